Source: an optimization exercise on an open RTL-to-GDS flow (aim: small area and a short achievable clock period). Production flows keep margins and buffers that such runs may drop.
Where RTL was checked, it was by simulation tests only, not by an equivalence proof against the original.
Runs are listed by start time; runs that overlapped did not see each other's results, and the first one shown may already differ from the original design.
Some runs may be left out. An edit can pass the tests and still lose a function that they never use.
The RTL of runs 2, 3, 5, 6, 8 to 11 and 20 was laid out without a check of its function.
Power is estimated from default activity; no workload was simulated.

## flow/config.mk

```make
export PLATFORM = sky130hd
export DESIGN_NAME = cpu_top
export DESIGN_NICKNAME = cpu_top
export VERILOG_FILES = /design/flow/design.v
export SDC_FILE = /design/flow/constraint.sdc
export NUM_CORES = 4
export LEC_CHECK = 0
export CAP_MARGIN = 20
export CORE_MARGIN = 2
export CORE_UTILIZATION = 40
export SLEW_MARGIN = 20
```

## flow/constraint.sdc

```tcl
create_clock -name core_clock -period 5.0 [get_ports {clk}]
set_input_delay 1.0000 -clock core_clock [delete_from_list [all_inputs] [get_ports {clk}]]
set_output_delay 1.0000 -clock core_clock [all_outputs]
set_load 0.01 [all_outputs]
```

## flow/design.v

```verilog
`default_nettype none
package cpu_pkg;
    typedef logic signed [15:0] data_t;
    localparam logic [4:0] REG_CODE_0 = 5'b10001;
    localparam logic [4:0] REG_CODE_1 = 5'b10010;
    localparam logic [4:0] REG_CODE_2 = 5'b01000;
    localparam logic [4:0] REG_CODE_3 = 5'b10111;
    localparam logic [4:0] REG_CODE_4 = 5'b11111;
    localparam logic [4:0] REG_CODE_5 = 5'b10000;
    localparam logic [5:0] OPC_RTYPE = 6'b000000;
    localparam logic [5:0] OPC_ADDI  = 6'b001000;
    localparam logic [5:0] FN_ADD   = 6'b100000;
    localparam logic [5:0] FN_MULT  = 6'b011000;
    localparam logic [5:0] FN_SHL   = 6'b000000;
    localparam logic [5:0] FN_SHR   = 6'b000010;
    localparam logic [5:0] FN_RELU  = 6'b110001;
    localparam logic [5:0] FN_LEAKY = 6'b110010;
    localparam int OPB_ADD   = 0;    
    localparam int OPB_SHL   = 1;
    localparam int OPB_SHR   = 2;
    localparam int OPB_MULT  = 3;
    localparam int OPB_LEAKY = 4;
    localparam int OPB_RELU  = 5;
    localparam int NOPB      = 6;
endpackage
`default_nettype wire
`default_nettype none
module inst_decoder (
    input  wire logic          clk,
    input  wire logic          rst_n,
    input  wire logic          in_valid,
    input  wire logic [31:0]   instruction,
    output logic               valid_q,
    output logic               fail_q,
    output logic [5:0]         rs_sel_q,    
    output logic [5:0]         rt_sel_q,    
    output logic               imm_a_q,     
    output logic               imm_b_q,     
    output logic [15:0]        imm_q,
    output logic [2:0]         wr_q,
    output logic [cpu_pkg::NOPB-1:0] op_q
);
    function automatic logic [5:0] onehot(input logic [4:0] code);
        logic [5:0] oh;
        oh[0] = (code == cpu_pkg::REG_CODE_0);
        oh[1] = (code == cpu_pkg::REG_CODE_1);
        oh[2] = (code == cpu_pkg::REG_CODE_2);
        oh[3] = (code == cpu_pkg::REG_CODE_3);
        oh[4] = (code == cpu_pkg::REG_CODE_4);
        oh[5] = (code == cpu_pkg::REG_CODE_5);
        onehot = oh;
    endfunction
    function automatic logic [2:0] encode(input logic [5:0] oh);
        encode = {oh[4] | oh[5], oh[2] | oh[3], oh[1] | oh[3] | oh[5]};
    endfunction
    logic [5:0] opcode, funct;
    logic [5:0] rs_oh, rt_oh, rd_oh;
    logic       is_addi, is_r;
    logic       f_add, f_mult, f_shl, f_shr, f_relu, f_leaky;
    logic       op_ok, fail;
    logic [cpu_pkg::NOPB-1:0] op;
    assign opcode = instruction[31:26];
    assign funct  = instruction[5:0];
    assign rs_oh  = onehot(instruction[25:21]);
    assign rt_oh  = onehot(instruction[20:16]);
    assign rd_oh  = onehot(instruction[15:11]);
    assign is_addi = (opcode == cpu_pkg::OPC_ADDI);
    assign is_r    = (opcode == cpu_pkg::OPC_RTYPE);
    assign f_add   = is_r && (funct == cpu_pkg::FN_ADD);
    assign f_mult  = is_r && (funct == cpu_pkg::FN_MULT);
    assign f_shl   = is_r && (funct == cpu_pkg::FN_SHL);
    assign f_shr   = is_r && (funct == cpu_pkg::FN_SHR);
    assign f_relu  = is_r && (funct == cpu_pkg::FN_RELU);
    assign f_leaky = is_r && (funct == cpu_pkg::FN_LEAKY);
    assign op_ok = is_addi | f_add | f_mult | f_shl | f_shr | f_relu | f_leaky;
    assign fail  = !op_ok || !(|rs_oh) || !(|rt_oh) || (!is_addi && !(|rd_oh));
    assign op[cpu_pkg::OPB_ADD]   = is_addi | f_add;
    assign op[cpu_pkg::OPB_SHL]   = f_shl;
    assign op[cpu_pkg::OPB_SHR]   = f_shr;
    assign op[cpu_pkg::OPB_MULT]  = f_mult;
    assign op[cpu_pkg::OPB_LEAKY] = f_leaky;
    assign op[cpu_pkg::OPB_RELU]  = f_relu;
    always_ff @(posedge clk or negedge rst_n) begin
        if (!rst_n) begin
            valid_q <= 1'b0;
        end else begin
            valid_q <= in_valid;
        end
    end
    always_ff @(posedge clk) begin
        fail_q   <= fail;
        rs_sel_q <= (f_shl | f_shr) ? 6'd0 : rs_oh;
        rt_sel_q <= is_addi ? 6'd0 : rt_oh;
        imm_a_q  <= f_shl | f_shr;
        imm_b_q  <= is_addi;
        imm_q    <= instruction[15:0];
        wr_q     <= encode(is_addi ? rt_oh : rd_oh);
        op_q     <= op;
    end
endmodule
`default_nettype wire
`default_nettype none
module radix4_multiplier (
    input  wire logic [15:0] a,
    input  wire logic [15:0] b,
    output logic [15:0] r0,
    output logic [15:0] r1,
    output logic        cin
);
    logic [7:0]  one, two, neg;
    logic [16:0] pp [8];
    logic [16:0] ax;
    logic [16:0] a2;
    assign ax = {a[15], a};
    assign a2 = {a, 1'b0};
    for (genvar j = 0; j < 8; j++) begin : g_booth
        logic b0, b1, b2;
        if (j == 0) begin : g_first
            assign b0 = 1'b0;
        end else begin : g_rest
            assign b0 = b[2*j-1];
        end
        assign b1 = b[2*j];
        assign b2 = b[2*j+1];
        assign one[j] = b1 ^ b0;
        assign two[j] = (b2 & ~b1 & ~b0) | (~b2 & b1 & b0);
        assign neg[j] = b2;
        assign pp[j] = (({17{one[j]}} & ax) | ({17{two[j]}} & a2)) ^ {17{neg[j]}};
    end
    logic s1, c2, s3, c4, s5, c6, s7, c8, s9, c10, s11, c12, s13, c14, s15, c16, s17, c18, s19, c20, s21, c22, s23, c24, s25, c26, s27, c28, s29, c30, s31, c32, s33, c34, s35, c36, s37, c38, s39, c40, s41, c42, s43, c44, s45, c46, s47, c48, s49, c50, s51, c52, s53, c54, s55, c56, s57, c58, s59, c60, s61, c62, s63, c64, s65, c66, s67, c68, s69, c70, s71, c72, s73, c74, s75, c76, s77, c78, s79, c80, s81, c82, s83, c84, s85, c86, s87, c88, s89, c90, s91, c92, s93, c94, s95, c96, s97, c98, s99, c100, s101, c102, s103, c104, s105, c106, s107, c108, s109, c110, s111, c112, s113, c114, s115, c116, s117, c118, s119, c120, s121, c122, s123, c124, s125, c126, s127, c128, s129, c130, s131, c132, s133, c134, s135, c136, s137, c138, s139, c140, s141, c142, s143, c144, s145, c146, s147, c148, s149, c150, s151, c152, s153, c154, s155, c156, s157, c158, s159, c160, s161, c162, s163, c164, s165, c166, s167, c168, s169, c170, s171, c172, s173, c174, s175, c176, s177, c178, s179, c180, s181, c182, s183, c184, s185, c186, s187, c188, s189, c190, s191, c192, s193, c194, s195, c196, s197, c198, s199, c200, s201, c202, s203, c204, s205, c206, s207, c208, s209, c210, s211, c212, s213, c214, s215, c216, s217, c218, s219, c220, s221, c222, s223, c224, s225, c226;
    assign s1 = neg[5] ^ pp[0][10];
    assign c2 = neg[5] & pp[0][10];
    assign s3 = pp[0][11] ^ pp[1][9];
    assign c4 = pp[0][11] & pp[1][9];
    assign s5 = neg[6] ^ pp[0][12] ^ pp[1][10];
    assign c6 = (neg[6] & pp[0][12]) | (neg[6] & pp[1][10]) | (pp[0][12] & pp[1][10]);
    assign s7 = pp[2][8] ^ pp[3][6];
    assign c8 = pp[2][8] & pp[3][6];
    assign s9 = pp[0][13] ^ pp[1][11] ^ pp[2][9];
    assign c10 = (pp[0][13] & pp[1][11]) | (pp[0][13] & pp[2][9]) | (pp[1][11] & pp[2][9]);
    assign s11 = pp[3][7] ^ pp[4][5];
    assign c12 = pp[3][7] & pp[4][5];
    assign s13 = neg[7] ^ pp[0][14] ^ pp[1][12];
    assign c14 = (neg[7] & pp[0][14]) | (neg[7] & pp[1][12]) | (pp[0][14] & pp[1][12]);
    assign s15 = pp[2][10] ^ pp[3][8] ^ pp[4][6];
    assign c16 = (pp[2][10] & pp[3][8]) | (pp[2][10] & pp[4][6]) | (pp[3][8] & pp[4][6]);
    assign s17 = pp[5][4] ^ pp[6][2];
    assign c18 = pp[5][4] & pp[6][2];
    assign s19 = pp[0][15] ^ pp[1][13] ^ pp[2][11];
    assign c20 = (pp[0][15] & pp[1][13]) | (pp[0][15] & pp[2][11]) | (pp[1][13] & pp[2][11]);
    assign s21 = pp[3][9] ^ pp[4][7] ^ pp[5][5];
    assign c22 = (pp[3][9] & pp[4][7]) | (pp[3][9] & pp[5][5]) | (pp[4][7] & pp[5][5]);
    assign s23 = pp[6][3] ^ pp[7][1];
    assign c24 = pp[6][3] & pp[7][1];
    assign s25 = pp[0][16] ^ pp[1][14] ^ pp[2][12];
    assign c26 = (pp[0][16] & pp[1][14]) | (pp[0][16] & pp[2][12]) | (pp[1][14] & pp[2][12]);
    assign s27 = pp[3][10] ^ pp[4][8] ^ pp[5][6];
    assign c28 = (pp[3][10] & pp[4][8]) | (pp[3][10] & pp[5][6]) | (pp[4][8] & pp[5][6]);
    assign s29 = pp[6][4] ^ pp[7][2];
    assign c30 = pp[6][4] & pp[7][2];
    assign s31 = pp[0][16] ^ pp[1][15] ^ pp[2][13];
    assign c32 = (pp[0][16] & pp[1][15]) | (pp[0][16] & pp[2][13]) | (pp[1][15] & pp[2][13]);
    assign s33 = pp[3][11] ^ pp[4][9] ^ pp[5][7];
    assign c34 = (pp[3][11] & pp[4][9]) | (pp[3][11] & pp[5][7]) | (pp[4][9] & pp[5][7]);
    assign s35 = pp[6][5] ^ pp[7][3];
    assign c36 = pp[6][5] & pp[7][3];
    assign s37 = ~pp[0][16] ^ ~pp[1][16] ^ pp[2][14];
    assign c38 = (~pp[0][16] & ~pp[1][16]) | (~pp[0][16] & pp[2][14]) | (~pp[1][16] & pp[2][14]);
    assign s39 = pp[3][12] ^ pp[4][10] ^ pp[5][8];
    assign c40 = (pp[3][12] & pp[4][10]) | (pp[3][12] & pp[5][8]) | (pp[4][10] & pp[5][8]);
    assign s41 = pp[6][6] ^ pp[7][4];
    assign c42 = pp[6][6] & pp[7][4];
    assign s43 = 1'b1 ^ pp[2][15] ^ pp[3][13];
    assign c44 = (1'b1 & pp[2][15]) | (1'b1 & pp[3][13]) | (pp[2][15] & pp[3][13]);
    assign s45 = pp[4][11] ^ pp[5][9] ^ pp[6][7];
    assign c46 = (pp[4][11] & pp[5][9]) | (pp[4][11] & pp[6][7]) | (pp[5][9] & pp[6][7]);
    assign s47 = ~pp[2][16] ^ pp[3][14] ^ pp[4][12];
    assign c48 = (~pp[2][16] & pp[3][14]) | (~pp[2][16] & pp[4][12]) | (pp[3][14] & pp[4][12]);
    assign s49 = 1'b1 ^ pp[3][15];
    assign c50 = 1'b1 & pp[3][15];
    assign s51 = neg[3] ^ pp[0][6];
    assign c52 = neg[3] & pp[0][6];
    assign s53 = pp[0][7] ^ pp[1][5];
    assign c54 = pp[0][7] & pp[1][5];
    assign s55 = neg[4] ^ pp[0][8] ^ pp[1][6];
    assign c56 = (neg[4] & pp[0][8]) | (neg[4] & pp[1][6]) | (pp[0][8] & pp[1][6]);
    assign s57 = pp[2][4] ^ pp[3][2];
    assign c58 = pp[2][4] & pp[3][2];
    assign s59 = pp[0][9] ^ pp[1][7] ^ pp[2][5];
    assign c60 = (pp[0][9] & pp[1][7]) | (pp[0][9] & pp[2][5]) | (pp[1][7] & pp[2][5]);
    assign s61 = pp[3][3] ^ pp[4][1];
    assign c62 = pp[3][3] & pp[4][1];
    assign s63 = pp[1][8] ^ pp[2][6] ^ pp[3][4];
    assign c64 = (pp[1][8] & pp[2][6]) | (pp[1][8] & pp[3][4]) | (pp[2][6] & pp[3][4]);
    assign s65 = pp[4][2] ^ pp[5][0] ^ s1;
    assign c66 = (pp[4][2] & pp[5][0]) | (pp[4][2] & s1) | (pp[5][0] & s1);
    assign s67 = pp[2][7] ^ pp[3][5] ^ pp[4][3];
    assign c68 = (pp[2][7] & pp[3][5]) | (pp[2][7] & pp[4][3]) | (pp[3][5] & pp[4][3]);
    assign s69 = pp[5][1] ^ c2 ^ s3;
    assign c70 = (pp[5][1] & c2) | (pp[5][1] & s3) | (c2 & s3);
    assign s71 = pp[4][4] ^ pp[5][2] ^ pp[6][0];
    assign c72 = (pp[4][4] & pp[5][2]) | (pp[4][4] & pp[6][0]) | (pp[5][2] & pp[6][0]);
    assign s73 = c4 ^ s7 ^ s5;
    assign c74 = (c4 & s7) | (c4 & s5) | (s7 & s5);
    assign s75 = pp[5][3] ^ pp[6][1] ^ c8;
    assign c76 = (pp[5][3] & pp[6][1]) | (pp[5][3] & c8) | (pp[6][1] & c8);
    assign s77 = s11 ^ c6 ^ s9;
    assign c78 = (s11 & c6) | (s11 & s9) | (c6 & s9);
    assign s79 = pp[7][0] ^ c12 ^ s17;
    assign c80 = (pp[7][0] & c12) | (pp[7][0] & s17) | (c12 & s17);
    assign s81 = c10 ^ s13 ^ s15;
    assign c82 = (c10 & s13) | (c10 & s15) | (s13 & s15);
    assign s83 = c18 ^ s23 ^ c14;
    assign c84 = (c18 & s23) | (c18 & c14) | (s23 & c14);
    assign s85 = c16 ^ s19 ^ s21;
    assign c86 = (c16 & s19) | (c16 & s21) | (s19 & s21);
    assign s87 = c24 ^ s29 ^ c20;
    assign c88 = (c24 & s29) | (c24 & c20) | (s29 & c20);
    assign s89 = c22 ^ s25 ^ s27;
    assign c90 = (c22 & s25) | (c22 & s27) | (s25 & s27);
    assign s91 = c30 ^ s35 ^ c26;
    assign c92 = (c30 & s35) | (c30 & c26) | (s35 & c26);
    assign s93 = c28 ^ s31 ^ s33;
    assign c94 = (c28 & s31) | (c28 & s33) | (s31 & s33);
    assign s95 = c36 ^ s41 ^ c32;
    assign c96 = (c36 & s41) | (c36 & c32) | (s41 & c32);
    assign s97 = c34 ^ s37 ^ s39;
    assign c98 = (c34 & s37) | (c34 & s39) | (s37 & s39);
    assign s99 = pp[7][5] ^ c42 ^ c38;
    assign c100 = (pp[7][5] & c42) | (pp[7][5] & c38) | (c42 & c38);
    assign s101 = c40 ^ s43 ^ s45;
    assign c102 = (c40 & s43) | (c40 & s45) | (s43 & s45);
    assign s103 = pp[5][10] ^ pp[6][8] ^ pp[7][6];
    assign c104 = (pp[5][10] & pp[6][8]) | (pp[5][10] & pp[7][6]) | (pp[6][8] & pp[7][6]);
    assign s105 = c44 ^ c46 ^ s47;
    assign c106 = (c44 & c46) | (c44 & s47) | (c46 & s47);
    assign s107 = pp[4][13] ^ pp[5][11] ^ pp[6][9];
    assign c108 = (pp[4][13] & pp[5][11]) | (pp[4][13] & pp[6][9]) | (pp[5][11] & pp[6][9]);
    assign s109 = pp[7][7] ^ s49 ^ c48;
    assign c110 = (pp[7][7] & s49) | (pp[7][7] & c48) | (s49 & c48);
    assign s111 = ~pp[3][16] ^ pp[4][14] ^ pp[5][12];
    assign c112 = (~pp[3][16] & pp[4][14]) | (~pp[3][16] & pp[5][12]) | (pp[4][14] & pp[5][12]);
    assign s113 = pp[6][10] ^ pp[7][8] ^ c50;
    assign c114 = (pp[6][10] & pp[7][8]) | (pp[6][10] & c50) | (pp[7][8] & c50);
    assign s115 = 1'b1 ^ pp[4][15] ^ pp[5][13];
    assign c116 = (1'b1 & pp[4][15]) | (1'b1 & pp[5][13]) | (pp[4][15] & pp[5][13]);
    assign s117 = pp[6][11] ^ pp[7][9];
    assign c118 = pp[6][11] & pp[7][9];
    assign s119 = ~pp[4][16] ^ pp[5][14] ^ pp[6][12];
    assign c120 = (~pp[4][16] & pp[5][14]) | (~pp[4][16] & pp[6][12]) | (pp[5][14] & pp[6][12]);
    assign s121 = 1'b1 ^ pp[5][15];
    assign c122 = 1'b1 & pp[5][15];
    assign s123 = neg[2] ^ pp[0][4];
    assign c124 = neg[2] & pp[0][4];
    assign s125 = pp[0][5] ^ pp[1][3];
    assign c126 = pp[0][5] & pp[1][3];
    assign s127 = pp[1][4] ^ pp[2][2] ^ pp[3][0];
    assign c128 = (pp[1][4] & pp[2][2]) | (pp[1][4] & pp[3][0]) | (pp[2][2] & pp[3][0]);
    assign s129 = pp[2][3] ^ pp[3][1] ^ c52;
    assign c130 = (pp[2][3] & pp[3][1]) | (pp[2][3] & c52) | (pp[3][1] & c52);
    assign s131 = pp[4][0] ^ c54 ^ s57;
    assign c132 = (pp[4][0] & c54) | (pp[4][0] & s57) | (c54 & s57);
    assign s133 = c58 ^ s61 ^ c56;
    assign c134 = (c58 & s61) | (c58 & c56) | (s61 & c56);
    assign s135 = c62 ^ c60 ^ s63;
    assign c136 = (c62 & c60) | (c62 & s63) | (c60 & s63);
    assign s137 = c64 ^ s67 ^ c66;
    assign c138 = (c64 & s67) | (c64 & c66) | (s67 & c66);
    assign s139 = c68 ^ s71 ^ c70;
    assign c140 = (c68 & s71) | (c68 & c70) | (s71 & c70);
    assign s141 = c72 ^ s75 ^ c74;
    assign c142 = (c72 & s75) | (c72 & c74) | (s75 & c74);
    assign s143 = c76 ^ s79 ^ c78;
    assign c144 = (c76 & s79) | (c76 & c78) | (s79 & c78);
    assign s145 = c80 ^ c82 ^ s83;
    assign c146 = (c80 & c82) | (c80 & s83) | (c82 & s83);
    assign s147 = c84 ^ c86 ^ s87;
    assign c148 = (c84 & c86) | (c84 & s87) | (c86 & s87);
    assign s149 = c88 ^ c90 ^ s91;
    assign c150 = (c88 & c90) | (c88 & s91) | (c90 & s91);
    assign s151 = c92 ^ c94 ^ s95;
    assign c152 = (c92 & c94) | (c92 & s95) | (c94 & s95);
    assign s153 = c96 ^ c98 ^ s99;
    assign c154 = (c96 & c98) | (c96 & s99) | (c98 & s99);
    assign s155 = s103 ^ c100 ^ c102;
    assign c156 = (s103 & c100) | (s103 & c102) | (c100 & c102);
    assign s157 = c104 ^ s107 ^ c106;
    assign c158 = (c104 & s107) | (c104 & c106) | (s107 & c106);
    assign s159 = c108 ^ s111 ^ s113;
    assign c160 = (c108 & s111) | (c108 & s113) | (s111 & s113);
    assign s161 = s117 ^ c112 ^ s115;
    assign c162 = (s117 & c112) | (s117 & s115) | (c112 & s115);
    assign s163 = pp[7][10] ^ c118 ^ c116;
    assign c164 = (pp[7][10] & c118) | (pp[7][10] & c116) | (c118 & c116);
    assign s165 = pp[6][13] ^ pp[7][11] ^ s121;
    assign c166 = (pp[6][13] & pp[7][11]) | (pp[6][13] & s121) | (pp[7][11] & s121);
    assign s167 = ~pp[5][16] ^ pp[6][14] ^ pp[7][12];
    assign c168 = (~pp[5][16] & pp[6][14]) | (~pp[5][16] & pp[7][12]) | (pp[6][14] & pp[7][12]);
    assign s169 = 1'b1 ^ pp[6][15];
    assign c170 = 1'b1 & pp[6][15];
    assign s171 = neg[1] ^ pp[0][2];
    assign c172 = neg[1] & pp[0][2];
    assign s173 = pp[0][3] ^ pp[1][1];
    assign c174 = pp[0][3] & pp[1][1];
    assign s175 = pp[1][2] ^ pp[2][0] ^ s123;
    assign c176 = (pp[1][2] & pp[2][0]) | (pp[1][2] & s123) | (pp[2][0] & s123);
    assign s177 = pp[2][1] ^ c124 ^ s125;
    assign c178 = (pp[2][1] & c124) | (pp[2][1] & s125) | (c124 & s125);
    assign s179 = c126 ^ s51 ^ s127;
    assign c180 = (c126 & s51) | (c126 & s127) | (s51 & s127);
    assign s181 = s53 ^ c128 ^ s129;
    assign c182 = (s53 & c128) | (s53 & s129) | (c128 & s129);
    assign s183 = s55 ^ c130 ^ s131;
    assign c184 = (s55 & c130) | (s55 & s131) | (c130 & s131);
    assign s185 = s59 ^ c132 ^ s133;
    assign c186 = (s59 & c132) | (s59 & s133) | (c132 & s133);
    assign s187 = s65 ^ c134 ^ s135;
    assign c188 = (s65 & c134) | (s65 & s135) | (c134 & s135);
    assign s189 = s69 ^ c136 ^ s137;
    assign c190 = (s69 & c136) | (s69 & s137) | (c136 & s137);
    assign s191 = s73 ^ c138 ^ s139;
    assign c192 = (s73 & c138) | (s73 & s139) | (c138 & s139);
    assign s193 = s77 ^ c140 ^ s141;
    assign c194 = (s77 & c140) | (s77 & s141) | (c140 & s141);
    assign s195 = s81 ^ c142 ^ s143;
    assign c196 = (s81 & c142) | (s81 & s143) | (c142 & s143);
    assign s197 = s85 ^ c144 ^ s145;
    assign c198 = (s85 & c144) | (s85 & s145) | (c144 & s145);
    assign s199 = s89 ^ c146 ^ s147;
    assign c200 = (s89 & c146) | (s89 & s147) | (c146 & s147);
    assign s201 = s93 ^ c148 ^ s149;
    assign c202 = (s93 & c148) | (s93 & s149) | (c148 & s149);
    assign s203 = s97 ^ c150 ^ s151;
    assign c204 = (s97 & c150) | (s97 & s151) | (c150 & s151);
    assign s205 = s101 ^ c152 ^ s153;
    assign c206 = (s101 & c152) | (s101 & s153) | (c152 & s153);
    assign s207 = s105 ^ c154 ^ s155;
    assign c208 = (s105 & c154) | (s105 & s155) | (c154 & s155);
    assign s209 = s109 ^ c156 ^ s157;
    assign c210 = (s109 & c156) | (s109 & s157) | (c156 & s157);
    assign s211 = c110 ^ s159 ^ c158;
    assign c212 = (c110 & s159) | (c110 & c158) | (s159 & c158);
    assign s213 = c114 ^ s161 ^ c160;
    assign c214 = (c114 & s161) | (c114 & c160) | (s161 & c160);
    assign s215 = s119 ^ c162 ^ s163;
    assign c216 = (s119 & c162) | (s119 & s163) | (c162 & s163);
    assign s217 = c120 ^ s165 ^ c164;
    assign c218 = (c120 & s165) | (c120 & c164) | (s165 & c164);
    assign s219 = c122 ^ s167 ^ c166;
    assign c220 = (c122 & s167) | (c122 & c166) | (s167 & c166);
    assign s221 = pp[7][13] ^ s169 ^ c168;
    assign c222 = (pp[7][13] & s169) | (pp[7][13] & c168) | (s169 & c168);
    assign s223 = ~pp[6][16] ^ pp[7][14] ^ c170;
    assign c224 = (~pp[6][16] & pp[7][14]) | (~pp[6][16] & c170) | (pp[7][14] & c170);
    assign s225 = 1'b1 ^ pp[7][15];
    assign c226 = 1'b1 & pp[7][15];
    logic [14:0] lo_x, lo_y;
    logic [15:0] lo_sum;
    assign lo_x[0] = neg[0];
    assign lo_y[0] = pp[0][0];
    assign lo_x[1] = pp[0][1];
    assign lo_y[1] = 1'b0;
    assign lo_x[2] = pp[1][0];
    assign lo_y[2] = s171;
    assign lo_x[3] = c172;
    assign lo_y[3] = s173;
    assign lo_x[4] = c174;
    assign lo_y[4] = s175;
    assign lo_x[5] = c176;
    assign lo_y[5] = s177;
    assign lo_x[6] = c178;
    assign lo_y[6] = s179;
    assign lo_x[7] = c180;
    assign lo_y[7] = s181;
    assign lo_x[8] = c182;
    assign lo_y[8] = s183;
    assign lo_x[9] = c184;
    assign lo_y[9] = s185;
    assign lo_x[10] = c186;
    assign lo_y[10] = s187;
    assign lo_x[11] = c188;
    assign lo_y[11] = s189;
    assign lo_x[12] = c190;
    assign lo_y[12] = s191;
    assign lo_x[13] = c192;
    assign lo_y[13] = s193;
    assign lo_x[14] = c194;
    assign lo_y[14] = s195;
    assign lo_sum = {1'b0, lo_x} + {1'b0, lo_y};
    assign cin = lo_sum[15];
    assign r0[0] = c196;
    assign r1[0] = s197;
    assign r0[1] = c198;
    assign r1[1] = s199;
    assign r0[2] = c200;
    assign r1[2] = s201;
    assign r0[3] = c202;
    assign r1[3] = s203;
    assign r0[4] = c204;
    assign r1[4] = s205;
    assign r0[5] = c206;
    assign r1[5] = s207;
    assign r0[6] = c208;
    assign r1[6] = s209;
    assign r0[7] = c210;
    assign r1[7] = s211;
    assign r0[8] = s213;
    assign r1[8] = c212;
    assign r0[9] = s215;
    assign r1[9] = c214;
    assign r0[10] = c216;
    assign r1[10] = s217;
    assign r0[11] = s219;
    assign r1[11] = c218;
    assign r0[12] = s221;
    assign r1[12] = c220;
    assign r0[13] = s223;
    assign r1[13] = c222;
    assign r0[14] = s225;
    assign r1[14] = c224;
    assign r0[15] = ~pp[7][16];
    assign r1[15] = c226;
endmodule
`default_nettype wire
`default_nettype none
module execute_stage (
    input  wire logic          clk,
    input  wire logic          rst_n,
    input  wire logic          valid_1,
    input  wire logic          fail_1,
    input  wire logic [2:0]    wr_1,
    input  wire logic [cpu_pkg::NOPB-1:0] op_1,
    input  wire logic [15:0]   a_1,
    input  wire logic [15:0]   b_1,
    output logic [5:0]         we,
    output logic [15:0]        wd,
    output logic               done,
    output logic               done_fail
);
    logic                      valid_2, fail_2;
    logic [2:0]                wr_2;
    logic [cpu_pkg::NOPB-1:0]  op_2;
    logic [15:0]               a_2, b_2;
    always_ff @(posedge clk or negedge rst_n) begin
        if (!rst_n) begin
            valid_2 <= 1'b0;
        end else begin
            valid_2 <= valid_1;
        end
    end
    always_ff @(posedge clk) begin
        fail_2 <= fail_1;
        wr_2   <= wr_1;
        op_2   <= op_1;
        a_2    <= a_1;
        b_2    <= b_1;
    end
    logic [15:0] m0, m1;
    logic        mc;
    radix4_multiplier i_mult (
        .a   (a_2),
        .b   (b_2),
        .r0  (m0),
        .r1  (m1),
        .cin (mc)
    );
    logic        neg_b, use_mul;
    logic [4:0]  shamt;
    logic [15:0] other;
    assign neg_b   = b_2[15];
    assign shamt   = a_2[10:6];
    assign use_mul = op_2[cpu_pkg::OPB_MULT] | (op_2[cpu_pkg::OPB_LEAKY] & neg_b);
    always_comb begin
        other = '0;
        if (op_2[cpu_pkg::OPB_ADD])
            other = a_2;
        if (op_2[cpu_pkg::OPB_SHL])
            other = b_2 << shamt;
        if (op_2[cpu_pkg::OPB_SHR])
            other = 16'($signed(b_2) >>> shamt);
        if ((op_2[cpu_pkg::OPB_RELU] | op_2[cpu_pkg::OPB_LEAKY]) & ~neg_b)
            other = b_2;
    end
    logic        valid_3, fail_3;
    logic [5:0]  we_3;
    logic [15:0] x_3, y_3;
    logic        c_3;
    always_ff @(posedge clk or negedge rst_n) begin
        if (!rst_n) begin
            valid_3 <= 1'b0;
            we_3    <= '0;
        end else begin
            valid_3 <= valid_2;
            for (int g = 0; g < 6; g++)
                we_3[g] <= valid_2 & ~fail_2 & (wr_2 == 3'(g));
        end
    end
    always_ff @(posedge clk) begin
        fail_3 <= fail_2;
        x_3    <= use_mul ? m0 : other;
        y_3    <= use_mul ? m1 : ({16{op_2[cpu_pkg::OPB_ADD]}} & b_2);
        c_3    <= use_mul & mc;
    end
    assign wd        = x_3 + y_3 + 16'(c_3);
    assign we        = we_3;
    assign done      = valid_3;
    assign done_fail = valid_3 & fail_3;
endmodule
`default_nettype wire
`default_nettype none
module reg_file (
    input  wire logic          clk,
    input  wire logic          rst_n,
    input  wire logic [5:0]    we,         
    input  wire logic [15:0]   wd,
    input  wire logic          done,       
    input  wire logic          done_fail,
    input  wire logic [5:0]    rs_sel,
    input  wire logic [5:0]    rt_sel,
    input  wire logic          imm_a,
    input  wire logic          imm_b,
    input  wire logic [15:0]   imm,
    output logic [15:0]        a,
    output logic [15:0]        b,
    output logic               out_valid,
    output logic               instruction_fail,
    output logic [15:0]        out_0,
    output logic [15:0]        out_1,
    output logic [15:0]        out_2,
    output logic [15:0]        out_3,
    output logic [15:0]        out_4,
    output logic [15:0]        out_5
);
    logic [15:0] regs [6];
    for (genvar g = 0; g < 6; g++) begin : g_reg
        always_ff @(posedge clk or negedge rst_n) begin
            if (!rst_n) begin
                regs[g] <= '0;
            end else if (we[g]) begin
                regs[g] <= wd;
            end
        end
    end
    always_ff @(posedge clk or negedge rst_n) begin
        if (!rst_n) begin
            out_valid        <= 1'b0;
            instruction_fail <= 1'b0;
        end else begin
            out_valid        <= done;
            instruction_fail <= done_fail;
        end
    end
    always_comb begin
        a = {16{imm_a}} & imm;
        b = {16{imm_b}} & imm;
        for (int g = 0; g < 6; g++) begin
            a = a | ({16{rs_sel[g]}} & regs[g]);
            b = b | ({16{rt_sel[g]}} & regs[g]);
        end
    end
    assign out_0 = {16{out_valid}} & regs[0];
    assign out_1 = {16{out_valid}} & regs[1];
    assign out_2 = {16{out_valid}} & regs[2];
    assign out_3 = {16{out_valid}} & regs[3];
    assign out_4 = {16{out_valid}} & regs[4];
    assign out_5 = {16{out_valid}} & regs[5];
endmodule
`default_nettype wire
`default_nettype none
module cpu_top #(
    parameter int FRAC_BITS = 15
) (
    input  wire logic         clk,
    input  wire logic         rst_n,
    input  wire logic         in_valid,
    input  wire logic [31:0]  instruction,
    output logic              out_valid,
    output logic              instruction_fail,
    output cpu_pkg::data_t    out_0,
    output cpu_pkg::data_t    out_1,
    output cpu_pkg::data_t    out_2,
    output cpu_pkg::data_t    out_3,
    output cpu_pkg::data_t    out_4,
    output cpu_pkg::data_t    out_5
);
    logic                      valid_1, fail_1;
    logic [5:0]                rs_sel, rt_sel;
    logic                      imm_a, imm_b;
    logic [15:0]               imm;
    logic [2:0]                wr_1;
    logic [cpu_pkg::NOPB-1:0]  op_1;
    logic [15:0]               a_1, b_1;
    logic [5:0]                we;
    logic [15:0]               wd;
    logic                      done, done_fail;
    inst_decoder i_decoder (
        .clk         (clk),
        .rst_n       (rst_n),
        .in_valid    (in_valid),
        .instruction (instruction),
        .valid_q     (valid_1),
        .fail_q      (fail_1),
        .rs_sel_q    (rs_sel),
        .rt_sel_q    (rt_sel),
        .imm_a_q     (imm_a),
        .imm_b_q     (imm_b),
        .imm_q       (imm),
        .wr_q        (wr_1),
        .op_q        (op_1)
    );
    reg_file i_regs (
        .clk              (clk),
        .rst_n            (rst_n),
        .we               (we),
        .wd               (wd),
        .done             (done),
        .done_fail        (done_fail),
        .rs_sel           (rs_sel),
        .rt_sel           (rt_sel),
        .imm_a            (imm_a),
        .imm_b            (imm_b),
        .imm              (imm),
        .a                (a_1),
        .b                (b_1),
        .out_valid        (out_valid),
        .instruction_fail (instruction_fail),
        .out_0            (out_0),
        .out_1            (out_1),
        .out_2            (out_2),
        .out_3            (out_3),
        .out_4            (out_4),
        .out_5            (out_5)
    );
    execute_stage i_execute (
        .clk       (clk),
        .rst_n     (rst_n),
        .valid_1   (valid_1),
        .fail_1    (fail_1),
        .wr_1      (wr_1),
        .op_1      (op_1),
        .a_1       (a_1),
        .b_1       (b_1),
        .we        (we),
        .wd        (wd),
        .done      (done),
        .done_fail (done_fail)
    );
endmodule
`default_nettype wire
```

## flow/run.sh

```bash
#!/bin/bash
# synth_recipe.tcl (not shown) runs the flow's synth.tcl, then flattens the netlist and writes it again
# the make line also repeats each setting of config.mk as NAME=value (left out here)
make -C /OpenROAD-flow-scripts/flow DESIGN_CONFIG=/design/flow/config.mk WORK_HOME=/design/flow/orfs CLKGATE_MAP_FILE= SYNTH_SCRIPT=/design/flow/synth_recipe.tcl finish
```

==> run_results.csv, run 1 <==
group,metric,value,unit
global_route,grt_first_pass_wirelength,105,mm
power_and_ir_drop,switching_share,24.0,%
clocking,clock_sinks,223,
timing,period_minus_slack,4490,ps
logic_synthesis,synth_edf_count,0,
power_and_ir_drop,p_leak,8.44,nW
timing,tns,0,ps
global_route,grt-ovfl-total,0,
timing,hold_violations,0,
layout,fill_cells,4525,
clocking,clk_latency,570,ps
min_path,min_to,"i_execute.wr_2[2]",
timing,worstMarginPinSlew,1140,ps
die,fp-row-count,79,
drt,vias,18100,
timing,finalClockSkew,38.8,ps
drt,drt_wl_total,68.3,mm
power_and_ir_drop,power.total,3.98,mW
drt,drc,0,
power_and_ir_drop,seqPwrFrac,46.1,%
worst_setup_path,end_kind,"flip-flop",
worst_setup_path,critical_path.max_stage_delay,650,ps
logic_synthesis,async_flop_share,48.0,%
timing,clock.fmax,223,MHz
clocking,ctsHoldBuffers,0,
die,dieWidth,221,µm
place,finalWeightedCongestion,0.932,
timing,rsz0062_at_grt,"no",
place,dpl.hpwl,48.0,mm
power_and_ir_drop,p_per_area,186,nW/µm²
logic_synthesis,yosysTopAreaCellShare,14.2,%
logic_synthesis,synth_area_leaders,"dfrtp_1 (14%), dfxtp_1 (12%), fa_1 (9.7%)",
logic_synthesis,seq_area_frac_synth,26.5,%
global_route,grt_usage,27.2,%
worst_setup_path,path_cells,"nand2_1 -> a211oi_1 -> nor2_1 -> a221oi_1 -> ha_1 -> inv_1 -> fa_1 -> fa_1 -> fa_1 -> inv_1 -> ha_1 -> a21o_1 -> a21o_1 -> a211oi_1 -> a21oi_1",
worst_setup_path,r2r_slack,510,ps
worst_setup_path,rr_startpoint,"i_execute.b_2[2]",
die,fp.dieArea,48900,µm²
clocking,cts_buffer_depth,3,
place,port-buffer-count,132,
worst_setup_path,cp_common_cell,"fa_1",
worst_setup_path,cp-start-kind,"flip-flop",
timing,slew_headroom,23.7,%
timing,finalSetupViolations,0,
power_and_ir_drop,power_frac_comb,3.8,%
drt,first_iter_violations,2252,
timing,hold_slack,329,ps
logic_synthesis,synth_ff_type,"dfxtp_1",
clocking,cts_root_buf,"clkbuf_16",
layout,final_layout_size_suffix_gt1_share,9.97,%
drt,dr.pass1.iters,8,
min_path,holdPathStages,0,
worst_setup_path,slowest_stage,"dfxtp_1",
die,die_y,221,µm
layout,seqCellArea,5010,µm²
min_path,hp-class,"reg -> reg",
clocking,cts_made_buffers,26,
layout,multiInputGateArea,12400,µm²
drt,via_per_inst,6.22,
global_route,antenna_found_initial,2,
worst_setup_path,timing.rr.end,"i_execute.c_3",
die,pin_count,133,
timing,min_period_over_period,89.9,%
clocking,htree_levels,1,
global_route,grt_pass1_vias,17300,
layout,layout.nets,2449,
global_route,grt_start_max_net_pins,78,
layout,post-route-util,46.0,%
logic_synthesis,netlist_instances,2286,
clocking,cts_resized,0,
power_and_ir_drop,pwr-share-clk,50.1,%
layout,final_cell_mix,"nor2_1 (203), nand2_1 (202), a21oi_1 (174)",
clocking,clkTransAtPathRegs,60,ps
logic_synthesis,syn-cell-area,18900,µm²
drt,wl_per_cell,23.5,µm
worst_setup_path,criticalPathCategory,"reg -> reg",
run,maxCapViolCount,0,
die,start_util,40.5,%
layout,synthToLayoutAreaGrowth,13.6,%
power_and_ir_drop,p_sw,0.957,mW
logic_synthesis,ys_seq_elements,223,
worst_setup_path,arrival,4910,ps
logic_synthesis,synth.largest_area_cell,"dfrtp_1",
power_and_ir_drop,p_int,3.02,mW
logic_synthesis,avgSynthCellArea,8.25,µm²
logic_synthesis,yosysWarnings,6,
die,core_area,46600,µm²
layout,final_common_cell,"nor2_1",
min_path,hold_start,"i_decoder.wr_q[2]",
clocking,cts_tree,"built",
clocking,cts_post_setup_buffers_inserted,0,
run_status,outcome,"complete, no violations",
worst_setup_path,critPathMaxFanout,17,
timing,drv_slew,0,
worst_setup_path,rr_worst_depth,15,
drt,ant_nets,0,
logic_synthesis,syn_nets,2459,
logic_synthesis,yosysUniqueCellTypes,77,
power_and_ir_drop,ir_worst_vdd,0.248,mV
worst_setup_path,crit_required,5420,ps
==> metal layers <==
layer	wire length, µm	GRT usage (%)	vias up
met5	0	0	-
met4	1890	7.77	0
li1	-	-	8143
met1	29300	38.7	8830
met2	31200	43.1	982
met3	5910	3.70	120
==> power by group through the flow <==
stage | Combinational, mW | Sequential [mW] | Clock (mW)
after global placement | 0.146 | 1.87 | 0
after global routing | 0.170 | 1.83 | 2.10
final | 0.152 | 1.83 | 1.99
after floorplan | 0.0770 | 1.85 | 0
after detailed placement | 0.148 | 1.87 | 0
after CTS | 0.149 | 1.83 | 2.02
==> cell families (layout without fill, tap and decap cells) <==
kind of cell | Yosys count | after routing | synth area share, %
xor+xnor | 41 | 41 | 1.90
fa+ha+maj | 166 | 166 | 14.3
simple gates | 722 | 722 | 18.3
buf+inv | 361 | 371 | 7.84
flops | 223 | 223 | 26.5
mux | 103 | 103 | 7.48
other cells | 0 | 1 | 0
compound gates | 670 | 670 | 23.7
==> synthesized netlist by cell type (47+ instances only) <==
cell type,number
clkbuf_1,171
fa_1,91
nand2_1,202
inv_1,115
nor2_1,203
ha_1,47
a221oi_1,58
o22ai_1,53
nand3_1,72
mux2_2,63
dfxtp_1,116
a22oi_1,112
dfrtp_1,107
and2_1,107
a21oi_1,174
o21ai_0,116
nor2b_1,51
==> critical path, delay by kind of cell, from the launching register on <==
kind	cells	cell delay, ps
AOI/OAI and AO/OA	6	1240
adders and majority gates	5	1830
buffers and inverters	2	90
DFF	1	650
and+or+nand+nor	2	530
==> area by class of cell <==
| cell class | instances | share of cell area, % |
|---|---|---|
| antenna | 1 | 0.0117 |
| clock buffer | 30 | 3.35 |
| clock inverter | 18 | 0.900 |
| inverter | 117 | 2.05 |
| multi-input combinational | 1702 | 57.8 |
| sequential | 223 | 23.4 |
| tap | 607 | 3.55 |
| timing repair buffer | 206 | 8.96 |
==> flip-flops by register name (all words and copies together) (netlist names), 3 cells and up <==
name / cells
i_execute.op_2: 6
i_execute.a_2: 16
i_regs.regs: 96
i_execute.wr_2: 3
i_decoder.rs_sel_q: 6
i_execute.we_3: 6
i_decoder.wr_q: 3
i_decoder.imm_q: 16
i_execute.y_3: 16
i_decoder.op_q: 6
i_decoder.rt_sel_q: 6
i_execute.x_3: 16
i_execute.b_2: 16
==> metrics by stage <==
stage	worst slack, ps	cell area, µm²	cells
global placement	606	20500	2854
floorplan	781	18900	2286
finish	506	21400	2904
global route	200	21400	2903
CTS	526	21400	2902
detailed placement	559	20500	2854
==> worst max-delay path by stage <==
stage	start	endpoint	slack (ps)	cells after the start
2_1_floorplan	i_execute.b_2[3]	i_execute.c_3	780	14
3_3_place_gp	i_execute.b_2[2]	i_execute.c_3	610	15
3_5_place_dp	i_execute.b_2[2]	i_execute.c_3	560	14
4_1_cts	i_execute.b_2[2]	i_execute.c_3	530	14
5_1_grt	i_execute.b_2[2]	i_execute.c_3	200	15
6_report	i_execute.b_2[2]	i_execute.c_3	510	15
==> run 2, diff against run 1 <==
==> flow/design.v (replaced) <==
`default_nettype none
package cpu_pkg;
    typedef logic signed [15:0] data_t;
    localparam logic [4:0] REG_CODE_0 = 5'b10001;
    localparam logic [4:0] REG_CODE_1 = 5'b10010;
    localparam logic [4:0] REG_CODE_2 = 5'b01000;
    localparam logic [4:0] REG_CODE_3 = 5'b10111;
    localparam logic [4:0] REG_CODE_4 = 5'b11111;
    localparam logic [4:0] REG_CODE_5 = 5'b10000;
    localparam logic [5:0] OPC_RTYPE = 6'b000000;
    localparam logic [5:0] OPC_ADDI  = 6'b001000;
    localparam logic [5:0] FN_ADD   = 6'b100000;
    localparam logic [5:0] FN_MULT  = 6'b011000;
    localparam logic [5:0] FN_SHL   = 6'b000000;
    localparam logic [5:0] FN_SHR   = 6'b000010;
    localparam logic [5:0] FN_RELU  = 6'b110001;
    localparam logic [5:0] FN_LEAKY = 6'b110010;
    typedef logic [2:0] op_t;
    localparam op_t OP_ADD   = 3'd0;
    localparam op_t OP_ADDI  = 3'd1;
    localparam op_t OP_SHL   = 3'd2;
    localparam op_t OP_SHR   = 3'd3;
    localparam op_t OP_MULT  = 3'd4;
    localparam op_t OP_LEAKY = 3'd5;
    localparam op_t OP_RELU  = 3'd6;
    localparam op_t OP_FAIL  = 3'd7;
endpackage
`default_nettype wire
`default_nettype none
module inst_decoder (
    input  wire logic          clk,
    input  wire logic          rst_n,
    input  wire logic          in_valid,
    input  wire logic [31:0]   instruction,
    output logic               valid_q,
    output cpu_pkg::op_t       op_q,
    output logic [5:0]         rs_sel_q,    
    output logic [5:0]         rt_sel_q,    
    output logic [15:0]        imm_q,
    output logic [2:0]         wr_q
);
    function automatic logic [5:0] onehot(input logic [4:0] code);
        logic [5:0] oh;
        oh[0] = (code == cpu_pkg::REG_CODE_0);
        oh[1] = (code == cpu_pkg::REG_CODE_1);
        oh[2] = (code == cpu_pkg::REG_CODE_2);
        oh[3] = (code == cpu_pkg::REG_CODE_3);
        oh[4] = (code == cpu_pkg::REG_CODE_4);
        oh[5] = (code == cpu_pkg::REG_CODE_5);
        onehot = oh;
    endfunction
    function automatic logic [2:0] encode(input logic [5:0] oh);
        encode = {oh[4] | oh[5], oh[2] | oh[3], oh[1] | oh[3] | oh[5]};
    endfunction
    logic [5:0]    opcode, funct;
    logic [5:0]    rs_oh, rt_oh, rd_oh;
    logic          is_addi, is_r, fail;
    cpu_pkg::op_t  op;
    assign opcode = instruction[31:26];
    assign funct  = instruction[5:0];
    assign rs_oh  = onehot(instruction[25:21]);
    assign rt_oh  = onehot(instruction[20:16]);
    assign rd_oh  = onehot(instruction[15:11]);
    assign is_addi = (opcode == cpu_pkg::OPC_ADDI);
    assign is_r    = (opcode == cpu_pkg::OPC_RTYPE);
    always_comb begin
        op = cpu_pkg::OP_FAIL;
        if (is_addi) begin
            op = cpu_pkg::OP_ADDI;
        end else if (is_r) begin
            case (funct)
                cpu_pkg::FN_ADD:   op = cpu_pkg::OP_ADD;
                cpu_pkg::FN_MULT:  op = cpu_pkg::OP_MULT;
                cpu_pkg::FN_SHL:   op = cpu_pkg::OP_SHL;
                cpu_pkg::FN_SHR:   op = cpu_pkg::OP_SHR;
                cpu_pkg::FN_RELU:  op = cpu_pkg::OP_RELU;
                cpu_pkg::FN_LEAKY: op = cpu_pkg::OP_LEAKY;
                default:           op = cpu_pkg::OP_FAIL;
            endcase
        end
    end
    assign fail = (op == cpu_pkg::OP_FAIL) || !(|rs_oh) || !(|rt_oh)
               || (!is_addi && !(|rd_oh));
    always_ff @(posedge clk or negedge rst_n) begin
        if (!rst_n) begin
            valid_q <= 1'b0;
        end else begin
            valid_q <= in_valid;
        end
    end
    always_ff @(posedge clk) begin
        op_q     <= fail ? cpu_pkg::OP_FAIL : op;
        rs_sel_q <= rs_oh;
        rt_sel_q <= rt_oh;
        imm_q    <= instruction[15:0];
        wr_q     <= encode(is_addi ? rt_oh : rd_oh);
    end
endmodule
`default_nettype wire
`default_nettype none
module radix4_multiplier (
    input  wire logic [15:0] a,
    input  wire logic [7:0]  one,
    input  wire logic [7:0]  two,
    input  wire logic [7:0]  neg,
    output logic [24:0] r0,     
    output logic [24:0] r1,     
    output logic [20:0] r2,     
    output logic        rx,     
    output logic        cin     
);
    logic [16:0] pp [8];
    logic [16:0] ax, a2;
    assign ax = {a[15], a};
    assign a2 = {a, 1'b0};
    for (genvar j = 0; j < 8; j++) begin : g_pp
        assign pp[j] = (({17{one[j]}} & ax) | ({17{two[j]}} & a2)) ^ {17{neg[j]}};
    end
    logic s1, c2, s3, c4, s5, c6, s7, c8, s9, c10, s11, c12, s13, c14, s15, c16, s17, c18, s19, c20, s21, c22, s23, c24, s25, c26, s27, c28, s29, c30, s31, c32, s33, c34, s35, c36, s37, c38, s39, c40, s41, c42, s43, c44, s45, c46, s47, c48, s49, c50, s51, c52, s53, c54, s55, c56, s57, c58, s59, c60, s61, c62, s63, c64, s65, c66, s67, c68, s69, c70, s71, c72, s73, c74, s75, c76, s77, c78, s79, c80, s81, c82, s83, c84, s85, c86, s87, c88, s89, c90, s91, c92, s93, c94, s95, c96, s97, c98, s99, c100, s101, c102, s103, c104, s105, c106, s107, c108, s109, c110, s111, c112, s113, c114, s115, c116, s117, c118, s119, c120, s121, c122, s123, c124, s125, c126, s127, c128, s129, c130, s131, c132, s133, c134, s135, c136, s137, c138, s139, c140, s141, c142, s143, c144, s145, c146, s147, c148, s149, c150, s151, c152, s153, c154, s155, c156, s157, c158, s159, c160, s161, c162, s163, c164, s165, c166, s167, c168, s169, c170, s171, c172, s173, c174, s175, c176, s177, c178, s179, c180, s181, c182, s183, c184, s185, c186;
    assign s1 = pp[0][10] ^ pp[1][8];
    assign c2 = pp[0][10] & pp[1][8];
    assign s3 = pp[0][11] ^ pp[1][9];
    assign c4 = pp[0][11] & pp[1][9];
    assign s5 = pp[0][12] ^ pp[1][10] ^ pp[2][8];
    assign c6 = (pp[0][12] & pp[1][10]) | (pp[0][12] & pp[2][8]) | (pp[1][10] & pp[2][8]);
    assign s7 = pp[3][6] ^ pp[4][4];
    assign c8 = pp[3][6] & pp[4][4];
    assign s9 = pp[0][13] ^ pp[1][11] ^ pp[2][9];
    assign c10 = (pp[0][13] & pp[1][11]) | (pp[0][13] & pp[2][9]) | (pp[1][11] & pp[2][9]);
    assign s11 = pp[3][7] ^ pp[4][5];
    assign c12 = pp[3][7] & pp[4][5];
    assign s13 = pp[0][14] ^ pp[1][12] ^ pp[2][10];
    assign c14 = (pp[0][14] & pp[1][12]) | (pp[0][14] & pp[2][10]) | (pp[1][12] & pp[2][10]);
    assign s15 = pp[3][8] ^ pp[4][6] ^ pp[5][4];
    assign c16 = (pp[3][8] & pp[4][6]) | (pp[3][8] & pp[5][4]) | (pp[4][6] & pp[5][4]);
    assign s17 = pp[6][2] ^ pp[7][0];
    assign c18 = pp[6][2] & pp[7][0];
    assign s19 = pp[0][15] ^ pp[1][13] ^ pp[2][11];
    assign c20 = (pp[0][15] & pp[1][13]) | (pp[0][15] & pp[2][11]) | (pp[1][13] & pp[2][11]);
    assign s21 = pp[3][9] ^ pp[4][7] ^ pp[5][5];
    assign c22 = (pp[3][9] & pp[4][7]) | (pp[3][9] & pp[5][5]) | (pp[4][7] & pp[5][5]);
    assign s23 = pp[6][3] ^ pp[7][1];
    assign c24 = pp[6][3] & pp[7][1];
    assign s25 = pp[0][16] ^ pp[1][14] ^ pp[2][12];
    assign c26 = (pp[0][16] & pp[1][14]) | (pp[0][16] & pp[2][12]) | (pp[1][14] & pp[2][12]);
    assign s27 = pp[3][10] ^ pp[4][8] ^ pp[5][6];
    assign c28 = (pp[3][10] & pp[4][8]) | (pp[3][10] & pp[5][6]) | (pp[4][8] & pp[5][6]);
    assign s29 = pp[6][4] ^ pp[7][2];
    assign c30 = pp[6][4] & pp[7][2];
    assign s31 = pp[0][16] ^ pp[1][15] ^ pp[2][13];
    assign c32 = (pp[0][16] & pp[1][15]) | (pp[0][16] & pp[2][13]) | (pp[1][15] & pp[2][13]);
    assign s33 = pp[3][11] ^ pp[4][9] ^ pp[5][7];
    assign c34 = (pp[3][11] & pp[4][9]) | (pp[3][11] & pp[5][7]) | (pp[4][9] & pp[5][7]);
    assign s35 = pp[6][5] ^ pp[7][3];
    assign c36 = pp[6][5] & pp[7][3];
    assign s37 = ~pp[0][16] ^ ~pp[1][16] ^ pp[2][14];
    assign c38 = (~pp[0][16] & ~pp[1][16]) | (~pp[0][16] & pp[2][14]) | (~pp[1][16] & pp[2][14]);
    assign s39 = pp[3][12] ^ pp[4][10] ^ pp[5][8];
    assign c40 = (pp[3][12] & pp[4][10]) | (pp[3][12] & pp[5][8]) | (pp[4][10] & pp[5][8]);
    assign s41 = pp[6][6] ^ pp[7][4];
    assign c42 = pp[6][6] & pp[7][4];
    assign s43 = pp[2][15] ^ pp[3][13] ^ pp[4][11];
    assign c44 = (pp[2][15] & pp[3][13]) | (pp[2][15] & pp[4][11]) | (pp[3][13] & pp[4][11]);
    assign s45 = pp[5][9] ^ pp[6][7] ^ pp[7][5];
    assign c46 = (pp[5][9] & pp[6][7]) | (pp[5][9] & pp[7][5]) | (pp[6][7] & pp[7][5]);
    assign s47 = ~pp[2][16] ^ pp[3][14] ^ pp[4][12];
    assign c48 = (~pp[2][16] & pp[3][14]) | (~pp[2][16] & pp[4][12]) | (pp[3][14] & pp[4][12]);
    assign s49 = pp[3][15] ^ pp[4][13];
    assign c50 = pp[3][15] & pp[4][13];
    assign s51 = pp[0][6] ^ pp[1][4];
    assign c52 = pp[0][6] & pp[1][4];
    assign s53 = pp[0][7] ^ pp[1][5];
    assign c54 = pp[0][7] & pp[1][5];
    assign s55 = pp[0][8] ^ pp[1][6] ^ pp[2][4];
    assign c56 = (pp[0][8] & pp[1][6]) | (pp[0][8] & pp[2][4]) | (pp[1][6] & pp[2][4]);
    assign s57 = pp[3][2] ^ pp[4][0];
    assign c58 = pp[3][2] & pp[4][0];
    assign s59 = pp[0][9] ^ pp[1][7] ^ pp[2][5];
    assign c60 = (pp[0][9] & pp[1][7]) | (pp[0][9] & pp[2][5]) | (pp[1][7] & pp[2][5]);
    assign s61 = pp[3][3] ^ pp[4][1];
    assign c62 = pp[3][3] & pp[4][1];
    assign s63 = pp[2][6] ^ pp[3][4] ^ pp[4][2];
    assign c64 = (pp[2][6] & pp[3][4]) | (pp[2][6] & pp[4][2]) | (pp[3][4] & pp[4][2]);
    assign s65 = pp[5][0] ^ neg[5] ^ s1;
    assign c66 = (pp[5][0] & neg[5]) | (pp[5][0] & s1) | (neg[5] & s1);
    assign s67 = pp[2][7] ^ pp[3][5] ^ pp[4][3];
    assign c68 = (pp[2][7] & pp[3][5]) | (pp[2][7] & pp[4][3]) | (pp[3][5] & pp[4][3]);
    assign s69 = pp[5][1] ^ c2 ^ s3;
    assign c70 = (pp[5][1] & c2) | (pp[5][1] & s3) | (c2 & s3);
    assign s71 = pp[5][2] ^ pp[6][0] ^ neg[6];
    assign c72 = (pp[5][2] & pp[6][0]) | (pp[5][2] & neg[6]) | (pp[6][0] & neg[6]);
    assign s73 = c4 ^ s5 ^ s7;
    assign c74 = (c4 & s5) | (c4 & s7) | (s5 & s7);
    assign s75 = pp[5][3] ^ pp[6][1] ^ c6;
    assign c76 = (pp[5][3] & pp[6][1]) | (pp[5][3] & c6) | (pp[6][1] & c6);
    assign s77 = c8 ^ s9 ^ s11;
    assign c78 = (c8 & s9) | (c8 & s11) | (s9 & s11);
    assign s79 = neg[7] ^ c10 ^ c12;
    assign c80 = (neg[7] & c10) | (neg[7] & c12) | (c10 & c12);
    assign s81 = s13 ^ s15 ^ s17;
    assign c82 = (s13 & s15) | (s13 & s17) | (s15 & s17);
    assign s83 = c14 ^ c16 ^ c18;
    assign c84 = (c14 & c16) | (c14 & c18) | (c16 & c18);
    assign s85 = s19 ^ s21 ^ s23;
    assign c86 = (s19 & s21) | (s19 & s23) | (s21 & s23);
    assign s87 = c20 ^ c22 ^ c24;
    assign c88 = (c20 & c22) | (c20 & c24) | (c22 & c24);
    assign s89 = s25 ^ s27 ^ s29;
    assign c90 = (s25 & s27) | (s25 & s29) | (s27 & s29);
    assign s91 = c26 ^ c28 ^ c30;
    assign c92 = (c26 & c28) | (c26 & c30) | (c28 & c30);
    assign s93 = s31 ^ s33 ^ s35;
    assign c94 = (s31 & s33) | (s31 & s35) | (s33 & s35);
    assign s95 = c32 ^ c34 ^ c36;
    assign c96 = (c32 & c34) | (c32 & c36) | (c34 & c36);
    assign s97 = s37 ^ s39 ^ s41;
    assign c98 = (s37 & s39) | (s37 & s41) | (s39 & s41);
    assign s99 = 1'b1 ^ c38 ^ c40;
    assign c100 = (1'b1 & c38) | (1'b1 & c40) | (c38 & c40);
    assign s101 = c42 ^ s43 ^ s45;
    assign c102 = (c42 & s43) | (c42 & s45) | (s43 & s45);
    assign s103 = pp[5][10] ^ pp[6][8] ^ pp[7][6];
    assign c104 = (pp[5][10] & pp[6][8]) | (pp[5][10] & pp[7][6]) | (pp[6][8] & pp[7][6]);
    assign s105 = c44 ^ c46 ^ s47;
    assign c106 = (c44 & c46) | (c44 & s47) | (c46 & s47);
    assign s107 = pp[5][11] ^ pp[6][9] ^ pp[7][7];
    assign c108 = (pp[5][11] & pp[6][9]) | (pp[5][11] & pp[7][7]) | (pp[6][9] & pp[7][7]);
    assign s109 = 1'b1 ^ c48 ^ s49;
    assign c110 = (1'b1 & c48) | (1'b1 & s49) | (c48 & s49);
    assign s111 = ~pp[3][16] ^ pp[4][14] ^ pp[5][12];
    assign c112 = (~pp[3][16] & pp[4][14]) | (~pp[3][16] & pp[5][12]) | (pp[4][14] & pp[5][12]);
    assign s113 = pp[6][10] ^ pp[7][8] ^ c50;
    assign c114 = (pp[6][10] & pp[7][8]) | (pp[6][10] & c50) | (pp[7][8] & c50);
    assign s115 = pp[4][15] ^ pp[5][13] ^ pp[6][11];
    assign c116 = (pp[4][15] & pp[5][13]) | (pp[4][15] & pp[6][11]) | (pp[5][13] & pp[6][11]);
    assign s117 = pp[7][9] ^ 1'b1;
    assign c118 = pp[7][9] & 1'b1;
    assign s119 = ~pp[4][16] ^ pp[5][14] ^ pp[6][12];
    assign c120 = (~pp[4][16] & pp[5][14]) | (~pp[4][16] & pp[6][12]) | (pp[5][14] & pp[6][12]);
    assign s121 = pp[5][15] ^ pp[6][13];
    assign c122 = pp[5][15] & pp[6][13];
    assign s123 = pp[0][4] ^ pp[1][2];
    assign c124 = pp[0][4] & pp[1][2];
    assign s125 = pp[0][5] ^ pp[1][3];
    assign c126 = pp[0][5] & pp[1][3];
    assign s127 = pp[2][2] ^ pp[3][0] ^ neg[3];
    assign c128 = (pp[2][2] & pp[3][0]) | (pp[2][2] & neg[3]) | (pp[3][0] & neg[3]);
    assign s129 = pp[2][3] ^ pp[3][1] ^ c52;
    assign c130 = (pp[2][3] & pp[3][1]) | (pp[2][3] & c52) | (pp[3][1] & c52);
    assign s131 = neg[4] ^ c54 ^ s55;
    assign c132 = (neg[4] & c54) | (neg[4] & s55) | (c54 & s55);
    assign s133 = c56 ^ c58 ^ s59;
    assign c134 = (c56 & c58) | (c56 & s59) | (c58 & s59);
    assign s135 = c60 ^ c62 ^ s63;
    assign c136 = (c60 & c62) | (c60 & s63) | (c62 & s63);
    assign s137 = c64 ^ c66 ^ s67;
    assign c138 = (c64 & c66) | (c64 & s67) | (c66 & s67);
    assign s139 = c68 ^ c70 ^ s71;
    assign c140 = (c68 & c70) | (c68 & s71) | (c70 & s71);
    assign s141 = c72 ^ c74 ^ s75;
    assign c142 = (c72 & c74) | (c72 & s75) | (c74 & s75);
    assign s143 = c76 ^ c78 ^ s79;
    assign c144 = (c76 & c78) | (c76 & s79) | (c78 & s79);
    assign s145 = c80 ^ c82 ^ s83;
    assign c146 = (c80 & c82) | (c80 & s83) | (c82 & s83);
    assign s147 = c84 ^ c86 ^ s87;
    assign c148 = (c84 & c86) | (c84 & s87) | (c86 & s87);
    assign s149 = c88 ^ c90 ^ s91;
    assign c150 = (c88 & c90) | (c88 & s91) | (c90 & s91);
    assign s151 = c92 ^ c94 ^ s95;
    assign c152 = (c92 & c94) | (c92 & s95) | (c94 & s95);
    assign s153 = c96 ^ c98 ^ s99;
    assign c154 = (c96 & c98) | (c96 & s99) | (c98 & s99);
    assign s155 = c100 ^ c102 ^ s103;
    assign c156 = (c100 & c102) | (c100 & s103) | (c102 & s103);
    assign s157 = c104 ^ c106 ^ s107;
    assign c158 = (c104 & c106) | (c104 & s107) | (c106 & s107);
    assign s159 = c108 ^ c110 ^ s111;
    assign c160 = (c108 & c110) | (c108 & s111) | (c110 & s111);
    assign s161 = c112 ^ c114 ^ s115;
    assign c162 = (c112 & c114) | (c112 & s115) | (c114 & s115);
    assign s163 = pp[7][10] ^ c116 ^ c118;
    assign c164 = (pp[7][10] & c116) | (pp[7][10] & c118) | (c116 & c118);
    assign s165 = pp[7][11] ^ 1'b1 ^ c120;
    assign c166 = (pp[7][11] & 1'b1) | (pp[7][11] & c120) | (1'b1 & c120);
    assign s167 = ~pp[5][16] ^ pp[6][14] ^ pp[7][12];
    assign c168 = (~pp[5][16] & pp[6][14]) | (~pp[5][16] & pp[7][12]) | (pp[6][14] & pp[7][12]);
    assign s169 = pp[6][15] ^ pp[7][13];
    assign c170 = pp[6][15] & pp[7][13];
    assign s171 = pp[0][2] ^ pp[1][0];
    assign c172 = pp[0][2] & pp[1][0];
    assign s173 = pp[0][3] ^ pp[1][1];
    assign c174 = pp[0][3] & pp[1][1];
    assign s175 = pp[2][0] ^ neg[2] ^ s123;
    assign c176 = (pp[2][0] & neg[2]) | (pp[2][0] & s123) | (neg[2] & s123);
    assign s177 = pp[2][1] ^ c124 ^ s125;
    assign c178 = (pp[2][1] & c124) | (pp[2][1] & s125) | (c124 & s125);
    assign s179 = s51 ^ c126 ^ s127;
    assign c180 = (s51 & c126) | (s51 & s127) | (c126 & s127);
    assign s181 = s53 ^ c128 ^ s129;
    assign c182 = (s53 & c128) | (s53 & s129) | (c128 & s129);
    assign s183 = s57 ^ c130 ^ s131;
    assign c184 = (s57 & c130) | (s57 & s131) | (c130 & s131);
    assign s185 = s61 ^ c132 ^ s133;
    assign c186 = (s61 & c132) | (s61 & s133) | (c132 & s133);
    logic [5:0] lo_x, lo_y;
    logic [6:0] lo_sum;
    assign lo_x[0] = pp[0][0];
    assign lo_y[0] = neg[0];
    assign lo_x[1] = pp[0][1];
    assign lo_y[1] = 1'b0;
    assign lo_x[2] = neg[1];
    assign lo_y[2] = s171;
    assign lo_x[3] = c172;
    assign lo_y[3] = s173;
    assign lo_x[4] = c174;
    assign lo_y[4] = s175;
    assign lo_x[5] = c176;
    assign lo_y[5] = s177;
    assign lo_sum = {1'b0, lo_x} + {1'b0, lo_y};
    assign cin = lo_sum[6];
    assign r0[0] = c178;
    assign r1[0] = s179;
    assign r0[1] = c180;
    assign r1[1] = s181;
    assign r0[2] = c182;
    assign r1[2] = s183;
    assign r0[3] = c184;
    assign r1[3] = s185;
    assign r0[4] = s65;
    assign r1[4] = c134;
    assign r2[0] = s135;
    assign r0[5] = s69;
    assign r1[5] = c136;
    assign r2[1] = s137;
    assign r0[6] = s73;
    assign r1[6] = c138;
    assign r2[2] = s139;
    assign r0[7] = s77;
    assign r1[7] = c140;
    assign r2[3] = s141;
    assign r0[8] = s81;
    assign r1[8] = c142;
    assign r2[4] = s143;
    assign r0[9] = s85;
    assign r1[9] = c144;
    assign r2[5] = s145;
    assign r0[10] = s89;
    assign r1[10] = c146;
    assign r2[6] = s147;
    assign r0[11] = s93;
    assign r1[11] = c148;
    assign r2[7] = s149;
    assign r0[12] = s97;
    assign r1[12] = c150;
    assign r2[8] = s151;
    assign r0[13] = s101;
    assign r1[13] = c152;
    assign r2[9] = s153;
    assign r0[14] = s105;
    assign r1[14] = c154;
    assign r2[10] = s155;
    assign r0[15] = s109;
    assign r1[15] = c156;
    assign r2[11] = s157;
    assign r0[16] = s113;
    assign r1[16] = c158;
    assign r2[12] = s159;
    assign r0[17] = s117;
    assign r1[17] = c160;
    assign r2[13] = s161;
    assign r0[18] = s119;
    assign r1[18] = c162;
    assign r2[14] = s163;
    assign r0[19] = s121;
    assign r1[19] = c164;
    assign r2[15] = s165;
    assign r0[20] = c122;
    assign r1[20] = c166;
    assign r2[16] = s167;
    assign r0[21] = 1'b1;
    assign r1[21] = c168;
    assign r2[17] = s169;
    assign r0[22] = ~pp[6][16];
    assign r1[22] = pp[7][14];
    assign r2[18] = c170;
    assign r0[23] = pp[7][15];
    assign r1[23] = 1'b1;
    assign r2[19] = 1'b0;
    assign r0[24] = ~pp[7][16];
    assign r1[24] = 1'b0;
    assign r2[20] = 1'b0;
    assign rx = c186;
endmodule
module mul_sum (
    input  wire logic [24:0] r0,
    input  wire logic [24:0] r1,
    input  wire logic [20:0] r2,
    input  wire logic        rx,
    input  wire logic        cin,
    output logic [15:0] p
);
    logic [24:0] x, y;
    logic [24:0] sum;
    logic [20:0] fs, fc;
    assign fs = r0[24:4] ^ r1[24:4] ^ r2;
    assign fc = (r0[24:4] & r1[24:4]) | (r0[24:4] & r2) | (r1[24:4] & r2);
    assign x = {fs, r0[3:0]};
    assign y = {fc[19:0], rx, r1[3:0]};
    assign sum = x + y + 25'(cin);
    assign p = sum[24:9];
endmodule
`default_nettype wire
`default_nettype none
module execute_stage (
    input  wire logic          clk,
    input  wire logic          rst_n,
    input  wire logic          valid_1,
    input  wire cpu_pkg::op_t  op_1,
    input  wire logic [2:0]    wr_1,
    input  wire logic [15:0]   a_1,
    input  wire logic [15:0]   b_1,
    output logic               done,
    output logic [5:0]         we,
    output logic [15:0]        wd
);
    localparam int K  = 6;     
    localparam int K3 = 10;    
    localparam int W  = 31 - K;
    logic [7:0] one_1, two_1, neg_1;
    for (genvar j = 0; j < 8; j++) begin : g_enc
        logic b0, b1, b2;
        if (j == 0) begin : g_first
            assign b0 = 1'b0;
        end else begin : g_rest
            assign b0 = b_1[2*j-1];
        end
        assign b1 = b_1[2*j];
        assign b2 = b_1[2*j+1];
        assign one_1[j] = b1 ^ b0;
        assign two_1[j] = (b2 & ~b1 & ~b0) | (~b2 & b1 & b0);
        assign neg_1[j] = b2;
    end
    logic          valid_2;
    cpu_pkg::op_t  op_2;
    logic [2:0]    wr_2;
    logic [15:0]   a_2;
    logic [7:0]    one_2, two_2, neg_2;
    always_ff @(posedge clk or negedge rst_n) begin
        if (!rst_n) begin
            valid_2 <= 1'b0;
        end else begin
            valid_2 <= valid_1;
        end
    end
    always_ff @(posedge clk) begin
        op_2  <= op_1;
        wr_2  <= wr_1;
        a_2   <= a_1;
        one_2 <= one_1;
        two_2 <= two_1;
        neg_2 <= neg_1;
    end
    logic [15:0] b_2;
    for (genvar j = 0; j < 8; j++) begin : g_dec
        assign b_2[2*j+1] = neg_2[j];
        if (j == 0) begin : g_first
            assign b_2[0] = one_2[0];
        end else begin : g_rest
            assign b_2[2*j] = one_2[j] ^ neg_2[j-1];
        end
    end
    logic [W-1:0]     m0, m1;
    logic [30-K3:0]   m2;
    logic             mx, mc;
    radix4_multiplier i_mult (
        .a   (a_2),
        .one (one_2),
        .two (two_2),
        .neg (neg_2),
        .r0  (m0),
        .r1  (m1),
        .r2  (m2),
        .rx  (mx),
        .cin (mc)
    );
    logic        neg_b, use_mul;
    logic [4:0]  shamt;
    logic [15:0] other, addend;
    assign neg_b   = b_2[15];
    assign shamt   = a_2[10:6];
    assign use_mul = (op_2 == cpu_pkg::OP_MULT) | ((op_2 == cpu_pkg::OP_LEAKY) & neg_b);
    always_comb begin
        case (op_2)
            cpu_pkg::OP_ADD,
            cpu_pkg::OP_ADDI:  other = a_2;
            cpu_pkg::OP_SHL:   other = b_2 << shamt;
            cpu_pkg::OP_SHR:   other = 16'($signed(b_2) >>> shamt);
            default:           other = neg_b ? 16'd0 : b_2;    
        endcase
    end
    assign addend = (op_2 == cpu_pkg::OP_ADD || op_2 == cpu_pkg::OP_ADDI) ? b_2 : 16'd0;
    logic          valid_3;
    logic [5:0]    we_3;
    logic [W-1:0]  r0_3, r1_3;
    logic [30-K3:0] r2_3;
    logic          rx_3, cin_3;
    always_ff @(posedge clk or negedge rst_n) begin
        if (!rst_n) begin
            valid_3 <= 1'b0;
            we_3    <= '0;
        end else begin
            valid_3 <= valid_2;
            for (int g = 0; g < 6; g++)
                we_3[g] <= valid_2 & (op_2 != cpu_pkg::OP_FAIL) & (wr_2 == 3'(g));
        end
    end
    always_ff @(posedge clk) begin
        r0_3  <= use_mul ? m0 : {other, {(15-K){1'b0}}};
        r1_3  <= use_mul ? m1 : {addend, {(15-K){1'b0}}};
        r2_3  <= {(31-K3){use_mul}} & m2;
        rx_3  <= use_mul & mx;
        cin_3 <= use_mul & mc;
    end
    mul_sum i_sum (
        .r0  (r0_3),
        .r1  (r1_3),
        .r2  (r2_3),
        .rx  (rx_3),
        .cin (cin_3),
        .p   (wd)
    );
    assign done = valid_3;
    assign we   = we_3;
endmodule
`default_nettype wire
`default_nettype none
module reg_file (
    input  wire logic          clk,
    input  wire logic          rst_n,
    input  wire logic          done,       
    input  wire logic [5:0]    we,         
    input  wire logic [15:0]   wd,
    input  wire logic [5:0]    rs_sel,
    input  wire logic [5:0]    rt_sel,
    input  wire logic          imm_a,      
    input  wire logic          imm_b,      
    input  wire logic [15:0]   imm,
    output logic [15:0]        a,
    output logic [15:0]        b,
    output logic               out_valid,
    output logic               instruction_fail,
    output logic [15:0]        out_0,
    output logic [15:0]        out_1,
    output logic [15:0]        out_2,
    output logic [15:0]        out_3,
    output logic [15:0]        out_4,
    output logic [15:0]        out_5
);
    logic [15:0] regs [6];
    logic [5:0]  written;      
    logic [5:0]  show;         
    for (genvar g = 0; g < 6; g++) begin : g_reg
        always_ff @(posedge clk) begin
            if (we[g]) begin
                regs[g] <= wd;
            end
        end
    end
    always_ff @(posedge clk or negedge rst_n) begin
        if (!rst_n) begin
            written          <= '0;
            show             <= '0;
            out_valid        <= 1'b0;
            instruction_fail <= 1'b0;
        end else begin
            written          <= written | we;
            show             <= {6{done}} & (written | we);
            out_valid        <= done;
            instruction_fail <= done & ~(|we);
        end
    end
    always_comb begin
        a = {16{imm_a}} & imm;
        b = {16{imm_b}} & imm;
        for (int g = 0; g < 6; g++) begin
            a = a | ({16{rs_sel[g] & written[g] & ~imm_a}} & regs[g]);
            b = b | ({16{rt_sel[g] & written[g] & ~imm_b}} & regs[g]);
        end
    end
    assign out_0 = {16{show[0]}} & regs[0];
    assign out_1 = {16{show[1]}} & regs[1];
    assign out_2 = {16{show[2]}} & regs[2];
    assign out_3 = {16{show[3]}} & regs[3];
    assign out_4 = {16{show[4]}} & regs[4];
    assign out_5 = {16{show[5]}} & regs[5];
endmodule
`default_nettype wire
`default_nettype none
module cpu_top #(
    parameter int FRAC_BITS = 15
) (
    input  wire logic         clk,
    input  wire logic         rst_n,
    input  wire logic         in_valid,
    input  wire logic [31:0]  instruction,
    output logic              out_valid,
    output logic              instruction_fail,
    output cpu_pkg::data_t    out_0,
    output cpu_pkg::data_t    out_1,
    output cpu_pkg::data_t    out_2,
    output cpu_pkg::data_t    out_3,
    output cpu_pkg::data_t    out_4,
    output cpu_pkg::data_t    out_5
);
    logic          valid_1;
    cpu_pkg::op_t  op_1;
    logic [5:0]    rs_sel, rt_sel;
    logic [15:0]   imm;
    logic [2:0]    wr_1;
    logic [15:0]   a_1, b_1;
    logic          done;
    logic [5:0]    we;
    logic [15:0]   wd;
    inst_decoder i_decoder (
        .clk         (clk),
        .rst_n       (rst_n),
        .in_valid    (in_valid),
        .instruction (instruction),
        .valid_q     (valid_1),
        .op_q        (op_1),
        .rs_sel_q    (rs_sel),
        .rt_sel_q    (rt_sel),
        .imm_q       (imm),
        .wr_q        (wr_1)
    );
    reg_file i_regs (
        .clk              (clk),
        .rst_n            (rst_n),
        .done             (done),
        .we               (we),
        .wd               (wd),
        .rs_sel           (rs_sel),
        .rt_sel           (rt_sel),
        .imm_a            (op_1 == cpu_pkg::OP_SHL || op_1 == cpu_pkg::OP_SHR),
        .imm_b            (op_1 == cpu_pkg::OP_ADDI),
        .imm              (imm),
        .a                (a_1),
        .b                (b_1),
        .out_valid        (out_valid),
        .instruction_fail (instruction_fail),
        .out_0            (out_0),
        .out_1            (out_1),
        .out_2            (out_2),
        .out_3            (out_3),
        .out_4            (out_4),
        .out_5            (out_5)
    );
    execute_stage i_execute (
        .clk     (clk),
        .rst_n   (rst_n),
        .valid_1 (valid_1),
        .op_1    (op_1),
        .wr_1    (wr_1),
        .a_1     (a_1),
        .b_1     (b_1),
        .done    (done),
        .we      (we),
        .wd      (wd)
    );
endmodule
`default_nettype wire
--- a/flow/config.mk
+++ b/flow/config.mk
@@ -6,6 +6,8 @@
 export NUM_CORES = 4
 export LEC_CHECK = 0
+export ABC_CLOCK_PERIOD_IN_PS = 2500
 export CAP_MARGIN = 20
 export CORE_MARGIN = 2
-export CORE_UTILIZATION = 40
+export CORE_UTILIZATION = 55
+export SETUP_SLACK_MARGIN = 2.3
 export SLEW_MARGIN = 20
==> run 2 against run 1 <==
  * Still clean
  * Design area decreased by 1.7%
  * Synthesized cell count decreased by 25%
  * Via count decreased by 18%
  * Critical endpoint is now i_regs.regs[3][13]
  * Area after synthesis decreased by 8.7%
==> run_results.csv, run 2 <==
group,metric,value,unit
run_status,outcome,"complete, no violations",
clocking,clock_sinks,270,
logic_synthesis,yosysUniqueCellTypes,73,
timing,slew_headroom,23.5,%
layout,post-route-util,68.5,%
clocking,cts_root_buf,"clkbuf_16",
logic_synthesis,syn-cell-area,17200,µm²
timing,rsz0062_at_grt,"yes",
place,dpl.hpwl,38.9,mm
drt,drt_wl_total,60.7,mm
timing,clock.fmax,322,MHz
worst_setup_path,critical_path.max_stage_delay,540,ps
clocking,cts_buffer_depth,3,
logic_synthesis,avgSynthCellArea,10.1,µm²
layout,layout.nets,1998,
global_route,grt_start_max_net_pins,59,
global_route,grt_first_pass_wirelength,90.6,mm
die,die_y,181,µm
worst_setup_path,end_kind,"flip-flop",
run,maxCapViolCount,0,
drt,dr.pass1.iters,9,
clocking,cts_tree,"built",
timing,period_minus_slack,3110,ps
timing,tns,0,ps
worst_setup_path,critPathTopFamily,"compound AO/OA/AOI/OAI gates",
drt,vias,14900,
global_route,grt-ovfl-total,0,
layout,final_cell_mix,"a22oi_1 (174), and2_1 (135), dfxtp_1 (109)",
worst_setup_path,cp-start-kind,"flip-flop",
clocking,cts_made_buffers,30,
place,finalWeightedCongestion,0.924,
logic_synthesis,async_flop_share,8.52,%
logic_synthesis,seq_area_frac_synth,37.6,%
drt,first_iter_violations,2117,
drt,ant_nets,0,
die,core_area,30700,µm²
worst_setup_path,cp_num_buf_inv,4,
die,pin_count,133,
logic_synthesis,syn_nets,1883,
min_path,hp-class,"reg -> reg",
global_route,grt_pass1_vias,14800,
layout,fill_cells,2368,
clocking,htree_levels,1,
logic_synthesis,synth_ff_type,"dfxtp_1",
die,dieWidth,181,µm
place,port-buffer-count,132,
layout,seqCellArea,6630,µm²
drt,drc,0,
logic_synthesis,netlist_instances,1712,
timing,hold_violations,0,
global_route,antenna_found_initial,1,
worst_setup_path,crit_required,5360,ps
logic_synthesis,yosysWarnings,6,
worst_setup_path,slowest_stage,"fa_1",
worst_setup_path,arrival,3460,ps
global_route,grt_usage,36.1,%
layout,fin_area,21100,µm²
layout,multiInputGateArea,10500,µm²
logic_synthesis,post-synth-top-count-cell,"a22oi_1",
timing,finalSetupViolations,0,
timing,min_period_over_period,62.1,%
layout,final_common_cell,"a22oi_1",
logic_synthesis,yosysTopAreaCellShare,17.6,%
timing,finalClockSkew,13.6,ps
layout,largest_reg_flops,96,
clocking,clk_latency,560,ps
place,placed_cell_area,18800,µm²
die,start_util,56.0,%
timing,worstMarginPinSlew,1150,ps
layout,largest_registers,"i_regs.regs: 96 flops, i_execute.r0_3: 25 flops, i_execute.r1_3: 25 flops",
worst_setup_path,path_cells,"inv_2 -> fa_1 -> inv_2 -> ha_4 -> a21oi_4 -> o21ai_1 -> a211oi_2 -> buf_4 -> a211oi_4 -> or3_4 -> buf_4 -> a211oi_4 -> a2bb2oi_4",
drt,via_per_inst,6.62,
clocking,ctsHoldBuffers,0,
timing,drv_slew,0,
layout,final_layout_size_suffix_gt1_share,17.5,%
die,fp-row-count,64,
drt,wl_per_cell,27.0,µm
clocking,clkTransAtPathRegs,60,ps
logic_synthesis,ys_top_cells_by_count,"a22oi_1 (186), dfxtp_1 (151), and2_1 (135)",
logic_synthesis,synth_edf_count,96,
worst_setup_path,criticalPathCategory,"reg -> reg",
die,fp.dieArea,32700,µm²
logic_synthesis,synth.largest_area_cell,"dfxtp_1",
layout,synthToLayoutAreaGrowth,22.3,%
layout,largest-register,"i_regs.regs",
worst_setup_path,critPathMaxFanout,6,
logic_synthesis,ys_seq_elements,270,
logic_synthesis,synth_area_leaders,"dfxtp_1 (18%), edfxtp_1 (17%), fa_1 (9.8%)",
run 2: cell types whose count changed in the layout (fill, tap and decap cells not counted), moves of 51 or more:
| cell | before | now |
|---|---|---|
| dlygate4sd2_1 | 0 | 80 |
| xnor2_1 | 17 | 106 |
| mux2_2 | 63 | 9 |
| o21ai_0 | 116 | 60 |
| dfrtp_1 | 106 | 17 |
| edfxtp_1 | 0 | 96 |
| inv_1 | 115 | 64 |
| a21oi_1 | 174 | 41 |
| nand2_1 | 202 | 76 |
| nor2_1 | 203 | 57 |
| clkdlybuf4s50_1 | 131 | 35 |
| a22oi_1 | 112 | 174 |
run 2: metrics by stage:
step	worst slack [ps]	std cells	hold slack [ps]
final	1890	2248	327
after global routing	1810	2247	330
after CTS	1970	2207	327
after detailed placement	1590	2115	312
after global placement	1630	2114	312
after floorplan	2160	1712	310
run 2: cells by family (layout without fill, tap and decap cells):
| family | after synthesis | in the layout | synth area share [%] |
|---|---|---|---|
| AO/OA/AOI/OAI | 437 | 437 | 18.1 |
| XOR/XNOR | 171 | 171 | 8.70 |
| adder cells (fa/ha/maj) | 136 | 136 | 13.5 |
| buffers and inverters | 225 | 364 | 5.10 |
| flip-flops | 270 | 270 | 37.6 |
| multiplexers | 46 | 46 | 3.18 |
| other | 0 | 1 | 0 |
| AND/OR/NAND/NOR | 427 | 427 | 13.7 |
run 2: timing repair:
| item | 4_1_cts | 5_1_grt |
|---|---|---|
| cloned | 0 | 0 |
| resized for setup | 222 | 78 |
| setup buffers | 36 | 40 |
| endpoints found under the setup margin | 253 | 153 |
| pin swaps | 29 | 19 |
run 2: cell type report:
type                    instances  area share [%]
flip-flops and latches        270            31.5
clock inverters                18           0.779
repair buffers                235            10.5
well taps                     396            2.35
diodes                          1          0.0119
inverters                      73            1.32
clock buffers                  38            3.86
multi-input cells            1217            49.7
run 2: per-layer routing:
metal  share of wire (%)  vias to the layer above  global-route usage [%]
met5               0.020                        -                       0
met4                 3.8                        2                    13.5
met3                  11                      195                    7.24
met2                  47                     1059                    58.8
met1                  38                     7274                    47.9
li1                    -                     6360                       -
run 2: final timing paths:
path | startpoint | to | slack, ps | cells after the start
max reg2reg | i_execute.r2_3[3] | i_regs.regs[3][13] | 1890 | 13
max in group asynchronous | rst_n | i_regs.show[5] | 4190 | 1
max | i_execute.r2_3[3] | i_regs.regs[3][13] | 1890 | 13
min | i_decoder.wr_q[2] | i_execute.wr_2[2] | 330 | 0
min reg2reg | i_decoder.wr_q[2] | i_execute.wr_2[2] | 330 | 0
min in group asynchronous | rst_n | i_regs.instruction_fail | 410 | 1
Power of run 2 is not shown: the default activity estimate is doubtful for this run.
==> run 3, diff against run 2 <==
--- a/flow/config.mk
+++ b/flow/config.mk
@@ -6,8 +6,6 @@
 export NUM_CORES = 4
 export LEC_CHECK = 0
-export ABC_CLOCK_PERIOD_IN_PS = 2500
 export CAP_MARGIN = 20
 export CORE_MARGIN = 2
 export CORE_UTILIZATION = 55
-export SETUP_SLACK_MARGIN = 2.3
 export SLEW_MARGIN = 20
==> run 3 against run 2 <==
  * Worst setup slack got worse by 550 ps
  * Final cell count decreased by 3.3%
  * Register-to-register slack lost 550 ps
  * Wire length decreased by 6.4%
  * Clock skew shrank 3.1 ps
==> run_results.csv, run 3 <==
group,metric,value,unit
run_status,outcome,"complete, no violations",
logic_synthesis,synth_area_leaders,"dfxtp_1 (18%), edfxtp_1 (17%), fa_1 (9.8%)",
drt,ant_nets,0,
drt,via_per_inst,6.62,
timing,slew_headroom,22.4,%
die,die_y,181,µm
worst_setup_path,end_kind,"flip-flop",
logic_synthesis,seq_area_frac_synth,37.6,%
timing,worstMarginPinSlew,1160,ps
worst_setup_path,criticalPathCategory,"reg -> reg",
drt,first_iter_violations,1837,
logic_synthesis,synth_ff_type,"dfxtp_1",
timing,min_period_over_period,73.2,%
clocking,clk_latency,550,ps
drt,drt_wl_total,56.8,mm
logic_synthesis,syn-cell-area,17200,µm²
place,port-buffer-count,132,
layout,largest-register,"i_regs.regs",
place,finalWeightedCongestion,0.944,
timing,rsz0062_at_grt,"no",
logic_synthesis,synth.largest_area_cell,"dfxtp_1",
worst_setup_path,cp-start-kind,"flip-flop",
worst_setup_path,crit_required,5430,ps
die,pin_count,133,
logic_synthesis,post-synth-top-count-cell,"a22oi_1",
global_route,grt_pass1_vias,14000,
layout,fill_cells,2517,
logic_synthesis,yosysUniqueCellTypes,73,
clocking,clock_sinks,270,
layout,synthToLayoutAreaGrowth,14.5,%
clocking,cts_made_buffers,31,
drt,vias,14400,
logic_synthesis,yosysTopAreaCellShare,17.6,%
clocking,cts_root_buf,"clkbuf_16",
timing,clock.fmax,273,MHz
die,fp-row-count,64,
logic_synthesis,async_flop_share,8.52,%
die,fp.dieArea,32700,µm²
logic_synthesis,synth_edf_count,96,
worst_setup_path,arrival,4090,ps
timing,period_minus_slack,3660,ps
layout,final_layout_size_suffix_gt1_share,7.03,%
clocking,cts_buffer_depth,3,
logic_synthesis,ys_seq_elements,270,
clocking,ctsHoldBuffers,0,
die,dieWidth,181,µm
logic_synthesis,ys_top_cells_by_count,"a22oi_1 (186), dfxtp_1 (151), and2_1 (135)",
layout,layout.nets,1924,
drt,drc,0,
global_route,antenna_found_initial,0,
layout,final_cell_mix,"a22oi_1 (186), dfxtp_1 (148), and2_1 (135)",
layout,antenna_cells_inserted,0,
place,dpl.hpwl,38.7,mm
min_path,hp-class,"reg -> reg",
logic_synthesis,avgSynthCellArea,10.1,µm²
clocking,htree_levels,1,
logic_synthesis,syn_nets,1883,
clocking,clkTransAtPathRegs,60,ps
timing,finalSetupViolations,0,
clocking,cts_tree,"built",
timing,tns,0,ps
layout,largest_registers,"i_regs.regs: 96 flops, i_execute.r0_3: 25 flops, i_execute.r1_3: 25 flops",
timing,drv_slew,0,
die,start_util,56.0,%
run,maxCapViolCount,0,
global_route,grt-ovfl-total,0,
clocking,cts_resized,0,
logic_synthesis,yosysWarnings,6,
drt,wl_per_cell,26.1,µm
layout,largest_reg_flops,96,
logic_synthesis,netlist_instances,1712,
drt,dr.pass1.iters,9,
layout,final_common_cell,"a22oi_1",
timing,finalClockSkew,10.5,ps
timing,hold_violations,0,
global_route,grt_first_pass_wirelength,85.5,mm
die,core_area,30700,µm²
global_route,grt_start_max_net_pins,47,
global_route,grt_usage,34.2,%
clocking,cts_post_setup_buffers_inserted,0,
worst_setup_path,critPathMaxFanout,19,
run 3: path summary, 6_finish.rpt:
path | to | from | cells after the start | slack, ps
worst max-delay path | i_execute.r2_3[6] | i_execute.neg_2[4] | 6 | 1340
worst max register to register | i_execute.r2_3[6] | i_execute.neg_2[4] | 6 | 1340
worst min register to register | i_execute.wr_2[2] | i_decoder.wr_q[2] | 0 | 330
worst min-delay path | i_execute.wr_2[2] | i_decoder.wr_q[2] | 0 | 330
min in group asynchronous | i_regs.out_valid | rst_n | 1 | 420
max in group asynchronous | i_regs.show[4] | rst_n | 1 | 4230
run 3: worst max-delay path, cell delays in order (launching register included):
cell,delay [ps]
dfxtp_1,960
inv_1,650
xnor2_1,440
fa_1,490
fa_1,430
fa_1,510
nor2_1,40
run 3: metrics by stage:
stage | instances | utilization, % | cell area [µm²] | setup WS [ps] | hold WS, ps
after floorplan | 1712 | - | 17200 | 1460 | 310
after global placement | 2116 | 60.7 | 18700 | 1580 | 311
after detailed placement | 2116 | 60.7 | 18700 | 1490 | 312
after CTS | 2173 | 64.1 | 19700 | 1450 | 326
after global routing | 2173 | 64.1 | 19700 | 1300 | 334
final | 2173 | 64.1 | 19700 | 1340 | 325
run 3: cell type report:
class	count	area [µm²]	area share [%]
repair buffers	160	1530	7.74
clock buffers	49	960	4.87
multi-input cells	1217	9860	50.0
inverters	73	274	1.39
flip-flops and latches	270	6480	32.9
well taps	396	495	2.51
clock inverters	8	108	0.546
run 3: routing by layer:
layer	up-vias	GRT usage (%)	share of wire, %	wire length, µm
met2	931	53.1	45	25700
li1	6230	-	-	-
met3	150	5.66	10	5840
met5	-	0	0	0
met4	0	11.2	3.3	1880
met1	7071	49.0	41	23300
run 3: cells by family after synthesis:
family,count (synthesis),share of synthesized area [%]
simple gates,427,13.7
xor+xnor,171,8.70
fa+ha+maj,136,13.5
mux,46,3.18
flops,270,37.6
compound gates,437,18.1
buf+inv,225,5.10
Power of run 3 is not shown: the default activity estimate is doubtful for this run.
==> run 4, diff against run 3 <==
--- a/flow/design.v
+++ b/flow/design.v
@@ -418,4 +418,5 @@
     input  wire logic          valid_1,
     input  wire cpu_pkg::op_t  op_1,
+    input  wire logic [15:0]   imm_1,
     input  wire logic [2:0]    wr_1,
     input  wire logic [15:0]   a_1,
@@ -428,5 +429,10 @@
     localparam int K3 = 10;    
     localparam int W  = 31 - K;
-    logic [7:0] one_1, two_1, neg_1;
+    logic        is_shr, big;
+    logic [3:0]  m;
+    logic [7:0]  one_1, two_1, neg_1;
+    assign is_shr = (op_1 == cpu_pkg::OP_SHR);
+    assign big    = imm_1[10];
+    assign m      = ~imm_1[9:6] & {4{~big}};
     for (genvar j = 0; j < 8; j++) begin : g_enc
         logic b0, b1, b2;
@@ -438,7 +444,7 @@
         assign b1 = b_1[2*j];
         assign b2 = b_1[2*j+1];
-        assign one_1[j] = b1 ^ b0;
-        assign two_1[j] = (b2 & ~b1 & ~b0) | (~b2 & b1 & b0);
-        assign neg_1[j] = b2;
+        assign one_1[j] = is_shr ? (m == 4'(2*j))   : (b1 ^ b0);
+        assign two_1[j] = is_shr ? (m == 4'(2*j+1)) : ((b2 & ~b1 & ~b0) | (~b2 & b1 & b0));
+        assign neg_1[j] = ~is_shr & b2;
     end
     logic          valid_2;
@@ -490,5 +496,6 @@
     assign neg_b   = b_2[15];
     assign shamt   = a_2[10:6];
-    assign use_mul = (op_2 == cpu_pkg::OP_MULT) | ((op_2 == cpu_pkg::OP_LEAKY) & neg_b);
+    assign use_mul = (op_2 == cpu_pkg::OP_MULT) | (op_2 == cpu_pkg::OP_SHR)
+                   | ((op_2 == cpu_pkg::OP_LEAKY) & neg_b);
     always_comb begin
         case (op_2)
@@ -496,5 +503,4 @@
             cpu_pkg::OP_ADDI:  other = a_2;
             cpu_pkg::OP_SHL:   other = b_2 << shamt;
-            cpu_pkg::OP_SHR:   other = 16'($signed(b_2) >>> shamt);
             default:           other = neg_b ? 16'd0 : b_2;    
         endcase
@@ -641,7 +647,7 @@
         .we               (we),
         .wd               (wd),
-        .rs_sel           (rs_sel),
+        .rs_sel           ((op_1 == cpu_pkg::OP_SHR) ? rt_sel : rs_sel),
         .rt_sel           (rt_sel),
-        .imm_a            (op_1 == cpu_pkg::OP_SHL || op_1 == cpu_pkg::OP_SHR),
+        .imm_a            (op_1 == cpu_pkg::OP_SHL),
         .imm_b            (op_1 == cpu_pkg::OP_ADDI),
         .imm              (imm),
@@ -662,4 +668,5 @@
         .valid_1 (valid_1),
         .op_1    (op_1),
+        .imm_1   (imm),
         .wr_1    (wr_1),
         .a_1     (a_1),
--- a/flow/config.mk
+++ b/flow/config.mk
@@ -9,3 +9,4 @@
 export CORE_MARGIN = 2
 export CORE_UTILIZATION = 55
+export SETUP_SLACK_MARGIN = 1.95
 export SLEW_MARGIN = 20
==> run 4 against run 3 <==
  * Still clean
  * Critical path depth rose by 5
  * Hold slack gained 1.6 ps
  * Worst setup slack improved by 590 ps
  * Non-clock buffer count increased by 9
  * Sequential share of layout area increased by 0.23 points
  * Final cell count is 2.4% lower
  * Via count down 1.7%
  * Register-to-register slack better by 590 ps
  * Clock-buffer cell count decreased by 15
  * First-iteration DRC count down 5.7%
  * Wire length grew 0.59%
  * Synthesized cell count is 3.7% lower
  * Critical endpoint is now i_regs.regs[3][9]
==> run_results.csv, run 4 <==
group,metric,value,unit
layout,antenna_cells_inserted,0,
drt,wl_per_cell,27.0,µm
drt,drt_wl_total,57.1,mm
place,port-buffer-count,132,
layout,final_common_cell,"a22oi_1",
drt,ant_nets,0,
worst_setup_path,critPathCapture,"i_regs.regs[3][9]",
worst_setup_path,cp-start-kind,"flip-flop",
logic_synthesis,async_flop_share,8.52,%
layout,fill_cells,2411,
timing,period_minus_slack,3080,ps
global_route,grt_first_pass_wirelength,85.3,mm
clocking,ctsHoldBuffers,0,
logic_synthesis,netlist_instances,1648,
drt,dr.pass1.iters,9,
clocking,cts_tree,"built",
global_route,grt_usage,35.8,%
worst_setup_path,critical_path.max_stage_delay,520,ps
place,finalWeightedCongestion,0.910,
timing,finalSetupViolations,0,
timing,min_period_over_period,61.5,%
die,pin_count,133,
run_status,outcome,"complete, no violations",
logic_synthesis,seq_area_frac_synth,38.6,%
logic_synthesis,post-synth-top-count-cell,"a22oi_1",
layout,final_layout_size_suffix_gt1_share,11.6,%
clocking,clock_sinks,270,
timing,clock.fmax,325,MHz
layout,synthToLayoutAreaGrowth,17.3,%
worst_setup_path,crit_required,5260,ps
logic_synthesis,synth_ff_type,"dfxtp_1",
die,fp.dieArea,31900,µm²
worst_setup_path,end_kind,"flip-flop",
layout,multiInputGateArea,9790,µm²
timing,drv_slew,0,
logic_synthesis,yosysUniqueCellTypes,76,
layout,layout.nets,1879,
die,start_util,56.2,%
worst_setup_path,startpoint,"i_execute.r0_3[4]",
worst_setup_path,r2r_slack,1920,ps
clocking,clkTransAtPathRegs,60,ps
clocking,cts_made_buffers,29,
global_route,grt_pass1_vias,13900,
global_route,antenna_found_initial,1,
worst_setup_path,rr_startpoint,"i_execute.r0_3[4]",
die,die_y,179,µm
drt,drc,0,
timing,finalClockSkew,21.0,ps
min_path,hp-class,"reg -> reg",
drt,first_iter_violations,1732,
layout,final_cell_mix,"a22oi_1 (187), clkdlybuf4s50_1 (131), and2_1 (130)",
logic_synthesis,syn-cell-area,16800,µm²
worst_setup_path,critPathMaxFanout,6,
clocking,htree_levels,1,
worst_setup_path,arrival,3340,ps
run,maxCapViolCount,0,
worst_setup_path,slowest_stage,"fa_1",
logic_synthesis,synth_edf_count,96,
drt,vias,14100,
layout,largest_registers,"i_regs.regs: 96 flops, i_execute.r0_3: 25 flops, i_execute.r1_3: 25 flops",
die,core_area,29900,µm²
timing,rsz0062_at_grt,"yes",
global_route,grt_start_max_net_pins,35,
die,dieWidth,179,µm
logic_synthesis,synth_area_leaders,"dfxtp_1 (18%), edfxtp_1 (17%), fa_1 (10%)",
global_route,grt-ovfl-total,0,
timing,slew_headroom,19.5,%
logic_synthesis,avgSynthCellArea,10.2,µm²
logic_synthesis,syn_nets,1819,
logic_synthesis,yosysWarnings,6,
die,fp-row-count,63,
layout,seqCellArea,6530,µm²
worst_setup_path,path_cells,"inv_2 -> fa_1 -> inv_1 -> ha_2 -> o21a_1 -> o211a_4 -> or3_4 -> a41o_1 -> buf_6 -> a211oi_4 -> xnor2_2",
clocking,cts_buffer_depth,3,
logic_synthesis,ys_top_cells_by_count,"a22oi_1 (187), dfxtp_1 (151), xnor2_1 (132)",
place,dpl.hpwl,38.1,mm
logic_synthesis,yosysTopAreaCellShare,18.0,%
layout,largest_reg_flops,96,
clocking,clk_latency,560,ps
timing,tns,0,ps
timing,hold_slack,327,ps
timing,hold_violations,0,
logic_synthesis,synth.largest_area_cell,"dfxtp_1",
logic_synthesis,ys_seq_elements,270,
timing,worstMarginPinSlew,1200,ps
drt,via_per_inst,6.67,
clocking,cts_root_buf,"clkbuf_16",
worst_setup_path,rr_worst_depth,11,
worst_setup_path,criticalPathCategory,"reg -> reg",
worst_setup_path,timing.rr.end,"i_regs.regs[3][9]",
layout,largest-register,"i_regs.regs",
==> run 4: cell types whose count changed in the layout (fill, tap and decap cells not counted), sizes merged, moves of 7 or more <==
cell	change
xor2	-15
xnor2	+18
nor2b	+7
clkbuf	-15
buf	+9
o22ai	+10
nor2	+11
nand3	-9
o21ai	-14
mux2i	-22
a21oi	-11
==> run 4: cell families (layout without fill, tap and decap cells) <==
| group | count (synthesis) | count (layout) | synth area share, % |
|---|---|---|---|
| AO/OA/AOI/OAI | 423 | 423 | 18.6 |
| buffers and inverters | 208 | 290 | 4.93 |
| XOR/XNOR | 174 | 174 | 9.08 |
| adder cells (fa/ha/maj) | 136 | 136 | 13.9 |
| AND/OR/NAND/NOR | 420 | 420 | 13.6 |
| multiplexers | 17 | 17 | 1.34 |
| flip-flops | 270 | 270 | 38.6 |
==> run 4: critical path: cells and delay by family, from the launching register on <==
family / cells / cell delay (ps)
buffers and inverters: 3 / 230
AND/OR/NAND/NOR: 1 / 340
AO/OA/AOI/OAI: 4 / 960
adder cells (fa/ha/maj): 2 / 760
flip-flops: 1 / 320
XOR/XNOR: 1 / 180
==> run 4: per-layer routing <==
metal	global-route usage (%)	vias to the layer above	routed length (µm)
li1	-	6043	-
met1	48.2	6881	22400
met5	0	-	0
met4	15.1	0	2400
met3	7.78	203	6320
met2	56.1	1011	26000
==> run 4: worst min path at each step <==
stage,from,endpoint,cells after the start
after CTS,i_decoder.wr_q[2],i_execute.wr_2[2],0
after detailed placement,i_decoder.wr_q[2],i_execute.wr_2[2],0
after floorplan,i_decoder.wr_q[0],i_execute.wr_2[0],0
final,i_decoder.wr_q[2],i_execute.wr_2[2],0
after global placement,i_decoder.wr_q[2],i_execute.wr_2[2],0
after global routing,i_decoder.wr_q[2],i_execute.wr_2[2],0
==> run 4: per-stage QoR <==
step	setup slack, ps	utilization, %	area (µm²)	cells
final	1920	65.9	19700	2120
after global routing	1860	65.9	19700	2120
after CTS	1850	65.2	19500	2113
after detailed placement	1380	61.1	18200	2055
after global placement	1510	61.1	18200	2055
after floorplan	1960	-	16800	1648
==> run 4: cell type report <==
type	instances	area share (%)
multi-input combinational	1170	49.7
sequential	270	33.1
timing repair buffer	169	8.26
clock buffer	34	3.93
tap	390	2.48
inverter	68	1.35
clock inverter	19	1.18
==> run 4: what timing repair did <==
| action | 4_1_cts | 5_1_grt |
|---|---|---|
| gates cloned | 0 | 0 |
| setup buffers | 5 | 7 |
| setup endpoints to repair | 187 | 100 |
| pin swaps | 3 | 14 |
| resized for setup | 49 | 33 |
| hold endpoints to repair | 0 | 0 |
Power of run 4 is not shown: the default activity estimate is doubtful for this run.
==> run 5, diff against run 4 <==
--- a/flow/design.v
+++ b/flow/design.v
@@ -408,5 +408,318 @@
     assign x = {fs, r0[3:0]};
     assign y = {fc[19:0], rx, r1[3:0]};
-    assign sum = x + y + 25'(cin);
+    logic [24:0] g0, p0;
+    assign g0 = x & y;
+    assign p0 = x ^ y;
+    logic gc0;
+    assign gc0 = g0[0] | (p0[0] & cin);
+    logic gl1_1, pl1_1;
+    assign gl1_1 = g0[1] | (p0[1] & gc0);
+    assign pl1_1 = p0[1] & p0[0];
+    logic gl1_2, pl1_2;
+    assign gl1_2 = g0[2] | (p0[2] & g0[1]);
+    assign pl1_2 = p0[2] & p0[1];
+    logic gl1_3, pl1_3;
+    assign gl1_3 = g0[3] | (p0[3] & g0[2]);
+    assign pl1_3 = p0[3] & p0[2];
+    logic gl1_4, pl1_4;
+    assign gl1_4 = g0[4] | (p0[4] & g0[3]);
+    assign pl1_4 = p0[4] & p0[3];
+    logic gl1_5, pl1_5;
+    assign gl1_5 = g0[5] | (p0[5] & g0[4]);
+    assign pl1_5 = p0[5] & p0[4];
+    logic gl1_6, pl1_6;
+    assign gl1_6 = g0[6] | (p0[6] & g0[5]);
+    assign pl1_6 = p0[6] & p0[5];
+    logic gl1_7, pl1_7;
+    assign gl1_7 = g0[7] | (p0[7] & g0[6]);
+    assign pl1_7 = p0[7] & p0[6];
+    logic gl1_8, pl1_8;
+    assign gl1_8 = g0[8] | (p0[8] & g0[7]);
+    assign pl1_8 = p0[8] & p0[7];
+    logic gl1_9, pl1_9;
+    assign gl1_9 = g0[9] | (p0[9] & g0[8]);
+    assign pl1_9 = p0[9] & p0[8];
+    logic gl1_10, pl1_10;
+    assign gl1_10 = g0[10] | (p0[10] & g0[9]);
+    assign pl1_10 = p0[10] & p0[9];
+    logic gl1_11, pl1_11;
+    assign gl1_11 = g0[11] | (p0[11] & g0[10]);
+    assign pl1_11 = p0[11] & p0[10];
+    logic gl1_12, pl1_12;
+    assign gl1_12 = g0[12] | (p0[12] & g0[11]);
+    assign pl1_12 = p0[12] & p0[11];
+    logic gl1_13, pl1_13;
+    assign gl1_13 = g0[13] | (p0[13] & g0[12]);
+    assign pl1_13 = p0[13] & p0[12];
+    logic gl1_14, pl1_14;
+    assign gl1_14 = g0[14] | (p0[14] & g0[13]);
+    assign pl1_14 = p0[14] & p0[13];
+    logic gl1_15, pl1_15;
+    assign gl1_15 = g0[15] | (p0[15] & g0[14]);
+    assign pl1_15 = p0[15] & p0[14];
+    logic gl1_16, pl1_16;
+    assign gl1_16 = g0[16] | (p0[16] & g0[15]);
+    assign pl1_16 = p0[16] & p0[15];
+    logic gl1_17, pl1_17;
+    assign gl1_17 = g0[17] | (p0[17] & g0[16]);
+    assign pl1_17 = p0[17] & p0[16];
+    logic gl1_18, pl1_18;
+    assign gl1_18 = g0[18] | (p0[18] & g0[17]);
+    assign pl1_18 = p0[18] & p0[17];
+    logic gl1_19, pl1_19;
+    assign gl1_19 = g0[19] | (p0[19] & g0[18]);
+    assign pl1_19 = p0[19] & p0[18];
+    logic gl1_20, pl1_20;
+    assign gl1_20 = g0[20] | (p0[20] & g0[19]);
+    assign pl1_20 = p0[20] & p0[19];
+    logic gl1_21, pl1_21;
+    assign gl1_21 = g0[21] | (p0[21] & g0[20]);
+    assign pl1_21 = p0[21] & p0[20];
+    logic gl1_22, pl1_22;
+    assign gl1_22 = g0[22] | (p0[22] & g0[21]);
+    assign pl1_22 = p0[22] & p0[21];
+    logic gl1_23, pl1_23;
+    assign gl1_23 = g0[23] | (p0[23] & g0[22]);
+    assign pl1_23 = p0[23] & p0[22];
+    logic gl1_24, pl1_24;
+    assign gl1_24 = g0[24] | (p0[24] & g0[23]);
+    assign pl1_24 = p0[24] & p0[23];
+    logic gl2_2, pl2_2;
+    assign gl2_2 = gl1_2 | (pl1_2 & gc0);
+    assign pl2_2 = pl1_2 & p0[0];
+    logic gl2_3, pl2_3;
+    assign gl2_3 = gl1_3 | (pl1_3 & gl1_1);
+    assign pl2_3 = pl1_3 & pl1_1;
+    logic gl2_4, pl2_4;
+    assign gl2_4 = gl1_4 | (pl1_4 & gl1_2);
+    assign pl2_4 = pl1_4 & pl1_2;
+    logic gl2_5, pl2_5;
+    assign gl2_5 = gl1_5 | (pl1_5 & gl1_3);
+    assign pl2_5 = pl1_5 & pl1_3;
+    logic gl2_6, pl2_6;
+    assign gl2_6 = gl1_6 | (pl1_6 & gl1_4);
+    assign pl2_6 = pl1_6 & pl1_4;
+    logic gl2_7, pl2_7;
+    assign gl2_7 = gl1_7 | (pl1_7 & gl1_5);
+    assign pl2_7 = pl1_7 & pl1_5;
+    logic gl2_8, pl2_8;
+    assign gl2_8 = gl1_8 | (pl1_8 & gl1_6);
+    assign pl2_8 = pl1_8 & pl1_6;
+    logic gl2_9, pl2_9;
+    assign gl2_9 = gl1_9 | (pl1_9 & gl1_7);
+    assign pl2_9 = pl1_9 & pl1_7;
+    logic gl2_10, pl2_10;
+    assign gl2_10 = gl1_10 | (pl1_10 & gl1_8);
+    assign pl2_10 = pl1_10 & pl1_8;
+    logic gl2_11, pl2_11;
+    assign gl2_11 = gl1_11 | (pl1_11 & gl1_9);
+    assign pl2_11 = pl1_11 & pl1_9;
+    logic gl2_12, pl2_12;
+    assign gl2_12 = gl1_12 | (pl1_12 & gl1_10);
+    assign pl2_12 = pl1_12 & pl1_10;
+    logic gl2_13, pl2_13;
+    assign gl2_13 = gl1_13 | (pl1_13 & gl1_11);
+    assign pl2_13 = pl1_13 & pl1_11;
+    logic gl2_14, pl2_14;
+    assign gl2_14 = gl1_14 | (pl1_14 & gl1_12);
+    assign pl2_14 = pl1_14 & pl1_12;
+    logic gl2_15, pl2_15;
+    assign gl2_15 = gl1_15 | (pl1_15 & gl1_13);
+    assign pl2_15 = pl1_15 & pl1_13;
+    logic gl2_16, pl2_16;
+    assign gl2_16 = gl1_16 | (pl1_16 & gl1_14);
+    assign pl2_16 = pl1_16 & pl1_14;
+    logic gl2_17, pl2_17;
+    assign gl2_17 = gl1_17 | (pl1_17 & gl1_15);
+    assign pl2_17 = pl1_17 & pl1_15;
+    logic gl2_18, pl2_18;
+    assign gl2_18 = gl1_18 | (pl1_18 & gl1_16);
+    assign pl2_18 = pl1_18 & pl1_16;
+    logic gl2_19, pl2_19;
+    assign gl2_19 = gl1_19 | (pl1_19 & gl1_17);
+    assign pl2_19 = pl1_19 & pl1_17;
+    logic gl2_20, pl2_20;
+    assign gl2_20 = gl1_20 | (pl1_20 & gl1_18);
+    assign pl2_20 = pl1_20 & pl1_18;
+    logic gl2_21, pl2_21;
+    assign gl2_21 = gl1_21 | (pl1_21 & gl1_19);
+    assign pl2_21 = pl1_21 & pl1_19;
+    logic gl2_22, pl2_22;
+    assign gl2_22 = gl1_22 | (pl1_22 & gl1_20);
+    assign pl2_22 = pl1_22 & pl1_20;
+    logic gl2_23, pl2_23;
+    assign gl2_23 = gl1_23 | (pl1_23 & gl1_21);
+    assign pl2_23 = pl1_23 & pl1_21;
+    logic gl2_24, pl2_24;
+    assign gl2_24 = gl1_24 | (pl1_24 & gl1_22);
+    assign pl2_24 = pl1_24 & pl1_22;
+    logic gl3_4, pl3_4;
+    assign gl3_4 = gl2_4 | (pl2_4 & gc0);
+    assign pl3_4 = pl2_4 & p0[0];
+    logic gl3_5, pl3_5;
+    assign gl3_5 = gl2_5 | (pl2_5 & gl1_1);
+    assign pl3_5 = pl2_5 & pl1_1;
+    logic gl3_6, pl3_6;
+    assign gl3_6 = gl2_6 | (pl2_6 & gl2_2);
+    assign pl3_6 = pl2_6 & pl2_2;
+    logic gl3_7, pl3_7;
+    assign gl3_7 = gl2_7 | (pl2_7 & gl2_3);
+    assign pl3_7 = pl2_7 & pl2_3;
+    logic gl3_8, pl3_8;
+    assign gl3_8 = gl2_8 | (pl2_8 & gl2_4);
+    assign pl3_8 = pl2_8 & pl2_4;
+    logic gl3_9, pl3_9;
+    assign gl3_9 = gl2_9 | (pl2_9 & gl2_5);
+    assign pl3_9 = pl2_9 & pl2_5;
+    logic gl3_10, pl3_10;
+    assign gl3_10 = gl2_10 | (pl2_10 & gl2_6);
+    assign pl3_10 = pl2_10 & pl2_6;
+    logic gl3_11, pl3_11;
+    assign gl3_11 = gl2_11 | (pl2_11 & gl2_7);
+    assign pl3_11 = pl2_11 & pl2_7;
+    logic gl3_12, pl3_12;
+    assign gl3_12 = gl2_12 | (pl2_12 & gl2_8);
+    assign pl3_12 = pl2_12 & pl2_8;
+    logic gl3_13, pl3_13;
+    assign gl3_13 = gl2_13 | (pl2_13 & gl2_9);
+    assign pl3_13 = pl2_13 & pl2_9;
+    logic gl3_14, pl3_14;
+    assign gl3_14 = gl2_14 | (pl2_14 & gl2_10);
+    assign pl3_14 = pl2_14 & pl2_10;
+    logic gl3_15, pl3_15;
+    assign gl3_15 = gl2_15 | (pl2_15 & gl2_11);
+    assign pl3_15 = pl2_15 & pl2_11;
+    logic gl3_16, pl3_16;
+    assign gl3_16 = gl2_16 | (pl2_16 & gl2_12);
+    assign pl3_16 = pl2_16 & pl2_12;
+    logic gl3_17, pl3_17;
+    assign gl3_17 = gl2_17 | (pl2_17 & gl2_13);
+    assign pl3_17 = pl2_17 & pl2_13;
+    logic gl3_18, pl3_18;
+    assign gl3_18 = gl2_18 | (pl2_18 & gl2_14);
+    assign pl3_18 = pl2_18 & pl2_14;
+    logic gl3_19, pl3_19;
+    assign gl3_19 = gl2_19 | (pl2_19 & gl2_15);
+    assign pl3_19 = pl2_19 & pl2_15;
+    logic gl3_20, pl3_20;
+    assign gl3_20 = gl2_20 | (pl2_20 & gl2_16);
+    assign pl3_20 = pl2_20 & pl2_16;
+    logic gl3_21, pl3_21;
+    assign gl3_21 = gl2_21 | (pl2_21 & gl2_17);
+    assign pl3_21 = pl2_21 & pl2_17;
+    logic gl3_22, pl3_22;
+    assign gl3_22 = gl2_22 | (pl2_22 & gl2_18);
+    assign pl3_22 = pl2_22 & pl2_18;
+    logic gl3_23, pl3_23;
+    assign gl3_23 = gl2_23 | (pl2_23 & gl2_19);
+    assign pl3_23 = pl2_23 & pl2_19;
+    logic gl3_24, pl3_24;
+    assign gl3_24 = gl2_24 | (pl2_24 & gl2_20);
+    assign pl3_24 = pl2_24 & pl2_20;
+    logic gl4_8, pl4_8;
+    assign gl4_8 = gl3_8 | (pl3_8 & gc0);
+    assign pl4_8 = pl3_8 & p0[0];
+    logic gl4_9, pl4_9;
+    assign gl4_9 = gl3_9 | (pl3_9 & gl1_1);
+    assign pl4_9 = pl3_9 & pl1_1;
+    logic gl4_10, pl4_10;
+    assign gl4_10 = gl3_10 | (pl3_10 & gl2_2);
+    assign pl4_10 = pl3_10 & pl2_2;
+    logic gl4_11, pl4_11;
+    assign gl4_11 = gl3_11 | (pl3_11 & gl2_3);
+    assign pl4_11 = pl3_11 & pl2_3;
+    logic gl4_12, pl4_12;
+    assign gl4_12 = gl3_12 | (pl3_12 & gl3_4);
+    assign pl4_12 = pl3_12 & pl3_4;
+    logic gl4_13, pl4_13;
+    assign gl4_13 = gl3_13 | (pl3_13 & gl3_5);
+    assign pl4_13 = pl3_13 & pl3_5;
+    logic gl4_14, pl4_14;
+    assign gl4_14 = gl3_14 | (pl3_14 & gl3_6);
+    assign pl4_14 = pl3_14 & pl3_6;
+    logic gl4_15, pl4_15;
+    assign gl4_15 = gl3_15 | (pl3_15 & gl3_7);
+    assign pl4_15 = pl3_15 & pl3_7;
+    logic gl4_16, pl4_16;
+    assign gl4_16 = gl3_16 | (pl3_16 & gl3_8);
+    assign pl4_16 = pl3_16 & pl3_8;
+    logic gl4_17, pl4_17;
+    assign gl4_17 = gl3_17 | (pl3_17 & gl3_9);
+    assign pl4_17 = pl3_17 & pl3_9;
+    logic gl4_18, pl4_18;
+    assign gl4_18 = gl3_18 | (pl3_18 & gl3_10);
+    assign pl4_18 = pl3_18 & pl3_10;
+    logic gl4_19, pl4_19;
+    assign gl4_19 = gl3_19 | (pl3_19 & gl3_11);
+    assign pl4_19 = pl3_19 & pl3_11;
+    logic gl4_20, pl4_20;
+    assign gl4_20 = gl3_20 | (pl3_20 & gl3_12);
+    assign pl4_20 = pl3_20 & pl3_12;
+    logic gl4_21, pl4_21;
+    assign gl4_21 = gl3_21 | (pl3_21 & gl3_13);
+    assign pl4_21 = pl3_21 & pl3_13;
+    logic gl4_22, pl4_22;
+    assign gl4_22 = gl3_22 | (pl3_22 & gl3_14);
+    assign pl4_22 = pl3_22 & pl3_14;
+    logic gl4_23, pl4_23;
+    assign gl4_23 = gl3_23 | (pl3_23 & gl3_15);
+    assign pl4_23 = pl3_23 & pl3_15;
+    logic gl4_24, pl4_24;
+    assign gl4_24 = gl3_24 | (pl3_24 & gl3_16);
+    assign pl4_24 = pl3_24 & pl3_16;
+    logic gl5_16, pl5_16;
+    assign gl5_16 = gl4_16 | (pl4_16 & gc0);
+    assign pl5_16 = pl4_16 & p0[0];
+    logic gl5_17, pl5_17;
+    assign gl5_17 = gl4_17 | (pl4_17 & gl1_1);
+    assign pl5_17 = pl4_17 & pl1_1;
+    logic gl5_18, pl5_18;
+    assign gl5_18 = gl4_18 | (pl4_18 & gl2_2);
+    assign pl5_18 = pl4_18 & pl2_2;
+    logic gl5_19, pl5_19;
+    assign gl5_19 = gl4_19 | (pl4_19 & gl2_3);
+    assign pl5_19 = pl4_19 & pl2_3;
+    logic gl5_20, pl5_20;
+    assign gl5_20 = gl4_20 | (pl4_20 & gl3_4);
+    assign pl5_20 = pl4_20 & pl3_4;
+    logic gl5_21, pl5_21;
+    assign gl5_21 = gl4_21 | (pl4_21 & gl3_5);
+    assign pl5_21 = pl4_21 & pl3_5;
+    logic gl5_22, pl5_22;
+    assign gl5_22 = gl4_22 | (pl4_22 & gl3_6);
+    assign pl5_22 = pl4_22 & pl3_6;
+    logic gl5_23, pl5_23;
+    assign gl5_23 = gl4_23 | (pl4_23 & gl3_7);
+    assign pl5_23 = pl4_23 & pl3_7;
+    logic gl5_24, pl5_24;
+    assign gl5_24 = gl4_24 | (pl4_24 & gl4_8);
+    assign pl5_24 = pl4_24 & pl4_8;
+    logic [24:0] carry;
+    assign carry[0] = cin;
+    assign carry[1] = gc0;
+    assign carry[2] = gl1_1;
+    assign carry[3] = gl2_2;
+    assign carry[4] = gl2_3;
+    assign carry[5] = gl3_4;
+    assign carry[6] = gl3_5;
+    assign carry[7] = gl3_6;
+    assign carry[8] = gl3_7;
+    assign carry[9] = gl4_8;
+    assign carry[10] = gl4_9;
+    assign carry[11] = gl4_10;
+    assign carry[12] = gl4_11;
+    assign carry[13] = gl4_12;
+    assign carry[14] = gl4_13;
+    assign carry[15] = gl4_14;
+    assign carry[16] = gl4_15;
+    assign carry[17] = gl5_16;
+    assign carry[18] = gl5_17;
+    assign carry[19] = gl5_18;
+    assign carry[20] = gl5_19;
+    assign carry[21] = gl5_20;
+    assign carry[22] = gl5_21;
+    assign carry[23] = gl5_22;
+    assign carry[24] = gl5_23;
+    assign sum = p0 ^ carry;
     assign p = sum[24:9];
 endmodule
==> run 5 against run 4 <==
  * Clock skew up 3.7 ps
  * Non-clock buffer count down 8
  * First-iteration DRC count up 19%
  * Core utilization down 1.1 points
  * Die area down 0.44%
  * Hold slack worse by 12 ps
  * Global-route usage down 1.0 points
  * Design area down 1.9%
  * Critical path type unchanged
  * Critical endpoint is now i_regs.regs[5][14]
==> run_results.csv, run 5 <==
group,metric,value,unit
run_status,outcome,"complete, no violations",
timing,finalSetupViolations,0,
worst_setup_path,crit_required,5260,ps
worst_setup_path,r2r_slack,1920,ps
logic_synthesis,synth_edf_count,96,
timing,clock.fmax,325,MHz
timing,period_minus_slack,3080,ps
global_route,antenna_found_initial,0,
drt,drc,0,
clocking,cts_made_buffers,29,
logic_synthesis,synth.largest_area_cell,"dfxtp_1",
worst_setup_path,cp_num_buf_inv,2,
global_route,grt_pass1_vias,13700,
layout,post-route-util,64.9,%
layout,synthToLayoutAreaGrowth,15.6,%
die,pin_count,133,
clocking,clk_latency,550,ps
die,die_y,178,µm
logic_synthesis,ys_seq_elements,270,
layout,layout.nets,1855,
clocking,htree_levels,1,
drt,via_per_inst,6.63,
logic_synthesis,async_flop_share,8.52,%
drt,wl_per_cell,26.3,µm
worst_setup_path,critPathMaxFanout,6,
timing,tns,0,ps
drt,drt_wl_total,55.1,mm
logic_synthesis,seq_area_frac_synth,38.8,%
die,fp.dieArea,31800,µm²
die,dieWidth,178,µm
clocking,cts_buffer_depth,3,
timing,hold_violations,0,
global_route,grt_usage,34.8,%
global_route,grt_first_pass_wirelength,82.6,mm
layout,largest-register,"i_regs.regs",
logic_synthesis,yosysWarnings,6,
clocking,clock_sinks,270,
layout,fill_cells,2409,
worst_setup_path,arrival,3340,ps
min_path,min_to,"i_execute.wr_2[0]",
worst_setup_path,end_kind,"flip-flop",
worst_setup_path,slowest_stage,"fa_1",
min_path,hold_start,"i_decoder.wr_q[0]",
layout,final_layout_size_suffix_gt1_share,9.73,%
global_route,grt-ovfl-total,0,
logic_synthesis,yosysUniqueCellTypes,76,
worst_setup_path,rr_startpoint,"i_execute.r0_3[7]",
die,start_util,56.1,%
min_path,hp-class,"reg -> reg",
worst_setup_path,timing.rr.end,"i_regs.regs[5][14]",
clocking,cts_tree,"built",
logic_synthesis,syn-cell-area,16700,µm²
worst_setup_path,rr_worst_depth,11,
global_route,grt_start_max_net_pins,42,
die,core_area,29800,µm²
timing,worstMarginPinSlew,1230,ps
place,placed_cell_area,18200,µm²
logic_synthesis,post-synth-top-count-cell,"a22oi_1",
logic_synthesis,netlist_instances,1632,
timing,slew_headroom,17.4,%
worst_setup_path,path_cells,"inv_2 -> fa_1 -> inv_1 -> ha_1 -> nand4_1 -> a21oi_2 -> a21oi_4 -> o31a_1 -> o31a_1 -> mux2i_1 -> a2111o_1",
clocking,cts_root_buf,"clkbuf_16",
layout,largest_registers,"i_regs.regs: 96 flops, i_execute.r0_3: 25 flops, i_execute.r1_3: 25 flops",
logic_synthesis,ys_top_cells_by_count,"a22oi_1 (181), dfxtp_1 (151), xnor2_1 (128)",
drt,dr.pass1.iters,8,
clocking,clkTransAtPathRegs,70,ps
worst_setup_path,criticalPathCategory,"reg -> reg",
place,port-buffer-count,132,
drt,vias,13900,
logic_synthesis,avgSynthCellArea,10.2,µm²
drt,first_iter_violations,2060,
place,finalWeightedCongestion,0.919,
place,dpl.hpwl,36.8,mm
clocking,ctsHoldBuffers,0,
layout,final_cell_mix,"a22oi_1 (181), clkdlybuf4s50_1 (131), dfxtp_1 (126)",
worst_setup_path,cp-start-kind,"flip-flop",
worst_setup_path,critPathTopFamily,"compound AO/OA/AOI/OAI gates",
timing,drv_slew,0,
worst_setup_path,critical_path.max_stage_delay,530,ps
timing,finalClockSkew,24.7,ps
timing,rsz0062_at_grt,"yes",
layout,fin_area,19300,µm²
logic_synthesis,synth_ff_type,"dfxtp_1",
layout,final_common_cell,"a22oi_1",
min_path,holdPathStages,0,
layout,largest_reg_flops,96,
run,maxCapViolCount,0,
die,fp-row-count,63,
drt,ant_nets,0,
logic_synthesis,yosysTopAreaCellShare,18.1,%
worst_setup_path,cp_common_cell,"o31a_1",
timing,min_period_over_period,61.5,%
logic_synthesis,synth_area_leaders,"dfxtp_1 (18%), edfxtp_1 (17%), fa_1 (10%)",
logic_synthesis,syn_nets,1803,
[run 5: cell types whose count changed after synthesis, moves of 6 or more]
cell | previous run | this run
o22ai_1 | 16 | 22
o221ai_1 | 2 | 11
mux2i_1 | 9 | 26
nor2b_1 | 13 | 47
a31oi_1 | 11 | 4
and2_1 | 130 | 108
a22oi_1 | 187 | 181
a21oi_1 | 39 | 32
a222oi_1 | 26 | 17
nand2_1 | 77 | 59
o21ai_0 | 48 | 62
[run 5: final cells by class]
cell class	count	area [µm²]	area share [%]
Antenna cell	1	2.50	0.0129
Clock buffer	38	811	4.19
Clock inverter	15	145	0.751
Inverter	68	259	1.34
Multi-Input combinational cell	1154	9560	49.5
Sequential cell	270	6530	33.8
Tap cell	390	488	2.52
Timing Repair Buffer	161	1540	7.96
[run 5: kinds of logic after synthesis]
logic type | after synthesis | synth area share (%)
buffers and inverters | 208 | 4.97
and+or+nand+nor | 400 | 13.2
muxes | 33 | 2.10
xor gates and xnor gates | 170 | 8.91
adders and majority gates | 136 | 14.0
AOI/OAI and AO/OA | 415 | 18.1
DFF | 270 | 38.8
[run 5: how the worst max path moves through the flow]
stage | start | to | slack (ps) | cells after the start
after global placement | i_execute.r0_3[8] | i_regs.regs[1][14] | 1580 | 11
after CTS | i_execute.r0_3[7] | i_regs.regs[5][14] | 1910 | 11
final | i_execute.r0_3[7] | i_regs.regs[5][14] | 1920 | 11
after detailed placement | i_execute.r0_3[8] | i_regs.regs[5][14] | 1580 | 11
after global routing | i_execute.r0_3[7] | i_regs.regs[5][14] | 1820 | 11
after floorplan | i_execute.neg_2[0] | i_execute.r1_3[2] | 1880 | 10
[run 5: per-layer routing]
layer	global-route usage [%]	share of wire, %	vias to the layer above
met5	0	0	-
met4	13.4	4.3	0
met3	8.48	12	197
met2	53.9	44	1003
met1	47.3	39	6731
li1	-	-	5966
[run 5: worst register-to-register path: stages, from the launching register on]
cell	delay, ps
dfxtp_2	320
inv_2	30
fa_1	530
inv_1	40
ha_1	280
nand4_1	110
a21oi_2	180
a21oi_4	90
o31a_1	340
o31a_1	350
mux2i_1	150
a2111o_1	390
[run 5: through the flow]
step / worst slack [ps] / std cells / hold slack [ps]
6_report: 1920 / 2097 / 314
5_1_grt: 1820 / 2096 / 317
4_1_cts: 1910 / 2092 / 317
3_5_place_dp: 1580 / 2037 / 314
3_3_place_gp: 1580 / 2037 / 314
2_1_floorplan: 1880 / 1632 / 310
[run 5: what timing repair did]
action,in CTS,in global routing
pin swaps,6,2
setup buffers,2,4
setup endpoints to repair,163,102
resized for setup,35,24
gates cloned,0,0
Power of run 5 is not shown: the default activity estimate is doubtful for this run.
==> run 6, diff against run 5 <==
--- a/flow/design.v
+++ b/flow/design.v
@@ -29,14 +29,11 @@
 `default_nettype none
 module inst_decoder (
-    input  wire logic          clk,
-    input  wire logic          rst_n,
-    input  wire logic          in_valid,
     input  wire logic [31:0]   instruction,
-    output logic               valid_q,
-    output cpu_pkg::op_t       op_q,
-    output logic [5:0]         rs_sel_q,    
-    output logic [5:0]         rt_sel_q,    
-    output logic [15:0]        imm_q,
-    output logic [2:0]         wr_q
+    output cpu_pkg::op_t       op,
+    output logic [5:0]         a_sel,       
+    output logic [5:0]         b_sel,       
+    output logic               imm_a,       
+    output logic               imm_b,       
+    output logic [2:0]         wr
 );
     function automatic logic [5:0] onehot(input logic [4:0] code);
@@ -56,5 +53,5 @@
     logic [5:0]    rs_oh, rt_oh, rd_oh;
     logic          is_addi, is_r, fail;
-    cpu_pkg::op_t  op;
+    cpu_pkg::op_t  dec;
     assign opcode = instruction[31:26];
     assign funct  = instruction[5:0];
@@ -65,35 +62,28 @@
     assign is_r    = (opcode == cpu_pkg::OPC_RTYPE);
     always_comb begin
-        op = cpu_pkg::OP_FAIL;
+        dec = cpu_pkg::OP_FAIL;
         if (is_addi) begin
-            op = cpu_pkg::OP_ADDI;
+            dec = cpu_pkg::OP_ADDI;
         end else if (is_r) begin
             case (funct)
-                cpu_pkg::FN_ADD:   op = cpu_pkg::OP_ADD;
-                cpu_pkg::FN_MULT:  op = cpu_pkg::OP_MULT;
-                cpu_pkg::FN_SHL:   op = cpu_pkg::OP_SHL;
-                cpu_pkg::FN_SHR:   op = cpu_pkg::OP_SHR;
-                cpu_pkg::FN_RELU:  op = cpu_pkg::OP_RELU;
-                cpu_pkg::FN_LEAKY: op = cpu_pkg::OP_LEAKY;
-                default:           op = cpu_pkg::OP_FAIL;
+                cpu_pkg::FN_ADD:   dec = cpu_pkg::OP_ADD;
+                cpu_pkg::FN_MULT:  dec = cpu_pkg::OP_MULT;
+                cpu_pkg::FN_SHL:   dec = cpu_pkg::OP_SHL;
+                cpu_pkg::FN_SHR:   dec = cpu_pkg::OP_SHR;
+                cpu_pkg::FN_RELU:  dec = cpu_pkg::OP_RELU;
+                cpu_pkg::FN_LEAKY: dec = cpu_pkg::OP_LEAKY;
+                default:           dec = cpu_pkg::OP_FAIL;
             endcase
         end
     end
-    assign fail = (op == cpu_pkg::OP_FAIL) || !(|rs_oh) || !(|rt_oh)
+    assign fail = (dec == cpu_pkg::OP_FAIL) || !(|rs_oh) || !(|rt_oh)
                || (!is_addi && !(|rd_oh));
-    always_ff @(posedge clk or negedge rst_n) begin
-        if (!rst_n) begin
-            valid_q <= 1'b0;
-        end else begin
-            valid_q <= in_valid;
-        end
-    end
-    always_ff @(posedge clk) begin
-        op_q     <= fail ? cpu_pkg::OP_FAIL : op;
-        rs_sel_q <= rs_oh;
-        rt_sel_q <= rt_oh;
-        imm_q    <= instruction[15:0];
-        wr_q     <= encode(is_addi ? rt_oh : rd_oh);
-    end
+    assign op = fail ? cpu_pkg::OP_FAIL : dec;
+    assign imm_a = is_r && (funct == cpu_pkg::FN_SHL);
+    assign imm_b = is_addi;
+    assign a_sel = (is_r && (funct == cpu_pkg::FN_SHR)) ? rt_oh
+                 : (imm_a ? 6'd0 : rs_oh);
+    assign b_sel = imm_b ? 6'd0 : rt_oh;
+    assign wr    = encode(is_addi ? rt_oh : rd_oh);
 endmodule
 `default_nettype wire
@@ -408,318 +398,5 @@
     assign x = {fs, r0[3:0]};
     assign y = {fc[19:0], rx, r1[3:0]};
-    logic [24:0] g0, p0;
-    assign g0 = x & y;
-    assign p0 = x ^ y;
-    logic gc0;
-    assign gc0 = g0[0] | (p0[0] & cin);
-    logic gl1_1, pl1_1;
-    assign gl1_1 = g0[1] | (p0[1] & gc0);
-    assign pl1_1 = p0[1] & p0[0];
-    logic gl1_2, pl1_2;
-    assign gl1_2 = g0[2] | (p0[2] & g0[1]);
-    assign pl1_2 = p0[2] & p0[1];
-    logic gl1_3, pl1_3;
-    assign gl1_3 = g0[3] | (p0[3] & g0[2]);
-    assign pl1_3 = p0[3] & p0[2];
-    logic gl1_4, pl1_4;
-    assign gl1_4 = g0[4] | (p0[4] & g0[3]);
-    assign pl1_4 = p0[4] & p0[3];
-    logic gl1_5, pl1_5;
-    assign gl1_5 = g0[5] | (p0[5] & g0[4]);
-    assign pl1_5 = p0[5] & p0[4];
-    logic gl1_6, pl1_6;
-    assign gl1_6 = g0[6] | (p0[6] & g0[5]);
-    assign pl1_6 = p0[6] & p0[5];
-    logic gl1_7, pl1_7;
-    assign gl1_7 = g0[7] | (p0[7] & g0[6]);
-    assign pl1_7 = p0[7] & p0[6];
-    logic gl1_8, pl1_8;
-    assign gl1_8 = g0[8] | (p0[8] & g0[7]);
-    assign pl1_8 = p0[8] & p0[7];
-    logic gl1_9, pl1_9;
-    assign gl1_9 = g0[9] | (p0[9] & g0[8]);
-    assign pl1_9 = p0[9] & p0[8];
-    logic gl1_10, pl1_10;
-    assign gl1_10 = g0[10] | (p0[10] & g0[9]);
-    assign pl1_10 = p0[10] & p0[9];
-    logic gl1_11, pl1_11;
-    assign gl1_11 = g0[11] | (p0[11] & g0[10]);
-    assign pl1_11 = p0[11] & p0[10];
-    logic gl1_12, pl1_12;
-    assign gl1_12 = g0[12] | (p0[12] & g0[11]);
-    assign pl1_12 = p0[12] & p0[11];
-    logic gl1_13, pl1_13;
-    assign gl1_13 = g0[13] | (p0[13] & g0[12]);
-    assign pl1_13 = p0[13] & p0[12];
-    logic gl1_14, pl1_14;
-    assign gl1_14 = g0[14] | (p0[14] & g0[13]);
-    assign pl1_14 = p0[14] & p0[13];
-    logic gl1_15, pl1_15;
-    assign gl1_15 = g0[15] | (p0[15] & g0[14]);
-    assign pl1_15 = p0[15] & p0[14];
-    logic gl1_16, pl1_16;
-    assign gl1_16 = g0[16] | (p0[16] & g0[15]);
-    assign pl1_16 = p0[16] & p0[15];
-    logic gl1_17, pl1_17;
-    assign gl1_17 = g0[17] | (p0[17] & g0[16]);
-    assign pl1_17 = p0[17] & p0[16];
-    logic gl1_18, pl1_18;
-    assign gl1_18 = g0[18] | (p0[18] & g0[17]);
-    assign pl1_18 = p0[18] & p0[17];
-    logic gl1_19, pl1_19;
-    assign gl1_19 = g0[19] | (p0[19] & g0[18]);
-    assign pl1_19 = p0[19] & p0[18];
-    logic gl1_20, pl1_20;
-    assign gl1_20 = g0[20] | (p0[20] & g0[19]);
-    assign pl1_20 = p0[20] & p0[19];
-    logic gl1_21, pl1_21;
-    assign gl1_21 = g0[21] | (p0[21] & g0[20]);
-    assign pl1_21 = p0[21] & p0[20];
-    logic gl1_22, pl1_22;
-    assign gl1_22 = g0[22] | (p0[22] & g0[21]);
-    assign pl1_22 = p0[22] & p0[21];
-    logic gl1_23, pl1_23;
-    assign gl1_23 = g0[23] | (p0[23] & g0[22]);
-    assign pl1_23 = p0[23] & p0[22];
-    logic gl1_24, pl1_24;
-    assign gl1_24 = g0[24] | (p0[24] & g0[23]);
-    assign pl1_24 = p0[24] & p0[23];
-    logic gl2_2, pl2_2;
-    assign gl2_2 = gl1_2 | (pl1_2 & gc0);
-    assign pl2_2 = pl1_2 & p0[0];
-    logic gl2_3, pl2_3;
-    assign gl2_3 = gl1_3 | (pl1_3 & gl1_1);
-    assign pl2_3 = pl1_3 & pl1_1;
-    logic gl2_4, pl2_4;
-    assign gl2_4 = gl1_4 | (pl1_4 & gl1_2);
-    assign pl2_4 = pl1_4 & pl1_2;
-    logic gl2_5, pl2_5;
-    assign gl2_5 = gl1_5 | (pl1_5 & gl1_3);
-    assign pl2_5 = pl1_5 & pl1_3;
-    logic gl2_6, pl2_6;
-    assign gl2_6 = gl1_6 | (pl1_6 & gl1_4);
-    assign pl2_6 = pl1_6 & pl1_4;
-    logic gl2_7, pl2_7;
-    assign gl2_7 = gl1_7 | (pl1_7 & gl1_5);
-    assign pl2_7 = pl1_7 & pl1_5;
-    logic gl2_8, pl2_8;
-    assign gl2_8 = gl1_8 | (pl1_8 & gl1_6);
-    assign pl2_8 = pl1_8 & pl1_6;
-    logic gl2_9, pl2_9;
-    assign gl2_9 = gl1_9 | (pl1_9 & gl1_7);
-    assign pl2_9 = pl1_9 & pl1_7;
-    logic gl2_10, pl2_10;
-    assign gl2_10 = gl1_10 | (pl1_10 & gl1_8);
-    assign pl2_10 = pl1_10 & pl1_8;
-    logic gl2_11, pl2_11;
-    assign gl2_11 = gl1_11 | (pl1_11 & gl1_9);
-    assign pl2_11 = pl1_11 & pl1_9;
-    logic gl2_12, pl2_12;
-    assign gl2_12 = gl1_12 | (pl1_12 & gl1_10);
-    assign pl2_12 = pl1_12 & pl1_10;
-    logic gl2_13, pl2_13;
-    assign gl2_13 = gl1_13 | (pl1_13 & gl1_11);
-    assign pl2_13 = pl1_13 & pl1_11;
-    logic gl2_14, pl2_14;
-    assign gl2_14 = gl1_14 | (pl1_14 & gl1_12);
-    assign pl2_14 = pl1_14 & pl1_12;
-    logic gl2_15, pl2_15;
-    assign gl2_15 = gl1_15 | (pl1_15 & gl1_13);
-    assign pl2_15 = pl1_15 & pl1_13;
-    logic gl2_16, pl2_16;
-    assign gl2_16 = gl1_16 | (pl1_16 & gl1_14);
-    assign pl2_16 = pl1_16 & pl1_14;
-    logic gl2_17, pl2_17;
-    assign gl2_17 = gl1_17 | (pl1_17 & gl1_15);
-    assign pl2_17 = pl1_17 & pl1_15;
-    logic gl2_18, pl2_18;
-    assign gl2_18 = gl1_18 | (pl1_18 & gl1_16);
-    assign pl2_18 = pl1_18 & pl1_16;
-    logic gl2_19, pl2_19;
-    assign gl2_19 = gl1_19 | (pl1_19 & gl1_17);
-    assign pl2_19 = pl1_19 & pl1_17;
-    logic gl2_20, pl2_20;
-    assign gl2_20 = gl1_20 | (pl1_20 & gl1_18);
-    assign pl2_20 = pl1_20 & pl1_18;
-    logic gl2_21, pl2_21;
-    assign gl2_21 = gl1_21 | (pl1_21 & gl1_19);
-    assign pl2_21 = pl1_21 & pl1_19;
-    logic gl2_22, pl2_22;
-    assign gl2_22 = gl1_22 | (pl1_22 & gl1_20);
-    assign pl2_22 = pl1_22 & pl1_20;
-    logic gl2_23, pl2_23;
-    assign gl2_23 = gl1_23 | (pl1_23 & gl1_21);
-    assign pl2_23 = pl1_23 & pl1_21;
-    logic gl2_24, pl2_24;
-    assign gl2_24 = gl1_24 | (pl1_24 & gl1_22);
-    assign pl2_24 = pl1_24 & pl1_22;
-    logic gl3_4, pl3_4;
-    assign gl3_4 = gl2_4 | (pl2_4 & gc0);
-    assign pl3_4 = pl2_4 & p0[0];
-    logic gl3_5, pl3_5;
-    assign gl3_5 = gl2_5 | (pl2_5 & gl1_1);
-    assign pl3_5 = pl2_5 & pl1_1;
-    logic gl3_6, pl3_6;
-    assign gl3_6 = gl2_6 | (pl2_6 & gl2_2);
-    assign pl3_6 = pl2_6 & pl2_2;
-    logic gl3_7, pl3_7;
-    assign gl3_7 = gl2_7 | (pl2_7 & gl2_3);
-    assign pl3_7 = pl2_7 & pl2_3;
-    logic gl3_8, pl3_8;
-    assign gl3_8 = gl2_8 | (pl2_8 & gl2_4);
-    assign pl3_8 = pl2_8 & pl2_4;
-    logic gl3_9, pl3_9;
-    assign gl3_9 = gl2_9 | (pl2_9 & gl2_5);
-    assign pl3_9 = pl2_9 & pl2_5;
-    logic gl3_10, pl3_10;
-    assign gl3_10 = gl2_10 | (pl2_10 & gl2_6);
-    assign pl3_10 = pl2_10 & pl2_6;
-    logic gl3_11, pl3_11;
-    assign gl3_11 = gl2_11 | (pl2_11 & gl2_7);
-    assign pl3_11 = pl2_11 & pl2_7;
-    logic gl3_12, pl3_12;
-    assign gl3_12 = gl2_12 | (pl2_12 & gl2_8);
-    assign pl3_12 = pl2_12 & pl2_8;
-    logic gl3_13, pl3_13;
-    assign gl3_13 = gl2_13 | (pl2_13 & gl2_9);
-    assign pl3_13 = pl2_13 & pl2_9;
-    logic gl3_14, pl3_14;
-    assign gl3_14 = gl2_14 | (pl2_14 & gl2_10);
-    assign pl3_14 = pl2_14 & pl2_10;
-    logic gl3_15, pl3_15;
-    assign gl3_15 = gl2_15 | (pl2_15 & gl2_11);
-    assign pl3_15 = pl2_15 & pl2_11;
-    logic gl3_16, pl3_16;
-    assign gl3_16 = gl2_16 | (pl2_16 & gl2_12);
-    assign pl3_16 = pl2_16 & pl2_12;
-    logic gl3_17, pl3_17;
-    assign gl3_17 = gl2_17 | (pl2_17 & gl2_13);
-    assign pl3_17 = pl2_17 & pl2_13;
-    logic gl3_18, pl3_18;
-    assign gl3_18 = gl2_18 | (pl2_18 & gl2_14);
-    assign pl3_18 = pl2_18 & pl2_14;
-    logic gl3_19, pl3_19;
-    assign gl3_19 = gl2_19 | (pl2_19 & gl2_15);
-    assign pl3_19 = pl2_19 & pl2_15;
-    logic gl3_20, pl3_20;
-    assign gl3_20 = gl2_20 | (pl2_20 & gl2_16);
-    assign pl3_20 = pl2_20 & pl2_16;
-    logic gl3_21, pl3_21;
-    assign gl3_21 = gl2_21 | (pl2_21 & gl2_17);
-    assign pl3_21 = pl2_21 & pl2_17;
-    logic gl3_22, pl3_22;
-    assign gl3_22 = gl2_22 | (pl2_22 & gl2_18);
-    assign pl3_22 = pl2_22 & pl2_18;
-    logic gl3_23, pl3_23;
-    assign gl3_23 = gl2_23 | (pl2_23 & gl2_19);
-    assign pl3_23 = pl2_23 & pl2_19;
-    logic gl3_24, pl3_24;
-    assign gl3_24 = gl2_24 | (pl2_24 & gl2_20);
-    assign pl3_24 = pl2_24 & pl2_20;
-    logic gl4_8, pl4_8;
-    assign gl4_8 = gl3_8 | (pl3_8 & gc0);
-    assign pl4_8 = pl3_8 & p0[0];
-    logic gl4_9, pl4_9;
-    assign gl4_9 = gl3_9 | (pl3_9 & gl1_1);
-    assign pl4_9 = pl3_9 & pl1_1;
-    logic gl4_10, pl4_10;
-    assign gl4_10 = gl3_10 | (pl3_10 & gl2_2);
-    assign pl4_10 = pl3_10 & pl2_2;
-    logic gl4_11, pl4_11;
-    assign gl4_11 = gl3_11 | (pl3_11 & gl2_3);
-    assign pl4_11 = pl3_11 & pl2_3;
-    logic gl4_12, pl4_12;
-    assign gl4_12 = gl3_12 | (pl3_12 & gl3_4);
-    assign pl4_12 = pl3_12 & pl3_4;
-    logic gl4_13, pl4_13;
-    assign gl4_13 = gl3_13 | (pl3_13 & gl3_5);
-    assign pl4_13 = pl3_13 & pl3_5;
-    logic gl4_14, pl4_14;
-    assign gl4_14 = gl3_14 | (pl3_14 & gl3_6);
-    assign pl4_14 = pl3_14 & pl3_6;
-    logic gl4_15, pl4_15;
-    assign gl4_15 = gl3_15 | (pl3_15 & gl3_7);
-    assign pl4_15 = pl3_15 & pl3_7;
-    logic gl4_16, pl4_16;
-    assign gl4_16 = gl3_16 | (pl3_16 & gl3_8);
-    assign pl4_16 = pl3_16 & pl3_8;
-    logic gl4_17, pl4_17;
-    assign gl4_17 = gl3_17 | (pl3_17 & gl3_9);
-    assign pl4_17 = pl3_17 & pl3_9;
-    logic gl4_18, pl4_18;
-    assign gl4_18 = gl3_18 | (pl3_18 & gl3_10);
-    assign pl4_18 = pl3_18 & pl3_10;
-    logic gl4_19, pl4_19;
-    assign gl4_19 = gl3_19 | (pl3_19 & gl3_11);
-    assign pl4_19 = pl3_19 & pl3_11;
-    logic gl4_20, pl4_20;
-    assign gl4_20 = gl3_20 | (pl3_20 & gl3_12);
-    assign pl4_20 = pl3_20 & pl3_12;
-    logic gl4_21, pl4_21;
-    assign gl4_21 = gl3_21 | (pl3_21 & gl3_13);
-    assign pl4_21 = pl3_21 & pl3_13;
-    logic gl4_22, pl4_22;
-    assign gl4_22 = gl3_22 | (pl3_22 & gl3_14);
-    assign pl4_22 = pl3_22 & pl3_14;
-    logic gl4_23, pl4_23;
-    assign gl4_23 = gl3_23 | (pl3_23 & gl3_15);
-    assign pl4_23 = pl3_23 & pl3_15;
-    logic gl4_24, pl4_24;
-    assign gl4_24 = gl3_24 | (pl3_24 & gl3_16);
-    assign pl4_24 = pl3_24 & pl3_16;
-    logic gl5_16, pl5_16;
-    assign gl5_16 = gl4_16 | (pl4_16 & gc0);
-    assign pl5_16 = pl4_16 & p0[0];
-    logic gl5_17, pl5_17;
-    assign gl5_17 = gl4_17 | (pl4_17 & gl1_1);
-    assign pl5_17 = pl4_17 & pl1_1;
-    logic gl5_18, pl5_18;
-    assign gl5_18 = gl4_18 | (pl4_18 & gl2_2);
-    assign pl5_18 = pl4_18 & pl2_2;
-    logic gl5_19, pl5_19;
-    assign gl5_19 = gl4_19 | (pl4_19 & gl2_3);
-    assign pl5_19 = pl4_19 & pl2_3;
-    logic gl5_20, pl5_20;
-    assign gl5_20 = gl4_20 | (pl4_20 & gl3_4);
-    assign pl5_20 = pl4_20 & pl3_4;
-    logic gl5_21, pl5_21;
-    assign gl5_21 = gl4_21 | (pl4_21 & gl3_5);
-    assign pl5_21 = pl4_21 & pl3_5;
-    logic gl5_22, pl5_22;
-    assign gl5_22 = gl4_22 | (pl4_22 & gl3_6);
-    assign pl5_22 = pl4_22 & pl3_6;
-    logic gl5_23, pl5_23;
-    assign gl5_23 = gl4_23 | (pl4_23 & gl3_7);
-    assign pl5_23 = pl4_23 & pl3_7;
-    logic gl5_24, pl5_24;
-    assign gl5_24 = gl4_24 | (pl4_24 & gl4_8);
-    assign pl5_24 = pl4_24 & pl4_8;
-    logic [24:0] carry;
-    assign carry[0] = cin;
-    assign carry[1] = gc0;
-    assign carry[2] = gl1_1;
-    assign carry[3] = gl2_2;
-    assign carry[4] = gl2_3;
-    assign carry[5] = gl3_4;
-    assign carry[6] = gl3_5;
-    assign carry[7] = gl3_6;
-    assign carry[8] = gl3_7;
-    assign carry[9] = gl4_8;
-    assign carry[10] = gl4_9;
-    assign carry[11] = gl4_10;
-    assign carry[12] = gl4_11;
-    assign carry[13] = gl4_12;
-    assign carry[14] = gl4_13;
-    assign carry[15] = gl4_14;
-    assign carry[16] = gl4_15;
-    assign carry[17] = gl5_16;
-    assign carry[18] = gl5_17;
-    assign carry[19] = gl5_18;
-    assign carry[20] = gl5_19;
-    assign carry[21] = gl5_20;
-    assign carry[22] = gl5_21;
-    assign carry[23] = gl5_22;
-    assign carry[24] = gl5_23;
-    assign sum = p0 ^ carry;
+    assign sum = x + y + 25'(cin);
     assign p = sum[24:9];
 endmodule
@@ -729,10 +406,10 @@
     input  wire logic          clk,
     input  wire logic          rst_n,
-    input  wire logic          valid_1,
-    input  wire cpu_pkg::op_t  op_1,
-    input  wire logic [15:0]   imm_1,
-    input  wire logic [2:0]    wr_1,
-    input  wire logic [15:0]   a_1,
-    input  wire logic [15:0]   b_1,
+    input  wire logic          in_valid,
+    input  wire cpu_pkg::op_t  op_0,
+    input  wire logic [15:0]   imm_0,
+    input  wire logic [2:0]    wr_0,
+    input  wire logic [15:0]   a_0,
+    input  wire logic [15:0]   b_0,
     output logic               done,
     output logic [5:0]         we,
@@ -744,8 +421,8 @@
     logic        is_shr, big;
     logic [3:0]  m;
-    logic [7:0]  one_1, two_1, neg_1;
-    assign is_shr = (op_1 == cpu_pkg::OP_SHR);
-    assign big    = imm_1[10];
-    assign m      = ~imm_1[9:6] & {4{~big}};
+    logic [7:0]  one_0, two_0, neg_0;
+    assign is_shr = (op_0 == cpu_pkg::OP_SHR);
+    assign big    = imm_0[10];
+    assign m      = ~imm_0[9:6] & {4{~big}};
     for (genvar j = 0; j < 8; j++) begin : g_enc
         logic b0, b1, b2;
@@ -753,39 +430,39 @@
             assign b0 = 1'b0;
         end else begin : g_rest
-            assign b0 = b_1[2*j-1];
+            assign b0 = b_0[2*j-1];
         end
-        assign b1 = b_1[2*j];
-        assign b2 = b_1[2*j+1];
-        assign one_1[j] = is_shr ? (m == 4'(2*j))   : (b1 ^ b0);
-        assign two_1[j] = is_shr ? (m == 4'(2*j+1)) : ((b2 & ~b1 & ~b0) | (~b2 & b1 & b0));
-        assign neg_1[j] = ~is_shr & b2;
+        assign b1 = b_0[2*j];
+        assign b2 = b_0[2*j+1];
+        assign one_0[j] = is_shr ? (m == 4'(2*j))   : (b1 ^ b0);
+        assign two_0[j] = is_shr ? (m == 4'(2*j+1)) : ((b2 & ~b1 & ~b0) | (~b2 & b1 & b0));
+        assign neg_0[j] = ~is_shr & b2;
     end
-    logic          valid_2;
-    cpu_pkg::op_t  op_2;
-    logic [2:0]    wr_2;
-    logic [15:0]   a_2;
-    logic [7:0]    one_2, two_2, neg_2;
+    logic          valid_1;
+    cpu_pkg::op_t  op_1;
+    logic [2:0]    wr_1;
+    logic [15:0]   a_1;
+    logic [7:0]    one_1, two_1, neg_1;
     always_ff @(posedge clk or negedge rst_n) begin
         if (!rst_n) begin
-            valid_2 <= 1'b0;
+            valid_1 <= 1'b0;
         end else begin
-            valid_2 <= valid_1;
+            valid_1 <= in_valid;
         end
     end
     always_ff @(posedge clk) begin
-        op_2  <= op_1;
-        wr_2  <= wr_1;
-        a_2   <= a_1;
-        one_2 <= one_1;
-        two_2 <= two_1;
-        neg_2 <= neg_1;
+        op_1  <= op_0;
+        wr_1  <= wr_0;
+        a_1   <= a_0;
+        one_1 <= one_0;
+        two_1 <= two_0;
+        neg_1 <= neg_0;
     end
-    logic [15:0] b_2;
+    logic [15:0] b_1;
     for (genvar j = 0; j < 8; j++) begin : g_dec
-        assign b_2[2*j+1] = neg_2[j];
+        assign b_1[2*j+1] = neg_1[j];
         if (j == 0) begin : g_first
-            assign b_2[0] = one_2[0];
+            assign b_1[0] = one_1[0];
         end else begin : g_rest
-            assign b_2[2*j] = one_2[j] ^ neg_2[j-1];
+            assign b_1[2*j] = one_1[j] ^ neg_1[j-1];
         end
     end
@@ -794,8 +471,8 @@
     logic             mx, mc;
     radix4_multiplier i_mult (
-        .a   (a_2),
-        .one (one_2),
-        .two (two_2),
-        .neg (neg_2),
+        .a   (a_1),
+        .one (one_1),
+        .two (two_1),
+        .neg (neg_1),
         .r0  (m0),
         .r1  (m1),
@@ -807,22 +484,51 @@
     logic [4:0]  shamt;
     logic [15:0] other, addend;
-    assign neg_b   = b_2[15];
-    assign shamt   = a_2[10:6];
-    assign use_mul = (op_2 == cpu_pkg::OP_MULT) | (op_2 == cpu_pkg::OP_SHR)
-                   | ((op_2 == cpu_pkg::OP_LEAKY) & neg_b);
+    assign neg_b   = b_1[15];
+    assign shamt   = a_1[10:6];
+    assign use_mul = (op_1 == cpu_pkg::OP_MULT) | (op_1 == cpu_pkg::OP_SHR)
+                   | ((op_1 == cpu_pkg::OP_LEAKY) & neg_b);
     always_comb begin
-        case (op_2)
+        case (op_1)
             cpu_pkg::OP_ADD,
-            cpu_pkg::OP_ADDI:  other = a_2;
-            cpu_pkg::OP_SHL:   other = b_2 << shamt;
-            default:           other = neg_b ? 16'd0 : b_2;    
+            cpu_pkg::OP_ADDI:  other = a_1;
+            cpu_pkg::OP_SHL:   other = b_1 << shamt;
+            default:           other = neg_b ? 16'd0 : b_1;    
         endcase
     end
-    assign addend = (op_2 == cpu_pkg::OP_ADD || op_2 == cpu_pkg::OP_ADDI) ? b_2 : 16'd0;
+    assign addend = (op_1 == cpu_pkg::OP_ADD || op_1 == cpu_pkg::OP_ADDI) ? b_1 : 16'd0;
+    logic          valid_2;
+    logic [5:0]    we_2;
+    logic [W-1:0]  r0_2, r1_2;
+    logic [30-K3:0] r2_2;
+    logic          rx_2, cin_2;
+    always_ff @(posedge clk or negedge rst_n) begin
+        if (!rst_n) begin
+            valid_2 <= 1'b0;
+            we_2    <= '0;
+        end else begin
+            valid_2 <= valid_1;
+            for (int g = 0; g < 6; g++)
+                we_2[g] <= valid_1 & (op_1 != cpu_pkg::OP_FAIL) & (wr_1 == 3'(g));
+        end
+    end
+    always_ff @(posedge clk) begin
+        r0_2  <= use_mul ? m0 : {other, {(15-K){1'b0}}};
+        r1_2  <= use_mul ? m1 : {addend, {(15-K){1'b0}}};
+        r2_2  <= {(31-K3){use_mul}} & m2;
+        rx_2  <= use_mul & mx;
+        cin_2 <= use_mul & mc;
+    end
+    logic [15:0] sum_2;
+    mul_sum i_sum (
+        .r0  (r0_2),
+        .r1  (r1_2),
+        .r2  (r2_2),
+        .rx  (rx_2),
+        .cin (cin_2),
+        .p   (sum_2)
+    );
     logic          valid_3;
     logic [5:0]    we_3;
-    logic [W-1:0]  r0_3, r1_3;
-    logic [30-K3:0] r2_3;
-    logic          rx_3, cin_3;
+    logic [15:0]   wd_3;
     always_ff @(posedge clk or negedge rst_n) begin
         if (!rst_n) begin
@@ -831,25 +537,13 @@
         end else begin
             valid_3 <= valid_2;
-            for (int g = 0; g < 6; g++)
-                we_3[g] <= valid_2 & (op_2 != cpu_pkg::OP_FAIL) & (wr_2 == 3'(g));
+            we_3    <= we_2;
         end
     end
     always_ff @(posedge clk) begin
-        r0_3  <= use_mul ? m0 : {other, {(15-K){1'b0}}};
-        r1_3  <= use_mul ? m1 : {addend, {(15-K){1'b0}}};
-        r2_3  <= {(31-K3){use_mul}} & m2;
-        rx_3  <= use_mul & mx;
-        cin_3 <= use_mul & mc;
+        wd_3 <= sum_2;
     end
-    mul_sum i_sum (
-        .r0  (r0_3),
-        .r1  (r1_3),
-        .r2  (r2_3),
-        .rx  (rx_3),
-        .cin (cin_3),
-        .p   (wd)
-    );
     assign done = valid_3;
     assign we   = we_3;
+    assign wd   = wd_3;
 endmodule
 `default_nettype wire
@@ -861,10 +555,10 @@
     input  wire logic [5:0]    we,         
     input  wire logic [15:0]   wd,
-    input  wire logic [5:0]    rs_sel,
-    input  wire logic [5:0]    rt_sel,
+    input  wire logic [5:0]    a_sel,
+    input  wire logic [5:0]    b_sel,
     input  wire logic          imm_a,      
     input  wire logic          imm_b,      
     input  wire logic [15:0]   imm,
-    output logic [15:0]        a,
+    output logic [15:0]        a,          
     output logic [15:0]        b,
     output logic               out_valid,
@@ -900,10 +594,16 @@
         end
     end
+    logic [5:0] a_reg, b_reg;
+    logic       a_wd, b_wd;
+    assign a_reg = a_sel & written & ~we;
+    assign b_reg = b_sel & written & ~we;
+    assign a_wd  = |(a_sel & we);
+    assign b_wd  = |(b_sel & we);
     always_comb begin
-        a = {16{imm_a}} & imm;
-        b = {16{imm_b}} & imm;
+        a = ({16{imm_a}} & imm) | ({16{a_wd}} & wd);
+        b = ({16{imm_b}} & imm) | ({16{b_wd}} & wd);
         for (int g = 0; g < 6; g++) begin
-            a = a | ({16{rs_sel[g] & written[g] & ~imm_a}} & regs[g]);
-            b = b | ({16{rt_sel[g] & written[g] & ~imm_b}} & regs[g]);
+            a = a | ({16{a_reg[g]}} & regs[g]);
+            b = b | ({16{b_reg[g]}} & regs[g]);
         end
     end
@@ -933,24 +633,20 @@
     output cpu_pkg::data_t    out_5
 );
-    logic          valid_1;
-    cpu_pkg::op_t  op_1;
-    logic [5:0]    rs_sel, rt_sel;
-    logic [15:0]   imm;
-    logic [2:0]    wr_1;
-    logic [15:0]   a_1, b_1;
+    cpu_pkg::op_t  op;
+    logic [5:0]    a_sel, b_sel;
+    logic          imm_a, imm_b;
+    logic [2:0]    wr;
+    logic [15:0]   a, b;
     logic          done;
     logic [5:0]    we;
     logic [15:0]   wd;
     inst_decoder i_decoder (
-        .clk         (clk),
-        .rst_n       (rst_n),
-        .in_valid    (in_valid),
         .instruction (instruction),
-        .valid_q     (valid_1),
-        .op_q        (op_1),
-        .rs_sel_q    (rs_sel),
-        .rt_sel_q    (rt_sel),
-        .imm_q       (imm),
-        .wr_q        (wr_1)
+        .op          (op),
+        .a_sel       (a_sel),
+        .b_sel       (b_sel),
+        .imm_a       (imm_a),
+        .imm_b       (imm_b),
+        .wr          (wr)
     );
     reg_file i_regs (
@@ -960,11 +656,11 @@
         .we               (we),
         .wd               (wd),
-        .rs_sel           ((op_1 == cpu_pkg::OP_SHR) ? rt_sel : rs_sel),
-        .rt_sel           (rt_sel),
-        .imm_a            (op_1 == cpu_pkg::OP_SHL),
-        .imm_b            (op_1 == cpu_pkg::OP_ADDI),
-        .imm              (imm),
-        .a                (a_1),
-        .b                (b_1),
+        .a_sel            (a_sel),
+        .b_sel            (b_sel),
+        .imm_a            (imm_a),
+        .imm_b            (imm_b),
+        .imm              (instruction[15:0]),
+        .a                (a),
+        .b                (b),
         .out_valid        (out_valid),
         .instruction_fail (instruction_fail),
@@ -977,15 +673,15 @@
     );
     execute_stage i_execute (
-        .clk     (clk),
-        .rst_n   (rst_n),
-        .valid_1 (valid_1),
-        .op_1    (op_1),
-        .imm_1   (imm),
-        .wr_1    (wr_1),
-        .a_1     (a_1),
-        .b_1     (b_1),
-        .done    (done),
-        .we      (we),
-        .wd      (wd)
+        .clk      (clk),
+        .rst_n    (rst_n),
+        .in_valid (in_valid),
+        .op_0     (op),
+        .imm_0    (instruction[15:0]),
+        .wr_0     (wr),
+        .a_0      (a),
+        .b_0      (b),
+        .done     (done),
+        .we       (we),
+        .wd       (wd)
     );
 endmodule
==> flow/flow/run.sh (new file) <==
#!/bin/bash
# The standard layout, with plain buffers (not delay cells) on the ports.
set -euo pipefail
bash standard.sh BUFFER_PORTS_ARGS="-buffer_cell sky130_fd_sc_hd__buf_2" finish > standard_flow.log 2>&1
==> flow/standard.sh (new file) <==
#!/bin/bash
# synth_recipe.tcl (not shown) runs the flow's synth.tcl, then flattens the netlist and writes it again
# the make line also repeats each setting of config.mk as NAME=value (left out here)
make -C /OpenROAD-flow-scripts/flow DESIGN_CONFIG=/design/flow/config.mk WORK_HOME=/design/flow/orfs CLKGATE_MAP_FILE= SYNTH_SCRIPT=/design/flow/synth_recipe.tcl "${@:-finish}"
removed: flow/run.sh
==> run 6 against run 5 <==
  * Still clean
  * Final cell count rose by 5.6%
  * Synthesized cell count rose by 4.7%
  * Worst setup slack improved by 66 ps
  * Sequential cell count fell by 12
  * Clock-buffer cell count rose by 3
  * Wire length rose by 3.8%
  * Via count rose by 4.3%
==> run_results.csv, run 6 <==
group,metric,value,unit
global_route,antenna_found_initial,2,
layout,final_common_cell,"a22oi_1",
global_route,grt_first_pass_wirelength,86.1,mm
timing,finalSetupViolations,0,
clocking,cts_root_buf,"clkbuf_16",
layout,largest-register,"i_regs.regs",
worst_setup_path,slowest_stage,"dfxtp_1",
run,maxCapViolCount,0,
drt,via_per_inst,6.55,
drt,vias,14500,
logic_synthesis,synthSimpleGateAreaFrac,15.0,%
timing,finalClockSkew,36.7,ps
min_path,hp-class,"reg -> reg",
drt,wl_per_cell,25.8,µm
place,placed_cell_area,17900,µm²
timing,worst_slack,1990,ps
logic_synthesis,ys_seq_elements,258,
layout,largest_registers,"i_regs.regs: 96 flops, i_execute.r0_2: 25 flops, i_execute.r1_2: 25 flops",
die,fp.dieArea,32200,µm²
die,dieWidth,179,µm
logic_synthesis,netlist_instances,1709,
logic_synthesis,yosysUniqueCellTypes,76,
logic_synthesis,synth_xor_area_share,8.43,%
logic_synthesis,avgSynthCellArea,9.90,µm²
worst_setup_path,cp-start-kind,"flip-flop",
worst_setup_path,path_cells,"buf_4 -> a22oi_1 -> xor2_1 -> fa_1 -> fa_1 -> fa_1 -> o22ai_1",
worst_setup_path,arrival,3450,ps
die,die_y,179,µm
layout,multiInputGateArea,9960,µm²
worst_setup_path,criticalPathCategory,"reg -> reg",
logic_synthesis,syn_nets,1880,
drt,drt_wl_total,57.2,mm
timing,hold_violations,0,
logic_synthesis,synth_area_leaders,"edfxtp_1 (17%), dfxtp_1 (16%), fa_1 (9.9%)",
worst_setup_path,critical_path.max_stage_delay,570,ps
logic_synthesis,yosysWarnings,6,
drt,first_iter_violations,2032,
layout,final_cell_mix,"a22oi_1 (179), buf_2 (132), and2_1 (130)",
clocking,clkTransAtPathRegs,60,ps
clocking,clk_latency,570,ps
layout,post-route-util,63.1,%
clocking,clock_sinks,258,
power_and_ir_drop,p_leak,7.85,nW
logic_synthesis,synth_comb_area_leader,"compound AO/OA/AOI/OAI gates",
logic_synthesis,synth_fa_ha_area_share,13.8,%
place,finalWeightedCongestion,0.956,
die,core_area,30400,µm²
die,start_util,55.6,%
die,fp-row-count,64,
layout,final_layout_size_suffix_gt1_share,17.7,%
place,dpl.hpwl,40.0,mm
power_and_ir_drop,ir_worst_vdd,0.307,mV
worst_setup_path,cp_num_buf_inv,1,
logic_synthesis,seq_area_frac_synth,37.1,%
worst_setup_path,cp_common_cell,"fa_1",
timing,slew_headroom,23.3,%
worst_setup_path,timing.rr.end,"i_execute.r1_2[15]",
timing,min_period_over_period,60.2,%
global_route,grt_pass1_vias,14100,
logic_synthesis,synth_ff_type,"dfxtp_1",
worst_setup_path,rr_startpoint,"i_execute.a_1[4]",
layout,fin_area,19200,µm²
clocking,cts_tree,"built",
worst_setup_path,critPathMaxFanout,11,
clocking,htree_levels,1,
layout,largest_reg_flops,96,
worst_setup_path,critPathCapture,"i_execute.r1_2[15]",
power_and_ir_drop,p_per_area,229,nW/µm²
clocking,cts_made_buffers,27,
logic_synthesis,muxShareOfSynthArea,2.32,%
worst_setup_path,r2r_slack,1990,ps
layout,fill_cells,2594,
die,pin_count,133,
clocking,cts_buffer_depth,3,
timing,worstMarginPinSlew,1150,ps
drt,dr.pass1.iters,9,
timing,drv_slew,0,
worst_setup_path,critical_path_depth,7,
clocking,ctsHoldBuffers,0,
drt,drc,0,
place,port-buffer-count,132,
worst_setup_path,critPathTopFamily,"adder cells",
logic_synthesis,ys_top_cells_by_count,"a22oi_1 (181), dfxtp_1 (133), and2_1 (132)",
logic_synthesis,syn-cell-area,16900,µm²
layout,layout.nets,1966,
timing,rsz0062_at_grt,"no",
worst_setup_path,rr_worst_depth,7,
timing,period_minus_slack,3010,ps
timing,tns,0,ps
worst_setup_path,crit_required,5440,ps
logic_synthesis,yosysTopAreaCellShare,17.0,%
place,pre_cts_slack,1210,ps
logic_synthesis,synth_compound_area_share,18.4,%
layout,synthToLayoutAreaGrowth,13.4,%
timing,clock.fmax,332,MHz
logic_synthesis,synth.largest_area_cell,"edfxtp_1",
drt,ant_nets,0,
global_route,grt-ovfl-total,0,
worst_setup_path,end_kind,"flip-flop",
logic_synthesis,post-synth-top-count-cell,"a22oi_1",
worst_setup_path,startpoint,"i_execute.a_1[4]",
layout,seqCellArea,6300,µm²
logic_synthesis,async_flop_share,11.2,%
logic_synthesis,synth_edf_count,96,
run_status,outcome,"complete, no violations",
global_route,grt_start_max_net_pins,33,
global_route,grt_usage,34.6,%
[run 6: cell count changes after synthesis, moves of 8 or more]
cell     before  now
a21oi_1      32   72
and2_1      108  132
and3_1       18    7
buf_2         4   14
dfxtp_1     151  133
nand2_1      59   92
nand3_1      38   30
nand4_1       9   23
nor2_1       63   75
nor2b_1      47   12
o22ai_1      22    9
xnor2_1     128  110
xor2_1       42   53
[run 6: where the power goes]
group | total, mW | leakage [nW] | switching [mW] | internal [mW]
clock | 2.03 | 0.446 | 0.831 | 1.20
combinational | 0.155 | 4.82 | 0.0980 | 0.0571
sequential | 2.20 | 2.58 | 0.0238 | 2.18
total | 4.39 | 7.85 | 0.953 | 3.44
[run 6: cells by family (layout without fill, tap and decap cells)]
family	after synthesis	after routing
compound gates	443	443
xor+xnor	163	163
fa+ha+maj	136	136
buf+inv	214	321
flops	258	258
mux	37	37
other cells	0	2
simple gates	458	458
[run 6: timing repair]
action,CTS,global route
endpoints found under the hold margin,0,0
resized for setup,20,24
gates cloned,0,0
pin swaps,4,6
setup buffers,11,13
endpoints found under the setup margin,52,46
[run 6: metrics by stage]
stage	hold slack (ps)	std cells	power [mW]
after global placement	332	2137	2.40
after floorplan	331	1709	2.33
final	343	2214	4.39
after global routing	348	2213	4.51
after detailed placement	335	2138	2.40
after CTS	346	2199	4.40
[run 6: worst min-delay path by stage]
stage	start	endpoint	slack, ps	cells after the start
after floorplan	i_execute.valid_2	i_execute.valid_3	330	0
after global placement	i_execute.we_2[4]	i_execute.we_3[4]	330	0
after detailed placement	i_execute.we_2[0]	i_execute.we_3[0]	330	0
after CTS	i_execute.we_2[4]	i_execute.we_3[4]	350	0
after global routing	i_execute.we_2[4]	i_execute.we_3[4]	350	0
final	i_execute.we_2[4]	i_execute.we_3[4]	340	0
[run 6: final cells by class]
class | count | share of cell area (%)
diodes | 2 | 0.0261
inverters | 71 | 1.41
repair buffers | 200 | 6.53
clock buffers | 41 | 4.11
clock inverters | 9 | 0.593
flip-flops and latches | 258 | 32.8
well taps | 396 | 2.58
multi-input cells | 1237 | 51.9
[run 6: metal layers]
metal	vias up	GRT usage, %	routed length [µm]
met5	-	0	13
li1	6312	-	-
met1	7098	49.5	23600
met2	927	53.1	25500
met4	2	12.7	2170
met3	161	5.90	5920
==> run 7, diff against run 6 <==
==> flow/design.v: back to that of run 4 <==
==> run 7 against run 6 <==
  * Still clean
  * Worst setup slack worse by 40 ps
  * Hold slack worse by 17 ps
  * Die area is 0.77% lower
  * Maximum frequency is 1.3% lower
  * Sequential share of layout area is 1.4 points higher
  * Critical path depth is 5 higher
  * Via count is 3.5% lower
  * First-iteration DRC count is 10% lower
  * Non-clock buffer count is 29 lower
==> run_results.csv, run 7 <==
group,metric,value,unit
run_status,outcome,"complete, no violations",
worst_setup_path,end_kind,"flip-flop",
timing,drv_slew,0,
logic_synthesis,syn_nets,1819,
global_route,grt_pass1_vias,13600,
drt,drc,0,
global_route,grt_usage,35.2,%
drt,first_iter_violations,1823,
logic_synthesis,synth_area_leaders,"dfxtp_1 (18%), edfxtp_1 (17%), fa_1 (10%)",
die,die_y,179,µm
layout,final_cell_mix,"a22oi_1 (187), buf_2 (132), and2_1 (130), dfxtp_1 (130), xnor2_1 (125)",
timing,period_minus_slack,3050,ps
clocking,cts_buffer_depth,3,
run,maxCapViolCount,0,
drt,dr.pass1.iters,8,
global_route,grt_util_met1,49.0,%
clocking,cts_root_buf,"clkbuf_16",
clocking,clk_latency,600,ps
logic_synthesis,synth_comb_area_leader,"compound AO/OA/AOI/OAI gates",
die,dieWidth,179,µm
timing,hold_violations,0,
logic_synthesis,synth_ff_type,"dfxtp_1",
layout,largest-register,"i_regs.regs",
worst_setup_path,arrival,3400,ps
layout,final_cells,2123,
drt,vias,14000,
global_route,gr-max-usage-layer,"met2",
clocking,clkTransAtPathRegs,60,ps
drt,ant_nets,0,
logic_synthesis,avgSynthCellArea,10.2,µm²
timing,clock.fmax,328,MHz
timing,rsz0062_at_grt,"yes",
logic_synthesis,ys_top_cells_by_count,"a22oi_1 (187), dfxtp_1 (151), xnor2_1 (132)",
drt,wl_per_cell,26.4,µm
place,dp_cells,2057,
worst_setup_path,cp-start-kind,"flip-flop",
logic_synthesis,syn-cell-area,16800,µm²
logic_synthesis,seq_area_frac_synth,38.6,%
logic_synthesis,synth_fa_ha_area_share,13.9,%
clocking,cts_made_buffers,30,
layout,final_common_cell,"a22oi_1",
logic_synthesis,netlist_instances,1648,
clocking,htree_levels,1,
worst_setup_path,rr_startpoint,"i_execute.r0_3[8]",
logic_synthesis,synth_compound_area_share,18.6,%
logic_synthesis,synth.largest_area_cell,"dfxtp_1",
place,finalWeightedCongestion,0.924,
logic_synthesis,yosysWarnings,6,
global_route,grt_first_pass_wirelength,83.8,mm
layout,fill_cells,2451,
global_route,grt_util_met2,55.4,%
logic_synthesis,post-synth-top-count-cell,"a22oi_1",
die,fp-row-count,63,
layout,layout.nets,1882,
die,pin_count,133,
global_route,antenna_found_initial,0,
layout,synthToLayoutAreaGrowth,13.1,%
die,core_area,29900,µm²
clocking,cts_tree,"built",
worst_setup_path,critPathMaxFanout,6,
drt,via_per_inst,6.59,
logic_synthesis,synthSimpleGateAreaFrac,13.6,%
global_route,grt_start_max_net_pins,39,
clocking,ctsHoldBuffers,0,
logic_synthesis,ys_seq_elements,270,
timing,finalSetupViolations,0,
timing,min_period_over_period,61.0,%
drt,drt_wl_total,56.1,mm
timing,finalClockSkew,58.1,ps
worst_setup_path,r2r_slack,1950,ps
layout,largest_reg_flops,96,
worst_setup_path,rr_worst_depth,12,
logic_synthesis,async_flop_share,8.52,%
clocking,clock_sinks,270,
global_route,use_met3,6.19,%
logic_synthesis,synth_xor_area_share,9.08,%
worst_setup_path,crit_required,5340,ps
place,dpl.hpwl,37.4,mm
logic_synthesis,muxShareOfSynthArea,1.34,%
timing,slew_headroom,21.6,%
timing,worstMarginPinSlew,1170,ps
die,fp.dieArea,31900,µm²
global_route,grt-ovfl-total,0,
logic_synthesis,yosysUniqueCellTypes,76,
layout,final_layout_size_suffix_gt1_share,18.2,%
worst_setup_path,startpoint,"i_execute.r0_3[8]",
layout,largest_registers,"i_regs.regs: 96 flops, i_execute.r0_3: 25 flops, i_execute.r1_3: 25 flops",
worst_setup_path,timing.rr.end,"i_regs.regs[5][7]",
logic_synthesis,yosysTopAreaCellShare,18.0,%
logic_synthesis,synth_edf_count,96,
min_path,hp-class,"reg -> reg",
timing,tns,0,ps
layout,antenna_cells_inserted,0,
place,port-buffer-count,132,
worst_setup_path,criticalPathCategory,"reg -> reg",
die,start_util,56.2,%
worst_setup_path,critPathCapture,"i_regs.regs[5][7]",
run 7: changes by cell type in the layout (fill, tap and decap cells not counted), sizes merged, moves of 15 or more:
| cell | change |
|---|---|
| nand4 | -15 |
| nand2 | -15 |
| xnor2 | +22 |
| a21oi | -35 |
| buf | -29 |
| dfxtp | +18 |
| mux2i | -19 |
run 7: metrics by stage:
step	hold WS (ps)	worst slack [ps]	utilization (%)	cell area (µm²)
2_1_floorplan	310	1960	-	16800
4_1_cts	329	1930	63.0	18800
3_5_place_dp	316	1390	58.9	17600
3_3_place_gp	314	1510	58.9	17600
6_report	325	1950	63.6	19000
5_1_grt	341	1900	63.6	19000
run 7: cell families after synthesis:
logic type,Yosys count
AO/OA/AOI/OAI,423
XOR/XNOR,174
adder cells (fa/ha/maj),136
buffers and inverters,208
flip-flops,270
multiplexers,17
AND/OR/NAND/NOR,420
run 7: what timing repair did:
action | 4_1_cts | 5_1_grt
pin swaps | 6 | 10
setup buffers | 4 | 8
resized for setup | 41 | 24
setup endpoints to repair | 105 | 92
run 7: area by class of cell:
type | instances | area [µm²] | share of cell area [%]
multi-input combinational | 1170 | 9770 | 51.4
sequential | 270 | 6510 | 34.3
timing repair buffer | 171 | 978 | 5.15
clock buffer | 47 | 920 | 4.84
tap | 390 | 488 | 2.57
inverter | 68 | 262 | 1.38
clock inverter | 7 | 66.3 | 0.349
run 7: critical path: stages, from the launching register on:
cell	delay, ps
dfxtp_1	320
fa_1	480
ha_1	360
nand4_1	170
nor2_1	230
o211a_4	250
buf_12	120
o21ai_2	70
buf_4	140
o21bai_2	220
a21oi_2	110
xnor2_2	150
buf_4	170
run 7: metal layers:
metal | vias up | wire, µm
li1 | 6046 | -
met1 | 6833 | 22600
met2 | 954 | 25500
met3 | 155 | 5820
met4 | 0 | 2160
met5 | - | 0
run 7: worst min-delay path by stage:
stage | start | end | slack (ps) | cells after the start
2_1_floorplan | i_decoder.wr_q[0] | i_execute.wr_2[0] | 310 | 0
3_3_place_gp | i_decoder.wr_q[1] | i_execute.wr_2[1] | 310 | 0
3_5_place_dp | i_decoder.wr_q[0] | i_execute.wr_2[0] | 320 | 0
4_1_cts | i_decoder.wr_q[2] | i_execute.wr_2[2] | 330 | 0
5_1_grt | i_decoder.wr_q[0] | i_execute.wr_2[0] | 340 | 0
6_report | i_decoder.wr_q[2] | i_execute.wr_2[2] | 330 | 0
Power of run 7 is not shown: the default activity estimate is doubtful for this run.
==> run 8, diff against run 7 <==
==> flow/design.v: back to that of run 6 <==
--- a/flow/config.mk
+++ b/flow/config.mk
@@ -9,4 +9,4 @@
 export CORE_MARGIN = 2
 export CORE_UTILIZATION = 55
-export SETUP_SLACK_MARGIN = 1.95
+export SETUP_SLACK_MARGIN = 2.3
 export SLEW_MARGIN = 20
==> run 8 against run 7 <==
  * Still clean
  * Global-route usage decreased by 0.35 points
  * Maximum frequency increased by 6.1%
  * Via count increased by 7.5%
  * Clock-buffer cell count decreased by 16
  * First-iteration DRC count increased by 9.4%
  * Worst setup slack improved by 170 ps
  * Synthesized cell count increased by 3.7%
  * Area after synthesis increased by 0.80%
  * Register-to-register slack improved by 240 ps
  * Wire length increased by 4.8%
  * Sequential cell count decreased by 12
  * Sequential share of layout area decreased by 3.5 points
==> run_results.csv, run 8 <==
group,metric,value,unit
run_status,outcome,"complete, no violations",
global_route,grt_start_max_net_pins,32,
timing,tns,0,ps
logic_synthesis,synthSimpleGateAreaFrac,15.0,%
timing,finalSetupViolations,0,
die,fp-row-count,64,
logic_synthesis,yosysUniqueCellTypes,76,
drt,via_per_inst,6.57,
die,start_util,55.6,%
min_path,hp-class,"reg -> reg",
logic_synthesis,syn-cell-area,16900,µm²
logic_synthesis,netlist_instances,1709,
worst_setup_path,end_kind,"flip-flop",
layout,antenna_cells_inserted,0,
logic_synthesis,yosysWarnings,6,
timing,rsz0062_at_grt,"yes",
drt,wl_per_cell,25.6,µm
layout,largest_registers,"i_regs.regs: 96 flops, i_execute.r0_2: 25 flops, i_execute.r1_2: 25 flops",
logic_synthesis,synth_edf_count,96,
drt,vias,15000,
timing,drv_slew,0,
clocking,cts_made_buffers,27,
logic_synthesis,synth.largest_area_cell,"edfxtp_1",
drt,drt_wl_total,58.7,mm
worst_setup_path,slowest_stage,"or4_4",
layout,synthToLayoutAreaGrowth,22.6,%
logic_synthesis,synth_ff_type,"dfxtp_1",
clocking,cts_root_buf,"clkbuf_16",
power_and_ir_drop,ir_worst_vdd,0.308,mV
worst_setup_path,rr_startpoint,"i_execute.we_3[4]",
timing,slew_headroom,38.8,%
global_route,grt_pass1_vias,14500,
clocking,ctsHoldBuffers,0,
timing,hold_violations,0,
place,dpl.hpwl,39.6,mm
logic_synthesis,synth_compound_area_share,18.4,%
die,fp.dieArea,32200,µm²
worst_setup_path,critical_path.max_stage_delay,550,ps
layout,multiInputGateArea,10500,µm²
drt,ant_nets,0,
layout,seqCellArea,6390,µm²
clocking,htree_levels,1,
logic_synthesis,post-synth-top-count-cell,"a22oi_1",
global_route,grt-ovfl-total,0,
die,dieWidth,179,µm
power_and_ir_drop,p_per_area,220,nW/µm²
logic_synthesis,avgSynthCellArea,9.90,µm²
layout,largest-register,"i_regs.regs",
worst_setup_path,timing.rr.end,"i_execute.two_1[6]",
logic_synthesis,synth_fa_ha_area_share,13.8,%
clocking,cts_tree,"built",
logic_synthesis,yosysTopAreaCellShare,17.0,%
die,core_area,30400,µm²
clocking,clkTransAtPathRegs,60,ps
worst_setup_path,cp-start-kind,"input pin",
min_path,holdPathStages,0,
logic_synthesis,synth_comb_area_leader,"compound AO/OA/AOI/OAI gates",
timing,finalClockSkew,19.4,ps
min_path,hold_start,"i_execute.we_2[0]",
layout,layout.nets,2044,
drt,dr.pass1.iters,7,
clocking,clock_sinks,258,
worst_setup_path,critPathTopFamily,"simple AND/OR/NAND/NOR gates",
logic_synthesis,ys_top_cells_by_count,"a22oi_1 (181), dfxtp_1 (133), and2_1 (132)",
layout,post-route-util,68.2,%
worst_setup_path,cp_num_buf_inv,3,
power_and_ir_drop,p_leak,8.46,nW
logic_synthesis,ys_seq_elements,258,
global_route,antenna_found_initial,1,
place,port-buffer-count,132,
layout,final_layout_size_suffix_gt1_share,26.9,%
worst_setup_path,critPathMaxFanout,8,
timing,period_minus_slack,2880,ps
timing,worstMarginPinSlew,918,ps
worst_setup_path,r2r_slack,2190,ps
timing,clock.fmax,348,MHz
layout,largest_reg_flops,96,
drt,first_iter_violations,1995,
logic_synthesis,synth_xor_area_share,8.43,%
logic_synthesis,async_flop_share,11.2,%
worst_setup_path,path_cells,"buf_8 -> or4_4 -> nor4_4 -> buf_4 -> nand2b_4 -> nand4b_1 -> nand2_2 -> a221o_2 -> buf_12 -> nand2_1 -> nand4_1",
die,die_y,179,µm
worst_setup_path,rr_worst_depth,9,
layout,fill_cells,2451,
timing,min_period_over_period,57.5,%
clocking,cts_buffer_depth,3,
die,pin_count,133,
global_route,grt_first_pass_wirelength,87.1,mm
drt,drc,0,
layout,final_common_cell,"a22oi_1",
min_path,min_to,"i_execute.we_3[0]",
logic_synthesis,syn_nets,1880,
worst_setup_path,arrival,3290,ps
clocking,clk_latency,560,ps
worst_setup_path,criticalPathCategory,"in -> reg",
place,finalWeightedCongestion,0.925,
logic_synthesis,muxShareOfSynthArea,2.32,%
run,maxCapViolCount,0,
logic_synthesis,synth_area_leaders,"edfxtp_1 (17%), dfxtp_1 (16%), fa_1 (9.9%)",
global_route,grt_usage,34.9,%
logic_synthesis,seq_area_frac_synth,37.1,%
layout,final_cell_mix,"a22oi_1 (163), and2_1 (130), buf_2 (125)",
worst_setup_path,crit_required,5420,ps
run 8: cell types whose count changed in the layout (fill, tap and decap cells not counted), moves of 14 or more:
cell,before,now
a21oi_2,5,21
a22oi_1,187,163
a22oi_2,2,18
and3_1,20,5
buf_4,37,95
buf_6,0,33
dfxtp_1,130,99
dfxtp_4,2,26
mux2i_1,9,28
nand4_1,8,23
xnor2_1,125,107
xor2_1,37,51
run 8: per-layer routing:
metal	wire, µm	global-route usage, %	vias up
li1	-	-	6471
met1	23900	49.9	7384
met2	26500	54.0	995
met3	5920	5.55	193
met4	2440	12.1	0
met5	0	0	-
run 8: repair_timing:
| action | CTS | global route |
|---|---|---|
| gates resized for setup | 140 | 113 |
| cloned | 4 | 4 |
| pin swaps | 51 | 60 |
| setup endpoints to repair | 120 | 72 |
| setup buffers | 51 | 43 |
run 8: worst max path at each step:
stage / startpoint / to / slack (ps) / depth (start not counted)
2_1_floorplan: instruction[16] / i_execute.two_1[4] / 1840 / 9
6_report: instruction[31] / i_execute.a_1[8] / 2120 / 11
3_5_place_dp: instruction[26] / i_execute.a_1[8] / 1060 / 8
4_1_cts: instruction[3] / i_execute.a_1[8] / 2200 / 11
5_1_grt: instruction[31] / i_execute.a_1[15] / 2030 / 11
3_3_place_gp: instruction[26] / i_execute.a_1[6] / 1110 / 8
run 8: kinds of logic (layout without fill, tap and decap cells):
group	after synthesis	after routing
fa+ha+maj	136	136
mux	37	37
compound gates	443	445
simple gates	458	460
buf+inv	214	395
xor+xnor	163	163
flops	258	258
run 8: report_power, final:
part           switching [mW]  internal [mW]
Clock                   0.859           1.34
Combinational           0.105         0.0716
Sequential             0.0252           2.17
run 8: area by class of cell:
class	count	share of cell area, %
Clock inverter	19	1.32
Multi-Input combinational cell	1241	50.6
Timing Repair Buffer	274	10.2
Clock buffer	31	3.42
Tap cell	396	2.39
Sequential cell	258	30.8
Inverter	71	1.34
run 8: per-stage QoR:
| stage | total power [mW] | cells | cell area, µm² | setup WS [ps] | hold slack [ps] |
|---|---|---|---|---|---|
| 6_report | 4.57 | 2290 | 20800 | 2120 | 347 |
| 5_1_grt | 4.68 | 2290 | 20800 | 2030 | 358 |
| 4_1_cts | 4.57 | 2243 | 19900 | 2200 | 348 |
| 3_5_place_dp | 2.40 | 2138 | 18000 | 1060 | 335 |
| 3_3_place_gp | 2.40 | 2138 | 18000 | 1110 | 332 |
| 2_1_floorplan | 2.33 | 1709 | 17300 | 1840 | 331 |
==> run 9, diff against run 8 <==
--- a/flow/design.v
+++ b/flow/design.v
@@ -571,11 +571,11 @@
     output logic [15:0]        out_5
 );
-    logic [15:0] regs [6];
+    logic [15:0] regs_n [6];   
     logic [5:0]  written;      
-    logic [5:0]  show;         
+    logic [5:0]  hide;         
     for (genvar g = 0; g < 6; g++) begin : g_reg
         always_ff @(posedge clk) begin
             if (we[g]) begin
-                regs[g] <= wd;
+                regs_n[g] <= ~wd;
             end
         end
@@ -584,10 +584,10 @@
         if (!rst_n) begin
             written          <= '0;
-            show             <= '0;
+            hide             <= '1;
             out_valid        <= 1'b0;
             instruction_fail <= 1'b0;
         end else begin
             written          <= written | we;
-            show             <= {6{done}} & (written | we);
+            hide             <= ~({6{done}} & (written | we));
             out_valid        <= done;
             instruction_fail <= done & ~(|we);
@@ -604,14 +604,14 @@
         b = ({16{imm_b}} & imm) | ({16{b_wd}} & wd);
         for (int g = 0; g < 6; g++) begin
-            a = a | ({16{a_reg[g]}} & regs[g]);
-            b = b | ({16{b_reg[g]}} & regs[g]);
+            a = a | ({16{a_reg[g]}} & ~regs_n[g]);
+            b = b | ({16{b_reg[g]}} & ~regs_n[g]);
         end
     end
-    assign out_0 = {16{show[0]}} & regs[0];
-    assign out_1 = {16{show[1]}} & regs[1];
-    assign out_2 = {16{show[2]}} & regs[2];
-    assign out_3 = {16{show[3]}} & regs[3];
-    assign out_4 = {16{show[4]}} & regs[4];
-    assign out_5 = {16{show[5]}} & regs[5];
+    assign out_0 = ~({16{hide[0]}} | regs_n[0]);
+    assign out_1 = ~({16{hide[1]}} | regs_n[1]);
+    assign out_2 = ~({16{hide[2]}} | regs_n[2]);
+    assign out_3 = ~({16{hide[3]}} | regs_n[3]);
+    assign out_4 = ~({16{hide[4]}} | regs_n[4]);
+    assign out_5 = ~({16{hide[5]}} | regs_n[5]);
 endmodule
 `default_nettype wire
--- a/flow/config.mk
+++ b/flow/config.mk
@@ -9,4 +9,4 @@
 export CORE_MARGIN = 2
 export CORE_UTILIZATION = 55
-export SETUP_SLACK_MARGIN = 2.3
+export SETUP_SLACK_MARGIN = 1.95
 export SLEW_MARGIN = 20
==> run 9 against run 8 <==
  * Clock power is 2% lower
  * Synthesized cell count is 3.4% higher
  * Sequential share of layout area is 1.5 points higher
  * Final cell count is 0.31% lower
  * Power is 2.0% lower
  * Maximum frequency is 11% lower
  * Core utilization is 2.6 points lower
  * Design area is 5.8% lower
  * Global-route usage is 0.34 points higher
  * Critical path type unchanged
==> run_results.csv, run 9 <==
group,metric,value,unit
die,die_y,178,µm
worst_setup_path,arrival,3670,ps
logic_synthesis,post-synth-top-count-cell,"nor2_1",
worst_setup_path,path_cells,"buf_6 -> or4_4 -> or3_4 -> or4_4 -> mux2i_4 -> a22oi_1 -> nand3_1 -> a221oi_4 -> buf_12 -> o211ai_1",
die,fp.dieArea,31800,µm²
global_route,grt_pass1_vias,14200,
layout,seqCellArea,6310,µm²
clocking,clk_latency,580,ps
min_path,hp-class,"reg -> reg",
drt,drc,0,
logic_synthesis,synth.largest_area_cell,"edfxtp_1",
layout,largest-register,"i_regs.regs_n",
clocking,cts_made_buffers,28,
clocking,clkTransAtPathRegs,60,ps
place,port-buffer-count,132,
logic_synthesis,syn_nets,1938,
drt,drt_wl_total,56.2,mm
clocking,cts_buffer_depth,3,
logic_synthesis,netlist_instances,1767,
timing,period_minus_slack,3230,ps
drt,wl_per_cell,24.6,µm
layout,fill_cells,2478,
power_and_ir_drop,p_per_area,229,nW/µm²
min_path,holdPathStages,0,
logic_synthesis,avgSynthCellArea,9.46,µm²
logic_synthesis,syn-cell-area,16700,µm²
worst_setup_path,cp_common_cell,"or4_4",
worst_setup_path,rr_worst_depth,10,
drt,first_iter_violations,1665,
layout,largest_registers,"i_regs.regs_n: 96 flops, i_execute.r0_2: 25 flops, i_execute.r1_2: 25 flops",
drt,ant_nets,0,
timing,finalClockSkew,18.4,ps
layout,final_cells,2283,
logic_synthesis,synth_ff_type,"dfxtp_1",
run_status,outcome,"complete, no violations",
timing,worstMarginPinSlew,881,ps
place,dp_cells,2189,
drt,vias,14600,
power_and_ir_drop,p_leak,7.37,nW
global_route,antenna_found_initial,0,
global_route,grt_start_max_net_pins,32,
logic_synthesis,yosysUniqueCellTypes,74,
place,finalWeightedCongestion,0.948,
worst_setup_path,slowest_stage,"or4_4",
power_and_ir_drop,ir_worst_vdd,0.281,mV
die,start_util,56.1,%
run,maxCapViolCount,0,
logic_synthesis,async_flop_share,11.2,%
worst_setup_path,cp_num_buf_inv,2,
layout,synthToLayoutAreaGrowth,17.0,%
logic_synthesis,synth_edf_count,96,
die,pin_count,133,
timing,drv_slew,0,
layout,post-route-util,65.6,%
worst_setup_path,critPathMaxFanout,13,
timing,clock.fmax,309,MHz
timing,tns,0,ps
logic_synthesis,yosysWarnings,6,
timing,finalSetupViolations,0,
drt,dr.pass1.iters,6,
clocking,ctsHoldBuffers,0,
layout,layout.nets,2044,
global_route,grt_usage,35.2,%
layout,multiInputGateArea,9920,µm²
worst_setup_path,critical_path_depth,10,
timing,rsz0062_at_grt,"yes",
clocking,htree_levels,1,
die,fp-row-count,63,
clocking,cts_root_buf,"clkbuf_16",
layout,final_cell_mix,"nor2_1 (212), buf_2 (130), a22oi_1 (125)",
worst_setup_path,crit_required,5440,ps
layout,antenna_cells_inserted,0,
logic_synthesis,yosysTopAreaCellShare,17.3,%
logic_synthesis,ys_top_cells_by_count,"nor2_1 (215), dfxtp_1 (133), a22oi_1 (125)",
layout,largest_reg_flops,96,
logic_synthesis,seq_area_frac_synth,37.6,%
layout,final_layout_size_suffix_gt1_share,19.7,%
logic_synthesis,synth_area_leaders,"edfxtp_1 (17%), dfxtp_1 (16%), fa_1 (10%)",
place,dpl.hpwl,37.9,mm
worst_setup_path,end_kind,"flip-flop",
worst_setup_path,criticalPathCategory,"in -> reg",
global_route,grt_first_pass_wirelength,84.6,mm
die,dieWidth,178,µm
layout,final_common_cell,"nor2_1",
worst_setup_path,critical_path.max_stage_delay,530,ps
timing,hold_violations,0,
drt,via_per_inst,6.40,
worst_setup_path,critPathTopFamily,"simple AND/OR/NAND/NOR gates",
clocking,clock_sinks,258,
timing,min_period_over_period,64.7,%
clocking,cts_tree,"built",
global_route,grt-ovfl-total,0,
worst_setup_path,cp-start-kind,"input pin",
die,core_area,29800,µm²
logic_synthesis,ys_seq_elements,258,
timing,slew_headroom,41.2,%
[run 9: path summary, 6_finish.rpt]
| path | from | end | slack, ps |
|---|---|---|---|
| setup reg to reg | i_execute.r2_2[1] | i_execute.wd_3[15] | 1810 |
| hold / removal | i_execute.we_2[2] | i_execute.we_3[2] | 350 |
| hold reg to reg | i_execute.we_2[2] | i_execute.we_3[2] | 350 |
| setup / recovery | instruction[28] | i_execute.a_1[15] | 1770 |
| min in group asynchronous | rst_n | i_regs.written[3] | 440 |
| max in group asynchronous | rst_n | i_regs.written[1] | 4150 |
[run 9: area by class of cell]
type / instances / share of cell area, %
Clock buffer: 42 / 4.48
Clock inverter: 8 / 0.506
Inverter: 86 / 1.65
Multi-Input combinational cell: 1276 / 50.7
Sequential cell: 258 / 32.3
Tap cell: 390 / 2.50
Timing Repair Buffer: 223 / 7.85
[run 9: cell families after synthesis]
logic type	after synthesis	share of synthesized area, %
AOI/OAI and AO/OA	433	18.3
and+or+nand+nor	522	14.6
adders and majority gates	136	14.0
muxes	22	1.54
buffers and inverters	233	5.41
DFF	258	37.6
xor gates and xnor gates	163	8.54
[run 9: power breakdown]
part	internal, mW	switching, mW	total [mW]
Combinational	0.0465	0.0813	0.128
Clock	1.27	0.891	2.16
Sequential	2.18	0.0114	2.19
[run 9: routing by layer]
layer | global-route usage (%) | up-vias | wire, µm
li1 | - | 6487 | -
met1 | 49.6 | 7050 | 23000
met2 | 54.4 | 898 | 25000
met3 | 5.54 | 177 | 5580
met4 | 14.2 | 0 | 2570
met5 | 0 | - | 0
[run 9: stage by stage]
step,cell area (µm²),total power [mW],hold WS (ps),worst slack (ps)
finish,19600,4.48,350,1770
CTS,19000,4.50,349,1660
global placement,17700,2.35,332,771
floorplan,16800,2.29,331,1370
global route,19600,4.60,356,1700
detailed placement,17700,2.35,336,681
[run 9: repair_timing]
item	in CTS	in global routing
setup buffers	22	20
setup endpoints to repair	57	48
hold endpoints to repair	0	0
pin swaps	12	29
gates resized for setup	32	76
cloned	1	1
==> run 10, diff against run 9 <==
==> flow/flow/run.sh (replaced) <==
#!/bin/bash
# The standard layout, with plain buffers (not delay cells) on the ports.
set -euo pipefail
bash standard.sh BUFFER_PORTS_ARGS="-buffer_cell sky130_fd_sc_hd__buf_1" finish > standard_flow.log 2>&1
==> run 10 against run 9 <==
  * Wire length grew 3.0%
  * Core utilization shrank 0.69 points
  * Via count grew 1.7%
  * Worst setup slack lost 31 ps
  * Critical path type unchanged
  * Largest cell class unchanged
  * Largest power group is now the clock network
==> run_results.csv, run 10 <==
group,metric,value,unit
layout,largest-register,"i_regs.regs_n",
worst_setup_path,arrival,3680,ps
timing,finalSetupViolations,0,
global_route,grt_pass1_vias,14400,
logic_synthesis,syn_nets,1938,
worst_setup_path,critical_path.max_stage_delay,550,ps
run,maxCapViolCount,0,
clocking,clk_latency,550,ps
drt,first_iter_violations,1793,
clocking,htree_levels,1,
timing,clock.fmax,306,MHz
logic_synthesis,async_flop_share,11.2,%
logic_synthesis,netlist_instances,1767,
clocking,cts_root_buf,"clkbuf_16",
logic_synthesis,synth.largest_area_cell,"edfxtp_1",
global_route,antenna_found_initial,0,
layout,layout.nets,2057,
logic_synthesis,avgSynthCellArea,9.46,µm²
timing,period_minus_slack,3260,ps
min_path,hold_start,"i_execute.valid_2",
die,die_y,178,µm
drt,dr.pass1.iters,8,
die,fp-row-count,63,
global_route,grt_start_max_net_pins,40,
place,finalWeightedCongestion,0.995,
worst_setup_path,rr_worst_depth,10,
layout,synthToLayoutAreaGrowth,15.8,%
clocking,cts_made_buffers,29,
min_path,hp-class,"reg -> reg",
timing,finalClockSkew,14.1,ps
worst_setup_path,timing.rr.end,"i_execute.wd_3[15]",
run_status,outcome,"complete, no violations",
timing,min_period_over_period,65.3,%
logic_synthesis,yosysUniqueCellTypes,74,
die,pin_count,133,
worst_setup_path,r2r_slack,1850,ps
worst_setup_path,slowest_stage,"or4_4",
worst_setup_path,critPathMaxFanout,8,
drt,wl_per_cell,25.2,µm
drt,drc,0,
drt,via_per_inst,6.47,
layout,final_cell_mix,"nor2_1 (214), buf_1 (131), a22oi_1 (125)",
worst_setup_path,criticalPathCategory,"in -> reg",
global_route,grt-ovfl-total,0,
worst_setup_path,rr_startpoint,"i_execute.r2_2[1]",
logic_synthesis,seq_area_frac_synth,37.6,%
layout,final_layout_size_suffix_gt1_share,12.9,%
clocking,clock_sinks,258,
power_and_ir_drop,power.total,4.53,mW
place,dpl.hpwl,38.9,mm
global_route,grt_first_pass_wirelength,86.1,mm
layout,final_common_cell,"nor2_1",
layout,antenna_cells_inserted,0,
die,start_util,56.1,%
timing,hold_violations,0,
die,core_area,29800,µm²
logic_synthesis,ys_top_cells_by_count,"nor2_1 (215), dfxtp_1 (133), a22oi_1 (125)",
clocking,ctsHoldBuffers,0,
clocking,clkTransAtPathRegs,60,ps
timing,tns,0,ps
logic_synthesis,post-synth-top-count-cell,"nor2_1",
worst_setup_path,end_kind,"flip-flop",
timing,drv_slew,0,
drt,vias,14900,
worst_setup_path,cp_common_cell,"or4_4",
min_path,min_to,"i_execute.valid_3",
power_and_ir_drop,ir_worst_vdd,0.268,mV
logic_synthesis,ys_seq_elements,258,
place,port-buffer-count,132,
worst_setup_path,cp-start-kind,"input pin",
layout,largest_registers,"i_regs.regs_n: 96 flops, i_execute.r0_2: 25 flops, i_execute.r1_2: 25 flops",
logic_synthesis,syn-cell-area,16700,µm²
layout,largest_reg_flops,96,
timing,slew_headroom,32.2,%
timing,rsz0062_at_grt,"yes",
clocking,cts_buffer_depth,3,
power_and_ir_drop,p_per_area,234,nW/µm²
min_path,holdPathStages,0,
drt,drt_wl_total,57.8,mm
die,dieWidth,178,µm
logic_synthesis,synth_ff_type,"dfxtp_1",
logic_synthesis,synth_edf_count,96,
power_and_ir_drop,p_leak,6.88,nW
layout,post-route-util,64.9,%
drt,ant_nets,0,
worst_setup_path,path_cells,"buf_1 -> or4_4 -> or3_4 -> or4_4 -> mux2i_2 -> a22oi_1 -> nand3_1 -> a221oi_4 -> buf_6 -> o211ai_1",
timing,hold_slack,347,ps
die,fp.dieArea,31800,µm²
logic_synthesis,yosysWarnings,6,
timing,worstMarginPinSlew,1020,ps
clocking,cts_tree,"built",
logic_synthesis,synth_area_leaders,"edfxtp_1 (17%), dfxtp_1 (16%), fa_1 (10%)",
worst_setup_path,crit_required,5420,ps
logic_synthesis,yosysTopAreaCellShare,17.3,%
global_route,grt_usage,36.0,%
run 10: cell counts after synthesis:
No cell type changed its count.
run 10: worst max-delay path by stage:
stage	cells past startpoint	from	end
3_5_place_dp	9	instruction[28]	i_execute.a_1[6]
6_report	10	instruction[28]	i_execute.a_1[12]
2_1_floorplan	10	instruction[28]	i_execute.a_1[10]
5_1_grt	10	instruction[28]	i_execute.a_1[6]
3_3_place_gp	9	instruction[28]	i_execute.a_1[2]
4_1_cts	10	i_execute.r0_2[5]	i_execute.wd_3[15]
run 10: where the power goes:
group | switching [mW] | total (mW) | internal (mW)
Sequential | 0.0132 | 2.19 | 2.18
Combinational | 0.0789 | 0.120 | 0.0414
Clock | 0.889 | 2.22 | 1.33
run 10: kinds of logic after synthesis:
group	Yosys count	share of synthesized area [%]
AOI/OAI and AO/OA	433	18.3
DFF	258	37.6
muxes	22	1.54
adders and majority gates	136	14.0
xor gates and xnor gates	163	8.54
and+or+nand+nor	522	14.6
buffers and inverters	233	5.41
run 10: stage by stage:
stage	instances	cell area (µm²)	setup WS [ps]
6_report	2298	19300	1740
5_1_grt	2298	19300	1720
4_1_cts	2272	18900	1780
3_5_place_dp	2194	17600	791
3_3_place_gp	2194	17600	930
2_1_floorplan	1767	16800	1370
run 10: layer usage:
layer  track usage, %  routed length (µm)  vias to the layer above
met2             56.4               26000                      973
met5                0                   0                        -
met1             48.8               22900                     7179
met4             15.9                2570                        0
li1                 -                   -                     6510
met3             6.93                6410                      199
run 10: critical path: cells and delay by family:
kind / cells / cell delay [ps]
AO/OA/AOI/OAI: 3 / 600
buffers and inverters: 2 / 290
multiplexers: 1 / 200
AND/OR/NAND/NOR: 4 / 1600
run 10: area by class of cell:
class	count	area [µm²]
fillers	2580	10500
multi-input cells	1276	9810
flip-flops and latches	258	6310
repair buffers	235	1430
clock buffers	31	743
well taps	390	488
inverters	86	323
clock inverters	22	243
run 10: timing repair:
item / CTS / global route
resized for setup: 41 / 51
endpoints found under the setup margin: 63 / 44
pin swaps: 8 / 26
setup buffers: 23 / 25
cloned: 2 / 1
==> run 11, diff against run 10 <==
--- a/flow/design.v
+++ b/flow/design.v
@@ -33,5 +33,4 @@
     output logic [5:0]         a_sel,       
     output logic [5:0]         b_sel,       
-    output logic               imm_a,       
     output logic               imm_b,       
     output logic [2:0]         wr
@@ -80,8 +79,6 @@
                || (!is_addi && !(|rd_oh));
     assign op = fail ? cpu_pkg::OP_FAIL : dec;
-    assign imm_a = is_r && (funct == cpu_pkg::FN_SHL);
     assign imm_b = is_addi;
-    assign a_sel = (is_r && (funct == cpu_pkg::FN_SHR)) ? rt_oh
-                 : (imm_a ? 6'd0 : rs_oh);
+    assign a_sel = rs_oh;
     assign b_sel = imm_b ? 6'd0 : rt_oh;
     assign wr    = encode(is_addi ? rt_oh : rd_oh);
@@ -453,5 +450,9 @@
         op_1  <= op_0;
         wr_1  <= wr_0;
-        a_1   <= a_0;
+        case (op_0)
+            cpu_pkg::OP_SHR: a_1 <= b_0;
+            cpu_pkg::OP_SHL: a_1 <= imm_0;
+            default:         a_1 <= a_0;
+        endcase
         one_1 <= one_0;
         two_1 <= two_0;
@@ -497,6 +498,6 @@
     end
     assign addend = (op_1 == cpu_pkg::OP_ADD || op_1 == cpu_pkg::OP_ADDI) ? b_1 : 16'd0;
-    logic          valid_2;
-    logic [5:0]    we_2;
+    logic          valid_2, wv_2;    
+    logic [2:0]    wr_2;
     logic [W-1:0]  r0_2, r1_2;
     logic [30-K3:0] r2_2;
@@ -505,12 +506,12 @@
         if (!rst_n) begin
             valid_2 <= 1'b0;
-            we_2    <= '0;
+            wv_2    <= 1'b0;
         end else begin
             valid_2 <= valid_1;
-            for (int g = 0; g < 6; g++)
-                we_2[g] <= valid_1 & (op_1 != cpu_pkg::OP_FAIL) & (wr_1 == 3'(g));
+            wv_2    <= valid_1 & (op_1 != cpu_pkg::OP_FAIL);
         end
     end
     always_ff @(posedge clk) begin
+        wr_2  <= wr_1;
         r0_2  <= use_mul ? m0 : {other, {(15-K){1'b0}}};
         r1_2  <= use_mul ? m1 : {addend, {(15-K){1'b0}}};
@@ -528,21 +529,24 @@
         .p   (sum_2)
     );
-    logic          valid_3;
-    logic [5:0]    we_3;
+    logic          valid_3, wv_3;
+    logic [2:0]    wr_3;
     logic [15:0]   wd_3;
     always_ff @(posedge clk or negedge rst_n) begin
         if (!rst_n) begin
             valid_3 <= 1'b0;
-            we_3    <= '0;
+            wv_3    <= 1'b0;
         end else begin
             valid_3 <= valid_2;
-            we_3    <= we_2;
+            wv_3    <= wv_2;
         end
     end
     always_ff @(posedge clk) begin
+        wr_3 <= wr_2;
         wd_3 <= sum_2;
     end
     assign done = valid_3;
-    assign we   = we_3;
+    for (genvar g = 0; g < 6; g++) begin : g_we
+        assign we[g] = wv_3 & (wr_3 == 3'(g));
+    end
     assign wd   = wd_3;
 endmodule
@@ -557,5 +561,4 @@
     input  wire logic [5:0]    a_sel,
     input  wire logic [5:0]    b_sel,
-    input  wire logic          imm_a,      
     input  wire logic          imm_b,      
     input  wire logic [15:0]   imm,
@@ -601,5 +604,5 @@
     assign b_wd  = |(b_sel & we);
     always_comb begin
-        a = ({16{imm_a}} & imm) | ({16{a_wd}} & wd);
+        a = {16{a_wd}} & wd;
         b = ({16{imm_b}} & imm) | ({16{b_wd}} & wd);
         for (int g = 0; g < 6; g++) begin
@@ -635,5 +638,5 @@
     cpu_pkg::op_t  op;
     logic [5:0]    a_sel, b_sel;
-    logic          imm_a, imm_b;
+    logic          imm_b;
     logic [2:0]    wr;
     logic [15:0]   a, b;
@@ -646,5 +649,4 @@
         .a_sel       (a_sel),
         .b_sel       (b_sel),
-        .imm_a       (imm_a),
         .imm_b       (imm_b),
         .wr          (wr)
@@ -658,5 +660,4 @@
         .a_sel            (a_sel),
         .b_sel            (b_sel),
-        .imm_a            (imm_a),
         .imm_b            (imm_b),
         .imm              (instruction[15:0]),
==> run 11 against run 10 <==
  * Still clean
  * Clock power down 6%
  * Die area fell by 1.1%
  * Synthesized cell count is 2.8% lower
  * Sequential power is essentially flat
  * Worst setup slack better by 270 ps
  * Wire length decreased by 5.7%
  * Clock skew grew 26 ps
  * Design area decreased by 3.2%
==> run_results.csv, run 11 <==
group,metric,value,unit
die,pin_count,133,
worst_setup_path,critical_path.max_stage_delay,630,ps
layout,largest_reg_flops,96,
layout,final_cell_mix,"nor2_1 (198), buf_1 (131), a22oi_1 (125)",
clocking,clock_sinks,254,
place,pre_cts_slack,996,ps
layout,final_layout_size_suffix_gt1_share,11.3,%
die,core_area,29600,µm²
logic_synthesis,post-synth-top-count-cell,"nor2_1",
drt,via_per_inst,6.47,
run,maxCapViolCount,0,
logic_synthesis,synth.largest_area_cell,"edfxtp_1",
die,fp-row-count,63,
worst_setup_path,path_cells,"and4bb_4 -> nor2b_1 -> nand3_1 -> o22ai_1 -> nor4_1 -> a21oi_1 -> a211o_1",
global_route,grt_pass1_vias,14100,
global_route,grt_usage,34.7,%
logic_synthesis,yosysUniqueCellTypes,82,
clocking,ctsHoldBuffers,0,
timing,tns,0,ps
timing,worst_slack,2010,ps
worst_setup_path,rr_startpoint,"i_execute.wr_3[0]",
layout,largest_registers,"i_regs.regs_n: 96 flops, i_execute.r0_2: 25 flops, i_execute.r1_2: 25 flops",
clocking,clkTransAtPathRegs,60,ps
worst_setup_path,startpoint,"i_execute.wr_3[0]",
global_route,grt_first_pass_wirelength,83.6,mm
min_path,hold_start,"i_execute.wr_1[0]",
drt,drt_wl_total,54.5,mm
drt,first_iter_violations,1663,
logic_synthesis,synth_edf_count,96,
power_and_ir_drop,p_per_area,233,nW/µm²
run_status,outcome,"complete, no violations",
die,start_util,55.7,%
drt,wl_per_cell,24.6,µm
timing,slew_headroom,33.7,%
layout,layout.nets,1974,
logic_synthesis,avgSynthCellArea,9.62,µm²
logic_synthesis,yosysTopAreaCellShare,17.4,%
clocking,cts_root_buf,"clkbuf_16",
timing,finalClockSkew,39.9,ps
logic_synthesis,ys_top_cells_by_count,"nor2_1 (200), dfxtp_1 (139), a22oi_1 (125)",
logic_synthesis,ys_seq_elements,254,
layout,largest-register,"i_regs.regs_n",
layout,synthToLayoutAreaGrowth,13.4,%
drt,ant_nets,0,
place,finalWeightedCongestion,0.963,
timing,drv_slew,0,
logic_synthesis,synth_ff_type,"dfxtp_1",
clocking,cts_buffer_depth,3,
worst_setup_path,arrival,3470,ps
worst_setup_path,cp-start-kind,"flip-flop",
logic_synthesis,seq_area_frac_synth,37.2,%
clocking,cts_tree,"built",
power_and_ir_drop,p_leak,6.52,nW
logic_synthesis,async_flop_share,7.48,%
min_path,hp-class,"reg -> reg",
layout,final_common_cell,"nor2_1",
place,placed_cell_area,17300,µm²
timing,worstMarginPinSlew,993,ps
place,dpl.hpwl,38.0,mm
clocking,clk_latency,590,ps
timing,finalSetupViolations,0,
logic_synthesis,synth_area_leaders,"edfxtp_1 (17%), dfxtp_1 (17%), fa_1 (10%)",
place,port-buffer-count,132,
drt,dr.pass1.iters,6,
power_and_ir_drop,ir_worst_vdd,0.269,mV
logic_synthesis,netlist_instances,1718,
worst_setup_path,crit_required,5480,ps
worst_setup_path,critPathTopFamily,"simple AND/OR/NAND/NOR gates",
drt,vias,14300,
logic_synthesis,syn_nets,1889,
timing,rsz0062_at_grt,"yes",
timing,hold_violations,0,
global_route,grt-ovfl-total,0,
worst_setup_path,critPathMaxFanout,20,
drt,drc,0,
worst_setup_path,slowest_stage,"and4bb_4",
clocking,cts_made_buffers,28,
clocking,htree_levels,1,
timing,clock.fmax,334,MHz
layout,post-route-util,63.2,%
layout,fin_area,18700,µm²
timing,min_period_over_period,59.9,%
die,fp.dieArea,31400,µm²
die,dieWidth,177,µm
logic_synthesis,yosysWarnings,6,
die,die_y,177,µm
layout,antenna_cells_inserted,0,
timing,period_minus_slack,2990,ps
worst_setup_path,criticalPathCategory,"reg -> reg",
logic_synthesis,syn-cell-area,16500,µm²
worst_setup_path,end_kind,"flip-flop",
worst_setup_path,cp_num_buf_inv,0,
global_route,antenna_found_initial,1,
global_route,grt_start_max_net_pins,42,
-- run 11: cell type report --
class                   count  area, µm²
inverters                  95        367
multi-input cells        1228       9720
flip-flops and latches    254       6170
repair buffers            196       1040
clock buffers              35        790
clock inverters            17        151
fillers                  2601      10900
well taps                 390        488
-- run 11: cell families after synthesis --
family	after synthesis	synth area share, %
AO/OA/AOI/OAI	439	18.8
adder cells (fa/ha/maj)	136	14.1
AND/OR/NAND/NOR	457	13.7
flip-flops	254	37.2
buffers and inverters	236	5.59
XOR/XNOR	168	8.91
multiplexers	28	1.74
-- run 11: through the flow --
stage	power (mW)	std cells	hold slack (ps)
floorplan	2.27	1718	310
global placement	2.32	2139	313
detailed placement	2.32	2139	312
CTS	4.38	2206	326
global route	4.47	2215	331
finish	4.36	2215	326
-- run 11: timing repair --
action / CTS / global route
setup buffers: 15 / 9
pin swaps: 8 / 9
gates resized for setup: 33 / 32
gates cloned: 0 / 0
endpoints found under the setup margin: 63 / 48
-- run 11: layer usage --
metal  vias up  global-route usage (%)  share of wire, %
li1       6291                       -                 -
met1      6949                    48.2                41
met2       922                    54.1                45
met3       159                    6.41                10
met4         0                    13.0               3.7
met5         -                       0                 0
-- run 11: final timing paths --
check                                         end  slack, ps  depth (start not counted)
max in group asynchronous          i_execute.wv_3       4260                          1
worst min register to register  i_execute.wr_2[0]        330                          0
min in group asynchronous       i_regs.written[0]        370                          1
worst min-delay path            i_execute.wr_2[0]        330                          0
worst max register to register   i_execute.a_1[6]       2010                          7
worst max-delay path             i_execute.a_1[6]       2010                          7
-- run 11: report_power, final --
part | switching (mW) | internal [mW]
registers | 0.0173 | 2.15
logic | 0.0801 | 0.0422
clock network | 0.895 | 1.18
total | 0.993 | 3.37
==> run 12, diff against run 11 <==
--- a/flow/design.v
+++ b/flow/design.v
@@ -91,6 +91,6 @@
     input  wire logic [7:0]  two,
     input  wire logic [7:0]  neg,
-    output logic [24:0] r0,     
-    output logic [24:0] r1,     
+    output logic [22:0] r0,     
+    output logic [22:0] r1,     
     output logic [20:0] r2,     
     output logic        rx,     
@@ -291,6 +291,6 @@
     assign s185 = s61 ^ c132 ^ s133;
     assign c186 = (s61 & c132) | (s61 & s133) | (c132 & s133);
-    logic [5:0] lo_x, lo_y;
-    logic [6:0] lo_sum;
+    logic [7:0] lo_x, lo_y;
+    logic [8:0] lo_sum;
     assign lo_x[0] = pp[0][0];
     assign lo_y[0] = neg[0];
@@ -305,82 +305,82 @@
     assign lo_x[5] = c176;
     assign lo_y[5] = s177;
+    assign lo_x[6] = c178;
+    assign lo_y[6] = s179;
+    assign lo_x[7] = c180;
+    assign lo_y[7] = s181;
     assign lo_sum = {1'b0, lo_x} + {1'b0, lo_y};
-    assign cin = lo_sum[6];
-    assign r0[0] = c178;
-    assign r1[0] = s179;
-    assign r0[1] = c180;
-    assign r1[1] = s181;
-    assign r0[2] = c182;
-    assign r1[2] = s183;
-    assign r0[3] = c184;
-    assign r1[3] = s185;
-    assign r0[4] = s65;
-    assign r1[4] = c134;
+    assign cin = lo_sum[8];
+    assign r0[0] = c182;
+    assign r1[0] = s183;
+    assign r0[1] = c184;
+    assign r1[1] = s185;
+    assign r0[2] = s65;
+    assign r1[2] = c134;
     assign r2[0] = s135;
-    assign r0[5] = s69;
-    assign r1[5] = c136;
+    assign r0[3] = s69;
+    assign r1[3] = c136;
     assign r2[1] = s137;
-    assign r0[6] = s73;
-    assign r1[6] = c138;
+    assign r0[4] = s73;
+    assign r1[4] = c138;
     assign r2[2] = s139;
-    assign r0[7] = s77;
-    assign r1[7] = c140;
+    assign r0[5] = s77;
+    assign r1[5] = c140;
     assign r2[3] = s141;
-    assign r0[8] = s81;
-    assign r1[8] = c142;
+    assign r0[6] = s81;
+    assign r1[6] = c142;
     assign r2[4] = s143;
-    assign r0[9] = s85;
-    assign r1[9] = c144;
+    assign r0[7] = s85;
+    assign r1[7] = c144;
     assign r2[5] = s145;
-    assign r0[10] = s89;
-    assign r1[10] = c146;
+    assign r0[8] = s89;
+    assign r1[8] = c146;
     assign r2[6] = s147;
-    assign r0[11] = s93;
-    assign r1[11] = c148;
+    assign r0[9] = s93;
+    assign r1[9] = c148;
     assign r2[7] = s149;
-    assign r0[12] = s97;
-    assign r1[12] = c150;
+    assign r0[10] = s97;
+    assign r1[10] = c150;
     assign r2[8] = s151;
-    assign r0[13] = s101;
-    assign r1[13] = c152;
+    assign r0[11] = s101;
+    assign r1[11] = c152;
     assign r2[9] = s153;
-    assign r0[14] = s105;
-    assign r1[14] = c154;
+    assign r0[12] = s105;
+    assign r1[12] = c154;
     assign r2[10] = s155;
-    assign r0[15] = s109;
-    assign r1[15] = c156;
+    assign r0[13] = s109;
+    assign r1[13] = c156;
     assign r2[11] = s157;
-    assign r0[16] = s113;
-    assign r1[16] = c158;
+    assign r0[14] = s113;
+    assign r1[14] = c158;
     assign r2[12] = s159;
-    assign r0[17] = s117;
-    assign r1[17] = c160;
+    assign r0[15] = s117;
+    assign r1[15] = c160;
     assign r2[13] = s161;
-    assign r0[18] = s119;
-    assign r1[18] = c162;
+    assign r0[16] = s119;
+    assign r1[16] = c162;
     assign r2[14] = s163;
-    assign r0[19] = s121;
-    assign r1[19] = c164;
+    assign r0[17] = s121;
+    assign r1[17] = c164;
     assign r2[15] = s165;
-    assign r0[20] = c122;
-    assign r1[20] = c166;
+    assign r0[18] = c122;
+    assign r1[18] = c166;
     assign r2[16] = s167;
-    assign r0[21] = 1'b1;
-    assign r1[21] = c168;
+    assign r0[19] = 1'b1;
+    assign r1[19] = c168;
     assign r2[17] = s169;
-    assign r0[22] = ~pp[6][16];
-    assign r1[22] = pp[7][14];
+    assign r0[20] = ~pp[6][16];
+    assign r1[20] = pp[7][14];
     assign r2[18] = c170;
-    assign r0[23] = pp[7][15];
-    assign r1[23] = 1'b1;
+    assign r0[21] = pp[7][15];
+    assign r1[21] = 1'b1;
     assign r2[19] = 1'b0;
-    assign r0[24] = ~pp[7][16];
-    assign r1[24] = 1'b0;
+    assign r0[22] = ~pp[7][16];
+    assign r1[22] = 1'b0;
     assign r2[20] = 1'b0;
     assign rx = c186;
 endmodule
 module mul_sum (
-    input  wire logic [24:0] r0,
-    input  wire logic [24:0] r1,
+    input  wire logic [22:0] r0,
+    input  wire logic [22:0] r1,
     input  wire logic [20:0] r2,
     input  wire logic        rx,
@@ -388,13 +388,13 @@
     output logic [15:0] p
 );
-    logic [24:0] x, y;
-    logic [24:0] sum;
+    logic [22:0] x, y;
+    logic [22:0] sum;
     logic [20:0] fs, fc;
-    assign fs = r0[24:4] ^ r1[24:4] ^ r2;
-    assign fc = (r0[24:4] & r1[24:4]) | (r0[24:4] & r2) | (r1[24:4] & r2);
-    assign x = {fs, r0[3:0]};
-    assign y = {fc[19:0], rx, r1[3:0]};
-    assign sum = x + y + 25'(cin);
-    assign p = sum[24:9];
+    assign fs = r0[22:2] ^ r1[22:2] ^ r2;
+    assign fc = (r0[22:2] & r1[22:2]) | (r0[22:2] & r2) | (r1[22:2] & r2);
+    assign x = {fs, r0[1:0]};
+    assign y = {fc[19:0], rx, r1[1:0]};
+    assign sum = x + y + 23'(cin);
+    assign p = sum[22:7];
 endmodule
 `default_nettype wire
@@ -413,5 +413,5 @@
     output logic [15:0]        wd
 );
-    localparam int K  = 6;     
+    localparam int K  = 8;     
     localparam int K3 = 10;    
     localparam int W  = 31 - K;
==> run 12 against run 11 <==
  * Still clean on timing, DRC and antenna
  * Critical endpoint is now i_execute.two_1[1]
  * Largest cell class unchanged
  * Sequential power barely moved
  * Hold slack worse by 4.9 ps
  * Wire length down 0.47%
==> run_results.csv, run 12 <==
group,metric,value,unit
run_status,outcome,"complete, no violations",
power_and_ir_drop,p_leak,6.46,nW
layout,largest-register,"i_regs.regs_n",
logic_synthesis,yosysWarnings,6,
global_route,antenna_found_initial,1,
drt,ant_nets,0,
timing,drv_slew,0,
run,maxCapViolCount,0,
min_path,hold_start,"i_execute.wr_1[1]",
logic_synthesis,synth.largest_area_cell,"edfxtp_1",
worst_setup_path,end_kind,"flip-flop",
clocking,clk_latency,560,ps
logic_synthesis,ys_top_cells_by_count,"nor2_1 (175), dfxtp_1 (135), a22oi_1 (125)",
layout,post-route-util,64.2,%
drt,first_iter_violations,1535,
logic_synthesis,synth_area_leaders,"edfxtp_1 (18%), dfxtp_1 (17%), fa_1 (10%)",
layout,synthToLayoutAreaGrowth,14.3,%
timing,min_period_over_period,60.7,%
clocking,clock_sinks,250,
logic_synthesis,avgSynthCellArea,9.68,µm²
drt,dr.pass1.iters,6,
clocking,cts_made_buffers,27,
logic_synthesis,netlist_instances,1674,
timing,finalClockSkew,13.3,ps
drt,drc,0,
logic_synthesis,syn-cell-area,16200,µm²
die,die_y,176,µm
layout,fill_cells,2468,
die,fp.dieArea,30800,µm²
drt,via_per_inst,6.52,
layout,layout.nets,1930,
worst_setup_path,cp-start-kind,"input pin",
timing,tns,0,ps
die,fp-row-count,62,
logic_synthesis,post-synth-top-count-cell,"nor2_1",
clocking,cts_root_buf,"clkbuf_16",
worst_setup_path,criticalPathCategory,"in -> reg",
logic_synthesis,synth_edf_count,96,
logic_synthesis,syn_nets,1845,
clocking,cts_buffer_depth,3,
worst_setup_path,critical_path.max_stage_delay,550,ps
worst_setup_path,path_cells,"buf_8 -> or2_0 -> or4b_4 -> buf_4 -> o22ai_1 -> o41a_2 -> a2111o_1 -> or4b_4 -> nand3_2",
worst_setup_path,arrival,3530,ps
timing,hold_violations,0,
logic_synthesis,ys_seq_elements,250,
timing,period_minus_slack,3030,ps
timing,slew_headroom,30.1,%
die,start_util,56.1,%
worst_setup_path,crit_required,5500,ps
layout,multiInputGateArea,9630,µm²
layout,largest_registers,"i_regs.regs_n: 96 flops, i_execute.r0_2: 23 flops, i_execute.r1_2: 23 flops",
layout,final_cell_mix,"nor2_1 (173), buf_1 (129), a22oi_1 (125)",
timing,clock.fmax,330,MHz
power_and_ir_drop,power.total,4.21,mW
worst_setup_path,critPathMaxFanout,11,
place,finalWeightedCongestion,0.968,
worst_setup_path,cp_common_cell,"or4b_4",
die,pin_count,133,
worst_setup_path,slowest_stage,"or4b_4",
timing,worstMarginPinSlew,1050,ps
min_path,hp-class,"reg -> reg",
layout,largest_reg_flops,96,
logic_synthesis,synth_ff_type,"dfxtp_1",
power_and_ir_drop,ir_worst_vdd,0.305,mV
global_route,grt_usage,34.7,%
clocking,clkTransAtPathRegs,60,ps
die,core_area,28900,µm²
global_route,grt_first_pass_wirelength,82.7,mm
layout,seqCellArea,6100,µm²
timing,rsz0062_at_grt,"yes",
drt,vias,14100,
layout,final_layout_size_suffix_gt1_share,12.9,%
worst_setup_path,startpoint,"instruction[16]",
timing,finalSetupViolations,0,
clocking,htree_levels,1,
logic_synthesis,async_flop_share,7.60,%
place,dpl.hpwl,37.8,mm
logic_synthesis,yosysTopAreaCellShare,17.8,%
worst_setup_path,rr_startpoint,"i_execute.r2_2[5]",
die,dieWidth,176,µm
global_route,grt_start_max_net_pins,45,
global_route,grt_pass1_vias,14000,
drt,wl_per_cell,25.0,µm
drt,drt_wl_total,54.3,mm
logic_synthesis,yosysUniqueCellTypes,74,
logic_synthesis,seq_area_frac_synth,37.5,%
clocking,cts_tree,"built",
power_and_ir_drop,p_per_area,227,nW/µm²
layout,final_common_cell,"nor2_1",
place,port-buffer-count,132,
global_route,grt-ovfl-total,0,
run 12: cell types whose count changed in the layout (fill, tap and decap cells not counted), sizes merged, moves of 7 or more:
cell     delta
a21oi      -29
or4         -7
o21ai      +11
o22ai      +10
inv        -14
a221o       -8
nand2       -8
a2111oi     +8
nor4       -10
mux2        +7
nor2       -26
run 12: path summary, 6_finish.rpt:
check	slack (ps)	cells past startpoint	to
min in group asynchronous	420	1	i_execute.wv_3
max	1970	9	i_execute.two_1[1]
min reg2reg	320	0	i_execute.wr_2[1]
max in group asynchronous	4210	1	i_regs.hide[2]
min	320	0	i_execute.wr_2[1]
max reg2reg	1970	11	i_execute.wd_3[4]
run 12: critical path: cells and delay by family:
| family | cells | cell delay, ps |
|---|---|---|
| buffers and inverters | 2 | 250 |
| AND/OR/NAND/NOR | 4 | 1340 |
| AO/OA/AOI/OAI | 3 | 920 |
run 12: area by class of cell:
type	count	share of cell area, %
multi-input cells	1194	52.0
flip-flops and latches	250	32.9
repair buffers	200	5.91
clock buffers	39	4.30
well taps	384	2.59
inverters	86	1.76
clock inverters	11	0.466
diodes	3	0.0405
run 12: stage by stage:
stage | hold slack [ps] | cell area, µm² | cells | setup WS (ps)
detailed placement | 312 | 17000 | 2088 | 966
floorplan | 310 | 16300 | 1674 | 1720
finish | 322 | 18500 | 2167 | 1970
CTS | 324 | 18200 | 2154 | 1850
global placement | 312 | 17000 | 2088 | 1070
global route | 323 | 18500 | 2164 | 1880
run 12: what timing repair did:
| item | CTS | global route |
|---|---|---|
| gates resized for setup | 46 | 60 |
| pin swaps | 11 | 24 |
| cloned | 1 | 0 |
| hold buffers | 0 | 0 |
| setup buffers | 15 | 10 |
| endpoints found under the setup margin | 66 | 60 |
run 12: kinds of logic (layout without fill, tap and decap cells):
family | Yosys count | after routing | synth area share [%]
AND/OR/NAND/NOR | 410 | 410 | 12.2
AO/OA/AOI/OAI | 446 | 446 | 19.3
adder cells (fa/ha/maj) | 136 | 136 | 14.4
other | 0 | 3 | 0
multiplexers | 38 | 38 | 2.45
buffers and inverters | 230 | 336 | 5.37
flip-flops | 250 | 250 | 37.5
XOR/XNOR | 164 | 164 | 8.86
run 12: per-layer routing:
layer  track usage [%]  vias up  wire, µm
li1                  -     6182         -
met1              46.9     6805     21700
met2              55.8      945     24600
met3              6.54      201      5600
met4              12.7        0      2430
met5                 0        -         0
run 12: power by group:
group	switching [mW]	internal, mW
sequential	0.0163	2.11
combinational	0.0721	0.0404
clock	0.846	1.12
==> run 13, diff against run 12 <==
--- a/flow/config.mk
+++ b/flow/config.mk
@@ -9,4 +9,6 @@
 export CORE_MARGIN = 2
 export CORE_UTILIZATION = 55
+export CTS_CLUSTER_DIAMETER = 100
+export CTS_CLUSTER_SIZE = 30
 export SETUP_SLACK_MARGIN = 1.95
 export SLEW_MARGIN = 20
==> run 13 against run 12 <==
  * Hold slack improved by 3.6 ps
  * First-iteration DRC count up 6.0%
  * Via count down 0.74%
  * Clock skew up 15 ps
  * Still clean
  * Register-to-register slack barely moved
  * Largest power group unchanged
  * Highest routed layer unchanged
==> run_results.csv, run 13 <==
group,metric,value,unit
run_status,outcome,"complete, no violations",
layout,largest-register,"i_regs.regs_n",
timing,min_period_over_period,62.9,%
layout,post-route-util,62.3,%
timing,hold_slack,325,ps
layout,layout.nets,1913,
drt,drc,0,
drt,dr.pass1.iters,6,
worst_setup_path,rr_startpoint,"i_execute.two_1[5]",
global_route,grt-ovfl-total,0,
min_path,holdPathStages,0,
logic_synthesis,ys_top_cells_by_count,"nor2_1 (175), dfxtp_1 (135), a22oi_1 (125)",
timing,clock.fmax,318,MHz
place,port-buffer-count,132,
power_and_ir_drop,power.total,3.46,mW
die,fp.dieArea,30800,µm²
timing,worstMarginPinSlew,1050,ps
place,finalWeightedCongestion,0.968,
power_and_ir_drop,switching_share,23.0,%
power_and_ir_drop,power_frac_comb,3.2,%
timing,hold_violations,0,
die,die_y,176,µm
power_and_ir_drop,ir_worst_vdd,0.281,mV
clocking,clock_sinks,250,
global_route,grt_usage,34.5,%
layout,final_cell_mix,"nor2_1 (175), buf_1 (128), a22oi_1 (125)",
global_route,grt_start_max_net_pins,45,
drt,vias,14000,
clocking,htree_levels,1,
min_path,hold_start,"i_execute.wr_1[1]",
die,dieWidth,176,µm
timing,finalSetupViolations,0,
logic_synthesis,yosysWarnings,6,
layout,largest_reg_flops,96,
layout,fill_cells,2507,
logic_synthesis,avgSynthCellArea,9.68,µm²
min_path,min_to,"i_execute.wr_2[1]",
layout,antenna_cells_inserted,0,
power_and_ir_drop,p_leak,6.17,nW
place,dp_cells,2088,
global_route,antenna_found_initial,1,
worst_setup_path,startpoint,"instruction[16]",
clocking,clk_latency,510,ps
worst_setup_path,criticalPathCategory,"in -> reg",
layout,final_common_cell,"nor2_1",
global_route,grt_first_pass_wirelength,82.2,mm
logic_synthesis,yosysUniqueCellTypes,74,
layout,final_cells,2132,
timing,rsz0062_at_grt,"yes",
worst_setup_path,timing.rr.end,"i_execute.r1_2[13]",
logic_synthesis,post-synth-top-count-cell,"nor2_1",
logic_synthesis,synth_edf_count,96,
power_and_ir_drop,p_int,2.67,mW
logic_synthesis,async_flop_share,7.60,%
place,pre_cts_slack,966,ps
worst_setup_path,arrival,3590,ps
clocking,cts_tree,"built",
clocking,cts_root_buf,"clkbuf_16",
die,core_area,28900,µm²
clocking,cts_buffer_depth,3,
die,pin_count,133,
logic_synthesis,ys_seq_elements,250,
timing,finalClockSkew,28.3,ps
power_and_ir_drop,p_sw,0.798,mW
worst_setup_path,end_kind,"flip-flop",
logic_synthesis,yosysTopAreaCellShare,17.8,%
logic_synthesis,netlist_instances,1674,
drt,wl_per_cell,25.3,µm
worst_setup_path,cp-start-kind,"input pin",
place,dpl.hpwl,37.8,mm
worst_setup_path,critPathMaxFanout,6,
power_and_ir_drop,seqPwrFrac,61.4,%
global_route,grt_pass1_vias,13900,
die,start_util,56.1,%
layout,fin_area,18000,µm²
logic_synthesis,syn_nets,1845,
min_path,hp-class,"reg -> reg",
layout,synthToLayoutAreaGrowth,10.9,%
drt,drt_wl_total,53.9,mm
worst_setup_path,crit_required,5440,ps
logic_synthesis,seq_area_frac_synth,37.5,%
drt,first_iter_violations,1627,
timing,period_minus_slack,3150,ps
timing,worst_slack,1850,ps
logic_synthesis,synth_ff_type,"dfxtp_1",
layout,seqCellArea,6100,µm²
clocking,clkTransAtPathRegs,110,ps
timing,slew_headroom,29.6,%
power_and_ir_drop,pwr-share-clk,35.4,%
place,placed_cell_area,17000,µm²
clocking,cts_made_buffers,13,
logic_synthesis,syn-cell-area,16200,µm²
worst_setup_path,rr_worst_depth,6,
timing,tns,0,ps
layout,final_layout_size_suffix_gt1_share,10.8,%
drt,ant_nets,0,
logic_synthesis,synth_area_leaders,"edfxtp_1 (18%), dfxtp_1 (17%), fa_1 (10%)",
timing,drv_slew,0,
die,fp-row-count,62,
drt,via_per_inst,6.58,
worst_setup_path,r2r_slack,1970,ps
logic_synthesis,synth.largest_area_cell,"edfxtp_1",
power_and_ir_drop,p_per_area,193,nW/µm²
layout,largest_registers,"i_regs.regs_n: 96 flops, i_execute.r0_2: 23 flops, i_execute.r1_2: 23 flops",
layout,multiInputGateArea,9590,µm²
run,maxCapViolCount,0,
==> run 13: cell counts after synthesis <==
Identical to the previous run, type by type.
==> run 13: per-layer routing <==
layer  share of wire, %  track usage, %  vias up
li1                   -               -     6126
met3                9.7            6.34      165
met2                 46            55.5      910
met4                4.0            12.1        0
met5                  0               0        -
met1                 41            46.9     6828
==> run 13: power by group through the flow <==
stage          registers, mW  logic [mW]  clock network (mW)
2_1_floorplan           2.16      0.0606                   0
3_3_place_gp            2.17       0.102                   0
6_report                2.13       0.112                1.23
4_1_cts                 2.13       0.108                1.24
5_1_grt                 2.13       0.123                1.32
3_5_place_dp            2.17       0.104                   0
==> run 13: what timing repair did <==
item / in CTS / in global routing
pin swaps: 12 / 12
gates resized for setup: 51 / 46
hold buffers: 0 / 0
setup endpoints to repair: 70 / 62
gates cloned: 1 / 0
setup buffers: 17 / 5
==> run 13: final cells by class <==
| cell class | count | area share (%) |
|---|---|---|
| multi-input cells | 1194 | 53.4 |
| flip-flops and latches | 250 | 33.9 |
| repair buffers | 197 | 5.97 |
| well taps | 384 | 2.67 |
| clock buffers | 17 | 1.89 |
| inverters | 86 | 1.82 |
| clock inverters | 4 | 0.334 |
==> run 13: how the worst max path moves through the flow <==
stage | end | slack [ps]
2_1_floorplan | i_execute.two_1[1] | 1720
4_1_cts | i_execute.two_1[1] | 1840
3_5_place_dp | i_execute.two_1[1] | 970
6_report | i_execute.two_1[1] | 1850
5_1_grt | i_execute.two_1[1] | 1810
3_3_place_gp | i_execute.two_1[1] | 1070
==> run 13: critical path, stage by stage <==
cell	delay [ps]
buf_8	90
or2_0	220
or4b_4	560
a22oi_2	250
o31ai_4	120
a2111o_2	480
and2_4	190
buf_12	130
or4b_4	480
nand3_2	70
==> run 13: cells by family after synthesis <==
group / synth area share [%]
AOI/OAI and AO/OA: 19.3
and+or+nand+nor: 12.2
DFF: 37.5
buffers and inverters: 5.37
xor gates and xnor gates: 8.86
adders and majority gates: 14.4
muxes: 2.45
==> run 14, diff against run 13 <==
--- a/flow/config.mk
+++ b/flow/config.mk
@@ -8,7 +8,6 @@
 export CAP_MARGIN = 20
 export CORE_MARGIN = 2
-export CORE_UTILIZATION = 55
-export CTS_CLUSTER_DIAMETER = 100
-export CTS_CLUSTER_SIZE = 30
+export CORE_UTILIZATION = 65
+export PLACE_DENSITY = 0.72
 export SETUP_SLACK_MARGIN = 1.95
 export SLEW_MARGIN = 20
==> run 14 against run 13 <==
  * Still clean on timing, DRC and antenna
  * Die area is 15% lower
  * Final cell count is 2.2% lower
  * Synthesized cell count stayed put
  * Largest power group unchanged
==> run_results.csv, run 14 <==
group,metric,value,unit
die,die_y,162,µm
drt,vias,14300,
layout,largest_reg_flops,96,
logic_synthesis,syn_nets,1845,
clocking,cts_tree,"built",
worst_setup_path,critical_path.max_stage_delay,720,ps
clocking,cts_made_buffers,27,
global_route,gr-max-usage-layer,"met2",
power_and_ir_drop,p_per_area,233,nW/µm²
layout,largest_registers,"i_regs.regs_n: 96 flops, i_execute.r0_2: 23 flops, i_execute.r1_2: 23 flops",
place,dpl.hpwl,35.2,mm
worst_setup_path,crit_required,5480,ps
timing,finalSetupViolations,0,
global_route,grt_usage,38.3,%
logic_synthesis,synth_comb_area_leader,"compound AO/OA/AOI/OAI gates",
timing,drv_slew,0,
worst_setup_path,cp-start-kind,"input pin",
drt,dr.pass1.iters,6,
timing,worst_slack,1930,ps
drt,wl_per_cell,24.6,µm
global_route,grt_first_pass_wirelength,78.2,mm
drt,ant_nets,0,
global_route,grt-ovfl-total,0,
layout,seqCellArea,6110,µm²
logic_synthesis,synth_fa_ha_area_share,14.4,%
place,finalWeightedCongestion,1.04,
clocking,cts_root_buf,"clkbuf_16",
worst_setup_path,critPathCapture,"i_execute.two_1[1]",
logic_synthesis,async_flop_share,7.60,%
logic_synthesis,synthSimpleGateAreaFrac,12.2,%
clocking,htree_levels,1,
logic_synthesis,synth_edf_count,96,
layout,synthToLayoutAreaGrowth,11.4,%
timing,hold_violations,0,
logic_synthesis,synth_ff_type,"dfxtp_1",
logic_synthesis,synth_compound_area_share,19.3,%
die,start_util,66.4,%
worst_setup_path,cp_num_buf_inv,2,
power_and_ir_drop,ir_worst_vdd,0.352,mV
worst_setup_path,r2r_slack,2040,ps
logic_synthesis,yosysTopAreaCellShare,17.8,%
global_route,grt_pass1_vias,13900,
timing,finalClockSkew,15.1,ps
clocking,clkTransAtPathRegs,60,ps
power_and_ir_drop,p_leak,6.28,nW
worst_setup_path,rr_worst_depth,6,
global_route,antenna_found_initial,0,
timing,period_minus_slack,3070,ps
drt,first_iter_violations,2093,
layout,antenna_cells_inserted,0,
worst_setup_path,rr_startpoint,"i_execute.two_1[6]",
drt,via_per_inst,6.88,
clocking,cts_buffer_depth,3,
logic_synthesis,ys_seq_elements,250,
global_route,grt_util_met2,60.6,%
global_route,grt_start_max_net_pins,45,
die,fp.dieArea,26200,µm²
worst_setup_path,critPathMaxFanout,25,
worst_setup_path,startpoint,"instruction[26]",
logic_synthesis,yosysUniqueCellTypes,74,
run_status,outcome,"complete, no violations",
die,pin_count,133,
worst_setup_path,path_cells,"buf_1 -> nor3_2 -> and3_1 -> buf_4 -> or4b_4 -> o221ai_1 -> a2111o_1 -> or4b_1 -> nand3_1",
layout,final_layout_size_suffix_gt1_share,10.7,%
min_path,hp-class,"reg -> reg",
drt,drc,0,
logic_synthesis,avgSynthCellArea,9.68,µm²
logic_synthesis,seq_area_frac_synth,37.5,%
die,dieWidth,162,µm
layout,final_common_cell,"nor2_1",
drt,drt_wl_total,51.3,mm
run,maxCapViolCount,0,
layout,layout.nets,1911,
timing,rsz0062_at_grt,"yes",
layout,multiInputGateArea,9460,µm²
timing,worstMarginPinSlew,1000,ps
worst_setup_path,slowest_stage,"or4b_4",
timing,min_period_over_period,61.3,%
logic_synthesis,netlist_instances,1674,
timing,slew_headroom,33.2,%
global_route,grt_util_met1,50.9,%
layout,fill_cells,1780,
worst_setup_path,critical_path_depth,9,
global_route,use_met3,8.63,%
worst_setup_path,timing.rr.end,"i_execute.r2_2[10]",
worst_setup_path,arrival,3550,ps
layout,largest-register,"i_regs.regs_n",
logic_synthesis,muxShareOfSynthArea,2.45,%
worst_setup_path,end_kind,"flip-flop",
logic_synthesis,synth_area_leaders,"edfxtp_1 (18%), dfxtp_1 (17%), fa_1 (10%)",
layout,final_cell_mix,"nor2_1 (175), buf_1 (129), a22oi_1 (125)",
logic_synthesis,synth_xor_area_share,8.86,%
logic_synthesis,ys_top_cells_by_count,"nor2_1 (175), dfxtp_1 (135), a22oi_1 (125)",
die,fp-row-count,57,
logic_synthesis,post-synth-top-count-cell,"nor2_1",
timing,clock.fmax,326,MHz
die,core_area,24400,µm²
clocking,clock_sinks,250,
logic_synthesis,syn-cell-area,16200,µm²
worst_setup_path,criticalPathCategory,"in -> reg",
place,pre_cts_slack,1260,ps
clocking,clk_latency,540,ps
timing,tns,0,ps
place,port-buffer-count,132,
logic_synthesis,synth.largest_area_cell,"edfxtp_1",
logic_synthesis,yosysWarnings,6,
worst_setup_path,critPathTopFamily,"simple AND/OR/NAND/NOR gates",
[run 14: what timing repair did]
| action | in CTS | in global routing |
|---|---|---|
| hold buffers | 0 | 0 |
| setup buffers | 5 | 10 |
| endpoints found under the setup margin | 53 | 64 |
| pin swaps | 3 | 10 |
| resized for setup | 26 | 46 |
[run 14: layout make-up]
type	instances	share of cell area [%]
multi-input cells	1194	52.4
flip-flops and latches	250	33.8
repair buffers	181	4.93
clock buffers	28	3.78
well taps	324	2.25
inverters	86	1.81
clock inverters	22	1.03
[run 14: kinds of logic (layout without fill, tap and decap cells)]
kind of cell             Yosys count  count (layout)
buffers and inverters            230             317
AND/OR/NAND/NOR                  410             410
AO/OA/AOI/OAI                    446             446
multiplexers                      38              38
adder cells (fa/ha/maj)          136             136
flip-flops                       250             250
XOR/XNOR                         164             164
[run 14: stage by stage]
step                hold WS (ps)  util, %  std cells  total power, mW  area [µm²]
floorplan                    310        -       1674             2.22       16300
global placement             310     69.0       2020             2.27       16800
detailed placement           313     69.0       2020             2.27       16800
CTS                          326     73.0       2075             4.20       17800
global route                 333     74.0       2085             4.30       18100
finish                       321     74.0       2085             4.20       18100
[run 14: layer usage]
metal / routed length, µm / part of all wire [%]
met4: 2360 / 4.6
met3: 6100 / 12
met2: 23800 / 46
met1: 19100 / 37
met5: 0 / 0
[run 14: worst min-delay path by stage]
stage | from | end | slack [ps] | cells after the start
global route | i_execute.wr_2[1] | i_execute.wr_3[1] | 330 | 0
floorplan | i_execute.wr_1[0] | i_execute.wr_2[0] | 310 | 0
finish | i_execute.wr_2[0] | i_execute.wr_3[0] | 320 | 0
CTS | i_execute.wr_1[1] | i_execute.wr_2[1] | 330 | 0
global placement | i_execute.wr_2[0] | i_execute.wr_3[0] | 310 | 0
detailed placement | i_execute.wr_1[1] | i_execute.wr_2[1] | 310 | 0
[run 14: worst register-to-register path, cell delays in order (launching register included)]
cell	delay, ps
dfxtp_1	980
a22oi_1	190
xor2_1	210
fa_1	500
fa_1	410
fa_1	520
nor2_1	40
[run 14: report_power, final]
part | switching (mW) | internal [mW]
sequential | 0.0167 | 2.11
combinational | 0.0708 | 0.0373
clock | 0.859 | 1.11
total | 0.946 | 3.26
==> run 15, diff against run 14 <==
--- a/flow/config.mk
+++ b/flow/config.mk
@@ -8,6 +8,6 @@
 export CAP_MARGIN = 20
 export CORE_MARGIN = 2
-export CORE_UTILIZATION = 65
-export PLACE_DENSITY = 0.72
+export CORE_UTILIZATION = 70
+export PLACE_DENSITY = 0.8
 export SETUP_SLACK_MARGIN = 1.95
 export SLEW_MARGIN = 20
==> run 15 against run 14 <==
  * Critical path type unchanged
  * Largest cell class unchanged
  * Global-route usage increased by 3.5 points
  * Still clean on timing, DRC and antenna
  * Clock power decreased by 8%
  * Sequential share of layout area increased by 0.11 points
  * Hold slack improved by 4.7 ps
  * Core utilization increased by 5.2 points
  * Sequential power about the same
  * Non-clock buffer count increased by 10
  * Combinational power about the same
==> run_results.csv, run 15 <==
group,metric,value,unit
layout,fill_cells,1499,
run,maxCapViolCount,0,
layout,largest_registers,"i_regs.regs_n: 96 flops, i_execute.r0_2: 23 flops, i_execute.r1_2: 23 flops",
global_route,antenna_found_initial,0,
timing,hold_violations,0,
power_and_ir_drop,ir_worst_vdd,0.293,mV
power_and_ir_drop,power.total,4.05,mW
clocking,cts_tree,"built",
worst_setup_path,path_cells,"buf_4 -> or2_1 -> or4b_4 -> a22oi_2 -> o31ai_4 -> a2111o_2 -> and2_4 -> or4b_1 -> nand3_1",
place,finalWeightedCongestion,1.00,
logic_synthesis,seq_area_frac_synth,37.5,%
logic_synthesis,ys_seq_elements,250,
clocking,cts_made_buffers,25,
drt,via_per_inst,7.18,
die,dieWidth,156,µm
logic_synthesis,syn_nets,1845,
clocking,cts_buffer_depth,3,
timing,rsz0062_at_grt,"yes",
global_route,grt_usage,41.8,%
timing,drv_slew,0,
drt,drt_wl_total,52.3,mm
timing,worstMarginPinSlew,1160,ps
logic_synthesis,syn-cell-area,16200,µm²
timing,min_period_over_period,61.3,%
worst_setup_path,cp_num_buf_inv,1,
worst_setup_path,critPathTopFamily,"simple AND/OR/NAND/NOR gates",
worst_setup_path,criticalPathCategory,"in -> reg",
layout,layout.nets,1919,
power_and_ir_drop,p_leak,6.31,nW
clocking,clock_sinks,250,
die,start_util,71.3,%
global_route,grt-ovfl-total,0,
timing,finalSetupViolations,0,
worst_setup_path,critical_path_depth,9,
clocking,clk_latency,540,ps
drt,first_iter_violations,2391,
die,pin_count,133,
die,fp.dieArea,24400,µm²
min_path,hp-class,"reg -> reg",
clocking,clkTransAtPathRegs,70,ps
drt,dr.pass1.iters,12,
worst_setup_path,rr_worst_depth,7,
drt,ant_nets,0,
worst_setup_path,timing.rr.end,"i_execute.r2_2[5]",
drt,wl_per_cell,25.5,µm
layout,synthToLayoutAreaGrowth,11.1,%
worst_setup_path,cp-start-kind,"input pin",
layout,fin_area,18000,µm²
worst_setup_path,arrival,3530,ps
global_route,grt_first_pass_wirelength,78.8,mm
worst_setup_path,critical_path.max_stage_delay,550,ps
logic_synthesis,synth.largest_area_cell,"edfxtp_1",
logic_synthesis,synth_area_leaders,"edfxtp_1 (18%), dfxtp_1 (17%), fa_1 (10%)",
logic_synthesis,synth_edf_count,96,
timing,hold_slack,326,ps
clocking,htree_levels,1,
worst_setup_path,crit_required,5470,ps
die,fp-row-count,55,
place,dpl.hpwl,35.1,mm
drt,vias,14700,
clocking,ctsHoldBuffers,0,
clocking,cts_root_buf,"clkbuf_16",
timing,finalClockSkew,16.7,ps
timing,tns,0,ps
logic_synthesis,avgSynthCellArea,9.68,µm²
min_path,hold_start,"i_execute.wr_2[2]",
logic_synthesis,yosysWarnings,6,
logic_synthesis,async_flop_share,7.60,%
run_status,outcome,"complete, no violations",
logic_synthesis,yosysUniqueCellTypes,74,
timing,slew_headroom,22.6,%
logic_synthesis,ys_top_cells_by_count,"nor2_1 (175), dfxtp_1 (135), a22oi_1 (125)",
die,die_y,156,µm
layout,final_layout_size_suffix_gt1_share,10.6,%
worst_setup_path,end_kind,"flip-flop",
die,core_area,22700,µm²
layout,largest-register,"i_regs.regs_n",
min_path,min_to,"i_execute.wr_3[2]",
logic_synthesis,netlist_instances,1674,
power_and_ir_drop,p_per_area,225,nW/µm²
layout,final_cell_mix,"nor2_1 (175), buf_1 (130), a22oi_1 (125)",
timing,clock.fmax,326,MHz
worst_setup_path,critPathMaxFanout,8,
logic_synthesis,post-synth-top-count-cell,"nor2_1",
place,port-buffer-count,132,
worst_setup_path,slowest_stage,"or4b_4",
logic_synthesis,synth_ff_type,"dfxtp_1",
global_route,grt_start_max_net_pins,45,
min_path,holdPathStages,0,
logic_synthesis,yosysTopAreaCellShare,17.8,%
layout,largest_reg_flops,96,
drt,drc,0,
place,placed_cell_area,16800,µm²
layout,final_common_cell,"nor2_1",
worst_setup_path,r2r_slack,2030,ps
worst_setup_path,rr_startpoint,"i_execute.neg_1[5]",
timing,period_minus_slack,3060,ps
layout,antenna_cells_inserted,0,
global_route,grt_pass1_vias,14400,
[run 15: cell count changes in the layout (fill, tap and decap cells not counted), sizes merged]
cell / previous run / this run
inv: 87 / 88
bufinv: 2 / 1
clkinvlp: 6 / 1
clkinv: 13 / 6
clkbuf: 31 / 36
buf: 178 / 190
[run 15: routing by layer]
layer  global-route usage (%)  routed length (µm)
met1                     55.1               18700
met3                     7.78                6750
met5                     1.04                  39
met4                     21.5                3000
met2                     66.4               23800
[run 15: worst max-delay path by stage]
stage                           start                  to
floorplan             instruction[18]  i_execute.two_1[1]
global placement      instruction[19]  i_execute.two_1[1]
detailed placement    instruction[19]  i_execute.two_1[1]
CTS                 i_execute.wr_3[2]    i_execute.a_1[9]
global route          instruction[18]  i_execute.two_1[1]
finish                instruction[16]  i_execute.two_1[1]
[run 15: cells by family (layout without fill, tap and decap cells)]
group / Yosys count / in the layout / synth area share (%)
mux: 38 / 38 / 2.45
simple gates: 410 / 410 / 12.2
flops: 250 / 250 / 37.5
buf+inv: 230 / 322 / 5.37
fa+ha+maj: 136 / 136 / 14.4
xor+xnor: 164 / 164 / 8.86
compound gates: 446 / 446 / 19.3
[run 15: where the power goes]
part / switching [mW] / total [mW] / internal, mW
clock network: 0.806 / 1.81 / 1.01
logic: 0.0692 / 0.107 / 0.0380
registers: 0.0188 / 2.13 / 2.11
total: 0.894 / 4.05 / 3.16
[run 15: through the flow]
step	setup slack (ps)	instances	utilization, %
after floorplan	1720	1674	-
after global placement	1140	1982	74.0
after detailed placement	996	1982	74.0
after CTS	1860	2036	78.1
after global routing	1910	2051	79.3
final	1940	2051	79.3
[run 15: what timing repair did]
item                                    in CTS  in global routing
endpoints found under the setup margin      67                 62
setup buffers                                9                 14
cloned                                       0                  1
pin swaps                                   10                 10
gates resized for setup                     38                 39
[run 15: area by class of cell]
type	instances	area [µm²]	share of cell area, %
clock buffer	35	683	3.80
clock inverter	10	83.8	0.466
multi-input combinational	1194	9430	52.4
tap	285	357	1.98
timing repair buffer	191	1010	5.62
inverter	86	327	1.81
sequential	250	6110	33.9
==> run 16, diff against run 15 <==
--- a/flow/config.mk
+++ b/flow/config.mk
@@ -8,6 +8,8 @@
 export CAP_MARGIN = 20
 export CORE_MARGIN = 2
-export CORE_UTILIZATION = 70
-export PLACE_DENSITY = 0.8
+export CORE_UTILIZATION = 65
+export CTS_CLUSTER_DIAMETER = 70
+export CTS_CLUSTER_SIZE = 20
+export PLACE_DENSITY = 0.72
 export SETUP_SLACK_MARGIN = 1.95
 export SLEW_MARGIN = 20
==> run 16 against run 15 <==
  * Hold slack improved by 5.1 ps
  * Final cell count rose by 0.59%
  * Non-clock buffer count fell by 13
  * Sequential share of layout area rose by 0.45 points
  * Sequential power barely moved
  * Critical path depth did not move
  * Critical endpoint unchanged
  * Highest routed layer is now met4
==> run_results.csv, run 16 <==
group,metric,value,unit
clocking,htree_levels,1,
logic_synthesis,ys_top_cells_by_count,"nor2_1 (175), dfxtp_1 (135), a22oi_1 (125)",
clocking,clkTransAtPathRegs,80,ps
clocking,cts_made_buffers,18,
timing,clock.fmax,326,MHz
logic_synthesis,syn_nets,1845,
global_route,grt_util_met2,60.4,%
clocking,ctsHoldBuffers,0,
global_route,grt_util_met1,50.6,%
logic_synthesis,ys_seq_elements,250,
worst_setup_path,cp-start-kind,"input pin",
min_path,hp-class,"reg -> reg",
place,port-buffer-count,132,
place,dp_cells,2020,
logic_synthesis,yosysUniqueCellTypes,74,
die,pin_count,133,
clocking,clk_latency,510,ps
power_and_ir_drop,p_per_area,214,nW/µm²
timing,rsz0062_at_grt,"yes",
logic_synthesis,synth_edf_count,96,
global_route,gr-max-usage-layer,"met2",
drt,drt_wl_total,50.2,mm
clocking,clock_sinks,250,
logic_synthesis,seq_area_frac_synth,37.5,%
run,maxCapViolCount,0,
layout,layout.nets,1899,
logic_synthesis,avgSynthCellArea,9.68,µm²
die,core_area,24400,µm²
timing,tns,0,ps
power_and_ir_drop,ir_worst_vdd,0.289,mV
drt,wl_per_cell,24.3,µm
min_path,hold_start,"i_execute.wr_1[1]",
layout,antenna_cells_inserted,0,
place,placed_cell_area,16800,µm²
layout,post-route-util,72.8,%
global_route,grt_start_max_net_pins,45,
layout,largest_reg_flops,96,
global_route,grt_first_pass_wirelength,77.2,mm
worst_setup_path,rr_startpoint,"i_execute.r0_2[11]",
global_route,use_met3,8.35,%
timing,min_period_over_period,61.4,%
power_and_ir_drop,seqPwrFrac,55.8,%
global_route,antenna_found_initial,0,
logic_synthesis,yosysWarnings,6,
timing,slew_headroom,37.4,%
die,start_util,66.4,%
drt,ant_nets,0,
clocking,cts_tree,"built",
timing,period_minus_slack,3070,ps
logic_synthesis,syn-cell-area,16200,µm²
layout,synthToLayoutAreaGrowth,9.63,%
global_route,grt_pass1_vias,13700,
logic_synthesis,yosysTopAreaCellShare,17.8,%
timing,worst_slack,1930,ps
timing,finalSetupViolations,0,
layout,fin_area,17800,µm²
drt,first_iter_violations,1863,
layout,largest-register,"i_regs.regs_n",
drt,vias,14300,
layout,fill_cells,1825,
layout,final_cells,2063,
die,fp-row-count,57,
global_route,grt-ovfl-total,0,
place,pre_cts_slack,1260,ps
worst_setup_path,startpoint,"instruction[16]",
timing,hold_violations,0,
drt,drc,0,
die,dieWidth,162,µm
power_and_ir_drop,power_frac_comb,2.9,%
power_and_ir_drop,p_int,2.99,mW
place,dpl.hpwl,35.2,mm
power_and_ir_drop,switching_share,21.4,%
power_and_ir_drop,p_sw,0.815,mW
timing,drv_slew,0,
worst_setup_path,end_kind,"flip-flop",
logic_synthesis,post-synth-top-count-cell,"nor2_1",
worst_setup_path,critPathMaxFanout,8,
timing,finalClockSkew,13.8,ps
layout,largest_registers,"i_regs.regs_n: 96 flops, i_execute.r0_2: 23 flops, i_execute.r1_2: 23 flops",
drt,dr.pass1.iters,8,
power_and_ir_drop,p_leak,6.15,nW
global_route,grt_usage,37.9,%
die,fp.dieArea,26200,µm²
place,finalWeightedCongestion,1.04,
logic_synthesis,async_flop_share,7.60,%
worst_setup_path,criticalPathCategory,"in -> reg",
logic_synthesis,synth.largest_area_cell,"edfxtp_1",
logic_synthesis,synth_area_leaders,"edfxtp_1 (18%), dfxtp_1 (17%), fa_1 (10%)",
logic_synthesis,netlist_instances,1674,
layout,final_layout_size_suffix_gt1_share,9.66,%
clocking,cts_root_buf,"clkbuf_16",
power_and_ir_drop,pwr-share-clk,41.3,%
layout,final_cell_mix,"nor2_1 (174), buf_1 (129), a22oi_1 (125)",
layout,final_common_cell,"nor2_1",
drt,via_per_inst,6.91,
worst_setup_path,arrival,3510,ps
run_status,outcome,"complete, no violations",
clocking,cts_buffer_depth,3,
timing,worstMarginPinSlew,938,ps
die,die_y,162,µm
logic_synthesis,synth_ff_type,"dfxtp_1",
worst_setup_path,crit_required,5440,ps
[run 16: cell counts after synthesis]
Identical to the previous run, type by type.
[run 16: power groups by stage]
stage	registers (mW)	logic (mW)	clock network [mW]
floorplan	2.16	0.0606	0
global placement	2.17	0.0996	0
global route	2.13	0.120	1.66
CTS	2.13	0.105	1.59
detailed placement	2.17	0.102	0
finish	2.13	0.110	1.57
[run 16: path summary, 6_finish.rpt]
path                                            to  slack [ps]  cells past startpoint
worst max register to register  i_execute.wd_3[15]        1950                     10
worst max-delay path            i_execute.two_1[1]        1930                      9
worst min-delay path             i_execute.wr_2[1]         330                      0
worst min register to register   i_execute.wr_2[1]         330                      0
max in group asynchronous           i_regs.hide[5]        4210                      1
min in group asynchronous        i_execute.valid_2         430                      1
[run 16: kinds of logic after synthesis]
logic type	count (synthesis)	synth area share (%)
xor gates and xnor gates	164	8.86
buffers and inverters	230	5.37
AOI/OAI and AO/OA	446	19.3
adders and majority gates	136	14.4
DFF	250	37.5
muxes	38	2.45
and+or+nand+nor	410	12.2
[run 16: layer usage]
metal / vias to the layer above / part of all wire [%]
met2: 1011 / 47
met5: - / 0
met1: 6902 / 38
li1: 6108 / -
met3: 234 / 11
met4: 0 / 4.3
[run 16: cell type report]
type / count / area, µm² / area share (%)
Clock buffer: 23 / 490 / 2.76
Clock inverter: 8 / 131 / 0.740
Inverter: 86 / 327 / 1.84
Multi-Input combinational cell: 1194 / 9420 / 53.0
Sequential cell: 250 / 6110 / 34.4
Tap cell: 324 / 405 / 2.28
Timing Repair Buffer: 178 / 883 / 4.97
[run 16: timing repair]
action                     4_1_cts  5_1_grt
gates resized for setup         34       45
setup endpoints to repair       54       61
pin swaps                       10        6
setup buffers                    8        4
[run 16: per-stage QoR]
stage          hold WS, ps  total power [mW]
6_report               331              3.81
3_3_place_gp           310              2.27
4_1_cts                331              3.82
5_1_grt                339              3.90
3_5_place_dp           313              2.27
2_1_floorplan          310              2.22
[run 16: critical path, stage by stage]
cell      delay, ps
buf_8           110
or2_0           230
or4b_4          570
a22oi_2         230
o31ai_4         130
a2111o_2        490
and2_4          180
or4b_1          490
nand3_1          80
==> run 17, diff against run 16 <==
--- a/flow/config.mk
+++ b/flow/config.mk
@@ -8,8 +8,8 @@
 export CAP_MARGIN = 20
 export CORE_MARGIN = 2
-export CORE_UTILIZATION = 65
+export CORE_UTILIZATION = 70
 export CTS_CLUSTER_DIAMETER = 70
 export CTS_CLUSTER_SIZE = 20
-export PLACE_DENSITY = 0.72
+export PLACE_DENSITY = 0.8
 export SETUP_SLACK_MARGIN = 1.95
 export SLEW_MARGIN = 20
==> run 17 against run 16 <==
  * Sequential share of layout area down 0.12 points
  * Final cell count down 1.5%
  * Sequential cell count unchanged
  * Power up 0.52%
  * Register-to-register slack better by 70 ps
  * Largest cell class unchanged
  * Area after synthesis unchanged
  * Still clean
==> run_results.csv, run 17 <==
group,metric,value,unit
timing,slew_headroom,35.2,%
clocking,cts_made_buffers,18,
worst_setup_path,rr_startpoint,"i_execute.a_1[15]",
global_route,grt_usage,41.8,%
clocking,cts_buffer_depth,3,
layout,fin_area,17800,µm²
logic_synthesis,yosysWarnings,6,
timing,hold_violations,0,
logic_synthesis,synth_xor_area_share,8.86,%
layout,largest_registers,"i_regs.regs_n: 96 flops, i_execute.r0_2: 23 flops, i_execute.r1_2: 23 flops",
logic_synthesis,synthSimpleGateAreaFrac,12.2,%
layout,final_cells,2033,
run_status,outcome,"complete, no violations",
layout,final_cell_mix,"nor2_1 (173), buf_1 (129), a22oi_1 (125)",
logic_synthesis,syn-cell-area,16200,µm²
min_path,hold_start,"i_execute.wr_1[2]",
timing,period_minus_slack,3090,ps
worst_setup_path,startpoint,"instruction[16]",
logic_synthesis,avgSynthCellArea,9.68,µm²
layout,final_layout_size_suffix_gt1_share,10.3,%
layout,antenna_cells_inserted,0,
timing,rsz0062_at_grt,"yes",
logic_synthesis,synth_area_leaders,"edfxtp_1 (18%), dfxtp_1 (17%), fa_1 (10%)",
die,fp.dieArea,24400,µm²
worst_setup_path,criticalPathCategory,"in -> reg",
min_path,min_to,"i_execute.wr_2[2]",
layout,largest_reg_flops,96,
timing,finalSetupViolations,0,
global_route,grt_start_max_net_pins,45,
timing,drv_slew,0,
drt,wl_per_cell,25.6,µm
drt,ant_nets,0,
min_path,hp-class,"reg -> reg",
logic_synthesis,synth_comb_area_leader,"compound AO/OA/AOI/OAI gates",
worst_setup_path,timing.rr.end,"i_execute.r2_2[9]",
worst_setup_path,crit_required,5450,ps
logic_synthesis,synth_edf_count,96,
die,fp-row-count,55,
place,placed_cell_area,16800,µm²
layout,final_common_cell,"nor2_1",
power_and_ir_drop,power.total,3.83,mW
die,die_y,156,µm
timing,tns,0,ps
worst_setup_path,critPathMaxFanout,5,
logic_synthesis,seq_area_frac_synth,37.5,%
worst_setup_path,r2r_slack,2020,ps
timing,worstMarginPinSlew,970,ps
power_and_ir_drop,p_per_area,215,nW/µm²
place,finalWeightedCongestion,1.00,
place,pre_cts_slack,996,ps
logic_synthesis,synth_ff_type,"dfxtp_1",
clocking,cts_root_buf,"clkbuf_16",
timing,worst_slack,1910,ps
global_route,grt-ovfl-total,0,
global_route,grt_pass1_vias,14300,
die,start_util,71.3,%
layout,post-route-util,78.5,%
global_route,antenna_found_initial,1,
place,dp_cells,1982,
layout,layout.nets,1908,
timing,finalClockSkew,15.5,ps
die,core_area,22700,µm²
logic_synthesis,yosysUniqueCellTypes,74,
logic_synthesis,synth.largest_area_cell,"edfxtp_1",
clocking,ctsHoldBuffers,0,
clocking,clock_sinks,250,
logic_synthesis,netlist_instances,1674,
timing,clock.fmax,324,MHz
place,port-buffer-count,132,
logic_synthesis,ys_top_cells_by_count,"nor2_1 (175), dfxtp_1 (135), a22oi_1 (125)",
min_path,holdPathStages,0,
clocking,clkTransAtPathRegs,80,ps
logic_synthesis,syn_nets,1845,
timing,min_period_over_period,61.8,%
drt,first_iter_violations,2056,
logic_synthesis,yosysTopAreaCellShare,17.8,%
clocking,clk_latency,510,ps
clocking,htree_levels,1,
logic_synthesis,muxShareOfSynthArea,2.45,%
logic_synthesis,synth_compound_area_share,19.3,%
layout,synthToLayoutAreaGrowth,9.99,%
drt,vias,14600,
worst_setup_path,rr_worst_depth,8,
worst_setup_path,arrival,3540,ps
die,pin_count,133,
drt,dr.pass1.iters,6,
place,dpl.hpwl,35.1,mm
timing,hold_slack,328,ps
worst_setup_path,cp-start-kind,"input pin",
layout,largest-register,"i_regs.regs_n",
worst_setup_path,end_kind,"flip-flop",
drt,drc,0,
drt,via_per_inst,7.19,
logic_synthesis,post-synth-top-count-cell,"nor2_1",
global_route,grt_first_pass_wirelength,78.7,mm
power_and_ir_drop,p_leak,6.20,nW
logic_synthesis,synth_fa_ha_area_share,14.4,%
clocking,cts_tree,"built",
logic_synthesis,ys_seq_elements,250,
drt,drt_wl_total,52.0,mm
run,maxCapViolCount,0,
die,dieWidth,156,µm
power_and_ir_drop,ir_worst_vdd,0.254,mV
logic_synthesis,async_flop_share,7.60,%
run 17: how the worst max path moves through the flow:
stage	end	slack (ps)	cells after the start
after floorplan	i_execute.two_1[1]	1720	9
after global placement	i_execute.two_1[1]	1140	8
after CTS	i_execute.two_1[1]	1900	9
after global routing	i_execute.two_1[1]	1870	9
after detailed placement	i_execute.two_1[1]	1000	8
final	i_execute.two_1[1]	1910	9
run 17: cell type report:
| type | count | area [µm²] |
|---|---|---|
| fillers | 1520 | 4890 |
| clock inverters | 6 | 93.8 |
| flip-flops and latches | 250 | 6110 |
| multi-input cells | 1194 | 9450 |
| well taps | 285 | 357 |
| inverters | 86 | 327 |
| repair buffers | 187 | 961 |
| clock buffers | 25 | 529 |
run 17: cells by family (layout without fill, tap and decap cells):
kind of cell,after synthesis,count (layout)
flip-flops,250,250
XOR/XNOR,164,164
multiplexers,38,38
AO/OA/AOI/OAI,446,446
adder cells (fa/ha/maj),136,136
AND/OR/NAND/NOR,410,410
buffers and inverters,230,304
run 17: repair_timing:
action,4_1_cts,5_1_grt
gates resized for setup,33,54
setup buffers,6,13
setup endpoints to repair,68,52
pin swaps,5,13
gates cloned,0,1
run 17: layer usage:
| layer | GRT usage (%) | vias up | share of wire [%] |
|---|---|---|---|
| met1 | 54.4 | 6918 | 36 |
| met2 | 66.7 | 1255 | 45 |
| met5 | 0 | - | 0.023 |
| met4 | 21.0 | 2 | 5.6 |
| li1 | - | 6120 | - |
| met3 | 8.86 | 327 | 13 |
run 17: worst max-delay path, cell delays in order:
cell and delay [ps]:
buf_8 90, or2_1 230, or4b_4 580, a22oi_2 280, o31ai_4 150, a2111o_2 470
and2_4 210, or4b_1 460, nand3_1 80
run 17: power breakdown:
part / total (mW) / internal [mW] / switching, mW
sequential: 2.13 / 2.11 / 0.0187
combinational: 0.107 / 0.0391 / 0.0683
clock: 1.59 / 0.840 / 0.751
total: 3.83 / 2.99 / 0.838
==> run 18, diff against run 17 <==
--- a/flow/config.mk
+++ b/flow/config.mk
@@ -8,8 +8,8 @@
 export CAP_MARGIN = 20
 export CORE_MARGIN = 2
-export CORE_UTILIZATION = 70
+export CORE_UTILIZATION = 65
 export CTS_CLUSTER_DIAMETER = 70
 export CTS_CLUSTER_SIZE = 20
-export PLACE_DENSITY = 0.8
-export SETUP_SLACK_MARGIN = 1.95
+export PLACE_DENSITY = 0.72
+export SETUP_SLACK_MARGIN = 1.8
 export SLEW_MARGIN = 20
==> run 18 against run 17 <==
  * First-iteration DRC count is 8.2% lower
  * Hold slack improved by 2.7 ps
  * Core utilization fell by 6.4 points
  * Sequential power about the same
  * Synthesized cell count did not move
  * Maximum frequency shrank 3.9%
==> run_results.csv, run 18 <==
group,metric,value,unit
logic_synthesis,yosysUniqueCellTypes,74,
worst_setup_path,critical_path.max_stage_delay,530,ps
timing,slew_headroom,29.2,%
layout,final_cell_mix,"nor2_1 (175), buf_1 (131), a22oi_1 (125)",
die,core_area,24400,µm²
die,fp-row-count,57,
place,placed_cell_area,16900,µm²
clocking,htree_levels,1,
logic_synthesis,yosysTopAreaCellShare,17.8,%
worst_setup_path,crit_required,5460,ps
worst_setup_path,arrival,3670,ps
die,start_util,66.4,%
layout,synthToLayoutAreaGrowth,8.49,%
place,dpl.hpwl,35.5,mm
power_and_ir_drop,p_per_area,216,nW/µm²
logic_synthesis,netlist_instances,1674,
place,finalWeightedCongestion,0.961,
worst_setup_path,path_cells,"buf_1 -> or2_0 -> or4b_4 -> a22oi_2 -> o31ai_2 -> a2111o_2 -> and2_1 -> or4b_1 -> nand3_1",
clocking,clock_sinks,250,
logic_synthesis,async_flop_share,7.60,%
layout,antenna_cells_inserted,0,
drt,ant_nets,0,
logic_synthesis,synth_area_leaders,"edfxtp_1 (18%), dfxtp_1 (17%), fa_1 (10%)",
die,fp.dieArea,26200,µm²
drt,drt_wl_total,51.0,mm
timing,hold_violations,0,
global_route,grt-ovfl-total,0,
layout,layout.nets,1894,
run,maxCapViolCount,0,
global_route,antenna_found_initial,0,
clocking,cts_root_buf,"clkbuf_16",
clocking,clkTransAtPathRegs,80,ps
logic_synthesis,post-synth-top-count-cell,"nor2_1",
logic_synthesis,ys_seq_elements,250,
layout,fin_area,17600,µm²
timing,tns,0,ps
logic_synthesis,yosysWarnings,6,
power_and_ir_drop,p_leak,6.11,nW
global_route,grt_first_pass_wirelength,77.2,mm
min_path,hold_start,"i_execute.wr_1[0]",
logic_synthesis,avgSynthCellArea,9.68,µm²
global_route,grt_usage,38.3,%
worst_setup_path,cp-start-kind,"input pin",
worst_setup_path,criticalPathCategory,"in -> reg",
drt,via_per_inst,6.85,
run_status,outcome,"complete, no violations",
clocking,clk_latency,520,ps
die,pin_count,133,
place,port-buffer-count,132,
worst_setup_path,end_kind,"flip-flop",
timing,hold_slack,331,ps
layout,largest-register,"i_regs.regs_n",
clocking,cts_buffer_depth,3,
worst_setup_path,rr_startpoint,"i_execute.wr_3[2]",
timing,period_minus_slack,3220,ps
global_route,grt_pass1_vias,13600,
logic_synthesis,syn_nets,1845,
drt,drc,0,
timing,finalSetupViolations,0,
timing,clock.fmax,311,MHz
timing,worstMarginPinSlew,1060,ps
layout,fill_cells,1899,
power_and_ir_drop,power.total,3.79,mW
layout,largest_registers,"i_regs.regs_n: 96 flops, i_execute.r0_2: 23 flops, i_execute.r1_2: 23 flops",
layout,final_layout_size_suffix_gt1_share,7.78,%
die,dieWidth,162,µm
worst_setup_path,critPathMaxFanout,13,
drt,first_iter_violations,1888,
layout,final_common_cell,"nor2_1",
logic_synthesis,seq_area_frac_synth,37.5,%
die,die_y,162,µm
global_route,grt_start_max_net_pins,45,
worst_setup_path,startpoint,"instruction[16]",
drt,dr.pass1.iters,8,
power_and_ir_drop,ir_worst_vdd,0.288,mV
clocking,cts_made_buffers,19,
logic_synthesis,syn-cell-area,16200,µm²
clocking,ctsHoldBuffers,0,
timing,drv_slew,0,
logic_synthesis,ys_top_cells_by_count,"nor2_1 (175), dfxtp_1 (135), a22oi_1 (125)",
clocking,cts_tree,"built",
timing,worst_slack,1780,ps
worst_setup_path,critPathTopFamily,"simple AND/OR/NAND/NOR gates",
min_path,hp-class,"reg -> reg",
drt,wl_per_cell,24.8,µm
timing,finalClockSkew,18.2,ps
timing,rsz0062_at_grt,"yes",
layout,largest_reg_flops,96,
worst_setup_path,cp_num_buf_inv,1,
timing,min_period_over_period,64.3,%
worst_setup_path,slowest_stage,"or4b_4",
logic_synthesis,synth_edf_count,96,
logic_synthesis,synth.largest_area_cell,"edfxtp_1",
drt,vias,14100,
logic_synthesis,synth_ff_type,"dfxtp_1",
place,pre_cts_slack,1220,ps
==> run 18: cell counts after synthesis <==
No cell type changed its count.
==> run 18: kinds of logic (layout without fill, tap and decap cells) <==
family / count (synthesis) / count (layout) / share of synthesized area (%)
AO/OA/AOI/OAI: 446 / 446 / 19.3
AND/OR/NAND/NOR: 410 / 410 / 12.2
flip-flops: 250 / 250 / 37.5
buffers and inverters: 230 / 291 / 5.37
XOR/XNOR: 164 / 164 / 8.86
adder cells (fa/ha/maj): 136 / 136 / 14.4
multiplexers: 38 / 38 / 2.45
==> run 18: through the flow <==
step                util (%)  std cells
finish                  72.1       2059
detailed placement      69.1       2022
global placement        69.1       2022
CTS                     71.6       2055
floorplan                  -       1674
global route            72.1       2059
==> run 18: area by class of cell <==
type | instances | area [µm²] | share of cell area [%]
inverter | 86 | 323 | 1.84
clock buffer | 22 | 487 | 2.77
multi-input combinational | 1194 | 9350 | 53.2
tap | 324 | 405 | 2.31
timing repair buffer | 172 | 810 | 4.60
clock inverter | 11 | 120 | 0.683
sequential | 250 | 6090 | 34.6
==> run 18: layer usage <==
| layer | GRT usage (%) | vias to the layer above | routed length (µm) |
|---|---|---|---|
| met3 | 7.53 | 242 | 5670 |
| met4 | 16.7 | 0 | 2450 |
| met1 | 50.8 | 6704 | 19300 |
| li1 | - | 6109 | - |
| met5 | 0 | - | 0 |
| met2 | 61.5 | 1045 | 23500 |
==> run 18: report_power, final <==
group	switching [mW]	leakage (nW)	internal (mW)	total [mW]
Sequential	0.0164	1.93	2.11	2.13
Combinational	0.0689	3.88	0.0363	0.105
Clock	0.780	0.302	0.782	1.56
Total	0.865	6.11	2.93	3.79
==> run 18: worst paths after layout <==
check                                      to  slack, ps  cells after the start
min                         i_execute.wr_2[0]        330                      0
max                        i_execute.two_1[1]       1780                      9
min in group asynchronous   i_execute.valid_1        420                      1
max in group asynchronous      i_regs.hide[5]       4220                      1
max reg2reg                  i_execute.a_1[6]       1810                      5
min reg2reg                 i_execute.wr_2[0]        330                      0
==> run 18: timing repair <==
action                     4_1_cts  5_1_grt
pin swaps                        0        2
gates cloned                     0        0
resized for setup                5       31
setup buffers                    0        4
setup endpoints to repair        2       57
==> run 19, diff against run 18 <==
--- a/flow/config.mk
+++ b/flow/config.mk
@@ -12,4 +12,4 @@
 export CTS_CLUSTER_SIZE = 20
 export PLACE_DENSITY = 0.72
-export SETUP_SLACK_MARGIN = 1.8
+export SETUP_SLACK_MARGIN = 2.1
 export SLEW_MARGIN = 20
==> run 19 against run 18 <==
  * Still clean
  * Combinational power rose by 9%
  * Final cell count is 1.5% higher
  * Sequential share of layout area down 1.0 points
  * Synthesized cell count did not move
  * Non-clock buffer count up 29
  * Core utilization grew 2.6 points
  * Maximum frequency rose by 6.6%
  * First-iteration DRC count up 7.8%
  * Die area is the same
  * Area after synthesis unchanged
  * Via count rose by 3.0%
  * Hold slack about the same
  * Critical endpoint unchanged
==> run_results.csv, run 19 <==
group,metric,value,unit
run_status,outcome,"complete, no violations",
layout,fin_area,18200,µm²
die,pin_count,133,
drt,drc,0,
power_and_ir_drop,power.total,3.80,mW
drt,via_per_inst,6.95,
logic_synthesis,synth_edf_count,96,
worst_setup_path,crit_required,5450,ps
clocking,clkTransAtPathRegs,80,ps
worst_setup_path,rr_startpoint,"i_execute.wr_3[1]",
clocking,htree_levels,1,
worst_setup_path,end_kind,"flip-flop",
place,port-buffer-count,132,
die,core_area,24400,µm²
worst_setup_path,criticalPathCategory,"in -> reg",
global_route,grt_start_max_net_pins,35,
power_and_ir_drop,p_leak,6.32,nW
layout,seqCellArea,6120,µm²
run,maxCapViolCount,0,
timing,worstMarginPinSlew,880,ps
logic_synthesis,avgSynthCellArea,9.68,µm²
logic_synthesis,synth_ff_type,"dfxtp_1",
clocking,cts_made_buffers,18,
die,start_util,66.4,%
global_route,grt_first_pass_wirelength,79.4,mm
place,pre_cts_slack,1200,ps
place,finalWeightedCongestion,0.958,
clocking,clock_sinks,250,
drt,ant_nets,0,
global_route,grt_pass1_vias,14300,
drt,vias,14500,
min_path,hold_start,"i_execute.wr_1[2]",
layout,largest-register,"i_regs.regs_n",
die,die_y,162,µm
global_route,grt_usage,39.1,%
logic_synthesis,post-synth-top-count-cell,"nor2_1",
layout,final_common_cell,"nor2_1",
layout,synthToLayoutAreaGrowth,12.4,%
logic_synthesis,ys_seq_elements,250,
timing,finalClockSkew,18.5,ps
logic_synthesis,yosysWarnings,6,
layout,fill_cells,1827,
clocking,cts_tree,"built",
timing,finalSetupViolations,0,
timing,hold_violations,0,
timing,tns,0,ps
timing,clock.fmax,332,MHz
timing,worst_slack,1980,ps
die,fp.dieArea,26200,µm²
logic_synthesis,yosysTopAreaCellShare,17.8,%
timing,slew_headroom,41.2,%
timing,period_minus_slack,3020,ps
layout,largest_reg_flops,96,
timing,min_period_over_period,60.3,%
layout,layout.nets,1924,
logic_synthesis,ys_top_cells_by_count,"nor2_1 (175), dfxtp_1 (135), a22oi_1 (125)",
logic_synthesis,synth_area_leaders,"edfxtp_1 (18%), dfxtp_1 (17%), fa_1 (10%)",
logic_synthesis,syn-cell-area,16200,µm²
logic_synthesis,syn_nets,1845,
drt,drt_wl_total,53.5,mm
worst_setup_path,critPathMaxFanout,16,
layout,largest_registers,"i_regs.regs_n: 96 flops, i_execute.r0_2: 23 flops, i_execute.r1_2: 23 flops",
layout,multiInputGateArea,9640,µm²
timing,rsz0062_at_grt,"yes",
drt,wl_per_cell,25.6,µm
layout,antenna_cells_inserted,0,
die,dieWidth,162,µm
global_route,grt-ovfl-total,0,
clocking,cts_buffer_depth,3,
logic_synthesis,async_flop_share,7.60,%
layout,final_layout_size_suffix_gt1_share,12.9,%
layout,final_cell_mix,"nor2_1 (173), buf_1 (127), a22oi_1 (125)",
die,fp-row-count,57,
clocking,clk_latency,510,ps
place,dpl.hpwl,36.0,mm
place,placed_cell_area,16800,µm²
worst_setup_path,arrival,3470,ps
min_path,hp-class,"reg -> reg",
logic_synthesis,yosysUniqueCellTypes,74,
logic_synthesis,seq_area_frac_synth,37.5,%
logic_synthesis,synth.largest_area_cell,"edfxtp_1",
clocking,cts_root_buf,"clkbuf_16",
power_and_ir_drop,ir_worst_vdd,0.317,mV
power_and_ir_drop,p_per_area,209,nW/µm²
timing,drv_slew,0,
logic_synthesis,netlist_instances,1674,
clocking,ctsHoldBuffers,0,
timing,hold_slack,331,ps
global_route,antenna_found_initial,0,
worst_setup_path,cp-start-kind,"input pin",
worst_setup_path,startpoint,"instruction[20]",
drt,first_iter_violations,2036,
drt,dr.pass1.iters,8,
==> run 19: cell counts after synthesis <==
Identical to the previous run, type by type.
==> run 19: worst paths after layout <==
path	end	cells after the start	slack (ps)
max	i_execute.two_1[1]	9	1980
min	i_execute.wr_2[2]	0	330
max reg2reg	i_execute.a_1[11]	8	2050
min reg2reg	i_execute.wr_2[2]	0	330
max in group asynchronous	i_regs.hide[3]	1	4210
min in group asynchronous	i_execute.valid_1	1	440
==> run 19: what timing repair did <==
action	4_1_cts	5_1_grt
resized for setup	69	70
pin swaps	8	25
gates cloned	0	3
setup buffers	13	22
setup endpoints to repair	73	54
==> run 19: critical path, stage by stage <==
cell,delay [ps]
buf_1,220
or4b_2,680
nor2_2,170
nand4_1,140
buf_4,250
o221ai_1,250
a2111o_1,210
or4b_4,490
nand3_2,70
==> run 19: area by class of cell <==
cell class / instances / area share (%)
multi-input combinational: 1196 / 52.9
sequential: 250 / 33.6
timing repair buffer: 201 / 6.16
clock buffer: 23 / 2.69
tap: 324 / 2.23
inverter: 86 / 1.79
clock inverter: 9 / 0.625
==> run 19: report_power, final <==
group          internal (mW)  switching (mW)
Sequential              2.11          0.0184
Clock                  0.816           0.748
Combinational         0.0410          0.0729
==> run 19: cells by family (layout without fill, tap and decap cells) <==
family | count (synthesis) | in the layout | share of synthesized area, %
AO/OA/AOI/OAI | 446 | 446 | 19.3
XOR/XNOR | 164 | 164 | 8.86
adder cells (fa/ha/maj) | 136 | 136 | 14.4
buffers and inverters | 230 | 319 | 5.37
flip-flops | 250 | 250 | 37.5
multiplexers | 38 | 38 | 2.45
AND/OR/NAND/NOR | 410 | 412 | 12.2
==> run 19: layer usage <==
layer  global-route usage, %  up-vias  wire length (µm)
li1                        -     6165                 -
met1                    51.1     7072             19800
met2                    62.4     1058             24800
met3                    8.27      231              6440
met4                    18.9        0              2440
met5                       0        -                 0
==> run 19: through the flow <==
step | util (%) | std cells
6_report | 74.7 | 2089
5_1_grt | 74.7 | 2089
4_1_cts | 72.7 | 2064
3_5_place_dp | 69.0 | 2019
3_3_place_gp | 69.0 | 2019
2_1_floorplan | - | 1674
==> run 20, diff against run 19 <==
--- a/flow/design.v
+++ b/flow/design.v
@@ -395,5 +395,286 @@
     assign x = {fs, r0[1:0]};
     assign y = {fc[19:0], rx, r1[1:0]};
-    assign sum = x + y + 23'(cin);
+    logic [22:0] g0, p0;
+    assign g0 = x & y;
+    assign p0 = x ^ y;
+    logic gc0;
+    assign gc0 = g0[0] | (p0[0] & cin);
+    logic gl1_1, pl1_1;
+    assign gl1_1 = g0[1] | (p0[1] & gc0);
+    assign pl1_1 = p0[1] & p0[0];
+    logic gl1_2, pl1_2;
+    assign gl1_2 = g0[2] | (p0[2] & g0[1]);
+    assign pl1_2 = p0[2] & p0[1];
+    logic gl1_3, pl1_3;
+    assign gl1_3 = g0[3] | (p0[3] & g0[2]);
+    assign pl1_3 = p0[3] & p0[2];
+    logic gl1_4, pl1_4;
+    assign gl1_4 = g0[4] | (p0[4] & g0[3]);
+    assign pl1_4 = p0[4] & p0[3];
+    logic gl1_5, pl1_5;
+    assign gl1_5 = g0[5] | (p0[5] & g0[4]);
+    assign pl1_5 = p0[5] & p0[4];
+    logic gl1_6, pl1_6;
+    assign gl1_6 = g0[6] | (p0[6] & g0[5]);
+    assign pl1_6 = p0[6] & p0[5];
+    logic gl1_7, pl1_7;
+    assign gl1_7 = g0[7] | (p0[7] & g0[6]);
+    assign pl1_7 = p0[7] & p0[6];
+    logic gl1_8, pl1_8;
+    assign gl1_8 = g0[8] | (p0[8] & g0[7]);
+    assign pl1_8 = p0[8] & p0[7];
+    logic gl1_9, pl1_9;
+    assign gl1_9 = g0[9] | (p0[9] & g0[8]);
+    assign pl1_9 = p0[9] & p0[8];
+    logic gl1_10, pl1_10;
+    assign gl1_10 = g0[10] | (p0[10] & g0[9]);
+    assign pl1_10 = p0[10] & p0[9];
+    logic gl1_11, pl1_11;
+    assign gl1_11 = g0[11] | (p0[11] & g0[10]);
+    assign pl1_11 = p0[11] & p0[10];
+    logic gl1_12, pl1_12;
+    assign gl1_12 = g0[12] | (p0[12] & g0[11]);
+    assign pl1_12 = p0[12] & p0[11];
+    logic gl1_13, pl1_13;
+    assign gl1_13 = g0[13] | (p0[13] & g0[12]);
+    assign pl1_13 = p0[13] & p0[12];
+    logic gl1_14, pl1_14;
+    assign gl1_14 = g0[14] | (p0[14] & g0[13]);
+    assign pl1_14 = p0[14] & p0[13];
+    logic gl1_15, pl1_15;
+    assign gl1_15 = g0[15] | (p0[15] & g0[14]);
+    assign pl1_15 = p0[15] & p0[14];
+    logic gl1_16, pl1_16;
+    assign gl1_16 = g0[16] | (p0[16] & g0[15]);
+    assign pl1_16 = p0[16] & p0[15];
+    logic gl1_17, pl1_17;
+    assign gl1_17 = g0[17] | (p0[17] & g0[16]);
+    assign pl1_17 = p0[17] & p0[16];
+    logic gl1_18, pl1_18;
+    assign gl1_18 = g0[18] | (p0[18] & g0[17]);
+    assign pl1_18 = p0[18] & p0[17];
+    logic gl1_19, pl1_19;
+    assign gl1_19 = g0[19] | (p0[19] & g0[18]);
+    assign pl1_19 = p0[19] & p0[18];
+    logic gl1_20, pl1_20;
+    assign gl1_20 = g0[20] | (p0[20] & g0[19]);
+    assign pl1_20 = p0[20] & p0[19];
+    logic gl1_21, pl1_21;
+    assign gl1_21 = g0[21] | (p0[21] & g0[20]);
+    assign pl1_21 = p0[21] & p0[20];
+    logic gl1_22, pl1_22;
+    assign gl1_22 = g0[22] | (p0[22] & g0[21]);
+    assign pl1_22 = p0[22] & p0[21];
+    logic gl2_2, pl2_2;
+    assign gl2_2 = gl1_2 | (pl1_2 & gc0);
+    assign pl2_2 = pl1_2 & p0[0];
+    logic gl2_3, pl2_3;
+    assign gl2_3 = gl1_3 | (pl1_3 & gl1_1);
+    assign pl2_3 = pl1_3 & pl1_1;
+    logic gl2_4, pl2_4;
+    assign gl2_4 = gl1_4 | (pl1_4 & gl1_2);
+    assign pl2_4 = pl1_4 & pl1_2;
+    logic gl2_5, pl2_5;
+    assign gl2_5 = gl1_5 | (pl1_5 & gl1_3);
+    assign pl2_5 = pl1_5 & pl1_3;
+    logic gl2_6, pl2_6;
+    assign gl2_6 = gl1_6 | (pl1_6 & gl1_4);
+    assign pl2_6 = pl1_6 & pl1_4;
+    logic gl2_7, pl2_7;
+    assign gl2_7 = gl1_7 | (pl1_7 & gl1_5);
+    assign pl2_7 = pl1_7 & pl1_5;
+    logic gl2_8, pl2_8;
+    assign gl2_8 = gl1_8 | (pl1_8 & gl1_6);
+    assign pl2_8 = pl1_8 & pl1_6;
+    logic gl2_9, pl2_9;
+    assign gl2_9 = gl1_9 | (pl1_9 & gl1_7);
+    assign pl2_9 = pl1_9 & pl1_7;
+    logic gl2_10, pl2_10;
+    assign gl2_10 = gl1_10 | (pl1_10 & gl1_8);
+    assign pl2_10 = pl1_10 & pl1_8;
+    logic gl2_11, pl2_11;
+    assign gl2_11 = gl1_11 | (pl1_11 & gl1_9);
+    assign pl2_11 = pl1_11 & pl1_9;
+    logic gl2_12, pl2_12;
+    assign gl2_12 = gl1_12 | (pl1_12 & gl1_10);
+    assign pl2_12 = pl1_12 & pl1_10;
+    logic gl2_13, pl2_13;
+    assign gl2_13 = gl1_13 | (pl1_13 & gl1_11);
+    assign pl2_13 = pl1_13 & pl1_11;
+    logic gl2_14, pl2_14;
+    assign gl2_14 = gl1_14 | (pl1_14 & gl1_12);
+    assign pl2_14 = pl1_14 & pl1_12;
+    logic gl2_15, pl2_15;
+    assign gl2_15 = gl1_15 | (pl1_15 & gl1_13);
+    assign pl2_15 = pl1_15 & pl1_13;
+    logic gl2_16, pl2_16;
+    assign gl2_16 = gl1_16 | (pl1_16 & gl1_14);
+    assign pl2_16 = pl1_16 & pl1_14;
+    logic gl2_17, pl2_17;
+    assign gl2_17 = gl1_17 | (pl1_17 & gl1_15);
+    assign pl2_17 = pl1_17 & pl1_15;
+    logic gl2_18, pl2_18;
+    assign gl2_18 = gl1_18 | (pl1_18 & gl1_16);
+    assign pl2_18 = pl1_18 & pl1_16;
+    logic gl2_19, pl2_19;
+    assign gl2_19 = gl1_19 | (pl1_19 & gl1_17);
+    assign pl2_19 = pl1_19 & pl1_17;
+    logic gl2_20, pl2_20;
+    assign gl2_20 = gl1_20 | (pl1_20 & gl1_18);
+    assign pl2_20 = pl1_20 & pl1_18;
+    logic gl2_21, pl2_21;
+    assign gl2_21 = gl1_21 | (pl1_21 & gl1_19);
+    assign pl2_21 = pl1_21 & pl1_19;
+    logic gl2_22, pl2_22;
+    assign gl2_22 = gl1_22 | (pl1_22 & gl1_20);
+    assign pl2_22 = pl1_22 & pl1_20;
+    logic gl3_4, pl3_4;
+    assign gl3_4 = gl2_4 | (pl2_4 & gc0);
+    assign pl3_4 = pl2_4 & p0[0];
+    logic gl3_5, pl3_5;
+    assign gl3_5 = gl2_5 | (pl2_5 & gl1_1);
+    assign pl3_5 = pl2_5 & pl1_1;
+    logic gl3_6, pl3_6;
+    assign gl3_6 = gl2_6 | (pl2_6 & gl2_2);
+    assign pl3_6 = pl2_6 & pl2_2;
+    logic gl3_7, pl3_7;
+    assign gl3_7 = gl2_7 | (pl2_7 & gl2_3);
+    assign pl3_7 = pl2_7 & pl2_3;
+    logic gl3_8, pl3_8;
+    assign gl3_8 = gl2_8 | (pl2_8 & gl2_4);
+    assign pl3_8 = pl2_8 & pl2_4;
+    logic gl3_9, pl3_9;
+    assign gl3_9 = gl2_9 | (pl2_9 & gl2_5);
+    assign pl3_9 = pl2_9 & pl2_5;
+    logic gl3_10, pl3_10;
+    assign gl3_10 = gl2_10 | (pl2_10 & gl2_6);
+    assign pl3_10 = pl2_10 & pl2_6;
+    logic gl3_11, pl3_11;
+    assign gl3_11 = gl2_11 | (pl2_11 & gl2_7);
+    assign pl3_11 = pl2_11 & pl2_7;
+    logic gl3_12, pl3_12;
+    assign gl3_12 = gl2_12 | (pl2_12 & gl2_8);
+    assign pl3_12 = pl2_12 & pl2_8;
+    logic gl3_13, pl3_13;
+    assign gl3_13 = gl2_13 | (pl2_13 & gl2_9);
+    assign pl3_13 = pl2_13 & pl2_9;
+    logic gl3_14, pl3_14;
+    assign gl3_14 = gl2_14 | (pl2_14 & gl2_10);
+    assign pl3_14 = pl2_14 & pl2_10;
+    logic gl3_15, pl3_15;
+    assign gl3_15 = gl2_15 | (pl2_15 & gl2_11);
+    assign pl3_15 = pl2_15 & pl2_11;
+    logic gl3_16, pl3_16;
+    assign gl3_16 = gl2_16 | (pl2_16 & gl2_12);
+    assign pl3_16 = pl2_16 & pl2_12;
+    logic gl3_17, pl3_17;
+    assign gl3_17 = gl2_17 | (pl2_17 & gl2_13);
+    assign pl3_17 = pl2_17 & pl2_13;
+    logic gl3_18, pl3_18;
+    assign gl3_18 = gl2_18 | (pl2_18 & gl2_14);
+    assign pl3_18 = pl2_18 & pl2_14;
+    logic gl3_19, pl3_19;
+    assign gl3_19 = gl2_19 | (pl2_19 & gl2_15);
+    assign pl3_19 = pl2_19 & pl2_15;
+    logic gl3_20, pl3_20;
+    assign gl3_20 = gl2_20 | (pl2_20 & gl2_16);
+    assign pl3_20 = pl2_20 & pl2_16;
+    logic gl3_21, pl3_21;
+    assign gl3_21 = gl2_21 | (pl2_21 & gl2_17);
+    assign pl3_21 = pl2_21 & pl2_17;
+    logic gl3_22, pl3_22;
+    assign gl3_22 = gl2_22 | (pl2_22 & gl2_18);
+    assign pl3_22 = pl2_22 & pl2_18;
+    logic gl4_8, pl4_8;
+    assign gl4_8 = gl3_8 | (pl3_8 & gc0);
+    assign pl4_8 = pl3_8 & p0[0];
+    logic gl4_9, pl4_9;
+    assign gl4_9 = gl3_9 | (pl3_9 & gl1_1);
+    assign pl4_9 = pl3_9 & pl1_1;
+    logic gl4_10, pl4_10;
+    assign gl4_10 = gl3_10 | (pl3_10 & gl2_2);
+    assign pl4_10 = pl3_10 & pl2_2;
+    logic gl4_11, pl4_11;
+    assign gl4_11 = gl3_11 | (pl3_11 & gl2_3);
+    assign pl4_11 = pl3_11 & pl2_3;
+    logic gl4_12, pl4_12;
+    assign gl4_12 = gl3_12 | (pl3_12 & gl3_4);
+    assign pl4_12 = pl3_12 & pl3_4;
+    logic gl4_13, pl4_13;
+    assign gl4_13 = gl3_13 | (pl3_13 & gl3_5);
+    assign pl4_13 = pl3_13 & pl3_5;
+    logic gl4_14, pl4_14;
+    assign gl4_14 = gl3_14 | (pl3_14 & gl3_6);
+    assign pl4_14 = pl3_14 & pl3_6;
+    logic gl4_15, pl4_15;
+    assign gl4_15 = gl3_15 | (pl3_15 & gl3_7);
+    assign pl4_15 = pl3_15 & pl3_7;
+    logic gl4_16, pl4_16;
+    assign gl4_16 = gl3_16 | (pl3_16 & gl3_8);
+    assign pl4_16 = pl3_16 & pl3_8;
+    logic gl4_17, pl4_17;
+    assign gl4_17 = gl3_17 | (pl3_17 & gl3_9);
+    assign pl4_17 = pl3_17 & pl3_9;
+    logic gl4_18, pl4_18;
+    assign gl4_18 = gl3_18 | (pl3_18 & gl3_10);
+    assign pl4_18 = pl3_18 & pl3_10;
+    logic gl4_19, pl4_19;
+    assign gl4_19 = gl3_19 | (pl3_19 & gl3_11);
+    assign pl4_19 = pl3_19 & pl3_11;
+    logic gl4_20, pl4_20;
+    assign gl4_20 = gl3_20 | (pl3_20 & gl3_12);
+    assign pl4_20 = pl3_20 & pl3_12;
+    logic gl4_21, pl4_21;
+    assign gl4_21 = gl3_21 | (pl3_21 & gl3_13);
+    assign pl4_21 = pl3_21 & pl3_13;
+    logic gl4_22, pl4_22;
+    assign gl4_22 = gl3_22 | (pl3_22 & gl3_14);
+    assign pl4_22 = pl3_22 & pl3_14;
+    logic gl5_16, pl5_16;
+    assign gl5_16 = gl4_16 | (pl4_16 & gc0);
+    assign pl5_16 = pl4_16 & p0[0];
+    logic gl5_17, pl5_17;
+    assign gl5_17 = gl4_17 | (pl4_17 & gl1_1);
+    assign pl5_17 = pl4_17 & pl1_1;
+    logic gl5_18, pl5_18;
+    assign gl5_18 = gl4_18 | (pl4_18 & gl2_2);
+    assign pl5_18 = pl4_18 & pl2_2;
+    logic gl5_19, pl5_19;
+    assign gl5_19 = gl4_19 | (pl4_19 & gl2_3);
+    assign pl5_19 = pl4_19 & pl2_3;
+    logic gl5_20, pl5_20;
+    assign gl5_20 = gl4_20 | (pl4_20 & gl3_4);
+    assign pl5_20 = pl4_20 & pl3_4;
+    logic gl5_21, pl5_21;
+    assign gl5_21 = gl4_21 | (pl4_21 & gl3_5);
+    assign pl5_21 = pl4_21 & pl3_5;
+    logic gl5_22, pl5_22;
+    assign gl5_22 = gl4_22 | (pl4_22 & gl3_6);
+    assign pl5_22 = pl4_22 & pl3_6;
+    logic [22:0] carry;
+    assign carry[0] = cin;
+    assign carry[1] = gc0;
+    assign carry[2] = gl1_1;
+    assign carry[3] = gl2_2;
+    assign carry[4] = gl2_3;
+    assign carry[5] = gl3_4;
+    assign carry[6] = gl3_5;
+    assign carry[7] = gl3_6;
+    assign carry[8] = gl3_7;
+    assign carry[9] = gl4_8;
+    assign carry[10] = gl4_9;
+    assign carry[11] = gl4_10;
+    assign carry[12] = gl4_11;
+    assign carry[13] = gl4_12;
+    assign carry[14] = gl4_13;
+    assign carry[15] = gl4_14;
+    assign carry[16] = gl4_15;
+    assign carry[17] = gl5_16;
+    assign carry[18] = gl5_17;
+    assign carry[19] = gl5_18;
+    assign carry[20] = gl5_19;
+    assign carry[21] = gl5_20;
+    assign carry[22] = gl5_21;
+    assign sum = p0 ^ carry;
     assign p = sum[22:7];
 endmodule
--- a/flow/config.mk
+++ b/flow/config.mk
@@ -12,4 +12,4 @@
 export CTS_CLUSTER_SIZE = 20
 export PLACE_DENSITY = 0.72
-export SETUP_SLACK_MARGIN = 2.1
+export SETUP_SLACK_MARGIN = 1.95
 export SLEW_MARGIN = 20
==> run 20 against run 19 <==
  * Still clean on timing, DRC and antenna
  * Core utilization up 0.080 points
  * Non-clock buffer count rose by 21
  * Worst setup slack lost 130 ps
  * Clock skew increased by 9.7 ps
  * Combinational power increased by 11%
  * Via count is 3.3% higher
  * Register-to-register slack worse by 110 ps
  * Area after synthesis is 1.4% higher
  * Maximum frequency fell by 4.2%
  * Critical path type unchanged
==> run_results.csv, run 20 <==
group,metric,value,unit
clocking,cts_tree,"built",
drt,first_iter_violations,2264,
drt,dr.pass1.iters,9,
power_and_ir_drop,p_int,2.93,mW
power_and_ir_drop,power.total,3.82,mW
layout,largest_reg_flops,96,
worst_setup_path,critPathMaxFanout,6,
die,die_y,163,µm
worst_setup_path,arrival,3560,ps
timing,finalSetupViolations,0,
power_and_ir_drop,ir_worst_vdd,0.344,mV
die,fp-row-count,58,
global_route,grt_start_max_net_pins,34,
global_route,antenna_found_initial,1,
logic_synthesis,syn-cell-area,16400,µm²
layout,fill_cells,1872,
timing,period_minus_slack,3150,ps
worst_setup_path,critical_path.max_stage_delay,580,ps
logic_synthesis,ys_top_cells_by_count,"nor2_1 (194), dfxtp_1 (135), a22oi_1 (124)",
logic_synthesis,post-synth-top-count-cell,"nor2_1",
layout,final_common_cell,"nor2_1",
clocking,clk_latency,530,ps
layout,seqCellArea,6100,µm²
clocking,htree_levels,1,
power_and_ir_drop,p_sw,0.888,mW
layout,antenna_cells_inserted,0,
logic_synthesis,ys_seq_elements,250,
drt,via_per_inst,6.98,
layout,largest_registers,"i_regs.regs_n: 96 flops, i_execute.r0_2: 23 flops, i_execute.r1_2: 23 flops",
layout,final_layout_size_suffix_gt1_share,13.2,%
global_route,grt_first_pass_wirelength,82.2,mm
clocking,cts_made_buffers,19,
die,fp.dieArea,26600,µm²
logic_synthesis,syn_nets,1873,
die,start_util,65.8,%
timing,tns,0,ps
timing,slew_headroom,19.8,%
timing,worstMarginPinSlew,1200,ps
worst_setup_path,slowest_stage,"or4_4",
global_route,grt_pass1_vias,14500,
die,pin_count,133,
power_and_ir_drop,p_leak,6.47,nW
timing,finalClockSkew,28.2,ps
power_and_ir_drop,power_frac_comb,3.3,%
logic_synthesis,avgSynthCellArea,9.65,µm²
power_and_ir_drop,switching_share,23.2,%
logic_synthesis,synth_ff_type,"dfxtp_1",
logic_synthesis,netlist_instances,1702,
clocking,cts_root_buf,"clkbuf_16",
logic_synthesis,synth_area_leaders,"edfxtp_1 (18%), dfxtp_1 (16%), fa_1 (10%)",
worst_setup_path,cp-start-kind,"input pin",
place,finalWeightedCongestion,0.955,
timing,min_period_over_period,63.0,%
logic_synthesis,yosysUniqueCellTypes,91,
global_route,grt_usage,40.5,%
worst_setup_path,critPathTopFamily,"simple AND/OR/NAND/NOR gates",
timing,rsz0062_at_grt,"yes",
worst_setup_path,r2r_slack,1940,ps
run_status,outcome,"complete, no violations",
logic_synthesis,yosysTopAreaCellShare,17.5,%
layout,multiInputGateArea,9850,µm²
worst_setup_path,end_kind,"flip-flop",
logic_synthesis,synth_edf_count,96,
global_route,grt-ovfl-total,0,
timing,drv_slew,0,
place,dpl.hpwl,36.6,mm
worst_setup_path,path_cells,"buf_1 -> or4_4 -> nor3_4 -> buf_6 -> buf_6 -> buf_12 -> or4_4 -> o2111ai_2 -> a2111o_1 -> and3_1 -> o21ai_1 -> o21ai_1",
place,port-buffer-count,132,
timing,hold_violations,0,
clocking,clkTransAtPathRegs,80,ps
logic_synthesis,seq_area_frac_synth,36.9,%
worst_setup_path,crit_required,5410,ps
layout,final_cell_mix,"nor2_1 (193), buf_1 (128), a22oi_1 (123)",
power_and_ir_drop,pwr-share-clk,41.0,%
drt,drt_wl_total,55.3,mm
timing,clock.fmax,318,MHz
drt,drc,0,
run,maxCapViolCount,0,
logic_synthesis,async_flop_share,7.60,%
layout,synthToLayoutAreaGrowth,13.6,%
clocking,cts_buffer_depth,3,
layout,largest-register,"i_regs.regs_n",
drt,ant_nets,0,
min_path,hp-class,"reg -> reg",
layout,layout.nets,1978,
worst_setup_path,criticalPathCategory,"in -> reg",
die,core_area,25000,µm²
clocking,clock_sinks,250,
worst_setup_path,cp_num_buf_inv,4,
power_and_ir_drop,seqPwrFrac,55.7,%
drt,vias,15000,
drt,wl_per_cell,25.7,µm
logic_synthesis,synth.largest_area_cell,"edfxtp_1",
power_and_ir_drop,p_per_area,205,nW/µm²
die,dieWidth,163,µm
logic_synthesis,yosysWarnings,6,
## run 20: cell count changes in the layout (fill, tap and decap cells not counted), moves of 7 or more
cell / previous run / this run
a21oi_1: 39 / 79
o22ai_1: 86 / 59
nor2_1: 173 / 193
nand3_1: 29 / 15
or3_1: 2 / 14
buf_6: 4 / 15
a21oi_2: 2 / 11
a211oi_1: 7 / 15
dfxtp_1: 103 / 111
inv_1: 82 / 74
a221oi_1: 1 / 8
xor2_1: 54 / 61
## run 20: path summary, 6_finish.rpt
kind | startpoint | to | cells past startpoint
max | instruction[31] | i_execute.two_1[1] | 12
min reg2reg | i_execute.wr_1[1] | i_execute.wr_2[1] | 0
max reg2reg | i_execute.one_1[7] | i_execute.r2_2[10] | 6
min | i_execute.wr_1[1] | i_execute.wr_2[1] | 0
max in group asynchronous | rst_n | i_regs.written[4] | 1
min in group asynchronous | rst_n | i_regs.out_valid | 1
## run 20: worst register-to-register path: cells and delay by family, from the launching register on
kind            cells  cell delay, ps
simple gates        1              50
xor+xnor            1             200
fa+ha+maj           3            1390
flops               1            1020
compound gates      1             240
## run 20: final cells by class
type / count / area share [%]
repair buffers: 222 / 7.39
inverters: 78 / 1.60
well taps: 330 / 2.21
multi-input cells: 1236 / 52.8
clock buffers: 26 / 2.86
flip-flops and latches: 250 / 32.7
clock inverters: 8 / 0.456
## run 20: repair_timing
action                     4_1_cts  5_1_grt
gates resized for setup         32       68
hold buffers                     0        0
setup endpoints to repair       58       57
pin swaps                       14       25
gates cloned                     2        4
setup buffers                   23       31
## run 20: metrics by stage
step           hold slack (ps)  cells  instance area, µm²  worst slack [ps]  utilization [%]
2_1_floorplan              310   1702               16500              1810                -
3_3_place_gp               311   2056               17100              1020             68.4
3_5_place_dp               312   2056               17100               949             68.4
4_1_cts                    329   2115               18000              1940             72.2
5_1_grt                    340   2150               18700              1800             74.8
6_report                   330   2150               18700              1850             74.8
## run 20: cell families (layout without fill, tap and decap cells)
logic type / after synthesis / after routing / share of synthesized area [%]
AO/OA/AOI/OAI: 469 / 469 / 19.8
AND/OR/NAND/NOR: 426 / 430 / 12.6
flip-flops: 250 / 250 / 36.9
buffers and inverters: 220 / 334 / 5.44
XOR/XNOR: 165 / 165 / 8.80
adder cells (fa/ha/maj): 136 / 136 / 14.2
multiplexers: 36 / 36 / 2.25
## run 20: per-layer routing
metal  up-vias  track usage, %  part of all wire (%)
met5         -               0                 0.042
met4         4            18.8                   4.5
met3       280            9.24                    13
met2      1202            63.3                    46
met1      7202            53.8                    37
li1       6317               -                     -
## run 20: power groups by stage
| stage | registers (mW) | logic, mW | clock network [mW] |
|---|---|---|---|
| finish | 2.13 | 0.127 | 1.57 |
| global route | 2.13 | 0.136 | 1.65 |
| CTS | 2.13 | 0.114 | 1.57 |
| detailed placement | 2.17 | 0.111 | 0 |
| global placement | 2.17 | 0.109 | 0 |
| floorplan | 2.16 | 0.0674 | 0 |
==> run 21, diff against run 20 <==
==> flow/design.v: back to that of run 12 <==
--- a/flow/config.mk
+++ b/flow/config.mk
@@ -9,6 +9,6 @@
 export CORE_MARGIN = 2
 export CORE_UTILIZATION = 65
-export CTS_CLUSTER_DIAMETER = 70
-export CTS_CLUSTER_SIZE = 20
+export CTS_CLUSTER_DIAMETER = 85
+export CTS_CLUSTER_SIZE = 25
 export PLACE_DENSITY = 0.72
 export SETUP_SLACK_MARGIN = 1.95
==> run 21 against run 20 <==
  * Hold slack barely moved
  * Worst setup slack better by 110 ps
  * Non-clock buffer count shrank 40
  * Critical endpoint unchanged
  * Area after synthesis shrank 1.4%
  * Critical path type unchanged
  * Largest power group unchanged
==> run_results.csv, run 21 <==
group,metric,value,unit
logic_synthesis,synth_ff_type,"dfxtp_1",
worst_setup_path,criticalPathCategory,"in -> reg",
die,start_util,66.4,%
min_path,hp-class,"reg -> reg",
timing,clock.fmax,329,MHz
logic_synthesis,syn_nets,1845,
layout,final_layout_size_suffix_gt1_share,9.90,%
clocking,cts_tree,"built",
worst_setup_path,r2r_slack,1970,ps
place,finalWeightedCongestion,1.04,
layout,final_common_cell,"nor2_1",
power_and_ir_drop,pwr-share-clk,36.3,%
place,dpl.hpwl,35.2,mm
logic_synthesis,ys_seq_elements,250,
logic_synthesis,netlist_instances,1674,
layout,largest_registers,"i_regs.regs_n: 96 flops, i_execute.r0_2: 23 flops, i_execute.r1_2: 23 flops",
logic_synthesis,avgSynthCellArea,9.68,µm²
worst_setup_path,path_cells,"clkbuf_2 -> or2_1 -> or4b_4 -> a22oi_2 -> o31ai_4 -> a2111o_2 -> and2_4 -> or4b_1 -> nand3_1",
worst_setup_path,cp-start-kind,"input pin",
global_route,grt_start_max_net_pins,45,
logic_synthesis,yosysUniqueCellTypes,74,
timing,worstMarginPinSlew,967,ps
drt,drc,0,
timing,worst_slack,1960,ps
logic_synthesis,synth_edf_count,96,
timing,tns,0,ps
worst_setup_path,startpoint,"instruction[18]",
layout,largest-register,"i_regs.regs_n",
die,pin_count,133,
min_path,hold_start,"i_execute.wr_2[2]",
min_path,min_to,"i_execute.wr_3[2]",
worst_setup_path,critPathTopFamily,"simple AND/OR/NAND/NOR gates",
clocking,htree_levels,1,
drt,vias,14300,
timing,min_period_over_period,60.8,%
power_and_ir_drop,p_per_area,198,nW/µm²
global_route,grt-ovfl-total,0,
worst_setup_path,timing.rr.end,"i_execute.wd_3[15]",
power_and_ir_drop,p_leak,6.11,nW
layout,largest_reg_flops,96,
power_and_ir_drop,p_sw,0.772,mW
layout,multiInputGateArea,9480,µm²
clocking,clkTransAtPathRegs,110,ps
place,pre_cts_slack,1260,ps
drt,via_per_inst,6.95,
clocking,cts_made_buffers,14,
logic_synthesis,synth_area_leaders,"edfxtp_1 (18%), dfxtp_1 (17%), fa_1 (10%)",
layout,fill_cells,1830,
timing,finalSetupViolations,0,
worst_setup_path,arrival,3490,ps
clocking,cts_buffer_depth,3,
power_and_ir_drop,p_int,2.74,mW
drt,wl_per_cell,24.7,µm
run,maxCapViolCount,0,
worst_setup_path,crit_required,5450,ps
min_path,holdPathStages,0,
worst_setup_path,end_kind,"flip-flop",
logic_synthesis,ys_top_cells_by_count,"nor2_1 (175), dfxtp_1 (135), a22oi_1 (125)",
logic_synthesis,syn-cell-area,16200,µm²
worst_setup_path,critical_path.max_stage_delay,580,ps
logic_synthesis,seq_area_frac_synth,37.5,%
logic_synthesis,yosysWarnings,6,
worst_setup_path,rr_worst_depth,10,
layout,seqCellArea,6110,µm²
logic_synthesis,async_flop_share,7.60,%
timing,slew_headroom,35.4,%
die,core_area,24400,µm²
power_and_ir_drop,switching_share,22.0,%
worst_setup_path,critPathMaxFanout,6,
timing,hold_slack,330,ps
layout,fin_area,17700,µm²
place,placed_cell_area,16800,µm²
layout,synthToLayoutAreaGrowth,9.20,%
worst_setup_path,slowest_stage,"or4b_4",
worst_setup_path,cp_num_buf_inv,1,
worst_setup_path,rr_startpoint,"i_execute.r0_2[11]",
drt,dr.pass1.iters,9,
clocking,clk_latency,510,ps
run_status,outcome,"complete, no violations",
layout,layout.nets,1901,
timing,finalClockSkew,30.7,ps
global_route,grt_pass1_vias,13800,
timing,hold_violations,0,
timing,period_minus_slack,3040,ps
global_route,grt_usage,37.8,%
logic_synthesis,yosysTopAreaCellShare,17.8,%
drt,drt_wl_total,50.9,mm
clocking,clock_sinks,250,
timing,rsz0062_at_grt,"yes",
die,die_y,162,µm
global_route,antenna_found_initial,0,
die,fp.dieArea,26200,µm²
die,fp-row-count,57,
clocking,cts_root_buf,"clkbuf_16",
die,dieWidth,162,µm
layout,antenna_cells_inserted,0,
global_route,grt_first_pass_wirelength,77.1,mm
layout,final_cell_mix,"nor2_1 (173), buf_1 (129), a22oi_1 (125)",
power_and_ir_drop,power_frac_comb,3.1,%
timing,drv_slew,0,
place,port-buffer-count,132,
logic_synthesis,post-synth-top-count-cell,"nor2_1",
drt,first_iter_violations,2019,
power_and_ir_drop,ir_worst_vdd,0.316,mV
power_and_ir_drop,seqPwrFrac,60.5,%
logic_synthesis,synth.largest_area_cell,"edfxtp_1",
drt,ant_nets,0,
## run 21: cell count changes in the layout (fill, tap and decap cells not counted), moves of 8 or more
cell | before | now
a2111oi_0 | 0 | 10
a211oi_1 | 15 | 7
a21oi_1 | 79 | 40
a21oi_2 | 11 | 2
buf_4 | 64 | 43
buf_6 | 15 | 5
inv_1 | 74 | 83
nand3_1 | 15 | 30
nor2_1 | 193 | 173
o22ai_1 | 59 | 88
or3_1 | 14 | 2
## run 21: worst reg2reg max path, cell delays in order (launching register included)
cell	delay [ps]
dfxtp_1	330
fa_1	570
ha_2	320
a21oi_2	190
nor2b_1	100
o31ai_4	320
o2bb2ai_2	170
nor3b_2	290
a21oi_2	150
a2111oi_4	380
xnor2_1	110
## run 21: timing repair
| item | 4_1_cts | 5_1_grt |
|---|---|---|
| gates cloned | 0 | 2 |
| endpoints found under the setup margin | 55 | 70 |
| gates resized for setup | 27 | 63 |
| setup buffers | 7 | 9 |
| hold buffers | 0 | 0 |
| pin swaps | 4 | 16 |
## run 21: metal layers
layer / wire length (µm) / vias to the layer above / track usage [%]
li1: - / 6120 / -
met1: 18900 / 6876 / 50.6
met2: 23200 / 1079 / 60.2
met3: 6330 / 252 / 7.69
met4: 2470 / 0 / 16.6
met5: 0 / - / 0
## run 21: per-stage QoR
| stage | util, % | std cells | total power [mW] |
|---|---|---|---|
| final | 72.5 | 2062 | 3.51 |
| after global routing | 72.5 | 2062 | 3.60 |
| after global placement | 69.0 | 2020 | 2.27 |
| after CTS | 71.4 | 2051 | 3.52 |
| after detailed placement | 69.0 | 2020 | 2.27 |
| after floorplan | - | 1674 | 2.22 |
## run 21: power by group through the flow
stage | Sequential (mW) | Combinational, mW | Clock [mW]
floorplan | 2.16 | 0.0606 | 0
global placement | 2.17 | 0.0996 | 0
detailed placement | 2.17 | 0.102 | 0
CTS | 2.13 | 0.103 | 1.29
global route | 2.13 | 0.120 | 1.35
finish | 2.13 | 0.110 | 1.28
## run 21: worst max path at each step
stage               cells past startpoint                  to
floorplan                               9  i_execute.two_1[1]
global placement                        9  i_execute.two_1[1]
detailed placement                      9  i_execute.two_1[1]
CTS                                     6   i_execute.r0_2[7]
global route                           10  i_execute.wd_3[15]
finish                                  9  i_execute.two_1[1]
## run 21: cell families (layout without fill, tap and decap cells)
group	Yosys count	in the layout	share of synthesized area, %
mux	38	38	2.45
simple gates	410	412	12.2
buf+inv	230	292	5.37
fa+ha+maj	136	136	14.4
xor+xnor	164	164	8.86
flops	250	250	37.5
compound gates	446	446	19.3
## run 21: layout make-up
cell class                      count  area share, %
Multi-Input combinational cell   1196           53.6
Sequential cell                   250           34.5
Timing Repair Buffer              182           5.28
Tap cell                          324           2.29
Clock buffer                       19           2.21
Inverter                           86           1.85
Clock inverter                      5          0.283

what the ideal ports hide:
No port has a modelled driver above. Below, the same layouts with a new extraction and two added sets of constraints. Step 1: set_driving_cell puts a clkbuf_16 on clk and a buf_2 on each other input, an assumption about the parent block. Step 2 also shifts input and output timing later by t, the mid clock arrival at the registers, as if the neighbouring blocks saw the same clock. a / b / c = ideal ports / drivers / drivers and shift; a / b = the first two.
| run | t (ns) | setup WS [ns] | clock arrival spread, ns | cell pins on the clock port's net |
|---|---|---|---|---|
| run 1 | 0.601 | 0.506 / 0.506 / 0.506 | 0.039 / 0.039 | 1 |
| run 2 | 0.606 | 1.893 / 1.893 / 1.893 | 0.014 / 0.014 | 1 |
| run 3 | 0.603 | 1.338 / 1.338 / 1.338 | 0.012 / 0.011 | 1 |
| run 4 | 0.597 | 1.924 / 1.924 / 1.924 | 0.022 / 0.023 | 1 |
| run 5 | 0.598 | 1.923 / 1.923 / 1.792 | 0.026 / 0.026 | 1 |
| run 6 | 0.601 | 1.990 / 1.990 / 1.473 | 0.037 / 0.037 | 1 |
| run 7 | 0.622 | 1.950 / 1.950 / 1.950 | 0.058 / 0.058 | 1 |
| run 8 | 0.604 | 2.124 / 2.137 / 1.533 | 0.020 / 0.020 | 1 |
| run 9 | 0.621 | 1.767 / 1.787 / 1.166 | 0.021 / 0.021 | 1 |
| run 10 | 0.599 | 1.736 / 1.769 / 1.170 | 0.014 / 0.014 | 1 |
| run 11 | 0.625 | 2.007 / 2.007 / 1.460 | 0.040 / 0.041 | 1 |
| run 12 | 0.601 | 1.967 / 1.971 / 1.372 | 0.013 / 0.014 | 1 |
| run 13 | 0.546 | 1.853 / 1.861 / 1.315 | 0.032 / 0.032 | 1 |
| run 14 | 0.589 | 1.933 / 1.964 / 1.375 | 0.015 / 0.015 | 1 |
| run 15 | 0.585 | 1.937 / 1.967 / 1.382 | 0.017 / 0.017 | 1 |
| run 16 | 0.554 | 1.932 / 1.941 / 1.387 | 0.016 / 0.016 | 1 |
| run 17 | 0.555 | 1.910 / 1.920 / 1.365 | 0.021 / 0.022 | 1 |
| run 18 | 0.570 | 1.785 / 1.806 / 1.245 | 0.020 / 0.020 | 1 |
| run 19 | 0.558 | 1.984 / 2.010 / 1.452 | 0.021 / 0.021 | 1 |
| run 20 | 0.569 | 1.851 / 1.881 / 1.313 | 0.031 / 0.031 | 1 |
| run 21 | 0.548 | 1.962 / 1.967 / 1.443 | 0.031 / 0.031 | 1 |
After both steps setup and hold are still met in every run listed. The setup slack of run 9, which loses most, moves by +0.020 ns with the drivers and by -0.601 ns with both steps.
